This is an optimization exercise on Yosys and OpenROAD, whose aim is small area, a short achievable clock period and few clock cycles per item, not a production implementation.
The RTL was checked by simulation tests, not by an equivalence proof against the original design.
Runs are listed by start time; runs that overlapped did not see each other's results, and the first one shown may already differ from the original design.
The series may have gaps, and a smaller design here may also do less where the tests do not look.

### flow/config.mk
export PLATFORM = sky130hd
export DESIGN_NAME = mult_div_unit
export DESIGN_NICKNAME = mult_div_unit
export VERILOG_FILES = /design/flow/design.v
export SDC_FILE = /design/flow/constraint.sdc
export NUM_CORES = 4
export LEC_CHECK = 0
export CAP_MARGIN = 20
export CORE_MARGIN = 2
export CORE_UTILIZATION = 40
export SLEW_MARGIN = 20
### flow/constraint.sdc
create_clock -name core_clock -period 13.0 [get_ports {clk}]
set_input_delay 2.6000 -clock core_clock [delete_from_list [all_inputs] [get_ports {clk}]]
set_output_delay 2.6000 -clock core_clock [all_outputs]
set_load 0.01 [all_outputs]
### flow/design.v
package md_pkg;
  localparam logic [1:0] OP_DIV   = 2'b11;
  localparam logic [1:0] OP_DIVU  = 2'b10;
  localparam logic [1:0] OP_MULT  = 2'b01;
  localparam logic [1:0] OP_MULTU = 2'b00;
  localparam int DIV_ITERS   = 32;
  localparam int MUL_LAT_DEF = 5;
  typedef enum logic [1:0] {
    ST_IDLE = 2'd0,
    ST_MUL  = 2'd1,
    ST_DIV  = 2'd2,
    ST_FIX  = 2'd3
  } md_state_e;
endpackage
module div_iter (
  input  logic        clk,
  input  logic        rst_n,
  input  logic        load,
  input  logic        step,
  input  logic [31:0] dividend,
  input  logic [31:0] divisor,
  output logic [31:0] quotient,
  output logic [31:0] remainder,
  output logic [5:0]  count
);
  logic [31:0] quo_q, quo_d;
  logic [31:0] rem_q, rem_d;
  logic [31:0] dsr_q, dsr_d;
  logic [5:0]  cnt_q, cnt_d;
  logic [32:0] partial;
  logic [32:0] diff;
  always_comb begin
    quo_d   = quo_q;
    rem_d   = rem_q;
    dsr_d   = dsr_q;
    cnt_d   = cnt_q;
    partial = {rem_q, quo_q[31]};
    diff    = partial - {1'b0, dsr_q};
    if (load) begin
      quo_d = dividend;
      rem_d = 32'd0;
      dsr_d = divisor;
      cnt_d = 6'd0;
    end else if (step) begin
      cnt_d = cnt_q + 6'd1;
      if (!diff[32]) begin
        rem_d = diff[31:0];
        quo_d = {quo_q[30:0], 1'b1};
      end else begin
        rem_d = partial[31:0];
        quo_d = {quo_q[30:0], 1'b0};
      end
    end
  end
  always_ff @(posedge clk or negedge rst_n) begin
    if (!rst_n) begin
      quo_q <= 32'd0;
      rem_q <= 32'd0;
      dsr_q <= 32'd0;
      cnt_q <= 6'd0;
    end else begin
      quo_q <= quo_d;
      rem_q <= rem_d;
      dsr_q <= dsr_d;
      cnt_q <= cnt_d;
    end
  end
  assign quotient  = quo_q;
  assign remainder = rem_q;
  assign count     = cnt_q;
endmodule
module mult_div_unit #(
  parameter int MUL_LAT = md_pkg::MUL_LAT_DEF
) (
  input  logic        clk,
  input  logic        rst_n,
  input  logic        start,
  input  logic        hilo,
  input  logic        we,
  input  logic [1:0]  op,
  input  logic        madd,
  input  logic [31:0] src_a,
  input  logic [31:0] src_b,
  output logic        busy,
  output logic [31:0] hi,
  output logic [31:0] lo,
  output logic [31:0] rd_data
);
  localparam int CW = (MUL_LAT > 1) ? $clog2(MUL_LAT) : 1;
  md_pkg::md_state_e   state_q, state_d;
  logic [CW-1:0] cnt_q, cnt_d;
  logic [31:0] a_q, a_d, b_q, b_d;
  logic        sgn_q, sgn_d;
  logic        madd_q, madd_d;
  logic        quo_neg_q, quo_neg_d;
  logic        rem_neg_q, rem_neg_d;
  logic        div_zero_q, div_zero_d;
  logic [31:0] hi_q, hi_d, lo_q, lo_d;
  logic        div_load, div_step;
  logic [31:0] mag_a, mag_b, div_quo, div_rem;
  logic [5:0]  div_cnt;
  logic [63:0] ext_a, ext_b, prod;
  assign mag_a = (op[0] && src_a[31]) ? -src_a : src_a;
  assign mag_b = (op[0] && src_b[31]) ? -src_b : src_b;
  assign ext_a = sgn_q ? {{32{a_q[31]}}, a_q} : {32'd0, a_q};
  assign ext_b = sgn_q ? {{32{b_q[31]}}, b_q} : {32'd0, b_q};
  assign prod  = ext_a * ext_b;
  div_iter u_div_iter (
    .clk       (clk),
    .rst_n     (rst_n),
    .load      (div_load),
    .step      (div_step),
    .dividend  (mag_a),
    .divisor   (mag_b),
    .quotient  (div_quo),
    .remainder (div_rem),
    .count     (div_cnt)
  );
  always_comb begin
    state_d    = state_q;
    cnt_d      = cnt_q;
    a_d        = a_q;
    b_d        = b_q;
    sgn_d      = sgn_q;
    madd_d     = madd_q;
    quo_neg_d  = quo_neg_q;
    rem_neg_d  = rem_neg_q;
    div_zero_d = div_zero_q;
    hi_d       = hi_q;
    lo_d       = lo_q;
    div_load   = 1'b0;
    div_step   = 1'b0;
    case (state_q)
      md_pkg::ST_IDLE: begin
        if (start) begin
          a_d    = src_a;
          b_d    = src_b;
          sgn_d  = op[0];
          madd_d = madd && !op[1];
          if (op[1]) begin
            state_d    = md_pkg::ST_DIV;
            div_load   = 1'b1;
            quo_neg_d  = op[0] && (src_a[31] ^ src_b[31]);
            rem_neg_d  = op[0] && src_a[31];
            div_zero_d = (src_b == 32'd0);
          end else begin
            state_d = md_pkg::ST_MUL;
            cnt_d   = CW'(MUL_LAT - 1);
          end
        end else if (we) begin
          if (hilo) lo_d = src_a;
          else      hi_d = src_a;
        end
      end
      md_pkg::ST_MUL: begin
        if (cnt_q == '0) begin
          {hi_d, lo_d} = madd_q ? ({hi_q, lo_q} + prod) : prod;
          state_d      = md_pkg::ST_IDLE;
        end else begin
          cnt_d = cnt_q - CW'(1);
        end
      end
      md_pkg::ST_DIV: begin
        div_step = 1'b1;
        if (div_cnt == 6'(md_pkg::DIV_ITERS - 1)) state_d = md_pkg::ST_FIX;
      end
      md_pkg::ST_FIX: begin
        if (!div_zero_q) begin
          lo_d = quo_neg_q ? -div_quo : div_quo;
          hi_d = rem_neg_q ? -div_rem : div_rem;
        end
        state_d = md_pkg::ST_IDLE;
      end
      default: state_d = md_pkg::ST_IDLE;
    endcase
  end
  always_ff @(posedge clk or negedge rst_n) begin
    if (!rst_n) begin
      state_q    <= md_pkg::ST_IDLE;
      cnt_q      <= '0;
      a_q        <= 32'd0;
      b_q        <= 32'd0;
      sgn_q      <= 1'b0;
      madd_q     <= 1'b0;
      quo_neg_q  <= 1'b0;
      rem_neg_q  <= 1'b0;
      div_zero_q <= 1'b0;
      hi_q       <= 32'd0;
      lo_q       <= 32'd0;
    end else begin
      state_q    <= state_d;
      cnt_q      <= cnt_d;
      a_q        <= a_d;
      b_q        <= b_d;
      sgn_q      <= sgn_d;
      madd_q     <= madd_d;
      quo_neg_q  <= quo_neg_d;
      rem_neg_q  <= rem_neg_d;
      div_zero_q <= div_zero_d;
      hi_q       <= hi_d;
      lo_q       <= lo_d;
    end
  end
  assign busy    = (state_q != md_pkg::ST_IDLE);
  assign hi      = hi_q;
  assign lo      = lo_q;
  assign rd_data = hilo ? lo_q : hi_q;
endmodule
### flow/run.sh
#!/bin/bash
# synth_recipe.tcl (not shown) runs the flow's synth.tcl, then flattens the netlist and writes it again
# the make line also repeats each setting of config.mk as NAME=value (left out here)
make -C /OpenROAD-flow-scripts/flow DESIGN_CONFIG=/design/flow/config.mk WORK_HOME=/design/flow/orfs CLKGATE_MAP_FILE= SYNTH_SCRIPT=/design/flow/synth_recipe.tcl finish
==> flow_summary.json, run 1 <==
{
  "num_vias": 50900,
  "grt_use_total_pct": 26.8,
  "crit_top_cell": "fa_1",
  "yosysWarnings": 2,
  "worstMarginPinSlew_ns": 1.13,
  "avgSynthCellArea_um2": 9.12,
  "hold_violations": 0,
  "setup.worst_path.class": "reg2reg",
  "clock_sinks": 240,
  "antenna_found_initial": 18,
  "grt_max_degree": 112,
  "ys_seq_area_share_pct": 8.96,
  "max_freq_ghz": 0.0829,
  "place_hpwl_um": 187000,
  "netlist_instances": 7344,
  "hold_buffers": 0,
  "cts.path.max_buffers": 3,
  "max_slew_margin_pct": 24.7,
  "syn_nets": 9253,
  "setup_viol": 0,
  "slew_viol_final": 0,
  "endpoint_kind": "flop",
  "hold_class": "reg2reg",
  "cp_data_required_time_ns": 13.52,
  "die_h_um": 413,
  "cts_htree_levels": 1,
  "post_drt_via_cell_ratio": 5.34,
  "cts_tree": "built",
  "grt-busiest-layer": "met2",
  "nets": 9219,
  "dpl-instance-area_um2": 71100,
  "grt_first_pass_wirelength_um": 343000,
  "grt_use_met3_pct": 2.59,
  "grt_pass1_vias": 54900,
  "first_pass_iters": 6,
  "cts.repair.resized": 0,
  "start_kind": "flop",
  "rsz0062_at_grt": "false",
  "postRouteAntennaNets": 0,
  "syn-cell-area_um2": 67000,
  "path_clk_slew_ns": 0.07,
  "cts_post_setup_buffers_inserted": 0,
  "wl_per_cell_um": 23.4,
  "status": "finished clean",
  "rows": 150,
  "cts_made_buffers": 30,
  "design_area_um2": 72200,
  "final.min_clock_period_ns": 12.06,
  "gr-usage-met1_pct": 35.3,
  "boundaryPins": 169,
  "place.gp.congestion": 0.971,
  "crit_fanout": 17,
  "fin_skew_ns": 0.0124,
  "ys.flop_type": "dfrtp_1",
  "drtIter0Drc": 3877,
  "port_buffers": 168,
  "gr-total-overflow": 0,
  "wl_um": 224000,
  "use_met2_pct": 45.7,
  "final_common_cell": "inv_1",
  "synthArstFlopShare_pct": 100,
  "slowest_stage": "a2111oi_0",
  "most-common-layout-cells": "inv_1 (1,620), fa_1 (1,435), nand2_1 (826), and2_1 (554), ha_1 (402)",
  "core_area_um2": 167000,
  "timing.setup.tns_ns": 0,
  "start_util_pct": 40.2,
  "cap_viol_max_count": 0,
  "ys_seq_elements": 240,
  "clk_latency_ns": 0.60,
  "floorplan.die_area_um2": 171000,
  "die_x_um": 413,
  "drive_gt1_share_pct": 4.85,
  "fin_crit_sh_pct": 92.8,
  "ys_types": 86,
  "drc": 0,
  "slowest_delay_ns": 0.78,
  "arrival_ns": 12.58,
  "area_delta_synth_final_pct": 7.71,
  "synth_edf_count": 0,
  "clk_root_buffer_cell": "clkbuf_16"
}
==> per-layer routing <==
metal  wire [um]  vias to the layer above  share of wire (%)
li1            -                    22400                  -
met1       92500                    26600                 41
met2      110000                     1515                 49
met3       11200                      392                5.0
met4       10000                       10                4.5
met5          61                        -              0.027
==> stage by stage <==
stage	hold slack (ns)	setup slack [ns]	std cells	util (%)
after floorplan	0.440	2.09	7344	-
after global placement	0.467	1.11	9482	42.6
after detailed placement	0.471	1.07	9482	42.6
after CTS	0.486	1.04	9538	43.2
after global routing	0.509	0.361	9538	43.2
final	0.479	0.937	9540	43.2
==> worst max-delay path: cells and delay by family (launching register included) <==
family,cells,cell delay [ns]
simple gates,6,1.01
mux,1,0.29
buf+inv,7,0.69
fa+ha+maj,12,5.39
compound gates,12,3.26
flops,1,0.73
xor+xnor,1,0.56
==> final cells by class <==
class,instances,area (um2)
fillers,16400,94700
multi-input cells,5121,53600
inverters,1622,6090
flip-flops and latches,240,6020
well taps,2204,2760
repair buffers,295,2700
clock buffers,39,836
clock inverters,17,181
diodes,2,5.00
==> path summary, 6_finish.rpt <==
kind | from | endpoint | slack [ns] | cells past startpoint
max in group asynchronous | rst_n | a_q[12] | 9.23 | 2
worst min register to register | u_div_iter.dsr_q[20] | u_div_iter.dsr_q[20] | 0.48 | 2
worst max-delay path | b_q[4] | hi_q[24] | 0.94 | 39
min in group asynchronous | rst_n | u_div_iter.dsr_q[24] | 2.10 | 1
worst min-delay path | u_div_iter.dsr_q[20] | u_div_iter.dsr_q[20] | 0.48 | 2
worst max register to register | b_q[4] | hi_q[24] | 0.94 | 39
==> registers in the layout, summed over array words and instances, names as in the netlist, 2 cells and up <==
signal            cells
u_div_iter.rem_q     32
u_div_iter.quo_q     32
cnt_q                 3
u_div_iter.dsr_q     32
hi_q                 32
u_div_iter.cnt_q      6
lo_q                 32
b_q                  32
state_q               2
a_q                  32
==> logic make-up after synthesis <==
group / count (synthesis) / synth area share, %
AOI/OAI and AO/OA: 956 / 9.20
xor gates and xnor gates: 314 / 4.12
adders and majority gates: 1837 / 50.4
buffers and inverters: 1983 / 11.2
DFF: 240 / 8.96
muxes: 158 / 2.57
and+or+nand+nor: 1856 / 13.6
==> cell usage after synthesis, types with 13 or more instances <==
master       n  share of area [%]
nand3_1     26               0.19
fa_1      1435                 43
mux2_2     111                1.9
o21ai_0    260                1.9
dfrtp_1    240                9.0
a21o_1      88               0.99
a221oi_1    18               0.24
nand4_1     34               0.32
nand2_1    827                4.6
o21a_1      38               0.43
o41ai_1     13               0.17
xor2_1     105                1.4
o31ai_1     30               0.34
xnor2_1    208                2.7
a22oi_1     32               0.36
nor4_1      18               0.17
o211ai_1    33               0.37
nor3_1      42               0.31
nor2b_1     33               0.31
clkbuf_1   346                1.9
inv_1     1620                9.1
nand2b_1    29               0.27
ha_1       402                7.5
or4_1       13               0.15
and3_1      49               0.46
and2_1     554                5.2
a31oi_1     33               0.31
o21bai_1    18               0.20
nor2_1     178                1.0
a21oi_1    229                1.7
a211oi_1    30               0.34
o21ai_1     17               0.13
mux2i_1     47               0.70
or3_1       21               0.20
Testbench counts, summed over its fixed seeds: cycles 23,132, ops 1,920.
Power of run 1 is not shown: default switching activity piles up to over one toggle a cycle in this logic, so the estimate is an artifact.
==> inputs of run 2 (changes only) <==
==> flow/design.v (replaced) <==
package md_pkg;
  localparam logic [1:0] OP_DIV   = 2'b11;
  localparam logic [1:0] OP_DIVU  = 2'b10;
  localparam logic [1:0] OP_MULT  = 2'b01;
  localparam logic [1:0] OP_MULTU = 2'b00;
  localparam int MUL_LAT_DEF = 5;
  typedef enum logic [1:0] {
    ST_IDLE  = 2'd0,
    ST_MUL   = 2'd1,
    ST_DNORM = 2'd2,
    ST_DIV   = 2'd3
  } md_state_e;
endpackage
module div_iter (
  input  logic [31:0] rem_in,
  input  logic [31:0] quo_in,
  input  logic [31:0] divisor,
  output logic [31:0] rem_out,
  output logic [31:0] quo_out
);
  logic [32:0] p1, d1, p2, d2;
  logic [31:0] r1;
  logic        q1, q2;
  always_comb begin
    p1 = {rem_in, quo_in[31]};
    d1 = p1 - {1'b0, divisor};
    q1 = !d1[32];
    r1 = q1 ? d1[31:0] : p1[31:0];
    p2 = {r1, quo_in[30]};
    d2 = p2 - {1'b0, divisor};
    q2 = !d2[32];
    rem_out = q2 ? d2[31:0] : p2[31:0];
    quo_out = {quo_in[29:0], q1, q2};
  end
endmodule
module mult_div_unit #(
  parameter int MUL_LAT = md_pkg::MUL_LAT_DEF
) (
  input  logic        clk,
  input  logic        rst_n,
  input  logic        start,
  input  logic        hilo,
  input  logic        we,
  input  logic [1:0]  op,
  input  logic        madd,
  input  logic [31:0] src_a,
  input  logic [31:0] src_b,
  output logic        busy,
  output logic [31:0] hi,
  output logic [31:0] lo,
  output logic [31:0] rd_data
);
  localparam int W = 44;    
  md_pkg::md_state_e state_q, state_d;
  logic [31:0] hi_q, hi_d, lo_q, lo_d;
  logic [31:0] a_q, a_d;         
  logic [35:0] u_q, u_d;         
  logic [3:0]  cnt_q, cnt_d;
  logic        sgn_q, sgn_d;
  logic        madd_q, madd_d;
  logic        corr_q, corr_d;
  logic        pb_q, pb_d;
  logic        qneg_q, qneg_d;
  logic        rneg_q, rneg_d;
  function automatic logic [5:0] clz32(input logic [31:0] x);
    logic [15:0] z1;  logic [15:0] c1;         
    logic [7:0]  z2;  logic [15:0] c2;         
    logic [3:0]  z3;  logic [11:0] c3;         
    logic [1:0]  z4;  logic [7:0]  c4;         
    for (int g = 0; g < 16; g++) begin
      z1[g] = ~(x[2*g+1] | x[2*g]);
      c1[g] = ~x[2*g+1];
    end
    for (int g = 0; g < 8; g++) begin
      z2[g] = z1[2*g+1] & z1[2*g];
      c2[2*g +: 2] = z1[2*g+1] ? {1'b1, c1[2*g]} : {1'b0, c1[2*g+1]};
    end
    for (int g = 0; g < 4; g++) begin
      z3[g] = z2[2*g+1] & z2[2*g];
      c3[3*g +: 3] = z2[2*g+1] ? {1'b1, c2[4*g +: 2]} : {1'b0, c2[4*g+2 +: 2]};
    end
    for (int g = 0; g < 2; g++) begin
      z4[g] = z3[2*g+1] & z3[2*g];
      c4[4*g +: 4] = z3[2*g+1] ? {1'b1, c3[6*g +: 3]} : {1'b0, c3[6*g+3 +: 3]};
    end
    clz32 = (z4[1] & z4[0]) ? 6'd32 :
            z4[1] ? {2'b01, c4[3:0]} : {2'b00, c4[7:4]};
  endfunction
  logic [32:0]  a_ext;
  logic [8:0]   bx;
  logic [W-1:0] pp [4];
  logic [3:0]   bneg;
  logic [7:0]   chb, corrb;
  logic [8:0]   cadd;
  logic [W-1:0] op0, op1, op2, op3, op4, op5;
  logic [W-1:0] s1, c1, s2, c2, s3, c3, s4, c4;
  logic [W-1:0] vsum;
  assign a_ext = {sgn_q & a_q[31], a_q};
  assign bx    = {lo_q[7:0], pb_q};
  always_comb begin
    for (int j = 0; j < 4; j++) begin
      logic x2, x1, x0, one, two;
      logic [W-1:0] mag;
      x2 = bx[2*j+2];
      x1 = bx[2*j+1];
      x0 = bx[2*j];
      bneg[j] = x2 & ~(x1 & x0);
      one     = x1 ^ x0;
      two     = (x2 & ~x1 & ~x0) | (~x2 & x1 & x0);
      mag     = one ? {{(W-33){a_ext[32]}}, a_ext} :
                two ? {{(W-34){a_ext[32]}}, a_ext, 1'b0} : '0;
      pp[j]   = (mag ^ {W{bneg[j]}}) << (2*j);
    end
  end
  always_comb begin
    case (cnt_q[1:0])
      2'd0:    begin chb = hi_q[7:0];   corrb = a_q[7:0];   end
      2'd1:    begin chb = hi_q[15:8];  corrb = a_q[15:8];  end
      2'd2:    begin chb = hi_q[23:16]; corrb = a_q[23:16]; end
      default: begin chb = hi_q[31:24]; corrb = a_q[31:24]; end
    endcase
    if (!madd_q) chb = 8'd0;
    if (!corr_q) corrb = 8'd0;
  end
  assign cadd = {1'b0, chb} + {1'b0, corrb};
  assign op0 = {{(W-36){u_q[35]}}, u_q};
  assign op1 = pp[0];
  assign op2 = pp[1] | W'(bneg[0]);
  assign op3 = pp[2] | (W'(bneg[1]) << 2);
  assign op4 = pp[3] | (W'(bneg[2]) << 4);
  assign op5 = (W'(cadd) << 32) | (W'(bneg[3]) << 6);
  assign s1 = op0 ^ op1 ^ op2;
  assign c1 = ((op0 & op1) | (op0 & op2) | (op1 & op2)) << 1;
  assign s2 = op3 ^ op4 ^ op5;
  assign c2 = ((op3 & op4) | (op3 & op5) | (op4 & op5)) << 1;
  assign s3 = s1 ^ c1 ^ s2;
  assign c3 = ((s1 & c1) | (s1 & s2) | (c1 & s2)) << 1;
  assign s4 = s3 ^ c3 ^ c2;
  assign c4 = ((s3 & c3) | (s3 & c2) | (c3 & c2)) << 1;
  assign vsum = s4 + c4;
  logic [31:0] ma, mb;
  logic [5:0]  za, zb;
  logic [6:0]  nq, nq2;
  logic [4:0]  ksh;
  logic [63:0] nsh;
  logic [31:0] dv_rem, dv_quo;
  assign ma  = (sgn_q && a_q[31]) ? -a_q : a_q;
  assign mb  = (sgn_q && u_q[31]) ? -u_q[31:0] : u_q[31:0];
  assign za  = clz32(ma);
  assign zb  = clz32(mb);
  assign nq  = 7'(zb) - 7'(za) + 7'd1;           
  assign nq2 = nq + 7'(nq[0]);                   
  assign ksh = 5'(7'd32 - nq2);
  assign nsh = {32'd0, ma} << ksh;
  div_iter u_div_iter (
    .rem_in  (u_q[31:0]),
    .quo_in  (lo_q),
    .divisor (a_q),
    .rem_out (dv_rem),
    .quo_out (dv_quo)
  );
  always_comb begin
    state_d = state_q;
    hi_d    = hi_q;
    lo_d    = lo_q;
    a_d     = a_q;
    u_d     = u_q;
    cnt_d   = cnt_q;
    sgn_d   = sgn_q;
    madd_d  = madd_q;
    corr_d  = corr_q;
    pb_d    = pb_q;
    qneg_d  = qneg_q;
    rneg_d  = rneg_q;
    case (state_q)
      md_pkg::ST_IDLE: begin
        if (start) begin
          sgn_d = op[0];
          if (!op[1]) begin
            state_d = md_pkg::ST_MUL;
            a_d     = src_a;
            u_d     = madd ? {4'd0, lo_q} : 36'd0;
            lo_d    = src_b;
            cnt_d   = 4'd0;
            madd_d  = madd;
            corr_d  = !op[0] && src_b[31];
            pb_d    = 1'b0;
          end else if (src_b != 32'd0) begin
            state_d = md_pkg::ST_DNORM;
            a_d     = src_a;
            u_d     = {4'd0, src_b};
            qneg_d  = op[0] && (src_a[31] ^ src_b[31]);
            rneg_d  = op[0] && src_a[31];
          end
        end else if (we) begin
          if (hilo) lo_d = src_a;
          else      hi_d = src_a;
        end
      end
      md_pkg::ST_MUL: begin
        u_d  = vsum[W-1:8];
        lo_d = {vsum[7:0], lo_q[31:8]};
        pb_d = lo_q[7];
        cnt_d = cnt_q + 4'd1;
        if (cnt_q[1:0] == 2'd3) begin
          hi_d    = vsum[39:8];
          state_d = md_pkg::ST_IDLE;
        end
      end
      md_pkg::ST_DNORM: begin
        if (nq[6] || nq == 7'd0) begin
          hi_d    = a_q;
          lo_d    = 32'd0;
          state_d = md_pkg::ST_IDLE;
        end else begin
          a_d     = mb;
          u_d     = {4'd0, nsh[63:32]};
          lo_d    = nsh[31:0];
          cnt_d   = 4'(nq2[5:1] - 5'd1);
          state_d = md_pkg::ST_DIV;
        end
      end
      md_pkg::ST_DIV: begin
        u_d   = {4'd0, dv_rem};
        lo_d  = dv_quo;
        cnt_d = cnt_q - 4'd1;
        if (cnt_q == 4'd0) begin
          hi_d    = rneg_q ? -dv_rem : dv_rem;
          lo_d    = qneg_q ? -dv_quo : dv_quo;
          state_d = md_pkg::ST_IDLE;
        end
      end
      default: state_d = md_pkg::ST_IDLE;
    endcase
  end
  always_ff @(posedge clk or negedge rst_n) begin
    if (!rst_n) begin
      state_q <= md_pkg::ST_IDLE;
      hi_q    <= 32'd0;
      lo_q    <= 32'd0;
    end else begin
      state_q <= state_d;
      hi_q    <= hi_d;
      lo_q    <= lo_d;
    end
  end
  always_ff @(posedge clk) begin
    a_q    <= a_d;
    u_q    <= u_d;
    cnt_q  <= cnt_d;
    sgn_q  <= sgn_d;
    madd_q <= madd_d;
    corr_q <= corr_d;
    pb_q   <= pb_d;
    qneg_q <= qneg_d;
    rneg_q <= rneg_d;
  end
  assign busy    = (state_q != md_pkg::ST_IDLE);
  assign hi      = hi_q;
  assign lo      = lo_q;
  assign rd_data = hilo ? lo_q : hi_q;
endmodule
==> flow_summary.json, run 2 <==
{
  "boundaryPins": 169,
  "grt_max_degree": 74,
  "num_vias": 29900,
  "yosys-top-cells-count": "nor2_1 (392), inv_1 (281), nand2_1 (281), a21oi_1 (274), mux2i_1 (238)",
  "area_delta_synth_final_pct": 11.9,
  "hold_buffers": 0,
  "startpoint": "a_q[0]",
  "clk_root_buffer_cell": "clkbuf_16",
  "seq_area_um2": 4000,
  "avgSynthCellArea_um2": 7.76,
  "drtIter0Drc": 4212,
  "worstMarginPinSlew_ns": 1.21,
  "cts_tree": "built",
  "floorplan.die_area_um2": 72100,
  "syn_nets": 3976,
  "nets": 4012,
  "post_drt_via_cell_ratio": 6.49,
  "synth_top_area_cell": "fa_1",
  "yosysMostFrequentCell": "nor2_1",
  "slowest_stage": "edfxtp_1",
  "final.min_clock_period_ns": 10.13,
  "place_hpwl_um": 120000,
  "instances_no_fill": 4601,
  "clock_sinks": 144,
  "ys.flop_type": "edfxtp_1",
  "dpl-instance-area_um2": 30700,
  "port_buffers": 168,
  "core_area_um2": 69700,
  "grt_first_pass_wirelength_um": 211000,
  "cap_viol_max_count": 0,
  "hold_class": "reg2reg",
  "regMostFlops": "u_q",
  "slew_viol_final": 0,
  "die_h_um": 269,
  "drive_gt1_share_pct": 6.95,
  "crit_fanout": 42,
  "most-common-layout-cells": "nor2_1 (389), inv_1 (280), nand2_1 (280), a21oi_1 (273), mux2i_1 (238)",
  "synth_edf_count": 78,
  "ys_seq_area_share_pct": 14.3,
  "timing.setup.tns_ns": 0,
  "final_common_cell": "nor2_1",
  "first_pass_iters": 8,
  "start_util_pct": 40.2,
  "fin_crit_sh_pct": 77.9,
  "design_area_um2": 31300,
  "path_buf_inv": 6,
  "cts_htree_levels": 4,
  "grt_pass1_vias": 28300,
  "antenna_found_initial": 8,
  "netlist_instances": 3606,
  "ys_seq_elements": 144,
  "synth_area_leaders": "fa_1 (8.9%), mux2i_1 (8.5%), edfxtp_1 (8.4%), ha_1 (7.7%), xnor2_1 (5.9%)",
  "multi_input_area_um2": 22200,
  "rsz0062_at_grt": "false",
  "ys_types": 97,
  "yosysWarnings": 3,
  "cts.path.max_buffers": 2,
  "clk_latency_ns": 0.51,
  "r2r-start": "a_q[0]",
  "max_slew_margin_pct": 18.7,
  "endpoint_kind": "flop",
  "setup_viol": 0,
  "status": "finished clean",
  "wl_um": 152000,
  "largest_register_ffs": 36,
  "synth_top_area_share_pct": 8.94,
  "die_x_um": 269,
  "cts_made_buffers": 17,
  "worstHoldStart": "hi_q[1]",
  "hold_violations": 0,
  "max_freq_ghz": 0.0987,
  "start_kind": "flop",
  "cp_data_required_time_ns": 13.40,
  "slowest_delay_ns": 0.82,
  "grt_use_total_pct": 41.4,
  "cts_post_setup_buffers_inserted": 0,
  "drc": 0,
  "dp_cells": 4562,
  "crit_family": "compound AO/OA/AOI/OAI gates",
  "cts.repair.resized": 0,
  "place.gp.congestion": 1.10,
  "fin_skew_ns": 0.0192,
  "wl_per_cell_um": 33.0,
  "timing.hold.ws_ns": 0.632,
  "rows": 97,
  "synthArstFlopShare_pct": 45.8,
  "syn-cell-area_um2": 28000,
  "postRouteAntennaNets": 0,
  "setup.worst_path.class": "reg2reg",
  "arrival_ns": 10.53,
  "fillers": 7214,
  "path_clk_slew_ns": 0.08,
  "gr-total-overflow": 0
}
==> run 2: layout make-up <==
class                   count  area share (%)
well taps                 940            3.75
repair buffers            255            7.42
diodes                      6          0.0479
inverters                 284            3.40
multi-input cells        2940            70.8
clock inverters            14           0.467
clock buffers              18            1.37
flip-flops and latches    144            12.8
==> run 2: cell families (layout without fill, tap and decap cells) <==
| kind of cell | count (synthesis) | after routing | synth area share (%) |
|---|---|---|---|
| AO/OA/AOI/OAI | 954 | 954 | 22.0 |
| XOR/XNOR | 357 | 357 | 11.4 |
| adder cells (fa/ha/maj) | 298 | 298 | 16.7 |
| buffers and inverters | 522 | 571 | 7.07 |
| flip-flops | 144 | 144 | 14.3 |
| multiplexers | 307 | 307 | 12.0 |
| other | 0 | 6 | 0 |
| AND/OR/NAND/NOR | 1024 | 1024 | 16.7 |
==> run 2: metal layers <==
layer	GRT usage (%)	vias up	part of all wire, %
met3	10.5	516	11
met2	59.5	2112	41
met5	0	-	0.011
met4	30.9	4	8.9
met1	53.4	14400	39
li1	-	12800	-
==> run 2: stage by stage <==
| step | util [%] | setup slack [ns] |
|---|---|---|
| 2_1_floorplan | - | 4.71 |
| 3_3_place_gp | 44.1 | 3.38 |
| 3_5_place_dp | 44.1 | 3.17 |
| 4_1_cts | 45.0 | 3.15 |
| 5_1_grt | 45.0 | 2.29 |
| 6_report | 45.0 | 2.87 |
==> run 2: worst paths after layout <==
check	endpoint	depth (start not counted)	slack (ns)
max in group asynchronous	hi_q[20]	2	9.74
setup reg to reg	hi_q[30]	30	2.87
hold reg to reg	hi_q[1]	1	0.63
min in group asynchronous	lo_q[7]	1	2.01
setup / recovery	hi_q[30]	30	2.87
hold / removal	hi_q[1]	1	0.63
Testbench counts for the RTL of run 2, summed over its fixed seeds: cycles 8,290, ops 1,920.
Power of run 2 is left out for the same reason.
==> inputs of run 3 (changes only) <==
--- a/flow/config.mk
+++ b/flow/config.mk
@@ -5,7 +5,9 @@
 export SDC_FILE = /design/flow/constraint.sdc
 export NUM_CORES = 4
 export LEC_CHECK = 0
+export ABC_CLOCK_PERIOD_IN_PS = 6000
 export CAP_MARGIN = 20
 export CORE_MARGIN = 2
 export CORE_UTILIZATION = 40
+export SETUP_SLACK_MARGIN = 5
 export SLEW_MARGIN = 20
==> flow_summary.json, run 3 <==
{
  "regMostFlops": "u_q",
  "rsz0062_at_grt": "true",
  "endpoint_kind": "flop",
  "grt_first_pass_wirelength_um": 211000,
  "nets": 4079,
  "cts_htree_levels": 4,
  "instances_no_fill": 4671,
  "fin_util_pct": 46.3,
  "final_common_cell": "nor2_1",
  "synth_comb_area_leader": "compound AO/OA/AOI/OAI gates",
  "avgSynthCellArea_um2": 7.76,
  "synth_edf_count": 78,
  "core_area_um2": 69700,
  "grt_max_degree": 64,
  "fin_skew_ns": 0.0108,
  "clk_root_buffer_cell": "clkbuf_16",
  "netlist_instances": 3606,
  "area_delta_synth_final_pct": 15.3,
  "yosysWarnings": 3,
  "grt_pass1_vias": 28400,
  "ys_seq_elements": 144,
  "post_drt_via_cell_ratio": 6.45,
  "synthXorXnorAreaFrac_pct": 11.4,
  "reg2reg_to": "lo_q[29]",
  "synth_fa_ha_area_share_pct": 16.7,
  "num_vias": 30100,
  "ys_types": 97,
  "syn-cell-area_um2": 28000,
  "max_slew_margin_pct": 25.6,
  "cts_made_buffers": 17,
  "worstHoldStart": "hi_q[1]",
  "cp_data_required_time_ns": 13.42,
  "boundaryPins": 169,
  "hold_violations": 0,
  "arrival_ns": 8.46,
  "reg2reg_depth": 23,
  "port_buffers": 168,
  "synth_mux_area_share_pct": 12.0,
  "slew_viol_final": 0,
  "fin_crit_sh_pct": 61.9,
  "clk_latency_ns": 0.48,
  "grt_use_total_pct": 41.3,
  "whs_path_depth": 1,
  "design_area_um2": 32300,
  "start_kind": "flop",
  "cts.path.max_buffers": 2,
  "drtIter0Drc": 4248,
  "status": "finished clean",
  "die_x_um": 269,
  "yosys-top-cells-count": "nor2_1 (392), inv_1 (281), nand2_1 (281), a21oi_1 (274), mux2i_1 (238)",
  "place_hpwl_um": 117000,
  "dpl-instance-area_um2": 30700,
  "setup_viol": 0,
  "worstMarginPinSlew_ns": 1.11,
  "synth-simple-area-share_pct": 16.7,
  "drive_gt1_share_pct": 9.81,
  "r2r-start": "u_q[10]",
  "timing.setup.tns_ns": 0,
  "synth_top_area_share_pct": 8.94,
  "synthArstFlopShare_pct": 45.8,
  "synth_area_leaders": "fa_1 (8.9%), mux2i_1 (8.5%), edfxtp_1 (8.4%), ha_1 (7.7%), xnor2_1 (5.9%)",
  "die_h_um": 269,
  "ys_seq_area_share_pct": 14.3,
  "rows": 97,
  "most-common-layout-cells": "nor2_1 (387), nand2_1 (280), inv_1 (276), a21oi_1 (269), mux2i_1 (237)",
  "ys.flop_type": "edfxtp_1",
  "dp_cells": 4560,
  "first_pass_iters": 10,
  "yosysMostFrequentCell": "nor2_1",
  "antenna_found_initial": 9,
  "fillers": 7131,
  "crit_fanout": 42,
  "r2r_slack_ns": 4.95,
  "synth_top_area_cell": "fa_1",
  "cap_viol_max_count": 0,
  "hold_class": "reg2reg",
  "start_util_pct": 40.2,
  "gr-total-overflow": 0,
  "postRouteAntennaNets": 0,
  "floorplan.die_area_um2": 72100,
  "syn_nets": 3976,
  "final.min_clock_period_ns": 8.05,
  "whs_endpoint": "hi_q[1]",
  "wl_per_cell_um": 32.5,
  "drc": 0,
  "clock_sinks": 144,
  "path_clk_slew_ns": 0.07,
  "place.gp.congestion": 1.08,
  "setup.worst_path.class": "reg2reg",
  "synth_compound_area_share_pct": 22.0,
  "largest_register_ffs": 36,
  "cts_tree": "built",
  "max_freq_ghz": 0.124,
  "wl_um": 152000
}
## run 3: logic make-up (layout without fill, tap and decap cells)
logic type,count (synthesis),after routing
simple gates,1024,1024
buf+inv,522,638
other cells,0,9
flops,144,144
mux,307,307
compound gates,954,954
xor+xnor,357,357
fa+ha+maj,298,298
## run 3: critical path, cell delays in order, from the launching register on
cell and delay, ns:
edfxtp_1 0.54, or2_1 0.32, or3_1 0.40, nor4_1 0.34, buf_4 0.23, and3_1 0.30
a21oi_1 0.14, xnor2_2 0.23, nand3_1 0.25, nand4b_1 0.41, nand2b_2 0.33, nand2b_1 0.23
o22a_1 0.21, ha_1 0.27, inv_1 0.04, ha_1 0.21, fa_2 0.64, xnor2_2 0.16
ha_1 0.27, clkbuf_8 0.26, o32ai_1 0.99, o21ai_0 0.37, o21ai_0 0.55, o32a_1 0.24
## run 3: final cells by class
type                    instances  area (um2)  area share (%)
diodes                          9        22.5          0.0698
clock buffers                  23         489            1.52
clock inverters                 9         104           0.322
inverters                     284        1090            3.38
multi-input cells            2940       22500            69.6
flip-flops and latches        144        4000            12.4
well taps                     940        1180            3.64
repair buffers                321        2920            9.05
repair inverters                1        5.00          0.0155
## run 3: repair_timing
action / in CTS / in global routing
gates resized for setup: 32 / 56
cloned: 1 / 0
hold buffers: 0 / 0
setup buffers: 22 / 44
pin swaps: 9 / 12
endpoints found under the setup margin: 122 / 112
## run 3: worst max-delay path by stage
stage | start | to | cells after the start
2_1_floorplan | a_q[1] | lo_q[28] | 35
3_3_place_gp | a_q[1] | lo_q[28] | 31
3_5_place_dp | a_q[1] | lo_q[28] | 31
4_1_cts | lo_q[31] | lo_q[28] | 33
5_1_grt | lo_q[31] | lo_q[28] | 34
6_report | u_q[10] | lo_q[29] | 23
## run 3: metrics by stage
step                worst slack [ns]  hold slack (ns)
floorplan                       4.94            0.543
global placement                3.69            0.586
detailed placement              3.47            0.592
CTS                             4.88            0.608
global route                    4.91            0.631
finish                          4.95            0.615
## run 3: per-layer routing
metal	wire (um)	share of wire (%)	vias up	track usage [%]
li1	-	-	13000	-
met1	58400	38	14500	52.7
met4	13500	8.9	4	30.1
met2	62700	41	2096	59.9
met3	17200	11	519	11.1
met5	26	0.017	-	0
Power of run 3 is left out for the same reason.
==> inputs of run 4 (changes only) <==
--- a/flow/config.mk
+++ b/flow/config.mk
@@ -9,5 +9,4 @@
 export CAP_MARGIN = 20
 export CORE_MARGIN = 2
 export CORE_UTILIZATION = 40
-export SETUP_SLACK_MARGIN = 5
 export SLEW_MARGIN = 20
==> flow_summary.json, run 4 <==
{
  "hold_buffers": 0,
  "most-common-layout-cells": "nor2_1 (389), inv_1 (280), nand2_1 (280), a21oi_1 (273), mux2i_1 (238)",
  "timing.hold.ws_ns": 0.632,
  "yosys-top-cells-count": "nor2_1 (392), inv_1 (281), nand2_1 (281), a21oi_1 (274), mux2i_1 (238)",
  "die_x_um": 269,
  "die_h_um": 269,
  "synth_top_area_share_pct": 8.94,
  "grt_max_degree": 74,
  "cap_viol_max_count": 0,
  "drtIter0Drc": 4212,
  "instances_no_fill": 4601,
  "place.gp.congestion": 1.10,
  "setup_viol": 0,
  "wl_per_cell_um": 33.0,
  "start_kind": "flop",
  "place_hpwl_um": 120000,
  "arrival_ns": 10.53,
  "rsz0062_at_grt": "false",
  "boundaryPins": 169,
  "ys_seq_area_share_pct": 14.3,
  "gr-total-overflow": 0,
  "start_util_pct": 40.2,
  "yosysWarnings": 3,
  "cts.repair.resized": 0,
  "rows": 97,
  "avgSynthCellArea_um2": 7.76,
  "syn_nets": 3976,
  "fin_skew_ns": 0.0192,
  "post_drt_via_cell_ratio": 6.49,
  "core_area_um2": 69700,
  "yosysMostFrequentCell": "nor2_1",
  "nets": 4012,
  "max_slew_margin_pct": 18.7,
  "slowest_delay_ns": 0.82,
  "timing.setup.tns_ns": 0,
  "status": "finished clean",
  "largest_register_ffs": 36,
  "wl_um": 152000,
  "cts_made_buffers": 17,
  "first_pass_iters": 8,
  "slowest_stage": "edfxtp_1",
  "path_buf_inv": 6,
  "ys_types": 97,
  "worstMarginPinSlew_ns": 1.21,
  "syn-cell-area_um2": 28000,
  "synth_top_area_cell": "fa_1",
  "cts_post_setup_buffers_inserted": 0,
  "cts.path.max_buffers": 2,
  "dp_cells": 4562,
  "synth_edf_count": 78,
  "cts_tree": "built",
  "setup.worst_path.class": "reg2reg",
  "crit_fanout": 42,
  "ys_seq_elements": 144,
  "grt_use_total_pct": 41.4,
  "clk_latency_ns": 0.51,
  "clk_root_buffer_cell": "clkbuf_16",
  "num_vias": 29900,
  "regMostFlops": "u_q",
  "clock_sinks": 144,
  "slew_viol_final": 0,
  "fin_crit_sh_pct": 77.9,
  "hold_violations": 0,
  "antenna_found_initial": 8,
  "grt_pass1_vias": 28300,
  "synth_area_leaders": "fa_1 (8.9%), mux2i_1 (8.5%), edfxtp_1 (8.4%), ha_1 (7.7%), xnor2_1 (5.9%)",
  "postRouteAntennaNets": 0,
  "path_clk_slew_ns": 0.08,
  "endpoint_kind": "flop",
  "drc": 0,
  "final_common_cell": "nor2_1",
  "hold_class": "reg2reg",
  "grt_first_pass_wirelength_um": 211000,
  "max_freq_ghz": 0.0987,
  "crit_family": "compound AO/OA/AOI/OAI gates",
  "fillers": 7214,
  "synthArstFlopShare_pct": 45.8,
  "drive_gt1_share_pct": 6.95,
  "floorplan.die_area_um2": 72100,
  "fin_util_pct": 45.0,
  "cts_htree_levels": 4,
  "port_buffers": 168,
  "netlist_instances": 3606,
  "final.min_clock_period_ns": 10.13,
  "cp_data_required_time_ns": 13.40,
  "ys.flop_type": "edfxtp_1",
  "area_delta_synth_final_pct": 11.9
}
-- run 4: cell counts after synthesis --
Identical to the previous run, type by type.
-- run 4: worst paths after layout --
check,startpoint,depth (start not counted),slack (ns),endpoint
max,a_q[0],30,2.87,hi_q[30]
min,hi_q[1],1,0.63,hi_q[1]
max reg2reg,a_q[0],30,2.87,hi_q[30]
min reg2reg,hi_q[1],1,0.63,hi_q[1]
max in group asynchronous,rst_n,2,9.74,hi_q[20]
min in group asynchronous,rst_n,1,2.01,lo_q[7]
-- run 4: final cells by class --
type	instances	area [um2]	area share, %
diodes	6	15.0	0.0479
repair buffers	255	2320	7.42
clock inverters	14	146	0.467
multi-input cells	2940	22200	70.8
inverters	284	1070	3.40
flip-flops and latches	144	4000	12.8
clock buffers	18	429	1.37
well taps	940	1180	3.75
-- run 4: kinds of logic after synthesis --
| family | share of synthesized area, % |
|---|---|
| compound gates | 22.0 |
| mux | 12.0 |
| buf+inv | 7.07 |
| xor+xnor | 11.4 |
| flops | 14.3 |
| fa+ha+maj | 16.7 |
| simple gates | 16.7 |
-- run 4: routing by layer --
metal / track usage [%] / up-vias / routed length [um]
li1: - / 12800 / -
met1: 53.4 / 14400 / 59300
met2: 59.5 / 2112 / 62100
met3: 10.5 / 516 / 16800
met4: 30.9 / 4 / 13500
met5: 0 / - / 16
-- run 4: metrics by stage --
| stage | area (um2) | setup WS [ns] |
|---|---|---|
| after floorplan | 28000 | 4.71 |
| after global placement | 30700 | 3.38 |
| after detailed placement | 30700 | 3.17 |
| after CTS | 31300 | 3.15 |
| after global routing | 31300 | 2.29 |
| final | 31300 | 2.87 |
Power of run 4 is left out for the same reason.
==> inputs of run 5 (changes only) <==
--- a/flow/design.v
+++ b/flow/design.v
@@ -4,11 +4,12 @@
   localparam logic [1:0] OP_MULT  = 2'b01;
   localparam logic [1:0] OP_MULTU = 2'b00;
   localparam int MUL_LAT_DEF = 5;
-  typedef enum logic [1:0] {
-    ST_IDLE  = 2'd0,
-    ST_MUL   = 2'd1,
-    ST_DNORM = 2'd2,
-    ST_DIV   = 2'd3
+  typedef enum logic [2:0] {
+    ST_IDLE  = 3'd0,
+    ST_MUL   = 3'd1,
+    ST_DNORM = 3'd2,
+    ST_DIV   = 3'd3,
+    ST_FIX   = 3'd4
   } md_state_e;
 endpackage
 module div_iter (
@@ -144,14 +145,14 @@
   logic [4:0]  ksh;
   logic [63:0] nsh;
   logic [31:0] dv_rem, dv_quo;
-  assign ma  = (sgn_q && a_q[31]) ? -a_q : a_q;
-  assign mb  = (sgn_q && u_q[31]) ? -u_q[31:0] : u_q[31:0];
-  assign za  = clz32(ma);
-  assign zb  = clz32(mb);
+  assign ma  = (op[0] && src_a[31]) ? -src_a : src_a;
+  assign mb  = (op[0] && src_b[31]) ? -src_b : src_b;
+  assign za  = clz32(a_q);
+  assign zb  = clz32(u_q[31:0]);
   assign nq  = 7'(zb) - 7'(za) + 7'd1;           
   assign nq2 = nq + 7'(nq[0]);                   
   assign ksh = 5'(7'd32 - nq2);
-  assign nsh = {32'd0, ma} << ksh;
+  assign nsh = {32'd0, a_q} << ksh;
   div_iter u_div_iter (
     .rem_in  (u_q[31:0]),
     .quo_in  (lo_q),
@@ -187,8 +188,9 @@
             pb_d    = 1'b0;
           end else if (src_b != 32'd0) begin
             state_d = md_pkg::ST_DNORM;
-            a_d     = src_a;
-            u_d     = {4'd0, src_b};
+            a_d     = ma;
+            u_d     = {4'd0, mb};
+            hi_d    = src_a;
             qneg_d  = op[0] && (src_a[31] ^ src_b[31]);
             rneg_d  = op[0] && src_a[31];
           end
@@ -209,11 +211,10 @@
       end
       md_pkg::ST_DNORM: begin
         if (nq[6] || nq == 7'd0) begin
-          hi_d    = a_q;
           lo_d    = 32'd0;
           state_d = md_pkg::ST_IDLE;
         end else begin
-          a_d     = mb;
+          a_d     = u_q[31:0];
           u_d     = {4'd0, nsh[63:32]};
           lo_d    = nsh[31:0];
           cnt_d   = 4'(nq2[5:1] - 5'd1);
@@ -225,10 +226,18 @@
         lo_d  = dv_quo;
         cnt_d = cnt_q - 4'd1;
         if (cnt_q == 4'd0) begin
-          hi_d    = rneg_q ? -dv_rem : dv_rem;
-          lo_d    = qneg_q ? -dv_quo : dv_quo;
-          state_d = md_pkg::ST_IDLE;
-        end
+          if (rneg_q || qneg_q) begin
+            state_d = md_pkg::ST_FIX;
+          end else begin
+            hi_d    = dv_rem;
+            state_d = md_pkg::ST_IDLE;
+          end
+        end
+      end
+      md_pkg::ST_FIX: begin
+        hi_d    = rneg_q ? -u_q[31:0] : u_q[31:0];
+        lo_d    = qneg_q ? -lo_q : lo_q;
+        state_d = md_pkg::ST_IDLE;
       end
       default: state_d = md_pkg::ST_IDLE;
     endcase
--- a/flow/config.mk
+++ b/flow/config.mk
@@ -5,8 +5,8 @@
 export SDC_FILE = /design/flow/constraint.sdc
 export NUM_CORES = 4
 export LEC_CHECK = 0
-export ABC_CLOCK_PERIOD_IN_PS = 6000
 export CAP_MARGIN = 20
 export CORE_MARGIN = 2
 export CORE_UTILIZATION = 40
+export SETUP_SLACK_MARGIN = 5
 export SLEW_MARGIN = 20
==> flow_summary.json, run 5 <==
{
  "synth_top_area_share_pct": 9.22,
  "crit_chain": "nor2_1 > nand3_1 > nor2_1 > o31ai_1 > o311ai_0 > o21ai_0 > ha_1 > inv_1 > ha_1 > ha_1 > buf_4 > inv_1 > ha_2 > buf_4 > nand2_1 > o21ai_0 > nor2_1 > a31oi_1 > mux2i_1 > nor2_1 > o21ai_0 > a221oi_1 > a21o_1",
  "avgSynthCellArea_um2": 7.67,
  "fillers": 6828,
  "synth-simple-area-share_pct": 16.4,
  "synth_top_area_cell": "fa_1",
  "place_worst_setup_slack_ns": 4.76,
  "final_common_cell": "nand2_1",
  "reg2reg_depth": 23,
  "start_util_pct": 40.4,
  "reg2reg_to": "lo_q[17]",
  "clk_latency_ns": 0.52,
  "drive_gt1_share_pct": 6.82,
  "ys_seq_area_share_pct": 14.8,
  "synth_edf_count": 78,
  "start_kind": "flop",
  "r2r-start": "a_q[14]",
  "synth_fa_ha_area_share_pct": 17.3,
  "core_area_um2": 67200,
  "place.gp.congestion": 1.04,
  "max_freq_ghz": 0.125,
  "drtIter0Drc": 4095,
  "rows": 95,
  "slew_viol_final": 0,
  "gr-total-overflow": 0,
  "grt_max_degree": 67,
  "die_h_um": 264,
  "clk_root_buffer_cell": "clkbuf_16",
  "setup_ws_ns": 5.03,
  "place_hpwl_um": 109000,
  "rsz0062_at_grt": "false",
  "syn-cell-area_um2": 27100,
  "crit_top_cell": "nor2_1",
  "cts_made_buffers": 17,
  "multi_input_area_um2": 21300,
  "endpoint_kind": "flop",
  "drc": 0,
  "wl_um": 138000,
  "floorplan.die_area_um2": 69900,
  "final.min_clock_period_ns": 7.97,
  "cp_data_required_time_ns": 13.45,
  "clock_sinks": 145,
  "netlist_instances": 3537,
  "postRouteAntennaNets": 0,
  "antenna_cells": 0,
  "antenna_found_initial": 3,
  "first_pass_iters": 6,
  "whs_path_depth": 2,
  "synth_area_leaders": "fa_1 (9.2%), edfxtp_1 (8.6%), ha_1 (8.1%), xnor2_1 (6.3%), dfrtp_1 (6.2%)",
  "hold_buffers": 0,
  "path_clk_slew_ns": 0.09,
  "nets": 3937,
  "synth_compound_area_share_pct": 23.4,
  "setup_viol": 0,
  "worstMarginPinSlew_ns": 1.11,
  "fin_crit_sh_pct": 61.3,
  "yosysMostFrequentCell": "nand2_1",
  "yosys-top-cells-count": "nand2_1 (329), nor2_1 (326), inv_1 (286), o21ai_0 (277), a21oi_1 (236)",
  "fin_skew_ns": 0.0258,
  "worstHoldStart": "hi_q[3]",
  "synthXorXnorAreaFrac_pct": 11.5,
  "syn_nets": 3909,
  "area_delta_synth_final_pct": 12.3,
  "yosysWarnings": 3,
  "hold_violations": 0,
  "post_drt_via_cell_ratio": 6.49,
  "grt_first_pass_wirelength_um": 197000,
  "synth_mux_area_share_pct": 9.02,
  "num_vias": 28900,
  "synthArstFlopShare_pct": 46.2,
  "grt_pass1_vias": 26900,
  "r2r_slack_ns": 5.03,
  "ys_seq_elements": 145,
  "cts_htree_levels": 4,
  "max_slew_margin_pct": 24.2,
  "whs_endpoint": "hi_q[3]",
  "timing.setup.tns_ns": 0,
  "setup.worst_path.class": "reg2reg",
  "hold_class": "reg2reg",
  "ys.flop_type": "edfxtp_1",
  "port_buffers": 168,
  "ys_types": 85,
  "most-common-layout-cells": "nand2_1 (328), nor2_1 (321), inv_1 (286), o21ai_0 (277), a21oi_1 (235)",
  "arrival_ns": 8.42,
  "boundaryPins": 169,
  "wl_per_cell_um": 31.1,
  "regMostFlops": "u_q",
  "slowest_stage": "edfxtp_1",
  "slowest_delay_ns": 0.76,
  "die_x_um": 264,
  "status": "finished clean",
  "cts_tree": "built",
  "largest_register_ffs": 36,
  "cap_viol_max_count": 0,
  "fin_util_pct": 45.4,
  "cts.path.max_buffers": 2,
  "synth_comb_area_leader": "compound AO/OA/AOI/OAI gates",
  "crit_fanout": 47,
  "grt_use_total_pct": 38.8,
  "seq_area_um2": 4020
}
-- run 5: worst max path at each step --
stage,start,endpoint,slack [ns],depth (start not counted)
3_5_place_dp,a_q[0],u_q[6],4.76,26
3_3_place_gp,a_q[1],u_q[20],4.87,25
5_1_grt,lo_q[4],u_q[23],5.00,24
6_report,a_q[14],lo_q[17],5.03,23
2_1_floorplan,cnt_q[0],u_q[35],6.35,23
4_1_cts,lo_q[1],u_q[28],5.01,23
-- run 5: final cells by class --
| class | instances | share of cell area (%) |
|---|---|---|
| clock buffers | 17 | 1.40 |
| well taps | 873 | 3.58 |
| inverters | 286 | 3.52 |
| multi-input cells | 2854 | 69.9 |
| flip-flops and latches | 145 | 13.2 |
| clock inverters | 15 | 0.624 |
| repair buffers | 261 | 7.81 |
-- run 5: cells by family (layout without fill, tap and decap cells) --
group,after synthesis,after routing
AND/OR/NAND/NOR,985,985
multiplexers,214,214
buffers and inverters,538,579
flip-flops,145,145
AO/OA/AOI/OAI,999,999
adder cells (fa/ha/maj),300,300
XOR/XNOR,356,356
-- run 5: timing repair --
action | 4_1_cts | 5_1_grt
endpoints found under the setup margin | 18 | 35
gates resized for setup | 1 | 14
endpoints found under the hold margin | 0 | 0
setup buffers | 2 | 18
-- run 5: layer usage --
| layer | vias up | share of wire (%) | GRT usage, % |
|---|---|---|---|
| met5 | - | 0.023 | 0 |
| met4 | 4 | 7.0 | 22.9 |
| met3 | 376 | 12 | 10.4 |
| met2 | 1976 | 41 | 56.2 |
| met1 | 14000 | 40 | 51.7 |
| li1 | 12600 | - | - |
-- run 5: worst max-delay path, delay by kind of cell, from the launching register on --
family,cells,cell delay [ns]
AO/OA/AOI/OAI,8,2.54
flip-flops,1,0.76
AND/OR/NAND/NOR,6,1.38
adder cells (fa/ha/maj),4,1.74
multiplexers,1,0.18
buffers and inverters,4,1.26
-- run 5: stage by stage --
step | hold slack [ns] | instance area, um2 | std cells
6_report | 0.563 | 30500 | 4451
5_1_grt | 0.599 | 30500 | 4451
4_1_cts | 0.563 | 30300 | 4432
3_5_place_dp | 0.552 | 29700 | 4398
3_3_place_gp | 0.549 | 29600 | 4398
2_1_floorplan | 0.540 | 27100 | 3537
Testbench counts for the RTL of run 5, summed over its fixed seeds: cycles 8,390, ops 1,920.
Power of run 5 is left out for the same reason.
==> inputs of run 6 (changes only) <==
--- a/flow/design.v
+++ b/flow/design.v
@@ -51,7 +51,7 @@
   output logic [31:0] lo,
   output logic [31:0] rd_data
 );
-  localparam int W = 44;    
+  localparam int W = 52;    
   md_pkg::md_state_e state_q, state_d;
   logic [31:0] hi_q, hi_d, lo_q, lo_d;
   logic [31:0] a_q, a_d;         
@@ -87,58 +87,59 @@
     clz32 = (z4[1] & z4[0]) ? 6'd32 :
             z4[1] ? {2'b01, c4[3:0]} : {2'b00, c4[7:4]};
   endfunction
+  localparam logic [W-1:0] MK = W'(-(64'd1 << 35) - (64'd1 << 33) - (64'd1 << 35) - (64'd1 << 37)
+                                   - (64'd1 << 39) - (64'd1 << 41) - (64'd1 << 43) - (64'd1 << 45)
+                                   - (64'd1 << 47));
   logic [32:0]  a_ext;
-  logic [8:0]   bx;
-  logic [W-1:0] pp [4];
-  logic [3:0]   bneg;
-  logic [7:0]   chb, corrb;
-  logic [8:0]   cadd;
-  logic [W-1:0] op0, op1, op2, op3, op4, op5;
-  logic [W-1:0] s1, c1, s2, c2, s3, c3, s4, c4;
+  logic [16:0]  bx;
+  logic [W-1:0] pp [8];
+  logic [7:0]   bneg;
+  logic [15:0]  chh, corrh;
+  logic [16:0]  cadd;
+  logic [W-1:0] opu, opi;
+  logic [W-1:0] l1s [4], l1c [4];
+  logic [W-1:0] l2s [2], l2c [2];
+  logic [W-1:0] l3s [2], l3c [2];
+  logic [W-1:0] l4s, l4c, l5s, l5c;
   logic [W-1:0] vsum;
+  function automatic logic [2*W-1:0] csa(input logic [W-1:0] x, input logic [W-1:0] y,
+                                         input logic [W-1:0] z);
+    csa = {((x & y) | (x & z) | (y & z)) << 1, x ^ y ^ z};
+  endfunction
   assign a_ext = {sgn_q & a_q[31], a_q};
-  assign bx    = {lo_q[7:0], pb_q};
+  assign bx    = {lo_q[15:0], pb_q};
   always_comb begin
-    for (int j = 0; j < 4; j++) begin
+    for (int j = 0; j < 8; j++) begin
       logic x2, x1, x0, one, two;
-      logic [W-1:0] mag;
+      logic [33:0] mag, r;
       x2 = bx[2*j+2];
       x1 = bx[2*j+1];
       x0 = bx[2*j];
       bneg[j] = x2 & ~(x1 & x0);
       one     = x1 ^ x0;
       two     = (x2 & ~x1 & ~x0) | (~x2 & x1 & x0);
-      mag     = one ? {{(W-33){a_ext[32]}}, a_ext} :
-                two ? {{(W-34){a_ext[32]}}, a_ext, 1'b0} : '0;
-      pp[j]   = (mag ^ {W{bneg[j]}}) << (2*j);
-    end
-  end
-  always_comb begin
-    case (cnt_q[1:0])
-      2'd0:    begin chb = hi_q[7:0];   corrb = a_q[7:0];   end
-      2'd1:    begin chb = hi_q[15:8];  corrb = a_q[15:8];  end
-      2'd2:    begin chb = hi_q[23:16]; corrb = a_q[23:16]; end
-      default: begin chb = hi_q[31:24]; corrb = a_q[31:24]; end
-    endcase
-    if (!madd_q) chb = 8'd0;
-    if (!corr_q) corrb = 8'd0;
-  end
-  assign cadd = {1'b0, chb} + {1'b0, corrb};
-  assign op0 = {{(W-36){u_q[35]}}, u_q};
-  assign op1 = pp[0];
-  assign op2 = pp[1] | W'(bneg[0]);
-  assign op3 = pp[2] | (W'(bneg[1]) << 2);
-  assign op4 = pp[3] | (W'(bneg[2]) << 4);
-  assign op5 = (W'(cadd) << 32) | (W'(bneg[3]) << 6);
-  assign s1 = op0 ^ op1 ^ op2;
-  assign c1 = ((op0 & op1) | (op0 & op2) | (op1 & op2)) << 1;
-  assign s2 = op3 ^ op4 ^ op5;
-  assign c2 = ((op3 & op4) | (op3 & op5) | (op4 & op5)) << 1;
-  assign s3 = s1 ^ c1 ^ s2;
-  assign c3 = ((s1 & c1) | (s1 & s2) | (c1 & s2)) << 1;
-  assign s4 = s3 ^ c3 ^ c2;
-  assign c4 = ((s3 & c3) | (s3 & c2) | (c3 & c2)) << 1;
-  assign vsum = s4 + c4;
+      mag     = one ? {a_ext[32], a_ext} : two ? {a_ext, 1'b0} : '0;
+      r       = mag ^ {34{bneg[j]}};
+      pp[j]   = W'({~r[33], r[32:0]}) << (2*j);
+      if (j > 0) pp[j] = pp[j] | (W'(bneg[j-1]) << (2*j-2));
+    end
+  end
+  assign chh   = (!madd_q) ? 16'd0 : cnt_q[0] ? hi_q[31:16] : hi_q[15:0];
+  assign corrh = (!corr_q) ? 16'd0 : cnt_q[0] ? a_q[31:16]  : a_q[15:0];
+  assign cadd  = {1'b0, chh} + {1'b0, corrh};
+  assign opu = W'({~u_q[35], u_q[34:0]});
+  assign opi = (W'(cadd) << 32) | (W'(bneg[7]) << 14);
+  assign {l1c[0], l1s[0]} = csa(opu,   pp[0], pp[1]);
+  assign {l1c[1], l1s[1]} = csa(pp[2], pp[3], pp[4]);
+  assign {l1c[2], l1s[2]} = csa(pp[5], pp[6], pp[7]);
+  assign {l1c[3], l1s[3]} = csa(opi,   MK,    '0);
+  assign {l2c[0], l2s[0]} = csa(l1s[0], l1c[0], l1s[1]);
+  assign {l2c[1], l2s[1]} = csa(l1c[1], l1s[2], l1c[2]);
+  assign {l3c[0], l3s[0]} = csa(l2s[0], l2c[0], l2s[1]);
+  assign {l3c[1], l3s[1]} = csa(l2c[1], l1s[3], l1c[3]);
+  assign {l4c, l4s}       = csa(l3s[0], l3c[0], l3s[1]);
+  assign {l5c, l5s}       = csa(l4s, l4c, l3c[1]);
+  assign vsum = l5s + l5c;
   logic [31:0] ma, mb;
   logic [5:0]  za, zb;
   logic [6:0]  nq, nq2;
@@ -200,12 +201,12 @@
         end
       end
       md_pkg::ST_MUL: begin
-        u_d  = vsum[W-1:8];
-        lo_d = {vsum[7:0], lo_q[31:8]};
-        pb_d = lo_q[7];
+        u_d  = vsum[W-1:16];
+        lo_d = {vsum[15:0], lo_q[31:16]};
+        pb_d = lo_q[15];
         cnt_d = cnt_q + 4'd1;
-        if (cnt_q[1:0] == 2'd3) begin
-          hi_d    = vsum[39:8];
+        if (cnt_q[0]) begin
+          hi_d    = vsum[47:16];
           state_d = md_pkg::ST_IDLE;
         end
       end
==> flow_summary.json, run 6 <==
{
  "status": "finished clean",
  "post_drt_via_cell_ratio": 6.34,
  "place.gp.congestion": 1.07,
  "most-common-layout-cells": "nor2_1 (436), inv_1 (421), nand2_1 (351), mux2i_1 (322), o21ai_0 (308)",
  "grt_max_degree": 69,
  "endpoint_kind": "flop",
  "seq_area_um2": 4050,
  "hold_violations": 0,
  "avgSynthCellArea_um2": 7.77,
  "drive_gt1_share_pct": 9.45,
  "wl_met3_um": 22800,
  "area_delta_synth_final_pct": 14.2,
  "floorplan.die_area_um2": 90800,
  "max_slew_margin_pct": 30.3,
  "regMostFlops": "u_q",
  "slowest_delay_ns": 0.56,
  "gr-total-overflow": 0,
  "crit_family": "adder cells",
  "first_pass_iters": 6,
  "ys_types": 85,
  "yosysMostFrequentCell": "nor2_1",
  "boundaryPins": 169,
  "r2r_slack_ns": 5.15,
  "largest_register_ffs": 36,
  "cts_made_buffers": 17,
  "hold_buffers": 0,
  "cts_htree_levels": 4,
  "final.min_clock_period_ns": 7.85,
  "syn_nets": 5116,
  "slew_viol_final": 0,
  "num_vias": 36600,
  "setup.worst_path.class": "reg2reg",
  "cts.path.max_buffers": 2,
  "slowest_stage": "dfrtp_4",
  "syn-cell-area_um2": 35400,
  "crit_fanout": 17,
  "rows": 109,
  "wl_per_cell_um": 31.7,
  "netlist_instances": 4552,
  "cp_data_required_time_ns": 13.23,
  "highest_layer": "met5",
  "synth_edf_count": 78,
  "crit_top_cell": "fa_1",
  "start_util_pct": 40.2,
  "timing.setup.tns_ns": 0,
  "fin_skew_ns": 0.0233,
  "dr_wl_met2_um": 75600,
  "fin_crit_sh_pct": 60.4,
  "drtIter0Drc": 4579,
  "rsz0062_at_grt": "false",
  "synth_top_area_share_pct": 14.1,
  "wl_um": 183000,
  "synthArstFlopShare_pct": 46.2,
  "yosys-top-cells-count": "nor2_1 (441), inv_1 (430), nand2_1 (352), mux2i_1 (323), o21ai_0 (311)",
  "fillers": 8867,
  "grt_pass1_vias": 34500,
  "setup_viol": 0,
  "path_clk_slew_ns": 0.09,
  "yosysWarnings": 9,
  "postRouteAntennaNets": 0,
  "antenna_found_initial": 8,
  "core_area_um2": 88000,
  "final_common_cell": "nor2_1",
  "synth_top_area_cell": "fa_1",
  "multi_input_area_um2": 28900,
  "path_buf_inv": 6,
  "place_hpwl_um": 132000,
  "wl_met1_um": 69100,
  "max_freq_ghz": 0.127,
  "clk_latency_ns": 0.51,
  "cap_viol_max_count": 0,
  "ys_seq_elements": 145,
  "nets": 5155,
  "grt_use_total_pct": 38.7,
  "die_h_um": 301,
  "port_buffers": 168,
  "clk_root_buffer_cell": "clkbuf_16",
  "die_x_um": 301,
  "hold_class": "reg2reg",
  "ys.flop_type": "edfxtp_1",
  "synth_area_leaders": "fa_1 (14%), mux2i_1 (9.1%), ha_1 (8.6%), xnor2_1 (7.2%), edfxtp_1 (6.6%)",
  "grt_first_pass_wirelength_um": 252000,
  "ys_seq_area_share_pct": 11.4,
  "start_kind": "flop",
  "clock_sinks": 145,
  "arrival_ns": 8.08,
  "cts_tree": "built",
  "worstMarginPinSlew_ns": 1.04,
  "drc": 0
}
[run 6: path summary, 6_finish.rpt]
kind	start	end	cells past startpoint
max reg2reg	lo_q[12]	u_q[30]	25
min	lo_q[25]	lo_q[25]	2
max	lo_q[12]	u_q[30]	25
max in group asynchronous	rst_n	lo_q[11]	2
min in group asynchronous	rst_n	lo_q[20]	1
min reg2reg	lo_q[25]	lo_q[25]	2
[run 6: stage by stage]
stage	hold slack (ns)	cells	utilization [%]	worst slack, ns	cell area [um2]
floorplan	0.504	4552	-	5.42	35400
global placement	0.498	5651	43.4	3.59	38200
detailed placement	0.505	5651	43.4	3.60	38200
CTS	0.526	5699	44.6	4.94	39300
global route	0.575	5769	45.9	5.00	40400
finish	0.514	5773	45.9	5.15	40400
[run 6: layer usage]
layer,global-route usage [%],up-vias
met3,12.5,687
li1,-,15700
met2,56.9,2553
met4,26.0,6
met5,0,-
met1,48.3,17700
[run 6: cell type report]
class	count	area share (%)
Inverter	433	4.08
Multi-Input combinational cell	3625	71.6
Clock buffer	17	1.05
Timing Repair Buffer	369	9.21
Tap cell	1165	3.61
Antenna cell	4	0.0248
Clock inverter	15	0.409
Sequential cell	145	10.0
[run 6: cells by family (layout without fill, tap and decap cells)]
kind of cell | after synthesis | after routing | share of synthesized area (%)
other | 0 | 4 | 0
adders and majority gates | 492 | 492 | 22.7
DFF | 145 | 145 | 11.4
and+or+nand+nor | 1191 | 1191 | 15.2
muxes | 390 | 390 | 11.3
buffers and inverters | 782 | 834 | 8.39
AOI/OAI and AO/OA | 1061 | 1061 | 18.8
xor gates and xnor gates | 491 | 491 | 12.2
[run 6: repair_timing]
item                                    in CTS  in global routing
cloned                                       5                  9
endpoints found under the setup margin      61                 59
gates resized for setup                     65                 90
pin swaps                                    9                 23
setup buffers                               11                 61
[run 6: worst reg2reg max path, stage by stage, from the launching register on]
cell       delay, ns
dfrtp_4         0.56
inv_6           0.10
ha_4            0.23
buf_12          0.17
a211oi_4        0.32
buf_6           0.17
bufbuf_16       0.30
nor2_1          0.08
xnor2_1         0.14
fa_1            0.52
inv_1           0.05
fa_1            0.48
fa_1            0.53
fa_1            0.50
inv_1           0.05
fa_1            0.48
ha_4            0.34
nand4_1         0.10
or2_4           0.29
a2111oi_4       0.43
o31ai_4         0.15
o211ai_1        0.38
a211oi_2        0.15
o211ai_1        0.56
o311a_1         0.40
o21ai_1         0.09
Testbench counts for the RTL of run 6, summed over its fixed seeds: cycles 6,030, ops 1,920.
Power of run 6 is left out for the same reason.
==> inputs of run 7 (changes only) <==
--- a/flow/design.v
+++ b/flow/design.v
@@ -4,12 +4,10 @@
   localparam logic [1:0] OP_MULT  = 2'b01;
   localparam logic [1:0] OP_MULTU = 2'b00;
   localparam int MUL_LAT_DEF = 5;
-  typedef enum logic [2:0] {
-    ST_IDLE  = 3'd0,
-    ST_MUL   = 3'd1,
-    ST_DNORM = 3'd2,
-    ST_DIV   = 3'd3,
-    ST_FIX   = 3'd4
+  typedef enum logic [1:0] {
+    ST_IDLE  = 2'd0,
+    ST_MUL   = 2'd1,
+    ST_DIV   = 2'd2
   } md_state_e;
 endpackage
 module div_iter (
@@ -106,8 +104,10 @@
                                          input logic [W-1:0] z);
     csa = {((x & y) | (x & z) | (y & z)) << 1, x ^ y ^ z};
   endfunction
-  assign a_ext = {sgn_q & a_q[31], a_q};
-  assign bx    = {lo_q[15:0], pb_q};
+  logic idle;
+  assign idle  = (state_q == md_pkg::ST_IDLE);
+  assign a_ext = idle ? {op[0] & src_a[31], src_a} : {sgn_q & a_q[31], a_q};
+  assign bx    = idle ? {src_b[15:0], 1'b0} : {lo_q[15:0], pb_q};
   always_comb begin
     for (int j = 0; j < 8; j++) begin
       logic x2, x1, x0, one, two;
@@ -124,10 +124,11 @@
       if (j > 0) pp[j] = pp[j] | (W'(bneg[j-1]) << (2*j-2));
     end
   end
-  assign chh   = (!madd_q) ? 16'd0 : cnt_q[0] ? hi_q[31:16] : hi_q[15:0];
-  assign corrh = (!corr_q) ? 16'd0 : cnt_q[0] ? a_q[31:16]  : a_q[15:0];
+  assign chh   = idle ? (madd ? hi_q[15:0] : 16'd0) : (madd_q ? hi_q[31:16] : 16'd0);
+  assign corrh = idle ? ((!op[0] && src_b[31]) ? src_a[15:0] : 16'd0)
+                      : (corr_q ? a_q[31:16] : 16'd0);
   assign cadd  = {1'b0, chh} + {1'b0, corrh};
-  assign opu = W'({~u_q[35], u_q[34:0]});
+  assign opu = idle ? W'({1'b1, 3'd0, madd ? lo_q : 32'd0}) : W'({~u_q[35], u_q[34:0]});
   assign opi = (W'(cadd) << 32) | (W'(bneg[7]) << 14);
   assign {l1c[0], l1s[0]} = csa(opu,   pp[0], pp[1]);
   assign {l1c[1], l1s[1]} = csa(pp[2], pp[3], pp[4]);
@@ -148,12 +149,12 @@
   logic [31:0] dv_rem, dv_quo;
   assign ma  = (op[0] && src_a[31]) ? -src_a : src_a;
   assign mb  = (op[0] && src_b[31]) ? -src_b : src_b;
-  assign za  = clz32(a_q);
-  assign zb  = clz32(u_q[31:0]);
+  assign za  = clz32(ma);
+  assign zb  = clz32(mb);
   assign nq  = 7'(zb) - 7'(za) + 7'd1;           
   assign nq2 = nq + 7'(nq[0]);                   
   assign ksh = 5'(7'd32 - nq2);
-  assign nsh = {32'd0, a_q} << ksh;
+  assign nsh = {32'd0, ma} << ksh;
   div_iter u_div_iter (
     .rem_in  (u_q[31:0]),
     .quo_in  (lo_q),
@@ -181,19 +182,24 @@
           if (!op[1]) begin
             state_d = md_pkg::ST_MUL;
             a_d     = src_a;
-            u_d     = madd ? {4'd0, lo_q} : 36'd0;
-            lo_d    = src_b;
-            cnt_d   = 4'd0;
+            u_d     = vsum[W-1:16];
+            lo_d    = {vsum[15:0], src_b[31:16]};
             madd_d  = madd;
             corr_d  = !op[0] && src_b[31];
-            pb_d    = 1'b0;
+            pb_d    = src_b[15];
           end else if (src_b != 32'd0) begin
-            state_d = md_pkg::ST_DNORM;
-            a_d     = ma;
-            u_d     = {4'd0, mb};
-            hi_d    = src_a;
-            qneg_d  = op[0] && (src_a[31] ^ src_b[31]);
-            rneg_d  = op[0] && src_a[31];
+            if (nq[6] || nq == 7'd0) begin
+              hi_d    = src_a;
+              lo_d    = 32'd0;
+            end else begin
+              state_d = md_pkg::ST_DIV;
+              a_d     = mb;
+              u_d     = {4'd0, nsh[63:32]};
+              lo_d    = nsh[31:0];
+              cnt_d   = 4'(nq2[5:1] - 5'd1);
+              qneg_d  = op[0] && (src_a[31] ^ src_b[31]);
+              rneg_d  = op[0] && src_a[31];
+            end
           end
         end else if (we) begin
           if (hilo) lo_d = src_a;
@@ -201,44 +207,19 @@
         end
       end
       md_pkg::ST_MUL: begin
-        u_d  = vsum[W-1:16];
-        lo_d = {vsum[15:0], lo_q[31:16]};
-        pb_d = lo_q[15];
-        cnt_d = cnt_q + 4'd1;
-        if (cnt_q[0]) begin
-          hi_d    = vsum[47:16];
-          state_d = md_pkg::ST_IDLE;
-        end
-      end
-      md_pkg::ST_DNORM: begin
-        if (nq[6] || nq == 7'd0) begin
-          lo_d    = 32'd0;
-          state_d = md_pkg::ST_IDLE;
-        end else begin
-          a_d     = u_q[31:0];
-          u_d     = {4'd0, nsh[63:32]};
-          lo_d    = nsh[31:0];
-          cnt_d   = 4'(nq2[5:1] - 5'd1);
-          state_d = md_pkg::ST_DIV;
-        end
+        hi_d    = vsum[47:16];
+        lo_d    = {vsum[15:0], lo_q[31:16]};
+        state_d = md_pkg::ST_IDLE;
       end
       md_pkg::ST_DIV: begin
         u_d   = {4'd0, dv_rem};
         lo_d  = dv_quo;
         cnt_d = cnt_q - 4'd1;
         if (cnt_q == 4'd0) begin
-          if (rneg_q || qneg_q) begin
-            state_d = md_pkg::ST_FIX;
-          end else begin
-            hi_d    = dv_rem;
-            state_d = md_pkg::ST_IDLE;
-          end
+          hi_d    = rneg_q ? -dv_rem : dv_rem;
+          lo_d    = qneg_q ? -dv_quo : dv_quo;
+          state_d = md_pkg::ST_IDLE;
         end
-      end
-      md_pkg::ST_FIX: begin
-        hi_d    = rneg_q ? -u_q[31:0] : u_q[31:0];
-        lo_d    = qneg_q ? -lo_q : lo_q;
-        state_d = md_pkg::ST_IDLE;
       end
       default: state_d = md_pkg::ST_IDLE;
     endcase
==> flow_summary.json, run 7 <==
{
  "setup.worst_path.class": "in2reg",
  "syn-cell-area_um2": 35900,
  "first_pass_iters": 9,
  "fin_crit_sh_pct": 71.0,
  "area_delta_synth_final_pct": 38.5,
  "synth_top_area_share_pct": 13.9,
  "place_hpwl_um": 144000,
  "post_drt_via_cell_ratio": 6.78,
  "drive_gt1_share_pct": 27.0,
  "yosysWarnings": 9,
  "clk_root_buffer_cell": "clkbuf_16",
  "fin_util_pct": 56.1,
  "cp_data_required_time_ns": 13.20,
  "worstMarginPinSlew_ns": 1.28,
  "rsz0062_at_grt": "true",
  "antenna_found_initial": 20,
  "final.min_clock_period_ns": 9.23,
  "cts.path.max_buffers": 2,
  "place.gp.congestion": 1.09,
  "slowest_stage": "clkdlybuf4s15_2",
  "timing.hold.ws_ns": 0.615,
  "postRouteAntennaNets": 0,
  "dpl-instance-area_um2": 39700,
  "wl_per_cell_um": 33.3,
  "hold_violations": 0,
  "cap_viol_max_count": 0,
  "synth_area_leaders": "fa_1 (14%), ha_1 (8.3%), a21oi_1 (6.9%), edfxtp_1 (6.5%), xnor2_1 (6.3%)",
  "synth_top_area_cell": "fa_1",
  "die_x_um": 304,
  "num_vias": 43800,
  "start_util_pct": 40.5,
  "fin_skew_ns": 0.0228,
  "max_freq_ghz": 0.108,
  "nets": 5826,
  "ys_seq_elements": 144,
  "cts_htree_levels": 4,
  "grt_max_degree": 78,
  "path_clk_slew_ns": 0.07,
  "seq_area_um2": 3990,
  "boundaryPins": 169,
  "grt_use_total_pct": 44.9,
  "drtIter0Drc": 6989,
  "slew_viol_final": 0,
  "grt_pass1_vias": 40800,
  "ys_types": 98,
  "synthArstFlopShare_pct": 45.8,
  "ys.flop_type": "edfxtp_1",
  "cts_made_buffers": 17,
  "timing.setup.tns_ns": 0,
  "port_buffers": 168,
  "most-common-layout-cells": "inv_1 (440), a21oi_1 (415), buf_4 (400), nand2_1 (349), nor2_1 (281)",
  "design_area_um2": 49700,
  "yosysMostFrequentCell": "a21oi_1",
  "max_slew_margin_pct": 14.5,
  "multi_input_area_um2": 33400,
  "wl_um": 215000,
  "setup_viol": 0,
  "largest_register_ffs": 36,
  "crit_top_cell": "fa_1",
  "syn_nets": 5378,
  "crit_fanout": 10,
  "status": "finished clean",
  "die_h_um": 304,
  "gr-total-overflow": 0,
  "synth_edf_count": 78,
  "ys_seq_area_share_pct": 11.1,
  "rows": 109,
  "avgSynthCellArea_um2": 7.45,
  "start_kind": "primary input",
  "netlist_instances": 4818,
  "regMostFlops": "u_q",
  "final_common_cell": "inv_1",
  "yosys-top-cells-count": "a21oi_1 (496), inv_1 (470), nand2_1 (378), nor2_1 (323), clkbuf_1 (321)",
  "clock_sinks": 144,
  "arrival_ns": 9.43,
  "slowest_delay_ns": 0.53,
  "endpoint_kind": "flop",
  "floorplan.die_area_um2": 92100,
  "core_area_um2": 88600,
  "cts_tree": "built",
  "hold_class": "reg2reg",
  "fillers": 7927,
  "drc": 0,
  "clk_latency_ns": 0.46,
  "grt_first_pass_wirelength_um": 296000
}
[run 7: cell types whose count changed after synthesis, sizes merged, moves of 42 or more]
cell,change
a21oi,+229
a22o,+42
mux2i,-253
nor2,-117
nor3,+210
xor2,+47
[run 7: critical path: cells and delay by family]
kind	cells	cell delay, ns
fa+ha+maj	6	2.51
compound gates	9	1.97
simple gates	6	1.18
buf+inv	4	0.86
xor+xnor	2	0.30
[run 7: cells by family after synthesis]
logic type / Yosys count / synth area share, %
adder cells (fa/ha/maj): 488 / 22.2
buffers and inverters: 826 / 8.74
XOR/XNOR: 505 / 12.3
flip-flops: 144 / 11.1
multiplexers: 119 / 3.49
AO/OA/AOI/OAI: 1423 / 25.0
AND/OR/NAND/NOR: 1313 / 17.1
[run 7: cell type report]
type | instances | area share, %
Clock buffer | 17 | 0.856
Clock inverter | 15 | 0.300
Sequential cell | 144 | 8.04
Timing Repair Buffer | 773 | 17.0
Inverter | 472 | 3.64
Antenna cell | 21 | 0.106
Multi-Input combinational cell | 3858 | 67.2
Tap cell | 1165 | 2.93
[run 7: worst paths after layout]
check | startpoint | to | slack (ns) | depth (start not counted)
max in group asynchronous | rst_n | lo_q[8] | 9.85 | 2
worst min-delay path | state_q[0] | state_q[0] | 0.62 | 2
min in group asynchronous | rst_n | hi_q[28] | 1.97 | 1
worst min register to register | state_q[0] | state_q[0] | 0.62 | 2
worst max register to register | state_q[0] | u_q[17] | 3.95 | 35
worst max-delay path | src_a[22] | u_q[34] | 3.77 | 27
[run 7: routing by layer]
layer	track usage [%]	wire length (um)
met4	32.4	21600
met2	63.2	83800
met1	55.2	74100
met3	18.2	35700
met5	0	66
[run 7: what timing repair did]
action / 4_1_cts / 5_1_grt
setup buffers: 359 / 92
hold buffers: 0 / 0
gates resized for setup: 834 / 299
setup endpoints to repair: 179 / 176
gates cloned: 36 / 3
pin swaps: 206 / 151
[run 7: per-stage QoR]
stage / cells / setup WS [ns]
2_1_floorplan: 4818 / 4.08
3_3_place_gp: 5921 / 1.99
3_5_place_dp: 5921 / 1.91
4_1_cts: 6348 / 4.06
5_1_grt: 6447 / 3.68
6_report: 6465 / 3.77
Testbench counts for the RTL of run 7, summed over its fixed seeds: cycles 4,286, ops 1,920.
Power of run 7 is left out for the same reason.
==> inputs of run 8 (changes only) <==
--- a/flow/design.v
+++ b/flow/design.v
@@ -12,24 +12,28 @@
 endpackage
 module div_iter (
   input  logic [31:0] rem_in,
-  input  logic [31:0] quo_in,
+  input  logic [32:0] quo_in,
   input  logic [31:0] divisor,
   output logic [31:0] rem_out,
-  output logic [31:0] quo_out
+  output logic [32:0] quo_out
 );
-  logic [32:0] p1, d1, p2, d2;
-  logic [31:0] r1;
-  logic        q1, q2;
-  always_comb begin
-    p1 = {rem_in, quo_in[31]};
+  logic [32:0] p1, d1, p2, d2, p3, d3;
+  logic [31:0] r1, r2;
+  logic        q1, q2, q3;
+  always_comb begin
+    p1 = {rem_in, quo_in[32]};
     d1 = p1 - {1'b0, divisor};
     q1 = !d1[32];
     r1 = q1 ? d1[31:0] : p1[31:0];
-    p2 = {r1, quo_in[30]};
+    p2 = {r1, quo_in[31]};
     d2 = p2 - {1'b0, divisor};
     q2 = !d2[32];
-    rem_out = q2 ? d2[31:0] : p2[31:0];
-    quo_out = {quo_in[29:0], q1, q2};
+    r2 = q2 ? d2[31:0] : p2[31:0];
+    p3 = {r2, quo_in[30]};
+    d3 = p3 - {1'b0, divisor};
+    q3 = !d3[32];
+    rem_out = q3 ? d3[31:0] : p3[31:0];
+    quo_out = {quo_in[29:0], q1, q2, q3};
   end
 endmodule
 module mult_div_unit #(
@@ -61,6 +65,7 @@
   logic        pb_q, pb_d;
   logic        qneg_q, qneg_d;
   logic        rneg_q, rneg_d;
+  logic        qx_q, qx_d;
   function automatic logic [5:0] clz32(input logic [31:0] x);
     logic [15:0] z1;  logic [15:0] c1;         
     logic [7:0]  z2;  logic [15:0] c2;         
@@ -143,21 +148,37 @@
   assign vsum = l5s + l5c;
   logic [31:0] ma, mb;
   logic [5:0]  za, zb;
-  logic [6:0]  nq, nq2;
+  logic [6:0]  nq;
+  logic [3:0]  nst;                              
   logic [4:0]  ksh;
-  logic [63:0] nsh;
-  logic [31:0] dv_rem, dv_quo;
+  logic [64:0] nsh;
+  logic [31:0] dv_rem;
+  logic [32:0] dv_quo;
   assign ma  = (op[0] && src_a[31]) ? -src_a : src_a;
   assign mb  = (op[0] && src_b[31]) ? -src_b : src_b;
   assign za  = clz32(ma);
   assign zb  = clz32(mb);
   assign nq  = 7'(zb) - 7'(za) + 7'd1;           
-  assign nq2 = nq + 7'(nq[0]);                   
-  assign ksh = 5'(7'd32 - nq2);
-  assign nsh = {32'd0, ma} << ksh;
+  always_comb begin
+    case (nq[5:0])
+      6'd1, 6'd2, 6'd3:    nst = 4'd1;
+      6'd4, 6'd5, 6'd6:    nst = 4'd2;
+      6'd7, 6'd8, 6'd9:    nst = 4'd3;
+      6'd10, 6'd11, 6'd12: nst = 4'd4;
+      6'd13, 6'd14, 6'd15: nst = 4'd5;
+      6'd16, 6'd17, 6'd18: nst = 4'd6;
+      6'd19, 6'd20, 6'd21: nst = 4'd7;
+      6'd22, 6'd23, 6'd24: nst = 4'd8;
+      6'd25, 6'd26, 6'd27: nst = 4'd9;
+      6'd28, 6'd29, 6'd30: nst = 4'd10;
+      default:             nst = 4'd11;
+    endcase
+  end
+  assign ksh = 5'(6'd33 - 6'(nst) * 6'd3);
+  assign nsh = {33'd0, ma} << ksh;
   div_iter u_div_iter (
     .rem_in  (u_q[31:0]),
-    .quo_in  (lo_q),
+    .quo_in  ({qx_q, lo_q}),
     .divisor (a_q),
     .rem_out (dv_rem),
     .quo_out (dv_quo)
@@ -175,6 +196,7 @@
     pb_d    = pb_q;
     qneg_d  = qneg_q;
     rneg_d  = rneg_q;
+    qx_d    = qx_q;
     case (state_q)
       md_pkg::ST_IDLE: begin
         if (start) begin
@@ -194,9 +216,10 @@
             end else begin
               state_d = md_pkg::ST_DIV;
               a_d     = mb;
-              u_d     = {4'd0, nsh[63:32]};
+              u_d     = {4'd0, nsh[64:33]};
+              qx_d    = nsh[32];
               lo_d    = nsh[31:0];
-              cnt_d   = 4'(nq2[5:1] - 5'd1);
+              cnt_d   = nst - 4'd1;
               qneg_d  = op[0] && (src_a[31] ^ src_b[31]);
               rneg_d  = op[0] && src_a[31];
             end
@@ -213,11 +236,12 @@
       end
       md_pkg::ST_DIV: begin
         u_d   = {4'd0, dv_rem};
-        lo_d  = dv_quo;
+        qx_d  = dv_quo[32];
+        lo_d  = dv_quo[31:0];
         cnt_d = cnt_q - 4'd1;
         if (cnt_q == 4'd0) begin
           hi_d    = rneg_q ? -dv_rem : dv_rem;
-          lo_d    = qneg_q ? -dv_quo : dv_quo;
+          lo_d    = qneg_q ? -dv_quo[31:0] : dv_quo[31:0];
           state_d = md_pkg::ST_IDLE;
         end
       end
@@ -245,6 +269,7 @@
     pb_q   <= pb_d;
     qneg_q <= qneg_d;
     rneg_q <= rneg_d;
+    qx_q   <= qx_d;
   end
   assign busy    = (state_q != md_pkg::ST_IDLE);
   assign hi      = hi_q;
==> flow_summary.json, run 8 <==
{
  "status": "finished clean",
  "setup.worst_path.class": "reg2reg",
  "port_buffers": 168,
  "floorplan.die_area_um2": 98400,
  "rsz0062_at_grt": "true",
  "area_delta_synth_final_pct": 42.9,
  "postRouteAntennaNets": 0,
  "start_kind": "flop",
  "antenna_found_initial": 21,
  "cts_tree": "built",
  "synth_edf_count": 79,
  "worstMarginPinSlew_ns": 1.43,
  "fin_skew_ns": 0.0174,
  "cts_htree_levels": 4,
  "endpoint_kind": "flop",
  "nets": 6298,
  "die_x_um": 314,
  "crit_fanout": 9,
  "final_common_cell": "buf_4",
  "slew_viol_final": 0,
  "clk_root_buffer_cell": "clkbuf_16",
  "core_area_um2": 95000,
  "post_drt_via_cell_ratio": 6.69,
  "hold_class": "reg2reg",
  "start_util_pct": 40.4,
  "die_h_um": 314,
  "cap_viol_max_count": 0,
  "avgSynthCellArea_um2": 7.49,
  "ys_seq_area_share_pct": 10.5,
  "fin_util_pct": 57.7,
  "largest_register_ffs": 36,
  "path_clk_slew_ns": 0.08,
  "r2r_slack_ns": 2.90,
  "netlist_instances": 5121,
  "regMostFlops": "u_q",
  "gr-total-overflow": 0,
  "max_slew_margin_pct": 4.57,
  "arrival_ns": 10.46,
  "boundaryPins": 169,
  "synth_area_leaders": "fa_1 (13%), ha_1 (8.9%), a21oi_1 (7.2%), xnor2_1 (6.7%), edfxtp_1 (6.2%)",
  "clk_latency_ns": 0.52,
  "synth_top_area_cell": "fa_1",
  "num_vias": 46800,
  "drc": 0,
  "hold_violations": 0,
  "grt_pass1_vias": 42900,
  "wl_per_cell_um": 33.9,
  "final.min_clock_period_ns": 10.10,
  "yosys-top-cells-count": "a21oi_1 (555), inv_1 (504), nand2_1 (457), nor3_1 (328), xnor2_1 (295)",
  "synth_top_area_share_pct": 13.1,
  "timing.setup.tns_ns": 0,
  "ys.flop_type": "edfxtp_1",
  "place_worst_setup_slack_ns": 0.289,
  "drtIter0Drc": 7110,
  "slowest_stage": "a221oi_1",
  "slowest_delay_ns": 1.17,
  "syn_nets": 5717,
  "place.gp.congestion": 1.14,
  "yosysMostFrequentCell": "a21oi_1",
  "setup_viol": 0,
  "cts.path.max_buffers": 2,
  "first_pass_iters": 12,
  "cts_made_buffers": 17,
  "synthArstFlopShare_pct": 45.5,
  "crit_top_cell": "buf_4",
  "rows": 113,
  "clock_sinks": 145,
  "fin_crit_sh_pct": 77.7,
  "grt_use_total_pct": 45.7,
  "grt_max_degree": 82,
  "ys_types": 107,
  "drive_gt1_share_pct": 31.6,
  "max_freq_ghz": 0.0990,
  "cp_data_required_time_ns": 13.36,
  "grt_first_pass_wirelength_um": 322000,
  "yosysWarnings": 9,
  "place_hpwl_um": 167000,
  "syn-cell-area_um2": 38400,
  "wl_um": 237000,
  "setup_ws_ns": 2.90,
  "ys_seq_elements": 145,
  "most-common-layout-cells": "buf_4 (535), a21oi_1 (464), inv_1 (453), nand2_1 (386), nor3_1 (271)"
}
==> run 8: cells by family (layout without fill, tap and decap cells) <==
family	count (synthesis)	after routing	share of synthesized area, %
compound gates	1450	1451	23.8
flops	145	145	10.5
simple gates	1416	1419	17.2
other cells	0	17	0
buf+inv	840	1430	8.40
mux	207	207	5.80
fa+ha+maj	525	525	22.0
xor+xnor	538	538	12.3
==> run 8: worst paths after layout <==
| kind | startpoint | endpoint | cells past startpoint |
|---|---|---|---|
| worst max-delay path | a_q[31] | hi_q[4] | 39 |
| worst min-delay path | hi_q[3] | hi_q[3] | 2 |
| worst max register to register | a_q[31] | hi_q[4] | 39 |
| worst min register to register | hi_q[3] | hi_q[3] | 2 |
| max in group asynchronous | rst_n | lo_q[1] | 2 |
| min in group asynchronous | rst_n | hi_q[16] | 1 |
==> run 8: repair_timing <==
item | CTS | global route
hold buffers | 0 | 0
resized for setup | 1031 | 443
setup endpoints to repair | 182 | 182
cloned | 18 | 11
pin swaps | 284 | 227
setup buffers | 370 | 165
==> run 8: per-layer routing <==
metal	vias up	share of wire, %	GRT usage, %
met1	22500	36	56.2
met3	1030	16	22.0
met4	24	9.1	31.3
met5	-	0.23	2.56
met2	4030	39	62.2
li1	19200	-	-
==> run 8: through the flow <==
stage	area, um2	cells	hold WS, ns
floorplan	40200	5121	0.543
global placement	42800	6382	0.549
detailed placement	42800	6382	0.552
CTS	51200	6802	0.572
global route	54800	6981	0.629
finish	54800	6997	0.585
==> run 8: layout make-up <==
type                    instances  area (um2)
fillers                      8599       40200
multi-input cells            4140       37700
repair buffers                885        8870
flip-flops and latches        145        4020
inverters                     509        1990
well taps                    1265        1580
clock buffers                  19         475
clock inverters                13         150
diodes                         17        42.5
repair inverters                4        36.3
==> run 8: worst max-delay path: cells and delay by family, from the launching register on <==
family / cells / cell delay, ns
buffers and inverters: 10 / 1.51
and+or+nand+nor: 8 / 1.33
DFF: 1 / 0.68
muxes: 3 / 0.79
adders and majority gates: 3 / 1.13
AOI/OAI and AO/OA: 14 / 4.26
xor gates and xnor gates: 1 / 0.18
Testbench counts for the RTL of run 8, summed over its fixed seeds: cycles 3,958, ops 1,920.
Power of run 8 is left out for the same reason.
==> inputs of run 9 (changes only) <==
==> flow/design.v: back to that of run 7 <==
--- a/flow/config.mk
+++ b/flow/config.mk
@@ -8,5 +8,5 @@
 export CAP_MARGIN = 20
 export CORE_MARGIN = 2
 export CORE_UTILIZATION = 40
-export SETUP_SLACK_MARGIN = 5
+export SETUP_SLACK_MARGIN = 3.5
 export SLEW_MARGIN = 20
==> flow_summary.json, run 9 <==
{
  "status": "finished clean",
  "yosysMostFrequentCell": "a21oi_1",
  "clock_sinks": 144,
  "setup.worst_path.class": "in2reg",
  "clk_root_buffer_cell": "clkbuf_16",
  "synth_area_leaders": "fa_1 (14%), ha_1 (8.3%), a21oi_1 (6.9%), edfxtp_1 (6.5%), xnor2_1 (6.3%)",
  "drtIter0Drc": 5783,
  "most-common-layout-cells": "a21oi_1 (475), inv_1 (462), nand2_1 (367), nor2_1 (307), nor3_1 (270)",
  "regMostFlops": "u_q",
  "wl_met1_um": 76500,
  "drive_gt1_share_pct": 14.8,
  "syn-cell-area_um2": 35900,
  "syn_nets": 5378,
  "synth_top_area_share_pct": 13.9,
  "avgSynthCellArea_um2": 7.45,
  "synthXorXnorAreaFrac_pct": 12.3,
  "hold_class": "reg2reg",
  "cts.path.max_buffers": 2,
  "first_pass_iters": 6,
  "cts_tree": "built",
  "dr_wl_met2_um": 80100,
  "floorplan.die_area_um2": 92100,
  "arrival_ns": 9.70,
  "largest_register_ffs": 36,
  "wl_um": 197000,
  "max_slew_margin_pct": 22.1,
  "path_clk_slew_ns": 0.07,
  "boundaryPins": 169,
  "hold_violations": 0,
  "grt_use_total_pct": 41.4,
  "timing.setup.tns_ns": 0,
  "slowest_stage": "fa_1",
  "instances_no_fill": 6157,
  "fin_skew_ns": 0.0199,
  "rows": 109,
  "setup_viol": 0,
  "grt_pass1_vias": 37300,
  "synth_comb_area_leader": "compound AO/OA/AOI/OAI gates",
  "hold_buffers": 0,
  "endpoint_kind": "flop",
  "r2r_slack_ns": 3.70,
  "cp_data_required_time_ns": 13.20,
  "gr-total-overflow": 0,
  "num_vias": 40400,
  "cts_htree_levels": 4,
  "final_common_cell": "a21oi_1",
  "whs_path_depth": 2,
  "port_buffers": 168,
  "postRouteAntennaNets": 0,
  "rsz0062_at_grt": "true",
  "worstMarginPinSlew_ns": 1.17,
  "synth_fa_ha_area_share_pct": 22.2,
  "die_x_um": 304,
  "grt_first_pass_wirelength_um": 273000,
  "netlist_instances": 4818,
  "wl_per_cell_um": 32.0,
  "core_area_um2": 88600,
  "fin_crit_sh_pct": 73.1,
  "yosys-top-cells-count": "a21oi_1 (496), inv_1 (470), nand2_1 (378), nor2_1 (323), clkbuf_1 (321)",
  "start_util_pct": 40.5,
  "max_freq_ghz": 0.105,
  "clk_latency_ns": 0.47,
  "post_drt_via_cell_ratio": 6.57,
  "highest_layer": "met5",
  "slowest_delay_ns": 0.57,
  "synthArstFlopShare_pct": 45.8,
  "ys.flop_type": "edfxtp_1",
  "cts_made_buffers": 17,
  "wl_met3_um": 26600,
  "die_h_um": 304,
  "start_kind": "primary input",
  "synth_mux_area_share_pct": 3.49,
  "drc": 0,
  "place_hpwl_um": 147000,
  "place.gp.congestion": 1.07,
  "yosysWarnings": 9,
  "ys_seq_area_share_pct": 11.1,
  "synth_compound_area_share_pct": 25.0,
  "dp_cells": 5935,
  "ys_seq_elements": 144,
  "synth_top_area_cell": "fa_1",
  "reg2reg_to": "u_q[34]",
  "cap_viol_max_count": 0,
  "slew_viol_final": 0,
  "nets": 5528,
  "worstHoldStart": "state_q[0]",
  "synth-simple-area-share_pct": 17.1,
  "startpoint": "src_a[21]",
  "ys_types": 98,
  "synth_edf_count": 78,
  "antenna_found_initial": 9,
  "r2r-start": "state_q[1]",
  "grt_max_degree": 66,
  "fin_util_pct": 48.8,
  "reg2reg_depth": 30,
  "crit_top_cell": "fa_1",
  "final.min_clock_period_ns": 9.50,
  "area_delta_synth_final_pct": 20.6,
  "crit_fanout": 10,
  "whs_endpoint": "state_q[0]"
}
run 9: worst max-delay path by stage:
stage,depth (start not counted),endpoint
2_1_floorplan,27,u_q[34]
3_3_place_gp,27,u_q[0]
3_5_place_dp,28,u_q[0]
4_1_cts,32,hi_q[18]
5_1_grt,32,hi_q[31]
6_report,27,u_q[34]
run 9: routing by layer:
metal | up-vias | global-route usage (%)
met4 | 6 | 21.7
met5 | - | 0
met1 | 19500 | 55.8
li1 | 17200 | -
met3 | 650 | 11.7
met2 | 3014 | 59.9
run 9: kinds of logic (layout without fill, tap and decap cells):
family                     after synthesis  count (layout)
and+or+nand+nor                       1313            1318
muxes                                  119             119
other                                    0              11
DFF                                    144             144
xor gates and xnor gates               505             505
buffers and inverters                  826             982
AOI/OAI and AO/OA                     1423            1425
adders and majority gates              488             488
run 9: critical path: cells and delay by family:
kind / cells / cell delay, ns
compound gates: 9 / 2.03
buf+inv: 4 / 0.87
simple gates: 6 / 1.29
xor+xnor: 2 / 0.24
fa+ha+maj: 6 / 2.64
run 9: area by class of cell:
cell class	count	area, um2
Antenna cell	11	27.5
Inverter	472	1790
Timing Repair Buffer	477	4730
Clock inverter	14	173
Sequential cell	144	3990
Clock buffer	18	429
Timing Repair inverter	1	7.51
Tap cell	1165	1460
Multi-Input combinational cell	3855	30700
Fill cell	8796	45400
run 9: through the flow:
step	instance area (um2)	setup WS [ns]	hold slack (ns)
floorplan	35900	3.51	0.524
global placement	38900	1.13	0.554
detailed placement	38900	1.08	0.564
CTS	41700	3.50	0.580
global route	43300	3.38	0.631
finish	43300	3.50	0.584
run 9: what timing repair did:
action,CTS,global route
setup endpoints to repair,176,167
setup buffers,110,54
gates cloned,9,6
pin swaps,42,63
gates resized for setup,246,265
Testbench counts for the RTL of run 9, summed over its fixed seeds: cycles 4,286, ops 1,920.
Power of run 9 is left out for the same reason.
==> inputs of run 10 (changes only) <==
--- a/flow/design.v
+++ b/flow/design.v
@@ -104,10 +104,8 @@
                                          input logic [W-1:0] z);
     csa = {((x & y) | (x & z) | (y & z)) << 1, x ^ y ^ z};
   endfunction
-  logic idle;
-  assign idle  = (state_q == md_pkg::ST_IDLE);
-  assign a_ext = idle ? {op[0] & src_a[31], src_a} : {sgn_q & a_q[31], a_q};
-  assign bx    = idle ? {src_b[15:0], 1'b0} : {lo_q[15:0], pb_q};
+  assign a_ext = {sgn_q & a_q[31], a_q};
+  assign bx    = {lo_q[15:0], pb_q};
   always_comb begin
     for (int j = 0; j < 8; j++) begin
       logic x2, x1, x0, one, two;
@@ -124,11 +122,10 @@
       if (j > 0) pp[j] = pp[j] | (W'(bneg[j-1]) << (2*j-2));
     end
   end
-  assign chh   = idle ? (madd ? hi_q[15:0] : 16'd0) : (madd_q ? hi_q[31:16] : 16'd0);
-  assign corrh = idle ? ((!op[0] && src_b[31]) ? src_a[15:0] : 16'd0)
-                      : (corr_q ? a_q[31:16] : 16'd0);
+  assign chh   = (!madd_q) ? 16'd0 : cnt_q[0] ? hi_q[31:16] : hi_q[15:0];
+  assign corrh = (!corr_q) ? 16'd0 : cnt_q[0] ? a_q[31:16]  : a_q[15:0];
   assign cadd  = {1'b0, chh} + {1'b0, corrh};
-  assign opu = idle ? W'({1'b1, 3'd0, madd ? lo_q : 32'd0}) : W'({~u_q[35], u_q[34:0]});
+  assign opu = W'({~u_q[35], u_q[34:0]});
   assign opi = (W'(cadd) << 32) | (W'(bneg[7]) << 14);
   assign {l1c[0], l1s[0]} = csa(opu,   pp[0], pp[1]);
   assign {l1c[1], l1s[1]} = csa(pp[2], pp[3], pp[4]);
@@ -182,11 +179,12 @@
           if (!op[1]) begin
             state_d = md_pkg::ST_MUL;
             a_d     = src_a;
-            u_d     = vsum[W-1:16];
-            lo_d    = {vsum[15:0], src_b[31:16]};
+            u_d     = madd ? {4'd0, lo_q} : 36'd0;
+            lo_d    = src_b;
+            cnt_d   = 4'd0;
             madd_d  = madd;
             corr_d  = !op[0] && src_b[31];
-            pb_d    = src_b[15];
+            pb_d    = 1'b0;
           end else if (src_b != 32'd0) begin
             if (nq[6] || nq == 7'd0) begin
               hi_d    = src_a;
@@ -207,9 +205,14 @@
         end
       end
       md_pkg::ST_MUL: begin
-        hi_d    = vsum[47:16];
-        lo_d    = {vsum[15:0], lo_q[31:16]};
-        state_d = md_pkg::ST_IDLE;
+        u_d  = vsum[W-1:16];
+        lo_d = {vsum[15:0], lo_q[31:16]};
+        pb_d = lo_q[15];
+        cnt_d = cnt_q + 4'd1;
+        if (cnt_q[0]) begin
+          hi_d    = vsum[47:16];
+          state_d = md_pkg::ST_IDLE;
+        end
       end
       md_pkg::ST_DIV: begin
         u_d   = {4'd0, dv_rem};
--- a/flow/config.mk
+++ b/flow/config.mk
@@ -8,5 +8,5 @@
 export CAP_MARGIN = 20
 export CORE_MARGIN = 2
 export CORE_UTILIZATION = 40
-export SETUP_SLACK_MARGIN = 3.5
+export SETUP_SLACK_MARGIN = 5
 export SLEW_MARGIN = 20
==> flow_summary.json, run 10 <==
{
  "dr_wl_met2_um": 80400,
  "grt_use_total_pct": 39.9,
  "syn-cell-area_um2": 36000,
  "postRouteAntennaNets": 0,
  "timing.setup.tns_ns": 0,
  "synthArstFlopShare_pct": 45.8,
  "drive_gt1_share_pct": 22.2,
  "design_area_um2": 47200,
  "first_pass_iters": 7,
  "num_vias": 39400,
  "fin_util_pct": 52.7,
  "floorplan.die_area_um2": 92400,
  "core_area_um2": 89600,
  "setup_viol": 0,
  "post_drt_via_cell_ratio": 6.33,
  "synth_mux_area_share_pct": 11.1,
  "wl_per_cell_um": 31.5,
  "clock_sinks": 144,
  "drtIter0Drc": 4994,
  "worstMarginPinSlew_ns": 1.31,
  "netlist_instances": 4676,
  "synthXorXnorAreaFrac_pct": 11.8,
  "yosysWarnings": 9,
  "largest_register_ffs": 36,
  "hold_class": "reg2reg",
  "grt_max_degree": 74,
  "yosysMostFrequentCell": "nor2_1",
  "ys.flop_type": "edfxtp_1",
  "clk_root_buffer_cell": "clkbuf_16",
  "final.min_clock_period_ns": 8.61,
  "antenna_found_initial": 18,
  "cp_data_required_time_ns": 13.25,
  "max_freq_ghz": 0.116,
  "rsz0062_at_grt": "true",
  "dp_cells": 5784,
  "regMostFlops": "u_q",
  "ys_seq_area_share_pct": 11.1,
  "synth_area_leaders": "fa_1 (14%), mux2i_1 (8.9%), ha_1 (8.5%), xnor2_1 (6.7%), edfxtp_1 (6.5%)",
  "dpl-instance-area_um2": 39200,
  "synth_compound_area_share_pct": 18.7,
  "drc": 0,
  "final_common_cell": "nor2_1",
  "cts_tree": "built",
  "highest_layer": "met5",
  "path_clk_slew_ns": 0.08,
  "start_kind": "primary input",
  "slew_viol_final": 0,
  "arrival_ns": 8.86,
  "synth_top_area_cell": "fa_1",
  "synth_top_area_share_pct": 13.9,
  "hold_buffers": 0,
  "grt_first_pass_wirelength_um": 267000,
  "ys_seq_elements": 144,
  "most-common-layout-cells": "nor2_1 (481), inv_1 (443), buf_4 (339), nand2_1 (328), mux2i_1 (288)",
  "crit_fanout": 5,
  "endpoint_kind": "flop",
  "nets": 5602,
  "wl_met3_um": 23800,
  "fin_skew_ns": 0.0303,
  "port_buffers": 168,
  "cts_htree_levels": 4,
  "cts_made_buffers": 17,
  "rows": 110,
  "syn_nets": 5243,
  "gr-total-overflow": 0,
  "boundaryPins": 169,
  "place.gp.congestion": 1.05,
  "wl_um": 196000,
  "start_util_pct": 40.2,
  "avgSynthCellArea_um2": 7.70,
  "hold_violations": 0,
  "setup.worst_path.class": "in2reg",
  "grt_pass1_vias": 36600,
  "status": "finished clean",
  "fin_crit_sh_pct": 66.2,
  "ys_types": 90,
  "instances_no_fill": 6230,
  "synth_comb_area_leader": "adder cells",
  "cap_viol_max_count": 0,
  "area_delta_synth_final_pct": 31.1,
  "cts.path.max_buffers": 2,
  "die_x_um": 304,
  "wl_met1_um": 71900,
  "synth_fa_ha_area_share_pct": 22.4,
  "synth_edf_count": 78,
  "place_hpwl_um": 138000,
  "synth-simple-area-share_pct": 16.4,
  "yosys-top-cells-count": "nor2_1 (509), inv_1 (462), nand2_1 (362), a21oi_1 (326), mux2i_1 (319)",
  "die_h_um": 304,
  "clk_latency_ns": 0.51,
  "max_slew_margin_pct": 12.3
}
run 10: cell count changes in the layout (fill, tap and decap cells not counted), moves of 39 or more:
cell / delta
a21oi_1: -198
a22o_1: -50
buf_4: +110
buf_6: +43
mux2i_1: +234
nand2_1: -39
nor2_1: +174
nor3_1: -200
o21ai_0: -96
run 10: per-stage QoR:
step | hold WS, ns | worst slack (ns)
2_1_floorplan | 0.527 | 4.53
3_3_place_gp | 0.555 | 1.84
3_5_place_dp | 0.563 | 1.90
4_1_cts | 0.588 | 4.70
5_1_grt | 0.615 | 4.27
6_report | 0.588 | 4.39
run 10: cell type report:
class	count	area, um2
sequential	144	4020
multi-input combinational	3728	32200
clock buffer	18	439
inverter	465	1780
tap	1176	1470
fill	8411	42400
clock inverter	14	139
timing repair buffer	679	7170
antenna	6	15.0
run 10: timing repair:
action | 4_1_cts | 5_1_grt
gates resized for setup | 500 | 346
setup endpoints to repair | 180 | 177
cloned | 15 | 24
setup buffers | 211 | 156
pin swaps | 131 | 156
run 10: final timing paths:
check | startpoint | slack, ns | cells past startpoint | end
max | src_b[6] | 4.39 | 27 | u_q[5]
min | state_q[1] | 0.59 | 1 | state_q[1]
max reg2reg | lo_q[31] | 4.50 | 41 | lo_q[18]
min reg2reg | state_q[1] | 0.59 | 1 | state_q[1]
max in group asynchronous | rst_n | 10.24 | 3 | lo_q[2]
min in group asynchronous | rst_n | 2.08 | 2 | lo_q[13]
run 10: layer usage:
| layer | vias up | track usage [%] |
|---|---|---|
| met5 | - | 0 |
| met4 | 14 | 29.3 |
| met3 | 823 | 10.1 |
| met2 | 2789 | 59.4 |
| met1 | 19100 | 49.9 |
| li1 | 16700 | - |
run 10: kinds of logic after synthesis:
logic type,count (synthesis)
AO/OA/AOI/OAI,1061
XOR/XNOR,487
flip-flops,144
multiplexers,382
adder cells (fa/ha/maj),495
AND/OR/NAND/NOR,1300
buffers and inverters,807
run 10: critical path: stages:
cell and delay (ns):
buf_12 0.10, or4_4 0.56, nor4_4 0.27, nand3b_1 0.14, or4_4 0.58, nor3_4 0.29, a31oi_1 0.14, xnor2_1 0.24
nand2_1 0.13, and3b_1 0.25, nand2_2 0.09, nand2b_4 0.18, o21a_4 0.24, ha_4 0.27, inv_4 0.03, ha_4 0.15
fa_2 0.62, xnor2_4 0.15, ha_4 0.26, buf_12 0.14, buf_6 0.11, mux2i_2 0.16, mux2i_2 0.35, mux2i_2 0.18
mux2_4 0.30, a221oi_2 0.24, nor2_1 0.07
Testbench counts for the RTL of run 10, summed over its fixed seeds: cycles 5,466, ops 1,920.
Power of run 10 is left out for the same reason.
==> inputs of run 11 (changes only) <==
--- a/flow/design.v
+++ b/flow/design.v
@@ -104,8 +104,10 @@
                                          input logic [W-1:0] z);
     csa = {((x & y) | (x & z) | (y & z)) << 1, x ^ y ^ z};
   endfunction
-  assign a_ext = {sgn_q & a_q[31], a_q};
-  assign bx    = {lo_q[15:0], pb_q};
+  logic idle;
+  assign idle  = (state_q == md_pkg::ST_IDLE);
+  assign a_ext = idle ? {op[0] & src_a[31], src_a} : {sgn_q & a_q[31], a_q};
+  assign bx    = idle ? {src_b[15:0], 1'b0} : {lo_q[15:0], pb_q};
   always_comb begin
     for (int j = 0; j < 8; j++) begin
       logic x2, x1, x0, one, two;
@@ -122,10 +124,11 @@
       if (j > 0) pp[j] = pp[j] | (W'(bneg[j-1]) << (2*j-2));
     end
   end
-  assign chh   = (!madd_q) ? 16'd0 : cnt_q[0] ? hi_q[31:16] : hi_q[15:0];
-  assign corrh = (!corr_q) ? 16'd0 : cnt_q[0] ? a_q[31:16]  : a_q[15:0];
+  assign chh   = idle ? (madd ? hi_q[15:0] : 16'd0) : (madd_q ? hi_q[31:16] : 16'd0);
+  assign corrh = idle ? ((!op[0] && src_b[31]) ? src_a[15:0] : 16'd0)
+                      : (corr_q ? a_q[31:16] : 16'd0);
   assign cadd  = {1'b0, chh} + {1'b0, corrh};
-  assign opu = W'({~u_q[35], u_q[34:0]});
+  assign opu = idle ? W'({1'b1, 3'd0, madd ? lo_q : 32'd0}) : W'({~u_q[35], u_q[34:0]});
   assign opi = (W'(cadd) << 32) | (W'(bneg[7]) << 14);
   assign {l1c[0], l1s[0]} = csa(opu,   pp[0], pp[1]);
   assign {l1c[1], l1s[1]} = csa(pp[2], pp[3], pp[4]);
@@ -179,12 +182,11 @@
           if (!op[1]) begin
             state_d = md_pkg::ST_MUL;
             a_d     = src_a;
-            u_d     = madd ? {4'd0, lo_q} : 36'd0;
-            lo_d    = src_b;
-            cnt_d   = 4'd0;
+            u_d     = vsum[W-1:16];
+            lo_d    = {vsum[15:0], src_b[31:16]};
             madd_d  = madd;
             corr_d  = !op[0] && src_b[31];
-            pb_d    = 1'b0;
+            pb_d    = src_b[15];
           end else if (src_b != 32'd0) begin
             if (nq[6] || nq == 7'd0) begin
               hi_d    = src_a;
@@ -205,14 +207,9 @@
         end
       end
       md_pkg::ST_MUL: begin
-        u_d  = vsum[W-1:16];
-        lo_d = {vsum[15:0], lo_q[31:16]};
-        pb_d = lo_q[15];
-        cnt_d = cnt_q + 4'd1;
-        if (cnt_q[0]) begin
-          hi_d    = vsum[47:16];
-          state_d = md_pkg::ST_IDLE;
-        end
+        hi_d    = vsum[47:16];
+        lo_d    = {vsum[15:0], lo_q[31:16]};
+        state_d = md_pkg::ST_IDLE;
       end
       md_pkg::ST_DIV: begin
         u_d   = {4'd0, dv_rem};
--- a/flow/config.mk
+++ b/flow/config.mk
@@ -8,5 +8,5 @@
 export CAP_MARGIN = 20
 export CORE_MARGIN = 2
 export CORE_UTILIZATION = 40
-export SETUP_SLACK_MARGIN = 5
+export SETUP_SLACK_MARGIN = 2.5
 export SLEW_MARGIN = 20
==> flow_summary.json, run 11 <==
{
  "design_area_um2": 40500,
  "whs_path_depth": 2,
  "syn-cell-area_um2": 35900,
  "post_drt_via_cell_ratio": 6.49,
  "synth_edf_count": 78,
  "setup_ws_ns": 2.67,
  "endpoint_kind": "flop",
  "dpl-instance-area_um2": 38800,
  "r2r_slack_ns": 2.88,
  "first_pass_iters": 7,
  "grt_first_pass_wirelength_um": 257000,
  "place_hpwl_um": 144000,
  "most-common-layout-cells": "a21oi_1 (490), inv_1 (468), nand2_1 (374), nor2_1 (311), o21ai_0 (294)",
  "rows": 109,
  "floorplan.die_area_um2": 92100,
  "hold_buffers": 0,
  "nets": 5389,
  "regMostFlops": "u_q",
  "ys_seq_area_share_pct": 11.1,
  "boundaryPins": 169,
  "final.min_clock_period_ns": 10.33,
  "rsz0062_at_grt": "false",
  "syn_nets": 5378,
  "yosysWarnings": 9,
  "postRouteAntennaNets": 0,
  "place_worst_setup_slack_ns": 1.36,
  "synthArstFlopShare_pct": 45.8,
  "wl_per_cell_um": 30.3,
  "die_h_um": 304,
  "place.gp.congestion": 1.04,
  "gr-total-overflow": 0,
  "max_freq_ghz": 0.0968,
  "netlist_instances": 4818,
  "drtIter0Drc": 5888,
  "slowest_stage": "clkdlybuf4s50_1",
  "synth_top_area_cell": "fa_1",
  "instances_no_fill": 6015,
  "ys_seq_elements": 144,
  "num_vias": 39000,
  "reg2reg_depth": 30,
  "clk_latency_ns": 0.47,
  "yosys-top-cells-count": "a21oi_1 (496), inv_1 (470), nand2_1 (378), nor2_1 (323), clkbuf_1 (321)",
  "drive_gt1_share_pct": 7.91,
  "path_clk_slew_ns": 0.07,
  "cts_htree_levels": 4,
  "ys_types": 98,
  "wl_um": 182000,
  "setup.worst_path.class": "in2reg",
  "reg2reg_to": "hi_q[26]",
  "r2r-start": "a_q[26]",
  "path_buf_inv": 4,
  "whs_endpoint": "state_q[0]",
  "grt_pass1_vias": 36400,
  "synth_area_leaders": "fa_1 (14%), ha_1 (8.3%), a21oi_1 (6.9%), edfxtp_1 (6.5%), xnor2_1 (6.3%)",
  "start_util_pct": 40.5,
  "crit_family": "simple AND/OR/NAND/NOR gates",
  "status": "finished clean",
  "area_delta_synth_final_pct": 12.8,
  "slew_viol_final": 0,
  "hold_class": "reg2reg",
  "clk_root_buffer_cell": "clkbuf_16",
  "final_common_cell": "a21oi_1",
  "ys.flop_type": "edfxtp_1",
  "start_kind": "primary input",
  "slowest_delay_ns": 0.70,
  "cts.path.max_buffers": 2,
  "dp_cells": 5924,
  "cap_viol_max_count": 0,
  "worstMarginPinSlew_ns": 1.21,
  "clock_sinks": 144,
  "fin_skew_ns": 0.0157,
  "multi_input_area_um2": 29400,
  "timing.setup.tns_ns": 0,
  "seq_area_um2": 3990,
  "largest_register_ffs": 36,
  "grt_max_degree": 82,
  "cts_made_buffers": 17,
  "grt_use_total_pct": 38.5,
  "avgSynthCellArea_um2": 7.45,
  "die_x_um": 304,
  "fillers": 8947,
  "hold_violations": 0,
  "arrival_ns": 10.49,
  "synth_top_area_share_pct": 13.9,
  "max_slew_margin_pct": 19.2,
  "antenna_found_initial": 12,
  "cp_data_required_time_ns": 13.16,
  "fin_crit_sh_pct": 79.4,
  "worstHoldStart": "state_q[0]",
  "drc": 0,
  "setup_viol": 0,
  "crit_fanout": 8,
  "core_area_um2": 88600,
  "yosysMostFrequentCell": "a21oi_1",
  "cts_tree": "built",
  "port_buffers": 168
}
## run 11: worst max path at each step
stage / from / endpoint / depth (start not counted)
after floorplan: src_b[3] / u_q[34] / 28
after global placement: src_a[10] / lo_q[1] / 23
after detailed placement: src_b[13] / u_q[35] / 29
after CTS: op[0] / u_q[35] / 29
after global routing: src_b[3] / u_q[35] / 31
final: src_a[7] / u_q[0] / 26
## run 11: what timing repair did
item	4_1_cts	5_1_grt
setup buffers	4	43
pin swaps	5	11
cloned	0	3
gates resized for setup	35	72
setup endpoints to repair	73	75
## run 11: routing by layer
layer  GRT usage (%)  share of wire [%]  vias up
met5               0              0.036        -
met4            21.3                7.0       10
met3            12.0                 14      605
met2            55.6                 41     2925
met1            50.8                 38    18600
li1                -                  -    16900
## run 11: tightest hold or removal path, cell delays in order (launching register included)
cell and delay [ns]:
dfrtp_1 0.42, nand2_1 0.06, o21ai_0 0.08
## run 11: layout make-up
cell class              count  share of cell area, %
diodes                      8                 0.0495
clock buffers              17                   1.05
clock inverters            15                  0.368
inverters                 472                   4.39
multi-input cells        3849                   72.7
flip-flops and latches    144                   9.87
well taps                1165                   3.60
repair buffers            344                   7.97
repair inverters            1                 0.0124
## run 11: kinds of logic after synthesis
group	after synthesis	share of synthesized area, %
and+or+nand+nor	1313	17.1
muxes	119	3.49
AOI/OAI and AO/OA	1423	25.0
DFF	144	11.1
adders and majority gates	488	22.2
buffers and inverters	826	8.74
xor gates and xnor gates	505	12.3
## run 11: stage by stage
stage | utilization (%) | hold slack [ns]
floorplan | - | 0.524
global placement | 43.8 | 0.571
detailed placement | 43.8 | 0.580
CTS | 44.7 | 0.596
global route | 45.6 | 0.643
finish | 45.7 | 0.596
Testbench counts for the RTL of run 11, summed over its fixed seeds: cycles 4,286, ops 1,920.
Power of run 11 is left out for the same reason.
==> inputs of run 12 (changes only) <==
--- a/flow/design.v
+++ b/flow/design.v
@@ -10,6 +10,37 @@
     ST_DIV   = 2'd2
   } md_state_e;
 endpackage
+module add_sk #(
+  parameter int N = 32
+) (
+  input  logic [N-1:0] a,
+  input  logic [N-1:0] b,
+  input  logic         cin,
+  output logic [N-1:0] s,
+  output logic         cout
+);
+  localparam int L = $clog2(N);
+  logic [N-1:0] g [L+1];
+  logic [N-1:0] p [L+1];
+  logic [N-1:0] hp;
+  assign hp   = a ^ b;
+  assign g[0] = {a[N-1:1] & b[N-1:1], (a[0] & b[0]) | (hp[0] & cin)};
+  assign p[0] = hp;
+  for (genvar l = 0; l < L; l++) begin : g_lvl
+    for (genvar i = 0; i < N; i++) begin : g_bit
+      if (((i >> l) & 1) == 1) begin : g_op
+        localparam int J = ((i >> l) << l) - 1;
+        assign g[l+1][i] = g[l][i] | (p[l][i] & g[l][J]);
+        assign p[l+1][i] = p[l][i] & p[l][J];
+      end else begin : g_pass
+        assign g[l+1][i] = g[l][i];
+        assign p[l+1][i] = p[l][i];
+      end
+    end
+  end
+  assign s    = hp ^ {g[L][N-2:0], cin};
+  assign cout = g[L][N-1];
+endmodule
 module div_iter (
   input  logic [31:0] rem_in,
   input  logic [31:0] quo_in,
@@ -19,18 +50,16 @@
 );
   logic [32:0] p1, d1, p2, d2;
   logic [31:0] r1;
-  logic        q1, q2;
-  always_comb begin
-    p1 = {rem_in, quo_in[31]};
-    d1 = p1 - {1'b0, divisor};
-    q1 = !d1[32];
-    r1 = q1 ? d1[31:0] : p1[31:0];
-    p2 = {r1, quo_in[30]};
-    d2 = p2 - {1'b0, divisor};
-    q2 = !d2[32];
-    rem_out = q2 ? d2[31:0] : p2[31:0];
-    quo_out = {quo_in[29:0], q1, q2};
-  end
+  logic        q1, q2, c1, c2;
+  assign p1 = {rem_in, quo_in[31]};
+  add_sk #(.N(33)) u_s1 (.a(p1), .b(~{1'b0, divisor}), .cin(1'b1), .s(d1), .cout(c1));
+  assign q1 = c1;
+  assign r1 = q1 ? d1[31:0] : p1[31:0];
+  assign p2 = {r1, quo_in[30]};
+  add_sk #(.N(33)) u_s2 (.a(p2), .b(~{1'b0, divisor}), .cin(1'b1), .s(d2), .cout(c2));
+  assign q2 = c2;
+  assign rem_out = q2 ? d2[31:0] : p2[31:0];
+  assign quo_out = {quo_in[29:0], q1, q2};
 endmodule
 module mult_div_unit #(
   parameter int MUL_LAT = md_pkg::MUL_LAT_DEF
@@ -147,12 +176,15 @@
   logic [4:0]  ksh;
   logic [63:0] nsh;
   logic [31:0] dv_rem, dv_quo;
-  assign ma  = (op[0] && src_a[31]) ? -src_a : src_a;
-  assign mb  = (op[0] && src_b[31]) ? -src_b : src_b;
-  assign za  = clz32(ma);
-  assign zb  = clz32(mb);
-  assign nq  = 7'(zb) - 7'(za) + 7'd1;           
-  assign nq2 = nq + 7'(nq[0]);                   
+  logic        nega, negb;
+  assign nega = op[0] && src_a[31];
+  assign negb = op[0] && src_b[31];
+  assign ma  = nega ? -src_a : src_a;
+  assign mb  = negb ? -src_b : src_b;
+  assign za  = clz32(src_a ^ {32{nega}});
+  assign zb  = clz32(src_b ^ {32{negb}});
+  assign nq  = 7'(zb) - 7'(za) + 7'd1 + 7'(nega);    
+  assign nq2 = (!nq[6] && nq > 7'd32) ? 7'd32 : nq + 7'(nq[0]);
   assign ksh = 5'(7'd32 - nq2);
   assign nsh = {32'd0, ma} << ksh;
   div_iter u_div_iter (
--- a/flow/config.mk
+++ b/flow/config.mk
@@ -8,5 +8,5 @@
 export CAP_MARGIN = 20
 export CORE_MARGIN = 2
 export CORE_UTILIZATION = 40
-export SETUP_SLACK_MARGIN = 2.5
+export SETUP_SLACK_MARGIN = 3.5
 export SLEW_MARGIN = 20
==> flow_summary.json, run 12 <==
{
  "start_kind": "primary input",
  "design_area_um2": 43300,
  "endpoint_kind": "flop",
  "final_common_cell": "a21oi_1",
  "fillers": 8875,
  "whs_path_depth": 2,
  "floorplan.die_area_um2": 93500,
  "clk_latency_ns": 0.48,
  "crit_top_cell": "fa_1",
  "die_h_um": 306,
  "grt_use_total_pct": 40.9,
  "synth_top_area_share_pct": 14.2,
  "nets": 5564,
  "reg2reg_to": "hi_q[26]",
  "place_worst_setup_slack_ns": 1.52,
  "r2r_slack_ns": 3.67,
  "path_clk_slew_ns": 0.08,
  "final.min_clock_period_ns": 9.48,
  "synth_area_leaders": "fa_1 (14%), ha_1 (8.0%), a21oi_1 (7.0%), edfxtp_1 (6.4%), xnor2_1 (6.2%)",
  "ys_seq_area_share_pct": 11.0,
  "arrival_ns": 9.68,
  "hold_buffers": 0,
  "cts.path.max_buffers": 2,
  "syn_nets": 5419,
  "reg2reg_depth": 36,
  "core_area_um2": 90100,
  "crit_fanout": 8,
  "clk_root_buffer_cell": "clkbuf_16",
  "place_hpwl_um": 149000,
  "slowest_delay_ns": 0.53,
  "ys_seq_elements": 144,
  "setup_viol": 0,
  "post_drt_via_cell_ratio": 6.67,
  "cts_htree_levels": 4,
  "area_delta_synth_final_pct": 19.0,
  "antenna_found_initial": 20,
  "boundaryPins": 169,
  "synth_edf_count": 78,
  "hold_class": "reg2reg",
  "wl_per_cell_um": 32.0,
  "yosys-top-cells-count": "a21oi_1 (513), inv_1 (491), nor3_1 (348), nand2_1 (347), clkbuf_1 (305)",
  "cp_data_required_time_ns": 13.20,
  "setup_ws_ns": 3.52,
  "grt_max_degree": 67,
  "r2r-start": "lo_q[31]",
  "ys.flop_type": "edfxtp_1",
  "drive_gt1_share_pct": 14.0,
  "place.gp.congestion": 1.06,
  "grt_first_pass_wirelength_um": 279000,
  "postRouteAntennaNets": 0,
  "drtIter0Drc": 5959,
  "num_vias": 41400,
  "worstHoldStart": "hi_q[15]",
  "regMostFlops": "u_q",
  "yosysWarnings": 11,
  "worstMarginPinSlew_ns": 1.11,
  "timing.hold.ws_ns": 0.555,
  "yosysMostFrequentCell": "a21oi_1",
  "largest_register_ffs": 36,
  "synthArstFlopShare_pct": 45.8,
  "hold_violations": 0,
  "grt_pass1_vias": 38500,
  "port_buffers": 168,
  "avgSynthCellArea_um2": 7.50,
  "ys_types": 104,
  "synth_top_area_cell": "fa_1",
  "whs_endpoint": "hi_q[15]",
  "gr-total-overflow": 0,
  "slowest_stage": "fa_2",
  "max_freq_ghz": 0.106,
  "cts_made_buffers": 17,
  "timing.setup.tns_ns": 0,
  "drc": 0,
  "slew_viol_final": 0,
  "max_slew_margin_pct": 25.9,
  "dpl-instance-area_um2": 39600,
  "status": "finished clean",
  "fin_crit_sh_pct": 72.9,
  "fin_skew_ns": 0.0124,
  "first_pass_iters": 9,
  "cap_viol_max_count": 0,
  "rows": 110,
  "netlist_instances": 4857,
  "setup.worst_path.class": "in2reg",
  "syn-cell-area_um2": 36400,
  "most-common-layout-cells": "a21oi_1 (488), inv_1 (485), nand2_1 (345), nor3_1 (332), nor2_1 (272)",
  "wl_um": 198000,
  "start_util_pct": 40.4,
  "rsz0062_at_grt": "true",
  "die_x_um": 306,
  "clock_sinks": 144,
  "cts_tree": "built"
}
## run 12: cell count changes after synthesis, moves of 27 or more
| cell | previous run | this run |
|---|---|---|
| o21a_1 | 56 | 24 |
| a221o_1 | 38 | 11 |
| nand2_1 | 378 | 347 |
| a21boi_1 | 1 | 32 |
| nor3_1 | 288 | 348 |
| nand3_1 | 67 | 98 |
| o21ai_0 | 300 | 262 |
| nor2_1 | 323 | 286 |
## run 12: cell type report
| class | count | area (um2) | share of cell area, % |
|---|---|---|---|
| inverters | 498 | 1880 | 4.33 |
| clock inverters | 15 | 189 | 0.436 |
| multi-input cells | 3862 | 30900 | 71.2 |
| well taps | 1176 | 1470 | 3.40 |
| flip-flops and latches | 144 | 3990 | 9.22 |
| repair buffers | 479 | 4480 | 10.3 |
| clock buffers | 17 | 425 | 0.982 |
| diodes | 14 | 35.0 | 0.0808 |
## run 12: layer usage
metal	up-vias	track usage [%]	routed length, um
met5	-	0	143
met4	22	22.9	13800
met3	695	13.4	28600
met2	3368	58.9	80500
met1	19800	53.6	75400
li1	17500	-	-
## run 12: worst max-delay path: cells and delay by family
family / cells / cell delay, ns
AO/OA/AOI/OAI: 9 / 2.02
XOR/XNOR: 2 / 0.51
multiplexers: 1 / 0.24
buffers and inverters: 7 / 1.01
AND/OR/NAND/NOR: 1 / 0.30
adder cells (fa/ha/maj): 7 / 2.98
## run 12: cell families (layout without fill, tap and decap cells)
| family | count (synthesis) | after routing | synth area share, % |
|---|---|---|---|
| DFF | 144 | 144 | 11.0 |
| adders and majority gates | 490 | 490 | 22.1 |
| and+or+nand+nor | 1336 | 1337 | 17.4 |
| xor gates and xnor gates | 482 | 482 | 11.6 |
| buffers and inverters | 853 | 1009 | 8.89 |
| other | 0 | 14 | 0 |
| AOI/OAI and AO/OA | 1426 | 1427 | 25.1 |
| muxes | 126 | 126 | 3.94 |
## run 12: worst max path at each step
stage / to / startpoint / slack (ns) / cells past startpoint
2_1_floorplan: u_q[35] / src_b[7] / 3.51 / 28
3_3_place_gp: u_q[29] / src_b[5] / 1.57 / 27
3_5_place_dp: u_q[29] / src_b[5] / 1.52 / 27
4_1_cts: hi_q[28] / src_b[31] / 3.36 / 33
5_1_grt: hi_q[30] / a_q[20] / 3.39 / 34
6_report: u_q[23] / src_b[11] / 3.52 / 27
## run 12: through the flow
step                      utilization, %  std cells
after global placement              43.9       6003
after CTS                           46.5       6124
after floorplan                        -       4857
after global routing                48.0       6192
after detailed placement            43.9       6004
final                               48.1       6205
## run 12: what timing repair did
action,CTS,global route
endpoints found under the setup margin,129,125
hold endpoints to repair,0,0
cloned,2,4
setup buffers,86,62
pin swaps,31,61
resized for setup,209,231
Testbench counts for the RTL of run 12, summed over its fixed seeds: cycles 4,322, ops 1,920.
Power of run 12 is left out for the same reason.
==> inputs of run 13 (changes only) <==
--- a/flow/design.v
+++ b/flow/design.v
@@ -61,6 +61,1180 @@
   assign rem_out = q2 ? d2[31:0] : p2[31:0];
   assign quo_out = {quo_in[29:0], q1, q2};
 endmodule
+module mul_tree (
+  input  logic [32:0] a_ext,    
+  input  logic [16:0] bx,       
+  input  logic [35:0] opu,      
+  input  logic [16:0] inj,      
+  output logic [51:0] vs,
+  output logic [51:0] vc
+);
+  logic [7:0] bneg, bone, btwo;
+  logic [33:0] pp0;
+  logic [33:0] pp1;
+  logic [33:0] pp2;
+  logic [33:0] pp3;
+  logic [33:0] pp4;
+  logic [33:0] pp5;
+  logic [33:0] pp6;
+  logic [33:0] pp7;
+  logic [33:0] am1, am2;
+  assign am1 = {a_ext[32], a_ext};
+  assign am2 = {a_ext, 1'b0};
+  for (genvar j = 0; j < 8; j++) begin : g_booth
+    logic [33:0] r;
+    assign bneg[j] = bx[2*j+2] & ~(bx[2*j+1] & bx[2*j]);
+    assign bone[j] = bx[2*j+1] ^ bx[2*j];
+    assign btwo[j] = (bx[2*j+2] & ~bx[2*j+1] & ~bx[2*j]) | (~bx[2*j+2] & bx[2*j+1] & bx[2*j]);
+    assign r = (({34{bone[j]}} & am1) | ({34{btwo[j]}} & am2)) ^ {34{bneg[j]}};
+  end
+  assign pp0 = {~g_booth[0].r[33], g_booth[0].r[32:0]};
+  assign pp1 = {~g_booth[1].r[33], g_booth[1].r[32:0]};
+  assign pp2 = {~g_booth[2].r[33], g_booth[2].r[32:0]};
+  assign pp3 = {~g_booth[3].r[33], g_booth[3].r[32:0]};
+  assign pp4 = {~g_booth[4].r[33], g_booth[4].r[32:0]};
+  assign pp5 = {~g_booth[5].r[33], g_booth[5].r[32:0]};
+  assign pp6 = {~g_booth[6].r[33], g_booth[6].r[32:0]};
+  assign pp7 = {~g_booth[7].r[33], g_booth[7].r[32:0]};
+  logic hs1;
+  logic hc2;
+  logic hs3;
+  logic hc4;
+  logic hs5;
+  logic hc6;
+  logic hs7;
+  logic hc8;
+  logic hs9;
+  logic hc10;
+  logic hs11;
+  logic hc12;
+  logic hs13;
+  logic hc14;
+  logic hs15;
+  logic hc16;
+  logic hs17;
+  logic hc18;
+  logic hs19;
+  logic hc20;
+  logic hs21;
+  logic hc22;
+  logic hs23;
+  logic hc24;
+  logic hs25;
+  logic hc26;
+  logic hs27;
+  logic hc28;
+  logic hs29;
+  logic hc30;
+  logic hs31;
+  logic hc32;
+  logic hs33;
+  logic hc34;
+  logic hs35;
+  logic hc36;
+  logic fs37;
+  logic fc38;
+  logic fs39;
+  logic fc40;
+  logic hs41;
+  logic hc42;
+  logic fs43;
+  logic fc44;
+  logic hs45;
+  logic hc46;
+  logic fs47;
+  logic fc48;
+  logic hs49;
+  logic hc50;
+  logic hs51;
+  logic hc52;
+  logic hs53;
+  logic hc54;
+  logic fs55;
+  logic fc56;
+  logic hs57;
+  logic hc58;
+  logic fs59;
+  logic fc60;
+  logic hs61;
+  logic hc62;
+  logic fs63;
+  logic fc64;
+  logic fs65;
+  logic fc66;
+  logic hs67;
+  logic hc68;
+  logic fs69;
+  logic fc70;
+  logic fs71;
+  logic fc72;
+  logic hs73;
+  logic hc74;
+  logic fs75;
+  logic fc76;
+  logic fs77;
+  logic fc78;
+  logic fs79;
+  logic fc80;
+  logic fs81;
+  logic fc82;
+  logic fs83;
+  logic fc84;
+  logic fs85;
+  logic fc86;
+  logic fs87;
+  logic fc88;
+  logic fs89;
+  logic fc90;
+  logic fs91;
+  logic fc92;
+  logic fs93;
+  logic fc94;
+  logic fs95;
+  logic fc96;
+  logic fs97;
+  logic fc98;
+  logic fs99;
+  logic fc100;
+  logic fs101;
+  logic fc102;
+  logic fs103;
+  logic fc104;
+  logic fs105;
+  logic fc106;
+  logic fs107;
+  logic fc108;
+  logic fs109;
+  logic fc110;
+  logic fs111;
+  logic fc112;
+  logic fs113;
+  logic fc114;
+  logic fs115;
+  logic fc116;
+  logic fs117;
+  logic fc118;
+  logic fs119;
+  logic fc120;
+  logic fs121;
+  logic fc122;
+  logic fs123;
+  logic fc124;
+  logic fs125;
+  logic fc126;
+  logic fs127;
+  logic fc128;
+  logic fs129;
+  logic fc130;
+  logic fs131;
+  logic fc132;
+  logic fs133;
+  logic fc134;
+  logic fs135;
+  logic fc136;
+  logic fs137;
+  logic fc138;
+  logic fs139;
+  logic fc140;
+  logic fs141;
+  logic fc142;
+  logic fs143;
+  logic fc144;
+  logic fs145;
+  logic fc146;
+  logic fs147;
+  logic fc148;
+  logic fs149;
+  logic fc150;
+  logic fs151;
+  logic fc152;
+  logic fs153;
+  logic fc154;
+  logic fs155;
+  logic fc156;
+  logic fs157;
+  logic fc158;
+  logic fs159;
+  logic fc160;
+  logic fs161;
+  logic fc162;
+  logic fs163;
+  logic fc164;
+  logic fs165;
+  logic fc166;
+  logic fs167;
+  logic fc168;
+  logic fs169;
+  logic fc170;
+  logic fs171;
+  logic fc172;
+  logic fs173;
+  logic fc174;
+  logic fs175;
+  logic fc176;
+  logic fs177;
+  logic fc178;
+  logic fs179;
+  logic fc180;
+  logic fs181;
+  logic fc182;
+  logic fs183;
+  logic fc184;
+  logic fs185;
+  logic fc186;
+  logic fs187;
+  logic fc188;
+  logic fs189;
+  logic fc190;
+  logic fs191;
+  logic fc192;
+  logic fs193;
+  logic fc194;
+  logic fs195;
+  logic fc196;
+  logic fs197;
+  logic fc198;
+  logic fs199;
+  logic fc200;
+  logic fs201;
+  logic fc202;
+  logic fs203;
+  logic fc204;
+  logic fs205;
+  logic fc206;
+  logic fs207;
+  logic fc208;
+  logic fs209;
+  logic fc210;
+  logic fs211;
+  logic fc212;
+  logic fs213;
+  logic fc214;
+  logic fs215;
+  logic fc216;
+  logic fs217;
+  logic fc218;
+  logic hs219;
+  logic hc220;
+  logic fs221;
+  logic fc222;
+  logic hs223;
+  logic hc224;
+  logic hs225;
+  logic hc226;
+  logic hs227;
+  logic hc228;
+  logic fs229;
+  logic fc230;
+  logic hs231;
+  logic hc232;
+  logic fs233;
+  logic fc234;
+  logic hs235;
+  logic hc236;
+  logic fs237;
+  logic fc238;
+  logic fs239;
+  logic fc240;
+  logic fs241;
+  logic fc242;
+  logic fs243;
+  logic fc244;
+  logic fs245;
+  logic fc246;
+  logic fs247;
+  logic fc248;
+  logic fs249;
+  logic fc250;
+  logic fs251;
+  logic fc252;
+  logic fs253;
+  logic fc254;
+  logic fs255;
+  logic fc256;
+  logic fs257;
+  logic fc258;
+  logic fs259;
+  logic fc260;
+  logic fs261;
+  logic fc262;
+  logic fs263;
+  logic fc264;
+  logic fs265;
+  logic fc266;
+  logic fs267;
+  logic fc268;
+  logic fs269;
+  logic fc270;
+  logic fs271;
+  logic fc272;
+  logic fs273;
+  logic fc274;
+  logic fs275;
+  logic fc276;
+  logic fs277;
+  logic fc278;
+  logic fs279;
+  logic fc280;
+  logic fs281;
+  logic fc282;
+  logic fs283;
+  logic fc284;
+  logic fs285;
+  logic fc286;
+  logic fs287;
+  logic fc288;
+  logic fs289;
+  logic fc290;
+  logic fs291;
+  logic fc292;
+  logic fs293;
+  logic fc294;
+  logic fs295;
+  logic fc296;
+  logic fs297;
+  logic fc298;
+  logic fs299;
+  logic fc300;
+  logic fs301;
+  logic fc302;
+  logic fs303;
+  logic fc304;
+  logic fs305;
+  logic fc306;
+  logic fs307;
+  logic fc308;
+  logic fs309;
+  logic fc310;
+  logic fs311;
+  logic fc312;
+  logic fs313;
+  logic fc314;
+  logic fs315;
+  logic fc316;
+  logic fs317;
+  logic fc318;
+  logic fs319;
+  logic fc320;
+  logic fs321;
+  logic fc322;
+  logic fs323;
+  logic fc324;
+  logic fs325;
+  logic fc326;
+  logic fs327;
+  logic fc328;
+  logic fs329;
+  logic fc330;
+  logic fs331;
+  logic fc332;
+  logic fs333;
+  logic fc334;
+  logic fs335;
+  logic fc336;
+  logic fs337;
+  logic fc338;
+  logic fs339;
+  logic fc340;
+  logic fs341;
+  logic fc342;
+  logic fs343;
+  logic fc344;
+  logic fs345;
+  logic fc346;
+  logic fs347;
+  logic fc348;
+  logic fs349;
+  logic fc350;
+  logic fs351;
+  logic fc352;
+  logic fs353;
+  logic fc354;
+  logic fs355;
+  logic fc356;
+  logic fs357;
+  logic fc358;
+  logic fs359;
+  logic fc360;
+  logic fs361;
+  logic fc362;
+  logic fs363;
+  logic fc364;
+  logic fs365;
+  logic fc366;
+  logic fs367;
+  logic fc368;
+  logic fs369;
+  logic fc370;
+  logic fs371;
+  logic fc372;
+  logic fs373;
+  logic fc374;
+  logic hs375;
+  logic hc376;
+  logic fs377;
+  logic fc378;
+  logic hs379;
+  logic hc380;
+  logic hs381;
+  logic hc382;
+  logic hs383;
+  logic hc384;
+  logic fs385;
+  logic fc386;
+  logic fs387;
+  logic fc388;
+  logic fs389;
+  logic fc390;
+  logic fs391;
+  logic fc392;
+  logic fs393;
+  logic fc394;
+  logic fs395;
+  logic fc396;
+  logic fs397;
+  logic fc398;
+  logic fs399;
+  logic fc400;
+  logic fs401;
+  logic fc402;
+  logic fs403;
+  logic fc404;
+  logic fs405;
+  logic fc406;
+  logic fs407;
+  logic fc408;
+  logic fs409;
+  logic fc410;
+  logic fs411;
+  logic fc412;
+  logic fs413;
+  logic fc414;
+  logic fs415;
+  logic fc416;
+  logic fs417;
+  logic fc418;
+  logic fs419;
+  logic fc420;
+  logic fs421;
+  logic fc422;
+  logic fs423;
+  logic fc424;
+  logic fs425;
+  logic fc426;
+  logic fs427;
+  logic fc428;
+  logic fs429;
+  logic fc430;
+  logic fs431;
+  logic fc432;
+  logic fs433;
+  logic fc434;
+  logic fs435;
+  logic fc436;
+  logic fs437;
+  logic fc438;
+  logic fs439;
+  logic fc440;
+  logic fs441;
+  logic fc442;
+  logic fs443;
+  logic fc444;
+  logic fs445;
+  logic fc446;
+  logic fs447;
+  logic fc448;
+  logic fs449;
+  logic fc450;
+  logic fs451;
+  logic fc452;
+  logic fs453;
+  logic fc454;
+  logic fs455;
+  logic fc456;
+  logic fs457;
+  logic fc458;
+  logic fs459;
+  logic fc460;
+  logic fs461;
+  logic fc462;
+  logic fs463;
+  logic fc464;
+  logic fs465;
+  logic fc466;
+  logic fs467;
+  logic fc468;
+  logic hs469;
+  logic hc470;
+  logic hs471;
+  logic hc472;
+  logic hs473;
+  logic hc474;
+  logic fs475;
+  logic fc476;
+  logic fs477;
+  logic fc478;
+  logic fs479;
+  logic fc480;
+  logic fs481;
+  logic fc482;
+  logic fs483;
+  logic fc484;
+  logic fs485;
+  logic fc486;
+  logic fs487;
+  logic fc488;
+  logic fs489;
+  logic fc490;
+  logic fs491;
+  logic fc492;
+  logic fs493;
+  logic fc494;
+  logic fs495;
+  logic fc496;
+  logic fs497;
+  logic fc498;
+  logic fs499;
+  logic fc500;
+  logic fs501;
+  logic fc502;
+  logic fs503;
+  logic fc504;
+  logic fs505;
+  logic fc506;
+  logic fs507;
+  logic fc508;
+  logic fs509;
+  logic fc510;
+  logic fs511;
+  logic fc512;
+  logic fs513;
+  logic fc514;
+  logic fs515;
+  logic fc516;
+  logic fs517;
+  logic fc518;
+  logic fs519;
+  logic fc520;
+  logic fs521;
+  logic fc522;
+  logic fs523;
+  logic fc524;
+  logic fs525;
+  logic fc526;
+  logic fs527;
+  logic fc528;
+  logic fs529;
+  logic fc530;
+  logic fs531;
+  logic fc532;
+  logic fs533;
+  logic fc534;
+  logic fs535;
+  logic fc536;
+  logic fs537;
+  logic fc538;
+  logic fs539;
+  logic fc540;
+  logic fs541;
+  logic fc542;
+  logic fs543;
+  logic fc544;
+  logic fs545;
+  logic fc546;
+  logic fs547;
+  logic fc548;
+  logic fs549;
+  logic fc550;
+  logic fs551;
+  logic fc552;
+  logic fs553;
+  logic fc554;
+  logic fs555;
+  logic fc556;
+  logic fs557;
+  logic fc558;
+  logic fs559;
+  logic fc560;
+  logic fs561;
+  logic fc562;
+  logic fs563;
+  logic fc564;
+  logic fs565;
+  logic fc566;
+  logic hs567;
+  logic hc568;
+  assign hs1 = pp0[14] ^ pp1[12];
+  assign hc2 = pp0[14] & pp1[12];
+  assign hs3 = pp0[15] ^ pp1[13];
+  assign hc4 = pp0[15] & pp1[13];
+  assign hs5 = pp0[16] ^ pp1[14];
+  assign hc6 = pp0[16] & pp1[14];
+  assign hs7 = pp0[17] ^ pp1[15];
+  assign hc8 = pp0[17] & pp1[15];
+  assign hs9 = pp0[18] ^ pp1[16];
+  assign hc10 = pp0[18] & pp1[16];
+  assign hs11 = pp0[19] ^ pp1[17];
+  assign hc12 = pp0[19] & pp1[17];
+  assign hs13 = pp0[20] ^ pp1[18];
+  assign hc14 = pp0[20] & pp1[18];
+  assign hs15 = pp0[21] ^ pp1[19];
+  assign hc16 = pp0[21] & pp1[19];
+  assign hs17 = pp0[22] ^ pp1[20];
+  assign hc18 = pp0[22] & pp1[20];
+  assign hs19 = pp0[23] ^ pp1[21];
+  assign hc20 = pp0[23] & pp1[21];
+  assign hs21 = pp0[24] ^ pp1[22];
+  assign hc22 = pp0[24] & pp1[22];
+  assign hs23 = pp0[25] ^ pp1[23];
+  assign hc24 = pp0[25] & pp1[23];
+  assign hs25 = pp0[26] ^ pp1[24];
+  assign hc26 = pp0[26] & pp1[24];
+  assign hs27 = pp0[27] ^ pp1[25];
+  assign hc28 = pp0[27] & pp1[25];
+  assign hs29 = pp0[28] ^ pp1[26];
+  assign hc30 = pp0[28] & pp1[26];
+  assign hs31 = pp0[29] ^ pp1[27];
+  assign hc32 = pp0[29] & pp1[27];
+  assign hs33 = pp0[30] ^ pp1[28];
+  assign hc34 = pp0[30] & pp1[28];
+  assign hs35 = pp0[31] ^ pp1[29];
+  assign hc36 = pp0[31] & pp1[29];
+  assign fs37 = pp0[32] ^ pp1[30] ^ pp2[28];
+  assign fc38 = (pp0[32] & pp1[30]) | (pp0[32] & pp2[28]) | (pp1[30] & pp2[28]);
+  assign fs39 = pp0[33] ^ pp1[31] ^ pp2[29];
+  assign fc40 = (pp0[33] & pp1[31]) | (pp0[33] & pp2[29]) | (pp1[31] & pp2[29]);
+  assign hs41 = pp3[27] ^ pp4[25];
+  assign hc42 = pp3[27] & pp4[25];
+  assign fs43 = pp1[32] ^ pp2[30] ^ pp3[28];
+  assign fc44 = (pp1[32] & pp2[30]) | (pp1[32] & pp3[28]) | (pp2[30] & pp3[28]);
+  assign hs45 = pp4[26] ^ pp5[24];
+  assign hc46 = pp4[26] & pp5[24];
+  assign fs47 = pp1[33] ^ pp2[31] ^ pp3[29];
+  assign fc48 = (pp1[33] & pp2[31]) | (pp1[33] & pp3[29]) | (pp2[31] & pp3[29]);
+  assign hs49 = pp4[27] ^ pp5[25];
+  assign hc50 = pp4[27] & pp5[25];
+  assign hs51 = pp0[8] ^ pp1[6];
+  assign hc52 = pp0[8] & pp1[6];
+  assign hs53 = pp0[9] ^ pp1[7];
+  assign hc54 = pp0[9] & pp1[7];
+  assign fs55 = pp0[10] ^ pp1[8] ^ pp2[6];
+  assign fc56 = (pp0[10] & pp1[8]) | (pp0[10] & pp2[6]) | (pp1[8] & pp2[6]);
+  assign hs57 = pp3[4] ^ pp4[2];
+  assign hc58 = pp3[4] & pp4[2];
+  assign fs59 = pp0[11] ^ pp1[9] ^ pp2[7];
+  assign fc60 = (pp0[11] & pp1[9]) | (pp0[11] & pp2[7]) | (pp1[9] & pp2[7]);
+  assign hs61 = pp3[5] ^ pp4[3];
+  assign hc62 = pp3[5] & pp4[3];
+  assign fs63 = pp0[12] ^ pp1[10] ^ pp2[8];
+  assign fc64 = (pp0[12] & pp1[10]) | (pp0[12] & pp2[8]) | (pp1[10] & pp2[8]);
+  assign fs65 = pp3[6] ^ pp4[4] ^ pp5[2];
+  assign fc66 = (pp3[6] & pp4[4]) | (pp3[6] & pp5[2]) | (pp4[4] & pp5[2]);
+  assign hs67 = pp6[0] ^ bneg[6];
+  assign hc68 = pp6[0] & bneg[6];
+  assign fs69 = pp0[13] ^ pp1[11] ^ pp2[9];
+  assign fc70 = (pp0[13] & pp1[11]) | (pp0[13] & pp2[9]) | (pp1[11] & pp2[9]);
+  assign fs71 = pp3[7] ^ pp4[5] ^ pp5[3];
+  assign fc72 = (pp3[7] & pp4[5]) | (pp3[7] & pp5[3]) | (pp4[5] & pp5[3]);
+  assign hs73 = pp6[1] ^ opu[13];
+  assign hc74 = pp6[1] & opu[13];
+  assign fs75 = hs1 ^ pp2[10] ^ pp3[8];
+  assign fc76 = (hs1 & pp2[10]) | (hs1 & pp3[8]) | (pp2[10] & pp3[8]);
+  assign fs77 = pp4[6] ^ pp5[4] ^ pp6[2];
+  assign fc78 = (pp4[6] & pp5[4]) | (pp4[6] & pp6[2]) | (pp5[4] & pp6[2]);
+  assign fs79 = pp7[0] ^ bneg[7] ^ opu[14];
+  assign fc80 = (pp7[0] & bneg[7]) | (pp7[0] & opu[14]) | (bneg[7] & opu[14]);
+  assign fs81 = hc2 ^ hs3 ^ pp2[11];
+  assign fc82 = (hc2 & hs3) | (hc2 & pp2[11]) | (hs3 & pp2[11]);
+  assign fs83 = pp3[9] ^ pp4[7] ^ pp5[5];
+  assign fc84 = (pp3[9] & pp4[7]) | (pp3[9] & pp5[5]) | (pp4[7] & pp5[5]);
+  assign fs85 = pp6[3] ^ pp7[1] ^ opu[15];
+  assign fc86 = (pp6[3] & pp7[1]) | (pp6[3] & opu[15]) | (pp7[1] & opu[15]);
+  assign fs87 = hc4 ^ hs5 ^ pp2[12];
+  assign fc88 = (hc4 & hs5) | (hc4 & pp2[12]) | (hs5 & pp2[12]);
+  assign fs89 = pp3[10] ^ pp4[8] ^ pp5[6];
+  assign fc90 = (pp3[10] & pp4[8]) | (pp3[10] & pp5[6]) | (pp4[8] & pp5[6]);
+  assign fs91 = pp6[4] ^ pp7[2] ^ opu[16];
+  assign fc92 = (pp6[4] & pp7[2]) | (pp6[4] & opu[16]) | (pp7[2] & opu[16]);
+  assign fs93 = hc6 ^ hs7 ^ pp2[13];
+  assign fc94 = (hc6 & hs7) | (hc6 & pp2[13]) | (hs7 & pp2[13]);
+  assign fs95 = pp3[11] ^ pp4[9] ^ pp5[7];
+  assign fc96 = (pp3[11] & pp4[9]) | (pp3[11] & pp5[7]) | (pp4[9] & pp5[7]);
+  assign fs97 = pp6[5] ^ pp7[3] ^ opu[17];
+  assign fc98 = (pp6[5] & pp7[3]) | (pp6[5] & opu[17]) | (pp7[3] & opu[17]);
+  assign fs99 = hc8 ^ hs9 ^ pp2[14];
+  assign fc100 = (hc8 & hs9) | (hc8 & pp2[14]) | (hs9 & pp2[14]);
+  assign fs101 = pp3[12] ^ pp4[10] ^ pp5[8];
+  assign fc102 = (pp3[12] & pp4[10]) | (pp3[12] & pp5[8]) | (pp4[10] & pp5[8]);
+  assign fs103 = pp6[6] ^ pp7[4] ^ opu[18];
+  assign fc104 = (pp6[6] & pp7[4]) | (pp6[6] & opu[18]) | (pp7[4] & opu[18]);
+  assign fs105 = hc10 ^ hs11 ^ pp2[15];
+  assign fc106 = (hc10 & hs11) | (hc10 & pp2[15]) | (hs11 & pp2[15]);
+  assign fs107 = pp3[13] ^ pp4[11] ^ pp5[9];
+  assign fc108 = (pp3[13] & pp4[11]) | (pp3[13] & pp5[9]) | (pp4[11] & pp5[9]);
+  assign fs109 = pp6[7] ^ pp7[5] ^ opu[19];
+  assign fc110 = (pp6[7] & pp7[5]) | (pp6[7] & opu[19]) | (pp7[5] & opu[19]);
+  assign fs111 = hc12 ^ hs13 ^ pp2[16];
+  assign fc112 = (hc12 & hs13) | (hc12 & pp2[16]) | (hs13 & pp2[16]);
+  assign fs113 = pp3[14] ^ pp4[12] ^ pp5[10];
+  assign fc114 = (pp3[14] & pp4[12]) | (pp3[14] & pp5[10]) | (pp4[12] & pp5[10]);
+  assign fs115 = pp6[8] ^ pp7[6] ^ opu[20];
+  assign fc116 = (pp6[8] & pp7[6]) | (pp6[8] & opu[20]) | (pp7[6] & opu[20]);
+  assign fs117 = hc14 ^ hs15 ^ pp2[17];
+  assign fc118 = (hc14 & hs15) | (hc14 & pp2[17]) | (hs15 & pp2[17]);
+  assign fs119 = pp3[15] ^ pp4[13] ^ pp5[11];
+  assign fc120 = (pp3[15] & pp4[13]) | (pp3[15] & pp5[11]) | (pp4[13] & pp5[11]);
+  assign fs121 = pp6[9] ^ pp7[7] ^ opu[21];
+  assign fc122 = (pp6[9] & pp7[7]) | (pp6[9] & opu[21]) | (pp7[7] & opu[21]);
+  assign fs123 = hc16 ^ hs17 ^ pp2[18];
+  assign fc124 = (hc16 & hs17) | (hc16 & pp2[18]) | (hs17 & pp2[18]);
+  assign fs125 = pp3[16] ^ pp4[14] ^ pp5[12];
+  assign fc126 = (pp3[16] & pp4[14]) | (pp3[16] & pp5[12]) | (pp4[14] & pp5[12]);
+  assign fs127 = pp6[10] ^ pp7[8] ^ opu[22];
+  assign fc128 = (pp6[10] & pp7[8]) | (pp6[10] & opu[22]) | (pp7[8] & opu[22]);
+  assign fs129 = hc18 ^ hs19 ^ pp2[19];
+  assign fc130 = (hc18 & hs19) | (hc18 & pp2[19]) | (hs19 & pp2[19]);
+  assign fs131 = pp3[17] ^ pp4[15] ^ pp5[13];
+  assign fc132 = (pp3[17] & pp4[15]) | (pp3[17] & pp5[13]) | (pp4[15] & pp5[13]);
+  assign fs133 = pp6[11] ^ pp7[9] ^ opu[23];
+  assign fc134 = (pp6[11] & pp7[9]) | (pp6[11] & opu[23]) | (pp7[9] & opu[23]);
+  assign fs135 = hc20 ^ hs21 ^ pp2[20];
+  assign fc136 = (hc20 & hs21) | (hc20 & pp2[20]) | (hs21 & pp2[20]);
+  assign fs137 = pp3[18] ^ pp4[16] ^ pp5[14];
+  assign fc138 = (pp3[18] & pp4[16]) | (pp3[18] & pp5[14]) | (pp4[16] & pp5[14]);
+  assign fs139 = pp6[12] ^ pp7[10] ^ opu[24];
+  assign fc140 = (pp6[12] & pp7[10]) | (pp6[12] & opu[24]) | (pp7[10] & opu[24]);
+  assign fs141 = hc22 ^ hs23 ^ pp2[21];
+  assign fc142 = (hc22 & hs23) | (hc22 & pp2[21]) | (hs23 & pp2[21]);
+  assign fs143 = pp3[19] ^ pp4[17] ^ pp5[15];
+  assign fc144 = (pp3[19] & pp4[17]) | (pp3[19] & pp5[15]) | (pp4[17] & pp5[15]);
+  assign fs145 = pp6[13] ^ pp7[11] ^ opu[25];
+  assign fc146 = (pp6[13] & pp7[11]) | (pp6[13] & opu[25]) | (pp7[11] & opu[25]);
+  assign fs147 = hc24 ^ hs25 ^ pp2[22];
+  assign fc148 = (hc24 & hs25) | (hc24 & pp2[22]) | (hs25 & pp2[22]);
+  assign fs149 = pp3[20] ^ pp4[18] ^ pp5[16];
+  assign fc150 = (pp3[20] & pp4[18]) | (pp3[20] & pp5[16]) | (pp4[18] & pp5[16]);
+  assign fs151 = pp6[14] ^ pp7[12] ^ opu[26];
+  assign fc152 = (pp6[14] & pp7[12]) | (pp6[14] & opu[26]) | (pp7[12] & opu[26]);
+  assign fs153 = hc26 ^ hs27 ^ pp2[23];
+  assign fc154 = (hc26 & hs27) | (hc26 & pp2[23]) | (hs27 & pp2[23]);
+  assign fs155 = pp3[21] ^ pp4[19] ^ pp5[17];
+  assign fc156 = (pp3[21] & pp4[19]) | (pp3[21] & pp5[17]) | (pp4[19] & pp5[17]);
+  assign fs157 = pp6[15] ^ pp7[13] ^ opu[27];
+  assign fc158 = (pp6[15] & pp7[13]) | (pp6[15] & opu[27]) | (pp7[13] & opu[27]);
+  assign fs159 = hc28 ^ hs29 ^ pp2[24];
+  assign fc160 = (hc28 & hs29) | (hc28 & pp2[24]) | (hs29 & pp2[24]);
+  assign fs161 = pp3[22] ^ pp4[20] ^ pp5[18];
+  assign fc162 = (pp3[22] & pp4[20]) | (pp3[22] & pp5[18]) | (pp4[20] & pp5[18]);
+  assign fs163 = pp6[16] ^ pp7[14] ^ opu[28];
+  assign fc164 = (pp6[16] & pp7[14]) | (pp6[16] & opu[28]) | (pp7[14] & opu[28]);
+  assign fs165 = hc30 ^ hs31 ^ pp2[25];
+  assign fc166 = (hc30 & hs31) | (hc30 & pp2[25]) | (hs31 & pp2[25]);
+  assign fs167 = pp3[23] ^ pp4[21] ^ pp5[19];
+  assign fc168 = (pp3[23] & pp4[21]) | (pp3[23] & pp5[19]) | (pp4[21] & pp5[19]);
+  assign fs169 = pp6[17] ^ pp7[15] ^ opu[29];
+  assign fc170 = (pp6[17] & pp7[15]) | (pp6[17] & opu[29]) | (pp7[15] & opu[29]);
+  assign fs171 = hc32 ^ hs33 ^ pp2[26];
+  assign fc172 = (hc32 & hs33) | (hc32 & pp2[26]) | (hs33 & pp2[26]);
+  assign fs173 = pp3[24] ^ pp4[22] ^ pp5[20];
+  assign fc174 = (pp3[24] & pp4[22]) | (pp3[24] & pp5[20]) | (pp4[22] & pp5[20]);
+  assign fs175 = pp6[18] ^ pp7[16] ^ opu[30];
+  assign fc176 = (pp6[18] & pp7[16]) | (pp6[18] & opu[30]) | (pp7[16] & opu[30]);
+  assign fs177 = hc34 ^ hs35 ^ pp2[27];
+  assign fc178 = (hc34 & hs35) | (hc34 & pp2[27]) | (hs35 & pp2[27]);
+  assign fs179 = pp3[25] ^ pp4[23] ^ pp5[21];
+  assign fc180 = (pp3[25] & pp4[23]) | (pp3[25] & pp5[21]) | (pp4[23] & pp5[21]);
+  assign fs181 = pp6[19] ^ pp7[17] ^ opu[31];
+  assign fc182 = (pp6[19] & pp7[17]) | (pp6[19] & opu[31]) | (pp7[17] & opu[31]);
+  assign fs183 = hc36 ^ fs37 ^ pp3[26];
+  assign fc184 = (hc36 & fs37) | (hc36 & pp3[26]) | (fs37 & pp3[26]);
+  assign fs185 = pp4[24] ^ pp5[22] ^ pp6[20];
+  assign fc186 = (pp4[24] & pp5[22]) | (pp4[24] & pp6[20]) | (pp5[22] & pp6[20]);
+  assign fs187 = pp7[18] ^ opu[32] ^ inj[0];
+  assign fc188 = (pp7[18] & opu[32]) | (pp7[18] & inj[0]) | (opu[32] & inj[0]);
+  assign fs189 = fc38 ^ fs39 ^ hs41;
+  assign fc190 = (fc38 & fs39) | (fc38 & hs41) | (fs39 & hs41);
+  assign fs191 = pp5[23] ^ pp6[21] ^ pp7[19];
+  assign fc192 = (pp5[23] & pp6[21]) | (pp5[23] & pp7[19]) | (pp6[21] & pp7[19]);
+  assign fs193 = opu[33] ^ inj[1] ^ 1'b1;
+  assign fc194 = (opu[33] & inj[1]) | (opu[33] & 1'b1) | (inj[1] & 1'b1);
+  assign fs195 = fc40 ^ hc42 ^ fs43;
+  assign fc196 = (fc40 & hc42) | (fc40 & fs43) | (hc42 & fs43);
+  assign fs197 = hs45 ^ pp6[22] ^ pp7[20];
+  assign fc198 = (hs45 & pp6[22]) | (hs45 & pp7[20]) | (pp6[22] & pp7[20]);
+  assign fs199 = opu[34] ^ inj[2] ^ 1'b1;
+  assign fc200 = (opu[34] & inj[2]) | (opu[34] & 1'b1) | (inj[2] & 1'b1);
+  assign fs201 = fc44 ^ hc46 ^ fs47;
+  assign fc202 = (fc44 & hc46) | (fc44 & fs47) | (hc46 & fs47);
+  assign fs203 = hs49 ^ pp6[23] ^ pp7[21];
+  assign fc204 = (hs49 & pp6[23]) | (hs49 & pp7[21]) | (pp6[23] & pp7[21]);
+  assign fs205 = opu[35] ^ inj[3] ^ 1'b1;
+  assign fc206 = (opu[35] & inj[3]) | (opu[35] & 1'b1) | (inj[3] & 1'b1);
+  assign fs207 = fc48 ^ hc50 ^ pp2[32];
+  assign fc208 = (fc48 & hc50) | (fc48 & pp2[32]) | (hc50 & pp2[32]);
+  assign fs209 = pp3[30] ^ pp4[28] ^ pp5[26];
+  assign fc210 = (pp3[30] & pp4[28]) | (pp3[30] & pp5[26]) | (pp4[28] & pp5[26]);
+  assign fs211 = pp6[24] ^ pp7[22] ^ inj[4];
+  assign fc212 = (pp6[24] & pp7[22]) | (pp6[24] & inj[4]) | (pp7[22] & inj[4]);
+  assign fs213 = pp2[33] ^ pp3[31] ^ pp4[29];
+  assign fc214 = (pp2[33] & pp3[31]) | (pp2[33] & pp4[29]) | (pp3[31] & pp4[29]);
+  assign fs215 = pp5[27] ^ pp6[25] ^ pp7[23];
+  assign fc216 = (pp5[27] & pp6[25]) | (pp5[27] & pp7[23]) | (pp6[25] & pp7[23]);
+  assign fs217 = pp3[32] ^ pp4[30] ^ pp5[28];
+  assign fc218 = (pp3[32] & pp4[30]) | (pp3[32] & pp5[28]) | (pp4[30] & pp5[28]);
+  assign hs219 = pp6[26] ^ pp7[24];
+  assign hc220 = pp6[26] & pp7[24];
+  assign fs221 = pp3[33] ^ pp4[31] ^ pp5[29];
+  assign fc222 = (pp3[33] & pp4[31]) | (pp3[33] & pp5[29]) | (pp4[31] & pp5[29]);
+  assign hs223 = pp4[32] ^ pp5[30];
+  assign hc224 = pp4[32] & pp5[30];
+  assign hs225 = pp0[4] ^ pp1[2];
+  assign hc226 = pp0[4] & pp1[2];
+  assign hs227 = pp0[5] ^ pp1[3];
+  assign hc228 = pp0[5] & pp1[3];
+  assign fs229 = pp0[6] ^ pp1[4] ^ pp2[2];
+  assign fc230 = (pp0[6] & pp1[4]) | (pp0[6] & pp2[2]) | (pp1[4] & pp2[2]);
+  assign hs231 = pp3[0] ^ bneg[3];
+  assign hc232 = pp3[0] & bneg[3];
+  assign fs233 = pp0[7] ^ pp1[5] ^ pp2[3];
+  assign fc234 = (pp0[7] & pp1[5]) | (pp0[7] & pp2[3]) | (pp1[5] & pp2[3]);
+  assign hs235 = pp3[1] ^ opu[7];
+  assign hc236 = pp3[1] & opu[7];
+  assign fs237 = hs51 ^ pp2[4] ^ pp3[2];
+  assign fc238 = (hs51 & pp2[4]) | (hs51 & pp3[2]) | (pp2[4] & pp3[2]);
+  assign fs239 = pp4[0] ^ bneg[4] ^ opu[8];
+  assign fc240 = (pp4[0] & bneg[4]) | (pp4[0] & opu[8]) | (bneg[4] & opu[8]);
+  assign fs241 = hc52 ^ hs53 ^ pp2[5];
+  assign fc242 = (hc52 & hs53) | (hc52 & pp2[5]) | (hs53 & pp2[5]);
+  assign fs243 = pp3[3] ^ pp4[1] ^ opu[9];
+  assign fc244 = (pp3[3] & pp4[1]) | (pp3[3] & opu[9]) | (pp4[1] & opu[9]);
+  assign fs245 = hc54 ^ fs55 ^ hs57;
+  assign fc246 = (hc54 & fs55) | (hc54 & hs57) | (fs55 & hs57);
+  assign fs247 = pp5[0] ^ bneg[5] ^ opu[10];
+  assign fc248 = (pp5[0] & bneg[5]) | (pp5[0] & opu[10]) | (bneg[5] & opu[10]);
+  assign fs249 = fc56 ^ hc58 ^ fs59;
+  assign fc250 = (fc56 & hc58) | (fc56 & fs59) | (hc58 & fs59);
+  assign fs251 = hs61 ^ pp5[1] ^ opu[11];
+  assign fc252 = (hs61 & pp5[1]) | (hs61 & opu[11]) | (pp5[1] & opu[11]);
+  assign fs253 = fc60 ^ hc62 ^ fs63;
+  assign fc254 = (fc60 & hc62) | (fc60 & fs63) | (hc62 & fs63);
+  assign fs255 = fs65 ^ hs67 ^ opu[12];
+  assign fc256 = (fs65 & hs67) | (fs65 & opu[12]) | (hs67 & opu[12]);
+  assign fs257 = fc64 ^ fc66 ^ hc68;
+  assign fc258 = (fc64 & fc66) | (fc64 & hc68) | (fc66 & hc68);
+  assign fs259 = fs69 ^ fs71 ^ hs73;
+  assign fc260 = (fs69 & fs71) | (fs69 & hs73) | (fs71 & hs73);
+  assign fs261 = fc70 ^ fc72 ^ hc74;
+  assign fc262 = (fc70 & fc72) | (fc70 & hc74) | (fc72 & hc74);
+  assign fs263 = fs75 ^ fs77 ^ fs79;
+  assign fc264 = (fs75 & fs77) | (fs75 & fs79) | (fs77 & fs79);
+  assign fs265 = fc76 ^ fc78 ^ fc80;
+  assign fc266 = (fc76 & fc78) | (fc76 & fc80) | (fc78 & fc80);
+  assign fs267 = fs81 ^ fs83 ^ fs85;
+  assign fc268 = (fs81 & fs83) | (fs81 & fs85) | (fs83 & fs85);
+  assign fs269 = fc82 ^ fc84 ^ fc86;
+  assign fc270 = (fc82 & fc84) | (fc82 & fc86) | (fc84 & fc86);
+  assign fs271 = fs87 ^ fs89 ^ fs91;
+  assign fc272 = (fs87 & fs89) | (fs87 & fs91) | (fs89 & fs91);
+  assign fs273 = fc88 ^ fc90 ^ fc92;
+  assign fc274 = (fc88 & fc90) | (fc88 & fc92) | (fc90 & fc92);
+  assign fs275 = fs93 ^ fs95 ^ fs97;
+  assign fc276 = (fs93 & fs95) | (fs93 & fs97) | (fs95 & fs97);
+  assign fs277 = fc94 ^ fc96 ^ fc98;
+  assign fc278 = (fc94 & fc96) | (fc94 & fc98) | (fc96 & fc98);
+  assign fs279 = fs99 ^ fs101 ^ fs103;
+  assign fc280 = (fs99 & fs101) | (fs99 & fs103) | (fs101 & fs103);
+  assign fs281 = fc100 ^ fc102 ^ fc104;
+  assign fc282 = (fc100 & fc102) | (fc100 & fc104) | (fc102 & fc104);
+  assign fs283 = fs105 ^ fs107 ^ fs109;
+  assign fc284 = (fs105 & fs107) | (fs105 & fs109) | (fs107 & fs109);
+  assign fs285 = fc106 ^ fc108 ^ fc110;
+  assign fc286 = (fc106 & fc108) | (fc106 & fc110) | (fc108 & fc110);
+  assign fs287 = fs111 ^ fs113 ^ fs115;
+  assign fc288 = (fs111 & fs113) | (fs111 & fs115) | (fs113 & fs115);
+  assign fs289 = fc112 ^ fc114 ^ fc116;
+  assign fc290 = (fc112 & fc114) | (fc112 & fc116) | (fc114 & fc116);
+  assign fs291 = fs117 ^ fs119 ^ fs121;
+  assign fc292 = (fs117 & fs119) | (fs117 & fs121) | (fs119 & fs121);
+  assign fs293 = fc118 ^ fc120 ^ fc122;
+  assign fc294 = (fc118 & fc120) | (fc118 & fc122) | (fc120 & fc122);
+  assign fs295 = fs123 ^ fs125 ^ fs127;
+  assign fc296 = (fs123 & fs125) | (fs123 & fs127) | (fs125 & fs127);
+  assign fs297 = fc124 ^ fc126 ^ fc128;
+  assign fc298 = (fc124 & fc126) | (fc124 & fc128) | (fc126 & fc128);
+  assign fs299 = fs129 ^ fs131 ^ fs133;
+  assign fc300 = (fs129 & fs131) | (fs129 & fs133) | (fs131 & fs133);
+  assign fs301 = fc130 ^ fc132 ^ fc134;
+  assign fc302 = (fc130 & fc132) | (fc130 & fc134) | (fc132 & fc134);
+  assign fs303 = fs135 ^ fs137 ^ fs139;
+  assign fc304 = (fs135 & fs137) | (fs135 & fs139) | (fs137 & fs139);
+  assign fs305 = fc136 ^ fc138 ^ fc140;
+  assign fc306 = (fc136 & fc138) | (fc136 & fc140) | (fc138 & fc140);
+  assign fs307 = fs141 ^ fs143 ^ fs145;
+  assign fc308 = (fs141 & fs143) | (fs141 & fs145) | (fs143 & fs145);
+  assign fs309 = fc142 ^ fc144 ^ fc146;
+  assign fc310 = (fc142 & fc144) | (fc142 & fc146) | (fc144 & fc146);
+  assign fs311 = fs147 ^ fs149 ^ fs151;
+  assign fc312 = (fs147 & fs149) | (fs147 & fs151) | (fs149 & fs151);
+  assign fs313 = fc148 ^ fc150 ^ fc152;
+  assign fc314 = (fc148 & fc150) | (fc148 & fc152) | (fc150 & fc152);
+  assign fs315 = fs153 ^ fs155 ^ fs157;
+  assign fc316 = (fs153 & fs155) | (fs153 & fs157) | (fs155 & fs157);
+  assign fs317 = fc154 ^ fc156 ^ fc158;
+  assign fc318 = (fc154 & fc156) | (fc154 & fc158) | (fc156 & fc158);
+  assign fs319 = fs159 ^ fs161 ^ fs163;
+  assign fc320 = (fs159 & fs161) | (fs159 & fs163) | (fs161 & fs163);
+  assign fs321 = fc160 ^ fc162 ^ fc164;
+  assign fc322 = (fc160 & fc162) | (fc160 & fc164) | (fc162 & fc164);
+  assign fs323 = fs165 ^ fs167 ^ fs169;
+  assign fc324 = (fs165 & fs167) | (fs165 & fs169) | (fs167 & fs169);
+  assign fs325 = fc166 ^ fc168 ^ fc170;
+  assign fc326 = (fc166 & fc168) | (fc166 & fc170) | (fc168 & fc170);
+  assign fs327 = fs171 ^ fs173 ^ fs175;
+  assign fc328 = (fs171 & fs173) | (fs171 & fs175) | (fs173 & fs175);
+  assign fs329 = fc172 ^ fc174 ^ fc176;
+  assign fc330 = (fc172 & fc174) | (fc172 & fc176) | (fc174 & fc176);
+  assign fs331 = fs177 ^ fs179 ^ fs181;
+  assign fc332 = (fs177 & fs179) | (fs177 & fs181) | (fs179 & fs181);
+  assign fs333 = fc178 ^ fc180 ^ fc182;
+  assign fc334 = (fc178 & fc180) | (fc178 & fc182) | (fc180 & fc182);
+  assign fs335 = fs183 ^ fs185 ^ fs187;
+  assign fc336 = (fs183 & fs185) | (fs183 & fs187) | (fs185 & fs187);
+  assign fs337 = fc184 ^ fc186 ^ fc188;
+  assign fc338 = (fc184 & fc186) | (fc184 & fc188) | (fc186 & fc188);
+  assign fs339 = fs189 ^ fs191 ^ fs193;
+  assign fc340 = (fs189 & fs191) | (fs189 & fs193) | (fs191 & fs193);
+  assign fs341 = fc190 ^ fc192 ^ fc194;
+  assign fc342 = (fc190 & fc192) | (fc190 & fc194) | (fc192 & fc194);
+  assign fs343 = fs195 ^ fs197 ^ fs199;
+  assign fc344 = (fs195 & fs197) | (fs195 & fs199) | (fs197 & fs199);
+  assign fs345 = fc196 ^ fc198 ^ fc200;
+  assign fc346 = (fc196 & fc198) | (fc196 & fc200) | (fc198 & fc200);
+  assign fs347 = fs201 ^ fs203 ^ fs205;
+  assign fc348 = (fs201 & fs203) | (fs201 & fs205) | (fs203 & fs205);
+  assign fs349 = fc202 ^ fc204 ^ fc206;
+  assign fc350 = (fc202 & fc204) | (fc202 & fc206) | (fc204 & fc206);
+  assign fs351 = fs207 ^ fs209 ^ fs211;
+  assign fc352 = (fs207 & fs209) | (fs207 & fs211) | (fs209 & fs211);
+  assign fs353 = fc208 ^ fc210 ^ fc212;
+  assign fc354 = (fc208 & fc210) | (fc208 & fc212) | (fc210 & fc212);
+  assign fs355 = fs213 ^ fs215 ^ inj[5];
+  assign fc356 = (fs213 & fs215) | (fs213 & inj[5]) | (fs215 & inj[5]);
+  assign fs357 = fc214 ^ fc216 ^ fs217;
+  assign fc358 = (fc214 & fc216) | (fc214 & fs217) | (fc216 & fs217);
+  assign fs359 = hs219 ^ inj[6] ^ 1'b1;
+  assign fc360 = (hs219 & inj[6]) | (hs219 & 1'b1) | (inj[6] & 1'b1);
+  assign fs361 = fc218 ^ hc220 ^ fs221;
+  assign fc362 = (fc218 & hc220) | (fc218 & fs221) | (hc220 & fs221);
+  assign fs363 = pp6[27] ^ pp7[25] ^ inj[7];
+  assign fc364 = (pp6[27] & pp7[25]) | (pp6[27] & inj[7]) | (pp7[25] & inj[7]);
+  assign fs365 = fc222 ^ hs223 ^ pp6[28];
+  assign fc366 = (fc222 & hs223) | (fc222 & pp6[28]) | (hs223 & pp6[28]);
+  assign fs367 = pp7[26] ^ inj[8] ^ 1'b1;
+  assign fc368 = (pp7[26] & inj[8]) | (pp7[26] & 1'b1) | (inj[8] & 1'b1);
+  assign fs369 = hc224 ^ pp4[33] ^ pp5[31];
+  assign fc370 = (hc224 & pp4[33]) | (hc224 & pp5[31]) | (pp4[33] & pp5[31]);
+  assign fs371 = pp6[29] ^ pp7[27] ^ inj[9];
+  assign fc372 = (pp6[29] & pp7[27]) | (pp6[29] & inj[9]) | (pp7[27] & inj[9]);
+  assign fs373 = pp5[32] ^ pp6[30] ^ pp7[28];
+  assign fc374 = (pp5[32] & pp6[30]) | (pp5[32] & pp7[28]) | (pp6[30] & pp7[28]);
+  assign hs375 = inj[10] ^ 1'b1;
+  assign hc376 = inj[10] & 1'b1;
+  assign fs377 = pp5[33] ^ pp6[31] ^ pp7[29];
+  assign fc378 = (pp5[33] & pp6[31]) | (pp5[33] & pp7[29]) | (pp6[31] & pp7[29]);
+  assign hs379 = pp6[32] ^ pp7[30];
+  assign hc380 = pp6[32] & pp7[30];
+  assign hs381 = pp0[2] ^ pp1[0];
+  assign hc382 = pp0[2] & pp1[0];
+  assign hs383 = pp0[3] ^ pp1[1];
+  assign hc384 = pp0[3] & pp1[1];
+  assign fs385 = hs225 ^ pp2[0] ^ bneg[2];
+  assign fc386 = (hs225 & pp2[0]) | (hs225 & bneg[2]) | (pp2[0] & bneg[2]);
+  assign fs387 = hc226 ^ hs227 ^ pp2[1];
+  assign fc388 = (hc226 & hs227) | (hc226 & pp2[1]) | (hs227 & pp2[1]);
+  assign fs389 = hc228 ^ fs229 ^ hs231;
+  assign fc390 = (hc228 & fs229) | (hc228 & hs231) | (fs229 & hs231);
+  assign fs391 = fc230 ^ hc232 ^ fs233;
+  assign fc392 = (fc230 & hc232) | (fc230 & fs233) | (hc232 & fs233);
+  assign fs393 = fc234 ^ hc236 ^ fs237;
+  assign fc394 = (fc234 & hc236) | (fc234 & fs237) | (hc236 & fs237);
+  assign fs395 = fc238 ^ fc240 ^ fs241;
+  assign fc396 = (fc238 & fc240) | (fc238 & fs241) | (fc240 & fs241);
+  assign fs397 = fc242 ^ fc244 ^ fs245;
+  assign fc398 = (fc242 & fc244) | (fc242 & fs245) | (fc244 & fs245);
+  assign fs399 = fc246 ^ fc248 ^ fs249;
+  assign fc400 = (fc246 & fc248) | (fc246 & fs249) | (fc248 & fs249);
+  assign fs401 = fc250 ^ fc252 ^ fs253;
+  assign fc402 = (fc250 & fc252) | (fc250 & fs253) | (fc252 & fs253);
+  assign fs403 = fc254 ^ fc256 ^ fs257;
+  assign fc404 = (fc254 & fc256) | (fc254 & fs257) | (fc256 & fs257);
+  assign fs405 = fc258 ^ fc260 ^ fs261;
+  assign fc406 = (fc258 & fc260) | (fc258 & fs261) | (fc260 & fs261);
+  assign fs407 = fc262 ^ fc264 ^ fs265;
+  assign fc408 = (fc262 & fc264) | (fc262 & fs265) | (fc264 & fs265);
+  assign fs409 = fc266 ^ fc268 ^ fs269;
+  assign fc410 = (fc266 & fc268) | (fc266 & fs269) | (fc268 & fs269);
+  assign fs411 = fc270 ^ fc272 ^ fs273;
+  assign fc412 = (fc270 & fc272) | (fc270 & fs273) | (fc272 & fs273);
+  assign fs413 = fc274 ^ fc276 ^ fs277;
+  assign fc414 = (fc274 & fc276) | (fc274 & fs277) | (fc276 & fs277);
+  assign fs415 = fc278 ^ fc280 ^ fs281;
+  assign fc416 = (fc278 & fc280) | (fc278 & fs281) | (fc280 & fs281);
+  assign fs417 = fc282 ^ fc284 ^ fs285;
+  assign fc418 = (fc282 & fc284) | (fc282 & fs285) | (fc284 & fs285);
+  assign fs419 = fc286 ^ fc288 ^ fs289;
+  assign fc420 = (fc286 & fc288) | (fc286 & fs289) | (fc288 & fs289);
+  assign fs421 = fc290 ^ fc292 ^ fs293;
+  assign fc422 = (fc290 & fc292) | (fc290 & fs293) | (fc292 & fs293);
+  assign fs423 = fc294 ^ fc296 ^ fs297;
+  assign fc424 = (fc294 & fc296) | (fc294 & fs297) | (fc296 & fs297);
+  assign fs425 = fc298 ^ fc300 ^ fs301;
+  assign fc426 = (fc298 & fc300) | (fc298 & fs301) | (fc300 & fs301);
+  assign fs427 = fc302 ^ fc304 ^ fs305;
+  assign fc428 = (fc302 & fc304) | (fc302 & fs305) | (fc304 & fs305);
+  assign fs429 = fc306 ^ fc308 ^ fs309;
+  assign fc430 = (fc306 & fc308) | (fc306 & fs309) | (fc308 & fs309);
+  assign fs431 = fc310 ^ fc312 ^ fs313;
+  assign fc432 = (fc310 & fc312) | (fc310 & fs313) | (fc312 & fs313);
+  assign fs433 = fc314 ^ fc316 ^ fs317;
+  assign fc434 = (fc314 & fc316) | (fc314 & fs317) | (fc316 & fs317);
+  assign fs435 = fc318 ^ fc320 ^ fs321;
+  assign fc436 = (fc318 & fc320) | (fc318 & fs321) | (fc320 & fs321);
+  assign fs437 = fc322 ^ fc324 ^ fs325;
+  assign fc438 = (fc322 & fc324) | (fc322 & fs325) | (fc324 & fs325);
+  assign fs439 = fc326 ^ fc328 ^ fs329;
+  assign fc440 = (fc326 & fc328) | (fc326 & fs329) | (fc328 & fs329);
+  assign fs441 = fc330 ^ fc332 ^ fs333;
+  assign fc442 = (fc330 & fc332) | (fc330 & fs333) | (fc332 & fs333);
+  assign fs443 = fc334 ^ fc336 ^ fs337;
+  assign fc444 = (fc334 & fc336) | (fc334 & fs337) | (fc336 & fs337);
+  assign fs445 = fc338 ^ fc340 ^ fs341;
+  assign fc446 = (fc338 & fc340) | (fc338 & fs341) | (fc340 & fs341);
+  assign fs447 = fc342 ^ fc344 ^ fs345;
+  assign fc448 = (fc342 & fc344) | (fc342 & fs345) | (fc344 & fs345);
+  assign fs449 = fc346 ^ fc348 ^ fs349;
+  assign fc450 = (fc346 & fc348) | (fc346 & fs349) | (fc348 & fs349);
+  assign fs451 = fc350 ^ fc352 ^ fs353;
+  assign fc452 = (fc350 & fc352) | (fc350 & fs353) | (fc352 & fs353);
+  assign fs453 = fc354 ^ fc356 ^ fs357;
+  assign fc454 = (fc354 & fc356) | (fc354 & fs357) | (fc356 & fs357);
+  assign fs455 = fc358 ^ fc360 ^ fs361;
+  assign fc456 = (fc358 & fc360) | (fc358 & fs361) | (fc360 & fs361);
+  assign fs457 = fc362 ^ fc364 ^ fs365;
+  assign fc458 = (fc362 & fc364) | (fc362 & fs365) | (fc364 & fs365);
+  assign fs459 = fc366 ^ fc368 ^ fs369;
+  assign fc460 = (fc366 & fc368) | (fc366 & fs369) | (fc368 & fs369);
+  assign fs461 = fc370 ^ fc372 ^ fs373;
+  assign fc462 = (fc370 & fc372) | (fc370 & fs373) | (fc372 & fs373);
+  assign fs463 = fc374 ^ hc376 ^ fs377;
+  assign fc464 = (fc374 & hc376) | (fc374 & fs377) | (hc376 & fs377);
+  assign fs465 = fc378 ^ hs379 ^ inj[12];
+  assign fc466 = (fc378 & hs379) | (fc378 & inj[12]) | (hs379 & inj[12]);
+  assign fs467 = hc380 ^ pp6[33] ^ pp7[31];
+  assign fc468 = (hc380 & pp6[33]) | (hc380 & pp7[31]) | (pp6[33] & pp7[31]);
+  assign hs469 = pp7[32] ^ inj[14];
+  assign hc470 = pp7[32] & inj[14];
+  assign hs471 = pp0[0] ^ bneg[0];
+  assign hc472 = pp0[0] & bneg[0];
+  assign hs473 = pp0[1] ^ opu[1];
+  assign hc474 = pp0[1] & opu[1];
+  assign fs475 = hs381 ^ bneg[1] ^ opu[2];
+  assign fc476 = (hs381 & bneg[1]) | (hs381 & opu[2]) | (bneg[1] & opu[2]);
+  assign fs477 = hc382 ^ hs383 ^ opu[3];
+  assign fc478 = (hc382 & hs383) | (hc382 & opu[3]) | (hs383 & opu[3]);
+  assign fs479 = hc384 ^ fs385 ^ opu[4];
+  assign fc480 = (hc384 & fs385) | (hc384 & opu[4]) | (fs385 & opu[4]);
+  assign fs481 = fc386 ^ fs387 ^ opu[5];
+  assign fc482 = (fc386 & fs387) | (fc386 & opu[5]) | (fs387 & opu[5]);
+  assign fs483 = fc388 ^ fs389 ^ opu[6];
+  assign fc484 = (fc388 & fs389) | (fc388 & opu[6]) | (fs389 & opu[6]);
+  assign fs485 = fc390 ^ fs391 ^ hs235;
+  assign fc486 = (fc390 & fs391) | (fc390 & hs235) | (fs391 & hs235);
+  assign fs487 = fc392 ^ fs393 ^ fs239;
+  assign fc488 = (fc392 & fs393) | (fc392 & fs239) | (fs393 & fs239);
+  assign fs489 = fc394 ^ fs395 ^ fs243;
+  assign fc490 = (fc394 & fs395) | (fc394 & fs243) | (fs395 & fs243);
+  assign fs491 = fc396 ^ fs397 ^ fs247;
+  assign fc492 = (fc396 & fs397) | (fc396 & fs247) | (fs397 & fs247);
+  assign fs493 = fc398 ^ fs399 ^ fs251;
+  assign fc494 = (fc398 & fs399) | (fc398 & fs251) | (fs399 & fs251);
+  assign fs495 = fc400 ^ fs401 ^ fs255;
+  assign fc496 = (fc400 & fs401) | (fc400 & fs255) | (fs401 & fs255);
+  assign fs497 = fc402 ^ fs403 ^ fs259;
+  assign fc498 = (fc402 & fs403) | (fc402 & fs259) | (fs403 & fs259);
+  assign fs499 = fc404 ^ fs405 ^ fs263;
+  assign fc500 = (fc404 & fs405) | (fc404 & fs263) | (fs405 & fs263);
+  assign fs501 = fc406 ^ fs407 ^ fs267;
+  assign fc502 = (fc406 & fs407) | (fc406 & fs267) | (fs407 & fs267);
+  assign fs503 = fc408 ^ fs409 ^ fs271;
+  assign fc504 = (fc408 & fs409) | (fc408 & fs271) | (fs409 & fs271);
+  assign fs505 = fc410 ^ fs411 ^ fs275;
+  assign fc506 = (fc410 & fs411) | (fc410 & fs275) | (fs411 & fs275);
+  assign fs507 = fc412 ^ fs413 ^ fs279;
+  assign fc508 = (fc412 & fs413) | (fc412 & fs279) | (fs413 & fs279);
+  assign fs509 = fc414 ^ fs415 ^ fs283;
+  assign fc510 = (fc414 & fs415) | (fc414 & fs283) | (fs415 & fs283);
+  assign fs511 = fc416 ^ fs417 ^ fs287;
+  assign fc512 = (fc416 & fs417) | (fc416 & fs287) | (fs417 & fs287);
+  assign fs513 = fc418 ^ fs419 ^ fs291;
+  assign fc514 = (fc418 & fs419) | (fc418 & fs291) | (fs419 & fs291);
+  assign fs515 = fc420 ^ fs421 ^ fs295;
+  assign fc516 = (fc420 & fs421) | (fc420 & fs295) | (fs421 & fs295);
+  assign fs517 = fc422 ^ fs423 ^ fs299;
+  assign fc518 = (fc422 & fs423) | (fc422 & fs299) | (fs423 & fs299);
+  assign fs519 = fc424 ^ fs425 ^ fs303;
+  assign fc520 = (fc424 & fs425) | (fc424 & fs303) | (fs425 & fs303);
+  assign fs521 = fc426 ^ fs427 ^ fs307;
+  assign fc522 = (fc426 & fs427) | (fc426 & fs307) | (fs427 & fs307);
+  assign fs523 = fc428 ^ fs429 ^ fs311;
+  assign fc524 = (fc428 & fs429) | (fc428 & fs311) | (fs429 & fs311);
+  assign fs525 = fc430 ^ fs431 ^ fs315;
+  assign fc526 = (fc430 & fs431) | (fc430 & fs315) | (fs431 & fs315);
+  assign fs527 = fc432 ^ fs433 ^ fs319;
+  assign fc528 = (fc432 & fs433) | (fc432 & fs319) | (fs433 & fs319);
+  assign fs529 = fc434 ^ fs435 ^ fs323;
+  assign fc530 = (fc434 & fs435) | (fc434 & fs323) | (fs435 & fs323);
+  assign fs531 = fc436 ^ fs437 ^ fs327;
+  assign fc532 = (fc436 & fs437) | (fc436 & fs327) | (fs437 & fs327);
+  assign fs533 = fc438 ^ fs439 ^ fs331;
+  assign fc534 = (fc438 & fs439) | (fc438 & fs331) | (fs439 & fs331);
+  assign fs535 = fc440 ^ fs441 ^ fs335;
+  assign fc536 = (fc440 & fs441) | (fc440 & fs335) | (fs441 & fs335);
+  assign fs537 = fc442 ^ fs443 ^ fs339;
+  assign fc538 = (fc442 & fs443) | (fc442 & fs339) | (fs443 & fs339);
+  assign fs539 = fc444 ^ fs445 ^ fs343;
+  assign fc540 = (fc444 & fs445) | (fc444 & fs343) | (fs445 & fs343);
+  assign fs541 = fc446 ^ fs447 ^ fs347;
+  assign fc542 = (fc446 & fs447) | (fc446 & fs347) | (fs447 & fs347);
+  assign fs543 = fc448 ^ fs449 ^ fs351;
+  assign fc544 = (fc448 & fs449) | (fc448 & fs351) | (fs449 & fs351);
+  assign fs545 = fc450 ^ fs451 ^ fs355;
+  assign fc546 = (fc450 & fs451) | (fc450 & fs355) | (fs451 & fs355);
+  assign fs547 = fc452 ^ fs453 ^ fs359;
+  assign fc548 = (fc452 & fs453) | (fc452 & fs359) | (fs453 & fs359);
+  assign fs549 = fc454 ^ fs455 ^ fs363;
+  assign fc550 = (fc454 & fs455) | (fc454 & fs363) | (fs455 & fs363);
+  assign fs551 = fc456 ^ fs457 ^ fs367;
+  assign fc552 = (fc456 & fs457) | (fc456 & fs367) | (fs457 & fs367);
+  assign fs553 = fc458 ^ fs459 ^ fs371;
+  assign fc554 = (fc458 & fs459) | (fc458 & fs371) | (fs459 & fs371);
+  assign fs555 = fc460 ^ fs461 ^ hs375;
+  assign fc556 = (fc460 & fs461) | (fc460 & hs375) | (fs461 & hs375);
+  assign fs557 = fc462 ^ fs463 ^ inj[11];
+  assign fc558 = (fc462 & fs463) | (fc462 & inj[11]) | (fs463 & inj[11]);
+  assign fs559 = fc464 ^ fs465 ^ 1'b1;
+  assign fc560 = (fc464 & fs465) | (fc464 & 1'b1) | (fs465 & 1'b1);
+  assign fs561 = fc466 ^ fs467 ^ inj[13];
+  assign fc562 = (fc466 & fs467) | (fc466 & inj[13]) | (fs467 & inj[13]);
+  assign fs563 = fc468 ^ hs469 ^ 1'b1;
+  assign fc564 = (fc468 & hs469) | (fc468 & 1'b1) | (hs469 & 1'b1);
+  assign fs565 = hc470 ^ pp7[33] ^ inj[15];
+  assign fc566 = (hc470 & pp7[33]) | (hc470 & inj[15]) | (pp7[33] & inj[15]);
+  assign hs567 = inj[16] ^ 1'b1;
+  assign hc568 = inj[16] & 1'b1;
+  assign vs = {1'b1, 1'b1, hc568, fc566, fc564, fc562, fc560, fc558, fc556, fc554, fc552, fc550, fc548, fc546, fc544, fc542, fc540, fc538, fc536, fc534, fc532, fc530, fc528, fc526, fc524, fc522, fc520, fc518, fc516, fc514, fc512, fc510, fc508, fc506, fc504, fc502, fc500, fc498, fc496, fc494, fc492, fc490, fc488, fc486, fc484, fc482, fc480, fc478, fc476, hc474, hc472, hs471};
+  assign vc = {1'b0, 1'b0, 1'b1, hs567, fs565, fs563, fs561, fs559, fs557, fs555, fs553, fs551, fs549, fs547, fs545, fs543, fs541, fs539, fs537, fs535, fs533, fs531, fs529, fs527, fs525, fs523, fs521, fs519, fs517, fs515, fs513, fs511, fs509, fs507, fs505, fs503, fs501, fs499, fs497, fs495, fs493, fs491, fs489, fs487, fs485, fs483, fs481, fs479, fs477, fs475, hs473, opu[0]};
+endmodule
 module mult_div_unit #(
   parameter int MUL_LAT = md_pkg::MUL_LAT_DEF
 ) (
@@ -114,62 +1288,30 @@
     clz32 = (z4[1] & z4[0]) ? 6'd32 :
             z4[1] ? {2'b01, c4[3:0]} : {2'b00, c4[7:4]};
   endfunction
-  localparam logic [W-1:0] MK = W'(-(64'd1 << 35) - (64'd1 << 33) - (64'd1 << 35) - (64'd1 << 37)
-                                   - (64'd1 << 39) - (64'd1 << 41) - (64'd1 << 43) - (64'd1 << 45)
-                                   - (64'd1 << 47));
   logic [32:0]  a_ext;
   logic [16:0]  bx;
-  logic [W-1:0] pp [8];
-  logic [7:0]   bneg;
   logic [15:0]  chh, corrh;
   logic [16:0]  cadd;
-  logic [W-1:0] opu, opi;
-  logic [W-1:0] l1s [4], l1c [4];
-  logic [W-1:0] l2s [2], l2c [2];
-  logic [W-1:0] l3s [2], l3c [2];
-  logic [W-1:0] l4s, l4c, l5s, l5c;
-  logic [W-1:0] vsum;
-  function automatic logic [2*W-1:0] csa(input logic [W-1:0] x, input logic [W-1:0] y,
-                                         input logic [W-1:0] z);
-    csa = {((x & y) | (x & z) | (y & z)) << 1, x ^ y ^ z};
-  endfunction
+  logic [35:0]  opu;
+  logic [W-1:0] vs, vc, vsum;
   logic idle;
   assign idle  = (state_q == md_pkg::ST_IDLE);
   assign a_ext = idle ? {op[0] & src_a[31], src_a} : {sgn_q & a_q[31], a_q};
   assign bx    = idle ? {src_b[15:0], 1'b0} : {lo_q[15:0], pb_q};
-  always_comb begin
-    for (int j = 0; j < 8; j++) begin
-      logic x2, x1, x0, one, two;
-      logic [33:0] mag, r;
-      x2 = bx[2*j+2];
-      x1 = bx[2*j+1];
-      x0 = bx[2*j];
-      bneg[j] = x2 & ~(x1 & x0);
-      one     = x1 ^ x0;
-      two     = (x2 & ~x1 & ~x0) | (~x2 & x1 & x0);
-      mag     = one ? {a_ext[32], a_ext} : two ? {a_ext, 1'b0} : '0;
-      r       = mag ^ {34{bneg[j]}};
-      pp[j]   = W'({~r[33], r[32:0]}) << (2*j);
-      if (j > 0) pp[j] = pp[j] | (W'(bneg[j-1]) << (2*j-2));
-    end
-  end
   assign chh   = idle ? (madd ? hi_q[15:0] : 16'd0) : (madd_q ? hi_q[31:16] : 16'd0);
   assign corrh = idle ? ((!op[0] && src_b[31]) ? src_a[15:0] : 16'd0)
                       : (corr_q ? a_q[31:16] : 16'd0);
   assign cadd  = {1'b0, chh} + {1'b0, corrh};
-  assign opu = idle ? W'({1'b1, 3'd0, madd ? lo_q : 32'd0}) : W'({~u_q[35], u_q[34:0]});
-  assign opi = (W'(cadd) << 32) | (W'(bneg[7]) << 14);
-  assign {l1c[0], l1s[0]} = csa(opu,   pp[0], pp[1]);
-  assign {l1c[1], l1s[1]} = csa(pp[2], pp[3], pp[4]);
-  assign {l1c[2], l1s[2]} = csa(pp[5], pp[6], pp[7]);
-  assign {l1c[3], l1s[3]} = csa(opi,   MK,    '0);
-  assign {l2c[0], l2s[0]} = csa(l1s[0], l1c[0], l1s[1]);
-  assign {l2c[1], l2s[1]} = csa(l1c[1], l1s[2], l1c[2]);
-  assign {l3c[0], l3s[0]} = csa(l2s[0], l2c[0], l2s[1]);
-  assign {l3c[1], l3s[1]} = csa(l2c[1], l1s[3], l1c[3]);
-  assign {l4c, l4s}       = csa(l3s[0], l3c[0], l3s[1]);
-  assign {l5c, l5s}       = csa(l4s, l4c, l3c[1]);
-  assign vsum = l5s + l5c;
+  assign opu = idle ? {1'b1, 3'd0, madd ? lo_q : 32'd0} : {~u_q[35], u_q[34:0]};
+  mul_tree u_mul_tree (
+    .a_ext (a_ext),
+    .bx    (bx),
+    .opu   (opu),
+    .inj   (cadd),
+    .vs    (vs),
+    .vc    (vc)
+  );
+  assign vsum = vs + vc;
   logic [31:0] ma, mb;
   logic [5:0]  za, zb;
   logic [6:0]  nq, nq2;
==> flow_summary.json, run 13 <==
{
  "status": "finished clean",
  "yosysMostFrequentCell": "inv_1",
  "synth_top_area_cell": "fa_1",
  "cts_tree": "built",
  "wl_met3_um": 21400,
  "grt_max_degree": 67,
  "ys.flop_type": "edfxtp_1",
  "drc": 0,
  "regMostFlops": "u_q",
  "dr_wl_met2_um": 71100,
  "highest_layer": "met5",
  "synth_comb_area_leader": "compound AO/OA/AOI/OAI gates",
  "whs_path_depth": 2,
  "crit_fanout": 16,
  "ys_types": 110,
  "grt_pass1_vias": 34800,
  "slowest_stage": "fa_1",
  "avgSynthCellArea_um2": 7.73,
  "largest_register_ffs": 36,
  "cts_made_buffers": 17,
  "rows": 108,
  "core_area_um2": 86500,
  "path_clk_slew_ns": 0.07,
  "fillers": 8687,
  "start_util_pct": 40.3,
  "whs_endpoint": "hi_q[19]",
  "hold_violations": 0,
  "cts_htree_levels": 4,
  "post_drt_via_cell_ratio": 6.45,
  "nets": 5071,
  "arrival_ns": 9.54,
  "place_hpwl_um": 131000,
  "synth_area_leaders": "fa_1 (14%), xnor2_1 (8.6%), ha_1 (7.4%), edfxtp_1 (6.7%), a22oi_1 (6.1%)",
  "timing.setup.tns_ns": 0,
  "synthArstFlopShare_pct": 45.8,
  "synth_mux_area_share_pct": 4.33,
  "ys_seq_area_share_pct": 11.5,
  "synth-simple-area-share_pct": 14.4,
  "syn_nets": 5030,
  "yosys-top-cells-count": "inv_1 (491), nand2_1 (378), xnor2_1 (343), clkbuf_1 (299), a22oi_1 (285)",
  "netlist_instances": 4506,
  "drive_gt1_share_pct": 10.4,
  "first_pass_iters": 9,
  "setup.worst_path.class": "in2reg",
  "grt_use_total_pct": 37.4,
  "start_kind": "primary input",
  "yosysWarnings": 4,
  "r2r-start": "lo_q[31]",
  "hold_buffers": 0,
  "hold_class": "reg2reg",
  "postRouteAntennaNets": 0,
  "worstHoldStart": "hi_q[19]",
  "clock_sinks": 144,
  "grt_first_pass_wirelength_um": 245000,
  "place.gp.congestion": 1.09,
  "drtIter0Drc": 5351,
  "clk_latency_ns": 0.50,
  "synth_top_area_share_pct": 14.1,
  "worstMarginPinSlew_ns": 1.17,
  "slowest_delay_ns": 0.54,
  "clk_root_buffer_cell": "clkbuf_16",
  "max_slew_margin_pct": 21.2,
  "r2r_slack_ns": 3.72,
  "fin_crit_sh_pct": 71.7,
  "setup_viol": 0,
  "wl_um": 171000,
  "synth_edf_count": 78,
  "cts.path.max_buffers": 2,
  "die_x_um": 299,
  "ys_seq_elements": 144,
  "max_freq_ghz": 0.107,
  "cap_viol_max_count": 0,
  "final_common_cell": "inv_1",
  "die_h_um": 299,
  "syn-cell-area_um2": 34800,
  "rsz0062_at_grt": "true",
  "floorplan.die_area_um2": 89400,
  "endpoint_kind": "flop",
  "antenna_found_initial": 15,
  "most-common-layout-cells": "inv_1 (490), nand2_1 (368), xnor2_1 (336), a22oi_1 (285), nor2_1 (267)",
  "synthXorXnorAreaFrac_pct": 12.2,
  "port_buffers": 168,
  "wl_met1_um": 64900,
  "cp_data_required_time_ns": 13.22,
  "fin_skew_ns": 0.0175,
  "area_delta_synth_final_pct": 14.2,
  "wl_per_cell_um": 29.9,
  "gr-total-overflow": 0,
  "reg2reg_depth": 31,
  "final.min_clock_period_ns": 9.32,
  "synth_fa_ha_area_share_pct": 21.5,
  "num_vias": 36900,
  "reg2reg_to": "lo_q[30]",
  "slew_viol_final": 0,
  "boundaryPins": 169,
  "synth_compound_area_share_pct": 26.8
}
==> run 13: cell families after synthesis <==
| logic type | count (synthesis) |
|---|---|
| flip-flops | 144 |
| AO/OA/AOI/OAI | 1367 |
| multiplexers | 142 |
| buffers and inverters | 841 |
| AND/OR/NAND/NOR | 1075 |
| XOR/XNOR | 485 |
| adder cells (fa/ha/maj) | 452 |
==> run 13: worst max path at each step <==
stage	startpoint	end	slack, ns	cells after the start
after floorplan	src_a[31]	a_q[0]	3.54	23
after global placement	src_b[2]	u_q[12]	1.82	25
after detailed placement	src_b[2]	hi_q[27]	1.73	25
after CTS	src_a[2]	u_q[12]	3.42	25
after global routing	src_b[31]	lo_q[9]	3.44	30
final	src_a[6]	u_q[16]	3.68	28
==> run 13: area by class of cell <==
cell class	count	area, um2	area share, %
multi-input combinational	3524	28500	71.6
clock buffer	18	429	1.08
inverter	497	1870	4.71
clock inverter	14	169	0.425
tap	1155	1450	3.63
antenna	4	10.0	0.0252
sequential	144	4000	10.0
timing repair buffer	363	3360	8.45
==> run 13: worst max-delay path, delay by kind of cell <==
| family | cells | cell delay (ns) |
|---|---|---|
| xor+xnor | 2 | 0.50 |
| buf+inv | 7 | 1.23 |
| simple gates | 4 | 0.74 |
| fa+ha+maj | 5 | 2.42 |
| compound gates | 10 | 2.01 |
==> run 13: routing by layer <==
layer  GRT usage, %  up-vias
li1               -    15900
met1           48.0    17900
met2           55.0     2510
met3           10.8      527
met4           23.7       12
met5              0        -
==> run 13: through the flow <==
step | cell area, um2 | hold slack (ns) | setup WS, ns | util [%] | instances
floorplan | 34800 | 0.543 | 3.54 | - | 4506
global placement | 37900 | 0.565 | 1.82 | 43.8 | 5634
detailed placement | 37900 | 0.545 | 1.73 | 43.8 | 5635
CTS | 39200 | 0.578 | 3.42 | 45.3 | 5695
global route | 39800 | 0.597 | 3.44 | 46.0 | 5715
finish | 39800 | 0.594 | 3.68 | 46.0 | 5719
==> run 13: repair_timing <==
action	CTS	global route
pin swaps	12	10
setup buffers	26	18
gates cloned	2	1
setup endpoints to repair	92	90
resized for setup	93	117
Testbench counts for the RTL of run 13, summed over its fixed seeds: cycles 4,322, ops 1,920.
Power of run 13 is left out for the same reason.
==> inputs of run 14 (changes only) <==
--- a/flow/design.v
+++ b/flow/design.v
@@ -44,20 +44,19 @@
 module div_iter (
   input  logic [31:0] rem_in,
   input  logic [31:0] quo_in,
-  input  logic [31:0] divisor,
+  input  logic [31:0] dvx,        
+  input  logic        dcin,
   output logic [31:0] rem_out,
   output logic [31:0] quo_out
 );
   logic [32:0] p1, d1, p2, d2;
   logic [31:0] r1;
-  logic        q1, q2, c1, c2;
+  logic        q1, q2;
   assign p1 = {rem_in, quo_in[31]};
-  add_sk #(.N(33)) u_s1 (.a(p1), .b(~{1'b0, divisor}), .cin(1'b1), .s(d1), .cout(c1));
-  assign q1 = c1;
+  add_sk #(.N(33)) u_s1 (.a(p1), .b({1'b1, dvx}), .cin(dcin), .s(d1), .cout(q1));
   assign r1 = q1 ? d1[31:0] : p1[31:0];
   assign p2 = {r1, quo_in[30]};
-  add_sk #(.N(33)) u_s2 (.a(p2), .b(~{1'b0, divisor}), .cin(1'b1), .s(d2), .cout(c2));
-  assign q2 = c2;
+  add_sk #(.N(33)) u_s2 (.a(p2), .b({1'b1, dvx}), .cin(dcin), .s(d2), .cout(q2));
   assign rem_out = q2 ? d2[31:0] : p2[31:0];
   assign quo_out = {quo_in[29:0], q1, q2};
 endmodule
@@ -1264,6 +1263,7 @@
   logic        pb_q, pb_d;
   logic        qneg_q, qneg_d;
   logic        rneg_q, rneg_d;
+  logic        dcin_q, dcin_d;
   function automatic logic [5:0] clz32(input logic [31:0] x);
     logic [15:0] z1;  logic [15:0] c1;         
     logic [7:0]  z2;  logic [15:0] c2;         
@@ -1312,7 +1312,7 @@
     .vc    (vc)
   );
   assign vsum = vs + vc;
-  logic [31:0] ma, mb;
+  logic [31:0] ma;
   logic [5:0]  za, zb;
   logic [6:0]  nq, nq2;
   logic [4:0]  ksh;
@@ -1322,7 +1322,6 @@
   assign nega = op[0] && src_a[31];
   assign negb = op[0] && src_b[31];
   assign ma  = nega ? -src_a : src_a;
-  assign mb  = negb ? -src_b : src_b;
   assign za  = clz32(src_a ^ {32{nega}});
   assign zb  = clz32(src_b ^ {32{negb}});
   assign nq  = 7'(zb) - 7'(za) + 7'd1 + 7'(nega);    
@@ -1332,7 +1331,8 @@
   div_iter u_div_iter (
     .rem_in  (u_q[31:0]),
     .quo_in  (lo_q),
-    .divisor (a_q),
+    .dvx     (a_q),
+    .dcin    (dcin_q),
     .rem_out (dv_rem),
     .quo_out (dv_quo)
   );
@@ -1341,7 +1341,7 @@
     hi_d    = hi_q;
     lo_d    = lo_q;
     a_d     = a_q;
-    u_d     = u_q;
+    u_d     = op[1] ? {4'd0, nsh[63:32]} : vsum[W-1:16];    
     cnt_d   = cnt_q;
     sgn_d   = sgn_q;
     madd_d  = madd_q;
@@ -1349,6 +1349,7 @@
     pb_d    = pb_q;
     qneg_d  = qneg_q;
     rneg_d  = rneg_q;
+    dcin_d  = dcin_q;
     case (state_q)
       md_pkg::ST_IDLE: begin
         if (start) begin
@@ -1367,7 +1368,8 @@
               lo_d    = 32'd0;
             end else begin
               state_d = md_pkg::ST_DIV;
-              a_d     = mb;
+              a_d     = src_b ^ {32{!negb}};
+              dcin_d  = !negb;
               u_d     = {4'd0, nsh[63:32]};
               lo_d    = nsh[31:0];
               cnt_d   = 4'(nq2[5:1] - 5'd1);
@@ -1419,6 +1421,7 @@
     pb_q   <= pb_d;
     qneg_q <= qneg_d;
     rneg_q <= rneg_d;
+    dcin_q <= dcin_d;
   end
   assign busy    = (state_q != md_pkg::ST_IDLE);
   assign hi      = hi_q;
==> flow_summary.json, run 14 <==
{
  "area_delta_synth_final_pct": 14.0,
  "cp_data_required_time_ns": 13.37,
  "gr-total-overflow": 0,
  "wl_per_cell_um": 31.7,
  "fin_skew_ns": 0.0116,
  "synth_top_area_cell": "fa_1",
  "final.min_clock_period_ns": 9.32,
  "rows": 107,
  "hold_class": "reg2reg",
  "core_area_um2": 85000,
  "crit_fanout": 17,
  "syn_nets": 4862,
  "boundaryPins": 169,
  "cts_htree_levels": 4,
  "postRouteAntennaNets": 0,
  "netlist_instances": 4340,
  "regMostFlops": "u_q",
  "slew_viol_final": 0,
  "place_hpwl_um": 132000,
  "max_slew_margin_pct": 29.3,
  "synth_area_leaders": "fa_1 (15%), xnor2_1 (9.1%), ha_1 (7.4%), a22oi_1 (6.1%), inv_1 (5.6%)",
  "grt_max_degree": 70,
  "worstMarginPinSlew_ns": 1.03,
  "grt_use_total_pct": 39.3,
  "floorplan.die_area_um2": 87900,
  "timing.hold.ws_ns": 0.599,
  "cts.path.max_buffers": 2,
  "die_h_um": 296,
  "cts_tree": "built",
  "max_freq_ghz": 0.107,
  "synthArstFlopShare_pct": 45.5,
  "final_common_cell": "inv_1",
  "grt_pass1_vias": 34100,
  "syn-cell-area_um2": 34200,
  "most-common-layout-cells": "inv_1 (508), xnor2_1 (351), nand2_1 (315), a22oi_1 (276), fa_1 (248)",
  "clk_latency_ns": 0.48,
  "instances_no_fill": 5559,
  "design_area_um2": 39000,
  "clk_root_buffer_cell": "clkbuf_16",
  "die_x_um": 296,
  "synth_edf_count": 43,
  "hold_buffers": 0,
  "yosys-top-cells-count": "inv_1 (511), xnor2_1 (354), nand2_1 (316), clkbuf_1 (287), a22oi_1 (277)",
  "clock_sinks": 145,
  "drive_gt1_share_pct": 11.0,
  "drc": 0,
  "wl_um": 176000,
  "first_pass_iters": 9,
  "synth_top_area_share_pct": 14.5,
  "fin_crit_sh_pct": 71.7,
  "cap_viol_max_count": 0,
  "timing.setup.tns_ns": 0,
  "yosysWarnings": 4,
  "rsz0062_at_grt": "true",
  "cts_made_buffers": 17,
  "ys.flop_type": "dfrtp_1",
  "post_drt_via_cell_ratio": 6.59,
  "grt_first_pass_wirelength_um": 248000,
  "dpl-instance-area_um2": 37100,
  "port_buffers": 168,
  "antenna_found_initial": 20,
  "start_util_pct": 40.2,
  "ys_seq_elements": 145,
  "avgSynthCellArea_um2": 7.88,
  "num_vias": 36600,
  "setup.worst_path.class": "in2reg",
  "hold_violations": 0,
  "path_clk_slew_ns": 0.08,
  "yosysMostFrequentCell": "inv_1",
  "place.gp.congestion": 1.10,
  "drtIter0Drc": 5312,
  "ys_seq_area_share_pct": 10.7,
  "endpoint_kind": "flop",
  "start_kind": "primary input",
  "arrival_ns": 9.69,
  "nets": 4911,
  "status": "finished clean",
  "largest_register_ffs": 36,
  "dp_cells": 5451,
  "ys_types": 110,
  "setup_viol": 0
}
## run 14: cells by family (layout without fill, tap and decap cells)
kind of cell,count (synthesis),count (layout),synth area share (%)
AOI/OAI and AO/OA,1278,1279,26.2
buffers and inverters,845,904,9.43
and+or+nand+nor,942,944,13.1
muxes,189,189,6.12
DFF,145,145,10.7
xor gates and xnor gates,491,491,12.6
adders and majority gates,450,450,21.9
other,0,13,0
## run 14: path summary, 6_finish.rpt
| path | startpoint | endpoint | slack (ns) | cells past startpoint |
|---|---|---|---|---|
| worst min-delay path | state_q[0] | state_q[0] | 0.60 | 2 |
| worst min register to register | state_q[0] | state_q[0] | 0.60 | 2 |
| max in group asynchronous | rst_n | hi_q[14] | 9.91 | 2 |
| min in group asynchronous | rst_n | state_q[1] | 2.01 | 1 |
| worst max register to register | a_q[28] | hi_q[22] | 3.96 | 31 |
| worst max-delay path | src_b[3] | u_q[18] | 3.68 | 26 |
## run 14: timing repair
action,4_1_cts,5_1_grt
gates resized for setup,72,83
endpoints found under the hold margin,0,0
cloned,4,2
setup buffers,30,26
pin swaps,11,12
setup endpoints to repair,95,93
## run 14: critical path, stage by stage
cell and delay (ns):
dlygate4sd2_1 0.46, mux2i_4 0.16, or3_1 0.46, o21ai_4 0.15, buf_12 0.21, a22oi_1 0.11
xnor2_1 0.15, ha_1 0.31, fa_1 0.52, inv_1 0.05, fa_1 0.35, inv_1 0.08
fa_1 0.43, fa_1 0.49, ha_1 0.36, and3_1 0.21, a221oi_2 0.37, o21bai_1 0.16
a221o_1 0.41, a2111oi_2 0.39, nor3_1 0.11, buf_4 0.16, a211o_1 0.27, a21oi_2 0.18
xnor2_2 0.13, a221o_1 0.36
## run 14: final cells by class
cell class | instances | area (um2)
sequential | 145 | 3660
inverter | 520 | 1970
antenna | 13 | 32.5
clock inverter | 15 | 206
timing repair buffer | 351 | 3320
clock buffer | 17 | 425
tap | 1144 | 1430
fill | 8502 | 46000
multi-input combinational | 3353 | 27900
timing repair inverter | 1 | 5.00
## run 14: metal layers
metal,vias up,wire [um],global-route usage [%]
met5,-,276,1.77
met3,548,24500,12.8
li1,15400,-,-
met4,14,12000,21.4
met1,17800,68200,52.2
met2,2834,71500,55.9
## run 14: metrics by stage
step	util, %	setup WS, ns
6_report	45.9	3.68
5_1_grt	45.8	3.47
4_1_cts	45.2	3.39
2_1_floorplan	-	3.73
3_3_place_gp	43.7	1.75
3_5_place_dp	43.7	1.85
Testbench counts for the RTL of run 14, summed over its fixed seeds: cycles 4,322, ops 1,920.
Power of run 14 is left out for the same reason.
==> inputs of run 15 (changes only) <==
==> flow/flow/run.sh (new file) <==
#!/bin/bash
# The standard layout, with the ports buffered by buf_2 cells instead of the delay
# buffers buffer_ports picks by default.  Everything else is the standard flow.
set -e
export BUFFER_PORTS_ARGS="-buffer_cell sky130_fd_sc_hd__buf_2"
bash standard.sh > standard.log 2>&1
==> flow/standard.sh (new file) <==
#!/bin/bash
# synth_recipe.tcl (not shown) runs the flow's synth.tcl, then flattens the netlist and writes it again
# the make line also repeats each setting of config.mk as NAME=value (left out here)
make -C /OpenROAD-flow-scripts/flow DESIGN_CONFIG=/design/flow/config.mk WORK_HOME=/design/flow/orfs CLKGATE_MAP_FILE= SYNTH_SCRIPT=/design/flow/synth_recipe.tcl "${@:-finish}"
removed: flow/run.sh
==> flow_summary.json, run 15 <==
{
  "final.min_clock_period_ns": 9.43,
  "grt_use_total_pct": 38.5,
  "cap_viol_max_count": 0,
  "die_x_um": 296,
  "status": "finished clean",
  "ys.flop_type": "dfrtp_1",
  "hold_class": "reg2reg",
  "wl_um": 172000,
  "boundaryPins": 169,
  "clock_sinks": 145,
  "cts.path.max_buffers": 2,
  "r2r-start": "u_q[18]",
  "synthArstFlopShare_pct": 45.5,
  "syn_nets": 4862,
  "worstHoldStart": "hi_q[15]",
  "path_clk_slew_ns": 0.07,
  "wl_per_cell_um": 31.3,
  "cp_data_required_time_ns": 13.40,
  "clk_latency_ns": 0.49,
  "synth_area_leaders": "fa_1 (15%), xnor2_1 (9.1%), ha_1 (7.4%), a22oi_1 (6.1%), inv_1 (5.6%)",
  "design_area_um2": 37300,
  "avgSynthCellArea_um2": 7.88,
  "timing.setup.tns_ns": 0,
  "slowest_delay_ns": 0.52,
  "most-common-layout-cells": "inv_1 (509), xnor2_1 (353), nand2_1 (315), a22oi_1 (277), fa_1 (248)",
  "syn-cell-area_um2": 34200,
  "largest_register_ffs": 36,
  "place.gp.congestion": 1.05,
  "setup_viol": 0,
  "rsz0062_at_grt": "true",
  "dpl-instance-area_um2": 36200,
  "netlist_instances": 4340,
  "synth_edf_count": 43,
  "nets": 4852,
  "floorplan.die_area_um2": 87900,
  "grt_pass1_vias": 33700,
  "slew_viol_final": 0,
  "fin_skew_ns": 0.0148,
  "cts_made_buffers": 17,
  "regMostFlops": "u_q",
  "postRouteAntennaNets": 0,
  "fin_crit_sh_pct": 72.6,
  "max_slew_margin_pct": 27.5,
  "crit_fanout": 17,
  "reg2reg_depth": 32,
  "post_drt_via_cell_ratio": 6.51,
  "hold_violations": 0,
  "final_common_cell": "inv_1",
  "startpoint": "src_b[0]",
  "yosys-top-cells-count": "inv_1 (511), xnor2_1 (354), nand2_1 (316), clkbuf_1 (287), a22oi_1 (277)",
  "drtIter0Drc": 5398,
  "arrival_ns": 9.83,
  "setup.worst_path.class": "in2reg",
  "endpoint_kind": "flop",
  "grt_first_pass_wirelength_um": 244000,
  "start_util_pct": 40.2,
  "cts_htree_levels": 4,
  "yosysMostFrequentCell": "inv_1",
  "ys_seq_area_share_pct": 10.7,
  "crit_top_cell": "fa_1",
  "whs_path_depth": 2,
  "ys_types": 110,
  "worstSetupEndpoint": "hi_q[31]",
  "first_pass_iters": 8,
  "gr-total-overflow": 0,
  "ys_seq_elements": 145,
  "grt_max_degree": 67,
  "drc": 0,
  "max_freq_ghz": 0.106,
  "start_kind": "primary input",
  "synth_top_area_cell": "fa_1",
  "core_area_um2": 85000,
  "area_delta_synth_final_pct": 9.00,
  "place_hpwl_um": 132000,
  "drive_gt1_share_pct": 13.2,
  "antenna_found_initial": 12,
  "yosysWarnings": 4,
  "rows": 107,
  "reg2reg_to": "hi_q[22]",
  "synth_top_area_share_pct": 14.5,
  "worstMarginPinSlew_ns": 1.09,
  "r2r_slack_ns": 3.88,
  "port_buffers": 168,
  "cts_tree": "built",
  "clk_root_buffer_cell": "clkbuf_16",
  "slowest_stage": "fa_1",
  "die_h_um": 296,
  "num_vias": 35700
}
[run 15: cell counts after synthesis]
No cell type changed its count.
[run 15: stage by stage]
step	utilization (%)	std cells	hold WS (ns)	worst slack [ns]
2_1_floorplan	-	4340	0.524	3.73
3_3_place_gp	42.6	5437	0.546	2.16
3_5_place_dp	42.6	5437	0.544	2.16
4_1_cts	43.5	5476	0.559	3.50
5_1_grt	43.9	5488	0.586	3.47
6_report	43.9	5493	0.566	3.57
[run 15: logic make-up (layout without fill, tap and decap cells)]
logic type / count (synthesis) / after routing / share of synthesized area (%)
flip-flops: 145 / 145 / 10.7
multiplexers: 189 / 189 / 6.12
adder cells (fa/ha/maj): 450 / 450 / 21.9
buffers and inverters: 845 / 847 / 9.43
AND/OR/NAND/NOR: 942 / 942 / 13.1
XOR/XNOR: 491 / 491 / 12.6
other: 0 / 6 / 0
AO/OA/AOI/OAI: 1278 / 1279 / 26.2
[run 15: how the worst min path moves through the flow]
| stage | slack (ns) | to |
|---|---|---|
| 5_1_grt | 0.59 | hi_q[15] |
| 2_1_floorplan | 0.52 | state_q[0] |
| 6_report | 0.57 | hi_q[15] |
| 4_1_cts | 0.56 | hi_q[15] |
| 3_5_place_dp | 0.54 | hi_q[15] |
| 3_3_place_gp | 0.55 | hi_q[15] |
[run 15: what timing repair did]
action,CTS,global route
hold buffers,0,0
resized for setup,30,51
pin swaps,5,6
setup buffers,7,9
setup endpoints to repair,46,83
cloned,0,2
[run 15: metal layers]
| layer | track usage (%) | wire length, um | up-vias |
|---|---|---|---|
| li1 | - | - | 15300 |
| met1 | 50.6 | 68100 | 17400 |
| met2 | 55.7 | 70500 | 2512 |
| met3 | 12.7 | 22500 | 522 |
| met4 | 19.7 | 10400 | 16 |
| met5 | 1.66 | 392 | - |
[run 15: final cells by class]
class / count / area (um2)
tap: 1144 / 1430
inverter: 520 / 1960
multi-input combinational: 3351 / 27800
timing repair buffer: 294 / 1860
clock inverter: 15 / 140
sequential: 145 / 3660
clock buffer: 17 / 425
fill: 8635 / 47700
antenna: 6 / 15.0
timing repair inverter: 1 / 7.51
[run 15: critical path, delay by kind of cell]
| kind | cells | cell delay [ns] |
|---|---|---|
| mux | 1 | 0.38 |
| compound gates | 11 | 2.49 |
| simple gates | 4 | 0.94 |
| xor+xnor | 1 | 0.16 |
| buf+inv | 5 | 0.73 |
| fa+ha+maj | 6 | 2.52 |
Power of run 15 is left out for the same reason.
==> inputs of run 16 (changes only) <==
==> flow/design.v (replaced) <==
package md_pkg;
  localparam logic [1:0] OP_DIV   = 2'b11;
  localparam logic [1:0] OP_DIVU  = 2'b10;
  localparam logic [1:0] OP_MULT  = 2'b01;
  localparam logic [1:0] OP_MULTU = 2'b00;
  localparam int MUL_LAT_DEF = 5;
  typedef enum logic [1:0] {
    ST_IDLE  = 2'd0,
    ST_MUL   = 2'd1,
    ST_DIV   = 2'd2
  } md_state_e;
endpackage
module add_sk #(
  parameter int N = 32
) (
  input  logic [N-1:0] a,
  input  logic [N-1:0] b,
  input  logic         cin,
  output logic [N-1:0] s,
  output logic         cout
);
  localparam int L = $clog2(N);
  logic [N-1:0] g [L+1];
  logic [N-1:0] p [L+1];
  logic [N-1:0] hp;
  assign hp   = a ^ b;
  assign g[0] = {a[N-1:1] & b[N-1:1], (a[0] & b[0]) | (hp[0] & cin)};
  assign p[0] = hp;
  for (genvar l = 0; l < L; l++) begin : g_lvl
    for (genvar i = 0; i < N; i++) begin : g_bit
      if (((i >> l) & 1) == 1) begin : g_op
        localparam int J = ((i >> l) << l) - 1;
        assign g[l+1][i] = g[l][i] | (p[l][i] & g[l][J]);
        assign p[l+1][i] = p[l][i] & p[l][J];
      end else begin : g_pass
        assign g[l+1][i] = g[l][i];
        assign p[l+1][i] = p[l][i];
      end
    end
  end
  assign s    = hp ^ {g[L][N-2:0], cin};
  assign cout = g[L][N-1];
endmodule
module div_iter (
  input  logic [31:0] rem_in,
  input  logic [31:0] quo_in,
  input  logic [31:0] dvx,        
  input  logic        dcin,
  output logic [31:0] rem_out,
  output logic [31:0] quo_out
);
  logic [32:0] p1, d1, p2, d2;
  logic [31:0] r1;
  logic        q1, q2;
  assign p1 = {rem_in, quo_in[31]};
  add_sk #(.N(33)) u_s1 (.a(p1), .b({1'b1, dvx}), .cin(dcin), .s(d1), .cout(q1));
  assign r1 = q1 ? d1[31:0] : p1[31:0];
  assign p2 = {r1, quo_in[30]};
  add_sk #(.N(33)) u_s2 (.a(p2), .b({1'b1, dvx}), .cin(dcin), .s(d2), .cout(q2));
  assign rem_out = q2 ? d2[31:0] : p2[31:0];
  assign quo_out = {quo_in[29:0], q1, q2};
endmodule
module mul_tree (
  input  logic [32:0] a_ext,    
  input  logic [16:0] bx,       
  input  logic [35:0] opu,      
  input  logic [19:0] inj,      
  output logic [51:0] vs,
  output logic [51:0] vc
);
  logic [7:0] bneg, bone, btwo;
  logic [33:0] pp0;
  logic [33:0] pp1;
  logic [33:0] pp2;
  logic [33:0] pp3;
  logic [33:0] pp4;
  logic [33:0] pp5;
  logic [33:0] pp6;
  logic [33:0] pp7;
  logic [33:0] am1, am2;
  assign am1 = {a_ext[32], a_ext};
  assign am2 = {a_ext, 1'b0};
  for (genvar j = 0; j < 8; j++) begin : g_booth
    logic [33:0] r;
    assign bneg[j] = bx[2*j+2] & ~(bx[2*j+1] & bx[2*j]);
    assign bone[j] = bx[2*j+1] ^ bx[2*j];
    assign btwo[j] = (bx[2*j+2] & ~bx[2*j+1] & ~bx[2*j]) | (~bx[2*j+2] & bx[2*j+1] & bx[2*j]);
    assign r = (({34{bone[j]}} & am1) | ({34{btwo[j]}} & am2)) ^ {34{bneg[j]}};
  end
  assign pp0 = {~g_booth[0].r[33], g_booth[0].r[32:0]};
  assign pp1 = {~g_booth[1].r[33], g_booth[1].r[32:0]};
  assign pp2 = {~g_booth[2].r[33], g_booth[2].r[32:0]};
  assign pp3 = {~g_booth[3].r[33], g_booth[3].r[32:0]};
  assign pp4 = {~g_booth[4].r[33], g_booth[4].r[32:0]};
  assign pp5 = {~g_booth[5].r[33], g_booth[5].r[32:0]};
  assign pp6 = {~g_booth[6].r[33], g_booth[6].r[32:0]};
  assign pp7 = {~g_booth[7].r[33], g_booth[7].r[32:0]};
  logic hs1;
  logic hc2;
  logic hs3;
  logic hc4;
  logic hs5;
  logic hc6;
  logic hs7;
  logic hc8;
  logic hs9;
  logic hc10;
  logic hs11;
  logic hc12;
  logic hs13;
  logic hc14;
  logic hs15;
  logic hc16;
  logic hs17;
  logic hc18;
  logic hs19;
  logic hc20;
  logic hs21;
  logic hc22;
  logic hs23;
  logic hc24;
  logic hs25;
  logic hc26;
  logic hs27;
  logic hc28;
  logic hs29;
  logic hc30;
  logic hs31;
  logic hc32;
  logic hs33;
  logic hc34;
  logic hs35;
  logic hc36;
  logic fx37;
  logic fs38;
  logic fc39;
  logic fx40;
  logic fs41;
  logic fc42;
  logic hs43;
  logic hc44;
  logic hs45;
  logic hc46;
  logic hs47;
  logic hc48;
  logic hs49;
  logic hc50;
  logic fx51;
  logic fs52;
  logic fc53;
  logic hs54;
  logic hc55;
  logic fx56;
  logic fs57;
  logic fc58;
  logic hs59;
  logic hc60;
  logic fx61;
  logic fs62;
  logic fc63;
  logic fx64;
  logic fs65;
  logic fc66;
  logic hs67;
  logic hc68;
  logic fx69;
  logic fs70;
  logic fc71;
  logic fx72;
  logic fs73;
  logic fc74;
  logic hs75;
  logic hc76;
  logic fx77;
  logic fs78;
  logic fc79;
  logic fx80;
  logic fs81;
  logic fc82;
  logic fx83;
  logic fs84;
  logic fc85;
  logic fx86;
  logic fs87;
  logic fc88;
  logic fx89;
  logic fs90;
  logic fc91;
  logic fx92;
  logic fs93;
  logic fc94;
  logic fx95;
  logic fs96;
  logic fc97;
  logic fx98;
  logic fs99;
  logic fc100;
  logic fx101;
  logic fs102;
  logic fc103;
  logic fx104;
  logic fs105;
  logic fc106;
  logic fx107;
  logic fs108;
  logic fc109;
  logic fx110;
  logic fs111;
  logic fc112;
  logic fx113;
  logic fs114;
  logic fc115;
  logic fx116;
  logic fs117;
  logic fc118;
  logic fx119;
  logic fs120;
  logic fc121;
  logic fx122;
  logic fs123;
  logic fc124;
  logic fx125;
  logic fs126;
  logic fc127;
  logic fx128;
  logic fs129;
  logic fc130;
  logic fx131;
  logic fs132;
  logic fc133;
  logic fx134;
  logic fs135;
  logic fc136;
  logic fx137;
  logic fs138;
  logic fc139;
  logic fx140;
  logic fs141;
  logic fc142;
  logic fx143;
  logic fs144;
  logic fc145;
  logic fx146;
  logic fs147;
  logic fc148;
  logic fx149;
  logic fs150;
  logic fc151;
  logic fx152;
  logic fs153;
  logic fc154;
  logic fx155;
  logic fs156;
  logic fc157;
  logic fx158;
  logic fs159;
  logic fc160;
  logic fx161;
  logic fs162;
  logic fc163;
  logic fx164;
  logic fs165;
  logic fc166;
  logic fx167;
  logic fs168;
  logic fc169;
  logic fx170;
  logic fs171;
  logic fc172;
  logic fx173;
  logic fs174;
  logic fc175;
  logic fx176;
  logic fs177;
  logic fc178;
  logic fx179;
  logic fs180;
  logic fc181;
  logic fx182;
  logic fs183;
  logic fc184;
  logic fx185;
  logic fs186;
  logic fc187;
  logic fx188;
  logic fs189;
  logic fc190;
  logic fx191;
  logic fs192;
  logic fc193;
  logic fx194;
  logic fs195;
  logic fc196;
  logic fx197;
  logic fs198;
  logic fc199;
  logic fx200;
  logic fs201;
  logic fc202;
  logic fx203;
  logic fs204;
  logic fc205;
  logic fx206;
  logic fs207;
  logic fc208;
  logic fx209;
  logic fs210;
  logic fc211;
  logic fx212;
  logic fs213;
  logic fc214;
  logic fx215;
  logic fs216;
  logic fc217;
  logic fx218;
  logic fs219;
  logic fc220;
  logic fx221;
  logic fs222;
  logic fc223;
  logic fx224;
  logic fs225;
  logic fc226;
  logic fx227;
  logic fs228;
  logic fc229;
  logic fx230;
  logic fs231;
  logic fc232;
  logic fx233;
  logic fs234;
  logic fc235;
  logic fx236;
  logic fs237;
  logic fc238;
  logic fx239;
  logic fs240;
  logic fc241;
  logic fx242;
  logic fs243;
  logic fc244;
  logic fx245;
  logic fs246;
  logic fc247;
  logic fx248;
  logic fs249;
  logic fc250;
  logic fx251;
  logic fs252;
  logic fc253;
  logic fx254;
  logic fs255;
  logic fc256;
  logic fx257;
  logic fs258;
  logic fc259;
  logic fx260;
  logic fs261;
  logic fc262;
  logic fx263;
  logic fs264;
  logic fc265;
  logic fx266;
  logic fs267;
  logic fc268;
  logic fx269;
  logic fs270;
  logic fc271;
  logic fx272;
  logic fs273;
  logic fc274;
  logic fx275;
  logic fs276;
  logic fc277;
  logic fx278;
  logic fs279;
  logic fc280;
  logic hs281;
  logic hc282;
  logic fx283;
  logic fs284;
  logic fc285;
  logic fx286;
  logic fs287;
  logic fc288;
  logic fx289;
  logic fs290;
  logic fc291;
  logic hs292;
  logic hc293;
  logic hs294;
  logic hc295;
  logic hs296;
  logic hc297;
  logic fx298;
  logic fs299;
  logic fc300;
  logic hs301;
  logic hc302;
  logic fx303;
  logic fs304;
  logic fc305;
  logic hs306;
  logic hc307;
  logic fx308;
  logic fs309;
  logic fc310;
  logic fx311;
  logic fs312;
  logic fc313;
  logic fx314;
  logic fs315;
  logic fc316;
  logic fx317;
  logic fs318;
  logic fc319;
  logic fx320;
  logic fs321;
  logic fc322;
  logic fx323;
  logic fs324;
  logic fc325;
  logic fx326;
  logic fs327;
  logic fc328;
  logic fx329;
  logic fs330;
  logic fc331;
  logic fx332;
  logic fs333;
  logic fc334;
  logic fx335;
  logic fs336;
  logic fc337;
  logic fx338;
  logic fs339;
  logic fc340;
  logic fx341;
  logic fs342;
  logic fc343;
  logic fx344;
  logic fs345;
  logic fc346;
  logic fx347;
  logic fs348;
  logic fc349;
  logic fx350;
  logic fs351;
  logic fc352;
  logic fx353;
  logic fs354;
  logic fc355;
  logic fx356;
  logic fs357;
  logic fc358;
  logic fx359;
  logic fs360;
  logic fc361;
  logic fx362;
  logic fs363;
  logic fc364;
  logic fx365;
  logic fs366;
  logic fc367;
  logic fx368;
  logic fs369;
  logic fc370;
  logic fx371;
  logic fs372;
  logic fc373;
  logic fx374;
  logic fs375;
  logic fc376;
  logic fx377;
  logic fs378;
  logic fc379;
  logic fx380;
  logic fs381;
  logic fc382;
  logic fx383;
  logic fs384;
  logic fc385;
  logic fx386;
  logic fs387;
  logic fc388;
  logic fx389;
  logic fs390;
  logic fc391;
  logic fx392;
  logic fs393;
  logic fc394;
  logic fx395;
  logic fs396;
  logic fc397;
  logic fx398;
  logic fs399;
  logic fc400;
  logic fx401;
  logic fs402;
  logic fc403;
  logic fx404;
  logic fs405;
  logic fc406;
  logic fx407;
  logic fs408;
  logic fc409;
  logic fx410;
  logic fs411;
  logic fc412;
  logic fx413;
  logic fs414;
  logic fc415;
  logic fx416;
  logic fs417;
  logic fc418;
  logic fx419;
  logic fs420;
  logic fc421;
  logic fx422;
  logic fs423;
  logic fc424;
  logic fx425;
  logic fs426;
  logic fc427;
  logic fx428;
  logic fs429;
  logic fc430;
  logic fx431;
  logic fs432;
  logic fc433;
  logic fx434;
  logic fs435;
  logic fc436;
  logic fx437;
  logic fs438;
  logic fc439;
  logic fx440;
  logic fs441;
  logic fc442;
  logic fx443;
  logic fs444;
  logic fc445;
  logic fx446;
  logic fs447;
  logic fc448;
  logic fx449;
  logic fs450;
  logic fc451;
  logic fx452;
  logic fs453;
  logic fc454;
  logic fx455;
  logic fs456;
  logic fc457;
  logic fx458;
  logic fs459;
  logic fc460;
  logic fx461;
  logic fs462;
  logic fc463;
  logic fx464;
  logic fs465;
  logic fc466;
  logic fx467;
  logic fs468;
  logic fc469;
  logic fx470;
  logic fs471;
  logic fc472;
  logic fx473;
  logic fs474;
  logic fc475;
  logic fx476;
  logic fs477;
  logic fc478;
  logic fx479;
  logic fs480;
  logic fc481;
  logic fx482;
  logic fs483;
  logic fc484;
  logic fx485;
  logic fs486;
  logic fc487;
  logic fx488;
  logic fs489;
  logic fc490;
  logic fx491;
  logic fs492;
  logic fc493;
  logic fx494;
  logic fs495;
  logic fc496;
  logic fx497;
  logic fs498;
  logic fc499;
  logic fx500;
  logic fs501;
  logic fc502;
  logic fx503;
  logic fs504;
  logic fc505;
  logic fx506;
  logic fs507;
  logic fc508;
  logic hs509;
  logic hc510;
  logic fx511;
  logic fs512;
  logic fc513;
  logic hs514;
  logic hc515;
  logic hs516;
  logic hc517;
  logic hs518;
  logic hc519;
  logic fx520;
  logic fs521;
  logic fc522;
  logic fx523;
  logic fs524;
  logic fc525;
  logic fx526;
  logic fs527;
  logic fc528;
  logic fx529;
  logic fs530;
  logic fc531;
  logic fx532;
  logic fs533;
  logic fc534;
  logic fx535;
  logic fs536;
  logic fc537;
  logic fx538;
  logic fs539;
  logic fc540;
  logic fx541;
  logic fs542;
  logic fc543;
  logic fx544;
  logic fs545;
  logic fc546;
  logic fx547;
  logic fs548;
  logic fc549;
  logic fx550;
  logic fs551;
  logic fc552;
  logic fx553;
  logic fs554;
  logic fc555;
  logic fx556;
  logic fs557;
  logic fc558;
  logic fx559;
  logic fs560;
  logic fc561;
  logic fx562;
  logic fs563;
  logic fc564;
  logic fx565;
  logic fs566;
  logic fc567;
  logic fx568;
  logic fs569;
  logic fc570;
  logic fx571;
  logic fs572;
  logic fc573;
  logic fx574;
  logic fs575;
  logic fc576;
  logic fx577;
  logic fs578;
  logic fc579;
  logic fx580;
  logic fs581;
  logic fc582;
  logic fx583;
  logic fs584;
  logic fc585;
  logic fx586;
  logic fs587;
  logic fc588;
  logic fx589;
  logic fs590;
  logic fc591;
  logic fx592;
  logic fs593;
  logic fc594;
  logic fx595;
  logic fs596;
  logic fc597;
  logic fx598;
  logic fs599;
  logic fc600;
  logic fx601;
  logic fs602;
  logic fc603;
  logic fx604;
  logic fs605;
  logic fc606;
  logic fx607;
  logic fs608;
  logic fc609;
  logic fx610;
  logic fs611;
  logic fc612;
  logic fx613;
  logic fs614;
  logic fc615;
  logic fx616;
  logic fs617;
  logic fc618;
  logic fx619;
  logic fs620;
  logic fc621;
  logic fx622;
  logic fs623;
  logic fc624;
  logic fx625;
  logic fs626;
  logic fc627;
  logic fx628;
  logic fs629;
  logic fc630;
  logic fx631;
  logic fs632;
  logic fc633;
  logic fx634;
  logic fs635;
  logic fc636;
  logic fx637;
  logic fs638;
  logic fc639;
  logic fx640;
  logic fs641;
  logic fc642;
  logic hs643;
  logic hc644;
  logic hs645;
  logic hc646;
  logic hs647;
  logic hc648;
  logic fx649;
  logic fs650;
  logic fc651;
  logic fx652;
  logic fs653;
  logic fc654;
  logic fx655;
  logic fs656;
  logic fc657;
  logic fx658;
  logic fs659;
  logic fc660;
  logic fx661;
  logic fs662;
  logic fc663;
  logic fx664;
  logic fs665;
  logic fc666;
  logic fx667;
  logic fs668;
  logic fc669;
  logic fx670;
  logic fs671;
  logic fc672;
  logic fx673;
  logic fs674;
  logic fc675;
  logic fx676;
  logic fs677;
  logic fc678;
  logic fx679;
  logic fs680;
  logic fc681;
  logic fx682;
  logic fs683;
  logic fc684;
  logic fx685;
  logic fs686;
  logic fc687;
  logic fx688;
  logic fs689;
  logic fc690;
  logic fx691;
  logic fs692;
  logic fc693;
  logic fx694;
  logic fs695;
  logic fc696;
  logic fx697;
  logic fs698;
  logic fc699;
  logic fx700;
  logic fs701;
  logic fc702;
  logic fx703;
  logic fs704;
  logic fc705;
  logic fx706;
  logic fs707;
  logic fc708;
  logic fx709;
  logic fs710;
  logic fc711;
  logic fx712;
  logic fs713;
  logic fc714;
  logic fx715;
  logic fs716;
  logic fc717;
  logic fx718;
  logic fs719;
  logic fc720;
  logic fx721;
  logic fs722;
  logic fc723;
  logic fx724;
  logic fs725;
  logic fc726;
  logic fx727;
  logic fs728;
  logic fc729;
  logic fx730;
  logic fs731;
  logic fc732;
  logic fx733;
  logic fs734;
  logic fc735;
  logic fx736;
  logic fs737;
  logic fc738;
  logic fx739;
  logic fs740;
  logic fc741;
  logic fx742;
  logic fs743;
  logic fc744;
  logic fx745;
  logic fs746;
  logic fc747;
  logic fx748;
  logic fs749;
  logic fc750;
  logic fx751;
  logic fs752;
  logic fc753;
  logic fx754;
  logic fs755;
  logic fc756;
  logic fx757;
  logic fs758;
  logic fc759;
  logic fx760;
  logic fs761;
  logic fc762;
  logic fx763;
  logic fs764;
  logic fc765;
  logic fx766;
  logic fs767;
  logic fc768;
  logic fx769;
  logic fs770;
  logic fc771;
  logic fx772;
  logic fs773;
  logic fc774;
  logic fx775;
  logic fs776;
  logic fc777;
  logic fx778;
  logic fs779;
  logic fc780;
  logic fx781;
  logic fs782;
  logic fc783;
  logic hs784;
  logic hc785;
  assign hs1 = pp0[14] ^ pp1[12];
  assign hc2 = pp0[14] & pp1[12];
  assign hs3 = pp0[15] ^ pp1[13];
  assign hc4 = pp0[15] & pp1[13];
  assign hs5 = pp0[16] ^ pp1[14];
  assign hc6 = pp0[16] & pp1[14];
  assign hs7 = pp0[17] ^ pp1[15];
  assign hc8 = pp0[17] & pp1[15];
  assign hs9 = pp0[18] ^ pp1[16];
  assign hc10 = pp0[18] & pp1[16];
  assign hs11 = pp0[19] ^ pp1[17];
  assign hc12 = pp0[19] & pp1[17];
  assign hs13 = pp0[20] ^ pp1[18];
  assign hc14 = pp0[20] & pp1[18];
  assign hs15 = pp0[21] ^ pp1[19];
  assign hc16 = pp0[21] & pp1[19];
  assign hs17 = pp0[22] ^ pp1[20];
  assign hc18 = pp0[22] & pp1[20];
  assign hs19 = pp0[23] ^ pp1[21];
  assign hc20 = pp0[23] & pp1[21];
  assign hs21 = pp0[24] ^ pp1[22];
  assign hc22 = pp0[24] & pp1[22];
  assign hs23 = pp0[25] ^ pp1[23];
  assign hc24 = pp0[25] & pp1[23];
  assign hs25 = pp0[26] ^ pp1[24];
  assign hc26 = pp0[26] & pp1[24];
  assign hs27 = pp0[27] ^ pp1[25];
  assign hc28 = pp0[27] & pp1[25];
  assign hs29 = pp0[28] ^ pp1[26];
  assign hc30 = pp0[28] & pp1[26];
  assign hs31 = pp0[29] ^ pp1[27];
  assign hc32 = pp0[29] & pp1[27];
  assign hs33 = pp0[30] ^ pp1[28];
  assign hc34 = pp0[30] & pp1[28];
  assign hs35 = pp0[31] ^ pp1[29];
  assign hc36 = pp0[31] & pp1[29];
  assign fx37 = pp0[32] ^ pp1[30];
  assign fs38 = fx37 ^ pp2[28];
  assign fc39 = (pp0[32] & pp1[30]) | (pp2[28] & fx37);
  assign fx40 = pp0[33] ^ pp1[31];
  assign fs41 = fx40 ^ pp2[29];
  assign fc42 = (pp0[33] & pp1[31]) | (pp2[29] & fx40);
  assign hs43 = pp1[32] ^ pp2[30];
  assign hc44 = pp1[32] & pp2[30];
  assign hs45 = pp1[33] ^ pp2[31];
  assign hc46 = pp1[33] & pp2[31];
  assign hs47 = pp0[8] ^ pp1[6];
  assign hc48 = pp0[8] & pp1[6];
  assign hs49 = pp0[9] ^ pp1[7];
  assign hc50 = pp0[9] & pp1[7];
  assign fx51 = pp0[10] ^ pp1[8];
  assign fs52 = fx51 ^ pp2[6];
  assign fc53 = (pp0[10] & pp1[8]) | (pp2[6] & fx51);
  assign hs54 = pp3[4] ^ pp4[2];
  assign hc55 = pp3[4] & pp4[2];
  assign fx56 = pp0[11] ^ pp1[9];
  assign fs57 = fx56 ^ pp2[7];
  assign fc58 = (pp0[11] & pp1[9]) | (pp2[7] & fx56);
  assign hs59 = pp3[5] ^ pp4[3];
  assign hc60 = pp3[5] & pp4[3];
  assign fx61 = pp0[12] ^ pp1[10];
  assign fs62 = fx61 ^ pp2[8];
  assign fc63 = (pp0[12] & pp1[10]) | (pp2[8] & fx61);
  assign fx64 = pp3[6] ^ pp4[4];
  assign fs65 = fx64 ^ pp5[2];
  assign fc66 = (pp3[6] & pp4[4]) | (pp5[2] & fx64);
  assign hs67 = pp6[0] ^ bneg[6];
  assign hc68 = pp6[0] & bneg[6];
  assign fx69 = pp0[13] ^ pp1[11];
  assign fs70 = fx69 ^ pp2[9];
  assign fc71 = (pp0[13] & pp1[11]) | (pp2[9] & fx69);
  assign fx72 = pp3[7] ^ pp4[5];
  assign fs73 = fx72 ^ pp5[3];
  assign fc74 = (pp3[7] & pp4[5]) | (pp5[3] & fx72);
  assign hs75 = pp6[1] ^ opu[13];
  assign hc76 = pp6[1] & opu[13];
  assign fx77 = hs1 ^ pp2[10];
  assign fs78 = fx77 ^ pp3[8];
  assign fc79 = (hs1 & pp2[10]) | (pp3[8] & fx77);
  assign fx80 = pp4[6] ^ pp5[4];
  assign fs81 = fx80 ^ pp6[2];
  assign fc82 = (pp4[6] & pp5[4]) | (pp6[2] & fx80);
  assign fx83 = pp7[0] ^ bneg[7];
  assign fs84 = fx83 ^ opu[14];
  assign fc85 = (pp7[0] & bneg[7]) | (opu[14] & fx83);
  assign fx86 = hc2 ^ hs3;
  assign fs87 = fx86 ^ pp2[11];
  assign fc88 = (hc2 & hs3) | (pp2[11] & fx86);
  assign fx89 = pp3[9] ^ pp4[7];
  assign fs90 = fx89 ^ pp5[5];
  assign fc91 = (pp3[9] & pp4[7]) | (pp5[5] & fx89);
  assign fx92 = pp6[3] ^ pp7[1];
  assign fs93 = fx92 ^ opu[15];
  assign fc94 = (pp6[3] & pp7[1]) | (opu[15] & fx92);
  assign fx95 = hc4 ^ hs5;
  assign fs96 = fx95 ^ pp2[12];
  assign fc97 = (hc4 & hs5) | (pp2[12] & fx95);
  assign fx98 = pp3[10] ^ pp4[8];
  assign fs99 = fx98 ^ pp5[6];
  assign fc100 = (pp3[10] & pp4[8]) | (pp5[6] & fx98);
  assign fx101 = pp6[4] ^ pp7[2];
  assign fs102 = fx101 ^ opu[16];
  assign fc103 = (pp6[4] & pp7[2]) | (opu[16] & fx101);
  assign fx104 = hc6 ^ hs7;
  assign fs105 = fx104 ^ pp2[13];
  assign fc106 = (hc6 & hs7) | (pp2[13] & fx104);
  assign fx107 = pp3[11] ^ pp4[9];
  assign fs108 = fx107 ^ pp5[7];
  assign fc109 = (pp3[11] & pp4[9]) | (pp5[7] & fx107);
  assign fx110 = pp6[5] ^ pp7[3];
  assign fs111 = fx110 ^ opu[17];
  assign fc112 = (pp6[5] & pp7[3]) | (opu[17] & fx110);
  assign fx113 = hc8 ^ hs9;
  assign fs114 = fx113 ^ pp2[14];
  assign fc115 = (hc8 & hs9) | (pp2[14] & fx113);
  assign fx116 = pp3[12] ^ pp4[10];
  assign fs117 = fx116 ^ pp5[8];
  assign fc118 = (pp3[12] & pp4[10]) | (pp5[8] & fx116);
  assign fx119 = pp6[6] ^ pp7[4];
  assign fs120 = fx119 ^ opu[18];
  assign fc121 = (pp6[6] & pp7[4]) | (opu[18] & fx119);
  assign fx122 = hc10 ^ hs11;
  assign fs123 = fx122 ^ pp2[15];
  assign fc124 = (hc10 & hs11) | (pp2[15] & fx122);
  assign fx125 = pp3[13] ^ pp4[11];
  assign fs126 = fx125 ^ pp5[9];
  assign fc127 = (pp3[13] & pp4[11]) | (pp5[9] & fx125);
  assign fx128 = pp6[7] ^ pp7[5];
  assign fs129 = fx128 ^ opu[19];
  assign fc130 = (pp6[7] & pp7[5]) | (opu[19] & fx128);
  assign fx131 = hc12 ^ hs13;
  assign fs132 = fx131 ^ pp2[16];
  assign fc133 = (hc12 & hs13) | (pp2[16] & fx131);
  assign fx134 = pp3[14] ^ pp4[12];
  assign fs135 = fx134 ^ pp5[10];
  assign fc136 = (pp3[14] & pp4[12]) | (pp5[10] & fx134);
  assign fx137 = pp6[8] ^ pp7[6];
  assign fs138 = fx137 ^ opu[20];
  assign fc139 = (pp6[8] & pp7[6]) | (opu[20] & fx137);
  assign fx140 = hc14 ^ hs15;
  assign fs141 = fx140 ^ pp2[17];
  assign fc142 = (hc14 & hs15) | (pp2[17] & fx140);
  assign fx143 = pp3[15] ^ pp4[13];
  assign fs144 = fx143 ^ pp5[11];
  assign fc145 = (pp3[15] & pp4[13]) | (pp5[11] & fx143);
  assign fx146 = pp6[9] ^ pp7[7];
  assign fs147 = fx146 ^ opu[21];
  assign fc148 = (pp6[9] & pp7[7]) | (opu[21] & fx146);
  assign fx149 = hc16 ^ hs17;
  assign fs150 = fx149 ^ pp2[18];
  assign fc151 = (hc16 & hs17) | (pp2[18] & fx149);
  assign fx152 = pp3[16] ^ pp4[14];
  assign fs153 = fx152 ^ pp5[12];
  assign fc154 = (pp3[16] & pp4[14]) | (pp5[12] & fx152);
  assign fx155 = pp6[10] ^ pp7[8];
  assign fs156 = fx155 ^ opu[22];
  assign fc157 = (pp6[10] & pp7[8]) | (opu[22] & fx155);
  assign fx158 = hc18 ^ hs19;
  assign fs159 = fx158 ^ pp2[19];
  assign fc160 = (hc18 & hs19) | (pp2[19] & fx158);
  assign fx161 = pp3[17] ^ pp4[15];
  assign fs162 = fx161 ^ pp5[13];
  assign fc163 = (pp3[17] & pp4[15]) | (pp5[13] & fx161);
  assign fx164 = pp6[11] ^ pp7[9];
  assign fs165 = fx164 ^ opu[23];
  assign fc166 = (pp6[11] & pp7[9]) | (opu[23] & fx164);
  assign fx167 = hc20 ^ hs21;
  assign fs168 = fx167 ^ pp2[20];
  assign fc169 = (hc20 & hs21) | (pp2[20] & fx167);
  assign fx170 = pp3[18] ^ pp4[16];
  assign fs171 = fx170 ^ pp5[14];
  assign fc172 = (pp3[18] & pp4[16]) | (pp5[14] & fx170);
  assign fx173 = pp6[12] ^ pp7[10];
  assign fs174 = fx173 ^ opu[24];
  assign fc175 = (pp6[12] & pp7[10]) | (opu[24] & fx173);
  assign fx176 = hc22 ^ hs23;
  assign fs177 = fx176 ^ pp2[21];
  assign fc178 = (hc22 & hs23) | (pp2[21] & fx176);
  assign fx179 = pp3[19] ^ pp4[17];
  assign fs180 = fx179 ^ pp5[15];
  assign fc181 = (pp3[19] & pp4[17]) | (pp5[15] & fx179);
  assign fx182 = pp6[13] ^ pp7[11];
  assign fs183 = fx182 ^ opu[25];
  assign fc184 = (pp6[13] & pp7[11]) | (opu[25] & fx182);
  assign fx185 = hc24 ^ hs25;
  assign fs186 = fx185 ^ pp2[22];
  assign fc187 = (hc24 & hs25) | (pp2[22] & fx185);
  assign fx188 = pp3[20] ^ pp4[18];
  assign fs189 = fx188 ^ pp5[16];
  assign fc190 = (pp3[20] & pp4[18]) | (pp5[16] & fx188);
  assign fx191 = pp6[14] ^ pp7[12];
  assign fs192 = fx191 ^ opu[26];
  assign fc193 = (pp6[14] & pp7[12]) | (opu[26] & fx191);
  assign fx194 = hc26 ^ hs27;
  assign fs195 = fx194 ^ pp2[23];
  assign fc196 = (hc26 & hs27) | (pp2[23] & fx194);
  assign fx197 = pp3[21] ^ pp4[19];
  assign fs198 = fx197 ^ pp5[17];
  assign fc199 = (pp3[21] & pp4[19]) | (pp5[17] & fx197);
  assign fx200 = pp6[15] ^ pp7[13];
  assign fs201 = fx200 ^ opu[27];
  assign fc202 = (pp6[15] & pp7[13]) | (opu[27] & fx200);
  assign fx203 = hc28 ^ hs29;
  assign fs204 = fx203 ^ pp2[24];
  assign fc205 = (hc28 & hs29) | (pp2[24] & fx203);
  assign fx206 = pp3[22] ^ pp4[20];
  assign fs207 = fx206 ^ pp5[18];
  assign fc208 = (pp3[22] & pp4[20]) | (pp5[18] & fx206);
  assign fx209 = pp6[16] ^ pp7[14];
  assign fs210 = fx209 ^ opu[28];
  assign fc211 = (pp6[16] & pp7[14]) | (opu[28] & fx209);
  assign fx212 = hc30 ^ hs31;
  assign fs213 = fx212 ^ pp2[25];
  assign fc214 = (hc30 & hs31) | (pp2[25] & fx212);
  assign fx215 = pp3[23] ^ pp4[21];
  assign fs216 = fx215 ^ pp5[19];
  assign fc217 = (pp3[23] & pp4[21]) | (pp5[19] & fx215);
  assign fx218 = pp6[17] ^ pp7[15];
  assign fs219 = fx218 ^ opu[29];
  assign fc220 = (pp6[17] & pp7[15]) | (opu[29] & fx218);
  assign fx221 = hc32 ^ hs33;
  assign fs222 = fx221 ^ pp2[26];
  assign fc223 = (hc32 & hs33) | (pp2[26] & fx221);
  assign fx224 = pp3[24] ^ pp4[22];
  assign fs225 = fx224 ^ pp5[20];
  assign fc226 = (pp3[24] & pp4[22]) | (pp5[20] & fx224);
  assign fx227 = pp6[18] ^ pp7[16];
  assign fs228 = fx227 ^ opu[30];
  assign fc229 = (pp6[18] & pp7[16]) | (opu[30] & fx227);
  assign fx230 = hc34 ^ hs35;
  assign fs231 = fx230 ^ pp2[27];
  assign fc232 = (hc34 & hs35) | (pp2[27] & fx230);
  assign fx233 = pp3[25] ^ pp4[23];
  assign fs234 = fx233 ^ pp5[21];
  assign fc235 = (pp3[25] & pp4[23]) | (pp5[21] & fx233);
  assign fx236 = pp6[19] ^ pp7[17];
  assign fs237 = fx236 ^ opu[31];
  assign fc238 = (pp6[19] & pp7[17]) | (opu[31] & fx236);
  assign fx239 = hc36 ^ fs38;
  assign fs240 = fx239 ^ pp3[26];
  assign fc241 = (hc36 & fs38) | (pp3[26] & fx239);
  assign fx242 = pp4[24] ^ pp5[22];
  assign fs243 = fx242 ^ pp6[20];
  assign fc244 = (pp4[24] & pp5[22]) | (pp6[20] & fx242);
  assign fx245 = pp7[18] ^ opu[32];
  assign fs246 = fx245 ^ inj[0];
  assign fc247 = (pp7[18] & opu[32]) | (inj[0] & fx245);
  assign fx248 = fc39 ^ fs41;
  assign fs249 = fx248 ^ pp3[27];
  assign fc250 = (fc39 & fs41) | (pp3[27] & fx248);
  assign fx251 = pp4[25] ^ pp5[23];
  assign fs252 = fx251 ^ pp6[21];
  assign fc253 = (pp4[25] & pp5[23]) | (pp6[21] & fx251);
  assign fx254 = pp7[19] ^ opu[33];
  assign fs255 = fx254 ^ inj[1];
  assign fc256 = (pp7[19] & opu[33]) | (inj[1] & fx254);
  assign fx257 = fc42 ^ hs43;
  assign fs258 = fx257 ^ pp3[28];
  assign fc259 = (fc42 & hs43) | (pp3[28] & fx257);
  assign fx260 = pp4[26] ^ pp5[24];
  assign fs261 = fx260 ^ pp6[22];
  assign fc262 = (pp4[26] & pp5[24]) | (pp6[22] & fx260);
  assign fx263 = pp7[20] ^ opu[34];
  assign fs264 = fx263 ^ inj[2];
  assign fc265 = (pp7[20] & opu[34]) | (inj[2] & fx263);
  assign fx266 = hc44 ^ hs45;
  assign fs267 = fx266 ^ pp3[29];
  assign fc268 = (hc44 & hs45) | (pp3[29] & fx266);
  assign fx269 = pp4[27] ^ pp5[25];
  assign fs270 = fx269 ^ pp6[23];
  assign fc271 = (pp4[27] & pp5[25]) | (pp6[23] & fx269);
  assign fx272 = pp7[21] ^ opu[35];
  assign fs273 = fx272 ^ inj[3];
  assign fc274 = (pp7[21] & opu[35]) | (inj[3] & fx272);
  assign fx275 = hc46 ^ pp2[32];
  assign fs276 = fx275 ^ pp3[30];
  assign fc277 = (hc46 & pp2[32]) | (pp3[30] & fx275);
  assign fx278 = pp4[28] ^ pp5[26];
  assign fs279 = fx278 ^ pp6[24];
  assign fc280 = (pp4[28] & pp5[26]) | (pp6[24] & fx278);
  assign hs281 = pp7[22] ^ inj[4];
  assign hc282 = pp7[22] & inj[4];
  assign fx283 = pp2[33] ^ pp3[31];
  assign fs284 = fx283 ^ pp4[29];
  assign fc285 = (pp2[33] & pp3[31]) | (pp4[29] & fx283);
  assign fx286 = pp5[27] ^ pp6[25];
  assign fs287 = fx286 ^ pp7[23];
  assign fc288 = (pp5[27] & pp6[25]) | (pp7[23] & fx286);
  assign fx289 = pp3[32] ^ pp4[30];
  assign fs290 = fx289 ^ pp5[28];
  assign fc291 = (pp3[32] & pp4[30]) | (pp5[28] & fx289);
  assign hs292 = pp3[33] ^ pp4[31];
  assign hc293 = pp3[33] & pp4[31];
  assign hs294 = pp0[4] ^ pp1[2];
  assign hc295 = pp0[4] & pp1[2];
  assign hs296 = pp0[5] ^ pp1[3];
  assign hc297 = pp0[5] & pp1[3];
  assign fx298 = pp0[6] ^ pp1[4];
  assign fs299 = fx298 ^ pp2[2];
  assign fc300 = (pp0[6] & pp1[4]) | (pp2[2] & fx298);
  assign hs301 = pp3[0] ^ bneg[3];
  assign hc302 = pp3[0] & bneg[3];
  assign fx303 = pp0[7] ^ pp1[5];
  assign fs304 = fx303 ^ pp2[3];
  assign fc305 = (pp0[7] & pp1[5]) | (pp2[3] & fx303);
  assign hs306 = pp3[1] ^ opu[7];
  assign hc307 = pp3[1] & opu[7];
  assign fx308 = hs47 ^ pp2[4];
  assign fs309 = fx308 ^ pp3[2];
  assign fc310 = (hs47 & pp2[4]) | (pp3[2] & fx308);
  assign fx311 = pp4[0] ^ bneg[4];
  assign fs312 = fx311 ^ opu[8];
  assign fc313 = (pp4[0] & bneg[4]) | (opu[8] & fx311);
  assign fx314 = hc48 ^ hs49;
  assign fs315 = fx314 ^ pp2[5];
  assign fc316 = (hc48 & hs49) | (pp2[5] & fx314);
  assign fx317 = pp3[3] ^ pp4[1];
  assign fs318 = fx317 ^ opu[9];
  assign fc319 = (pp3[3] & pp4[1]) | (opu[9] & fx317);
  assign fx320 = hc50 ^ fs52;
  assign fs321 = fx320 ^ hs54;
  assign fc322 = (hc50 & fs52) | (hs54 & fx320);
  assign fx323 = pp5[0] ^ bneg[5];
  assign fs324 = fx323 ^ opu[10];
  assign fc325 = (pp5[0] & bneg[5]) | (opu[10] & fx323);
  assign fx326 = fc53 ^ hc55;
  assign fs327 = fx326 ^ fs57;
  assign fc328 = (fc53 & hc55) | (fs57 & fx326);
  assign fx329 = hs59 ^ pp5[1];
  assign fs330 = fx329 ^ opu[11];
  assign fc331 = (hs59 & pp5[1]) | (opu[11] & fx329);
  assign fx332 = fc58 ^ hc60;
  assign fs333 = fx332 ^ fs62;
  assign fc334 = (fc58 & hc60) | (fs62 & fx332);
  assign fx335 = fs65 ^ hs67;
  assign fs336 = fx335 ^ opu[12];
  assign fc337 = (fs65 & hs67) | (opu[12] & fx335);
  assign fx338 = fc63 ^ fc66;
  assign fs339 = fx338 ^ hc68;
  assign fc340 = (fc63 & fc66) | (hc68 & fx338);
  assign fx341 = fs70 ^ fs73;
  assign fs342 = fx341 ^ hs75;
  assign fc343 = (fs70 & fs73) | (hs75 & fx341);
  assign fx344 = fc71 ^ fc74;
  assign fs345 = fx344 ^ hc76;
  assign fc346 = (fc71 & fc74) | (hc76 & fx344);
  assign fx347 = fs78 ^ fs81;
  assign fs348 = fx347 ^ fs84;
  assign fc349 = (fs78 & fs81) | (fs84 & fx347);
  assign fx350 = fc79 ^ fc82;
  assign fs351 = fx350 ^ fc85;
  assign fc352 = (fc79 & fc82) | (fc85 & fx350);
  assign fx353 = fs87 ^ fs90;
  assign fs354 = fx353 ^ fs93;
  assign fc355 = (fs87 & fs90) | (fs93 & fx353);
  assign fx356 = fc88 ^ fc91;
  assign fs357 = fx356 ^ fc94;
  assign fc358 = (fc88 & fc91) | (fc94 & fx356);
  assign fx359 = fs96 ^ fs99;
  assign fs360 = fx359 ^ fs102;
  assign fc361 = (fs96 & fs99) | (fs102 & fx359);
  assign fx362 = fc97 ^ fc100;
  assign fs363 = fx362 ^ fc103;
  assign fc364 = (fc97 & fc100) | (fc103 & fx362);
  assign fx365 = fs105 ^ fs108;
  assign fs366 = fx365 ^ fs111;
  assign fc367 = (fs105 & fs108) | (fs111 & fx365);
  assign fx368 = fc106 ^ fc109;
  assign fs369 = fx368 ^ fc112;
  assign fc370 = (fc106 & fc109) | (fc112 & fx368);
  assign fx371 = fs114 ^ fs117;
  assign fs372 = fx371 ^ fs120;
  assign fc373 = (fs114 & fs117) | (fs120 & fx371);
  assign fx374 = fc115 ^ fc118;
  assign fs375 = fx374 ^ fc121;
  assign fc376 = (fc115 & fc118) | (fc121 & fx374);
  assign fx377 = fs123 ^ fs126;
  assign fs378 = fx377 ^ fs129;
  assign fc379 = (fs123 & fs126) | (fs129 & fx377);
  assign fx380 = fc124 ^ fc127;
  assign fs381 = fx380 ^ fc130;
  assign fc382 = (fc124 & fc127) | (fc130 & fx380);
  assign fx383 = fs132 ^ fs135;
  assign fs384 = fx383 ^ fs138;
  assign fc385 = (fs132 & fs135) | (fs138 & fx383);
  assign fx386 = fc133 ^ fc136;
  assign fs387 = fx386 ^ fc139;
  assign fc388 = (fc133 & fc136) | (fc139 & fx386);
  assign fx389 = fs141 ^ fs144;
  assign fs390 = fx389 ^ fs147;
  assign fc391 = (fs141 & fs144) | (fs147 & fx389);
  assign fx392 = fc142 ^ fc145;
  assign fs393 = fx392 ^ fc148;
  assign fc394 = (fc142 & fc145) | (fc148 & fx392);
  assign fx395 = fs150 ^ fs153;
  assign fs396 = fx395 ^ fs156;
  assign fc397 = (fs150 & fs153) | (fs156 & fx395);
  assign fx398 = fc151 ^ fc154;
  assign fs399 = fx398 ^ fc157;
  assign fc400 = (fc151 & fc154) | (fc157 & fx398);
  assign fx401 = fs159 ^ fs162;
  assign fs402 = fx401 ^ fs165;
  assign fc403 = (fs159 & fs162) | (fs165 & fx401);
  assign fx404 = fc160 ^ fc163;
  assign fs405 = fx404 ^ fc166;
  assign fc406 = (fc160 & fc163) | (fc166 & fx404);
  assign fx407 = fs168 ^ fs171;
  assign fs408 = fx407 ^ fs174;
  assign fc409 = (fs168 & fs171) | (fs174 & fx407);
  assign fx410 = fc169 ^ fc172;
  assign fs411 = fx410 ^ fc175;
  assign fc412 = (fc169 & fc172) | (fc175 & fx410);
  assign fx413 = fs177 ^ fs180;
  assign fs414 = fx413 ^ fs183;
  assign fc415 = (fs177 & fs180) | (fs183 & fx413);
  assign fx416 = fc178 ^ fc181;
  assign fs417 = fx416 ^ fc184;
  assign fc418 = (fc178 & fc181) | (fc184 & fx416);
  assign fx419 = fs186 ^ fs189;
  assign fs420 = fx419 ^ fs192;
  assign fc421 = (fs186 & fs189) | (fs192 & fx419);
  assign fx422 = fc187 ^ fc190;
  assign fs423 = fx422 ^ fc193;
  assign fc424 = (fc187 & fc190) | (fc193 & fx422);
  assign fx425 = fs195 ^ fs198;
  assign fs426 = fx425 ^ fs201;
  assign fc427 = (fs195 & fs198) | (fs201 & fx425);
  assign fx428 = fc196 ^ fc199;
  assign fs429 = fx428 ^ fc202;
  assign fc430 = (fc196 & fc199) | (fc202 & fx428);
  assign fx431 = fs204 ^ fs207;
  assign fs432 = fx431 ^ fs210;
  assign fc433 = (fs204 & fs207) | (fs210 & fx431);
  assign fx434 = fc205 ^ fc208;
  assign fs435 = fx434 ^ fc211;
  assign fc436 = (fc205 & fc208) | (fc211 & fx434);
  assign fx437 = fs213 ^ fs216;
  assign fs438 = fx437 ^ fs219;
  assign fc439 = (fs213 & fs216) | (fs219 & fx437);
  assign fx440 = fc214 ^ fc217;
  assign fs441 = fx440 ^ fc220;
  assign fc442 = (fc214 & fc217) | (fc220 & fx440);
  assign fx443 = fs222 ^ fs225;
  assign fs444 = fx443 ^ fs228;
  assign fc445 = (fs222 & fs225) | (fs228 & fx443);
  assign fx446 = fc223 ^ fc226;
  assign fs447 = fx446 ^ fc229;
  assign fc448 = (fc223 & fc226) | (fc229 & fx446);
  assign fx449 = fs231 ^ fs234;
  assign fs450 = fx449 ^ fs237;
  assign fc451 = (fs231 & fs234) | (fs237 & fx449);
  assign fx452 = fc232 ^ fc235;
  assign fs453 = fx452 ^ fc238;
  assign fc454 = (fc232 & fc235) | (fc238 & fx452);
  assign fx455 = fs240 ^ fs243;
  assign fs456 = fx455 ^ fs246;
  assign fc457 = (fs240 & fs243) | (fs246 & fx455);
  assign fx458 = fc241 ^ fc244;
  assign fs459 = fx458 ^ fc247;
  assign fc460 = (fc241 & fc244) | (fc247 & fx458);
  assign fx461 = fs249 ^ fs252;
  assign fs462 = fx461 ^ fs255;
  assign fc463 = (fs249 & fs252) | (fs255 & fx461);
  assign fx464 = fc250 ^ fc253;
  assign fs465 = fx464 ^ fc256;
  assign fc466 = (fc250 & fc253) | (fc256 & fx464);
  assign fx467 = fs258 ^ fs261;
  assign fs468 = fx467 ^ fs264;
  assign fc469 = (fs258 & fs261) | (fs264 & fx467);
  assign fx470 = fc259 ^ fc262;
  assign fs471 = fx470 ^ fc265;
  assign fc472 = (fc259 & fc262) | (fc265 & fx470);
  assign fx473 = fs267 ^ fs270;
  assign fs474 = fx473 ^ fs273;
  assign fc475 = (fs267 & fs270) | (fs273 & fx473);
  assign fx476 = fc268 ^ fc271;
  assign fs477 = fx476 ^ fc274;
  assign fc478 = (fc268 & fc271) | (fc274 & fx476);
  assign fx479 = fs276 ^ fs279;
  assign fs480 = fx479 ^ hs281;
  assign fc481 = (fs276 & fs279) | (hs281 & fx479);
  assign fx482 = fc277 ^ fc280;
  assign fs483 = fx482 ^ hc282;
  assign fc484 = (fc277 & fc280) | (hc282 & fx482);
  assign fx485 = fs284 ^ fs287;
  assign fs486 = fx485 ^ inj[5];
  assign fc487 = (fs284 & fs287) | (inj[5] & fx485);
  assign fx488 = fc285 ^ fc288;
  assign fs489 = fx488 ^ fs290;
  assign fc490 = (fc285 & fc288) | (fs290 & fx488);
  assign fx491 = pp6[26] ^ pp7[24];
  assign fs492 = fx491 ^ inj[6];
  assign fc493 = (pp6[26] & pp7[24]) | (inj[6] & fx491);
  assign fx494 = fc291 ^ hs292;
  assign fs495 = fx494 ^ pp5[29];
  assign fc496 = (fc291 & hs292) | (pp5[29] & fx494);
  assign fx497 = pp6[27] ^ pp7[25];
  assign fs498 = fx497 ^ inj[7];
  assign fc499 = (pp6[27] & pp7[25]) | (inj[7] & fx497);
  assign fx500 = hc293 ^ pp4[32];
  assign fs501 = fx500 ^ pp5[30];
  assign fc502 = (hc293 & pp4[32]) | (pp5[30] & fx500);
  assign fx503 = pp6[28] ^ pp7[26];
  assign fs504 = fx503 ^ inj[8];
  assign fc505 = (pp6[28] & pp7[26]) | (inj[8] & fx503);
  assign fx506 = pp4[33] ^ pp5[31];
  assign fs507 = fx506 ^ pp6[29];
  assign fc508 = (pp4[33] & pp5[31]) | (pp6[29] & fx506);
  assign hs509 = pp7[27] ^ inj[9];
  assign hc510 = pp7[27] & inj[9];
  assign fx511 = pp5[32] ^ pp6[30];
  assign fs512 = fx511 ^ pp7[28];
  assign fc513 = (pp5[32] & pp6[30]) | (pp7[28] & fx511);
  assign hs514 = pp5[33] ^ pp6[31];
  assign hc515 = pp5[33] & pp6[31];
  assign hs516 = pp0[2] ^ pp1[0];
  assign hc517 = pp0[2] & pp1[0];
  assign hs518 = pp0[3] ^ pp1[1];
  assign hc519 = pp0[3] & pp1[1];
  assign fx520 = hs294 ^ pp2[0];
  assign fs521 = fx520 ^ bneg[2];
  assign fc522 = (hs294 & pp2[0]) | (bneg[2] & fx520);
  assign fx523 = hc295 ^ hs296;
  assign fs524 = fx523 ^ pp2[1];
  assign fc525 = (hc295 & hs296) | (pp2[1] & fx523);
  assign fx526 = hc297 ^ fs299;
  assign fs527 = fx526 ^ hs301;
  assign fc528 = (hc297 & fs299) | (hs301 & fx526);
  assign fx529 = fc300 ^ hc302;
  assign fs530 = fx529 ^ fs304;
  assign fc531 = (fc300 & hc302) | (fs304 & fx529);
  assign fx532 = fc305 ^ hc307;
  assign fs533 = fx532 ^ fs309;
  assign fc534 = (fc305 & hc307) | (fs309 & fx532);
  assign fx535 = fc310 ^ fc313;
  assign fs536 = fx535 ^ fs315;
  assign fc537 = (fc310 & fc313) | (fs315 & fx535);
  assign fx538 = fc316 ^ fc319;
  assign fs539 = fx538 ^ fs321;
  assign fc540 = (fc316 & fc319) | (fs321 & fx538);
  assign fx541 = fc322 ^ fc325;
  assign fs542 = fx541 ^ fs327;
  assign fc543 = (fc322 & fc325) | (fs327 & fx541);
  assign fx544 = fc328 ^ fc331;
  assign fs545 = fx544 ^ fs333;
  assign fc546 = (fc328 & fc331) | (fs333 & fx544);
  assign fx547 = fc334 ^ fc337;
  assign fs548 = fx547 ^ fs339;
  assign fc549 = (fc334 & fc337) | (fs339 & fx547);
  assign fx550 = fc340 ^ fc343;
  assign fs551 = fx550 ^ fs345;
  assign fc552 = (fc340 & fc343) | (fs345 & fx550);
  assign fx553 = fc346 ^ fc349;
  assign fs554 = fx553 ^ fs351;
  assign fc555 = (fc346 & fc349) | (fs351 & fx553);
  assign fx556 = fc352 ^ fc355;
  assign fs557 = fx556 ^ fs357;
  assign fc558 = (fc352 & fc355) | (fs357 & fx556);
  assign fx559 = fc358 ^ fc361;
  assign fs560 = fx559 ^ fs363;
  assign fc561 = (fc358 & fc361) | (fs363 & fx559);
  assign fx562 = fc364 ^ fc367;
  assign fs563 = fx562 ^ fs369;
  assign fc564 = (fc364 & fc367) | (fs369 & fx562);
  assign fx565 = fc370 ^ fc373;
  assign fs566 = fx565 ^ fs375;
  assign fc567 = (fc370 & fc373) | (fs375 & fx565);
  assign fx568 = fc376 ^ fc379;
  assign fs569 = fx568 ^ fs381;
  assign fc570 = (fc376 & fc379) | (fs381 & fx568);
  assign fx571 = fc382 ^ fc385;
  assign fs572 = fx571 ^ fs387;
  assign fc573 = (fc382 & fc385) | (fs387 & fx571);
  assign fx574 = fc388 ^ fc391;
  assign fs575 = fx574 ^ fs393;
  assign fc576 = (fc388 & fc391) | (fs393 & fx574);
  assign fx577 = fc394 ^ fc397;
  assign fs578 = fx577 ^ fs399;
  assign fc579 = (fc394 & fc397) | (fs399 & fx577);
  assign fx580 = fc400 ^ fc403;
  assign fs581 = fx580 ^ fs405;
  assign fc582 = (fc400 & fc403) | (fs405 & fx580);
  assign fx583 = fc406 ^ fc409;
  assign fs584 = fx583 ^ fs411;
  assign fc585 = (fc406 & fc409) | (fs411 & fx583);
  assign fx586 = fc412 ^ fc415;
  assign fs587 = fx586 ^ fs417;
  assign fc588 = (fc412 & fc415) | (fs417 & fx586);
  assign fx589 = fc418 ^ fc421;
  assign fs590 = fx589 ^ fs423;
  assign fc591 = (fc418 & fc421) | (fs423 & fx589);
  assign fx592 = fc424 ^ fc427;
  assign fs593 = fx592 ^ fs429;
  assign fc594 = (fc424 & fc427) | (fs429 & fx592);
  assign fx595 = fc430 ^ fc433;
  assign fs596 = fx595 ^ fs435;
  assign fc597 = (fc430 & fc433) | (fs435 & fx595);
  assign fx598 = fc436 ^ fc439;
  assign fs599 = fx598 ^ fs441;
  assign fc600 = (fc436 & fc439) | (fs441 & fx598);
  assign fx601 = fc442 ^ fc445;
  assign fs602 = fx601 ^ fs447;
  assign fc603 = (fc442 & fc445) | (fs447 & fx601);
  assign fx604 = fc448 ^ fc451;
  assign fs605 = fx604 ^ fs453;
  assign fc606 = (fc448 & fc451) | (fs453 & fx604);
  assign fx607 = fc454 ^ fc457;
  assign fs608 = fx607 ^ fs459;
  assign fc609 = (fc454 & fc457) | (fs459 & fx607);
  assign fx610 = fc460 ^ fc463;
  assign fs611 = fx610 ^ fs465;
  assign fc612 = (fc460 & fc463) | (fs465 & fx610);
  assign fx613 = fc466 ^ fc469;
  assign fs614 = fx613 ^ fs471;
  assign fc615 = (fc466 & fc469) | (fs471 & fx613);
  assign fx616 = fc472 ^ fc475;
  assign fs617 = fx616 ^ fs477;
  assign fc618 = (fc472 & fc475) | (fs477 & fx616);
  assign fx619 = fc478 ^ fc481;
  assign fs620 = fx619 ^ fs483;
  assign fc621 = (fc478 & fc481) | (fs483 & fx619);
  assign fx622 = fc484 ^ fc487;
  assign fs623 = fx622 ^ fs489;
  assign fc624 = (fc484 & fc487) | (fs489 & fx622);
  assign fx625 = fc490 ^ fc493;
  assign fs626 = fx625 ^ fs495;
  assign fc627 = (fc490 & fc493) | (fs495 & fx625);
  assign fx628 = fc496 ^ fc499;
  assign fs629 = fx628 ^ fs501;
  assign fc630 = (fc496 & fc499) | (fs501 & fx628);
  assign fx631 = fc502 ^ fc505;
  assign fs632 = fx631 ^ fs507;
  assign fc633 = (fc502 & fc505) | (fs507 & fx631);
  assign fx634 = fc508 ^ hc510;
  assign fs635 = fx634 ^ fs512;
  assign fc636 = (fc508 & hc510) | (fs512 & fx634);
  assign fx637 = fc513 ^ hs514;
  assign fs638 = fx637 ^ pp7[29];
  assign fc639 = (fc513 & hs514) | (pp7[29] & fx637);
  assign fx640 = hc515 ^ pp6[32];
  assign fs641 = fx640 ^ pp7[30];
  assign fc642 = (hc515 & pp6[32]) | (pp7[30] & fx640);
  assign hs643 = pp6[33] ^ pp7[31];
  assign hc644 = pp6[33] & pp7[31];
  assign hs645 = pp0[0] ^ bneg[0];
  assign hc646 = pp0[0] & bneg[0];
  assign hs647 = pp0[1] ^ opu[1];
  assign hc648 = pp0[1] & opu[1];
  assign fx649 = hs516 ^ bneg[1];
  assign fs650 = fx649 ^ opu[2];
  assign fc651 = (hs516 & bneg[1]) | (opu[2] & fx649);
  assign fx652 = hc517 ^ hs518;
  assign fs653 = fx652 ^ opu[3];
  assign fc654 = (hc517 & hs518) | (opu[3] & fx652);
  assign fx655 = hc519 ^ fs521;
  assign fs656 = fx655 ^ opu[4];
  assign fc657 = (hc519 & fs521) | (opu[4] & fx655);
  assign fx658 = fc522 ^ fs524;
  assign fs659 = fx658 ^ opu[5];
  assign fc660 = (fc522 & fs524) | (opu[5] & fx658);
  assign fx661 = fc525 ^ fs527;
  assign fs662 = fx661 ^ opu[6];
  assign fc663 = (fc525 & fs527) | (opu[6] & fx661);
  assign fx664 = fc528 ^ fs530;
  assign fs665 = fx664 ^ hs306;
  assign fc666 = (fc528 & fs530) | (hs306 & fx664);
  assign fx667 = fc531 ^ fs533;
  assign fs668 = fx667 ^ fs312;
  assign fc669 = (fc531 & fs533) | (fs312 & fx667);
  assign fx670 = fc534 ^ fs536;
  assign fs671 = fx670 ^ fs318;
  assign fc672 = (fc534 & fs536) | (fs318 & fx670);
  assign fx673 = fc537 ^ fs539;
  assign fs674 = fx673 ^ fs324;
  assign fc675 = (fc537 & fs539) | (fs324 & fx673);
  assign fx676 = fc540 ^ fs542;
  assign fs677 = fx676 ^ fs330;
  assign fc678 = (fc540 & fs542) | (fs330 & fx676);
  assign fx679 = fc543 ^ fs545;
  assign fs680 = fx679 ^ fs336;
  assign fc681 = (fc543 & fs545) | (fs336 & fx679);
  assign fx682 = fc546 ^ fs548;
  assign fs683 = fx682 ^ fs342;
  assign fc684 = (fc546 & fs548) | (fs342 & fx682);
  assign fx685 = fc549 ^ fs551;
  assign fs686 = fx685 ^ fs348;
  assign fc687 = (fc549 & fs551) | (fs348 & fx685);
  assign fx688 = fc552 ^ fs554;
  assign fs689 = fx688 ^ fs354;
  assign fc690 = (fc552 & fs554) | (fs354 & fx688);
  assign fx691 = fc555 ^ fs557;
  assign fs692 = fx691 ^ fs360;
  assign fc693 = (fc555 & fs557) | (fs360 & fx691);
  assign fx694 = fc558 ^ fs560;
  assign fs695 = fx694 ^ fs366;
  assign fc696 = (fc558 & fs560) | (fs366 & fx694);
  assign fx697 = fc561 ^ fs563;
  assign fs698 = fx697 ^ fs372;
  assign fc699 = (fc561 & fs563) | (fs372 & fx697);
  assign fx700 = fc564 ^ fs566;
  assign fs701 = fx700 ^ fs378;
  assign fc702 = (fc564 & fs566) | (fs378 & fx700);
  assign fx703 = fc567 ^ fs569;
  assign fs704 = fx703 ^ fs384;
  assign fc705 = (fc567 & fs569) | (fs384 & fx703);
  assign fx706 = fc570 ^ fs572;
  assign fs707 = fx706 ^ fs390;
  assign fc708 = (fc570 & fs572) | (fs390 & fx706);
  assign fx709 = fc573 ^ fs575;
  assign fs710 = fx709 ^ fs396;
  assign fc711 = (fc573 & fs575) | (fs396 & fx709);
  assign fx712 = fc576 ^ fs578;
  assign fs713 = fx712 ^ fs402;
  assign fc714 = (fc576 & fs578) | (fs402 & fx712);
  assign fx715 = fc579 ^ fs581;
  assign fs716 = fx715 ^ fs408;
  assign fc717 = (fc579 & fs581) | (fs408 & fx715);
  assign fx718 = fc582 ^ fs584;
  assign fs719 = fx718 ^ fs414;
  assign fc720 = (fc582 & fs584) | (fs414 & fx718);
  assign fx721 = fc585 ^ fs587;
  assign fs722 = fx721 ^ fs420;
  assign fc723 = (fc585 & fs587) | (fs420 & fx721);
  assign fx724 = fc588 ^ fs590;
  assign fs725 = fx724 ^ fs426;
  assign fc726 = (fc588 & fs590) | (fs426 & fx724);
  assign fx727 = fc591 ^ fs593;
  assign fs728 = fx727 ^ fs432;
  assign fc729 = (fc591 & fs593) | (fs432 & fx727);
  assign fx730 = fc594 ^ fs596;
  assign fs731 = fx730 ^ fs438;
  assign fc732 = (fc594 & fs596) | (fs438 & fx730);
  assign fx733 = fc597 ^ fs599;
  assign fs734 = fx733 ^ fs444;
  assign fc735 = (fc597 & fs599) | (fs444 & fx733);
  assign fx736 = fc600 ^ fs602;
  assign fs737 = fx736 ^ fs450;
  assign fc738 = (fc600 & fs602) | (fs450 & fx736);
  assign fx739 = fc603 ^ fs605;
  assign fs740 = fx739 ^ fs456;
  assign fc741 = (fc603 & fs605) | (fs456 & fx739);
  assign fx742 = fc606 ^ fs608;
  assign fs743 = fx742 ^ fs462;
  assign fc744 = (fc606 & fs608) | (fs462 & fx742);
  assign fx745 = fc609 ^ fs611;
  assign fs746 = fx745 ^ fs468;
  assign fc747 = (fc609 & fs611) | (fs468 & fx745);
  assign fx748 = fc612 ^ fs614;
  assign fs749 = fx748 ^ fs474;
  assign fc750 = (fc612 & fs614) | (fs474 & fx748);
  assign fx751 = fc615 ^ fs617;
  assign fs752 = fx751 ^ fs480;
  assign fc753 = (fc615 & fs617) | (fs480 & fx751);
  assign fx754 = fc618 ^ fs620;
  assign fs755 = fx754 ^ fs486;
  assign fc756 = (fc618 & fs620) | (fs486 & fx754);
  assign fx757 = fc621 ^ fs623;
  assign fs758 = fx757 ^ fs492;
  assign fc759 = (fc621 & fs623) | (fs492 & fx757);
  assign fx760 = fc624 ^ fs626;
  assign fs761 = fx760 ^ fs498;
  assign fc762 = (fc624 & fs626) | (fs498 & fx760);
  assign fx763 = fc627 ^ fs629;
  assign fs764 = fx763 ^ fs504;
  assign fc765 = (fc627 & fs629) | (fs504 & fx763);
  assign fx766 = fc630 ^ fs632;
  assign fs767 = fx766 ^ hs509;
  assign fc768 = (fc630 & fs632) | (hs509 & fx766);
  assign fx769 = fc633 ^ fs635;
  assign fs770 = fx769 ^ inj[10];
  assign fc771 = (fc633 & fs635) | (inj[10] & fx769);
  assign fx772 = fc636 ^ fs638;
  assign fs773 = fx772 ^ inj[11];
  assign fc774 = (fc636 & fs638) | (inj[11] & fx772);
  assign fx775 = fc639 ^ fs641;
  assign fs776 = fx775 ^ inj[12];
  assign fc777 = (fc639 & fs641) | (inj[12] & fx775);
  assign fx778 = fc642 ^ hs643;
  assign fs779 = fx778 ^ inj[13];
  assign fc780 = (fc642 & hs643) | (inj[13] & fx778);
  assign fx781 = hc644 ^ pp7[32];
  assign fs782 = fx781 ^ inj[14];
  assign fc783 = (hc644 & pp7[32]) | (inj[14] & fx781);
  assign hs784 = pp7[33] ^ inj[15];
  assign hc785 = pp7[33] & inj[15];
  assign vs = {inj[19], inj[18], inj[17], hc785, fc783, fc780, fc777, fc774, fc771, fc768, fc765, fc762, fc759, fc756, fc753, fc750, fc747, fc744, fc741, fc738, fc735, fc732, fc729, fc726, fc723, fc720, fc717, fc714, fc711, fc708, fc705, fc702, fc699, fc696, fc693, fc690, fc687, fc684, fc681, fc678, fc675, fc672, fc669, fc666, fc663, fc660, fc657, fc654, fc651, hc648, hc646, hs645};
  assign vc = {1'b0, 1'b0, 1'b0, inj[16], hs784, fs782, fs779, fs776, fs773, fs770, fs767, fs764, fs761, fs758, fs755, fs752, fs749, fs746, fs743, fs740, fs737, fs734, fs731, fs728, fs725, fs722, fs719, fs716, fs713, fs710, fs707, fs704, fs701, fs698, fs695, fs692, fs689, fs686, fs683, fs680, fs677, fs674, fs671, fs668, fs665, fs662, fs659, fs656, fs653, fs650, hs647, opu[0]};
endmodule
module mult_div_unit #(
  parameter int MUL_LAT = md_pkg::MUL_LAT_DEF
) (
  input  logic        clk,
  input  logic        rst_n,
  input  logic        start,
  input  logic        hilo,
  input  logic        we,
  input  logic [1:0]  op,
  input  logic        madd,
  input  logic [31:0] src_a,
  input  logic [31:0] src_b,
  output logic        busy,
  output logic [31:0] hi,
  output logic [31:0] lo,
  output logic [31:0] rd_data
);
  localparam int W = 52;    
  md_pkg::md_state_e state_q, state_d;
  logic [31:0] hi_q, hi_d, lo_q, lo_d;
  logic [31:0] a_q, a_d;         
  logic [35:0] u_q, u_d;         
  logic [3:0]  cnt_q, cnt_d;
  logic        sgn_q, sgn_d;
  logic        madd_q, madd_d;
  logic        corr_q, corr_d;
  logic        pb_q, pb_d;
  logic        qneg_q, qneg_d;
  logic        rneg_q, rneg_d;
  logic        dcin_q, dcin_d;
  function automatic logic [5:0] clz32(input logic [31:0] x);
    logic [15:0] z1;  logic [15:0] c1;         
    logic [7:0]  z2;  logic [15:0] c2;         
    logic [3:0]  z3;  logic [11:0] c3;         
    logic [1:0]  z4;  logic [7:0]  c4;         
    for (int g = 0; g < 16; g++) begin
      z1[g] = ~(x[2*g+1] | x[2*g]);
      c1[g] = ~x[2*g+1];
    end
    for (int g = 0; g < 8; g++) begin
      z2[g] = z1[2*g+1] & z1[2*g];
      c2[2*g +: 2] = z1[2*g+1] ? {1'b1, c1[2*g]} : {1'b0, c1[2*g+1]};
    end
    for (int g = 0; g < 4; g++) begin
      z3[g] = z2[2*g+1] & z2[2*g];
      c3[3*g +: 3] = z2[2*g+1] ? {1'b1, c2[4*g +: 2]} : {1'b0, c2[4*g+2 +: 2]};
    end
    for (int g = 0; g < 2; g++) begin
      z4[g] = z3[2*g+1] & z3[2*g];
      c4[4*g +: 4] = z3[2*g+1] ? {1'b1, c3[6*g +: 3]} : {1'b0, c3[6*g+3 +: 3]};
    end
    clz32 = (z4[1] & z4[0]) ? 6'd32 :
            z4[1] ? {2'b01, c4[3:0]} : {2'b00, c4[7:4]};
  endfunction
  logic [32:0]  a_ext;
  logic [16:0]  bx;
  logic [15:0]  chh, corrh;
  logic [19:0]  cadd;
  logic [35:0]  opu;
  logic [W-1:0] vs, vc, vsum;
  logic idle;
  assign idle  = (state_q == md_pkg::ST_IDLE);
  assign a_ext = idle ? {op[0] & src_a[31], src_a} : {sgn_q & a_q[31], a_q};
  assign bx    = idle ? {src_b[15:0], 1'b0} : {lo_q[15:0], pb_q};
  assign chh   = idle ? (madd ? hi_q[15:0] : 16'd0) : (madd_q ? hi_q[31:16] : 16'd0);
  assign corrh = idle ? ((!op[0] && src_b[31]) ? src_a[15:0] : 16'd0)
                      : (corr_q ? a_q[31:16] : 16'd0);
  localparam logic [51:0] MK = 52'(-(64'd1 << 35) - (64'd1 << 33) - (64'd1 << 35) - (64'd1 << 37)
                                    - (64'd1 << 39) - (64'd1 << 41) - (64'd1 << 43) - (64'd1 << 45)
                                    - (64'd1 << 47));
  assign cadd  = {4'd0, chh} + {4'd0, corrh} + MK[51:32];
  assign opu = idle ? {1'b1, 3'd0, madd ? lo_q : 32'd0} : {~u_q[35], u_q[34:0]};
  mul_tree u_mul_tree (
    .a_ext (a_ext),
    .bx    (bx),
    .opu   (opu),
    .inj   (cadd),
    .vs    (vs),
    .vc    (vc)
  );
  assign vsum = vs + vc;
  logic [31:0] ma;
  logic [5:0]  za, zb;
  logic [6:0]  nq, nq2;
  logic [4:0]  ksh;
  logic [63:0] nsh;
  logic [31:0] dv_rem, dv_quo;
  logic        nega, negb;
  assign nega = op[0] && src_a[31];
  assign negb = op[0] && src_b[31];
  assign ma  = nega ? -src_a : src_a;
  assign za  = clz32(src_a ^ {32{nega}});
  assign zb  = clz32(src_b ^ {32{negb}});
  assign nq  = 7'(zb) - 7'(za) + 7'd1 + 7'(nega);    
  assign nq2 = (!nq[6] && nq > 7'd32) ? 7'd32 : nq + 7'(nq[0]);
  assign ksh = 5'(7'd32 - nq2);
  assign nsh = {32'd0, ma} << ksh;
  div_iter u_div_iter (
    .rem_in  (u_q[31:0]),
    .quo_in  (lo_q),
    .dvx     (a_q),
    .dcin    (dcin_q),
    .rem_out (dv_rem),
    .quo_out (dv_quo)
  );
  always_comb begin
    state_d = state_q;
    hi_d    = hi_q;
    lo_d    = lo_q;
    a_d     = a_q;
    u_d     = op[1] ? {4'd0, nsh[63:32]} : vsum[W-1:16];    
    cnt_d   = cnt_q;
    sgn_d   = sgn_q;
    madd_d  = madd_q;
    corr_d  = corr_q;
    pb_d    = pb_q;
    qneg_d  = qneg_q;
    rneg_d  = rneg_q;
    dcin_d  = dcin_q;
    case (state_q)
      md_pkg::ST_IDLE: begin
        if (start) begin
          sgn_d = op[0];
          if (!op[1]) begin
            state_d = md_pkg::ST_MUL;
            a_d     = src_a;
            u_d     = vsum[W-1:16];
            lo_d    = {vsum[15:0], src_b[31:16]};
            madd_d  = madd;
            corr_d  = !op[0] && src_b[31];
            pb_d    = src_b[15];
          end else if (src_b != 32'd0) begin
            if (nq[6] || nq == 7'd0) begin
              hi_d    = src_a;
              lo_d    = 32'd0;
            end else begin
              state_d = md_pkg::ST_DIV;
              a_d     = src_b ^ {32{!negb}};
              dcin_d  = !negb;
              u_d     = {4'd0, nsh[63:32]};
              lo_d    = nsh[31:0];
              cnt_d   = 4'(nq2[5:1] - 5'd1);
              qneg_d  = op[0] && (src_a[31] ^ src_b[31]);
              rneg_d  = op[0] && src_a[31];
            end
          end
        end else if (we) begin
          if (hilo) lo_d = src_a;
          else      hi_d = src_a;
        end
      end
      md_pkg::ST_MUL: begin
        hi_d    = vsum[47:16];
        lo_d    = {vsum[15:0], lo_q[31:16]};
        state_d = md_pkg::ST_IDLE;
      end
      md_pkg::ST_DIV: begin
        u_d   = {4'd0, dv_rem};
        lo_d  = dv_quo;
        cnt_d = cnt_q - 4'd1;
        if (cnt_q == 4'd0) begin
          hi_d    = rneg_q ? -dv_rem : dv_rem;
          lo_d    = qneg_q ? -dv_quo : dv_quo;
          state_d = md_pkg::ST_IDLE;
        end
      end
      default: state_d = md_pkg::ST_IDLE;
    endcase
  end
  always_ff @(posedge clk or negedge rst_n) begin
    if (!rst_n) begin
      state_q <= md_pkg::ST_IDLE;
      hi_q    <= 32'd0;
      lo_q    <= 32'd0;
    end else begin
      state_q <= state_d;
      hi_q    <= hi_d;
      lo_q    <= lo_d;
    end
  end
  always_ff @(posedge clk) begin
    a_q    <= a_d;
    u_q    <= u_d;
    cnt_q  <= cnt_d;
    sgn_q  <= sgn_d;
    madd_q <= madd_d;
    corr_q <= corr_d;
    pb_q   <= pb_d;
    qneg_q <= qneg_d;
    rneg_q <= rneg_d;
    dcin_q <= dcin_d;
  end
  assign busy    = (state_q != md_pkg::ST_IDLE);
  assign hi      = hi_q;
  assign lo      = lo_q;
  assign rd_data = hilo ? lo_q : hi_q;
endmodule
==> flow_summary.json, run 16 <==
{
  "status": "finished clean",
  "dpl-instance-area_um2": 35400,
  "cap_viol_max_count": 0,
  "ys_seq_area_share_pct": 10.9,
  "instances_no_fill": 5431,
  "endpoint_kind": "flop",
  "cts_made_buffers": 17,
  "drtIter0Drc": 5264,
  "die_h_um": 293,
  "drive_gt1_share_pct": 14.3,
  "max_freq_ghz": 0.106,
  "ys_seq_elements": 145,
  "core_area_um2": 83300,
  "post_drt_via_cell_ratio": 6.62,
  "clock_sinks": 145,
  "floorplan.die_area_um2": 86000,
  "worstMarginPinSlew_ns": 1.08,
  "num_vias": 36000,
  "final_common_cell": "nand2_1",
  "grt_first_pass_wirelength_um": 244000,
  "synth_top_area_cell": "fa_1",
  "grt_use_total_pct": 38.8,
  "rsz0062_at_grt": "true",
  "synth_area_leaders": "fa_1 (15%), ha_1 (7.3%), xnor2_1 (7.2%), a22oi_1 (6.4%), xor2_1 (5.9%)",
  "path_clk_slew_ns": 0.08,
  "cts_htree_levels": 4,
  "reg2reg_depth": 35,
  "hold_buffers": 0,
  "crit_fanout": 19,
  "max_slew_margin_pct": 27.5,
  "ys.flop_type": "dfrtp_1",
  "antenna_found_initial": 18,
  "netlist_instances": 4286,
  "yosysWarnings": 4,
  "syn_nets": 4801,
  "timing.hold.ws_ns": 0.583,
  "grt_pass1_vias": 33900,
  "avgSynthCellArea_um2": 7.81,
  "cts_tree": "built",
  "drc": 0,
  "die_x_um": 293,
  "place.gp.congestion": 1.08,
  "boundaryPins": 169,
  "clk_root_buffer_cell": "clkbuf_16",
  "postRouteAntennaNets": 0,
  "start_kind": "primary input",
  "cp_data_required_time_ns": 13.31,
  "hold_class": "reg2reg",
  "fin_crit_sh_pct": 72.4,
  "clk_latency_ns": 0.47,
  "syn-cell-area_um2": 33500,
  "fin_skew_ns": 0.0240,
  "slew_viol_final": 0,
  "gr-total-overflow": 0,
  "arrival_ns": 9.71,
  "setup.worst_path.class": "in2reg",
  "timing.setup.tns_ns": 0,
  "nets": 4842,
  "cts.path.max_buffers": 2,
  "final.min_clock_period_ns": 9.41,
  "yosysMostFrequentCell": "inv_1",
  "grt_max_degree": 71,
  "rows": 106,
  "wl_per_cell_um": 31.5,
  "largest_register_ffs": 36,
  "synthArstFlopShare_pct": 45.5,
  "first_pass_iters": 7,
  "yosys-top-cells-count": "inv_1 (377), nand2_1 (374), clkbuf_1 (298), a22oi_1 (286), xnor2_1 (276)",
  "area_delta_synth_final_pct": 12.3,
  "whs_path_depth": 2,
  "hold_violations": 0,
  "synth_edf_count": 43,
  "port_buffers": 168,
  "synth_top_area_share_pct": 14.8,
  "wl_um": 171000,
  "most-common-layout-cells": "nand2_1 (374), inv_1 (373), a22oi_1 (286), xnor2_1 (270), fa_1 (247)",
  "ys_types": 98,
  "regMostFlops": "u_q",
  "dp_cells": 5311,
  "place_hpwl_um": 130000,
  "design_area_um2": 37600,
  "slowest_delay_ns": 0.82,
  "slowest_stage": "a221oi_1",
  "setup_viol": 0,
  "start_util_pct": 40.2
}
==> run 16: cell types whose count changed in the layout (fill, tap and decap cells not counted), moves of 14 or more <==
cell | before | now
a21o_1 | 55 | 76
xor2_1 | 134 | 220
mux2_2 | 108 | 80
mux2i_1 | 63 | 43
a21oi_1 | 197 | 242
o31ai_1 | 41 | 56
o41ai_1 | 29 | 11
xnor2_1 | 353 | 270
inv_1 | 509 | 373
buf_4 | 114 | 146
o21ai_0 | 234 | 220
nand2_1 | 315 | 374
a221oi_1 | 63 | 41
==> run 16: area by class of cell <==
cell class	instances	area (um2)
Tap cell	1080	1350
Antenna cell	11	27.5
Timing Repair Buffer	349	2510
Clock buffer	19	433
Timing Repair inverter	1	5.00
Fill cell	8364	45700
Clock inverter	13	149
Inverter	386	1460
Sequential cell	145	3670
Multi-Input combinational cell	3427	28000
==> run 16: worst max-delay path: cells and delay by family <==
family	cells	cell delay, ns
fa+ha+maj	7	2.94
mux	1	0.32
buf+inv	6	0.61
compound gates	10	2.57
simple gates	1	0.29
xor+xnor	2	0.35
==> run 16: path summary, 6_finish.rpt <==
kind	start	end	slack [ns]
worst max-delay path	src_b[2]	hi_q[12]	3.59
worst min register to register	hi_q[18]	hi_q[18]	0.58
worst max register to register	lo_q[31]	hi_q[26]	3.69
worst min-delay path	hi_q[18]	hi_q[18]	0.58
max in group asynchronous	rst_n	lo_q[31]	9.80
min in group asynchronous	rst_n	lo_q[13]	2.41
==> run 16: what timing repair did <==
| action | 4_1_cts | 5_1_grt |
|---|---|---|
| pin swaps | 15 | 23 |
| cloned | 4 | 4 |
| setup endpoints to repair | 94 | 88 |
| setup buffers | 36 | 32 |
| resized for setup | 86 | 93 |
==> run 16: kinds of logic (layout without fill, tap and decap cells) <==
family / after synthesis / count (layout) / share of synthesized area (%)
other cells: 0 / 11 / 0
compound gates: 1310 / 1311 / 26.4
flops: 145 / 145 / 10.9
xor+xnor: 503 / 504 / 13.2
simple gates: 1023 / 1026 / 14.5
fa+ha+maj: 443 / 443 / 22.1
buf+inv: 719 / 768 / 8.18
mux: 143 / 143 / 4.69
==> run 16: per-stage QoR <==
stage	worst slack (ns)	utilization (%)
6_report	3.59	45.1
5_1_grt	3.38	45.1
3_5_place_dp	2.03	42.5
2_1_floorplan	3.50	-
4_1_cts	3.43	44.1
3_3_place_gp	1.95	42.5
==> run 16: layer usage <==
| layer | global-route usage [%] | vias to the layer above | share of wire (%) |
|---|---|---|---|
| li1 | - | 15300 | - |
| met1 | 52.3 | 17400 | 40 |
| met2 | 56.4 | 2676 | 41 |
| met3 | 9.70 | 546 | 12 |
| met4 | 22.1 | 14 | 6.8 |
| met5 | 0 | - | 0.048 |
Testbench counts for the RTL of run 16, summed over its fixed seeds: cycles 4,322, ops 1,920.
Power of run 16 is left out for the same reason.
==> inputs of run 17 (changes only) <==
--- a/flow/config.mk
+++ b/flow/config.mk
@@ -8,5 +8,5 @@
 export CAP_MARGIN = 20
 export CORE_MARGIN = 2
 export CORE_UTILIZATION = 40
-export SETUP_SLACK_MARGIN = 3.5
+export SETUP_SLACK_MARGIN = 4.0
 export SLEW_MARGIN = 20
==> flow_summary.json, run 17 <==
{
  "gr-total-overflow": 0,
  "synth_top_area_cell": "fa_1",
  "synth_top_area_share_pct": 14.8,
  "crit_top_cell": "mux2_2",
  "floorplan.die_area_um2": 86000,
  "worstHoldStart": "hi_q[2]",
  "endpoint_kind": "flop",
  "num_vias": 36400,
  "place_hpwl_um": 124000,
  "clock_sinks": 145,
  "timing.setup.tns_ns": 0,
  "yosys-top-cells-count": "inv_1 (377), nand2_1 (374), clkbuf_1 (298), a22oi_1 (286), xnor2_1 (276)",
  "most-common-layout-cells": "nand2_1 (364), inv_1 (360), a22oi_1 (275), xnor2_1 (264), fa_1 (229)",
  "clk_latency_ns": 0.47,
  "arrival_ns": 9.31,
  "syn_nets": 4801,
  "antenna_found_initial": 7,
  "synth_edf_count": 43,
  "reg2reg_depth": 34,
  "cts.path.max_buffers": 2,
  "rows": 106,
  "die_h_um": 293,
  "drive_gt1_share_pct": 18.3,
  "rsz0062_at_grt": "true",
  "regMostFlops": "u_q",
  "first_pass_iters": 13,
  "wl_um": 168000,
  "setup_viol": 0,
  "final_common_cell": "nand2_1",
  "worstMarginPinSlew_ns": 1.23,
  "hold_buffers": 0,
  "port_buffers": 168,
  "crit_family": "compound AO/OA/AOI/OAI gates",
  "slew_viol_final": 0,
  "final.min_clock_period_ns": 9.00,
  "synthArstFlopShare_pct": 45.5,
  "yosysWarnings": 4,
  "ys_seq_area_share_pct": 10.9,
  "core_area_um2": 83300,
  "whs_path_depth": 1,
  "grt_pass1_vias": 33800,
  "ys_seq_elements": 145,
  "hold_violations": 0,
  "whs_endpoint": "hi_q[2]",
  "ys_types": 98,
  "setup.worst_path.class": "reg2reg",
  "fin_skew_ns": 0.0207,
  "place.gp.congestion": 1.12,
  "largest_register_ffs": 36,
  "cp_data_required_time_ns": 13.31,
  "status": "finished clean",
  "cts_made_buffers": 17,
  "fin_crit_sh_pct": 69.3,
  "drc": 0,
  "area_delta_synth_final_pct": 16.8,
  "hold_class": "reg2reg",
  "yosysMostFrequentCell": "inv_1",
  "slowest_delay_ns": 0.82,
  "cts_tree": "built",
  "syn-cell-area_um2": 33500,
  "drtIter0Drc": 5232,
  "boundaryPins": 169,
  "reg2reg_to": "hi_q[16]",
  "r2r_slack_ns": 4.00,
  "wl_per_cell_um": 30.7,
  "max_slew_margin_pct": 17.0,
  "avgSynthCellArea_um2": 7.81,
  "r2r-start": "lo_q[31]",
  "post_drt_via_cell_ratio": 6.66,
  "cap_viol_max_count": 0,
  "netlist_instances": 4286,
  "postRouteAntennaNets": 0,
  "fillers": 8203,
  "grt_first_pass_wirelength_um": 237000,
  "nets": 4884,
  "path_clk_slew_ns": 0.07,
  "max_freq_ghz": 0.111,
  "grt_max_degree": 67,
  "die_x_um": 293,
  "cts_htree_levels": 4,
  "clk_root_buffer_cell": "clkbuf_16",
  "start_util_pct": 40.2,
  "start_kind": "flop",
  "grt_use_total_pct": 37.5,
  "path_buf_inv": 6,
  "slowest_stage": "a221oi_1",
  "crit_fanout": 13,
  "ys.flop_type": "dfrtp_1",
  "synth_area_leaders": "fa_1 (15%), ha_1 (7.3%), xnor2_1 (7.2%), a22oi_1 (6.4%), xor2_1 (5.9%)"
}
==> run 17: cell counts after synthesis <==
Identical to the previous run, type by type.
==> run 17: worst max path at each step <==
| stage | start | to | depth (start not counted) |
|---|---|---|---|
| 6_report | lo_q[31] | hi_q[16] | 34 |
| 5_1_grt | op[0] | u_q[34] | 33 |
| 3_3_place_gp | src_b[14] | u_q[22] | 23 |
| 4_1_cts | src_b[2] | hi_q[31] | 28 |
| 2_1_floorplan | src_b[30] | u_q[7] | 28 |
| 3_5_place_dp | src_b[14] | u_q[22] | 23 |
==> run 17: layout make-up <==
cell class                 count  area [um2]  share of cell area [%]
multi-input combinational   3423       28800                    73.7
clock inverter                15         180                   0.461
antenna                        7        17.5                  0.0448
tap                         1080        1350                    3.46
sequential                   145        3660                    9.37
timing repair inverter         1        5.00                  0.0128
timing repair buffer         395        3170                    8.10
inverter                     386        1480                    3.78
clock buffer                  17         425                    1.09
==> run 17: logic make-up after synthesis <==
| kind of cell | count (synthesis) | share of synthesized area, % |
|---|---|---|
| compound gates | 1310 | 26.4 |
| simple gates | 1023 | 14.5 |
| buf+inv | 719 | 8.18 |
| xor+xnor | 503 | 13.2 |
| fa+ha+maj | 443 | 22.1 |
| flops | 145 | 10.9 |
| mux | 143 | 4.69 |
==> run 17: what timing repair did <==
action	in CTS	in global routing
gates cloned	5	6
gates resized for setup	162	232
pin swaps	27	90
endpoints found under the setup margin	97	96
setup buffers	51	59
==> run 17: through the flow <==
stage          cell area [um2]  utilization (%)  cells  hold slack [ns]  setup WS, ns
4_1_cts                  37300             44.8   5396            0.560          3.93
5_1_grt                  39100             46.9   5462            0.590          3.86
3_3_place_gp             35400             42.5   5308            0.548          1.67
3_5_place_dp             35400             42.5   5308            0.545          2.08
6_report                 39100             46.9   5469            0.570          4.00
2_1_floorplan            33700                -   4286            0.524          4.01
==> run 17: layer usage <==
layer	global-route usage [%]	vias up	part of all wire [%]
li1	-	15400	-
met1	47.0	17600	37
met2	54.1	2736	41
met3	12.4	685	13
met4	25.8	6	8.5
met5	0.681	-	0.058
Power of run 17 is left out for the same reason.
==> inputs of run 18 (changes only) <==
--- a/flow/design.v
+++ b/flow/design.v
@@ -84,7 +84,7 @@
     logic [33:0] r;
     assign bneg[j] = bx[2*j+2] & ~(bx[2*j+1] & bx[2*j]);
     assign bone[j] = bx[2*j+1] ^ bx[2*j];
-    assign btwo[j] = (bx[2*j+2] & ~bx[2*j+1] & ~bx[2*j]) | (~bx[2*j+2] & bx[2*j+1] & bx[2*j]);
+    assign btwo[j] = (bx[2*j+2] ^ bx[2*j+1]) & ~(bx[2*j+1] ^ bx[2*j]);
     assign r = (({34{bone[j]}} & am1) | ({34{btwo[j]}} & am2)) ^ {34{bneg[j]}};
   end
   assign pp0 = {~g_booth[0].r[33], g_booth[0].r[32:0]};
--- a/flow/config.mk
+++ b/flow/config.mk
@@ -8,5 +8,5 @@
 export CAP_MARGIN = 20
 export CORE_MARGIN = 2
 export CORE_UTILIZATION = 40
-export SETUP_SLACK_MARGIN = 4.0
+export SETUP_SLACK_MARGIN = 3.5
 export SLEW_MARGIN = 20
==> flow_summary.json, run 18 <==
{
  "wl_um": 177000,
  "drtIter0Drc": 5317,
  "path_clk_slew_ns": 0.08,
  "hold_violations": 0,
  "ys_seq_area_share_pct": 10.9,
  "nets": 4813,
  "netlist_instances": 4292,
  "synth_edf_count": 43,
  "slowest_delay_ns": 0.63,
  "fin_crit_sh_pct": 72.0,
  "max_slew_margin_pct": 23.0,
  "synthXorXnorAreaFrac_pct": 13.2,
  "post_drt_via_cell_ratio": 6.68,
  "timing.setup.tns_ns": 0,
  "core_area_um2": 83600,
  "status": "finished clean",
  "first_pass_iters": 6,
  "cts_tree": "built",
  "cap_viol_max_count": 0,
  "boundaryPins": 169,
  "clk_latency_ns": 0.50,
  "die_x_um": 295,
  "place_hpwl_um": 138000,
  "synthArstFlopShare_pct": 45.5,
  "startpoint": "src_b[12]",
  "slew_viol_final": 0,
  "yosysMostFrequentCell": "inv_1",
  "final_common_cell": "inv_1",
  "syn-cell-area_um2": 33800,
  "cts_htree_levels": 4,
  "wl_per_cell_um": 32.8,
  "slowest_stage": "xnor2_1",
  "port_buffers": 168,
  "grt_use_met3_pct": 9.74,
  "path_depth": 25,
  "fin_skew_ns": 0.0266,
  "whs_path_depth": 1,
  "start_util_pct": 40.4,
  "postRouteAntennaNets": 0,
  "endpoint_kind": "flop",
  "hold_buffers": 0,
  "synth_fa_ha_area_share_pct": 21.9,
  "ys_seq_elements": 145,
  "largest_register_ffs": 36,
  "gr-usage-met1_pct": 52.9,
  "num_vias": 36100,
  "rsz0062_at_grt": "false",
  "max_freq_ghz": 0.107,
  "start_kind": "primary input",
  "cp_data_required_time_ns": 13.39,
  "antenna_found_initial": 17,
  "drc": 0,
  "ys_types": 97,
  "most-common-layout-cells": "inv_1 (372), nand2_1 (355), a22oi_1 (284), xnor2_1 (279), fa_1 (247)",
  "use_met2_pct": 57.1,
  "syn_nets": 4807,
  "grt_max_degree": 79,
  "synth_top_area_cell": "fa_1",
  "area_delta_synth_final_pct": 10.9,
  "setup.worst_path.class": "in2reg",
  "cts.path.max_buffers": 2,
  "floorplan.die_area_um2": 86700,
  "synth_top_area_share_pct": 14.6,
  "yosys-top-cells-count": "inv_1 (373), nand2_1 (355), clkbuf_1 (301), a22oi_1 (285), xnor2_1 (283)",
  "yosysWarnings": 4,
  "clk_root_buffer_cell": "clkbuf_16",
  "worstHoldStart": "state_q[0]",
  "crit_top_cell": "fa_1",
  "setup_viol": 0,
  "crit_family": "compound AO/OA/AOI/OAI gates",
  "whs_endpoint": "state_q[0]",
  "worstMarginPinSlew_ns": 1.15,
  "cts_made_buffers": 17,
  "drive_gt1_share_pct": 12.9,
  "arrival_ns": 9.75,
  "grt_pass1_vias": 33300,
  "final.min_clock_period_ns": 9.37,
  "regMostFlops": "u_q",
  "avgSynthCellArea_um2": 7.87,
  "hold_class": "reg2reg",
  "synth_mux_area_share_pct": 4.85,
  "rows": 106,
  "synth-simple-area-share_pct": 13.9,
  "place.gp.congestion": 1.08,
  "r2r_slack_ns": 3.78,
  "gr-total-overflow": 0,
  "grt_use_total_pct": 39.7,
  "path_buf_inv": 5,
  "synth_area_leaders": "fa_1 (15%), xnor2_1 (7.3%), ha_1 (7.3%), a22oi_1 (6.3%), xor2_1 (5.9%)",
  "reg2reg_to": "hi_q[22]",
  "reg2reg_depth": 29,
  "grt_first_pass_wirelength_um": 248000,
  "crit_fanout": 8,
  "clock_sinks": 145,
  "r2r-start": "a_q[0]",
  "grt-busiest-layer": "met2",
  "die_h_um": 295,
  "synth_compound_area_share_pct": 27.3,
  "synth_comb_area_leader": "compound AO/OA/AOI/OAI gates",
  "ys.flop_type": "dfrtp_1"
}
## run 18: cell types whose count changed after synthesis, moves of 7 or more
cell,delta
a21oi_1,-23
nand2_1,-19
a21o_1,-18
nor3_1,+18
mux2i_1,+17
or3_1,-12
a2111oi_0,+11
and2_1,+9
a221oi_1,+8
nand3b_1,-8
nor3b_1,-8
a211oi_1,+7
a221o_1,+7
xnor2_1,+7
## run 18: cells by family (layout without fill, tap and decap cells)
kind of cell | Yosys count | after routing
fa+ha+maj | 443 | 443
xor+xnor | 509 | 509
buf+inv | 713 | 731
other cells | 0 | 6
flops | 145 | 145
compound gates | 1327 | 1327
mux | 152 | 152
simple gates | 1003 | 1004
## run 18: how the worst max path moves through the flow
| stage | to | slack (ns) |
|---|---|---|
| after global placement | hi_q[19] | 2.03 |
| after global routing | u_q[19] | 3.42 |
| after detailed placement | hi_q[19] | 1.91 |
| final | u_q[19] | 3.63 |
| after floorplan | hi_q[19] | 3.51 |
| after CTS | hi_q[19] | 3.48 |
## run 18: layer usage
metal	vias to the layer above	part of all wire (%)	routed length, um
li1	15300	-	-
met1	17600	39	69100
met2	2561	41	72800
met3	519	12	21100
met4	18	7.8	13800
met5	-	0.075	133
## run 18: worst reg2reg max path, delay by kind of cell, from the launching register on
family                     cells  cell delay, ns
AOI/OAI and AO/OA             15            4.21
adders and majority gates      4            1.25
and+or+nand+nor                3            1.11
muxes                          3            1.07
buffers and inverters          3            0.83
DFF                            1            0.45
xor gates and xnor gates       1            0.14
## run 18: layout make-up
class	instances	area [um2]
antenna	6	15.0
multi-input combinational	3435	28100
timing repair inverter	1	5.00
clock inverter	15	214
timing repair buffer	318	2240
tap	1080	1350
sequential	145	3660
clock buffer	17	425
fill	8498	46100
inverter	380	1430
## run 18: metrics by stage
stage / util (%) / setup slack [ns] / instances / cell area (um2) / hold slack (ns)
floorplan: - / 3.51 / 4292 / 33800 / 0.527
global placement: 42.8 / 2.03 / 5326 / 35800 / 0.598
detailed placement: 42.8 / 1.91 / 5326 / 35800 / 0.600
CTS: 44.0 / 3.48 / 5377 / 36800 / 0.626
global route: 44.8 / 3.42 / 5392 / 37400 / 0.664
finish: 44.8 / 3.63 / 5397 / 37400 / 0.614
## run 18: what timing repair did
item | in CTS | in global routing
gates resized for setup | 44 | 107
gates cloned | 1 | 4
setup endpoints to repair | 90 | 83
setup buffers | 18 | 10
pin swaps | 1 | 12
Testbench counts for the RTL of run 18, summed over its fixed seeds: cycles 4,322, ops 1,920.
Power of run 18 is left out for the same reason.
==> inputs of run 19 (changes only) <==
--- a/flow/config.mk
+++ b/flow/config.mk
@@ -5,6 +5,7 @@
 export SDC_FILE = /design/flow/constraint.sdc
 export NUM_CORES = 4
 export LEC_CHECK = 0
+export ABC_AREA = 1
 export CAP_MARGIN = 20
 export CORE_MARGIN = 2
 export CORE_UTILIZATION = 40
==> flow_summary.json, run 19 <==
{
  "slew_viol_final": 0,
  "place.gp.congestion": 1.14,
  "r2r_slack_ns": 4.00,
  "start_util_pct": 40.3,
  "arrival_ns": 9.84,
  "clk_root_buffer_cell": "clkbuf_16",
  "ys_seq_area_share_pct": 10.9,
  "yosys-top-cells-count": "nand2_1 (989), inv_1 (743), xor2_1 (383), o21ai_0 (350), o22ai_1 (317)",
  "startpoint": "src_b[3]",
  "reg2reg_to": "lo_q[30]",
  "crit_top_cell": "nand2_1",
  "hold_class": "reg2reg",
  "clk_latency_ns": 0.52,
  "final.min_clock_period_ns": 9.43,
  "place_worst_setup_slack_ns": 2.03,
  "cap_viol_max_count": 0,
  "ys.flop_type": "dfrtp_1",
  "yosysMostFrequentCell": "nand2_1",
  "ys_types": 70,
  "endpoint_kind": "flop",
  "first_pass_iters": 9,
  "synth_area_leaders": "fa_1 (15%), nand2_1 (11%), xor2_1 (10%), inv_1 (8.3%), ha_1 (7.3%)",
  "drtIter0Drc": 5142,
  "largest_register_ffs": 36,
  "floorplan.die_area_um2": 86200,
  "port_buffers": 168,
  "avgSynthCellArea_um2": 6.67,
  "place_hpwl_um": 146000,
  "syn_nets": 5540,
  "cts_made_buffers": 17,
  "syn-cell-area_um2": 33500,
  "max_freq_ghz": 0.106,
  "grt_first_pass_wirelength_um": 255000,
  "status": "finished clean",
  "setup.worst_path.class": "in2reg",
  "grt_max_degree": 67,
  "netlist_instances": 5025,
  "hold_violations": 0,
  "setup_ws_ns": 3.57,
  "boundaryPins": 169,
  "fin_skew_ns": 0.0238,
  "cp_data_required_time_ns": 13.41,
  "synth_edf_count": 43,
  "die_x_um": 294,
  "max_slew_margin_pct": 15.4,
  "worstSetupEndpoint": "hi_q[21]",
  "fin_crit_sh_pct": 72.6,
  "wl_um": 182000,
  "core_area_um2": 83300,
  "most-common-layout-cells": "nand2_1 (982), inv_1 (738), xor2_1 (378), o21ai_0 (335), o22ai_1 (316)",
  "clock_sinks": 145,
  "die_h_um": 294,
  "post_drt_via_cell_ratio": 6.16,
  "num_vias": 38100,
  "slowest_stage": "fa_1",
  "cts.path.max_buffers": 2,
  "ys_seq_elements": 145,
  "drive_gt1_share_pct": 11.1,
  "setup_viol": 0,
  "gr-total-overflow": 0,
  "cts_tree": "built",
  "timing.setup.tns_ns": 0,
  "nets": 5600,
  "synth_top_area_cell": "fa_1",
  "cts_htree_levels": 4,
  "start_kind": "primary input",
  "wl_per_cell_um": 29.4,
  "yosysWarnings": 4,
  "reg2reg_depth": 42,
  "final_common_cell": "nand2_1",
  "synthArstFlopShare_pct": 45.5,
  "postRouteAntennaNets": 0,
  "grt_use_total_pct": 41.3,
  "rsz0062_at_grt": "true",
  "antenna_found_initial": 9,
  "area_delta_synth_final_pct": 9.51,
  "r2r-start": "a_q[0]",
  "whs_path_depth": 2,
  "rows": 106,
  "synth_top_area_share_pct": 14.7,
  "worstMarginPinSlew_ns": 1.26,
  "path_clk_slew_ns": 0.08,
  "timing.hold.ws_ns": 0.524,
  "drc": 0,
  "slowest_delay_ns": 0.54,
  "crit_fanout": 28,
  "regMostFlops": "u_q",
  "grt_pass1_vias": 35300
}
run 19: cell types whose count changed in the layout (fill, tap and decap cells not counted), moves of 203 or more:
cell     delta
a22oi_1   -277
inv_1     +366
nand2_1   +627
nand3_1   +203
o22ai_1   +300
xnor2_1   -234
run 19: cell type report:
| class | instances | area, um2 |
|---|---|---|
| repair inverters | 1 | 7.51 |
| well taps | 1080 | 1350 |
| multi-input cells | 3856 | 26300 |
| clock inverters | 12 | 170 |
| diodes | 5 | 12.5 |
| inverters | 775 | 2930 |
| flip-flops and latches | 145 | 3660 |
| fillers | 8936 | 46600 |
| repair buffers | 289 | 1840 |
| clock buffers | 20 | 457 |
run 19: logic make-up after synthesis:
family,synth area share (%)
adders and majority gates,22.1
buffers and inverters,11.8
and+or+nand+nor,23.8
AOI/OAI and AO/OA,20.0
DFF,10.9
xor gates and xnor gates,11.3
muxes,0.0896
run 19: through the flow:
step,cells,area (um2),utilization (%)
2_1_floorplan,5025,33500,-
6_report,6183,36700,44.1
4_1_cts,6167,36400,43.7
3_3_place_gp,6126,35500,42.7
3_5_place_dp,6126,35500,42.7
5_1_grt,6178,36700,44.1
run 19: worst max-delay path, delay by kind of cell:
family / cells / cell delay [ns]
adders and majority gates: 6 / 2.74
and+or+nand+nor: 9 / 1.86
xor gates and xnor gates: 1 / 0.27
buffers and inverters: 7 / 0.72
AOI/OAI and AO/OA: 7 / 1.59
run 19: worst min-delay path by stage:
stage / startpoint / end / slack [ns]
finish: hi_q[25] / hi_q[25] / 0.52
global route: hi_q[22] / hi_q[22] / 0.56
CTS: hi_q[25] / hi_q[25] / 0.53
detailed placement: hi_q[17] / hi_q[17] / 0.50
global placement: hi_q[25] / hi_q[25] / 0.49
floorplan: state_q[1] / state_q[1] / 0.52
run 19: timing repair:
item	4_1_cts	5_1_grt
endpoints found under the setup margin	56	87
setup buffers	9	9
endpoints found under the hold margin	0	0
pin swaps	2	2
hold buffers	0	0
cloned	0	2
gates resized for setup	30	69
run 19: routing by layer:
| layer | track usage [%] | up-vias | wire length, um | part of all wire, % |
|---|---|---|---|---|
| met1 | 54.9 | 18300 | 72200 | 40 |
| met4 | 24.1 | 4 | 12700 | 7.0 |
| met5 | 0 | - | 27 | 0.015 |
| li1 | - | 16700 | - | - |
| met3 | 11.5 | 516 | 22700 | 12 |
| met2 | 59.5 | 2622 | 74100 | 41 |
Power of run 19 is left out for the same reason.
==> inputs of run 20 (changes only) <==
--- a/flow/config.mk
+++ b/flow/config.mk
@@ -9,5 +9,5 @@
 export CAP_MARGIN = 20
 export CORE_MARGIN = 2
 export CORE_UTILIZATION = 40
-export SETUP_SLACK_MARGIN = 3.5
+export SETUP_SLACK_MARGIN = 5
 export SLEW_MARGIN = 20
==> flow_summary.json, run 20 <==
{
  "cts_htree_levels": 4,
  "synth_top_area_cell": "fa_1",
  "timing.setup.tns_ns": 0,
  "die_h_um": 294,
  "num_vias": 40000,
  "antenna_found_initial": 11,
  "instances_no_fill": 6376,
  "reg2reg_to": "hi_q[22]",
  "fin_skew_ns": 0.0208,
  "clock_sinks": 145,
  "yosysMostFrequentCell": "nand2_1",
  "die_x_um": 294,
  "whs_endpoint": "hi_q[11]",
  "gr-total-overflow": 0,
  "wl_per_cell_um": 29.2,
  "wl_met1_um": 67300,
  "nets": 5788,
  "synth_area_leaders": "fa_1 (15%), nand2_1 (11%), xor2_1 (10%), inv_1 (8.3%), ha_1 (7.3%)",
  "wl_met3_um": 27000,
  "drive_gt1_share_pct": 23.5,
  "first_pass_iters": 8,
  "avgSynthCellArea_um2": 6.67,
  "setup_viol": 0,
  "yosysWarnings": 4,
  "crit_top_cell": "nand2_1",
  "arrival_ns": 9.15,
  "cts_tree": "built",
  "syn-cell-area_um2": 33500,
  "synthArstFlopShare_pct": 45.5,
  "ys_types": 70,
  "cts_made_buffers": 17,
  "endpoint_kind": "flop",
  "worstHoldStart": "hi_q[11]",
  "wl_um": 186000,
  "cap_viol_max_count": 0,
  "post_drt_via_cell_ratio": 6.27,
  "cp_data_required_time_ns": 13.44,
  "path_clk_slew_ns": 0.07,
  "yosys-top-cells-count": "nand2_1 (989), inv_1 (743), xor2_1 (383), o21ai_0 (350), o22ai_1 (317)",
  "max_freq_ghz": 0.115,
  "port_buffers": 168,
  "area_delta_synth_final_pct": 25.7,
  "slowest_delay_ns": 0.67,
  "whs_path_depth": 2,
  "reg2reg_depth": 38,
  "grt_max_degree": 67,
  "hold_buffers": 0,
  "fin_crit_sh_pct": 66.9,
  "slowest_stage": "o22ai_1",
  "final.min_clock_period_ns": 8.70,
  "drc": 0,
  "rows": 106,
  "cts.path.max_buffers": 2,
  "rsz0062_at_grt": "true",
  "dr_wl_met2_um": 75300,
  "synth_top_area_share_pct": 14.7,
  "grt_use_total_pct": 41.5,
  "largest_register_ffs": 36,
  "syn_nets": 5540,
  "r2r-start": "state_q[0]",
  "hold_violations": 0,
  "grt_pass1_vias": 37200,
  "drtIter0Drc": 5514,
  "synth_edf_count": 43,
  "dp_cells": 6106,
  "hold_class": "reg2reg",
  "most-common-layout-cells": "nand2_1 (917), inv_1 (674), xor2_1 (356), o22ai_1 (274), o21ai_0 (266)",
  "ys_seq_elements": 145,
  "r2r_slack_ns": 4.34,
  "setup.worst_path.class": "in2reg",
  "worstMarginPinSlew_ns": 1.20,
  "max_slew_margin_pct": 20.1,
  "start_kind": "primary input",
  "slew_viol_final": 0,
  "clk_latency_ns": 0.52,
  "ys_seq_area_share_pct": 10.9,
  "netlist_instances": 5025,
  "grt_first_pass_wirelength_um": 259000,
  "ys.flop_type": "dfrtp_1",
  "final_common_cell": "nand2_1",
  "regMostFlops": "u_q",
  "clk_root_buffer_cell": "clkbuf_16",
  "place_hpwl_um": 138000,
  "postRouteAntennaNets": 0,
  "floorplan.die_area_um2": 86200,
  "status": "finished clean",
  "core_area_um2": 83300,
  "start_util_pct": 40.3,
  "highest_layer": "met5",
  "place.gp.congestion": 1.10,
  "crit_fanout": 16,
  "boundaryPins": 169
}
## run 20: how the worst max path moves through the flow
stage | start | end | slack (ns) | cells past startpoint
4_1_cts | src_b[2] | hi_q[29] | 4.55 | 36
5_1_grt | src_b[2] | hi_q[22] | 4.21 | 37
3_3_place_gp | src_a[31] | lo_q[19] | 2.66 | 29
3_5_place_dp | src_a[31] | lo_q[19] | 2.53 | 29
6_report | madd | hi_q[22] | 4.30 | 32
2_1_floorplan | src_b[6] | u_q[34] | 4.96 | 30
## run 20: kinds of logic (layout without fill, tap and decap cells)
family,after synthesis,after routing,synth area share [%]
simple gates,1829,1832,23.8
compound gates,1149,1149,20.0
buf+inv,1025,1283,11.8
fa+ha+maj,443,443,22.1
xor+xnor,431,431,11.3
flops,145,145,10.9
mux,3,3,0.0896
other cells,0,10,0
## run 20: per-layer routing
layer  up-vias  GRT usage, %
li1      17000             -
met1     18900          51.8
met2      3227          60.5
met3       810          14.2
met4         8          27.8
met5         -             0
## run 20: timing repair
action / 4_1_cts / 5_1_grt
endpoints found under the setup margin: 134 / 100
cloned: 9 / 12
setup buffers: 146 / 61
resized for setup: 546 / 344
pin swaps: 188 / 167
## run 20: per-stage QoR
| step | instance area (um2) | utilization, % | hold WS [ns] | worst slack, ns |
|---|---|---|---|---|
| floorplan | 34100 | - | 0.516 | 4.96 |
| CTS | 40000 | 48.0 | 0.541 | 4.55 |
| global route | 42100 | 50.6 | 0.574 | 4.21 |
| detailed placement | 35800 | 43.0 | 0.514 | 2.53 |
| global placement | 35800 | 43.0 | 0.504 | 2.66 |
| finish | 42100 | 50.6 | 0.543 | 4.30 |
## run 20: critical path, delay by kind of cell
kind / cells / cell delay [ns]
buffers and inverters: 8 / 0.84
adder cells (fa/ha/maj): 6 / 2.51
AND/OR/NAND/NOR: 13 / 1.73
AO/OA/AOI/OAI: 3 / 1.04
XOR/XNOR: 2 / 0.42
## run 20: layout make-up
| cell class | instances | area, um2 |
|---|---|---|
| fill | 8335 | 41200 |
| multi-input combinational | 3858 | 29600 |
| timing repair buffer | 473 | 3920 |
| sequential | 145 | 3660 |
| inverter | 775 | 3000 |
| tap | 1080 | 1350 |
| clock buffer | 19 | 433 |
| clock inverter | 13 | 126 |
| antenna | 10 | 25.0 |
| timing repair inverter | 3 | 20.0 |
Power of run 20 is left out for the same reason.
==> inputs of run 21 (changes only) <==
--- a/flow/config.mk
+++ b/flow/config.mk
@@ -9,5 +9,5 @@
 export CAP_MARGIN = 20
 export CORE_MARGIN = 2
 export CORE_UTILIZATION = 40
-export SETUP_SLACK_MARGIN = 5
+export SETUP_SLACK_MARGIN = 4.5
 export SLEW_MARGIN = 20
==> flow_summary.json, run 21 <==
{
  "status": "finished clean",
  "synthXorXnorAreaFrac_pct": 11.3,
  "area_delta_synth_final_pct": 19.8,
  "post_drt_via_cell_ratio": 6.14,
  "most-common-layout-cells": "nand2_1 (930), inv_1 (695), xor2_1 (360), o21ai_0 (299), o22ai_1 (290)",
  "fin_skew_ns": 0.0146,
  "wl_per_cell_um": 29.9,
  "cts_made_buffers": 17,
  "yosysMostFrequentCell": "nand2_1",
  "cts_tree": "built",
  "die_x_um": 294,
  "avgSynthCellArea_um2": 6.67,
  "rsz0062_at_grt": "true",
  "port_buffers": 168,
  "place_hpwl_um": 147000,
  "gr-usage-met1_pct": 57.6,
  "core_area_um2": 83300,
  "path_buf_inv": 7,
  "crit_top_cell": "o21ai_2",
  "synth_fa_ha_area_share_pct": 22.1,
  "floorplan.die_area_um2": 86200,
  "hold_class": "reg2reg",
  "path_clk_slew_ns": 0.08,
  "fin_crit_sh_pct": 65.9,
  "first_pass_iters": 6,
  "synthArstFlopShare_pct": 45.5,
  "grt-busiest-layer": "met2",
  "max_slew_margin_pct": 13.4,
  "crit_family": "adder cells",
  "final.min_clock_period_ns": 8.57,
  "cts.path.max_buffers": 2,
  "drtIter0Drc": 5497,
  "largest_register_ffs": 36,
  "synth_mux_area_share_pct": 0.0896,
  "synth_top_area_share_pct": 14.7,
  "max_freq_ghz": 0.117,
  "postRouteAntennaNets": 0,
  "ys_types": 70,
  "ys.flop_type": "dfrtp_1",
  "hold_violations": 0,
  "setup_viol": 0,
  "clock_sinks": 145,
  "grt_pass1_vias": 35400,
  "grt_use_total_pct": 42.2,
  "synth_comb_area_leader": "simple AND/OR/NAND/NOR gates",
  "syn_nets": 5540,
  "clk_latency_ns": 0.53,
  "ys_seq_area_share_pct": 10.9,
  "final_common_cell": "nand2_1",
  "cts_htree_levels": 4,
  "die_h_um": 294,
  "grt_use_met3_pct": 11.1,
  "worstMarginPinSlew_ns": 1.29,
  "synth_edf_count": 43,
  "slowest_stage": "fa_2",
  "yosys-top-cells-count": "nand2_1 (989), inv_1 (743), xor2_1 (383), o21ai_0 (350), o22ai_1 (317)",
  "use_met2_pct": 60.8,
  "clk_root_buffer_cell": "clkbuf_16",
  "timing.setup.tns_ns": 0,
  "boundaryPins": 169,
  "slowest_delay_ns": 0.63,
  "yosysWarnings": 4,
  "slew_viol_final": 0,
  "wl_um": 189000,
  "crit_fanout": 5,
  "grt_first_pass_wirelength_um": 260000,
  "num_vias": 38700,
  "ys_seq_elements": 145,
  "setup.worst_path.class": "in2reg",
  "nets": 5720,
  "syn-cell-area_um2": 33500,
  "synth_area_leaders": "fa_1 (15%), nand2_1 (11%), xor2_1 (10%), inv_1 (8.3%), ha_1 (7.3%)",
  "start_kind": "primary input",
  "synth_top_area_cell": "fa_1",
  "drive_gt1_share_pct": 19.6,
  "drc": 0,
  "netlist_instances": 5025,
  "regMostFlops": "u_q",
  "synth_compound_area_share_pct": 20.0,
  "cap_viol_max_count": 0,
  "antenna_found_initial": 16,
  "synth-simple-area-share_pct": 23.8,
  "arrival_ns": 8.99,
  "place.gp.congestion": 1.09,
  "rows": 106,
  "gr-total-overflow": 0,
  "grt_max_degree": 67,
  "endpoint_kind": "flop",
  "cp_data_required_time_ns": 13.42,
  "start_util_pct": 40.3
}
-- run 21: cell counts after synthesis --
No cell type changed its count.
-- run 21: timing repair --
action,4_1_cts,5_1_grt
setup endpoints to repair,100,100
endpoints found under the hold margin,0,0
hold buffers,0,0
gates resized for setup,289,369
setup buffers,52,75
pin swaps,81,212
cloned,2,9
-- run 21: final timing paths --
path | cells past startpoint | endpoint | startpoint | slack, ns
max | 32 | hi_q[21] | src_b[1] | 4.43
min | 2 | hi_q[17] | hi_q[17] | 0.53
max reg2reg | 35 | hi_q[22] | state_q[0] | 5.00
min reg2reg | 2 | hi_q[17] | hi_q[17] | 0.53
max in group asynchronous | 2 | hi_q[27] | rst_n | 10.02
min in group asynchronous | 2 | hi_q[21] | rst_n | 2.29
-- run 21: layout make-up --
cell class              instances  area, um2
repair inverters                3       20.0
well taps                    1080       1350
multi-input cells            3857      28400
flip-flops and latches        145       3660
clock inverters                14        153
inverters                     775       2970
fillers                      8671      43100
clock buffers                  18        439
diodes                         12       30.0
repair buffers                406       3140
-- run 21: logic make-up (layout without fill, tap and decap cells) --
| logic type | count (synthesis) | after routing |
|---|---|---|
| and+or+nand+nor | 1829 | 1831 |
| AOI/OAI and AO/OA | 1149 | 1149 |
| buffers and inverters | 1025 | 1216 |
| adders and majority gates | 443 | 443 |
| xor gates and xnor gates | 431 | 431 |
| DFF | 145 | 145 |
| muxes | 3 | 3 |
| other | 0 | 12 |
-- run 21: worst min-delay path, cell delays in order, from the launching register on --
cell     delay (ns)
dfrtp_1        0.38
nand2_1        0.06
nand2_1        0.06
-- run 21: layer usage --
layer | share of wire, % | up-vias
li1 | - | 16900
met1 | 40 | 18700
met2 | 41 | 2661
met3 | 12 | 489
met4 | 6.5 | 4
met5 | 0.014 | -
-- run 21: through the flow --
| stage | area (um2) | cells | hold slack (ns) | util [%] | setup slack, ns |
|---|---|---|---|---|---|
| final | 40200 | 6310 | 0.531 | 48.2 | 4.43 |
| after global routing | 40100 | 6298 | 0.565 | 48.2 | 4.32 |
| after CTS | 37800 | 6214 | 0.520 | 45.4 | 4.46 |
| after detailed placement | 35600 | 6128 | 0.495 | 42.7 | 2.03 |
| after global placement | 35600 | 6128 | 0.497 | 42.7 | 2.14 |
| after floorplan | 33600 | 5025 | 0.516 | - | 4.50 |
Power of run 21 is left out for the same reason.
==> inputs of run 22 (changes only) <==
--- a/flow/design.v
+++ b/flow/design.v
@@ -43,22 +43,25 @@
 endmodule
 module div_iter (
   input  logic [31:0] rem_in,
-  input  logic [31:0] quo_in,
+  input  logic [32:0] quo_in,     
   input  logic [31:0] dvx,        
   input  logic        dcin,
   output logic [31:0] rem_out,
-  output logic [31:0] quo_out
+  output logic [32:0] quo_out
 );
-  logic [32:0] p1, d1, p2, d2;
-  logic [31:0] r1;
-  logic        q1, q2;
-  assign p1 = {rem_in, quo_in[31]};
+  logic [32:0] p1, d1, p2, d2, p3, d3;
+  logic [31:0] r1, r2;
+  logic        q1, q2, q3;
+  assign p1 = {rem_in, quo_in[32]};
   add_sk #(.N(33)) u_s1 (.a(p1), .b({1'b1, dvx}), .cin(dcin), .s(d1), .cout(q1));
   assign r1 = q1 ? d1[31:0] : p1[31:0];
-  assign p2 = {r1, quo_in[30]};
+  assign p2 = {r1, quo_in[31]};
   add_sk #(.N(33)) u_s2 (.a(p2), .b({1'b1, dvx}), .cin(dcin), .s(d2), .cout(q2));
-  assign rem_out = q2 ? d2[31:0] : p2[31:0];
-  assign quo_out = {quo_in[29:0], q1, q2};
+  assign r2 = q2 ? d2[31:0] : p2[31:0];
+  assign p3 = {r2, quo_in[30]};
+  add_sk #(.N(33)) u_s3 (.a(p3), .b({1'b1, dvx}), .cin(dcin), .s(d3), .cout(q3));
+  assign rem_out = q3 ? d3[31:0] : p3[31:0];
+  assign quo_out = {quo_in[29:0], q1, q2, q3};
 endmodule
 module mul_tree (
   input  logic [32:0] a_ext,    
@@ -1698,6 +1701,7 @@
   logic        qneg_q, qneg_d;
   logic        rneg_q, rneg_d;
   logic        dcin_q, dcin_d;
+  logic        qx_q, qx_d;
   function automatic logic [5:0] clz32(input logic [31:0] x);
     logic [15:0] z1;  logic [15:0] c1;         
     logic [7:0]  z2;  logic [15:0] c2;         
@@ -1751,10 +1755,12 @@
   assign vsum = vs + vc;
   logic [31:0] ma;
   logic [5:0]  za, zb;
-  logic [6:0]  nq, nq2;
+  logic [6:0]  nq;
+  logic [3:0]  nst;                              
   logic [4:0]  ksh;
-  logic [63:0] nsh;
-  logic [31:0] dv_rem, dv_quo;
+  logic [64:0] nsh;
+  logic [31:0] dv_rem;
+  logic [32:0] dv_quo;
   logic        nega, negb;
   assign nega = op[0] && src_a[31];
   assign negb = op[0] && src_b[31];
@@ -1762,12 +1768,26 @@
   assign za  = clz32(src_a ^ {32{nega}});
   assign zb  = clz32(src_b ^ {32{negb}});
   assign nq  = 7'(zb) - 7'(za) + 7'd1 + 7'(nega);    
-  assign nq2 = (!nq[6] && nq > 7'd32) ? 7'd32 : nq + 7'(nq[0]);
-  assign ksh = 5'(7'd32 - nq2);
-  assign nsh = {32'd0, ma} << ksh;
+  always_comb begin
+    case (nq[5:0])
+      6'd1, 6'd2, 6'd3:    nst = 4'd1;
+      6'd4, 6'd5, 6'd6:    nst = 4'd2;
+      6'd7, 6'd8, 6'd9:    nst = 4'd3;
+      6'd10, 6'd11, 6'd12: nst = 4'd4;
+      6'd13, 6'd14, 6'd15: nst = 4'd5;
+      6'd16, 6'd17, 6'd18: nst = 4'd6;
+      6'd19, 6'd20, 6'd21: nst = 4'd7;
+      6'd22, 6'd23, 6'd24: nst = 4'd8;
+      6'd25, 6'd26, 6'd27: nst = 4'd9;
+      6'd28, 6'd29, 6'd30: nst = 4'd10;
+      default:             nst = 4'd11;      
+    endcase
+  end
+  assign ksh = 5'(6'd33 - 6'(nst) * 6'd3);
+  assign nsh = {33'd0, ma} << ksh;
   div_iter u_div_iter (
     .rem_in  (u_q[31:0]),
-    .quo_in  (lo_q),
+    .quo_in  ({qx_q, lo_q}),
     .dvx     (a_q),
     .dcin    (dcin_q),
     .rem_out (dv_rem),
@@ -1778,7 +1798,7 @@
     hi_d    = hi_q;
     lo_d    = lo_q;
     a_d     = a_q;
-    u_d     = op[1] ? {4'd0, nsh[63:32]} : vsum[W-1:16];    
+    u_d     = op[1] ? {4'd0, nsh[64:33]} : vsum[W-1:16];    
     cnt_d   = cnt_q;
     sgn_d   = sgn_q;
     madd_d  = madd_q;
@@ -1787,6 +1807,7 @@
     qneg_d  = qneg_q;
     rneg_d  = rneg_q;
     dcin_d  = dcin_q;
+    qx_d    = qx_q;
     case (state_q)
       md_pkg::ST_IDLE: begin
         if (start) begin
@@ -1807,9 +1828,10 @@
               state_d = md_pkg::ST_DIV;
               a_d     = src_b ^ {32{!negb}};
               dcin_d  = !negb;
-              u_d     = {4'd0, nsh[63:32]};
+              u_d     = {4'd0, nsh[64:33]};
+              qx_d    = nsh[32];
               lo_d    = nsh[31:0];
-              cnt_d   = 4'(nq2[5:1] - 5'd1);
+              cnt_d   = nst - 4'd1;
               qneg_d  = op[0] && (src_a[31] ^ src_b[31]);
               rneg_d  = op[0] && src_a[31];
             end
@@ -1826,11 +1848,12 @@
       end
       md_pkg::ST_DIV: begin
         u_d   = {4'd0, dv_rem};
-        lo_d  = dv_quo;
+        qx_d  = dv_quo[32];
+        lo_d  = dv_quo[31:0];
         cnt_d = cnt_q - 4'd1;
         if (cnt_q == 4'd0) begin
           hi_d    = rneg_q ? -dv_rem : dv_rem;
-          lo_d    = qneg_q ? -dv_quo : dv_quo;
+          lo_d    = qneg_q ? -dv_quo[31:0] : dv_quo[31:0];
           state_d = md_pkg::ST_IDLE;
         end
       end
@@ -1859,6 +1882,7 @@
     qneg_q <= qneg_d;
     rneg_q <= rneg_d;
     dcin_q <= dcin_d;
+    qx_q   <= qx_d;
   end
   assign busy    = (state_q != md_pkg::ST_IDLE);
   assign hi      = hi_q;
==> flow_summary.json, run 22 <==
{
  "boundaryPins": 169,
  "path_clk_slew_ns": 0.07,
  "rsz0062_at_grt": "true",
  "whs_path_depth": 2,
  "regMostFlops": "u_q",
  "floorplan.die_area_um2": 91900,
  "hold_class": "reg2reg",
  "final_common_cell": "nand2_1",
  "num_vias": 42000,
  "fin_crit_sh_pct": 66.6,
  "setup_viol": 0,
  "start_util_pct": 40.4,
  "wl_met3_um": 25600,
  "setup.worst_path.class": "in2reg",
  "drive_gt1_share_pct": 17.2,
  "crit_top_cell": "inv_1",
  "area_delta_synth_final_pct": 20.1,
  "grt_use_total_pct": 40.4,
  "dr_wl_met2_um": 79100,
  "slowest_delay_ns": 0.70,
  "r2r-start": "state_q[1]",
  "die_h_um": 303,
  "ys_types": 64,
  "cp_data_required_time_ns": 13.39,
  "cap_viol_max_count": 0,
  "place_hpwl_um": 149000,
  "yosys-top-cells-count": "nand2_1 (1,144), inv_1 (811), o21ai_0 (404), nand3_1 (374), xor2_1 (337)",
  "gr-total-overflow": 0,
  "reg2reg_to": "hi_q[29]",
  "yosysWarnings": 4,
  "drc": 0,
  "clock_sinks": 146,
  "syn-cell-area_um2": 35800,
  "rows": 109,
  "fillers": 9097,
  "clk_latency_ns": 0.50,
  "grt_first_pass_wirelength_um": 268000,
  "core_area_um2": 88500,
  "slowest_stage": "o31ai_1",
  "die_x_um": 303,
  "cts_htree_levels": 4,
  "netlist_instances": 5503,
  "start_kind": "primary input",
  "clk_root_buffer_cell": "clkbuf_16",
  "timing.hold.ws_ns": 0.526,
  "synth_area_leaders": "fa_1 (14%), nand2_1 (12%), inv_1 (8.5%), xor2_1 (8.2%), ha_1 (7.9%)",
  "worstHoldStart": "hi_q[21]",
  "wl_um": 194000,
  "grt_max_degree": 67,
  "grt_pass1_vias": 38100,
  "ys.flop_type": "dfrtp_1",
  "max_freq_ghz": 0.115,
  "worstMarginPinSlew_ns": 1.25,
  "slew_viol_final": 0,
  "largest_register_ffs": 36,
  "cts_tree": "built",
  "synth_top_area_share_pct": 14.2,
  "synth_top_area_cell": "fa_1",
  "highest_layer": "met5",
  "timing.setup.tns_ns": 0,
  "hold_buffers": 0,
  "dp_cells": 6674,
  "wl_per_cell_um": 28.2,
  "instances_no_fill": 6863,
  "whs_endpoint": "hi_q[21]",
  "status": "finished clean",
  "syn_nets": 6056,
  "arrival_ns": 9.05,
  "cts_made_buffers": 17,
  "path_buf_inv": 9,
  "fin_skew_ns": 0.0177,
  "avgSynthCellArea_um2": 6.50,
  "cts.path.max_buffers": 2,
  "first_pass_iters": 7,
  "endpoint_kind": "flop",
  "nets": 6235,
  "reg2reg_depth": 35,
  "synth_edf_count": 44,
  "ys_seq_elements": 146,
  "hold_violations": 0,
  "port_buffers": 168,
  "synthArstFlopShare_pct": 45.2,
  "ys_seq_area_share_pct": 10.3,
  "post_drt_via_cell_ratio": 6.12,
  "final.min_clock_period_ns": 8.66,
  "crit_family": "simple AND/OR/NAND/NOR gates",
  "crit_fanout": 12,
  "postRouteAntennaNets": 0,
  "wl_met1_um": 76300,
  "r2r_slack_ns": 4.53,
  "max_slew_margin_pct": 16.9,
  "yosysMostFrequentCell": "nand2_1",
  "antenna_found_initial": 16,
  "drtIter0Drc": 6002,
  "most-common-layout-cells": "nand2_1 (1,090), inv_1 (781), nand3_1 (358), o21ai_0 (339), xor2_1 (310)",
  "place.gp.congestion": 1.09
}
-- run 22: cell count changes in the layout (fill, tap and decap cells not counted), sizes merged, moves of 53 or more --
cell,before,now
xnor2,46,108
inv,763,816
o21ai,416,475
nand3,285,380
nand2,1033,1166
a21oi,247,312
-- run 22: routing by layer --
layer | track usage (%) | vias to the layer above
met5 | 0 | -
met4 | 21.4 | 16
met3 | 11.2 | 562
met2 | 58.1 | 2895
met1 | 54.8 | 20100
li1 | - | 18500
-- run 22: tightest hold or removal path, cell delays in order, from the launching register on --
cell and delay (ns):
dfrtp_1 0.37, nand2_1 0.06, nand2_1 0.06
-- run 22: logic make-up after synthesis --
kind of cell             Yosys count  synth area share, %
multiplexers                      11                0.308
AO/OA/AOI/OAI                   1291                 20.6
adder cells (fa/ha/maj)          481                 22.1
flip-flops                       146                 10.3
XOR/XNOR                         445                 10.9
AND/OR/NAND/NOR                 2004                 23.7
buffers and inverters           1125                 12.0
-- run 22: worst max-delay path by stage --
stage / startpoint / to / slack, ns / depth (start not counted)
after CTS: src_b[0] / hi_q[4] / 4.44 / 28
after global placement: src_b[31] / hi_q[29] / 2.40 / 28
after detailed placement: src_b[31] / hi_q[29] / 2.50 / 30
final: src_b[31] / hi_q[29] / 4.34 / 30
after global routing: src_b[31] / hi_q[29] / 4.29 / 30
after floorplan: op[0] / lo_q[27] / 4.51 / 37
-- run 22: area by class of cell --
type | instances | area (um2) | area share (%)
multi-input combinational | 4236 | 30300 | 70.6
sequential | 146 | 3690 | 8.60
timing repair buffer | 441 | 3630 | 8.44
inverter | 837 | 3220 | 7.49
tap | 1165 | 1460 | 3.39
clock buffer | 19 | 433 | 1.01
clock inverter | 13 | 175 | 0.408
timing repair inverter | 3 | 20.0 | 0.0466
antenna | 3 | 7.51 | 0.0175
-- run 22: what timing repair did --
action                                  CTS  global route
gates resized for setup                 295           368
gates cloned                              7            17
pin swaps                                40            94
endpoints found under the setup margin  101           101
setup buffers                            56            74
-- run 22: per-stage QoR --
stage	area (um2)	setup WS, ns	utilization [%]
final	43000	4.34	48.5
after global routing	43000	4.29	48.5
after CTS	40400	4.44	45.7
after detailed placement	38100	2.50	43.0
after global placement	38100	2.40	43.0
after floorplan	35800	4.51	-
Testbench counts for the RTL of run 22, summed over its fixed seeds: cycles 3,986, ops 1,920.
Power of run 22 is left out for the same reason.
==> inputs of run 23 (changes only) <==
==> flow/design.v: back to that of run 18 <==
==> flow/flow/run.sh (replaced) <==
#!/bin/bash
# The standard layout with two changes that leave the design and its registers alone:
# - the ports are buffered by buf_2 cells instead of the delay buffers buffer_ports
#   picks by default;
# - Yosys's synth skips its quick abc pass (-noabc), so that extract_fa sees the adder
#   trees as written instead of re-mapped with arbitrary polarities (fewer inverters
#   between the full adders).  The final ABC mapping is the standard one.
set -e
export BUFFER_PORTS_ARGS="-buffer_cell sky130_fd_sc_hd__buf_2"
export SYNTH_ARGS="-noabc"
bash standard.sh > standard.log 2>&1
==> flow_summary.json, run 23 <==
{
  "status": "finished clean",
  "cap_viol_max_count": 0,
  "final_common_cell": "nand2_1",
  "syn_nets": 5340,
  "hold_buffers": 0,
  "seq_area_um2": 3660,
  "max_slew_margin_pct": 7.58,
  "port_buffers": 168,
  "endpoint_kind": "flop",
  "place_hpwl_um": 135000,
  "yosysMostFrequentCell": "nand2_1",
  "slowest_stage": "fa_1",
  "ys_seq_elements": 145,
  "ys.flop_type": "dfrtp_1",
  "grt_first_pass_wirelength_um": 249000,
  "cts.path.max_buffers": 2,
  "fin_crit_sh_pct": 65.2,
  "start_util_pct": 40.4,
  "path_clk_slew_ns": 0.07,
  "crit_top_cell": "o21ai_0",
  "start_kind": "primary input",
  "crit_fanout": 16,
  "r2r_slack_ns": 4.80,
  "hold_class": "reg2reg",
  "max_freq_ghz": 0.118,
  "wl_per_cell_um": 29.8,
  "ys_types": 66,
  "floorplan.die_area_um2": 83900,
  "nets": 5467,
  "rows": 104,
  "synth_area_leaders": "fa_1 (15%), nand2_1 (13%), xor2_1 (9.3%), ha_1 (7.7%), o22ai_1 (5.5%)",
  "fin_util_pct": 48.1,
  "cts_htree_levels": 4,
  "place.gp.congestion": 1.14,
  "num_vias": 38500,
  "clock_sinks": 145,
  "slew_viol_final": 0,
  "cp_data_required_time_ns": 13.34,
  "core_area_um2": 80700,
  "die_x_um": 290,
  "cts_made_buffers": 17,
  "synth_top_area_cell": "fa_1",
  "wl_um": 179000,
  "multi_input_area_um2": 28100,
  "gr-total-overflow": 0,
  "die_h_um": 290,
  "ys_seq_area_share_pct": 11.2,
  "timing.setup.tns_ns": 0,
  "timing.hold.ws_ns": 0.524,
  "grt_pass1_vias": 35700,
  "setup_ws_ns": 4.52,
  "hold_violations": 0,
  "rsz0062_at_grt": "true",
  "yosys-top-cells-count": "nand2_1 (1,126), inv_1 (445), xor2_1 (348), nand3_1 (335), o21ai_0 (334)",
  "synth_edf_count": 43,
  "drc": 0,
  "grt_max_degree": 72,
  "most-common-layout-cells": "nand2_1 (1,094), inv_1 (413), xor2_1 (332), nand3_1 (326), o21ai_0 (300)",
  "antenna_found_initial": 8,
  "setup_viol": 0,
  "fillers": 8231,
  "fin_skew_ns": 0.0178,
  "synthArstFlopShare_pct": 45.5,
  "post_drt_via_cell_ratio": 6.39,
  "clk_root_buffer_cell": "clkbuf_16",
  "slowest_delay_ns": 0.60,
  "cts_tree": "built",
  "synth_top_area_share_pct": 15.4,
  "setup.worst_path.class": "in2reg",
  "worstMarginPinSlew_ns": 1.37,
  "boundaryPins": 169,
  "regMostFlops": "u_q",
  "largest_register_ffs": 36,
  "arrival_ns": 8.82,
  "netlist_instances": 4815,
  "clk_latency_ns": 0.48,
  "syn-cell-area_um2": 32600,
  "yosysWarnings": 4,
  "grt_use_total_pct": 41.3,
  "drtIter0Drc": 5705,
  "area_delta_synth_final_pct": 19.0,
  "avgSynthCellArea_um2": 6.78,
  "postRouteAntennaNets": 0,
  "place_worst_setup_slack_ns": 2.50,
  "drive_gt1_share_pct": 17.2,
  "first_pass_iters": 7,
  "final.min_clock_period_ns": 8.48
}
## run 23: changes by cell type after synthesis, sizes merged, moves of 13 or more
| cell | previous run | this run |
|---|---|---|
| a21boi | 12 | 26 |
| a31oi | 38 | 25 |
| inv | 826 | 464 |
| o32ai | 2 | 17 |
| nand3 | 378 | 342 |
| o21ai | 475 | 383 |
| ha | 227 | 202 |
| clkbuf | 218 | 203 |
| a21oi | 312 | 233 |
| o22ai | 307 | 288 |
| xnor2 | 108 | 73 |
## run 23: stage by stage
stage                     cells  cell area [um2]
after floorplan            4815            32600
after global placement     5868            34500
after detailed placement   5869            34500
after CTS                  5959            37000
after global routing       6015            38800
final                      6018            38800
## run 23: timing repair
item | in CTS | in global routing
setup buffers | 44 | 47
gates resized for setup | 266 | 263
endpoints found under the hold margin | 0 | 0
setup endpoints to repair | 100 | 96
pin swaps | 53 | 130
cloned | 14 | 8
## run 23: area by class of cell
class	count	area share, %
Timing Repair Buffer	372	8.44
Antenna cell	3	0.0193
Tap cell	1060	3.42
Sequential cell	145	9.44
Inverter	470	4.75
Timing Repair inverter	1	0.0193
Clock inverter	9	0.174
Clock buffer	23	1.34
Multi-Input combinational cell	3935	72.4
## run 23: logic make-up after synthesis
group,synth area share [%]
simple gates,25.9
fa+ha+maj,23.2
buf+inv,8.74
mux,0.0921
compound gates,19.6
xor+xnor,11.3
flops,11.2
## run 23: final timing paths
path | from | end | depth (start not counted)
hold / removal | hi_q[14] | hi_q[14] | 2
max in group asynchronous | rst_n | hi_q[22] | 2
hold reg to reg | hi_q[14] | hi_q[14] | 2
min in group asynchronous | rst_n | lo_q[11] | 1
setup / recovery | src_b[10] | hi_q[9] | 26
setup reg to reg | state_q[0] | hi_q[10] | 28
## run 23: routing by layer
| layer | track usage, % | part of all wire [%] | up-vias |
|---|---|---|---|
| li1 | - | - | 16400 |
| met1 | 53.1 | 37 | 18300 |
| met2 | 57.7 | 39 | 2979 |
| met3 | 15.5 | 15 | 711 |
| met4 | 26.9 | 8.5 | 10 |
| met5 | 0 | 0.034 | - |
## run 23: worst max-delay path: cells and delay by family
kind / cells / cell delay (ns)
simple gates: 4 / 0.46
compound gates: 10 / 2.13
xor+xnor: 1 / 0.21
buf+inv: 5 / 0.87
fa+ha+maj: 6 / 2.53
Testbench counts for the RTL of run 23, summed over its fixed seeds: cycles 4,322, ops 1,920.
Power of run 23 is left out for the same reason.
==> inputs of run 24 (changes only) <==
==> flow/design.v: back to that of run 22 <==
==> flow_summary.json, run 24 <==
{
  "cts.path.max_buffers": 2,
  "core_area_um2": 86800,
  "floorplan.die_area_um2": 89800,
  "setup_ws_ns": 4.31,
  "worstHoldStart": "hi_q[23]",
  "num_vias": 41800,
  "grt_use_total_pct": 42.2,
  "worstMarginPinSlew_ns": 1.10,
  "clk_latency_ns": 0.51,
  "place.gp.congestion": 1.17,
  "syn-cell-area_um2": 35000,
  "crit_fanout": 5,
  "largest_register_ffs": 36,
  "whs_path_depth": 2,
  "cts_tree": "built",
  "syn_nets": 5756,
  "cts_htree_levels": 4,
  "max_slew_margin_pct": 26.5,
  "synth_edf_count": 44,
  "postRouteAntennaNets": 0,
  "synthArstFlopShare_pct": 45.2,
  "fin_crit_sh_pct": 66.9,
  "rsz0062_at_grt": "true",
  "fillers": 8679,
  "ys.flop_type": "dfrtp_1",
  "place_hpwl_um": 146000,
  "synth_area_leaders": "fa_1 (15%), nand2_1 (13%), xor2_1 (9.5%), ha_1 (8.4%), o21ai_0 (5.9%)",
  "antenna_found_initial": 16,
  "grt_max_degree": 67,
  "whs_endpoint": "hi_q[23]",
  "cp_data_required_time_ns": 13.39,
  "ys_seq_elements": 146,
  "path_clk_slew_ns": 0.06,
  "hold_buffers": 0,
  "avgSynthCellArea_um2": 6.73,
  "port_buffers": 168,
  "reg2reg_to": "hi_q[27]",
  "ys_seq_area_share_pct": 10.6,
  "yosys-top-cells-count": "nand2_1 (1,195), inv_1 (503), o21ai_0 (414), xor2_1 (378), nor2_1 (322)",
  "post_drt_via_cell_ratio": 6.32,
  "yosysWarnings": 4,
  "hold_violations": 0,
  "rows": 108,
  "area_delta_synth_final_pct": 24.3,
  "arrival_ns": 9.08,
  "status": "finished clean",
  "netlist_instances": 5192,
  "dpl-instance-area_um2": 36900,
  "grt_first_pass_wirelength_um": 274000,
  "r2r_slack_ns": 4.70,
  "boundaryPins": 169,
  "synth_top_area_share_pct": 14.8,
  "nets": 5990,
  "r2r-start": "qx_q",
  "design_area_um2": 43500,
  "endpoint_kind": "flop",
  "fin_skew_ns": 0.0180,
  "cts_made_buffers": 17,
  "clock_sinks": 146,
  "drive_gt1_share_pct": 21.3,
  "place_worst_setup_slack_ns": 1.59,
  "setup.worst_path.class": "in2reg",
  "first_pass_iters": 8,
  "final_common_cell": "nand2_1",
  "max_freq_ghz": 0.115,
  "final.min_clock_period_ns": 8.69,
  "gr-total-overflow": 0,
  "start_kind": "primary input",
  "wl_um": 198000,
  "slew_viol_final": 0,
  "most-common-layout-cells": "nand2_1 (1,124), inv_1 (459), xor2_1 (358), o21ai_0 (298), nand3_1 (278)",
  "reg2reg_depth": 47,
  "drtIter0Drc": 6620,
  "clk_root_buffer_cell": "clkbuf_16",
  "cap_viol_max_count": 0,
  "timing.setup.tns_ns": 0,
  "grt_pass1_vias": 38000,
  "regMostFlops": "u_q",
  "ys_types": 73,
  "die_x_um": 300,
  "drc": 0,
  "hold_class": "reg2reg",
  "setup_viol": 0,
  "start_util_pct": 40.3,
  "die_h_um": 300,
  "synth_top_area_cell": "fa_1",
  "wl_per_cell_um": 30.0,
  "yosysMostFrequentCell": "nand2_1"
}
## run 24: cell count changes in the layout (fill, tap and decap cells not counted), moves of 24 or more
cell     previous run  this run
o21ai_2            25        78
nand3_1           326       278
xor2_1            332       358
nor2_2             16        40
buf_4             147       248
inv_1             413       459
o21ai_1            50        92
nand2_1          1094      1124
## run 24: cell families after synthesis
group                      after synthesis  share of synthesized area, %
and+or+nand+nor                       2014                          24.4
AOI/OAI and AO/OA                     1267                          21.3
buffers and inverters                  809                          8.98
adders and majority gates              492                          23.1
xor gates and xnor gates               458                          11.5
DFF                                    146                          10.6
muxes                                    6                         0.172
## run 24: through the flow
stage	std cells	hold WS, ns	utilization, %
finish	6606	0.510	50.1
global route	6597	0.542	50.1
CTS	6476	0.513	46.7
detailed placement	6320	0.494	42.5
global placement	6320	0.499	42.5
floorplan	5192	0.516	-
## run 24: metal layers
metal	up-vias	global-route usage, %	wire, um
met4	10	25.8	16100
met5	-	0.423	187
met2	3086	60.1	79000
met3	709	14.0	26800
met1	20000	54.9	76100
li1	18000	-	-
## run 24: area by class of cell
type | count | area, um2 | share of cell area (%)
Inverter | 522 | 2050 | 4.72
Sequential cell | 146 | 3690 | 8.50
Timing Repair Buffer | 486 | 4190 | 9.65
Clock buffer | 19 | 443 | 1.02
Tap cell | 1155 | 1450 | 3.32
Clock inverter | 13 | 146 | 0.337
Timing Repair inverter | 4 | 35.0 | 0.0806
Antenna cell | 12 | 30.0 | 0.0691
Multi-Input combinational cell | 4249 | 31400 | 72.3
## run 24: worst max-delay path by stage
| stage | depth (start not counted) | endpoint | startpoint | slack [ns] |
|---|---|---|---|---|
| final | 25 | hi_q[23] | src_b[1] | 4.31 |
| after global routing | 32 | hi_q[31] | src_b[1] | 4.34 |
| after CTS | 49 | lo_q[24] | qx_q | 4.39 |
| after detailed placement | 50 | lo_q[24] | a_q[0] | 1.59 |
| after global placement | 50 | lo_q[24] | a_q[0] | 1.62 |
| after floorplan | 30 | u_q[34] | src_b[1] | 4.51 |
## run 24: timing repair
item                                    CTS  global route
gates resized for setup                 449           426
setup buffers                            98           107
endpoints found under the setup margin  101           100
pin swaps                                78           206
gates cloned                             26            10
## run 24: worst max-delay path, stage by stage
cell and delay, ns:
buf_2 0.11, inv_2 0.08, nand2_4 0.11, o21ai_4 0.11, inv_2 0.07, ha_4 0.27, o21ai_0 0.80, xor2_2 0.31
ha_1 0.40, fa_1 0.41, fa_1 0.47, fa_1 0.51, fa_2 0.61, ha_4 0.24, a21o_1 0.20, a21oi_2 0.18
o21ai_0 0.11, a31oi_1 0.21, nand3_2 0.13, or2_2 0.31, nand3_1 0.07, nand2_1 0.13, nand3b_1 0.38, nand2_2 0.17
nand2_1 0.06
Testbench counts for the RTL of run 24, summed over its fixed seeds: cycles 3,986, ops 1,920.
Power of run 24 is left out for the same reason.
==> inputs of run 25 (changes only) <==
==> flow/design.v: back to that of run 18 <==
--- a/flow/config.mk
+++ b/flow/config.mk
@@ -9,5 +9,5 @@
 export CAP_MARGIN = 20
 export CORE_MARGIN = 2
 export CORE_UTILIZATION = 40
-export SETUP_SLACK_MARGIN = 4.5
+export SETUP_SLACK_MARGIN = 5
 export SLEW_MARGIN = 20
==> flow_summary.json, run 25 <==
{
  "status": "finished clean",
  "synth_area_leaders": "fa_1 (15%), nand2_1 (13%), xor2_1 (9.3%), ha_1 (7.7%), o22ai_1 (5.5%)",
  "hold_violations": 0,
  "cts_htree_levels": 4,
  "fin_crit_sh_pct": 63.2,
  "cap_viol_max_count": 0,
  "regMostFlops": "u_q",
  "floorplan.die_area_um2": 83900,
  "nets": 5562,
  "path_clk_slew_ns": 0.08,
  "wl_per_cell_um": 32.3,
  "rsz0062_at_grt": "true",
  "final_common_cell": "nand2_1",
  "arrival_ns": 8.65,
  "max_freq_ghz": 0.122,
  "synth_edf_count": 43,
  "place_hpwl_um": 147000,
  "seq_area_um2": 3660,
  "cts_tree": "built",
  "fillers": 7935,
  "yosys-top-cells-count": "nand2_1 (1,126), inv_1 (445), xor2_1 (348), nand3_1 (335), o21ai_0 (334)",
  "grt_first_pass_wirelength_um": 269000,
  "synth_top_area_cell": "fa_1",
  "drive_gt1_share_pct": 25.6,
  "drtIter0Drc": 5286,
  "die_x_um": 290,
  "post_drt_via_cell_ratio": 6.42,
  "largest_register_ffs": 36,
  "r2r-start": "state_q[0]",
  "netlist_instances": 4815,
  "gr-total-overflow": 0,
  "multi_input_area_um2": 30500,
  "clock_sinks": 145,
  "syn-cell-area_um2": 32600,
  "ys.flop_type": "dfrtp_1",
  "clk_latency_ns": 0.51,
  "port_buffers": 168,
  "antenna_found_initial": 18,
  "area_delta_synth_final_pct": 29.2,
  "whs_endpoint": "hi_q[15]",
  "setup_viol": 0,
  "grt_max_degree": 68,
  "grt_pass1_vias": 36400,
  "clk_root_buffer_cell": "clkbuf_16",
  "synthArstFlopShare_pct": 45.5,
  "ys_seq_elements": 145,
  "reg2reg_depth": 29,
  "avgSynthCellArea_um2": 6.78,
  "num_vias": 39300,
  "most-common-layout-cells": "nand2_1 (1,039), inv_1 (398), xor2_1 (310), nand3_1 (303), o21ai_0 (269)",
  "r2r_slack_ns": 4.83,
  "cp_data_required_time_ns": 13.43,
  "start_kind": "primary input",
  "place.gp.congestion": 1.09,
  "first_pass_iters": 8,
  "syn_nets": 5340,
  "start_util_pct": 40.4,
  "ys_types": 66,
  "crit_fanout": 8,
  "whs_path_depth": 2,
  "slew_viol_final": 0,
  "synth_top_area_share_pct": 15.4,
  "max_slew_margin_pct": 22.3,
  "die_h_um": 290,
  "boundaryPins": 169,
  "timing.setup.tns_ns": 0,
  "worstHoldStart": "hi_q[15]",
  "worstMarginPinSlew_ns": 1.15,
  "ys_seq_area_share_pct": 11.2,
  "setup.worst_path.class": "in2reg",
  "hold_class": "reg2reg",
  "cts_made_buffers": 17,
  "fin_util_pct": 52.2,
  "core_area_um2": 80700,
  "postRouteAntennaNets": 0,
  "final.min_clock_period_ns": 8.21,
  "hold_buffers": 0,
  "reg2reg_to": "hi_q[15]",
  "cts.path.max_buffers": 2,
  "drc": 0,
  "fin_skew_ns": 0.0239,
  "grt_use_total_pct": 45.3,
  "yosysWarnings": 4,
  "endpoint_kind": "flop",
  "rows": 104,
  "wl_um": 198000,
  "yosysMostFrequentCell": "nand2_1"
}
==> run 25: cell count changes in the layout (fill, tap and decap cells not counted), sizes merged, moves of 8 or more <==
cell    delta
a211oi    -11
a21boi     +8
a21o      -11
a21oi     -11
a31oi     -31
buf       -21
ha        -32
inv       -48
nand2     -56
nand3     +31
nor2      -44
o21ai    -104
xor2      -30
==> run 25: logic make-up (layout without fill, tap and decap cells) <==
| kind of cell | count (synthesis) | after routing | share of synthesized area, % |
|---|---|---|---|
| AOI/OAI and AO/OA | 1092 | 1092 | 19.6 |
| DFF | 145 | 145 | 11.2 |
| xor gates and xnor gates | 421 | 421 | 11.3 |
| buffers and inverters | 736 | 967 | 8.74 |
| adders and majority gates | 453 | 453 | 23.2 |
| and+or+nand+nor | 1965 | 1969 | 25.9 |
| other | 0 | 10 | 0 |
| muxes | 3 | 3 | 0.0921 |
==> run 25: final cells by class <==
type | count | share of cell area (%)
tap | 1060 | 3.15
inverter | 470 | 4.43
clock buffer | 19 | 1.05
antenna | 10 | 0.0594
timing repair buffer | 461 | 9.81
clock inverter | 13 | 0.240
timing repair inverter | 4 | 0.0980
multi-input combinational | 3938 | 72.5
sequential | 145 | 8.69
==> run 25: how the worst max path moves through the flow <==
| stage | slack, ns | start | end | depth (start not counted) |
|---|---|---|---|---|
| floorplan | 4.96 | src_b[1] | u_q[34] | 28 |
| global placement | 2.63 | src_b[3] | hi_q[13] | 26 |
| detailed placement | 2.60 | src_b[3] | hi_q[14] | 29 |
| CTS | 4.92 | src_b[31] | hi_q[31] | 33 |
| global route | 4.72 | src_b[14] | hi_q[30] | 33 |
| finish | 4.79 | src_b[14] | hi_q[2] | 27 |
==> run 25: routing by layer <==
| metal | wire length, um | vias to the layer above | track usage (%) |
|---|---|---|---|
| met4 | 15200 | 10 | 27.2 |
| met5 | 136 | - | 0 |
| met2 | 79400 | 2964 | 64.7 |
| li1 | - | 16700 | - |
| met3 | 26900 | 705 | 15.6 |
| met1 | 76100 | 19000 | 58.9 |
==> run 25: critical path, stage by stage <==
cell      delay (ns)
buf_4           0.21
nand2_1         0.09
o21ai_2         0.20
ha_4            0.28
inv_2           0.08
buf_12          0.11
nand2_8         0.10
buf_12          0.20
o22ai_4         0.12
xor2_2          0.19
fa_2            0.49
fa_2            0.41
fa_1            0.52
fa_1            0.56
ha_4            0.35
nand2_4         0.09
nor2_4          0.14
nand3_4         0.11
o21bai_4        0.19
nand2_2         0.11
a21oi_4         0.06
buf_6           0.16
xnor2_4         0.23
nand2_2         0.07
o211ai_1        0.45
nand3_2         0.33
o21ai_1         0.16
==> run 25: through the flow <==
step	worst slack, ns	instances	hold slack [ns]	area (um2)
after global routing	4.72	6111	0.552	42100
final	4.79	6120	0.519	42200
after CTS	4.92	6035	0.520	39400
after floorplan	4.96	4815	0.503	32800
after detailed placement	2.60	5865	0.495	34500
after global placement	2.63	5865	0.498	34500
==> run 25: timing repair <==
action,CTS,global route
endpoints found under the setup margin,100,100
pin swaps,217,238
setup buffers,114,67
cloned,24,8
hold endpoints to repair,0,0
resized for setup,644,427
Testbench counts for the RTL of run 25, summed over its fixed seeds: cycles 4,322, ops 1,920.
Power of run 25 is left out for the same reason.
==> inputs of run 26 (changes only) <==
--- a/flow/config.mk
+++ b/flow/config.mk
@@ -9,5 +9,6 @@
 export CAP_MARGIN = 20
 export CORE_MARGIN = 2
 export CORE_UTILIZATION = 40
-export SETUP_SLACK_MARGIN = 5
+export SETUP_SLACK_MARGIN = 4.5
 export SLEW_MARGIN = 20
+export TNS_END_PERCENT = 30
==> flow_summary.json, run 26 <==
{
  "status": "finished clean",
  "die_h_um": 290,
  "first_pass_iters": 12,
  "post_drt_via_cell_ratio": 6.38,
  "core_area_um2": 80700,
  "crit_fanout": 16,
  "endpoint_kind": "flop",
  "synth_edf_count": 43,
  "clk_root_buffer_cell": "clkbuf_16",
  "drtIter0Drc": 5706,
  "postRouteAntennaNets": 0,
  "rows": 104,
  "yosys-top-cells-count": "nand2_1 (1,126), inv_1 (445), xor2_1 (348), nand3_1 (335), o21ai_0 (334)",
  "ys.flop_type": "dfrtp_1",
  "syn_nets": 5340,
  "slowest_delay_ns": 0.58,
  "fillers": 8287,
  "grt_pass1_vias": 35700,
  "grt_first_pass_wirelength_um": 249000,
  "die_x_um": 290,
  "start_kind": "primary input",
  "slowest_stage": "fa_1",
  "cts.path.max_buffers": 2,
  "cp_data_required_time_ns": 13.34,
  "place.gp.congestion": 1.14,
  "synthArstFlopShare_pct": 45.5,
  "boundaryPins": 169,
  "most-common-layout-cells": "nand2_1 (1,097), inv_1 (414), xor2_1 (334), nand3_1 (328), o21ai_0 (300)",
  "yosysWarnings": 4,
  "ys_types": 66,
  "cap_viol_max_count": 0,
  "grt_use_total_pct": 41.3,
  "timing.setup.tns_ns": 0,
  "fin_crit_sh_pct": 65.6,
  "path_clk_slew_ns": 0.07,
  "final_common_cell": "nand2_1",
  "dp_cells": 5869,
  "area_delta_synth_final_pct": 17.9,
  "place_hpwl_um": 135000,
  "final.min_clock_period_ns": 8.52,
  "num_vias": 38300,
  "ys_seq_elements": 145,
  "crit_chain": "buf_2 > inv_1 > o21a_2 > o22ai_1 > xor2_1 > ha_1 > fa_1 > fa_1 > fa_1 > fa_2 > ha_4 > nand2_1 > nor2_4 > nand2_1 > o311ai_4 > a21o_1 > nand2_1 > nand3b_1 > o21ai_0 > o21ai_1 > o21ai_0",
  "cts_made_buffers": 17,
  "arrival_ns": 8.86,
  "ys_seq_area_share_pct": 11.2,
  "nets": 5459,
  "yosysMostFrequentCell": "nand2_1",
  "max_freq_ghz": 0.117,
  "synth_area_leaders": "fa_1 (15%), nand2_1 (13%), xor2_1 (9.3%), ha_1 (7.7%), o22ai_1 (5.5%)",
  "grt_max_degree": 72,
  "antenna_found_initial": 8,
  "path_buf_inv": 2,
  "wl_per_cell_um": 29.7,
  "avgSynthCellArea_um2": 6.78,
  "syn-cell-area_um2": 32600,
  "synth_top_area_cell": "fa_1",
  "rsz0062_at_grt": "true",
  "hold_violations": 0,
  "drc": 0,
  "regMostFlops": "u_q",
  "hold_class": "reg2reg",
  "fin_skew_ns": 0.0174,
  "clock_sinks": 145,
  "drive_gt1_share_pct": 16.5,
  "largest_register_ffs": 36,
  "port_buffers": 168,
  "worstMarginPinSlew_ns": 1.27,
  "synth_top_area_share_pct": 15.4,
  "floorplan.die_area_um2": 83900,
  "seq_area_um2": 3660,
  "netlist_instances": 4815,
  "setup_viol": 0,
  "setup.worst_path.class": "in2reg",
  "clk_latency_ns": 0.48,
  "start_util_pct": 40.4,
  "slew_viol_final": 0,
  "instances_no_fill": 6011,
  "crit_family": "adder cells",
  "max_slew_margin_pct": 14.7,
  "wl_um": 178000,
  "cts_tree": "built",
  "cts_htree_levels": 4,
  "gr-total-overflow": 0,
  "multi_input_area_um2": 27900
}
## run 26: cell count changes in the layout (fill, tap and decap cells not counted), moves of 21 or more
cell and change:
xor2_2 -21, o21ai_0 +31, nand2_2 -39, nand2_1 +58
nand3_1 +25, buf_4 -70, fa_2 -51, xor2_1 +24
a21oi_4 -24, a21oi_1 +30, o22ai_2 -57, fa_1 +51
nand3_2 -22, o22ai_1 +75
## run 26: through the flow
stage	setup WS, ns	util (%)	area (um2)	hold slack [ns]
floorplan	4.55	-	32600	0.503
global placement	2.50	42.7	34500	0.490
detailed placement	2.50	42.8	34500	0.500
CTS	4.43	45.9	37000	0.519
global route	4.34	47.7	38500	0.553
finish	4.48	47.7	38500	0.530
## run 26: tightest hold or removal path, delay by kind of cell, from the launching register on
kind             cells  cell delay [ns]
DFF                  1             0.37
and+or+nand+nor      2             0.12
## run 26: cell type report
type                            instances  area share (%)
Timing Repair Buffer                  364            8.17
Tap cell                             1060            3.45
Clock inverter                          9           0.176
Sequential cell                       145            9.53
Inverter                              470            4.79
Timing Repair inverter                  1          0.0195
Antenna cell                            4          0.0260
Multi-Input combinational cell       3935            72.5
Clock buffer                           23            1.35
## run 26: path summary, 6_finish.rpt
path	from	endpoint	slack, ns	cells past startpoint
min in group asynchronous	rst_n	lo_q[11]	2.02	1
max in group asynchronous	rst_n	hi_q[22]	10.32	2
hold / removal	hi_q[14]	hi_q[14]	0.53	2
setup / recovery	src_a[17]	hi_q[9]	4.48	21
setup reg to reg	state_q[0]	hi_q[10]	4.77	28
hold reg to reg	hi_q[14]	hi_q[14]	0.53	2
## run 26: repair_timing
action | in CTS | in global routing
setup buffers | 44 | 42
cloned | 14 | 5
resized for setup | 265 | 226
endpoints found under the hold margin | 0 | 0
endpoints found under the setup margin | 100 | 96
hold buffers | 0 | 0
pin swaps | 53 | 112
## run 26: per-layer routing
layer / routed length, um / part of all wire [%] / global-route usage, %
met1: 66700 / 37 / 53.1
met2: 70000 / 39 / 57.7
met3: 26400 / 15 / 15.5
met4: 15200 / 8.5 / 26.9
met5: 82 / 0.046 / 0
## run 26: kinds of logic (layout without fill, tap and decap cells)
logic type | Yosys count | count (layout) | share of synthesized area (%)
mux | 3 | 3 | 0.0921
other cells | 0 | 4 | 0
compound gates | 1092 | 1092 | 19.6
xor+xnor | 421 | 421 | 11.3
buf+inv | 736 | 867 | 8.74
simple gates | 1965 | 1966 | 25.9
fa+ha+maj | 453 | 453 | 23.2
flops | 145 | 145 | 11.2
Power of run 26 is left out for the same reason.
==> inputs of run 27 (changes only) <==
--- a/flow/config.mk
+++ b/flow/config.mk
@@ -9,6 +9,5 @@
 export CAP_MARGIN = 20
 export CORE_MARGIN = 2
 export CORE_UTILIZATION = 40
-export SETUP_SLACK_MARGIN = 4.5
+export SETUP_SLACK_MARGIN = 4.0
 export SLEW_MARGIN = 20
-export TNS_END_PERCENT = 30
==> flow_summary.json, run 27 <==
{
  "clock_sinks": 145,
  "slowest_delay_ns": 0.58,
  "drive_gt1_share_pct": 12.4,
  "crit_top_cell": "nand2_1",
  "yosysWarnings": 4,
  "rsz0062_at_grt": "true",
  "setup.worst_path.class": "in2reg",
  "place_hpwl_um": 143000,
  "endpoint_kind": "flop",
  "floorplan.die_area_um2": 83900,
  "hold_buffers": 0,
  "area_delta_synth_final_pct": 12.2,
  "num_vias": 37700,
  "netlist_instances": 4815,
  "largest_register_ffs": 36,
  "fin_skew_ns": 0.0202,
  "final_common_cell": "nand2_1",
  "ys_seq_elements": 145,
  "drc": 0,
  "start_util_pct": 40.4,
  "port_buffers": 168,
  "avgSynthCellArea_um2": 6.78,
  "ys.flop_type": "dfrtp_1",
  "nets": 5396,
  "die_h_um": 290,
  "crit_fanout": 32,
  "most-common-layout-cells": "nand2_1 (1,114), inv_1 (425), xor2_1 (341), nand3_1 (329), o21ai_0 (311)",
  "synth_edf_count": 43,
  "clk_root_buffer_cell": "clkbuf_16",
  "die_x_um": 290,
  "place.gp.congestion": 1.10,
  "fin_crit_sh_pct": 68.3,
  "status": "finished clean",
  "startpoint": "src_b[1]",
  "rows": 104,
  "hold_violations": 0,
  "regMostFlops": "u_q",
  "grt_max_degree": 67,
  "fillers": 8519,
  "synth_top_area_cell": "fa_1",
  "grt_first_pass_wirelength_um": 250000,
  "cap_viol_max_count": 0,
  "worstHoldStart": "hi_q[19]",
  "synthArstFlopShare_pct": 45.5,
  "max_slew_margin_pct": 10.7,
  "r2r-start": "state_q[0]",
  "synth_area_leaders": "fa_1 (15%), nand2_1 (13%), xor2_1 (9.3%), ha_1 (7.7%), o22ai_1 (5.5%)",
  "antenna_found_initial": 12,
  "syn-cell-area_um2": 32600,
  "core_area_um2": 80700,
  "arrival_ns": 9.25,
  "cts_tree": "built",
  "gr-total-overflow": 0,
  "drtIter0Drc": 5429,
  "cp_data_required_time_ns": 13.37,
  "yosysMostFrequentCell": "nand2_1",
  "worstMarginPinSlew_ns": 1.33,
  "post_drt_via_cell_ratio": 6.34,
  "yosys-top-cells-count": "nand2_1 (1,126), inv_1 (445), xor2_1 (348), nand3_1 (335), o21ai_0 (334)",
  "postRouteAntennaNets": 0,
  "start_kind": "primary input",
  "syn_nets": 5340,
  "wl_per_cell_um": 30.4,
  "max_freq_ghz": 0.113,
  "slowest_stage": "fa_1",
  "timing.setup.tns_ns": 0,
  "first_pass_iters": 9,
  "cts.path.max_buffers": 2,
  "clk_latency_ns": 0.49,
  "hold_class": "reg2reg",
  "slew_viol_final": 0,
  "wl_um": 181000,
  "boundaryPins": 169,
  "ys_seq_area_share_pct": 11.2,
  "setup_viol": 0,
  "cts_htree_levels": 4,
  "grt_use_total_pct": 41.7,
  "synth_top_area_share_pct": 15.4,
  "cts_made_buffers": 17,
  "ys_types": 66,
  "grt_pass1_vias": 35100,
  "final.min_clock_period_ns": 8.88,
  "path_clk_slew_ns": 0.07
}
-- run 27: cell count changes in the layout (fill, tap and decap cells not counted), sizes merged, moves of 2 or more --
| cell | previous run | this run |
|---|---|---|
| buf | 343 | 292 |
| bufbuf | 11 | 1 |
| bufinv | 1 | 4 |
| clkbuf | 33 | 25 |
| clkinv | 11 | 13 |
| diode | 4 | 2 |
-- run 27: logic make-up (layout without fill, tap and decap cells) --
family | Yosys count | in the layout | share of synthesized area, %
buffers and inverters | 736 | 803 | 8.74
multiplexers | 3 | 3 | 0.0921
AND/OR/NAND/NOR | 1965 | 1967 | 25.9
flip-flops | 145 | 145 | 11.2
AO/OA/AOI/OAI | 1092 | 1092 | 19.6
other | 0 | 2 | 0
XOR/XNOR | 421 | 421 | 11.3
adder cells (fa/ha/maj) | 453 | 453 | 23.2
-- run 27: area by class of cell --
| class | count | area, um2 | share of cell area (%) |
|---|---|---|---|
| Tap cell | 1060 | 1330 | 3.62 |
| Sequential cell | 145 | 3660 | 10.0 |
| Antenna cell | 2 | 5.00 | 0.0137 |
| Clock inverter | 14 | 190 | 0.519 |
| Timing Repair inverter | 1 | 7.51 | 0.0205 |
| Timing Repair Buffer | 300 | 2230 | 6.09 |
| Clock buffer | 18 | 429 | 1.17 |
| Inverter | 470 | 1800 | 4.92 |
| Multi-Input combinational cell | 3936 | 27000 | 73.6 |
-- run 27: timing repair --
item / in CTS / in global routing
endpoints found under the setup margin: 97 / 88
gates cloned: 2 / 9
resized for setup: 96 / 162
pin swaps: 5 / 33
setup buffers: 6 / 20
-- run 27: per-layer routing --
metal  track usage (%)  routed length [um]
met1              55.9               70500
met2              60.2               73700
met3              12.4               23800
met4              22.1               12700
met5                 0                  64
-- run 27: path summary, 6_finish.rpt --
check                                  end  slack (ns)  cells after the start
worst max-delay path              hi_q[22]        4.12                     34
worst min-delay path              hi_q[19]        0.54                      2
worst max register to register    hi_q[30]        4.37                     29
worst min register to register    hi_q[19]        0.54                      2
max in group asynchronous         hi_q[28]        9.75                      2
min in group asynchronous       state_q[1]        2.11                      1
-- run 27: worst max-delay path: cells and delay by family --
kind                       cells  cell delay (ns)
and+or+nand+nor               15             1.81
AOI/OAI and AO/OA              5             0.71
adders and majority gates      7             3.09
xor gates and xnor gates       1             0.19
buffers and inverters          6             0.80
-- run 27: stage by stage --
| step | setup WS (ns) | hold slack (ns) | instances | area (um2) | util [%] |
|---|---|---|---|---|---|
| final | 4.12 | 0.536 | 5946 | 36600 | 45.4 |
| after detailed placement | 2.28 | 0.520 | 5875 | 34500 | 42.8 |
| after global placement | 2.29 | 0.507 | 5875 | 34500 | 42.8 |
| after global routing | 3.86 | 0.567 | 5944 | 36600 | 45.4 |
| after floorplan | 4.42 | 0.503 | 4815 | 32600 | - |
| after CTS | 4.01 | 0.536 | 5915 | 35600 | 44.2 |
Power of run 27 is left out for the same reason.

## port drivers added, routing unchanged
No port has a modelled driver above. Below, the same layouts with a new extraction and two added sets of constraints.
Step 1: set_driving_cell puts a clkbuf_16 on clk and a buf_2 on each other input, an assumption about the parent block.
Step 2 moves the port delays by t, midway between the first and last clock arrival at a register: inputs arrive t later, outputs are due t later. That takes back most of the time a late clock gives input paths.
Three values: no drivers, after step 1, after step 2; two values: the first two.
run | shift t [ns] | slack for setup (ns) | latest minus earliest clock arrival (ns)
run 1 | 0.645 | 0.937 / 0.937 / 0.937 | 0.016 / 0.016
run 2 | 0.564 | 2.868 / 2.868 / 2.868 | 0.019 / 0.019
run 3 | 0.536 | 4.955 / 4.955 / 4.955 | 0.011 / 0.011
run 4 | 0.564 | 2.868 / 2.868 / 2.868 | 0.019 / 0.019
run 5 | 0.574 | 5.030 / 5.030 / 5.030 | 0.026 / 0.026
run 6 | 0.564 | 5.150 / 5.150 / 5.075 | 0.023 / 0.023
run 7 | 0.512 | 3.768 / 3.797 / 3.285 | 0.023 / 0.023
run 8 | 0.574 | 2.900 / 2.900 / 2.360 | 0.018 / 0.018
run 9 | 0.529 | 3.500 / 3.545 / 3.016 | 0.020 / 0.020
run 10 | 0.569 | 4.393 / 4.420 / 3.851 | 0.031 / 0.030
run 11 | 0.545 | 2.672 / 2.726 / 2.181 | 0.017 / 0.016
run 12 | 0.522 | 3.521 / 3.556 / 3.033 | 0.012 / 0.013
run 13 | 0.560 | 3.676 / 3.711 / 3.151 | 0.017 / 0.017
run 14 | 0.540 | 3.679 / 3.725 / 3.184 | 0.012 / 0.011
run 15 | 0.548 | 3.566 / 3.611 / 3.062 | 0.015 / 0.015
run 16 | 0.514 | 3.592 / 3.618 / 3.104 | 0.024 / 0.024
run 17 | 0.522 | 3.997 / 3.997 / 3.529 | 0.021 / 0.021
run 18 | 0.556 | 3.635 / 3.663 / 3.107 | 0.027 / 0.026
run 19 | 0.570 | 3.567 / 3.599 / 3.029 | 0.024 / 0.024
run 20 | 0.581 | 4.299 / 4.334 / 3.752 | 0.021 / 0.021
run 21 | 0.589 | 4.429 / 4.462 / 3.873 | 0.014 / 0.015
run 22 | 0.561 | 4.341 / 4.371 / 3.810 | 0.018 / 0.018
run 23 | 0.527 | 4.518 / 4.541 / 4.014 | 0.017 / 0.018
run 24 | 0.563 | 4.308 / 4.346 / 3.783 | 0.018 / 0.018
run 25 | 0.560 | 4.788 / 4.800 / 4.240 | 0.024 / 0.024
run 26 | 0.534 | 4.478 / 4.510 / 3.975 | 0.017 / 0.017
run 27 | 0.536 | 4.124 / 4.155 / 3.619 | 0.020 / 0.020
After both steps setup and hold are still met in every run listed. The setup slack of run 21, which loses most, moves by +0.033 ns with the drivers and by -0.556 ns with both steps.
